What follows belongs to an exercise in optimizing a design on an open flow for small area, a short achievable clock period and few clock cycles; a production flow would make more cautious choices. At most, simulation tests tie the RTL to the original design; equivalence was not proved. The runs stand in the order in which they began. Some may have run side by side, so a run need not build on the results above it, and the first need not be the original design. Not every run is shown, and edits may drop behaviour that the tests do not exercise. Function not checked in runs 2, 7, 8 and 10: the RTL went through the layout flow alone.

==> flow/design.v <==
package surfacePkg;
    typedef logic signed [31:0] fixedT;
    localparam fixedT FIXED_MAX = 32'sh7FFF_FFFF;
    typedef logic [23:0] colorT;
    typedef logic [11:0] primIndexT;
    typedef logic [15:0] pixelT;
    typedef logic [3:0]  bounceT;
    typedef enum logic [1:0] {
        stNone,
        stDiffuse,
        stReflect
    } surfaceTypeT;
    typedef enum logic [1:0] {
        sInit,
        sSurfacing,
        sDone
    } surfStateT;
    typedef logic [2:0] cfgAddrT;
    localparam cfgAddrT CFG_CLEAR_COLOR = 3'd0;
    localparam cfgAddrT CFG_LIGHT_X     = 3'd1;
    localparam cfgAddrT CFG_LIGHT_Y     = 3'd2;
    localparam cfgAddrT CFG_LIGHT_Z     = 3'd3;
    localparam cfgAddrT CFG_GROUND_PRIM = 3'd4;
endpackage
`timescale 1ns/1ns
module renderStateRegs (
    input  logic        clk,
    input  logic        resetn,
    input  logic        cfgWrite,
    input  surfacePkg::cfgAddrT     cfgAddr,
    input  logic [31:0] cfgData,
    output surfacePkg::colorT       clearColor,
    output surfacePkg::fixedT       lightDirX,
    output surfacePkg::fixedT       lightDirY,
    output surfacePkg::fixedT       lightDirZ,
    output surfacePkg::primIndexT   groundPrim
);
    always_ff @(posedge clk or negedge resetn) begin
        if (!resetn) begin
            clearColor <= '0;
            lightDirX  <= '0;
            lightDirY  <= '0;
            lightDirZ  <= '0;
            groundPrim <= '0;
        end else if (cfgWrite) begin
            case (cfgAddr)
                surfacePkg::CFG_CLEAR_COLOR: begin
                    clearColor <= cfgData[23:0];
                end
                surfacePkg::CFG_LIGHT_X: begin
                    lightDirX <= cfgData;
                end
                surfacePkg::CFG_LIGHT_Y: begin
                    lightDirY <= cfgData;
                end
                surfacePkg::CFG_LIGHT_Z: begin
                    lightDirZ <= cfgData;
                end
                surfacePkg::CFG_GROUND_PRIM: begin
                    groundPrim <= cfgData[11:0];
                end
                default: begin
                end
            endcase
        end
    end
endmodule
`timescale 1ns/1ns
module surfaceControl (
    input  logic   clk,
    input  logic   resetn,
    input  logic   addInput,
    input  surfacePkg::fixedT  rayOrigX,
    input  surfacePkg::fixedT  rayOrigY,
    input  surfacePkg::fixedT  rayOrigZ,
    input  surfacePkg::fixedT  rayDirX,
    input  surfacePkg::fixedT  rayDirY,
    input  surfacePkg::fixedT  rayDirZ,
    input  surfacePkg::pixelT  pixelX,
    input  surfacePkg::pixelT  pixelY,
    input  surfacePkg::bounceT bounceLevel,
    input  surfacePkg::colorT  lastColor,
    input  logic   candDone,
    input  logic   capture,
    input  logic   trackerOk,
    output logic   fifoFull,
    output logic   rayStart,
    output surfacePkg::fixedT  bufOrigX,
    output surfacePkg::fixedT  bufOrigY,
    output surfacePkg::fixedT  bufOrigZ,
    output surfacePkg::fixedT  bufDirX,
    output surfacePkg::fixedT  bufDirY,
    output surfacePkg::fixedT  bufDirZ,
    output surfacePkg::pixelT  bufPixelX,
    output surfacePkg::pixelT  bufPixelY,
    output surfacePkg::bounceT bufBounce,
    output surfacePkg::colorT  bufLastColor,
    output logic   surfFinish
);
    logic       inFull;       
    logic       bufFull;      
    logic [1:0] unstarted;    
    logic       surfacing;
    logic       acceptRay;
    logic       moveRay;
    logic       startNext;
    surfacePkg::fixedT  inOrigX, inOrigY, inOrigZ;
    surfacePkg::fixedT  inDirX, inDirY, inDirZ;
    surfacePkg::pixelT  inPixelX, inPixelY;
    surfacePkg::bounceT inBounce;
    surfacePkg::colorT  inLastColor;
    assign fifoFull   = inFull;
    assign acceptRay  = addInput && !inFull;
    assign moveRay    = inFull && (!bufFull || capture);
    assign surfFinish = surfacing && candDone;
    assign startNext  = ((unstarted != 2'd0) || acceptRay) &&
                        (!surfacing || candDone) && trackerOk;
    always_ff @(posedge clk or negedge resetn) begin
        if (!resetn) begin
            inFull    <= 1'b0;
            bufFull   <= 1'b0;
            unstarted <= 2'd0;
            surfacing <= 1'b0;
            rayStart  <= 1'b0;
        end else begin
            if (acceptRay) begin
                inFull <= 1'b1;
            end else if (moveRay) begin
                inFull <= 1'b0;
            end
            if (moveRay) begin
                bufFull <= 1'b1;
            end else if (capture) begin
                bufFull <= 1'b0;
            end
            unstarted <= unstarted + {1'b0, acceptRay} - {1'b0, startNext};
            surfacing <= startNext || (surfacing && !candDone);
            rayStart  <= startNext;
        end
    end
    always_ff @(posedge clk) begin
        if (!inFull) begin
            inOrigX     <= rayOrigX;
            inOrigY     <= rayOrigY;
            inOrigZ     <= rayOrigZ;
            inDirX      <= rayDirX;
            inDirY      <= rayDirY;
            inDirZ      <= rayDirZ;
            inPixelX    <= pixelX;
            inPixelY    <= pixelY;
            inBounce    <= bounceLevel;
            inLastColor <= lastColor;
        end
        if (moveRay) begin
            bufOrigX     <= inOrigX;
            bufOrigY     <= inOrigY;
            bufOrigZ     <= inOrigZ;
            bufDirX      <= inDirX;
            bufDirY      <= inDirY;
            bufDirZ      <= inDirZ;
            bufPixelX    <= inPixelX;
            bufPixelY    <= inPixelY;
            bufBounce    <= inBounce;
            bufLastColor <= inLastColor;
        end
    end
endmodule
`timescale 1ns/1ns
module closestHit (
    input  logic        clk,
    input  logic        resetn,
    input  logic        hitValid,
    input  surfacePkg::fixedT       hitT,
    input  surfacePkg::primIndexT   hitPrim,
    input  surfacePkg::surfaceTypeT hitSurface,
    input  surfacePkg::colorT       hitColor,
    input  logic        candDone,
    input  logic        capture,
    output logic        candDoneR,
    output surfacePkg::fixedT       finT,
    output surfacePkg::surfaceTypeT finSurface,
    output surfacePkg::primIndexT   finPrim,
    output surfacePkg::colorT       finColor
);
    logic                    candHitR;
    surfacePkg::fixedT       candTR;
    surfacePkg::primIndexT   candPrimR;
    surfacePkg::surfaceTypeT candSurfR;
    surfacePkg::colorT       candColorR;
    surfacePkg::fixedT       bestT;
    surfacePkg::surfaceTypeT bestSurface;
    surfacePkg::primIndexT   bestPrim;
    surfacePkg::colorT       bestColor;
    logic closer;
    always_ff @(posedge clk or negedge resetn) begin
        if (!resetn) begin
            candHitR  <= 1'b0;
            candDoneR <= 1'b0;
        end else begin
            candHitR  <= hitValid && (hitSurface != surfacePkg::stNone);
            candDoneR <= candDone;
        end
    end
    always_ff @(posedge clk) begin
        candTR     <= hitT;
        candPrimR  <= hitPrim;
        candSurfR  <= hitSurface;
        candColorR <= hitColor;
    end
    assign closer = candHitR && (candTR < bestT);
    assign finT       = closer ? candTR     : bestT;
    assign finSurface = closer ? candSurfR  : bestSurface;
    assign finPrim    = closer ? candPrimR  : bestPrim;
    assign finColor   = closer ? candColorR : bestColor;
    always_ff @(posedge clk or negedge resetn) begin
        if (!resetn) begin
            bestT       <= surfacePkg::FIXED_MAX;
            bestSurface <= surfacePkg::stNone;
            bestPrim    <= '0;
        end else if (capture) begin
            bestT       <= surfacePkg::FIXED_MAX;
            bestSurface <= surfacePkg::stNone;
            bestPrim    <= '0;
        end else if (closer) begin
            bestT       <= candTR;
            bestSurface <= candSurfR;
            bestPrim    <= candPrimR;
        end
    end
    always_ff @(posedge clk) begin
        if (closer) begin
            bestColor <= candColorR;
        end
    end
endmodule
module axisMul (
    input  logic        clk,
    input  logic [31:0] t,
    input  logic [31:0] d,
    input  logic [31:0] o,
    output logic [31:0] res
);
    wire s1;
    wire c2;
    wire s3;
    wire c4;
    wire s5;
    wire c6;
    wire s7;
    wire c8;
    wire s9;
    wire c10;
    wire s11;
    wire c12;
    wire s13;
    wire c14;
    wire s15;
    wire c16;
    wire s17;
    wire c18;
    wire s19;
    wire c20;
    wire s21;
    wire c22;
    wire s23;
    wire c24;
    wire s25;
    wire c26;
    wire s27;
    wire c28;
    wire s29;
    wire c30;
    wire s31;
    wire c32;
    wire s33;
    wire c34;
    wire s35;
    wire c36;
    wire s37;
    wire c38;
    wire s39;
    wire c40;
    wire s41;
    wire c42;
    wire s43;
    wire c44;
    wire s45;
    wire c46;
    wire s47;
    wire c48;
    wire s49;
    wire c50;
    wire s51;
    wire c52;
    wire s53;
    wire c54;
    wire s55;
    wire c56;
    wire s57;
    wire c58;
    wire s59;
    wire c60;
    wire s61;
    wire c62;
    wire s63;
    wire c64;
    wire s65;
    wire c66;
    wire s67;
    wire c68;
    wire s69;
    wire c70;
    wire s71;
    wire c72;
    wire s73;
    wire c74;
    wire s75;
    wire c76;
    wire s77;
    wire c78;
    wire s79;
    wire c80;
    wire s81;
    wire c82;
    wire s83;
    wire c84;
    wire s85;
    wire c86;
    wire s87;
    wire c88;
    wire s89;
    wire c90;
    wire s91;
    wire c92;
    wire s93;
    wire c94;
    wire s95;
    wire c96;
    wire s97;
    wire c98;
    wire s99;
    wire c100;
    wire s101;
    wire c102;
    wire s103;
    wire c104;
    wire s105;
    wire c106;
    wire s107;
    wire c108;
    wire s109;
    wire c110;
    wire s111;
    wire c112;
    wire s113;
    wire c114;
    wire s115;
    wire c116;
    wire s117;
    wire c118;
    wire s119;
    wire c120;
    wire s121;
    wire c122;
    wire s123;
    wire c124;
    wire s125;
    wire c126;
    wire s127;
    wire c128;
    wire s129;
    wire c130;
    wire s131;
    wire c132;
    wire s133;
    wire c134;
    wire s135;
    wire c136;
    wire s137;
    wire c138;
    wire s139;
    wire c140;
    wire s141;
    wire c142;
    wire s143;
    wire c144;
    wire s145;
    wire c146;
    wire s147;
    wire c148;
    wire s149;
    wire c150;
    wire s151;
    wire c152;
    wire s153;
    wire c154;
    wire s155;
    wire c156;
    wire s157;
    wire c158;
    wire s159;
    wire c160;
    wire s161;
    wire c162;
    wire s163;
    wire c164;
    wire s165;
    wire c166;
    wire s167;
    wire c168;
    wire s169;
    wire c170;
    wire s171;
    wire c172;
    wire s173;
    wire c174;
    wire s175;
    wire c176;
    wire s177;
    wire c178;
    wire s179;
    wire c180;
    wire s181;
    wire c182;
    wire s183;
    wire c184;
    wire s185;
    wire c186;
    wire s187;
    wire c188;
    wire s189;
    wire c190;
    wire s191;
    wire c192;
    wire s193;
    wire c194;
    wire s195;
    wire c196;
    wire s197;
    wire c198;
    wire s199;
    wire c200;
    wire s201;
    wire c202;
    wire s203;
    wire c204;
    wire s205;
    wire c206;
    wire s207;
    wire c208;
    wire s209;
    wire c210;
    wire s211;
    wire c212;
    wire s213;
    wire c214;
    wire s215;
    wire c216;
    wire s217;
    wire c218;
    wire s219;
    wire c220;
    wire s221;
    wire c222;
    wire s223;
    wire c224;
    wire s225;
    wire c226;
    wire s227;
    wire c228;
    wire s229;
    wire c230;
    wire s231;
    wire c232;
    wire s233;
    wire c234;
    wire s235;
    wire c236;
    wire s237;
    wire c238;
    wire s239;
    wire c240;
    wire s241;
    wire c242;
    wire s243;
    wire c244;
    wire s245;
    wire c246;
    wire s247;
    wire c248;
    wire s249;
    wire c250;
    wire s251;
    wire c252;
    wire s253;
    wire c254;
    wire s255;
    wire c256;
    wire s257;
    wire c258;
    wire s259;
    wire c260;
    wire s261;
    wire c262;
    wire s263;
    wire c264;
    wire s265;
    wire c266;
    wire s267;
    wire c268;
    wire s269;
    wire c270;
    wire s271;
    wire c272;
    wire s273;
    wire c274;
    wire s275;
    wire c276;
    wire s277;
    wire c278;
    wire s279;
    wire c280;
    wire s281;
    wire c282;
    wire s283;
    wire c284;
    wire s285;
    wire c286;
    wire s287;
    wire c288;
    wire s289;
    wire c290;
    wire s291;
    wire c292;
    wire s293;
    wire c294;
    wire s295;
    wire c296;
    wire s297;
    wire c298;
    wire s299;
    wire c300;
    wire s301;
    wire c302;
    wire s303;
    wire c304;
    wire s305;
    wire c306;
    wire s307;
    wire c308;
    wire s309;
    wire c310;
    wire s311;
    wire c312;
    wire s313;
    wire c314;
    wire s315;
    wire c316;
    wire s317;
    wire c318;
    wire s319;
    wire c320;
    wire s321;
    wire c322;
    wire s323;
    wire c324;
    wire s325;
    wire c326;
    wire s327;
    wire c328;
    wire s329;
    wire c330;
    wire s331;
    wire c332;
    wire s333;
    wire c334;
    wire s335;
    wire c336;
    wire s337;
    wire c338;
    wire s339;
    wire c340;
    wire s341;
    wire c342;
    wire s343;
    wire c344;
    wire s345;
    wire c346;
    wire s347;
    wire c348;
    wire s349;
    wire c350;
    wire s351;
    wire c352;
    wire s353;
    wire c354;
    wire s355;
    wire c356;
    wire s357;
    wire c358;
    wire s359;
    wire c360;
    wire s361;
    wire c362;
    wire s363;
    wire c364;
    wire s365;
    wire c366;
    wire s367;
    wire c368;
    wire s369;
    wire c370;
    wire s371;
    wire c372;
    wire s373;
    wire c374;
    wire s375;
    wire c376;
    wire s377;
    wire c378;
    wire s379;
    wire c380;
    wire s381;
    wire c382;
    wire s383;
    wire c384;
    wire s385;
    wire c386;
    wire s387;
    wire c388;
    wire s389;
    wire c390;
    wire s391;
    wire c392;
    wire s393;
    wire c394;
    wire s395;
    wire c396;
    wire s397;
    wire c398;
    wire s399;
    wire c400;
    wire s401;
    wire c402;
    wire s403;
    wire c404;
    wire s405;
    wire c406;
    wire s407;
    wire c408;
    wire s409;
    wire c410;
    wire s411;
    wire c412;
    wire s413;
    wire c414;
    wire s415;
    wire c416;
    wire s417;
    wire c418;
    wire s419;
    wire c420;
    wire s421;
    wire c422;
    wire s423;
    wire c424;
    wire s425;
    wire c426;
    wire s427;
    wire c428;
    wire s429;
    wire c430;
    wire s431;
    wire c432;
    wire s433;
    wire c434;
    wire s435;
    wire c436;
    wire s437;
    wire c438;
    wire s439;
    wire c440;
    wire s441;
    wire c442;
    wire s443;
    wire c444;
    wire s445;
    wire c446;
    wire s447;
    wire c448;
    wire s449;
    wire c450;
    wire s451;
    wire c452;
    wire s453;
    wire c454;
    wire s455;
    wire c456;
    wire s457;
    wire c458;
    wire s459;
    wire c460;
    wire s461;
    wire c462;
    wire s463;
    wire c464;
    wire s465;
    wire c466;
    wire s467;
    wire c468;
    wire s469;
    wire c470;
    wire s471;
    wire c472;
    wire s473;
    wire c474;
    wire s475;
    wire c476;
    wire s477;
    wire c478;
    wire s479;
    wire c480;
    wire s481;
    wire c482;
    wire s483;
    wire c484;
    wire s485;
    wire c486;
    wire s487;
    wire c488;
    wire s489;
    wire c490;
    wire s491;
    wire c492;
    wire s493;
    wire c494;
    wire s495;
    wire c496;
    wire s497;
    wire c498;
    wire s499;
    wire c500;
    wire s501;
    wire c502;
    wire s503;
    wire c504;
    wire s505;
    wire c506;
    wire s507;
    wire c508;
    wire s509;
    wire c510;
    wire s511;
    wire c512;
    wire s513;
    wire c514;
    wire s515;
    wire c516;
    wire s517;
    wire c518;
    wire s519;
    wire c520;
    wire s521;
    wire c522;
    wire s523;
    wire c524;
    wire s525;
    wire c526;
    wire s527;
    wire c528;
    wire s529;
    wire c530;
    wire s531;
    wire c532;
    wire s533;
    wire c534;
    wire s535;
    wire c536;
    wire s537;
    wire c538;
    wire s539;
    wire c540;
    wire s541;
    wire c542;
    wire s543;
    wire c544;
    wire s545;
    wire c546;
    wire s547;
    wire c548;
    wire s549;
    wire c550;
    wire s551;
    wire c552;
    wire s553;
    wire c554;
    wire s555;
    wire c556;
    wire s557;
    wire c558;
    wire s559;
    wire c560;
    wire s561;
    wire c562;
    wire s563;
    wire c564;
    wire s565;
    wire c566;
    wire s567;
    wire c568;
    wire s569;
    wire c570;
    wire s571;
    wire c572;
    wire s573;
    wire c574;
    wire s575;
    wire c576;
    wire s577;
    wire c578;
    wire s579;
    wire c580;
    wire s581;
    wire c582;
    wire s583;
    wire c584;
    wire s585;
    wire c586;
    wire s587;
    wire c588;
    wire s589;
    wire c590;
    wire s591;
    wire c592;
    wire s593;
    wire c594;
    wire s595;
    wire c596;
    wire s597;
    wire c598;
    wire s599;
    wire c600;
    wire s601;
    wire c602;
    wire s603;
    wire c604;
    wire s605;
    wire c606;
    wire s607;
    wire c608;
    wire s609;
    wire c610;
    wire s611;
    wire c612;
    wire s613;
    wire c614;
    wire s615;
    wire c616;
    wire s617;
    wire c618;
    wire s619;
    wire c620;
    wire s621;
    wire c622;
    wire s623;
    wire c624;
    wire s625;
    wire c626;
    wire s627;
    wire c628;
    wire s629;
    wire c630;
    wire s631;
    wire c632;
    wire s633;
    wire c634;
    wire s635;
    wire c636;
    wire s637;
    wire c638;
    wire s639;
    wire c640;
    wire s641;
    wire c642;
    wire s643;
    wire c644;
    wire s645;
    wire c646;
    wire s647;
    wire c648;
    wire s649;
    wire c650;
    wire s651;
    wire c652;
    wire s653;
    wire c654;
    wire s655;
    wire c656;
    wire s657;
    wire c658;
    wire s659;
    wire c660;
    wire s661;
    wire c662;
    wire s663;
    wire c664;
    wire s665;
    wire c666;
    wire s667;
    wire c668;
    wire s669;
    wire c670;
    wire s671;
    wire c672;
    wire s673;
    wire c674;
    wire s675;
    wire c676;
    wire s677;
    wire c678;
    wire s679;
    wire c680;
    wire s681;
    wire c682;
    wire s683;
    wire c684;
    wire s685;
    wire c686;
    wire s687;
    wire c688;
    wire s689;
    wire c690;
    wire s691;
    wire c692;
    wire s693;
    wire c694;
    wire s695;
    wire c696;
    wire s697;
    wire c698;
    wire s699;
    wire c700;
    wire s701;
    wire c702;
    wire s703;
    wire c704;
    wire s705;
    wire c706;
    wire s707;
    wire c708;
    wire s709;
    wire c710;
    wire s711;
    wire c712;
    wire s713;
    wire c714;
    wire s715;
    wire c716;
    wire s717;
    wire c718;
    wire s719;
    wire c720;
    wire s721;
    wire c722;
    wire s723;
    wire c724;
    wire s725;
    wire c726;
    wire s727;
    wire c728;
    wire s729;
    wire c730;
    wire s731;
    wire c732;
    wire s733;
    wire c734;
    wire s735;
    wire c736;
    wire s737;
    wire c738;
    wire s739;
    wire c740;
    wire s741;
    wire c742;
    wire s743;
    wire c744;
    wire s745;
    wire c746;
    wire s747;
    wire c748;
    wire s749;
    wire c750;
    wire s751;
    wire c752;
    wire s753;
    wire c754;
    wire s755;
    wire c756;
    wire s757;
    wire c758;
    wire s759;
    wire c760;
    wire s761;
    wire c762;
    wire s763;
    wire c764;
    wire s765;
    wire c766;
    wire s767;
    wire c768;
    wire s769;
    wire c770;
    wire s771;
    wire c772;
    wire s773;
    wire c774;
    wire s775;
    wire c776;
    wire s777;
    wire c778;
    wire s779;
    wire c780;
    wire s781;
    wire c782;
    wire s783;
    wire c784;
    wire s785;
    wire c786;
    wire s787;
    wire c788;
    wire s789;
    wire c790;
    wire s791;
    wire c792;
    wire s793;
    wire c794;
    wire s795;
    wire c796;
    wire s797;
    wire c798;
    wire s799;
    wire c800;
    wire s801;
    wire c802;
    wire s803;
    wire c804;
    wire s805;
    wire c806;
    wire s807;
    wire c808;
    wire s809;
    wire c810;
    wire s811;
    wire c812;
    wire s813;
    wire c814;
    wire s815;
    wire c816;
    wire s817;
    wire c818;
    wire s819;
    wire c820;
    wire s821;
    wire c822;
    logic r823;
    logic r824;
    logic r825;
    logic r826;
    logic r827;
    logic r828;
    logic r829;
    logic r830;
    logic r831;
    logic r832;
    logic r833;
    logic r834;
    logic r835;
    logic r836;
    logic r837;
    logic r838;
    logic r839;
    logic r840;
    logic r841;
    logic r842;
    logic r843;
    logic r844;
    logic r845;
    logic r846;
    logic r847;
    logic r848;
    logic r849;
    logic r850;
    logic r851;
    logic r852;
    logic r853;
    logic r854;
    logic r855;
    logic r856;
    logic r857;
    logic r858;
    logic r859;
    logic r860;
    logic r861;
    logic r862;
    logic r863;
    logic r864;
    logic r865;
    logic r866;
    logic r867;
    logic r868;
    logic r869;
    logic r870;
    logic r871;
    logic r872;
    logic r873;
    logic r874;
    logic r875;
    logic r876;
    logic r877;
    logic r878;
    logic r879;
    logic r880;
    logic r881;
    logic r882;
    logic r883;
    logic r884;
    logic r885;
    logic r886;
    logic r887;
    logic r888;
    logic r889;
    logic r890;
    logic r891;
    logic r892;
    logic r893;
    logic r894;
    logic r895;
    logic r896;
    logic r897;
    logic r898;
    logic r899;
    logic r900;
    logic r901;
    logic r902;
    logic r903;
    logic r904;
    logic r905;
    logic r906;
    logic r907;
    logic r908;
    logic r909;
    logic r910;
    logic r911;
    logic r912;
    logic r913;
    logic r914;
    logic r915;
    logic r916;
    logic r917;
    logic r918;
    logic r919;
    logic r920;
    logic r921;
    logic r922;
    logic r923;
    logic r924;
    logic r925;
    logic r926;
    logic r927;
    logic r928;
    logic r929;
    logic r930;
    logic r931;
    logic r932;
    logic r933;
    logic r934;
    logic r935;
    logic r936;
    logic r937;
    logic r938;
    logic r939;
    logic r940;
    logic r941;
    logic r942;
    logic r943;
    logic r944;
    logic r945;
    logic r946;
    logic r947;
    logic r948;
    logic r949;
    logic r950;
    logic r951;
    logic r952;
    logic r953;
    logic r954;
    logic r955;
    logic r956;
    logic r957;
    logic r958;
    logic r959;
    logic r960;
    logic r961;
    logic r962;
    wire s963;
    wire c964;
    wire s965;
    wire c966;
    wire s967;
    wire c968;
    wire s969;
    wire c970;
    wire s971;
    wire c972;
    wire s973;
    wire c974;
    wire s975;
    wire c976;
    wire s977;
    wire c978;
    wire s979;
    wire c980;
    wire s981;
    wire c982;
    wire s983;
    wire c984;
    wire s985;
    wire c986;
    wire s987;
    wire c988;
    wire s989;
    wire c990;
    wire s991;
    wire c992;
    wire s993;
    wire c994;
    wire s995;
    wire c996;
    wire s997;
    wire c998;
    wire s999;
    wire c1000;
    wire s1001;
    wire c1002;
    wire s1003;
    wire c1004;
    wire s1005;
    wire c1006;
    wire s1007;
    wire c1008;
    wire s1009;
    wire c1010;
    wire s1011;
    wire c1012;
    wire s1013;
    wire c1014;
    wire s1015;
    wire c1016;
    wire s1017;
    wire c1018;
    wire s1019;
    wire c1020;
    wire s1021;
    wire c1022;
    wire s1023;
    wire c1024;
    wire s1025;
    wire c1026;
    wire s1027;
    wire c1028;
    wire s1029;
    wire c1030;
    wire s1031;
    wire c1032;
    wire s1033;
    wire c1034;
    wire s1035;
    wire c1036;
    wire s1037;
    wire c1038;
    wire s1039;
    wire c1040;
    wire s1041;
    wire c1042;
    wire s1043;
    wire c1044;
    wire s1045;
    wire c1046;
    wire s1047;
    wire c1048;
    wire s1049;
    wire c1050;
    wire s1051;
    wire c1052;
    wire s1053;
    wire c1054;
    wire neg0 = t[1];
    wire one0 = t[0] ^ 1'b0;
    wire two0 = (t[1] & ~t[0] & ~1'b0) | (~t[1] & t[0] & 1'b0);
    wire pp0_0 = neg0 ^ (one0 & d[0]);
    wire pp0_1 = neg0 ^ ((one0 & d[1]) | (two0 & d[0]));
    wire pp0_2 = neg0 ^ ((one0 & d[2]) | (two0 & d[1]));
    wire pp0_3 = neg0 ^ ((one0 & d[3]) | (two0 & d[2]));
    wire pp0_4 = neg0 ^ ((one0 & d[4]) | (two0 & d[3]));
    wire pp0_5 = neg0 ^ ((one0 & d[5]) | (two0 & d[4]));
    wire pp0_6 = neg0 ^ ((one0 & d[6]) | (two0 & d[5]));
    wire pp0_7 = neg0 ^ ((one0 & d[7]) | (two0 & d[6]));
    wire pp0_8 = neg0 ^ ((one0 & d[8]) | (two0 & d[7]));
    wire pp0_9 = neg0 ^ ((one0 & d[9]) | (two0 & d[8]));
    wire pp0_10 = neg0 ^ ((one0 & d[10]) | (two0 & d[9]));
    wire pp0_11 = neg0 ^ ((one0 & d[11]) | (two0 & d[10]));
    wire pp0_12 = neg0 ^ ((one0 & d[12]) | (two0 & d[11]));
    wire pp0_13 = neg0 ^ ((one0 & d[13]) | (two0 & d[12]));
    wire pp0_14 = neg0 ^ ((one0 & d[14]) | (two0 & d[13]));
    wire pp0_15 = neg0 ^ ((one0 & d[15]) | (two0 & d[14]));
    wire pp0_16 = neg0 ^ ((one0 & d[16]) | (two0 & d[15]));
    wire pp0_17 = neg0 ^ ((one0 & d[17]) | (two0 & d[16]));
    wire pp0_18 = neg0 ^ ((one0 & d[18]) | (two0 & d[17]));
    wire pp0_19 = neg0 ^ ((one0 & d[19]) | (two0 & d[18]));
    wire pp0_20 = neg0 ^ ((one0 & d[20]) | (two0 & d[19]));
    wire pp0_21 = neg0 ^ ((one0 & d[21]) | (two0 & d[20]));
    wire pp0_22 = neg0 ^ ((one0 & d[22]) | (two0 & d[21]));
    wire pp0_23 = neg0 ^ ((one0 & d[23]) | (two0 & d[22]));
    wire pp0_24 = neg0 ^ ((one0 & d[24]) | (two0 & d[23]));
    wire pp0_25 = neg0 ^ ((one0 & d[25]) | (two0 & d[24]));
    wire pp0_26 = neg0 ^ ((one0 & d[26]) | (two0 & d[25]));
    wire pp0_27 = neg0 ^ ((one0 & d[27]) | (two0 & d[26]));
    wire pp0_28 = neg0 ^ ((one0 & d[28]) | (two0 & d[27]));
    wire pp0_29 = neg0 ^ ((one0 & d[29]) | (two0 & d[28]));
    wire pp0_30 = neg0 ^ ((one0 & d[30]) | (two0 & d[29]));
    wire pp0_31 = neg0 ^ ((one0 & d[31]) | (two0 & d[30]));
    wire pp0_32 = neg0 ^ ((one0 & d[31]) | (two0 & d[31]));
    wire pp0_33 = ~(neg0 ^ ((one0 & d[31]) | (two0 & d[31])));
    wire neg1 = t[3];
    wire one1 = t[2] ^ t[1];
    wire two1 = (t[3] & ~t[2] & ~t[1]) | (~t[3] & t[2] & t[1]);
    wire pp1_0 = neg1 ^ (one1 & d[0]);
    wire pp1_1 = neg1 ^ ((one1 & d[1]) | (two1 & d[0]));
    wire pp1_2 = neg1 ^ ((one1 & d[2]) | (two1 & d[1]));
    wire pp1_3 = neg1 ^ ((one1 & d[3]) | (two1 & d[2]));
    wire pp1_4 = neg1 ^ ((one1 & d[4]) | (two1 & d[3]));
    wire pp1_5 = neg1 ^ ((one1 & d[5]) | (two1 & d[4]));
    wire pp1_6 = neg1 ^ ((one1 & d[6]) | (two1 & d[5]));
    wire pp1_7 = neg1 ^ ((one1 & d[7]) | (two1 & d[6]));
    wire pp1_8 = neg1 ^ ((one1 & d[8]) | (two1 & d[7]));
    wire pp1_9 = neg1 ^ ((one1 & d[9]) | (two1 & d[8]));
    wire pp1_10 = neg1 ^ ((one1 & d[10]) | (two1 & d[9]));
    wire pp1_11 = neg1 ^ ((one1 & d[11]) | (two1 & d[10]));
    wire pp1_12 = neg1 ^ ((one1 & d[12]) | (two1 & d[11]));
    wire pp1_13 = neg1 ^ ((one1 & d[13]) | (two1 & d[12]));
    wire pp1_14 = neg1 ^ ((one1 & d[14]) | (two1 & d[13]));
    wire pp1_15 = neg1 ^ ((one1 & d[15]) | (two1 & d[14]));
    wire pp1_16 = neg1 ^ ((one1 & d[16]) | (two1 & d[15]));
    wire pp1_17 = neg1 ^ ((one1 & d[17]) | (two1 & d[16]));
    wire pp1_18 = neg1 ^ ((one1 & d[18]) | (two1 & d[17]));
    wire pp1_19 = neg1 ^ ((one1 & d[19]) | (two1 & d[18]));
    wire pp1_20 = neg1 ^ ((one1 & d[20]) | (two1 & d[19]));
    wire pp1_21 = neg1 ^ ((one1 & d[21]) | (two1 & d[20]));
    wire pp1_22 = neg1 ^ ((one1 & d[22]) | (two1 & d[21]));
    wire pp1_23 = neg1 ^ ((one1 & d[23]) | (two1 & d[22]));
    wire pp1_24 = neg1 ^ ((one1 & d[24]) | (two1 & d[23]));
    wire pp1_25 = neg1 ^ ((one1 & d[25]) | (two1 & d[24]));
    wire pp1_26 = neg1 ^ ((one1 & d[26]) | (two1 & d[25]));
    wire pp1_27 = neg1 ^ ((one1 & d[27]) | (two1 & d[26]));
    wire pp1_28 = neg1 ^ ((one1 & d[28]) | (two1 & d[27]));
    wire pp1_29 = neg1 ^ ((one1 & d[29]) | (two1 & d[28]));
    wire pp1_30 = neg1 ^ ((one1 & d[30]) | (two1 & d[29]));
    wire pp1_31 = neg1 ^ ((one1 & d[31]) | (two1 & d[30]));
    wire pp1_32 = neg1 ^ ((one1 & d[31]) | (two1 & d[31]));
    wire pp1_33 = ~(neg1 ^ ((one1 & d[31]) | (two1 & d[31])));
    wire neg2 = t[5];
    wire one2 = t[4] ^ t[3];
    wire two2 = (t[5] & ~t[4] & ~t[3]) | (~t[5] & t[4] & t[3]);
    wire pp2_0 = neg2 ^ (one2 & d[0]);
    wire pp2_1 = neg2 ^ ((one2 & d[1]) | (two2 & d[0]));
    wire pp2_2 = neg2 ^ ((one2 & d[2]) | (two2 & d[1]));
    wire pp2_3 = neg2 ^ ((one2 & d[3]) | (two2 & d[2]));
    wire pp2_4 = neg2 ^ ((one2 & d[4]) | (two2 & d[3]));
    wire pp2_5 = neg2 ^ ((one2 & d[5]) | (two2 & d[4]));
    wire pp2_6 = neg2 ^ ((one2 & d[6]) | (two2 & d[5]));
    wire pp2_7 = neg2 ^ ((one2 & d[7]) | (two2 & d[6]));
    wire pp2_8 = neg2 ^ ((one2 & d[8]) | (two2 & d[7]));
    wire pp2_9 = neg2 ^ ((one2 & d[9]) | (two2 & d[8]));
    wire pp2_10 = neg2 ^ ((one2 & d[10]) | (two2 & d[9]));
    wire pp2_11 = neg2 ^ ((one2 & d[11]) | (two2 & d[10]));
    wire pp2_12 = neg2 ^ ((one2 & d[12]) | (two2 & d[11]));
    wire pp2_13 = neg2 ^ ((one2 & d[13]) | (two2 & d[12]));
    wire pp2_14 = neg2 ^ ((one2 & d[14]) | (two2 & d[13]));
    wire pp2_15 = neg2 ^ ((one2 & d[15]) | (two2 & d[14]));
    wire pp2_16 = neg2 ^ ((one2 & d[16]) | (two2 & d[15]));
    wire pp2_17 = neg2 ^ ((one2 & d[17]) | (two2 & d[16]));
    wire pp2_18 = neg2 ^ ((one2 & d[18]) | (two2 & d[17]));
    wire pp2_19 = neg2 ^ ((one2 & d[19]) | (two2 & d[18]));
    wire pp2_20 = neg2 ^ ((one2 & d[20]) | (two2 & d[19]));
    wire pp2_21 = neg2 ^ ((one2 & d[21]) | (two2 & d[20]));
    wire pp2_22 = neg2 ^ ((one2 & d[22]) | (two2 & d[21]));
    wire pp2_23 = neg2 ^ ((one2 & d[23]) | (two2 & d[22]));
    wire pp2_24 = neg2 ^ ((one2 & d[24]) | (two2 & d[23]));
    wire pp2_25 = neg2 ^ ((one2 & d[25]) | (two2 & d[24]));
    wire pp2_26 = neg2 ^ ((one2 & d[26]) | (two2 & d[25]));
    wire pp2_27 = neg2 ^ ((one2 & d[27]) | (two2 & d[26]));
    wire pp2_28 = neg2 ^ ((one2 & d[28]) | (two2 & d[27]));
    wire pp2_29 = neg2 ^ ((one2 & d[29]) | (two2 & d[28]));
    wire pp2_30 = neg2 ^ ((one2 & d[30]) | (two2 & d[29]));
    wire pp2_31 = neg2 ^ ((one2 & d[31]) | (two2 & d[30]));
    wire pp2_32 = neg2 ^ ((one2 & d[31]) | (two2 & d[31]));
    wire pp2_33 = ~(neg2 ^ ((one2 & d[31]) | (two2 & d[31])));
    wire neg3 = t[7];
    wire one3 = t[6] ^ t[5];
    wire two3 = (t[7] & ~t[6] & ~t[5]) | (~t[7] & t[6] & t[5]);
    wire pp3_0 = neg3 ^ (one3 & d[0]);
    wire pp3_1 = neg3 ^ ((one3 & d[1]) | (two3 & d[0]));
    wire pp3_2 = neg3 ^ ((one3 & d[2]) | (two3 & d[1]));
    wire pp3_3 = neg3 ^ ((one3 & d[3]) | (two3 & d[2]));
    wire pp3_4 = neg3 ^ ((one3 & d[4]) | (two3 & d[3]));
    wire pp3_5 = neg3 ^ ((one3 & d[5]) | (two3 & d[4]));
    wire pp3_6 = neg3 ^ ((one3 & d[6]) | (two3 & d[5]));
    wire pp3_7 = neg3 ^ ((one3 & d[7]) | (two3 & d[6]));
    wire pp3_8 = neg3 ^ ((one3 & d[8]) | (two3 & d[7]));
    wire pp3_9 = neg3 ^ ((one3 & d[9]) | (two3 & d[8]));
    wire pp3_10 = neg3 ^ ((one3 & d[10]) | (two3 & d[9]));
    wire pp3_11 = neg3 ^ ((one3 & d[11]) | (two3 & d[10]));
    wire pp3_12 = neg3 ^ ((one3 & d[12]) | (two3 & d[11]));
    wire pp3_13 = neg3 ^ ((one3 & d[13]) | (two3 & d[12]));
    wire pp3_14 = neg3 ^ ((one3 & d[14]) | (two3 & d[13]));
    wire pp3_15 = neg3 ^ ((one3 & d[15]) | (two3 & d[14]));
    wire pp3_16 = neg3 ^ ((one3 & d[16]) | (two3 & d[15]));
    wire pp3_17 = neg3 ^ ((one3 & d[17]) | (two3 & d[16]));
    wire pp3_18 = neg3 ^ ((one3 & d[18]) | (two3 & d[17]));
    wire pp3_19 = neg3 ^ ((one3 & d[19]) | (two3 & d[18]));
    wire pp3_20 = neg3 ^ ((one3 & d[20]) | (two3 & d[19]));
    wire pp3_21 = neg3 ^ ((one3 & d[21]) | (two3 & d[20]));
    wire pp3_22 = neg3 ^ ((one3 & d[22]) | (two3 & d[21]));
    wire pp3_23 = neg3 ^ ((one3 & d[23]) | (two3 & d[22]));
    wire pp3_24 = neg3 ^ ((one3 & d[24]) | (two3 & d[23]));
    wire pp3_25 = neg3 ^ ((one3 & d[25]) | (two3 & d[24]));
    wire pp3_26 = neg3 ^ ((one3 & d[26]) | (two3 & d[25]));
    wire pp3_27 = neg3 ^ ((one3 & d[27]) | (two3 & d[26]));
    wire pp3_28 = neg3 ^ ((one3 & d[28]) | (two3 & d[27]));
    wire pp3_29 = neg3 ^ ((one3 & d[29]) | (two3 & d[28]));
    wire pp3_30 = neg3 ^ ((one3 & d[30]) | (two3 & d[29]));
    wire pp3_31 = neg3 ^ ((one3 & d[31]) | (two3 & d[30]));
    wire pp3_32 = neg3 ^ ((one3 & d[31]) | (two3 & d[31]));
    wire pp3_33 = ~(neg3 ^ ((one3 & d[31]) | (two3 & d[31])));
    wire neg4 = t[9];
    wire one4 = t[8] ^ t[7];
    wire two4 = (t[9] & ~t[8] & ~t[7]) | (~t[9] & t[8] & t[7]);
    wire pp4_0 = neg4 ^ (one4 & d[0]);
    wire pp4_1 = neg4 ^ ((one4 & d[1]) | (two4 & d[0]));
    wire pp4_2 = neg4 ^ ((one4 & d[2]) | (two4 & d[1]));
    wire pp4_3 = neg4 ^ ((one4 & d[3]) | (two4 & d[2]));
    wire pp4_4 = neg4 ^ ((one4 & d[4]) | (two4 & d[3]));
    wire pp4_5 = neg4 ^ ((one4 & d[5]) | (two4 & d[4]));
    wire pp4_6 = neg4 ^ ((one4 & d[6]) | (two4 & d[5]));
    wire pp4_7 = neg4 ^ ((one4 & d[7]) | (two4 & d[6]));
    wire pp4_8 = neg4 ^ ((one4 & d[8]) | (two4 & d[7]));
    wire pp4_9 = neg4 ^ ((one4 & d[9]) | (two4 & d[8]));
    wire pp4_10 = neg4 ^ ((one4 & d[10]) | (two4 & d[9]));
    wire pp4_11 = neg4 ^ ((one4 & d[11]) | (two4 & d[10]));
    wire pp4_12 = neg4 ^ ((one4 & d[12]) | (two4 & d[11]));
    wire pp4_13 = neg4 ^ ((one4 & d[13]) | (two4 & d[12]));
    wire pp4_14 = neg4 ^ ((one4 & d[14]) | (two4 & d[13]));
    wire pp4_15 = neg4 ^ ((one4 & d[15]) | (two4 & d[14]));
    wire pp4_16 = neg4 ^ ((one4 & d[16]) | (two4 & d[15]));
    wire pp4_17 = neg4 ^ ((one4 & d[17]) | (two4 & d[16]));
    wire pp4_18 = neg4 ^ ((one4 & d[18]) | (two4 & d[17]));
    wire pp4_19 = neg4 ^ ((one4 & d[19]) | (two4 & d[18]));
    wire pp4_20 = neg4 ^ ((one4 & d[20]) | (two4 & d[19]));
    wire pp4_21 = neg4 ^ ((one4 & d[21]) | (two4 & d[20]));
    wire pp4_22 = neg4 ^ ((one4 & d[22]) | (two4 & d[21]));
    wire pp4_23 = neg4 ^ ((one4 & d[23]) | (two4 & d[22]));
    wire pp4_24 = neg4 ^ ((one4 & d[24]) | (two4 & d[23]));
    wire pp4_25 = neg4 ^ ((one4 & d[25]) | (two4 & d[24]));
    wire pp4_26 = neg4 ^ ((one4 & d[26]) | (two4 & d[25]));
    wire pp4_27 = neg4 ^ ((one4 & d[27]) | (two4 & d[26]));
    wire pp4_28 = neg4 ^ ((one4 & d[28]) | (two4 & d[27]));
    wire pp4_29 = neg4 ^ ((one4 & d[29]) | (two4 & d[28]));
    wire pp4_30 = neg4 ^ ((one4 & d[30]) | (two4 & d[29]));
    wire pp4_31 = neg4 ^ ((one4 & d[31]) | (two4 & d[30]));
    wire pp4_32 = neg4 ^ ((one4 & d[31]) | (two4 & d[31]));
    wire pp4_33 = ~(neg4 ^ ((one4 & d[31]) | (two4 & d[31])));
    wire neg5 = t[11];
    wire one5 = t[10] ^ t[9];
    wire two5 = (t[11] & ~t[10] & ~t[9]) | (~t[11] & t[10] & t[9]);
    wire pp5_0 = neg5 ^ (one5 & d[0]);
    wire pp5_1 = neg5 ^ ((one5 & d[1]) | (two5 & d[0]));
    wire pp5_2 = neg5 ^ ((one5 & d[2]) | (two5 & d[1]));
    wire pp5_3 = neg5 ^ ((one5 & d[3]) | (two5 & d[2]));
    wire pp5_4 = neg5 ^ ((one5 & d[4]) | (two5 & d[3]));
    wire pp5_5 = neg5 ^ ((one5 & d[5]) | (two5 & d[4]));
    wire pp5_6 = neg5 ^ ((one5 & d[6]) | (two5 & d[5]));
    wire pp5_7 = neg5 ^ ((one5 & d[7]) | (two5 & d[6]));
    wire pp5_8 = neg5 ^ ((one5 & d[8]) | (two5 & d[7]));
    wire pp5_9 = neg5 ^ ((one5 & d[9]) | (two5 & d[8]));
    wire pp5_10 = neg5 ^ ((one5 & d[10]) | (two5 & d[9]));
    wire pp5_11 = neg5 ^ ((one5 & d[11]) | (two5 & d[10]));
    wire pp5_12 = neg5 ^ ((one5 & d[12]) | (two5 & d[11]));
    wire pp5_13 = neg5 ^ ((one5 & d[13]) | (two5 & d[12]));
    wire pp5_14 = neg5 ^ ((one5 & d[14]) | (two5 & d[13]));
    wire pp5_15 = neg5 ^ ((one5 & d[15]) | (two5 & d[14]));
    wire pp5_16 = neg5 ^ ((one5 & d[16]) | (two5 & d[15]));
    wire pp5_17 = neg5 ^ ((one5 & d[17]) | (two5 & d[16]));
    wire pp5_18 = neg5 ^ ((one5 & d[18]) | (two5 & d[17]));
    wire pp5_19 = neg5 ^ ((one5 & d[19]) | (two5 & d[18]));
    wire pp5_20 = neg5 ^ ((one5 & d[20]) | (two5 & d[19]));
    wire pp5_21 = neg5 ^ ((one5 & d[21]) | (two5 & d[20]));
    wire pp5_22 = neg5 ^ ((one5 & d[22]) | (two5 & d[21]));
    wire pp5_23 = neg5 ^ ((one5 & d[23]) | (two5 & d[22]));
    wire pp5_24 = neg5 ^ ((one5 & d[24]) | (two5 & d[23]));
    wire pp5_25 = neg5 ^ ((one5 & d[25]) | (two5 & d[24]));
    wire pp5_26 = neg5 ^ ((one5 & d[26]) | (two5 & d[25]));
    wire pp5_27 = neg5 ^ ((one5 & d[27]) | (two5 & d[26]));
    wire pp5_28 = neg5 ^ ((one5 & d[28]) | (two5 & d[27]));
    wire pp5_29 = neg5 ^ ((one5 & d[29]) | (two5 & d[28]));
    wire pp5_30 = neg5 ^ ((one5 & d[30]) | (two5 & d[29]));
    wire pp5_31 = neg5 ^ ((one5 & d[31]) | (two5 & d[30]));
    wire pp5_32 = neg5 ^ ((one5 & d[31]) | (two5 & d[31]));
    wire pp5_33 = ~(neg5 ^ ((one5 & d[31]) | (two5 & d[31])));
    wire neg6 = t[13];
    wire one6 = t[12] ^ t[11];
    wire two6 = (t[13] & ~t[12] & ~t[11]) | (~t[13] & t[12] & t[11]);
    wire pp6_0 = neg6 ^ (one6 & d[0]);
    wire pp6_1 = neg6 ^ ((one6 & d[1]) | (two6 & d[0]));
    wire pp6_2 = neg6 ^ ((one6 & d[2]) | (two6 & d[1]));
    wire pp6_3 = neg6 ^ ((one6 & d[3]) | (two6 & d[2]));
    wire pp6_4 = neg6 ^ ((one6 & d[4]) | (two6 & d[3]));
    wire pp6_5 = neg6 ^ ((one6 & d[5]) | (two6 & d[4]));
    wire pp6_6 = neg6 ^ ((one6 & d[6]) | (two6 & d[5]));
    wire pp6_7 = neg6 ^ ((one6 & d[7]) | (two6 & d[6]));
    wire pp6_8 = neg6 ^ ((one6 & d[8]) | (two6 & d[7]));
    wire pp6_9 = neg6 ^ ((one6 & d[9]) | (two6 & d[8]));
    wire pp6_10 = neg6 ^ ((one6 & d[10]) | (two6 & d[9]));
    wire pp6_11 = neg6 ^ ((one6 & d[11]) | (two6 & d[10]));
    wire pp6_12 = neg6 ^ ((one6 & d[12]) | (two6 & d[11]));
    wire pp6_13 = neg6 ^ ((one6 & d[13]) | (two6 & d[12]));
    wire pp6_14 = neg6 ^ ((one6 & d[14]) | (two6 & d[13]));
    wire pp6_15 = neg6 ^ ((one6 & d[15]) | (two6 & d[14]));
    wire pp6_16 = neg6 ^ ((one6 & d[16]) | (two6 & d[15]));
    wire pp6_17 = neg6 ^ ((one6 & d[17]) | (two6 & d[16]));
    wire pp6_18 = neg6 ^ ((one6 & d[18]) | (two6 & d[17]));
    wire pp6_19 = neg6 ^ ((one6 & d[19]) | (two6 & d[18]));
    wire pp6_20 = neg6 ^ ((one6 & d[20]) | (two6 & d[19]));
    wire pp6_21 = neg6 ^ ((one6 & d[21]) | (two6 & d[20]));
    wire pp6_22 = neg6 ^ ((one6 & d[22]) | (two6 & d[21]));
    wire pp6_23 = neg6 ^ ((one6 & d[23]) | (two6 & d[22]));
    wire pp6_24 = neg6 ^ ((one6 & d[24]) | (two6 & d[23]));
    wire pp6_25 = neg6 ^ ((one6 & d[25]) | (two6 & d[24]));
    wire pp6_26 = neg6 ^ ((one6 & d[26]) | (two6 & d[25]));
    wire pp6_27 = neg6 ^ ((one6 & d[27]) | (two6 & d[26]));
    wire pp6_28 = neg6 ^ ((one6 & d[28]) | (two6 & d[27]));
    wire pp6_29 = neg6 ^ ((one6 & d[29]) | (two6 & d[28]));
    wire pp6_30 = neg6 ^ ((one6 & d[30]) | (two6 & d[29]));
    wire pp6_31 = neg6 ^ ((one6 & d[31]) | (two6 & d[30]));
    wire pp6_32 = neg6 ^ ((one6 & d[31]) | (two6 & d[31]));
    wire pp6_33 = ~(neg6 ^ ((one6 & d[31]) | (two6 & d[31])));
    wire neg7 = t[15];
    wire one7 = t[14] ^ t[13];
    wire two7 = (t[15] & ~t[14] & ~t[13]) | (~t[15] & t[14] & t[13]);
    wire pp7_0 = neg7 ^ (one7 & d[0]);
    wire pp7_1 = neg7 ^ ((one7 & d[1]) | (two7 & d[0]));
    wire pp7_2 = neg7 ^ ((one7 & d[2]) | (two7 & d[1]));
    wire pp7_3 = neg7 ^ ((one7 & d[3]) | (two7 & d[2]));
    wire pp7_4 = neg7 ^ ((one7 & d[4]) | (two7 & d[3]));
    wire pp7_5 = neg7 ^ ((one7 & d[5]) | (two7 & d[4]));
    wire pp7_6 = neg7 ^ ((one7 & d[6]) | (two7 & d[5]));
    wire pp7_7 = neg7 ^ ((one7 & d[7]) | (two7 & d[6]));
    wire pp7_8 = neg7 ^ ((one7 & d[8]) | (two7 & d[7]));
    wire pp7_9 = neg7 ^ ((one7 & d[9]) | (two7 & d[8]));
    wire pp7_10 = neg7 ^ ((one7 & d[10]) | (two7 & d[9]));
    wire pp7_11 = neg7 ^ ((one7 & d[11]) | (two7 & d[10]));
    wire pp7_12 = neg7 ^ ((one7 & d[12]) | (two7 & d[11]));
    wire pp7_13 = neg7 ^ ((one7 & d[13]) | (two7 & d[12]));
    wire pp7_14 = neg7 ^ ((one7 & d[14]) | (two7 & d[13]));
    wire pp7_15 = neg7 ^ ((one7 & d[15]) | (two7 & d[14]));
    wire pp7_16 = neg7 ^ ((one7 & d[16]) | (two7 & d[15]));
    wire pp7_17 = neg7 ^ ((one7 & d[17]) | (two7 & d[16]));
    wire pp7_18 = neg7 ^ ((one7 & d[18]) | (two7 & d[17]));
    wire pp7_19 = neg7 ^ ((one7 & d[19]) | (two7 & d[18]));
    wire pp7_20 = neg7 ^ ((one7 & d[20]) | (two7 & d[19]));
    wire pp7_21 = neg7 ^ ((one7 & d[21]) | (two7 & d[20]));
    wire pp7_22 = neg7 ^ ((one7 & d[22]) | (two7 & d[21]));
    wire pp7_23 = neg7 ^ ((one7 & d[23]) | (two7 & d[22]));
    wire pp7_24 = neg7 ^ ((one7 & d[24]) | (two7 & d[23]));
    wire pp7_25 = neg7 ^ ((one7 & d[25]) | (two7 & d[24]));
    wire pp7_26 = neg7 ^ ((one7 & d[26]) | (two7 & d[25]));
    wire pp7_27 = neg7 ^ ((one7 & d[27]) | (two7 & d[26]));
    wire pp7_28 = neg7 ^ ((one7 & d[28]) | (two7 & d[27]));
    wire pp7_29 = neg7 ^ ((one7 & d[29]) | (two7 & d[28]));
    wire pp7_30 = neg7 ^ ((one7 & d[30]) | (two7 & d[29]));
    wire pp7_31 = neg7 ^ ((one7 & d[31]) | (two7 & d[30]));
    wire pp7_32 = neg7 ^ ((one7 & d[31]) | (two7 & d[31]));
    wire pp7_33 = ~(neg7 ^ ((one7 & d[31]) | (two7 & d[31])));
    wire neg8 = t[17];
    wire one8 = t[16] ^ t[15];
    wire two8 = (t[17] & ~t[16] & ~t[15]) | (~t[17] & t[16] & t[15]);
    wire pp8_0 = neg8 ^ (one8 & d[0]);
    wire pp8_1 = neg8 ^ ((one8 & d[1]) | (two8 & d[0]));
    wire pp8_2 = neg8 ^ ((one8 & d[2]) | (two8 & d[1]));
    wire pp8_3 = neg8 ^ ((one8 & d[3]) | (two8 & d[2]));
    wire pp8_4 = neg8 ^ ((one8 & d[4]) | (two8 & d[3]));
    wire pp8_5 = neg8 ^ ((one8 & d[5]) | (two8 & d[4]));
    wire pp8_6 = neg8 ^ ((one8 & d[6]) | (two8 & d[5]));
    wire pp8_7 = neg8 ^ ((one8 & d[7]) | (two8 & d[6]));
    wire pp8_8 = neg8 ^ ((one8 & d[8]) | (two8 & d[7]));
    wire pp8_9 = neg8 ^ ((one8 & d[9]) | (two8 & d[8]));
    wire pp8_10 = neg8 ^ ((one8 & d[10]) | (two8 & d[9]));
    wire pp8_11 = neg8 ^ ((one8 & d[11]) | (two8 & d[10]));
    wire pp8_12 = neg8 ^ ((one8 & d[12]) | (two8 & d[11]));
    wire pp8_13 = neg8 ^ ((one8 & d[13]) | (two8 & d[12]));
    wire pp8_14 = neg8 ^ ((one8 & d[14]) | (two8 & d[13]));
    wire pp8_15 = neg8 ^ ((one8 & d[15]) | (two8 & d[14]));
    wire pp8_16 = neg8 ^ ((one8 & d[16]) | (two8 & d[15]));
    wire pp8_17 = neg8 ^ ((one8 & d[17]) | (two8 & d[16]));
    wire pp8_18 = neg8 ^ ((one8 & d[18]) | (two8 & d[17]));
    wire pp8_19 = neg8 ^ ((one8 & d[19]) | (two8 & d[18]));
    wire pp8_20 = neg8 ^ ((one8 & d[20]) | (two8 & d[19]));
    wire pp8_21 = neg8 ^ ((one8 & d[21]) | (two8 & d[20]));
    wire pp8_22 = neg8 ^ ((one8 & d[22]) | (two8 & d[21]));
    wire pp8_23 = neg8 ^ ((one8 & d[23]) | (two8 & d[22]));
    wire pp8_24 = neg8 ^ ((one8 & d[24]) | (two8 & d[23]));
    wire pp8_25 = neg8 ^ ((one8 & d[25]) | (two8 & d[24]));
    wire pp8_26 = neg8 ^ ((one8 & d[26]) | (two8 & d[25]));
    wire pp8_27 = neg8 ^ ((one8 & d[27]) | (two8 & d[26]));
    wire pp8_28 = neg8 ^ ((one8 & d[28]) | (two8 & d[27]));
    wire pp8_29 = neg8 ^ ((one8 & d[29]) | (two8 & d[28]));
    wire pp8_30 = neg8 ^ ((one8 & d[30]) | (two8 & d[29]));
    wire pp8_31 = neg8 ^ ((one8 & d[31]) | (two8 & d[30]));
    wire neg9 = t[19];
    wire one9 = t[18] ^ t[17];
    wire two9 = (t[19] & ~t[18] & ~t[17]) | (~t[19] & t[18] & t[17]);
    wire pp9_0 = neg9 ^ (one9 & d[0]);
    wire pp9_1 = neg9 ^ ((one9 & d[1]) | (two9 & d[0]));
    wire pp9_2 = neg9 ^ ((one9 & d[2]) | (two9 & d[1]));
    wire pp9_3 = neg9 ^ ((one9 & d[3]) | (two9 & d[2]));
    wire pp9_4 = neg9 ^ ((one9 & d[4]) | (two9 & d[3]));
    wire pp9_5 = neg9 ^ ((one9 & d[5]) | (two9 & d[4]));
    wire pp9_6 = neg9 ^ ((one9 & d[6]) | (two9 & d[5]));
    wire pp9_7 = neg9 ^ ((one9 & d[7]) | (two9 & d[6]));
    wire pp9_8 = neg9 ^ ((one9 & d[8]) | (two9 & d[7]));
    wire pp9_9 = neg9 ^ ((one9 & d[9]) | (two9 & d[8]));
    wire pp9_10 = neg9 ^ ((one9 & d[10]) | (two9 & d[9]));
    wire pp9_11 = neg9 ^ ((one9 & d[11]) | (two9 & d[10]));
    wire pp9_12 = neg9 ^ ((one9 & d[12]) | (two9 & d[11]));
    wire pp9_13 = neg9 ^ ((one9 & d[13]) | (two9 & d[12]));
    wire pp9_14 = neg9 ^ ((one9 & d[14]) | (two9 & d[13]));
    wire pp9_15 = neg9 ^ ((one9 & d[15]) | (two9 & d[14]));
    wire pp9_16 = neg9 ^ ((one9 & d[16]) | (two9 & d[15]));
    wire pp9_17 = neg9 ^ ((one9 & d[17]) | (two9 & d[16]));
    wire pp9_18 = neg9 ^ ((one9 & d[18]) | (two9 & d[17]));
    wire pp9_19 = neg9 ^ ((one9 & d[19]) | (two9 & d[18]));
    wire pp9_20 = neg9 ^ ((one9 & d[20]) | (two9 & d[19]));
    wire pp9_21 = neg9 ^ ((one9 & d[21]) | (two9 & d[20]));
    wire pp9_22 = neg9 ^ ((one9 & d[22]) | (two9 & d[21]));
    wire pp9_23 = neg9 ^ ((one9 & d[23]) | (two9 & d[22]));
    wire pp9_24 = neg9 ^ ((one9 & d[24]) | (two9 & d[23]));
    wire pp9_25 = neg9 ^ ((one9 & d[25]) | (two9 & d[24]));
    wire pp9_26 = neg9 ^ ((one9 & d[26]) | (two9 & d[25]));
    wire pp9_27 = neg9 ^ ((one9 & d[27]) | (two9 & d[26]));
    wire pp9_28 = neg9 ^ ((one9 & d[28]) | (two9 & d[27]));
    wire pp9_29 = neg9 ^ ((one9 & d[29]) | (two9 & d[28]));
    wire neg10 = t[21];
    wire one10 = t[20] ^ t[19];
    wire two10 = (t[21] & ~t[20] & ~t[19]) | (~t[21] & t[20] & t[19]);
    wire pp10_0 = neg10 ^ (one10 & d[0]);
    wire pp10_1 = neg10 ^ ((one10 & d[1]) | (two10 & d[0]));
    wire pp10_2 = neg10 ^ ((one10 & d[2]) | (two10 & d[1]));
    wire pp10_3 = neg10 ^ ((one10 & d[3]) | (two10 & d[2]));
    wire pp10_4 = neg10 ^ ((one10 & d[4]) | (two10 & d[3]));
    wire pp10_5 = neg10 ^ ((one10 & d[5]) | (two10 & d[4]));
    wire pp10_6 = neg10 ^ ((one10 & d[6]) | (two10 & d[5]));
    wire pp10_7 = neg10 ^ ((one10 & d[7]) | (two10 & d[6]));
    wire pp10_8 = neg10 ^ ((one10 & d[8]) | (two10 & d[7]));
    wire pp10_9 = neg10 ^ ((one10 & d[9]) | (two10 & d[8]));
    wire pp10_10 = neg10 ^ ((one10 & d[10]) | (two10 & d[9]));
    wire pp10_11 = neg10 ^ ((one10 & d[11]) | (two10 & d[10]));
    wire pp10_12 = neg10 ^ ((one10 & d[12]) | (two10 & d[11]));
    wire pp10_13 = neg10 ^ ((one10 & d[13]) | (two10 & d[12]));
    wire pp10_14 = neg10 ^ ((one10 & d[14]) | (two10 & d[13]));
    wire pp10_15 = neg10 ^ ((one10 & d[15]) | (two10 & d[14]));
    wire pp10_16 = neg10 ^ ((one10 & d[16]) | (two10 & d[15]));
    wire pp10_17 = neg10 ^ ((one10 & d[17]) | (two10 & d[16]));
    wire pp10_18 = neg10 ^ ((one10 & d[18]) | (two10 & d[17]));
    wire pp10_19 = neg10 ^ ((one10 & d[19]) | (two10 & d[18]));
    wire pp10_20 = neg10 ^ ((one10 & d[20]) | (two10 & d[19]));
    wire pp10_21 = neg10 ^ ((one10 & d[21]) | (two10 & d[20]));
    wire pp10_22 = neg10 ^ ((one10 & d[22]) | (two10 & d[21]));
    wire pp10_23 = neg10 ^ ((one10 & d[23]) | (two10 & d[22]));
    wire pp10_24 = neg10 ^ ((one10 & d[24]) | (two10 & d[23]));
    wire pp10_25 = neg10 ^ ((one10 & d[25]) | (two10 & d[24]));
    wire pp10_26 = neg10 ^ ((one10 & d[26]) | (two10 & d[25]));
    wire pp10_27 = neg10 ^ ((one10 & d[27]) | (two10 & d[26]));
    wire neg11 = t[23];
    wire one11 = t[22] ^ t[21];
    wire two11 = (t[23] & ~t[22] & ~t[21]) | (~t[23] & t[22] & t[21]);
    wire pp11_0 = neg11 ^ (one11 & d[0]);
    wire pp11_1 = neg11 ^ ((one11 & d[1]) | (two11 & d[0]));
    wire pp11_2 = neg11 ^ ((one11 & d[2]) | (two11 & d[1]));
    wire pp11_3 = neg11 ^ ((one11 & d[3]) | (two11 & d[2]));
    wire pp11_4 = neg11 ^ ((one11 & d[4]) | (two11 & d[3]));
    wire pp11_5 = neg11 ^ ((one11 & d[5]) | (two11 & d[4]));
    wire pp11_6 = neg11 ^ ((one11 & d[6]) | (two11 & d[5]));
    wire pp11_7 = neg11 ^ ((one11 & d[7]) | (two11 & d[6]));
    wire pp11_8 = neg11 ^ ((one11 & d[8]) | (two11 & d[7]));
    wire pp11_9 = neg11 ^ ((one11 & d[9]) | (two11 & d[8]));
    wire pp11_10 = neg11 ^ ((one11 & d[10]) | (two11 & d[9]));
    wire pp11_11 = neg11 ^ ((one11 & d[11]) | (two11 & d[10]));
    wire pp11_12 = neg11 ^ ((one11 & d[12]) | (two11 & d[11]));
    wire pp11_13 = neg11 ^ ((one11 & d[13]) | (two11 & d[12]));
    wire pp11_14 = neg11 ^ ((one11 & d[14]) | (two11 & d[13]));
    wire pp11_15 = neg11 ^ ((one11 & d[15]) | (two11 & d[14]));
    wire pp11_16 = neg11 ^ ((one11 & d[16]) | (two11 & d[15]));
    wire pp11_17 = neg11 ^ ((one11 & d[17]) | (two11 & d[16]));
    wire pp11_18 = neg11 ^ ((one11 & d[18]) | (two11 & d[17]));
    wire pp11_19 = neg11 ^ ((one11 & d[19]) | (two11 & d[18]));
    wire pp11_20 = neg11 ^ ((one11 & d[20]) | (two11 & d[19]));
    wire pp11_21 = neg11 ^ ((one11 & d[21]) | (two11 & d[20]));
    wire pp11_22 = neg11 ^ ((one11 & d[22]) | (two11 & d[21]));
    wire pp11_23 = neg11 ^ ((one11 & d[23]) | (two11 & d[22]));
    wire pp11_24 = neg11 ^ ((one11 & d[24]) | (two11 & d[23]));
    wire pp11_25 = neg11 ^ ((one11 & d[25]) | (two11 & d[24]));
    wire neg12 = t[25];
    wire one12 = t[24] ^ t[23];
    wire two12 = (t[25] & ~t[24] & ~t[23]) | (~t[25] & t[24] & t[23]);
    wire pp12_0 = neg12 ^ (one12 & d[0]);
    wire pp12_1 = neg12 ^ ((one12 & d[1]) | (two12 & d[0]));
    wire pp12_2 = neg12 ^ ((one12 & d[2]) | (two12 & d[1]));
    wire pp12_3 = neg12 ^ ((one12 & d[3]) | (two12 & d[2]));
    wire pp12_4 = neg12 ^ ((one12 & d[4]) | (two12 & d[3]));
    wire pp12_5 = neg12 ^ ((one12 & d[5]) | (two12 & d[4]));
    wire pp12_6 = neg12 ^ ((one12 & d[6]) | (two12 & d[5]));
    wire pp12_7 = neg12 ^ ((one12 & d[7]) | (two12 & d[6]));
    wire pp12_8 = neg12 ^ ((one12 & d[8]) | (two12 & d[7]));
    wire pp12_9 = neg12 ^ ((one12 & d[9]) | (two12 & d[8]));
    wire pp12_10 = neg12 ^ ((one12 & d[10]) | (two12 & d[9]));
    wire pp12_11 = neg12 ^ ((one12 & d[11]) | (two12 & d[10]));
    wire pp12_12 = neg12 ^ ((one12 & d[12]) | (two12 & d[11]));
    wire pp12_13 = neg12 ^ ((one12 & d[13]) | (two12 & d[12]));
    wire pp12_14 = neg12 ^ ((one12 & d[14]) | (two12 & d[13]));
    wire pp12_15 = neg12 ^ ((one12 & d[15]) | (two12 & d[14]));
    wire pp12_16 = neg12 ^ ((one12 & d[16]) | (two12 & d[15]));
    wire pp12_17 = neg12 ^ ((one12 & d[17]) | (two12 & d[16]));
    wire pp12_18 = neg12 ^ ((one12 & d[18]) | (two12 & d[17]));
    wire pp12_19 = neg12 ^ ((one12 & d[19]) | (two12 & d[18]));
    wire pp12_20 = neg12 ^ ((one12 & d[20]) | (two12 & d[19]));
    wire pp12_21 = neg12 ^ ((one12 & d[21]) | (two12 & d[20]));
    wire pp12_22 = neg12 ^ ((one12 & d[22]) | (two12 & d[21]));
    wire pp12_23 = neg12 ^ ((one12 & d[23]) | (two12 & d[22]));
    wire neg13 = t[27];
    wire one13 = t[26] ^ t[25];
    wire two13 = (t[27] & ~t[26] & ~t[25]) | (~t[27] & t[26] & t[25]);
    wire pp13_0 = neg13 ^ (one13 & d[0]);
    wire pp13_1 = neg13 ^ ((one13 & d[1]) | (two13 & d[0]));
    wire pp13_2 = neg13 ^ ((one13 & d[2]) | (two13 & d[1]));
    wire pp13_3 = neg13 ^ ((one13 & d[3]) | (two13 & d[2]));
    wire pp13_4 = neg13 ^ ((one13 & d[4]) | (two13 & d[3]));
    wire pp13_5 = neg13 ^ ((one13 & d[5]) | (two13 & d[4]));
    wire pp13_6 = neg13 ^ ((one13 & d[6]) | (two13 & d[5]));
    wire pp13_7 = neg13 ^ ((one13 & d[7]) | (two13 & d[6]));
    wire pp13_8 = neg13 ^ ((one13 & d[8]) | (two13 & d[7]));
    wire pp13_9 = neg13 ^ ((one13 & d[9]) | (two13 & d[8]));
    wire pp13_10 = neg13 ^ ((one13 & d[10]) | (two13 & d[9]));
    wire pp13_11 = neg13 ^ ((one13 & d[11]) | (two13 & d[10]));
    wire pp13_12 = neg13 ^ ((one13 & d[12]) | (two13 & d[11]));
    wire pp13_13 = neg13 ^ ((one13 & d[13]) | (two13 & d[12]));
    wire pp13_14 = neg13 ^ ((one13 & d[14]) | (two13 & d[13]));
    wire pp13_15 = neg13 ^ ((one13 & d[15]) | (two13 & d[14]));
    wire pp13_16 = neg13 ^ ((one13 & d[16]) | (two13 & d[15]));
    wire pp13_17 = neg13 ^ ((one13 & d[17]) | (two13 & d[16]));
    wire pp13_18 = neg13 ^ ((one13 & d[18]) | (two13 & d[17]));
    wire pp13_19 = neg13 ^ ((one13 & d[19]) | (two13 & d[18]));
    wire pp13_20 = neg13 ^ ((one13 & d[20]) | (two13 & d[19]));
    wire pp13_21 = neg13 ^ ((one13 & d[21]) | (two13 & d[20]));
    wire neg14 = t[29];
    wire one14 = t[28] ^ t[27];
    wire two14 = (t[29] & ~t[28] & ~t[27]) | (~t[29] & t[28] & t[27]);
    wire pp14_0 = neg14 ^ (one14 & d[0]);
    wire pp14_1 = neg14 ^ ((one14 & d[1]) | (two14 & d[0]));
    wire pp14_2 = neg14 ^ ((one14 & d[2]) | (two14 & d[1]));
    wire pp14_3 = neg14 ^ ((one14 & d[3]) | (two14 & d[2]));
    wire pp14_4 = neg14 ^ ((one14 & d[4]) | (two14 & d[3]));
    wire pp14_5 = neg14 ^ ((one14 & d[5]) | (two14 & d[4]));
    wire pp14_6 = neg14 ^ ((one14 & d[6]) | (two14 & d[5]));
    wire pp14_7 = neg14 ^ ((one14 & d[7]) | (two14 & d[6]));
    wire pp14_8 = neg14 ^ ((one14 & d[8]) | (two14 & d[7]));
    wire pp14_9 = neg14 ^ ((one14 & d[9]) | (two14 & d[8]));
    wire pp14_10 = neg14 ^ ((one14 & d[10]) | (two14 & d[9]));
    wire pp14_11 = neg14 ^ ((one14 & d[11]) | (two14 & d[10]));
    wire pp14_12 = neg14 ^ ((one14 & d[12]) | (two14 & d[11]));
    wire pp14_13 = neg14 ^ ((one14 & d[13]) | (two14 & d[12]));
    wire pp14_14 = neg14 ^ ((one14 & d[14]) | (two14 & d[13]));
    wire pp14_15 = neg14 ^ ((one14 & d[15]) | (two14 & d[14]));
    wire pp14_16 = neg14 ^ ((one14 & d[16]) | (two14 & d[15]));
    wire pp14_17 = neg14 ^ ((one14 & d[17]) | (two14 & d[16]));
    wire pp14_18 = neg14 ^ ((one14 & d[18]) | (two14 & d[17]));
    wire pp14_19 = neg14 ^ ((one14 & d[19]) | (two14 & d[18]));
    wire neg15 = t[31];
    wire one15 = t[30] ^ t[29];
    wire two15 = (t[31] & ~t[30] & ~t[29]) | (~t[31] & t[30] & t[29]);
    wire pp15_0 = neg15 ^ (one15 & d[0]);
    wire pp15_1 = neg15 ^ ((one15 & d[1]) | (two15 & d[0]));
    wire pp15_2 = neg15 ^ ((one15 & d[2]) | (two15 & d[1]));
    wire pp15_3 = neg15 ^ ((one15 & d[3]) | (two15 & d[2]));
    wire pp15_4 = neg15 ^ ((one15 & d[4]) | (two15 & d[3]));
    wire pp15_5 = neg15 ^ ((one15 & d[5]) | (two15 & d[4]));
    wire pp15_6 = neg15 ^ ((one15 & d[6]) | (two15 & d[5]));
    wire pp15_7 = neg15 ^ ((one15 & d[7]) | (two15 & d[6]));
    wire pp15_8 = neg15 ^ ((one15 & d[8]) | (two15 & d[7]));
    wire pp15_9 = neg15 ^ ((one15 & d[9]) | (two15 & d[8]));
    wire pp15_10 = neg15 ^ ((one15 & d[10]) | (two15 & d[9]));
    wire pp15_11 = neg15 ^ ((one15 & d[11]) | (two15 & d[10]));
    wire pp15_12 = neg15 ^ ((one15 & d[12]) | (two15 & d[11]));
    wire pp15_13 = neg15 ^ ((one15 & d[13]) | (two15 & d[12]));
    wire pp15_14 = neg15 ^ ((one15 & d[14]) | (two15 & d[13]));
    wire pp15_15 = neg15 ^ ((one15 & d[15]) | (two15 & d[14]));
    wire pp15_16 = neg15 ^ ((one15 & d[16]) | (two15 & d[15]));
    wire pp15_17 = neg15 ^ ((one15 & d[17]) | (two15 & d[16]));
    assign s1 = pp0_22 ^ pp1_20;
    assign c2 = pp0_22 & pp1_20;
    assign s3 = pp0_23 ^ pp1_21;
    assign c4 = pp0_23 & pp1_21;
    assign s5 = pp0_24 ^ pp1_22 ^ pp2_20;
    assign c6 = (pp0_24 & pp1_22) | (pp0_24 & pp2_20) | (pp1_22 & pp2_20);
    assign s7 = pp3_18 ^ pp4_16;
    assign c8 = pp3_18 & pp4_16;
    assign s9 = pp0_25 ^ pp1_23 ^ pp2_21;
    assign c10 = (pp0_25 & pp1_23) | (pp0_25 & pp2_21) | (pp1_23 & pp2_21);
    assign s11 = pp3_19 ^ pp4_17;
    assign c12 = pp3_19 & pp4_17;
    assign s13 = pp0_26 ^ pp1_24 ^ pp2_22;
    assign c14 = (pp0_26 & pp1_24) | (pp0_26 & pp2_22) | (pp1_24 & pp2_22);
    assign s15 = pp3_20 ^ pp4_18 ^ pp5_16;
    assign c16 = (pp3_20 & pp4_18) | (pp3_20 & pp5_16) | (pp4_18 & pp5_16);
    assign s17 = pp6_14 ^ pp7_12;
    assign c18 = pp6_14 & pp7_12;
    assign s19 = pp0_27 ^ pp1_25 ^ pp2_23;
    assign c20 = (pp0_27 & pp1_25) | (pp0_27 & pp2_23) | (pp1_25 & pp2_23);
    assign s21 = pp3_21 ^ pp4_19 ^ pp5_17;
    assign c22 = (pp3_21 & pp4_19) | (pp3_21 & pp5_17) | (pp4_19 & pp5_17);
    assign s23 = pp6_15 ^ pp7_13;
    assign c24 = pp6_15 & pp7_13;
    assign s25 = pp0_28 ^ pp1_26 ^ pp2_24;
    assign c26 = (pp0_28 & pp1_26) | (pp0_28 & pp2_24) | (pp1_26 & pp2_24);
    assign s27 = pp3_22 ^ pp4_20 ^ pp5_18;
    assign c28 = (pp3_22 & pp4_20) | (pp3_22 & pp5_18) | (pp4_20 & pp5_18);
    assign s29 = pp6_16 ^ pp7_14 ^ pp8_12;
    assign c30 = (pp6_16 & pp7_14) | (pp6_16 & pp8_12) | (pp7_14 & pp8_12);
    assign s31 = pp9_10 ^ pp10_8;
    assign c32 = pp9_10 & pp10_8;
    assign s33 = pp0_29 ^ pp1_27 ^ pp2_25;
    assign c34 = (pp0_29 & pp1_27) | (pp0_29 & pp2_25) | (pp1_27 & pp2_25);
    assign s35 = pp3_23 ^ pp4_21 ^ pp5_19;
    assign c36 = (pp3_23 & pp4_21) | (pp3_23 & pp5_19) | (pp4_21 & pp5_19);
    assign s37 = pp6_17 ^ pp7_15 ^ pp8_13;
    assign c38 = (pp6_17 & pp7_15) | (pp6_17 & pp8_13) | (pp7_15 & pp8_13);
    assign s39 = pp9_11 ^ pp10_9;
    assign c40 = pp9_11 & pp10_9;
    assign s41 = pp0_30 ^ pp1_28 ^ pp2_26;
    assign c42 = (pp0_30 & pp1_28) | (pp0_30 & pp2_26) | (pp1_28 & pp2_26);
    assign s43 = pp3_24 ^ pp4_22 ^ pp5_20;
    assign c44 = (pp3_24 & pp4_22) | (pp3_24 & pp5_20) | (pp4_22 & pp5_20);
    assign s45 = pp6_18 ^ pp7_16 ^ pp8_14;
    assign c46 = (pp6_18 & pp7_16) | (pp6_18 & pp8_14) | (pp7_16 & pp8_14);
    assign s47 = pp9_12 ^ pp10_10 ^ pp11_8;
    assign c48 = (pp9_12 & pp10_10) | (pp9_12 & pp11_8) | (pp10_10 & pp11_8);
    assign s49 = pp12_6 ^ pp13_4;
    assign c50 = pp12_6 & pp13_4;
    assign s51 = pp0_31 ^ pp1_29 ^ pp2_27;
    assign c52 = (pp0_31 & pp1_29) | (pp0_31 & pp2_27) | (pp1_29 & pp2_27);
    assign s53 = pp3_25 ^ pp4_23 ^ pp5_21;
    assign c54 = (pp3_25 & pp4_23) | (pp3_25 & pp5_21) | (pp4_23 & pp5_21);
    assign s55 = pp6_19 ^ pp7_17 ^ pp8_15;
    assign c56 = (pp6_19 & pp7_17) | (pp6_19 & pp8_15) | (pp7_17 & pp8_15);
    assign s57 = pp9_13 ^ pp10_11 ^ pp11_9;
    assign c58 = (pp9_13 & pp10_11) | (pp9_13 & pp11_9) | (pp10_11 & pp11_9);
    assign s59 = pp12_7 ^ pp13_5;
    assign c60 = pp12_7 & pp13_5;
    assign s61 = pp0_32 ^ pp1_30 ^ pp2_28;
    assign c62 = (pp0_32 & pp1_30) | (pp0_32 & pp2_28) | (pp1_30 & pp2_28);
    assign s63 = pp3_26 ^ pp4_24 ^ pp5_22;
    assign c64 = (pp3_26 & pp4_24) | (pp3_26 & pp5_22) | (pp4_24 & pp5_22);
    assign s65 = pp6_20 ^ pp7_18 ^ pp8_16;
    assign c66 = (pp6_20 & pp7_18) | (pp6_20 & pp8_16) | (pp7_18 & pp8_16);
    assign s67 = pp9_14 ^ pp10_12 ^ pp11_10;
    assign c68 = (pp9_14 & pp10_12) | (pp9_14 & pp11_10) | (pp10_12 & pp11_10);
    assign s69 = pp12_8 ^ pp13_6;
    assign c70 = pp12_8 & pp13_6;
    assign s71 = pp0_33 ^ pp1_31 ^ pp2_29;
    assign c72 = (pp0_33 & pp1_31) | (pp0_33 & pp2_29) | (pp1_31 & pp2_29);
    assign s73 = pp3_27 ^ pp4_25 ^ pp5_23;
    assign c74 = (pp3_27 & pp4_25) | (pp3_27 & pp5_23) | (pp4_25 & pp5_23);
    assign s75 = pp6_21 ^ pp7_19 ^ pp8_17;
    assign c76 = (pp6_21 & pp7_19) | (pp6_21 & pp8_17) | (pp7_19 & pp8_17);
    assign s77 = pp9_15 ^ pp10_13 ^ pp11_11;
    assign c78 = (pp9_15 & pp10_13) | (pp9_15 & pp11_11) | (pp10_13 & pp11_11);
    assign s79 = pp12_9 ^ pp13_7 ^ pp14_5;
    assign c80 = (pp12_9 & pp13_7) | (pp12_9 & pp14_5) | (pp13_7 & pp14_5);
    assign s81 = pp1_32 ^ pp2_30 ^ pp3_28;
    assign c82 = (pp1_32 & pp2_30) | (pp1_32 & pp3_28) | (pp2_30 & pp3_28);
    assign s83 = pp4_26 ^ pp5_24 ^ pp6_22;
    assign c84 = (pp4_26 & pp5_24) | (pp4_26 & pp6_22) | (pp5_24 & pp6_22);
    assign s85 = pp7_20 ^ pp8_18 ^ pp9_16;
    assign c86 = (pp7_20 & pp8_18) | (pp7_20 & pp9_16) | (pp8_18 & pp9_16);
    assign s87 = pp10_14 ^ pp11_12 ^ pp12_10;
    assign c88 = (pp10_14 & pp11_12) | (pp10_14 & pp12_10) | (pp11_12 & pp12_10);
    assign s89 = pp13_8 ^ pp14_6;
    assign c90 = pp13_8 & pp14_6;
    assign s91 = pp1_33 ^ pp2_31 ^ pp3_29;
    assign c92 = (pp1_33 & pp2_31) | (pp1_33 & pp3_29) | (pp2_31 & pp3_29);
    assign s93 = pp4_27 ^ pp5_25 ^ pp6_23;
    assign c94 = (pp4_27 & pp5_25) | (pp4_27 & pp6_23) | (pp5_25 & pp6_23);
    assign s95 = pp7_21 ^ pp8_19 ^ pp9_17;
    assign c96 = (pp7_21 & pp8_19) | (pp7_21 & pp9_17) | (pp8_19 & pp9_17);
    assign s97 = pp10_15 ^ pp11_13 ^ pp12_11;
    assign c98 = (pp10_15 & pp11_13) | (pp10_15 & pp12_11) | (pp11_13 & pp12_11);
    assign s99 = pp2_32 ^ pp3_30 ^ pp4_28;
    assign c100 = (pp2_32 & pp3_30) | (pp2_32 & pp4_28) | (pp3_30 & pp4_28);
    assign s101 = pp5_26 ^ pp6_24 ^ pp7_22;
    assign c102 = (pp5_26 & pp6_24) | (pp5_26 & pp7_22) | (pp6_24 & pp7_22);
    assign s103 = pp8_20 ^ pp9_18 ^ pp10_16;
    assign c104 = (pp8_20 & pp9_18) | (pp8_20 & pp10_16) | (pp9_18 & pp10_16);
    assign s105 = pp11_14 ^ pp12_12;
    assign c106 = pp11_14 & pp12_12;
    assign s107 = pp2_33 ^ pp3_31 ^ pp4_29;
    assign c108 = (pp2_33 & pp3_31) | (pp2_33 & pp4_29) | (pp3_31 & pp4_29);
    assign s109 = pp5_27 ^ pp6_25 ^ pp7_23;
    assign c110 = (pp5_27 & pp6_25) | (pp5_27 & pp7_23) | (pp6_25 & pp7_23);
    assign s111 = pp8_21 ^ pp9_19 ^ pp10_17;
    assign c112 = (pp8_21 & pp9_19) | (pp8_21 & pp10_17) | (pp9_19 & pp10_17);
    assign s113 = pp3_32 ^ pp4_30 ^ pp5_28;
    assign c114 = (pp3_32 & pp4_30) | (pp3_32 & pp5_28) | (pp4_30 & pp5_28);
    assign s115 = pp6_26 ^ pp7_24 ^ pp8_22;
    assign c116 = (pp6_26 & pp7_24) | (pp6_26 & pp8_22) | (pp7_24 & pp8_22);
    assign s117 = pp9_20 ^ pp10_18;
    assign c118 = pp9_20 & pp10_18;
    assign s119 = pp3_33 ^ pp4_31 ^ pp5_29;
    assign c120 = (pp3_33 & pp4_31) | (pp3_33 & pp5_29) | (pp4_31 & pp5_29);
    assign s121 = pp6_27 ^ pp7_25 ^ pp8_23;
    assign c122 = (pp6_27 & pp7_25) | (pp6_27 & pp8_23) | (pp7_25 & pp8_23);
    assign s123 = pp4_32 ^ pp5_30 ^ pp6_28;
    assign c124 = (pp4_32 & pp5_30) | (pp4_32 & pp6_28) | (pp5_30 & pp6_28);
    assign s125 = pp7_26 ^ pp8_24;
    assign c126 = pp7_26 & pp8_24;
    assign s127 = pp4_33 ^ pp5_31 ^ pp6_29;
    assign c128 = (pp4_33 & pp5_31) | (pp4_33 & pp6_29) | (pp5_31 & pp6_29);
    assign s129 = pp5_32 ^ pp6_30;
    assign c130 = pp5_32 & pp6_30;
    assign s131 = pp0_16 ^ pp1_14 ^ pp2_12;
    assign c132 = (pp0_16 & pp1_14) | (pp0_16 & pp2_12) | (pp1_14 & pp2_12);
    assign s133 = pp0_17 ^ pp1_15 ^ pp2_13;
    assign c134 = (pp0_17 & pp1_15) | (pp0_17 & pp2_13) | (pp1_15 & pp2_13);
    assign s135 = pp0_18 ^ pp1_16 ^ pp2_14;
    assign c136 = (pp0_18 & pp1_16) | (pp0_18 & pp2_14) | (pp1_16 & pp2_14);
    assign s137 = pp3_12 ^ pp4_10 ^ pp5_8;
    assign c138 = (pp3_12 & pp4_10) | (pp3_12 & pp5_8) | (pp4_10 & pp5_8);
    assign s139 = pp0_19 ^ pp1_17 ^ pp2_15;
    assign c140 = (pp0_19 & pp1_17) | (pp0_19 & pp2_15) | (pp1_17 & pp2_15);
    assign s141 = pp3_13 ^ pp4_11 ^ pp5_9;
    assign c142 = (pp3_13 & pp4_11) | (pp3_13 & pp5_9) | (pp4_11 & pp5_9);
    assign s143 = pp0_20 ^ pp1_18 ^ pp2_16;
    assign c144 = (pp0_20 & pp1_18) | (pp0_20 & pp2_16) | (pp1_18 & pp2_16);
    assign s145 = pp3_14 ^ pp4_12 ^ pp5_10;
    assign c146 = (pp3_14 & pp4_12) | (pp3_14 & pp5_10) | (pp4_12 & pp5_10);
    assign s147 = pp6_8 ^ pp7_6 ^ pp8_4;
    assign c148 = (pp6_8 & pp7_6) | (pp6_8 & pp8_4) | (pp7_6 & pp8_4);
    assign s149 = pp0_21 ^ pp1_19 ^ pp2_17;
    assign c150 = (pp0_21 & pp1_19) | (pp0_21 & pp2_17) | (pp1_19 & pp2_17);
    assign s151 = pp3_15 ^ pp4_13 ^ pp5_11;
    assign c152 = (pp3_15 & pp4_13) | (pp3_15 & pp5_11) | (pp4_13 & pp5_11);
    assign s153 = pp6_9 ^ pp7_7 ^ pp8_5;
    assign c154 = (pp6_9 & pp7_7) | (pp6_9 & pp8_5) | (pp7_7 & pp8_5);
    assign s155 = s1 ^ pp2_18 ^ pp3_16;
    assign c156 = (s1 & pp2_18) | (s1 & pp3_16) | (pp2_18 & pp3_16);
    assign s157 = pp4_14 ^ pp5_12 ^ pp6_10;
    assign c158 = (pp4_14 & pp5_12) | (pp4_14 & pp6_10) | (pp5_12 & pp6_10);
    assign s159 = pp7_8 ^ pp8_6 ^ pp9_4;
    assign c160 = (pp7_8 & pp8_6) | (pp7_8 & pp9_4) | (pp8_6 & pp9_4);
    assign s161 = pp10_2 ^ pp11_0;
    assign c162 = pp10_2 & pp11_0;
    assign s163 = s3 ^ pp2_19 ^ pp3_17;
    assign c164 = (s3 & pp2_19) | (s3 & pp3_17) | (pp2_19 & pp3_17);
    assign s165 = pp4_15 ^ pp5_13 ^ pp6_11;
    assign c166 = (pp4_15 & pp5_13) | (pp4_15 & pp6_11) | (pp5_13 & pp6_11);
    assign s167 = pp7_9 ^ pp8_7 ^ pp9_5;
    assign c168 = (pp7_9 & pp8_7) | (pp7_9 & pp9_5) | (pp8_7 & pp9_5);
    assign s169 = pp10_3 ^ pp11_1 ^ o[7];
    assign c170 = (pp10_3 & pp11_1) | (pp10_3 & o[7]) | (pp11_1 & o[7]);
    assign s171 = s5 ^ s7 ^ pp5_14;
    assign c172 = (s5 & s7) | (s5 & pp5_14) | (s7 & pp5_14);
    assign s173 = pp6_12 ^ pp7_10 ^ pp8_8;
    assign c174 = (pp6_12 & pp7_10) | (pp6_12 & pp8_8) | (pp7_10 & pp8_8);
    assign s175 = pp9_6 ^ pp10_4 ^ pp11_2;
    assign c176 = (pp9_6 & pp10_4) | (pp9_6 & pp11_2) | (pp10_4 & pp11_2);
    assign s177 = pp12_0 ^ neg12 ^ o[8];
    assign c178 = (pp12_0 & neg12) | (pp12_0 & o[8]) | (neg12 & o[8]);
    assign s179 = s9 ^ s11 ^ pp5_15;
    assign c180 = (s9 & s11) | (s9 & pp5_15) | (s11 & pp5_15);
    assign s181 = pp6_13 ^ pp7_11 ^ pp8_9;
    assign c182 = (pp6_13 & pp7_11) | (pp6_13 & pp8_9) | (pp7_11 & pp8_9);
    assign s183 = pp9_7 ^ pp10_5 ^ pp11_3;
    assign c184 = (pp9_7 & pp10_5) | (pp9_7 & pp11_3) | (pp10_5 & pp11_3);
    assign s185 = pp12_1 ^ o[9] ^ c6;
    assign c186 = (pp12_1 & o[9]) | (pp12_1 & c6) | (o[9] & c6);
    assign s187 = s13 ^ s15 ^ s17;
    assign c188 = (s13 & s15) | (s13 & s17) | (s15 & s17);
    assign s189 = pp8_10 ^ pp9_8 ^ pp10_6;
    assign c190 = (pp8_10 & pp9_8) | (pp8_10 & pp10_6) | (pp9_8 & pp10_6);
    assign s191 = pp11_4 ^ pp12_2 ^ pp13_0;
    assign c192 = (pp11_4 & pp12_2) | (pp11_4 & pp13_0) | (pp12_2 & pp13_0);
    assign s193 = neg13 ^ o[10] ^ c10;
    assign c194 = (neg13 & o[10]) | (neg13 & c10) | (o[10] & c10);
    assign s195 = s19 ^ s21 ^ s23;
    assign c196 = (s19 & s21) | (s19 & s23) | (s21 & s23);
    assign s197 = pp8_11 ^ pp9_9 ^ pp10_7;
    assign c198 = (pp8_11 & pp9_9) | (pp8_11 & pp10_7) | (pp9_9 & pp10_7);
    assign s199 = pp11_5 ^ pp12_3 ^ pp13_1;
    assign c200 = (pp11_5 & pp12_3) | (pp11_5 & pp13_1) | (pp12_3 & pp13_1);
    assign s201 = o[11] ^ c14 ^ c16;
    assign c202 = (o[11] & c14) | (o[11] & c16) | (c14 & c16);
    assign s203 = s25 ^ s27 ^ s29;
    assign c204 = (s25 & s27) | (s25 & s29) | (s27 & s29);
    assign s205 = s31 ^ pp11_6 ^ pp12_4;
    assign c206 = (s31 & pp11_6) | (s31 & pp12_4) | (pp11_6 & pp12_4);
    assign s207 = pp13_2 ^ pp14_0 ^ neg14;
    assign c208 = (pp13_2 & pp14_0) | (pp13_2 & neg14) | (pp14_0 & neg14);
    assign s209 = o[12] ^ c20 ^ c22;
    assign c210 = (o[12] & c20) | (o[12] & c22) | (c20 & c22);
    assign s211 = s33 ^ s35 ^ s37;
    assign c212 = (s33 & s35) | (s33 & s37) | (s35 & s37);
    assign s213 = s39 ^ pp11_7 ^ pp12_5;
    assign c214 = (s39 & pp11_7) | (s39 & pp12_5) | (pp11_7 & pp12_5);
    assign s215 = pp13_3 ^ pp14_1 ^ o[13];
    assign c216 = (pp13_3 & pp14_1) | (pp13_3 & o[13]) | (pp14_1 & o[13]);
    assign s217 = c26 ^ c28 ^ c30;
    assign c218 = (c26 & c28) | (c26 & c30) | (c28 & c30);
    assign s219 = s41 ^ s43 ^ s45;
    assign c220 = (s41 & s43) | (s41 & s45) | (s43 & s45);
    assign s221 = s47 ^ s49 ^ pp14_2;
    assign c222 = (s47 & s49) | (s47 & pp14_2) | (s49 & pp14_2);
    assign s223 = pp15_0 ^ neg15 ^ o[14];
    assign c224 = (pp15_0 & neg15) | (pp15_0 & o[14]) | (neg15 & o[14]);
    assign s225 = c34 ^ c36 ^ c38;
    assign c226 = (c34 & c36) | (c34 & c38) | (c36 & c38);
    assign s227 = s51 ^ s53 ^ s55;
    assign c228 = (s51 & s53) | (s51 & s55) | (s53 & s55);
    assign s229 = s57 ^ s59 ^ pp14_3;
    assign c230 = (s57 & s59) | (s57 & pp14_3) | (s59 & pp14_3);
    assign s231 = pp15_1 ^ o[15] ^ c42;
    assign c232 = (pp15_1 & o[15]) | (pp15_1 & c42) | (o[15] & c42);
    assign s233 = c44 ^ c46 ^ c48;
    assign c234 = (c44 & c46) | (c44 & c48) | (c46 & c48);
    assign s235 = s61 ^ s63 ^ s65;
    assign c236 = (s61 & s63) | (s61 & s65) | (s63 & s65);
    assign s237 = s67 ^ s69 ^ pp14_4;
    assign c238 = (s67 & s69) | (s67 & pp14_4) | (s69 & pp14_4);
    assign s239 = pp15_2 ^ o[16] ^ c52;
    assign c240 = (pp15_2 & o[16]) | (pp15_2 & c52) | (o[16] & c52);
    assign s241 = c54 ^ c56 ^ c58;
    assign c242 = (c54 & c56) | (c54 & c58) | (c56 & c58);
    assign s243 = s71 ^ s73 ^ s75;
    assign c244 = (s71 & s73) | (s71 & s75) | (s73 & s75);
    assign s245 = s77 ^ s79 ^ pp15_3;
    assign c246 = (s77 & s79) | (s77 & pp15_3) | (s79 & pp15_3);
    assign s247 = 1'b1 ^ o[17] ^ c62;
    assign c248 = (1'b1 & o[17]) | (1'b1 & c62) | (o[17] & c62);
    assign s249 = c64 ^ c66 ^ c68;
    assign c250 = (c64 & c66) | (c64 & c68) | (c66 & c68);
    assign s251 = s81 ^ s83 ^ s85;
    assign c252 = (s81 & s83) | (s81 & s85) | (s83 & s85);
    assign s253 = s87 ^ s89 ^ pp15_4;
    assign c254 = (s87 & s89) | (s87 & pp15_4) | (s89 & pp15_4);
    assign s255 = 1'b1 ^ o[18] ^ c72;
    assign c256 = (1'b1 & o[18]) | (1'b1 & c72) | (o[18] & c72);
    assign s257 = c74 ^ c76 ^ c78;
    assign c258 = (c74 & c76) | (c74 & c78) | (c76 & c78);
    assign s259 = s91 ^ s93 ^ s95;
    assign c260 = (s91 & s93) | (s91 & s95) | (s93 & s95);
    assign s261 = s97 ^ pp13_9 ^ pp14_7;
    assign c262 = (s97 & pp13_9) | (s97 & pp14_7) | (pp13_9 & pp14_7);
    assign s263 = pp15_5 ^ o[19] ^ c82;
    assign c264 = (pp15_5 & o[19]) | (pp15_5 & c82) | (o[19] & c82);
    assign s265 = c84 ^ c86 ^ c88;
    assign c266 = (c84 & c86) | (c84 & c88) | (c86 & c88);
    assign s267 = s99 ^ s101 ^ s103;
    assign c268 = (s99 & s101) | (s99 & s103) | (s101 & s103);
    assign s269 = s105 ^ pp13_10 ^ pp14_8;
    assign c270 = (s105 & pp13_10) | (s105 & pp14_8) | (pp13_10 & pp14_8);
    assign s271 = pp15_6 ^ 1'b1 ^ o[20];
    assign c272 = (pp15_6 & 1'b1) | (pp15_6 & o[20]) | (1'b1 & o[20]);
    assign s273 = c92 ^ c94 ^ c96;
    assign c274 = (c92 & c94) | (c92 & c96) | (c94 & c96);
    assign s275 = s107 ^ s109 ^ s111;
    assign c276 = (s107 & s109) | (s107 & s111) | (s109 & s111);
    assign s277 = pp11_15 ^ pp12_13 ^ pp13_11;
    assign c278 = (pp11_15 & pp12_13) | (pp11_15 & pp13_11) | (pp12_13 & pp13_11);
    assign s279 = pp14_9 ^ pp15_7 ^ o[21];
    assign c280 = (pp14_9 & pp15_7) | (pp14_9 & o[21]) | (pp15_7 & o[21]);
    assign s281 = c100 ^ c102 ^ c104;
    assign c282 = (c100 & c102) | (c100 & c104) | (c102 & c104);
    assign s283 = s113 ^ s115 ^ s117;
    assign c284 = (s113 & s115) | (s113 & s117) | (s115 & s117);
    assign s285 = pp11_16 ^ pp12_14 ^ pp13_12;
    assign c286 = (pp11_16 & pp12_14) | (pp11_16 & pp13_12) | (pp12_14 & pp13_12);
    assign s287 = pp14_10 ^ pp15_8 ^ 1'b1;
    assign c288 = (pp14_10 & pp15_8) | (pp14_10 & 1'b1) | (pp15_8 & 1'b1);
    assign s289 = o[22] ^ c108 ^ c110;
    assign c290 = (o[22] & c108) | (o[22] & c110) | (c108 & c110);
    assign s291 = s119 ^ s121 ^ pp9_21;
    assign c292 = (s119 & s121) | (s119 & pp9_21) | (s121 & pp9_21);
    assign s293 = pp10_19 ^ pp11_17 ^ pp12_15;
    assign c294 = (pp10_19 & pp11_17) | (pp10_19 & pp12_15) | (pp11_17 & pp12_15);
    assign s295 = pp13_13 ^ pp14_11 ^ pp15_9;
    assign c296 = (pp13_13 & pp14_11) | (pp13_13 & pp15_9) | (pp14_11 & pp15_9);
    assign s297 = o[23] ^ c114 ^ c116;
    assign c298 = (o[23] & c114) | (o[23] & c116) | (c114 & c116);
    assign s299 = s123 ^ s125 ^ pp9_22;
    assign c300 = (s123 & s125) | (s123 & pp9_22) | (s125 & pp9_22);
    assign s301 = pp10_20 ^ pp11_18 ^ pp12_16;
    assign c302 = (pp10_20 & pp11_18) | (pp10_20 & pp12_16) | (pp11_18 & pp12_16);
    assign s303 = pp13_14 ^ pp14_12 ^ pp15_10;
    assign c304 = (pp13_14 & pp14_12) | (pp13_14 & pp15_10) | (pp14_12 & pp15_10);
    assign s305 = 1'b1 ^ o[24] ^ c120;
    assign c306 = (1'b1 & o[24]) | (1'b1 & c120) | (o[24] & c120);
    assign s307 = s127 ^ pp7_27 ^ pp8_25;
    assign c308 = (s127 & pp7_27) | (s127 & pp8_25) | (pp7_27 & pp8_25);
    assign s309 = pp9_23 ^ pp10_21 ^ pp11_19;
    assign c310 = (pp9_23 & pp10_21) | (pp9_23 & pp11_19) | (pp10_21 & pp11_19);
    assign s311 = pp12_17 ^ pp13_15 ^ pp14_13;
    assign c312 = (pp12_17 & pp13_15) | (pp12_17 & pp14_13) | (pp13_15 & pp14_13);
    assign s313 = pp15_11 ^ o[25] ^ c124;
    assign c314 = (pp15_11 & o[25]) | (pp15_11 & c124) | (o[25] & c124);
    assign s315 = s129 ^ pp7_28 ^ pp8_26;
    assign c316 = (s129 & pp7_28) | (s129 & pp8_26) | (pp7_28 & pp8_26);
    assign s317 = pp9_24 ^ pp10_22 ^ pp11_20;
    assign c318 = (pp9_24 & pp10_22) | (pp9_24 & pp11_20) | (pp10_22 & pp11_20);
    assign s319 = pp12_18 ^ pp13_16 ^ pp14_14;
    assign c320 = (pp12_18 & pp13_16) | (pp12_18 & pp14_14) | (pp13_16 & pp14_14);
    assign s321 = pp15_12 ^ 1'b1 ^ o[26];
    assign c322 = (pp15_12 & 1'b1) | (pp15_12 & o[26]) | (1'b1 & o[26]);
    assign s323 = pp5_33 ^ pp6_31 ^ pp7_29;
    assign c324 = (pp5_33 & pp6_31) | (pp5_33 & pp7_29) | (pp6_31 & pp7_29);
    assign s325 = pp8_27 ^ pp9_25 ^ pp10_23;
    assign c326 = (pp8_27 & pp9_25) | (pp8_27 & pp10_23) | (pp9_25 & pp10_23);
    assign s327 = pp11_21 ^ pp12_19 ^ pp13_17;
    assign c328 = (pp11_21 & pp12_19) | (pp11_21 & pp13_17) | (pp12_19 & pp13_17);
    assign s329 = pp14_15 ^ pp15_13 ^ o[27];
    assign c330 = (pp14_15 & pp15_13) | (pp14_15 & o[27]) | (pp15_13 & o[27]);
    assign s331 = pp6_32 ^ pp7_30 ^ pp8_28;
    assign c332 = (pp6_32 & pp7_30) | (pp6_32 & pp8_28) | (pp7_30 & pp8_28);
    assign s333 = pp9_26 ^ pp10_24 ^ pp11_22;
    assign c334 = (pp9_26 & pp10_24) | (pp9_26 & pp11_22) | (pp10_24 & pp11_22);
    assign s335 = pp12_20 ^ pp13_18 ^ pp14_16;
    assign c336 = (pp12_20 & pp13_18) | (pp12_20 & pp14_16) | (pp13_18 & pp14_16);
    assign s337 = pp15_14 ^ 1'b1;
    assign c338 = pp15_14 & 1'b1;
    assign s339 = pp6_33 ^ pp7_31 ^ pp8_29;
    assign c340 = (pp6_33 & pp7_31) | (pp6_33 & pp8_29) | (pp7_31 & pp8_29);
    assign s341 = pp9_27 ^ pp10_25 ^ pp11_23;
    assign c342 = (pp9_27 & pp10_25) | (pp9_27 & pp11_23) | (pp10_25 & pp11_23);
    assign s343 = pp12_21 ^ pp13_19 ^ pp14_17;
    assign c344 = (pp12_21 & pp13_19) | (pp12_21 & pp14_17) | (pp13_19 & pp14_17);
    assign s345 = pp7_32 ^ pp8_30 ^ pp9_28;
    assign c346 = (pp7_32 & pp8_30) | (pp7_32 & pp9_28) | (pp8_30 & pp9_28);
    assign s347 = pp10_26 ^ pp11_24 ^ pp12_22;
    assign c348 = (pp10_26 & pp11_24) | (pp10_26 & pp12_22) | (pp11_24 & pp12_22);
    assign s349 = pp13_20 ^ pp14_18;
    assign c350 = pp13_20 & pp14_18;
    assign s351 = pp7_33 ^ pp8_31 ^ pp9_29;
    assign c352 = (pp7_33 & pp8_31) | (pp7_33 & pp9_29) | (pp8_31 & pp9_29);
    assign s353 = pp10_27 ^ pp11_25 ^ pp12_23;
    assign c354 = (pp10_27 & pp11_25) | (pp10_27 & pp12_23) | (pp11_25 & pp12_23);
    assign s355 = pp0_10 ^ pp1_8;
    assign c356 = pp0_10 & pp1_8;
    assign s357 = pp0_11 ^ pp1_9;
    assign c358 = pp0_11 & pp1_9;
    assign s359 = pp0_12 ^ pp1_10 ^ pp2_8;
    assign c360 = (pp0_12 & pp1_10) | (pp0_12 & pp2_8) | (pp1_10 & pp2_8);
    assign s361 = pp3_6 ^ pp4_4;
    assign c362 = pp3_6 & pp4_4;
    assign s363 = pp0_13 ^ pp1_11 ^ pp2_9;
    assign c364 = (pp0_13 & pp1_11) | (pp0_13 & pp2_9) | (pp1_11 & pp2_9);
    assign s365 = pp3_7 ^ pp4_5;
    assign c366 = pp3_7 & pp4_5;
    assign s367 = pp0_14 ^ pp1_12 ^ pp2_10;
    assign c368 = (pp0_14 & pp1_12) | (pp0_14 & pp2_10) | (pp1_12 & pp2_10);
    assign s369 = pp3_8 ^ pp4_6 ^ pp5_4;
    assign c370 = (pp3_8 & pp4_6) | (pp3_8 & pp5_4) | (pp4_6 & pp5_4);
    assign s371 = pp6_2 ^ pp7_0;
    assign c372 = pp6_2 & pp7_0;
    assign s373 = pp0_15 ^ pp1_13 ^ pp2_11;
    assign c374 = (pp0_15 & pp1_13) | (pp0_15 & pp2_11) | (pp1_13 & pp2_11);
    assign s375 = pp3_9 ^ pp4_7 ^ pp5_5;
    assign c376 = (pp3_9 & pp4_7) | (pp3_9 & pp5_5) | (pp4_7 & pp5_5);
    assign s377 = pp6_3 ^ pp7_1;
    assign c378 = pp6_3 & pp7_1;
    assign s379 = s131 ^ pp3_10 ^ pp4_8;
    assign c380 = (s131 & pp3_10) | (s131 & pp4_8) | (pp3_10 & pp4_8);
    assign s381 = pp5_6 ^ pp6_4 ^ pp7_2;
    assign c382 = (pp5_6 & pp6_4) | (pp5_6 & pp7_2) | (pp6_4 & pp7_2);
    assign s383 = pp8_0 ^ neg8 ^ o[0];
    assign c384 = (pp8_0 & neg8) | (pp8_0 & o[0]) | (neg8 & o[0]);
    assign s385 = s133 ^ pp3_11 ^ pp4_9;
    assign c386 = (s133 & pp3_11) | (s133 & pp4_9) | (pp3_11 & pp4_9);
    assign s387 = pp5_7 ^ pp6_5 ^ pp7_3;
    assign c388 = (pp5_7 & pp6_5) | (pp5_7 & pp7_3) | (pp6_5 & pp7_3);
    assign s389 = pp8_1 ^ o[1] ^ c132;
    assign c390 = (pp8_1 & o[1]) | (pp8_1 & c132) | (o[1] & c132);
    assign s391 = s135 ^ s137 ^ pp6_6;
    assign c392 = (s135 & s137) | (s135 & pp6_6) | (s137 & pp6_6);
    assign s393 = pp7_4 ^ pp8_2 ^ pp9_0;
    assign c394 = (pp7_4 & pp8_2) | (pp7_4 & pp9_0) | (pp8_2 & pp9_0);
    assign s395 = neg9 ^ o[2] ^ c134;
    assign c396 = (neg9 & o[2]) | (neg9 & c134) | (o[2] & c134);
    assign s397 = s139 ^ s141 ^ pp6_7;
    assign c398 = (s139 & s141) | (s139 & pp6_7) | (s141 & pp6_7);
    assign s399 = pp7_5 ^ pp8_3 ^ pp9_1;
    assign c400 = (pp7_5 & pp8_3) | (pp7_5 & pp9_1) | (pp8_3 & pp9_1);
    assign s401 = o[3] ^ c136 ^ c138;
    assign c402 = (o[3] & c136) | (o[3] & c138) | (c136 & c138);
    assign s403 = s143 ^ s145 ^ s147;
    assign c404 = (s143 & s145) | (s143 & s147) | (s145 & s147);
    assign s405 = pp9_2 ^ pp10_0 ^ neg10;
    assign c406 = (pp9_2 & pp10_0) | (pp9_2 & neg10) | (pp10_0 & neg10);
    assign s407 = o[4] ^ c140 ^ c142;
    assign c408 = (o[4] & c140) | (o[4] & c142) | (c140 & c142);
    assign s409 = s149 ^ s151 ^ s153;
    assign c410 = (s149 & s151) | (s149 & s153) | (s151 & s153);
    assign s411 = pp9_3 ^ pp10_1 ^ o[5];
    assign c412 = (pp9_3 & pp10_1) | (pp9_3 & o[5]) | (pp10_1 & o[5]);
    assign s413 = c144 ^ c146 ^ c148;
    assign c414 = (c144 & c146) | (c144 & c148) | (c146 & c148);
    assign s415 = s155 ^ s157 ^ s159;
    assign c416 = (s155 & s157) | (s155 & s159) | (s157 & s159);
    assign s417 = s161 ^ neg11 ^ o[6];
    assign c418 = (s161 & neg11) | (s161 & o[6]) | (neg11 & o[6]);
    assign s419 = c150 ^ c152 ^ c154;
    assign c420 = (c150 & c152) | (c150 & c154) | (c152 & c154);
    assign s421 = s163 ^ s165 ^ s167;
    assign c422 = (s163 & s165) | (s163 & s167) | (s165 & s167);
    assign s423 = s169 ^ c2 ^ c156;
    assign c424 = (s169 & c2) | (s169 & c156) | (c2 & c156);
    assign s425 = c158 ^ c160 ^ c162;
    assign c426 = (c158 & c160) | (c158 & c162) | (c160 & c162);
    assign s427 = s171 ^ s173 ^ s175;
    assign c428 = (s171 & s173) | (s171 & s175) | (s173 & s175);
    assign s429 = s177 ^ c4 ^ c164;
    assign c430 = (s177 & c4) | (s177 & c164) | (c4 & c164);
    assign s431 = c166 ^ c168 ^ c170;
    assign c432 = (c166 & c168) | (c166 & c170) | (c168 & c170);
    assign s433 = s179 ^ s181 ^ s183;
    assign c434 = (s179 & s181) | (s179 & s183) | (s181 & s183);
    assign s435 = s185 ^ c8 ^ c172;
    assign c436 = (s185 & c8) | (s185 & c172) | (c8 & c172);
    assign s437 = c174 ^ c176 ^ c178;
    assign c438 = (c174 & c176) | (c174 & c178) | (c176 & c178);
    assign s439 = s187 ^ s189 ^ s191;
    assign c440 = (s187 & s189) | (s187 & s191) | (s189 & s191);
    assign s441 = s193 ^ c12 ^ c180;
    assign c442 = (s193 & c12) | (s193 & c180) | (c12 & c180);
    assign s443 = c182 ^ c184 ^ c186;
    assign c444 = (c182 & c184) | (c182 & c186) | (c184 & c186);
    assign s445 = s195 ^ s197 ^ s199;
    assign c446 = (s195 & s197) | (s195 & s199) | (s197 & s199);
    assign s447 = s201 ^ c18 ^ c188;
    assign c448 = (s201 & c18) | (s201 & c188) | (c18 & c188);
    assign s449 = c190 ^ c192 ^ c194;
    assign c450 = (c190 & c192) | (c190 & c194) | (c192 & c194);
    assign s451 = s203 ^ s205 ^ s207;
    assign c452 = (s203 & s205) | (s203 & s207) | (s205 & s207);
    assign s453 = s209 ^ c24 ^ c196;
    assign c454 = (s209 & c24) | (s209 & c196) | (c24 & c196);
    assign s455 = c198 ^ c200 ^ c202;
    assign c456 = (c198 & c200) | (c198 & c202) | (c200 & c202);
    assign s457 = s211 ^ s213 ^ s215;
    assign c458 = (s211 & s213) | (s211 & s215) | (s213 & s215);
    assign s459 = s217 ^ c32 ^ c204;
    assign c460 = (s217 & c32) | (s217 & c204) | (c32 & c204);
    assign s461 = c206 ^ c208 ^ c210;
    assign c462 = (c206 & c208) | (c206 & c210) | (c208 & c210);
    assign s463 = s219 ^ s221 ^ s223;
    assign c464 = (s219 & s221) | (s219 & s223) | (s221 & s223);
    assign s465 = s225 ^ c40 ^ c212;
    assign c466 = (s225 & c40) | (s225 & c212) | (c40 & c212);
    assign s467 = c214 ^ c216 ^ c218;
    assign c468 = (c214 & c216) | (c214 & c218) | (c216 & c218);
    assign s469 = s227 ^ s229 ^ s231;
    assign c470 = (s227 & s229) | (s227 & s231) | (s229 & s231);
    assign s471 = s233 ^ c50 ^ c220;
    assign c472 = (s233 & c50) | (s233 & c220) | (c50 & c220);
    assign s473 = c222 ^ c224 ^ c226;
    assign c474 = (c222 & c224) | (c222 & c226) | (c224 & c226);
    assign s475 = s235 ^ s237 ^ s239;
    assign c476 = (s235 & s237) | (s235 & s239) | (s237 & s239);
    assign s477 = s241 ^ c60 ^ c228;
    assign c478 = (s241 & c60) | (s241 & c228) | (c60 & c228);
    assign s479 = c230 ^ c232 ^ c234;
    assign c480 = (c230 & c232) | (c230 & c234) | (c232 & c234);
    assign s481 = s243 ^ s245 ^ s247;
    assign c482 = (s243 & s245) | (s243 & s247) | (s245 & s247);
    assign s483 = s249 ^ c70 ^ c236;
    assign c484 = (s249 & c70) | (s249 & c236) | (c70 & c236);
    assign s485 = c238 ^ c240 ^ c242;
    assign c486 = (c238 & c240) | (c238 & c242) | (c240 & c242);
    assign s487 = s251 ^ s253 ^ s255;
    assign c488 = (s251 & s253) | (s251 & s255) | (s253 & s255);
    assign s489 = s257 ^ c80 ^ c244;
    assign c490 = (s257 & c80) | (s257 & c244) | (c80 & c244);
    assign s491 = c246 ^ c248 ^ c250;
    assign c492 = (c246 & c248) | (c246 & c250) | (c248 & c250);
    assign s493 = s259 ^ s261 ^ s263;
    assign c494 = (s259 & s261) | (s259 & s263) | (s261 & s263);
    assign s495 = s265 ^ c90 ^ c252;
    assign c496 = (s265 & c90) | (s265 & c252) | (c90 & c252);
    assign s497 = c254 ^ c256 ^ c258;
    assign c498 = (c254 & c256) | (c254 & c258) | (c256 & c258);
    assign s499 = s267 ^ s269 ^ s271;
    assign c500 = (s267 & s269) | (s267 & s271) | (s269 & s271);
    assign s501 = s273 ^ c98 ^ c260;
    assign c502 = (s273 & c98) | (s273 & c260) | (c98 & c260);
    assign s503 = c262 ^ c264 ^ c266;
    assign c504 = (c262 & c264) | (c262 & c266) | (c264 & c266);
    assign s505 = s275 ^ s277 ^ s279;
    assign c506 = (s275 & s277) | (s275 & s279) | (s277 & s279);
    assign s507 = s281 ^ c106 ^ c268;
    assign c508 = (s281 & c106) | (s281 & c268) | (c106 & c268);
    assign s509 = c270 ^ c272 ^ c274;
    assign c510 = (c270 & c272) | (c270 & c274) | (c272 & c274);
    assign s511 = s283 ^ s285 ^ s287;
    assign c512 = (s283 & s285) | (s283 & s287) | (s285 & s287);
    assign s513 = s289 ^ c112 ^ c276;
    assign c514 = (s289 & c112) | (s289 & c276) | (c112 & c276);
    assign s515 = c278 ^ c280 ^ c282;
    assign c516 = (c278 & c280) | (c278 & c282) | (c280 & c282);
    assign s517 = s291 ^ s293 ^ s295;
    assign c518 = (s291 & s293) | (s291 & s295) | (s293 & s295);
    assign s519 = s297 ^ c118 ^ c284;
    assign c520 = (s297 & c118) | (s297 & c284) | (c118 & c284);
    assign s521 = c286 ^ c288 ^ c290;
    assign c522 = (c286 & c288) | (c286 & c290) | (c288 & c290);
    assign s523 = s299 ^ s301 ^ s303;
    assign c524 = (s299 & s301) | (s299 & s303) | (s301 & s303);
    assign s525 = s305 ^ c122 ^ c292;
    assign c526 = (s305 & c122) | (s305 & c292) | (c122 & c292);
    assign s527 = c294 ^ c296 ^ c298;
    assign c528 = (c294 & c296) | (c294 & c298) | (c296 & c298);
    assign s529 = s307 ^ s309 ^ s311;
    assign c530 = (s307 & s309) | (s307 & s311) | (s309 & s311);
    assign s531 = s313 ^ c126 ^ c300;
    assign c532 = (s313 & c126) | (s313 & c300) | (c126 & c300);
    assign s533 = c302 ^ c304 ^ c306;
    assign c534 = (c302 & c304) | (c302 & c306) | (c304 & c306);
    assign s535 = s315 ^ s317 ^ s319;
    assign c536 = (s315 & s317) | (s315 & s319) | (s317 & s319);
    assign s537 = s321 ^ c128 ^ c308;
    assign c538 = (s321 & c128) | (s321 & c308) | (c128 & c308);
    assign s539 = c310 ^ c312 ^ c314;
    assign c540 = (c310 & c312) | (c310 & c314) | (c312 & c314);
    assign s541 = s323 ^ s325 ^ s327;
    assign c542 = (s323 & s325) | (s323 & s327) | (s325 & s327);
    assign s543 = s329 ^ c130 ^ c316;
    assign c544 = (s329 & c130) | (s329 & c316) | (c130 & c316);
    assign s545 = c318 ^ c320 ^ c322;
    assign c546 = (c318 & c320) | (c318 & c322) | (c320 & c322);
    assign s547 = s331 ^ s333 ^ s335;
    assign c548 = (s331 & s333) | (s331 & s335) | (s333 & s335);
    assign s549 = s337 ^ o[28] ^ c324;
    assign c550 = (s337 & o[28]) | (s337 & c324) | (o[28] & c324);
    assign s551 = c326 ^ c328 ^ c330;
    assign c552 = (c326 & c328) | (c326 & c330) | (c328 & c330);
    assign s553 = s339 ^ s341 ^ s343;
    assign c554 = (s339 & s341) | (s339 & s343) | (s341 & s343);
    assign s555 = pp15_15 ^ o[29] ^ c332;
    assign c556 = (pp15_15 & o[29]) | (pp15_15 & c332) | (o[29] & c332);
    assign s557 = c334 ^ c336 ^ c338;
    assign c558 = (c334 & c336) | (c334 & c338) | (c336 & c338);
    assign s559 = s345 ^ s347 ^ s349;
    assign c560 = (s345 & s347) | (s345 & s349) | (s347 & s349);
    assign s561 = pp15_16 ^ 1'b1 ^ o[30];
    assign c562 = (pp15_16 & 1'b1) | (pp15_16 & o[30]) | (1'b1 & o[30]);
    assign s563 = c340 ^ c342 ^ c344;
    assign c564 = (c340 & c342) | (c340 & c344) | (c342 & c344);
    assign s565 = s351 ^ s353 ^ pp13_21;
    assign c566 = (s351 & s353) | (s351 & pp13_21) | (s353 & pp13_21);
    assign s567 = pp14_19 ^ pp15_17 ^ o[31];
    assign c568 = (pp14_19 & pp15_17) | (pp14_19 & o[31]) | (pp15_17 & o[31]);
    assign s569 = c346 ^ c348 ^ c350;
    assign c570 = (c346 & c348) | (c346 & c350) | (c348 & c350);
    assign s571 = pp0_6 ^ pp1_4;
    assign c572 = pp0_6 & pp1_4;
    assign s573 = pp0_7 ^ pp1_5;
    assign c574 = pp0_7 & pp1_5;
    assign s575 = pp0_8 ^ pp1_6 ^ pp2_4;
    assign c576 = (pp0_8 & pp1_6) | (pp0_8 & pp2_4) | (pp1_6 & pp2_4);
    assign s577 = pp3_2 ^ pp4_0;
    assign c578 = pp3_2 & pp4_0;
    assign s579 = pp0_9 ^ pp1_7 ^ pp2_5;
    assign c580 = (pp0_9 & pp1_7) | (pp0_9 & pp2_5) | (pp1_7 & pp2_5);
    assign s581 = pp3_3 ^ pp4_1;
    assign c582 = pp3_3 & pp4_1;
    assign s583 = s355 ^ pp2_6 ^ pp3_4;
    assign c584 = (s355 & pp2_6) | (s355 & pp3_4) | (pp2_6 & pp3_4);
    assign s585 = pp4_2 ^ pp5_0 ^ neg5;
    assign c586 = (pp4_2 & pp5_0) | (pp4_2 & neg5) | (pp5_0 & neg5);
    assign s587 = s357 ^ pp2_7 ^ pp3_5;
    assign c588 = (s357 & pp2_7) | (s357 & pp3_5) | (pp2_7 & pp3_5);
    assign s589 = pp4_3 ^ pp5_1 ^ c356;
    assign c590 = (pp4_3 & pp5_1) | (pp4_3 & c356) | (pp5_1 & c356);
    assign s591 = s359 ^ s361 ^ pp5_2;
    assign c592 = (s359 & s361) | (s359 & pp5_2) | (s361 & pp5_2);
    assign s593 = pp6_0 ^ neg6 ^ c358;
    assign c594 = (pp6_0 & neg6) | (pp6_0 & c358) | (neg6 & c358);
    assign s595 = s363 ^ s365 ^ pp5_3;
    assign c596 = (s363 & s365) | (s363 & pp5_3) | (s365 & pp5_3);
    assign s597 = pp6_1 ^ c360 ^ c362;
    assign c598 = (pp6_1 & c360) | (pp6_1 & c362) | (c360 & c362);
    assign s599 = s367 ^ s369 ^ s371;
    assign c600 = (s367 & s369) | (s367 & s371) | (s369 & s371);
    assign s601 = neg7 ^ c364 ^ c366;
    assign c602 = (neg7 & c364) | (neg7 & c366) | (c364 & c366);
    assign s603 = s373 ^ s375 ^ s377;
    assign c604 = (s373 & s375) | (s373 & s377) | (s375 & s377);
    assign s605 = c368 ^ c370 ^ c372;
    assign c606 = (c368 & c370) | (c368 & c372) | (c370 & c372);
    assign s607 = s379 ^ s381 ^ s383;
    assign c608 = (s379 & s381) | (s379 & s383) | (s381 & s383);
    assign s609 = c374 ^ c376 ^ c378;
    assign c610 = (c374 & c376) | (c374 & c378) | (c376 & c378);
    assign s611 = s385 ^ s387 ^ s389;
    assign c612 = (s385 & s387) | (s385 & s389) | (s387 & s389);
    assign s613 = c380 ^ c382 ^ c384;
    assign c614 = (c380 & c382) | (c380 & c384) | (c382 & c384);
    assign s615 = s391 ^ s393 ^ s395;
    assign c616 = (s391 & s393) | (s391 & s395) | (s393 & s395);
    assign s617 = c386 ^ c388 ^ c390;
    assign c618 = (c386 & c388) | (c386 & c390) | (c388 & c390);
    assign s619 = s397 ^ s399 ^ s401;
    assign c620 = (s397 & s399) | (s397 & s401) | (s399 & s401);
    assign s621 = c392 ^ c394 ^ c396;
    assign c622 = (c392 & c394) | (c392 & c396) | (c394 & c396);
    assign s623 = s403 ^ s405 ^ s407;
    assign c624 = (s403 & s405) | (s403 & s407) | (s405 & s407);
    assign s625 = c398 ^ c400 ^ c402;
    assign c626 = (c398 & c400) | (c398 & c402) | (c400 & c402);
    assign s627 = s409 ^ s411 ^ s413;
    assign c628 = (s409 & s411) | (s409 & s413) | (s411 & s413);
    assign s629 = c404 ^ c406 ^ c408;
    assign c630 = (c404 & c406) | (c404 & c408) | (c406 & c408);
    assign s631 = s415 ^ s417 ^ s419;
    assign c632 = (s415 & s417) | (s415 & s419) | (s417 & s419);
    assign s633 = c410 ^ c412 ^ c414;
    assign c634 = (c410 & c412) | (c410 & c414) | (c412 & c414);
    assign s635 = s421 ^ s423 ^ s425;
    assign c636 = (s421 & s423) | (s421 & s425) | (s423 & s425);
    assign s637 = c416 ^ c418 ^ c420;
    assign c638 = (c416 & c418) | (c416 & c420) | (c418 & c420);
    assign s639 = s427 ^ s429 ^ s431;
    assign c640 = (s427 & s429) | (s427 & s431) | (s429 & s431);
    assign s641 = c422 ^ c424 ^ c426;
    assign c642 = (c422 & c424) | (c422 & c426) | (c424 & c426);
    assign s643 = s433 ^ s435 ^ s437;
    assign c644 = (s433 & s435) | (s433 & s437) | (s435 & s437);
    assign s645 = c428 ^ c430 ^ c432;
    assign c646 = (c428 & c430) | (c428 & c432) | (c430 & c432);
    assign s647 = s439 ^ s441 ^ s443;
    assign c648 = (s439 & s441) | (s439 & s443) | (s441 & s443);
    assign s649 = c434 ^ c436 ^ c438;
    assign c650 = (c434 & c436) | (c434 & c438) | (c436 & c438);
    assign s651 = s445 ^ s447 ^ s449;
    assign c652 = (s445 & s447) | (s445 & s449) | (s447 & s449);
    assign s653 = c440 ^ c442 ^ c444;
    assign c654 = (c440 & c442) | (c440 & c444) | (c442 & c444);
    assign s655 = s451 ^ s453 ^ s455;
    assign c656 = (s451 & s453) | (s451 & s455) | (s453 & s455);
    assign s657 = c446 ^ c448 ^ c450;
    assign c658 = (c446 & c448) | (c446 & c450) | (c448 & c450);
    assign s659 = s457 ^ s459 ^ s461;
    assign c660 = (s457 & s459) | (s457 & s461) | (s459 & s461);
    assign s661 = c452 ^ c454 ^ c456;
    assign c662 = (c452 & c454) | (c452 & c456) | (c454 & c456);
    assign s663 = s463 ^ s465 ^ s467;
    assign c664 = (s463 & s465) | (s463 & s467) | (s465 & s467);
    assign s665 = c458 ^ c460 ^ c462;
    assign c666 = (c458 & c460) | (c458 & c462) | (c460 & c462);
    assign s667 = s469 ^ s471 ^ s473;
    assign c668 = (s469 & s471) | (s469 & s473) | (s471 & s473);
    assign s669 = c464 ^ c466 ^ c468;
    assign c670 = (c464 & c466) | (c464 & c468) | (c466 & c468);
    assign s671 = s475 ^ s477 ^ s479;
    assign c672 = (s475 & s477) | (s475 & s479) | (s477 & s479);
    assign s673 = c470 ^ c472 ^ c474;
    assign c674 = (c470 & c472) | (c470 & c474) | (c472 & c474);
    assign s675 = s481 ^ s483 ^ s485;
    assign c676 = (s481 & s483) | (s481 & s485) | (s483 & s485);
    assign s677 = c476 ^ c478 ^ c480;
    assign c678 = (c476 & c478) | (c476 & c480) | (c478 & c480);
    assign s679 = s487 ^ s489 ^ s491;
    assign c680 = (s487 & s489) | (s487 & s491) | (s489 & s491);
    assign s681 = c482 ^ c484 ^ c486;
    assign c682 = (c482 & c484) | (c482 & c486) | (c484 & c486);
    assign s683 = s493 ^ s495 ^ s497;
    assign c684 = (s493 & s495) | (s493 & s497) | (s495 & s497);
    assign s685 = c488 ^ c490 ^ c492;
    assign c686 = (c488 & c490) | (c488 & c492) | (c490 & c492);
    assign s687 = s499 ^ s501 ^ s503;
    assign c688 = (s499 & s501) | (s499 & s503) | (s501 & s503);
    assign s689 = c494 ^ c496 ^ c498;
    assign c690 = (c494 & c496) | (c494 & c498) | (c496 & c498);
    assign s691 = s505 ^ s507 ^ s509;
    assign c692 = (s505 & s507) | (s505 & s509) | (s507 & s509);
    assign s693 = c500 ^ c502 ^ c504;
    assign c694 = (c500 & c502) | (c500 & c504) | (c502 & c504);
    assign s695 = s511 ^ s513 ^ s515;
    assign c696 = (s511 & s513) | (s511 & s515) | (s513 & s515);
    assign s697 = c506 ^ c508 ^ c510;
    assign c698 = (c506 & c508) | (c506 & c510) | (c508 & c510);
    assign s699 = s517 ^ s519 ^ s521;
    assign c700 = (s517 & s519) | (s517 & s521) | (s519 & s521);
    assign s701 = c512 ^ c514 ^ c516;
    assign c702 = (c512 & c514) | (c512 & c516) | (c514 & c516);
    assign s703 = s523 ^ s525 ^ s527;
    assign c704 = (s523 & s525) | (s523 & s527) | (s525 & s527);
    assign s705 = c518 ^ c520 ^ c522;
    assign c706 = (c518 & c520) | (c518 & c522) | (c520 & c522);
    assign s707 = s529 ^ s531 ^ s533;
    assign c708 = (s529 & s531) | (s529 & s533) | (s531 & s533);
    assign s709 = c524 ^ c526 ^ c528;
    assign c710 = (c524 & c526) | (c524 & c528) | (c526 & c528);
    assign s711 = s535 ^ s537 ^ s539;
    assign c712 = (s535 & s537) | (s535 & s539) | (s537 & s539);
    assign s713 = c530 ^ c532 ^ c534;
    assign c714 = (c530 & c532) | (c530 & c534) | (c532 & c534);
    assign s715 = s541 ^ s543 ^ s545;
    assign c716 = (s541 & s543) | (s541 & s545) | (s543 & s545);
    assign s717 = c536 ^ c538 ^ c540;
    assign c718 = (c536 & c538) | (c536 & c540) | (c538 & c540);
    assign s719 = s547 ^ s549 ^ s551;
    assign c720 = (s547 & s549) | (s547 & s551) | (s549 & s551);
    assign s721 = c542 ^ c544 ^ c546;
    assign c722 = (c542 & c544) | (c542 & c546) | (c544 & c546);
    assign s723 = s553 ^ s555 ^ s557;
    assign c724 = (s553 & s555) | (s553 & s557) | (s555 & s557);
    assign s725 = c548 ^ c550 ^ c552;
    assign c726 = (c548 & c550) | (c548 & c552) | (c550 & c552);
    assign s727 = s559 ^ s561 ^ s563;
    assign c728 = (s559 & s561) | (s559 & s563) | (s561 & s563);
    assign s729 = c554 ^ c556 ^ c558;
    assign c730 = (c554 & c556) | (c554 & c558) | (c556 & c558);
    assign s731 = s565 ^ s567 ^ s569;
    assign c732 = (s565 & s567) | (s565 & s569) | (s567 & s569);
    assign s733 = c560 ^ c562 ^ c564;
    assign c734 = (c560 & c562) | (c560 & c564) | (c562 & c564);
    assign s735 = pp0_4 ^ pp1_2;
    assign c736 = pp0_4 & pp1_2;
    assign s737 = pp0_5 ^ pp1_3;
    assign c738 = pp0_5 & pp1_3;
    assign s739 = s571 ^ pp2_2 ^ pp3_0;
    assign c740 = (s571 & pp2_2) | (s571 & pp3_0) | (pp2_2 & pp3_0);
    assign s741 = s573 ^ pp2_3 ^ pp3_1;
    assign c742 = (s573 & pp2_3) | (s573 & pp3_1) | (pp2_3 & pp3_1);
    assign s743 = s575 ^ s577 ^ neg4;
    assign c744 = (s575 & s577) | (s575 & neg4) | (s577 & neg4);
    assign s745 = s579 ^ s581 ^ c576;
    assign c746 = (s579 & s581) | (s579 & c576) | (s581 & c576);
    assign s747 = s583 ^ s585 ^ c580;
    assign c748 = (s583 & s585) | (s583 & c580) | (s585 & c580);
    assign s749 = s587 ^ s589 ^ c584;
    assign c750 = (s587 & s589) | (s587 & c584) | (s589 & c584);
    assign s751 = s591 ^ s593 ^ c588;
    assign c752 = (s591 & s593) | (s591 & c588) | (s593 & c588);
    assign s753 = s595 ^ s597 ^ c592;
    assign c754 = (s595 & s597) | (s595 & c592) | (s597 & c592);
    assign s755 = s599 ^ s601 ^ c596;
    assign c756 = (s599 & s601) | (s599 & c596) | (s601 & c596);
    assign s757 = s603 ^ s605 ^ c600;
    assign c758 = (s603 & s605) | (s603 & c600) | (s605 & c600);
    assign s759 = s607 ^ s609 ^ c604;
    assign c760 = (s607 & s609) | (s607 & c604) | (s609 & c604);
    assign s761 = s611 ^ s613 ^ c608;
    assign c762 = (s611 & s613) | (s611 & c608) | (s613 & c608);
    assign s763 = s615 ^ s617 ^ c612;
    assign c764 = (s615 & s617) | (s615 & c612) | (s617 & c612);
    assign s765 = s619 ^ s621 ^ c616;
    assign c766 = (s619 & s621) | (s619 & c616) | (s621 & c616);
    assign s767 = s623 ^ s625 ^ c620;
    assign c768 = (s623 & s625) | (s623 & c620) | (s625 & c620);
    assign s769 = s627 ^ s629 ^ c624;
    assign c770 = (s627 & s629) | (s627 & c624) | (s629 & c624);
    assign s771 = s631 ^ s633 ^ c628;
    assign c772 = (s631 & s633) | (s631 & c628) | (s633 & c628);
    assign s773 = s635 ^ s637 ^ c632;
    assign c774 = (s635 & s637) | (s635 & c632) | (s637 & c632);
    assign s775 = s639 ^ s641 ^ c636;
    assign c776 = (s639 & s641) | (s639 & c636) | (s641 & c636);
    assign s777 = s643 ^ s645 ^ c640;
    assign c778 = (s643 & s645) | (s643 & c640) | (s645 & c640);
    assign s779 = s647 ^ s649 ^ c644;
    assign c780 = (s647 & s649) | (s647 & c644) | (s649 & c644);
    assign s781 = s651 ^ s653 ^ c648;
    assign c782 = (s651 & s653) | (s651 & c648) | (s653 & c648);
    assign s783 = s655 ^ s657 ^ c652;
    assign c784 = (s655 & s657) | (s655 & c652) | (s657 & c652);
    assign s785 = s659 ^ s661 ^ c656;
    assign c786 = (s659 & s661) | (s659 & c656) | (s661 & c656);
    assign s787 = s663 ^ s665 ^ c660;
    assign c788 = (s663 & s665) | (s663 & c660) | (s665 & c660);
    assign s789 = s667 ^ s669 ^ c664;
    assign c790 = (s667 & s669) | (s667 & c664) | (s669 & c664);
    assign s791 = s671 ^ s673 ^ c668;
    assign c792 = (s671 & s673) | (s671 & c668) | (s673 & c668);
    assign s793 = s675 ^ s677 ^ c672;
    assign c794 = (s675 & s677) | (s675 & c672) | (s677 & c672);
    assign s795 = s679 ^ s681 ^ c676;
    assign c796 = (s679 & s681) | (s679 & c676) | (s681 & c676);
    assign s797 = s683 ^ s685 ^ c680;
    assign c798 = (s683 & s685) | (s683 & c680) | (s685 & c680);
    assign s799 = s687 ^ s689 ^ c684;
    assign c800 = (s687 & s689) | (s687 & c684) | (s689 & c684);
    assign s801 = s691 ^ s693 ^ c688;
    assign c802 = (s691 & s693) | (s691 & c688) | (s693 & c688);
    assign s803 = s695 ^ s697 ^ c692;
    assign c804 = (s695 & s697) | (s695 & c692) | (s697 & c692);
    assign s805 = s699 ^ s701 ^ c696;
    assign c806 = (s699 & s701) | (s699 & c696) | (s701 & c696);
    assign s807 = s703 ^ s705 ^ c700;
    assign c808 = (s703 & s705) | (s703 & c700) | (s705 & c700);
    assign s809 = s707 ^ s709 ^ c704;
    assign c810 = (s707 & s709) | (s707 & c704) | (s709 & c704);
    assign s811 = s711 ^ s713 ^ c708;
    assign c812 = (s711 & s713) | (s711 & c708) | (s713 & c708);
    assign s813 = s715 ^ s717 ^ c712;
    assign c814 = (s715 & s717) | (s715 & c712) | (s717 & c712);
    assign s815 = s719 ^ s721 ^ c716;
    assign c816 = (s719 & s721) | (s719 & c716) | (s721 & c716);
    assign s817 = s723 ^ s725 ^ c720;
    assign c818 = (s723 & s725) | (s723 & c720) | (s725 & c720);
    assign s819 = s727 ^ s729 ^ c724;
    assign c820 = (s727 & s729) | (s727 & c724) | (s729 & c724);
    assign s821 = s731 ^ s733 ^ c728;
    assign c822 = (s731 & s733) | (s731 & c728) | (s733 & c728);
    assign s963 = r826 ^ r827;
    assign c964 = r826 & r827;
    assign s965 = r829 ^ r830;
    assign c966 = r829 & r830;
    assign s967 = r831 ^ r832 ^ r833;
    assign c968 = (r831 & r832) | (r831 & r833) | (r832 & r833);
    assign s969 = r834 ^ r835 ^ r836;
    assign c970 = (r834 & r835) | (r834 & r836) | (r835 & r836);
    assign s971 = r837 ^ r838 ^ r839;
    assign c972 = (r837 & r838) | (r837 & r839) | (r838 & r839);
    assign s973 = r840 ^ r841 ^ r842;
    assign c974 = (r840 & r841) | (r840 & r842) | (r841 & r842);
    assign s975 = r843 ^ r844 ^ r845;
    assign c976 = (r843 & r844) | (r843 & r845) | (r844 & r845);
    assign s977 = r846 ^ r847 ^ r848;
    assign c978 = (r846 & r847) | (r846 & r848) | (r847 & r848);
    assign s979 = r849 ^ r850 ^ r851;
    assign c980 = (r849 & r850) | (r849 & r851) | (r850 & r851);
    assign s981 = r852 ^ r853 ^ r854;
    assign c982 = (r852 & r853) | (r852 & r854) | (r853 & r854);
    assign s983 = r855 ^ r856 ^ r857;
    assign c984 = (r855 & r856) | (r855 & r857) | (r856 & r857);
    assign s985 = r858 ^ r859 ^ r860;
    assign c986 = (r858 & r859) | (r858 & r860) | (r859 & r860);
    assign s987 = r861 ^ r862 ^ r863;
    assign c988 = (r861 & r862) | (r861 & r863) | (r862 & r863);
    assign s989 = r864 ^ r865 ^ r866;
    assign c990 = (r864 & r865) | (r864 & r866) | (r865 & r866);
    assign s991 = r867 ^ r868 ^ r869;
    assign c992 = (r867 & r868) | (r867 & r869) | (r868 & r869);
    assign s993 = r870 ^ r871 ^ r872;
    assign c994 = (r870 & r871) | (r870 & r872) | (r871 & r872);
    assign s995 = r873 ^ r874 ^ r875;
    assign c996 = (r873 & r874) | (r873 & r875) | (r874 & r875);
    assign s997 = r876 ^ r877 ^ r878;
    assign c998 = (r876 & r877) | (r876 & r878) | (r877 & r878);
    assign s999 = r879 ^ r880 ^ r881;
    assign c1000 = (r879 & r880) | (r879 & r881) | (r880 & r881);
    assign s1001 = r882 ^ r883 ^ r884;
    assign c1002 = (r882 & r883) | (r882 & r884) | (r883 & r884);
    assign s1003 = r885 ^ r886 ^ r887;
    assign c1004 = (r885 & r886) | (r885 & r887) | (r886 & r887);
    assign s1005 = r888 ^ r889 ^ r890;
    assign c1006 = (r888 & r889) | (r888 & r890) | (r889 & r890);
    assign s1007 = r891 ^ r892 ^ r893;
    assign c1008 = (r891 & r892) | (r891 & r893) | (r892 & r893);
    assign s1009 = r894 ^ r895 ^ r896;
    assign c1010 = (r894 & r895) | (r894 & r896) | (r895 & r896);
    assign s1011 = r897 ^ r898 ^ r899;
    assign c1012 = (r897 & r898) | (r897 & r899) | (r898 & r899);
    assign s1013 = r900 ^ r901 ^ r902;
    assign c1014 = (r900 & r901) | (r900 & r902) | (r901 & r902);
    assign s1015 = r903 ^ r904 ^ r905;
    assign c1016 = (r903 & r904) | (r903 & r905) | (r904 & r905);
    assign s1017 = r906 ^ r907 ^ r908;
    assign c1018 = (r906 & r907) | (r906 & r908) | (r907 & r908);
    assign s1019 = r909 ^ r910 ^ r911;
    assign c1020 = (r909 & r910) | (r909 & r911) | (r910 & r911);
    assign s1021 = r912 ^ r913 ^ r914;
    assign c1022 = (r912 & r913) | (r912 & r914) | (r913 & r914);
    assign s1023 = r915 ^ r916 ^ r917;
    assign c1024 = (r915 & r916) | (r915 & r917) | (r916 & r917);
    assign s1025 = r918 ^ r919 ^ r920;
    assign c1026 = (r918 & r919) | (r918 & r920) | (r919 & r920);
    assign s1027 = r921 ^ r922 ^ r923;
    assign c1028 = (r921 & r922) | (r921 & r923) | (r922 & r923);
    assign s1029 = r924 ^ r925 ^ r926;
    assign c1030 = (r924 & r925) | (r924 & r926) | (r925 & r926);
    assign s1031 = r927 ^ r928 ^ r929;
    assign c1032 = (r927 & r928) | (r927 & r929) | (r928 & r929);
    assign s1033 = r930 ^ r931 ^ r932;
    assign c1034 = (r930 & r931) | (r930 & r932) | (r931 & r932);
    assign s1035 = r933 ^ r934 ^ r935;
    assign c1036 = (r933 & r934) | (r933 & r935) | (r934 & r935);
    assign s1037 = r936 ^ r937 ^ r938;
    assign c1038 = (r936 & r937) | (r936 & r938) | (r937 & r938);
    assign s1039 = r939 ^ r940 ^ r941;
    assign c1040 = (r939 & r940) | (r939 & r941) | (r940 & r941);
    assign s1041 = r942 ^ r943 ^ r944;
    assign c1042 = (r942 & r943) | (r942 & r944) | (r943 & r944);
    assign s1043 = r945 ^ r946 ^ r947;
    assign c1044 = (r945 & r946) | (r945 & r947) | (r946 & r947);
    assign s1045 = r948 ^ r949 ^ r950;
    assign c1046 = (r948 & r949) | (r948 & r950) | (r949 & r950);
    assign s1047 = r951 ^ r952 ^ r953;
    assign c1048 = (r951 & r952) | (r951 & r953) | (r952 & r953);
    assign s1049 = r954 ^ r955 ^ r956;
    assign c1050 = (r954 & r955) | (r954 & r956) | (r955 & r956);
    assign s1051 = r957 ^ r958 ^ r959;
    assign c1052 = (r957 & r958) | (r957 & r959) | (r958 & r959);
    assign s1053 = r960 ^ r961 ^ r962;
    assign c1054 = (r960 & r961) | (r960 & r962) | (r961 & r962);
    always_ff @(posedge clk) begin
        r823 <= pp0_0;
        r824 <= neg0;
        r825 <= pp0_1;
        r826 <= pp0_2;
        r827 <= pp1_0;
        r828 <= neg1;
        r829 <= pp0_3;
        r830 <= pp1_1;
        r831 <= s735;
        r832 <= pp2_0;
        r833 <= neg2;
        r834 <= s737;
        r835 <= pp2_1;
        r836 <= c736;
        r837 <= s739;
        r838 <= neg3;
        r839 <= c738;
        r840 <= s741;
        r841 <= c572;
        r842 <= c740;
        r843 <= s743;
        r844 <= c574;
        r845 <= c742;
        r846 <= s745;
        r847 <= c578;
        r848 <= c744;
        r849 <= s747;
        r850 <= c582;
        r851 <= c746;
        r852 <= s749;
        r853 <= c586;
        r854 <= c748;
        r855 <= s751;
        r856 <= c590;
        r857 <= c750;
        r858 <= s753;
        r859 <= c594;
        r860 <= c752;
        r861 <= s755;
        r862 <= c598;
        r863 <= c754;
        r864 <= s757;
        r865 <= c602;
        r866 <= c756;
        r867 <= s759;
        r868 <= c606;
        r869 <= c758;
        r870 <= s761;
        r871 <= c610;
        r872 <= c760;
        r873 <= s763;
        r874 <= c614;
        r875 <= c762;
        r876 <= s765;
        r877 <= c618;
        r878 <= c764;
        r879 <= s767;
        r880 <= c622;
        r881 <= c766;
        r882 <= s769;
        r883 <= c626;
        r884 <= c768;
        r885 <= s771;
        r886 <= c630;
        r887 <= c770;
        r888 <= s773;
        r889 <= c634;
        r890 <= c772;
        r891 <= s775;
        r892 <= c638;
        r893 <= c774;
        r894 <= s777;
        r895 <= c642;
        r896 <= c776;
        r897 <= s779;
        r898 <= c646;
        r899 <= c778;
        r900 <= s781;
        r901 <= c650;
        r902 <= c780;
        r903 <= s783;
        r904 <= c654;
        r905 <= c782;
        r906 <= s785;
        r907 <= c658;
        r908 <= c784;
        r909 <= s787;
        r910 <= c662;
        r911 <= c786;
        r912 <= s789;
        r913 <= c666;
        r914 <= c788;
        r915 <= s791;
        r916 <= c670;
        r917 <= c790;
        r918 <= s793;
        r919 <= c674;
        r920 <= c792;
        r921 <= s795;
        r922 <= c678;
        r923 <= c794;
        r924 <= s797;
        r925 <= c682;
        r926 <= c796;
        r927 <= s799;
        r928 <= c686;
        r929 <= c798;
        r930 <= s801;
        r931 <= c690;
        r932 <= c800;
        r933 <= s803;
        r934 <= c694;
        r935 <= c802;
        r936 <= s805;
        r937 <= c698;
        r938 <= c804;
        r939 <= s807;
        r940 <= c702;
        r941 <= c806;
        r942 <= s809;
        r943 <= c706;
        r944 <= c808;
        r945 <= s811;
        r946 <= c710;
        r947 <= c810;
        r948 <= s813;
        r949 <= c714;
        r950 <= c812;
        r951 <= s815;
        r952 <= c718;
        r953 <= c814;
        r954 <= s817;
        r955 <= c722;
        r956 <= c816;
        r957 <= s819;
        r958 <= c726;
        r959 <= c818;
        r960 <= s821;
        r961 <= c730;
        r962 <= c820;
    end
    wire [47:0] rowA = {s1053, s1051, s1049, s1047, s1045, s1043, s1041, s1039, s1037, s1035, s1033, s1031, s1029, s1027, s1025, s1023, s1021, s1019, s1017, s1015, s1013, s1011, s1009, s1007, s1005, s1003, s1001, s999, s997, s995, s993, s991, s989, s987, s985, s983, s981, s979, s977, s975, s973, s971, s969, s967, s965, s963, r825, r823};
    wire [47:0] rowB = {c1052, c1050, c1048, c1046, c1044, c1042, c1040, c1038, c1036, c1034, c1032, c1030, c1028, c1026, c1024, c1022, c1020, c1018, c1016, c1014, c1012, c1010, c1008, c1006, c1004, c1002, c1000, c998, c996, c994, c992, c990, c988, c986, c984, c982, c980, c978, c976, c974, c972, c970, c968, c966, c964, r828, 1'b0, r824};
    wire [47:0] sum = rowA + rowB;
    assign res = sum[47:16];
endmodule
`timescale 1ns/1ns
module surfaceUnit #(
    parameter int FRAC_BITS   = 16,
    parameter int CHECKER_BIT = 18
) (
    input  logic        clk,
    input  logic        resetn,
    input  logic        addInput,
    input  surfacePkg::fixedT       rayOrigX,
    input  surfacePkg::fixedT       rayOrigY,
    input  surfacePkg::fixedT       rayOrigZ,
    input  surfacePkg::fixedT       rayDirX,
    input  surfacePkg::fixedT       rayDirY,
    input  surfacePkg::fixedT       rayDirZ,
    input  surfacePkg::pixelT       pixelX,
    input  surfacePkg::pixelT       pixelY,
    input  surfacePkg::bounceT      bounceLevel,
    input  surfacePkg::colorT       lastColor,
    output logic        fifoFull,
    output logic        rayStart,
    input  logic        hitValid,
    input  surfacePkg::fixedT       hitT,
    input  surfacePkg::primIndexT   hitPrim,
    input  surfacePkg::surfaceTypeT hitSurface,
    input  surfacePkg::colorT       hitColor,
    input  logic        candDone,
    input  logic        outputFull,
    output logic        valid,
    output surfacePkg::colorT       outColor,
    output surfacePkg::surfaceTypeT outSurface,
    output surfacePkg::primIndexT   outPrim,
    output surfacePkg::fixedT       hitPosX,
    output surfacePkg::fixedT       hitPosY,
    output surfacePkg::fixedT       hitPosZ,
    output surfacePkg::fixedT       shadowDirX,
    output surfacePkg::fixedT       shadowDirY,
    output surfacePkg::fixedT       shadowDirZ,
    output surfacePkg::pixelT       outPixelX,
    output surfacePkg::pixelT       outPixelY,
    output surfacePkg::bounceT      outBounce,
    output surfacePkg::colorT       outLastColor,
    input  logic        cfgWrite,
    input  surfacePkg::cfgAddrT     cfgAddr,
    input  logic [31:0] cfgData
);
    surfacePkg::colorT       clearColor;
    surfacePkg::primIndexT   groundPrim;
    surfacePkg::fixedT       bufOrigX, bufOrigY, bufOrigZ;
    surfacePkg::fixedT       bufDirX, bufDirY, bufDirZ;
    surfacePkg::pixelT       bufPixelX, bufPixelY;
    surfacePkg::bounceT      bufBounce;
    surfacePkg::colorT       bufLastColor;
    logic                    candDoneR;
    surfacePkg::fixedT       finT;
    surfacePkg::surfaceTypeT finSurface;
    surfacePkg::primIndexT   finPrim;
    surfacePkg::colorT       finColor;
    logic surfFinish;
    logic trackerOk;
    logic capture;
    logic resultPend;      
    logic       bkFull;
    logic [1:0] bkAxis;    
    logic       bkGo;
    logic       bkIssue;
    logic       bkWaiting;
    logic       bkFree;
    surfacePkg::fixedT       bkT;
    surfacePkg::fixedT       bkOrigX, bkOrigY, bkOrigZ;
    surfacePkg::fixedT       bkDirX, bkDirY, bkDirZ;
    surfacePkg::surfaceTypeT bkSurface;
    surfacePkg::primIndexT   bkPrim;
    surfacePkg::colorT       bkColor;
    surfacePkg::pixelT       bkPixelX, bkPixelY;
    surfacePkg::bounceT      bkBounce;
    surfacePkg::colorT       bkLastColor;
    surfacePkg::fixedT       mulDir, mulOrig, mulRes;
    surfacePkg::fixedT       resZ1, resZ2;    
    logic       lastAxisRes;                  
    logic       recPend;                      
    logic       recHeld;
    logic       darkSquare;
    renderStateRegs i_renderState (
        .clk        (clk),
        .resetn     (resetn),
        .cfgWrite   (cfgWrite),
        .cfgAddr    (cfgAddr),
        .cfgData    (cfgData),
        .clearColor (clearColor),
        .lightDirX  (shadowDirX),
        .lightDirY  (shadowDirY),
        .lightDirZ  (shadowDirZ),
        .groundPrim (groundPrim)
    );
    surfaceControl i_control (
        .clk          (clk),
        .resetn       (resetn),
        .addInput     (addInput),
        .rayOrigX     (rayOrigX),
        .rayOrigY     (rayOrigY),
        .rayOrigZ     (rayOrigZ),
        .rayDirX      (rayDirX),
        .rayDirY      (rayDirY),
        .rayDirZ      (rayDirZ),
        .pixelX       (pixelX),
        .pixelY       (pixelY),
        .bounceLevel  (bounceLevel),
        .lastColor    (lastColor),
        .candDone     (candDone),
        .capture      (capture),
        .trackerOk    (trackerOk),
        .fifoFull     (fifoFull),
        .rayStart     (rayStart),
        .bufOrigX     (bufOrigX),
        .bufOrigY     (bufOrigY),
        .bufOrigZ     (bufOrigZ),
        .bufDirX      (bufDirX),
        .bufDirY      (bufDirY),
        .bufDirZ      (bufDirZ),
        .bufPixelX    (bufPixelX),
        .bufPixelY    (bufPixelY),
        .bufBounce    (bufBounce),
        .bufLastColor (bufLastColor),
        .surfFinish   (surfFinish)
    );
    closestHit i_closestHit (
        .clk        (clk),
        .resetn     (resetn),
        .hitValid   (hitValid),
        .hitT       (hitT),
        .hitPrim    (hitPrim),
        .hitSurface (hitSurface),
        .hitColor   (hitColor),
        .candDone   (candDone),
        .capture    (capture),
        .candDoneR  (candDoneR),
        .finT       (finT),
        .finSurface (finSurface),
        .finPrim    (finPrim),
        .finColor   (finColor)
    );
    assign bkWaiting = bkFull && (bkAxis == 2'd0);
    assign bkFree    = !bkFull || (bkAxis == 2'd2);
    assign capture   = (candDoneR || resultPend) && bkFree;
    assign recHeld = (recPend && !valid) || lastAxisRes;
    assign bkGo    = bkWaiting && (!outputFull || !recHeld);
    assign bkIssue = bkGo || (bkFull && (bkAxis != 2'd0));
    assign trackerOk = !(surfFinish && (candDoneR || resultPend)) &&
                       !((surfFinish || candDoneR || resultPend) && bkWaiting && !bkGo);
    always_ff @(posedge clk or negedge resetn) begin
        if (!resetn) begin
            resultPend  <= 1'b0;
            bkFull      <= 1'b0;
            bkAxis      <= 2'd0;
            lastAxisRes <= 1'b0;
            recPend     <= 1'b0;
            valid       <= 1'b0;
        end else begin
            resultPend <= (candDoneR || resultPend) && !capture;
            if (capture) begin
                bkFull <= 1'b1;
                bkAxis <= 2'd0;
            end else if (bkIssue) begin
                bkAxis <= (bkAxis == 2'd2) ? 2'd0 : bkAxis + 2'd1;
                if (bkAxis == 2'd2) begin
                    bkFull <= 1'b0;
                end
            end
            lastAxisRes <= bkFull && (bkAxis == 2'd2);
            recPend     <= lastAxisRes || (recPend && !valid);
            valid       <= (lastAxisRes || (recPend && !valid)) && !outputFull;
        end
    end
    always_ff @(posedge clk) begin
        if (capture) begin
            bkT         <= finT;
            bkSurface   <= finSurface;
            bkPrim      <= finPrim;
            bkColor     <= (finSurface != surfacePkg::stNone) ? finColor : clearColor;
            bkOrigX     <= bufOrigX;
            bkOrigY     <= bufOrigY;
            bkOrigZ     <= bufOrigZ;
            bkDirX      <= bufDirX;
            bkDirY      <= bufDirY;
            bkDirZ      <= bufDirZ;
            bkPixelX    <= bufPixelX;
            bkPixelY    <= bufPixelY;
            bkBounce    <= bufBounce;
            bkLastColor <= bufLastColor;
        end
    end
    always_comb begin
        case (bkAxis)
            2'd0:    begin mulDir = bkDirZ; mulOrig = bkOrigZ; end
            2'd1:    begin mulDir = bkDirX; mulOrig = bkOrigX; end
            default: begin mulDir = bkDirY; mulOrig = bkOrigY; end
        endcase
    end
    axisMul i_mul (
        .clk (clk),
        .t   (bkT),
        .d   (mulDir),
        .o   (mulOrig),
        .res (mulRes)
    );
    always_ff @(posedge clk) begin
        resZ1 <= mulRes;
        resZ2 <= resZ1;
    end
    assign darkSquare = (outSurface != surfacePkg::stNone) && (outPrim == groundPrim) &&
                        (resZ1[CHECKER_BIT] != resZ2[CHECKER_BIT]);
    always_ff @(posedge clk) begin
        if (bkFull && (bkAxis == 2'd2)) begin
            outColor     <= bkColor;
            outSurface   <= bkSurface;
            outPrim      <= bkPrim;
            outPixelX    <= bkPixelX;
            outPixelY    <= bkPixelY;
            outBounce    <= bkBounce;
            outLastColor <= bkLastColor;
        end
        if (lastAxisRes) begin
            hitPosX <= resZ1;
            hitPosY <= mulRes;
            hitPosZ <= resZ2;
            if (darkSquare) begin
                outColor <= {1'b0, outColor[23:17], 1'b0, outColor[15:9],
                             1'b0, outColor[7:1]};
            end
        end
    end
endmodule
==> flow/constraint.sdc <==
create_clock -name core_clock -period 11.0 [get_ports {clk}]
set_input_delay 2.2000 -clock core_clock [delete_from_list [all_inputs] [get_ports {clk}]]
set_output_delay 2.2000 -clock core_clock [all_outputs]
set_load 0.01 [all_outputs]
==> flow/run.sh <==
#!/bin/bash
# synth_recipe.tcl (not shown) runs the flow's synth.tcl, then flattens the netlist and writes it again
# the make line also repeats each setting of config.mk as NAME=value (left out here)
make -C /OpenROAD-flow-scripts/flow DESIGN_CONFIG=/design/flow/config.mk WORK_HOME=/design/flow/orfs CLKGATE_MAP_FILE= SYNTH_SCRIPT=/design/flow/synth_recipe.tcl finish
==> flow/config.mk <==
export PLATFORM = sky130hd
export DESIGN_NAME = surfaceUnit
export DESIGN_NICKNAME = surfaceUnit
export VERILOG_FILES = /design/flow/design.v
export SDC_FILE = /design/flow/constraint.sdc
export NUM_CORES = 4
export LEC_CHECK = 0
export CAP_MARGIN = 20
export CORE_MARGIN = 2
export CORE_UTILIZATION = 40
export PLACE_DENSITY = 0.6
export SLEW_MARGIN = 20
==> metrics.csv, run 1 <==
stage;metric;value;unit
placed_design;dp_cells;10227;
route;antenna_left;0;
sta;fmax;157;MHz
route;drt_wl_total;246;mm
global_route;grt_usage;0.238;
synth;ys_async_sr_fraction;0.128;
route;initialDrtViolationCount;5791;
route;routed_via_density;5.52;
sta;setup_violations;0;
clocking;cts_setup_buffers;0;
layout;area_growth;17.8;%
floorplan;rows;164;
sta;min_period;6360;ps
clocking;clock_path_buffers;3;
sta;fin_skew;71.1;ps
clocking;cts_root_buf;clkbuf_16;
synth;avgSynthCellArea;10.8;sq um
route;dr.pass1.iters;7;
global_route;grt_antenna_before_repair;47;
min_path;min_path_type;flip-flop to flip-flop;
floorplan;dieArea;204000;sq um
setup_path;path_max_fanout;87;
synth;syn_area;80300;sq um
layout;final_cells;10544;
global_route;grt-ovfl-total;0;
sta;slew_headroom;0.212;
floorplan;dieHeight;452;um
setup_path;end_kind;flip-flop;
global_route;grt_pass1_wl;365;mm
floorplan;io_pins;657;
layout;postLayoutCoreUtil;0.474;
sta;rsz0062_at_grt;false;
clocking;clk_latency;840;ps
sta;finalMaxSlewViolations;0;
placed_design;hpwl;170;mm
run;maxCapViolations;0;
synth;synth_enable_flop_cells;996;
floorplan;start_util;0.402;
synth;synth-seq-area-share;0.513;
floorplan;coreArea;200000;sq um
synth;ys_top_cells_by_area;edfxtp_1, fa_1, dfxtp_1;
global_route;grt_max_degree;184;
floorplan;die_w;452;um
setup_path;critPathKind;flip-flop to flip-flop;
synth;synth_nets;8341;
clocking;numCtsBuffers;161;
placed_design;portBuffers;656;
clocking;ctsHoldBuffers;0;
sta;tightest_slew;1170;ps
synth;synth_top_area_share;0.372;
sta;final.period_utilization;0.578;
clocking;cts.clk_slew.worst_paths;60;ps
sta;hold_slack;317;ps
layout;drive_gt1_frac;0.0944;
synth;yosys_warnings;5;
placed_design;gp_congestion;0.921;
synth;yosys.cell_types.count;75;
synth;yosysMostFrequentCell;edfxtp_1;
route;num_vias;58236;
global_route;grt_pass1_vias;56363;
synth;synthCells;7461;
synth;synth-main-ff-cell;edfxtp_1;
clocking;cts_resized;0;
synth;ys_ff_latch;1511;
synth;synthTopCellsByCount;edfxtp_1, nand2_1, a21oi_1;
sta;final-hold-violation-count;0;
route;drc;0;
route;wl_per_cell;23.3;um
run_status;status;no timing/DRC/antenna violations;
clocking;htree_levels;4;
synth;synth_top_cell_by_area;edfxtp_1;
setup_path;cp-start-kind;flip-flop;
sta;finalWorstSetupSlack;4640;ps
clocking;cts.sinks;1511;
setup_path;cp.arrival;7050;ps
setup_path;cp.required;11690;ps
layout;final_nets;8615;
placed_design;dp_slack;4670;ps
clocking;tritoncts;built;
## cells by family after synthesis
| group | count (synthesis) | share of synthesized area |
|---|---|---|
| flops | 1511 | 0.513 |
| mux | 275 | 0.0375 |
| compound gates | 1853 | 0.138 |
| simple gates | 1690 | 0.0854 |
| buf+inv | 1170 | 0.0550 |
| xor+xnor | 115 | 0.0125 |
| fa+ha+maj | 847 | 0.158 |
## through the flow
step                      area (sq um)  setup TNS, ps
after floorplan                  80300       -1708140
after global placement           89100              0
after detailed placement         89200              0
after CTS                        94600              0
after global routing             94600              0
final                            94600              0
## per-layer routing
layer	vias up	global-route usage	share of wire
li1	26742	-	-
met1	28246	0.293	0.39
met2	2574	0.378	0.46
met3	630	0.0632	0.090
met4	44	0.133	0.062
met5	-	0	0.0011
## critical path, cell delays in order (launching register included)
cell      delay (ps)
dfrtp_4         1060
buf_4            810
nand2_1          200
o21ai_2           90
buf_4            250
buf_4            430
o22ai_1          150
nor2_1           150
nor2_1            50
a221oi_1         270
fa_1             490
fa_1             500
fa_1             550
inv_1             60
fa_1             540
inv_1             60
fa_1             480
## worst paths after layout
check	slack (ps)	endpoint	startpoint	cells past startpoint
max	4640	i_mul.r897$_DFF_P_	bkAxis[1]$_DFFE_PN0P_	16
min	320	resZ2[29]$_DFF_P_	resZ1[29]$_DFF_P_	0
max reg2reg	4640	i_mul.r897$_DFF_P_	bkAxis[1]$_DFFE_PN0P_	16
min reg2reg	320	resZ2[29]$_DFF_P_	resZ1[29]$_DFF_P_	0
max in group asynchronous	7490	i_closestHit.bestT[2]$_DFF_PN1_	resetn	4
min in group asynchronous	1350	i_renderState.lightDirZ[29]$_DFFE_PN0P_	resetn	1
## placed cells by master, fill, tap and decap left out, types with 322 or more instances in the layout
master and n:
a21oi_1 596, clkdlybuf4s50_1 655, dfxtp_1 322, edfxtp_1 996, fa_1 391, inv_1 461, maj3_1 331, nand2_1 957
nor2_1 529, o21ai_0 481
## area by class of cell
class | count | area, sq um
Antenna cell | 16 | 40.0
Tap cell | 2656 | 3320
Inverter | 464 | 1760
Sequential cell | 1511 | 41200
Multi-Input combinational cell | 4780 | 35000
Fill cell | 18038 | 105000
Clock inverter | 94 | 1080
Timing Repair Buffer | 817 | 7900
Clock buffer | 206 | 4320
Testbench counts, summed over its fixed seeds: cycles 9,983.
Power of run 1 is not shown: default switching activity piles up to over one toggle a cycle in this logic, so the estimate is an artifact.
==> run 2: changes to the inputs <==
--- a/flow/design.v
+++ b/flow/design.v
@@ -236,5 +236,7 @@
 module axisMul (
     input  logic        clk,
-    input  logic [31:0] t,
+    input  logic [15:0] bNeg,
+    input  logic [15:0] bOne,
+    input  logic [15:0] bTwo,
     input  logic [31:0] d,
     input  logic [31:0] o,
@@ -1295,7 +1297,7 @@
     wire s1053;
     wire c1054;
-    wire neg0 = t[1];
-    wire one0 = t[0] ^ 1'b0;
-    wire two0 = (t[1] & ~t[0] & ~1'b0) | (~t[1] & t[0] & 1'b0);
+    wire neg0 = bNeg[0];
+    wire one0 = bOne[0];
+    wire two0 = bTwo[0];
     wire pp0_0 = neg0 ^ (one0 & d[0]);
     wire pp0_1 = neg0 ^ ((one0 & d[1]) | (two0 & d[0]));
@@ -1332,7 +1334,7 @@
     wire pp0_32 = neg0 ^ ((one0 & d[31]) | (two0 & d[31]));
     wire pp0_33 = ~(neg0 ^ ((one0 & d[31]) | (two0 & d[31])));
-    wire neg1 = t[3];
-    wire one1 = t[2] ^ t[1];
-    wire two1 = (t[3] & ~t[2] & ~t[1]) | (~t[3] & t[2] & t[1]);
+    wire neg1 = bNeg[1];
+    wire one1 = bOne[1];
+    wire two1 = bTwo[1];
     wire pp1_0 = neg1 ^ (one1 & d[0]);
     wire pp1_1 = neg1 ^ ((one1 & d[1]) | (two1 & d[0]));
@@ -1369,7 +1371,7 @@
     wire pp1_32 = neg1 ^ ((one1 & d[31]) | (two1 & d[31]));
     wire pp1_33 = ~(neg1 ^ ((one1 & d[31]) | (two1 & d[31])));
-    wire neg2 = t[5];
-    wire one2 = t[4] ^ t[3];
-    wire two2 = (t[5] & ~t[4] & ~t[3]) | (~t[5] & t[4] & t[3]);
+    wire neg2 = bNeg[2];
+    wire one2 = bOne[2];
+    wire two2 = bTwo[2];
     wire pp2_0 = neg2 ^ (one2 & d[0]);
     wire pp2_1 = neg2 ^ ((one2 & d[1]) | (two2 & d[0]));
@@ -1406,7 +1408,7 @@
     wire pp2_32 = neg2 ^ ((one2 & d[31]) | (two2 & d[31]));
     wire pp2_33 = ~(neg2 ^ ((one2 & d[31]) | (two2 & d[31])));
-    wire neg3 = t[7];
-    wire one3 = t[6] ^ t[5];
-    wire two3 = (t[7] & ~t[6] & ~t[5]) | (~t[7] & t[6] & t[5]);
+    wire neg3 = bNeg[3];
+    wire one3 = bOne[3];
+    wire two3 = bTwo[3];
     wire pp3_0 = neg3 ^ (one3 & d[0]);
     wire pp3_1 = neg3 ^ ((one3 & d[1]) | (two3 & d[0]));
@@ -1443,7 +1445,7 @@
     wire pp3_32 = neg3 ^ ((one3 & d[31]) | (two3 & d[31]));
     wire pp3_33 = ~(neg3 ^ ((one3 & d[31]) | (two3 & d[31])));
-    wire neg4 = t[9];
-    wire one4 = t[8] ^ t[7];
-    wire two4 = (t[9] & ~t[8] & ~t[7]) | (~t[9] & t[8] & t[7]);
+    wire neg4 = bNeg[4];
+    wire one4 = bOne[4];
+    wire two4 = bTwo[4];
     wire pp4_0 = neg4 ^ (one4 & d[0]);
     wire pp4_1 = neg4 ^ ((one4 & d[1]) | (two4 & d[0]));
@@ -1480,7 +1482,7 @@
     wire pp4_32 = neg4 ^ ((one4 & d[31]) | (two4 & d[31]));
     wire pp4_33 = ~(neg4 ^ ((one4 & d[31]) | (two4 & d[31])));
-    wire neg5 = t[11];
-    wire one5 = t[10] ^ t[9];
-    wire two5 = (t[11] & ~t[10] & ~t[9]) | (~t[11] & t[10] & t[9]);
+    wire neg5 = bNeg[5];
+    wire one5 = bOne[5];
+    wire two5 = bTwo[5];
     wire pp5_0 = neg5 ^ (one5 & d[0]);
     wire pp5_1 = neg5 ^ ((one5 & d[1]) | (two5 & d[0]));
@@ -1517,7 +1519,7 @@
     wire pp5_32 = neg5 ^ ((one5 & d[31]) | (two5 & d[31]));
     wire pp5_33 = ~(neg5 ^ ((one5 & d[31]) | (two5 & d[31])));
-    wire neg6 = t[13];
-    wire one6 = t[12] ^ t[11];
-    wire two6 = (t[13] & ~t[12] & ~t[11]) | (~t[13] & t[12] & t[11]);
+    wire neg6 = bNeg[6];
+    wire one6 = bOne[6];
+    wire two6 = bTwo[6];
     wire pp6_0 = neg6 ^ (one6 & d[0]);
     wire pp6_1 = neg6 ^ ((one6 & d[1]) | (two6 & d[0]));
@@ -1554,7 +1556,7 @@
     wire pp6_32 = neg6 ^ ((one6 & d[31]) | (two6 & d[31]));
     wire pp6_33 = ~(neg6 ^ ((one6 & d[31]) | (two6 & d[31])));
-    wire neg7 = t[15];
-    wire one7 = t[14] ^ t[13];
-    wire two7 = (t[15] & ~t[14] & ~t[13]) | (~t[15] & t[14] & t[13]);
+    wire neg7 = bNeg[7];
+    wire one7 = bOne[7];
+    wire two7 = bTwo[7];
     wire pp7_0 = neg7 ^ (one7 & d[0]);
     wire pp7_1 = neg7 ^ ((one7 & d[1]) | (two7 & d[0]));
@@ -1591,7 +1593,7 @@
     wire pp7_32 = neg7 ^ ((one7 & d[31]) | (two7 & d[31]));
     wire pp7_33 = ~(neg7 ^ ((one7 & d[31]) | (two7 & d[31])));
-    wire neg8 = t[17];
-    wire one8 = t[16] ^ t[15];
-    wire two8 = (t[17] & ~t[16] & ~t[15]) | (~t[17] & t[16] & t[15]);
+    wire neg8 = bNeg[8];
+    wire one8 = bOne[8];
+    wire two8 = bTwo[8];
     wire pp8_0 = neg8 ^ (one8 & d[0]);
     wire pp8_1 = neg8 ^ ((one8 & d[1]) | (two8 & d[0]));
@@ -1626,7 +1628,7 @@
     wire pp8_30 = neg8 ^ ((one8 & d[30]) | (two8 & d[29]));
     wire pp8_31 = neg8 ^ ((one8 & d[31]) | (two8 & d[30]));
-    wire neg9 = t[19];
-    wire one9 = t[18] ^ t[17];
-    wire two9 = (t[19] & ~t[18] & ~t[17]) | (~t[19] & t[18] & t[17]);
+    wire neg9 = bNeg[9];
+    wire one9 = bOne[9];
+    wire two9 = bTwo[9];
     wire pp9_0 = neg9 ^ (one9 & d[0]);
     wire pp9_1 = neg9 ^ ((one9 & d[1]) | (two9 & d[0]));
@@ -1659,7 +1661,7 @@
     wire pp9_28 = neg9 ^ ((one9 & d[28]) | (two9 & d[27]));
     wire pp9_29 = neg9 ^ ((one9 & d[29]) | (two9 & d[28]));
-    wire neg10 = t[21];
-    wire one10 = t[20] ^ t[19];
-    wire two10 = (t[21] & ~t[20] & ~t[19]) | (~t[21] & t[20] & t[19]);
+    wire neg10 = bNeg[10];
+    wire one10 = bOne[10];
+    wire two10 = bTwo[10];
     wire pp10_0 = neg10 ^ (one10 & d[0]);
     wire pp10_1 = neg10 ^ ((one10 & d[1]) | (two10 & d[0]));
@@ -1690,7 +1692,7 @@
     wire pp10_26 = neg10 ^ ((one10 & d[26]) | (two10 & d[25]));
     wire pp10_27 = neg10 ^ ((one10 & d[27]) | (two10 & d[26]));
-    wire neg11 = t[23];
-    wire one11 = t[22] ^ t[21];
-    wire two11 = (t[23] & ~t[22] & ~t[21]) | (~t[23] & t[22] & t[21]);
+    wire neg11 = bNeg[11];
+    wire one11 = bOne[11];
+    wire two11 = bTwo[11];
     wire pp11_0 = neg11 ^ (one11 & d[0]);
     wire pp11_1 = neg11 ^ ((one11 & d[1]) | (two11 & d[0]));
@@ -1719,7 +1721,7 @@
     wire pp11_24 = neg11 ^ ((one11 & d[24]) | (two11 & d[23]));
     wire pp11_25 = neg11 ^ ((one11 & d[25]) | (two11 & d[24]));
-    wire neg12 = t[25];
-    wire one12 = t[24] ^ t[23];
-    wire two12 = (t[25] & ~t[24] & ~t[23]) | (~t[25] & t[24] & t[23]);
+    wire neg12 = bNeg[12];
+    wire one12 = bOne[12];
+    wire two12 = bTwo[12];
     wire pp12_0 = neg12 ^ (one12 & d[0]);
     wire pp12_1 = neg12 ^ ((one12 & d[1]) | (two12 & d[0]));
@@ -1746,7 +1748,7 @@
     wire pp12_22 = neg12 ^ ((one12 & d[22]) | (two12 & d[21]));
     wire pp12_23 = neg12 ^ ((one12 & d[23]) | (two12 & d[22]));
-    wire neg13 = t[27];
-    wire one13 = t[26] ^ t[25];
-    wire two13 = (t[27] & ~t[26] & ~t[25]) | (~t[27] & t[26] & t[25]);
+    wire neg13 = bNeg[13];
+    wire one13 = bOne[13];
+    wire two13 = bTwo[13];
     wire pp13_0 = neg13 ^ (one13 & d[0]);
     wire pp13_1 = neg13 ^ ((one13 & d[1]) | (two13 & d[0]));
@@ -1771,7 +1773,7 @@
     wire pp13_20 = neg13 ^ ((one13 & d[20]) | (two13 & d[19]));
     wire pp13_21 = neg13 ^ ((one13 & d[21]) | (two13 & d[20]));
-    wire neg14 = t[29];
-    wire one14 = t[28] ^ t[27];
-    wire two14 = (t[29] & ~t[28] & ~t[27]) | (~t[29] & t[28] & t[27]);
+    wire neg14 = bNeg[14];
+    wire one14 = bOne[14];
+    wire two14 = bTwo[14];
     wire pp14_0 = neg14 ^ (one14 & d[0]);
     wire pp14_1 = neg14 ^ ((one14 & d[1]) | (two14 & d[0]));
@@ -1794,7 +1796,7 @@
     wire pp14_18 = neg14 ^ ((one14 & d[18]) | (two14 & d[17]));
     wire pp14_19 = neg14 ^ ((one14 & d[19]) | (two14 & d[18]));
-    wire neg15 = t[31];
-    wire one15 = t[30] ^ t[29];
-    wire two15 = (t[31] & ~t[30] & ~t[29]) | (~t[31] & t[30] & t[29]);
+    wire neg15 = bNeg[15];
+    wire one15 = bOne[15];
+    wire two15 = bTwo[15];
     wire pp15_0 = neg15 ^ (one15 & d[0]);
     wire pp15_1 = neg15 ^ ((one15 & d[1]) | (two15 & d[0]));
@@ -2943,5 +2945,7 @@
     logic       bkWaiting;
     logic       bkFree;
-    surfacePkg::fixedT       bkT;
+    logic [15:0]             bkNeg, bkOne, bkTwo;    
+    logic [15:0]             finNeg, finOne, finTwo;
+    logic                    selZ, selX, selY;       
     surfacePkg::fixedT       bkOrigX, bkOrigY, bkOrigZ;
     surfacePkg::fixedT       bkDirX, bkDirY, bkDirZ;
@@ -2953,5 +2957,6 @@
     surfacePkg::colorT       bkLastColor;
     surfacePkg::fixedT       mulDir, mulOrig, mulRes;
-    surfacePkg::fixedT       resZ1, resZ2;    
+    logic       resValid;                     
+    logic [1:0] resAxis;                      
     logic       lastAxisRes;                  
     logic       recPend;                      
@@ -3030,5 +3035,6 @@
             bkFull      <= 1'b0;
             bkAxis      <= 2'd0;
-            lastAxisRes <= 1'b0;
+            resValid    <= 1'b0;
+            resAxis     <= 2'd0;
             recPend     <= 1'b0;
             valid       <= 1'b0;
@@ -3044,5 +3050,6 @@
                 end
             end
-            lastAxisRes <= bkFull && (bkAxis == 2'd2);
+            resValid    <= bkIssue;
+            resAxis     <= bkAxis;
             recPend     <= lastAxisRes || (recPend && !valid);
             valid       <= (lastAxisRes || (recPend && !valid)) && !outputFull;
@@ -3051,5 +3058,7 @@
     always_ff @(posedge clk) begin
         if (capture) begin
-            bkT         <= finT;
+            bkNeg       <= finNeg;
+            bkOne       <= finOne;
+            bkTwo       <= finTwo;
             bkSurface   <= finSurface;
             bkPrim      <= finPrim;
@@ -3068,23 +3077,36 @@
     end
     always_comb begin
-        case (bkAxis)
-            2'd0:    begin mulDir = bkDirZ; mulOrig = bkOrigZ; end
-            2'd1:    begin mulDir = bkDirX; mulOrig = bkOrigX; end
-            default: begin mulDir = bkDirY; mulOrig = bkOrigY; end
-        endcase
+        for (int i = 0; i < 16; i++) begin
+            finNeg[i] = finT[2*i+1];
+            finOne[i] = finT[2*i] ^ ((i == 0) ? 1'b0 : finT[2*i-1]);
+            finTwo[i] = (finT[2*i+1] && !finT[2*i] && !((i == 0) ? 1'b0 : finT[2*i-1])) ||
+                        (!finT[2*i+1] && finT[2*i] && ((i == 0) ? 1'b0 : finT[2*i-1]));
+        end
+    end
+    always_ff @(posedge clk or negedge resetn) begin
+        if (!resetn) begin
+            selZ <= 1'b1;
+            selX <= 1'b0;
+            selY <= 1'b0;
+        end else begin
+            selZ <= capture || ((bkAxis == 2'd0) && !bkIssue) || (bkAxis == 2'd2);
+            selX <= !capture && (bkAxis == 2'd0) && bkIssue;
+            selY <= !capture && (bkAxis == 2'd1);
+        end
     end
+    assign mulDir  = ({32{selZ}} & bkDirZ) | ({32{selX}} & bkDirX) | ({32{selY}} & bkDirY);
+    assign mulOrig = ({32{selZ}} & bkOrigZ) | ({32{selX}} & bkOrigX) | ({32{selY}} & bkOrigY);
     axisMul i_mul (
-        .clk (clk),
-        .t   (bkT),
+        .clk  (clk),
+        .bNeg (bkNeg),
+        .bOne (bkOne),
+        .bTwo (bkTwo),
         .d   (mulDir),
         .o   (mulOrig),
         .res (mulRes)
     );
-    always_ff @(posedge clk) begin
-        resZ1 <= mulRes;
-        resZ2 <= resZ1;
-    end
+    assign lastAxisRes = resValid && (resAxis == 2'd2);
     assign darkSquare = (outSurface != surfacePkg::stNone) && (outPrim == groundPrim) &&
-                        (resZ1[CHECKER_BIT] != resZ2[CHECKER_BIT]);
+                        (hitPosX[CHECKER_BIT] != hitPosZ[CHECKER_BIT]);
     always_ff @(posedge clk) begin
         if (bkFull && (bkAxis == 2'd2)) begin
@@ -3097,8 +3119,12 @@
             outLastColor <= bkLastColor;
         end
+        if (resValid && (resAxis == 2'd0)) begin
+            hitPosZ <= mulRes;
+        end
+        if (resValid && (resAxis == 2'd1)) begin
+            hitPosX <= mulRes;
+        end
         if (lastAxisRes) begin
-            hitPosX <= resZ1;
             hitPosY <= mulRes;
-            hitPosZ <= resZ2;
             if (darkSquare) begin
                 outColor <= {1'b0, outColor[23:17], 1'b0, outColor[15:9],
--- a/flow/config.mk
+++ b/flow/config.mk
@@ -6,7 +6,9 @@
 export NUM_CORES = 4
 export LEC_CHECK = 0
+export ABC_CLOCK_PERIOD_IN_PS = 3000
 export CAP_MARGIN = 20
 export CORE_MARGIN = 2
 export CORE_UTILIZATION = 40
 export PLACE_DENSITY = 0.6
+export SETUP_SLACK_MARGIN = 5
 export SLEW_MARGIN = 20
==> run 2 against run 1 <==
Against the previous run: sequential share of layout area is 5.8 points higher; worst hold slack improved by 73 ps; core utilization is 1.2 points higher; flip-flop and latch count down 43; critical endpoint is now i_mul.r924$_DFF_P_; final cell count down 26%.
==> metrics.csv, run 2 <==
stage;metric;value;unit;change
sta;finalMaxSlewViolations;0;;unchanged
run;maxCapViolations;0;;unchanged
route;wl_per_cell;23.6;um;+1.1%
setup_path;end_kind;flip-flop;;
floorplan;dieHeight;416;um;-8.0%
sta;tightest_slew;1170;ps;-2.55 ps
setup_path;cp-startpoint;selZ$_DFF_PN1_;;
setup_path;cp.required;11660;ps;-30 ps
global_route;grt_max_degree;156;;-15%
route;routed_via_density;5.21;;-5.6%
sta;fmax;181;MHz;+15%
route;dr_wl_met3;14.8;mm;-33%
placed_design;dp_cells;7486;;-27%
setup_path;cp-start-kind;flip-flop;;
sta;rsz0062_at_grt;false;;
route;drc;0;;unchanged
global_route;grt_pass1_wl;275;mm;-25%
min_path;holdPathEnd;bkOrigY[3]$_DFFE_PP_;;
layout;final_cells;7790;;-26%
layout;layout_common_cells;edfxtp_1, clkdlybuf4s50_1, inv_1;;
synth;synthCells;4809;;-36%
clocking;cts_root_buf;clkbuf_16;;
synth;avgSynthCellArea;14.1;sq um;+31%
floorplan;die_w;416;um;-8.0%
synth;synth-seq-area-share;0.597;;+0.0842
clocking;tritoncts;built;;
synth;yosys_warnings;5;;unchanged
layout;drive_gt1_frac;0.105;;+0.0108
synth;synth_top_cell_by_area;edfxtp_1;;
layout;postLayoutCoreUtil;0.486;;+0.0125
layout;multi_input_area;24500;sq um;-30%
synth;syn_area;67900;sq um;-16%
clocking;htree_levels;4;;unchanged
clocking;cts.sinks;1468;;-2.8%
placed_design;gp_congestion;0.861;;-6.5%
min_path;holdPathStages;0;;unchanged
synth;ys_ff_latch;1468;;-2.8%
clocking;clock_path_buffers;3;;unchanged
clocking;ctsHoldBuffers;0;;unchanged
route;initialDrtViolationCount;3349;;-42%
placed_design;hpwl;125;mm;-26%
route;routed-wl-met2;89.3;mm;-21%
setup_path;ff2ff_setup_slack;5470;ps;+830 ps
route;dr.pass1.iters;6;;-1
sta;slew_headroom;0.222;;+0.00994
layout;area_growth;21.0;%;
global_route;grt_antenna_before_repair;56;;+19%
placed_design;portBuffers;656;;unchanged
layout;nFillCells;14735;;-18%
sta;fin_skew;39.7;ps;-31.4 ps
sta;setup_violations;0;;unchanged
floorplan;rows;151;;-7.9%
run_status;status;no timing/DRC/antenna violations;;
min_path;hold_start;i_control.bufOrigY[3]$_DFFE_PP_;;
floorplan;io_pins;657;;unchanged
clocking;cts.clk_slew.worst_paths;60;ps;about the same
layout;final_common_cell;edfxtp_1;;
synth;yosysMostFrequentCell;edfxtp_1;;
clocking;clk_latency;810;ps;-30 ps
clocking;cts_resized;0;;unchanged
setup_path;path_max_fanout;47;;-46%
clocking;numCtsBuffers;156;;-3.1%
route;antenna_left;0;;unchanged
layout;final_nets;6307;;-27%
placed_design;dp_slack;5500;ps;+832 ps
synth;yosys.cell_types.count;70;;-6.7%
setup_path;critPathKind;flip-flop to flip-flop;;
synth;synth_nets;5689;;-32%
floorplan;dieArea;173000;sq um;-15%
layout;regArea;40600;sq um;-1.7%
setup_path;timing.rr.start;selZ$_DFF_PN1_;;
floorplan;coreArea;169000;sq um;-15%
synth;synth_enable_flop_cells;1012;;+1.6%
synth;synthTopCellsByCount;edfxtp_1, inv_1, a22oi_1;;
synth;ys_async_sr_fraction;0.135;;+0.00715
min_path;min_path_type;flip-flop to flip-flop;;
synth;synth-main-ff-cell;edfxtp_1;;
global_route;grt-ovfl-total;0;;unchanged
route;met1_length;73.2;mm;-24%
setup_path;cp.arrival;6190;ps;-860 ps
sta;final.period_utilization;0.503;;-0.0754
sta;final-hold-violation-count;0;;unchanged
synth;synth_top_area_share;0.448;;+0.0754
floorplan;start_util;0.402;;-0.000479
sta;min_period;5530;ps;-829 ps
global_route;grt_usage;0.213;;-0.0244
synth;ys_top_cells_by_area;edfxtp_1, fa_1, dfxtp_1;;
clocking;cts_setup_buffers;0;;unchanged
route;num_vias;40598;;-30%
setup_path;r2r_end;i_mul.r924$_DFF_P_;;
sta;finalWorstSetupSlack;5470;ps;+829 ps
route;drt_wl_total;184;mm;-25%
global_route;grt_pass1_vias;42314;;-25%
route;topRoutingLayerUsed;met5;;
sta;hold_slack;390;ps;+73.0 ps
setup_path;r2r_cells;10;;-6
run 2: changes by cell type after synthesis, moves of 64 or more:
cell	change
a21oi_1	-520
a22oi_1	+440
clkbuf_1	-364
dfxtp_1	-64
maj3_1	-330
mux2i_1	-66
nand2_1	-686
nor2_1	-443
o21ai_0	-462
o221ai_1	-112
o22ai_1	-275
xnor2_1	+263
xor2_1	+189
run 2: layer usage:
layer  global-route usage  vias to the layer above
met4               0.0821                       50
met3               0.0573                      339
met2                0.349                     1586
li1                     -                    18091
met1                0.270                    20532
met5             0.000556                        -
run 2: worst max-delay path: stages, from the launching register on:
cell and delay (ps):
dfstp_2 800, buf_4 620, a22oi_1 170, nand2_2 760
a22oi_1 190, xnor2_1 260, fa_1 490, fa_1 580
fa_1 450, fa_1 520, fa_1 470
run 2: per-stage QoR:
stage	area [sq um]	setup TNS (ps)
finish	82200	0
global route	82100	0
CTS	82100	0
detailed placement	77100	0
global placement	77000	0
floorplan	67900	-1691880
run 2: how the worst max path moves through the flow:
stage | end | cells after the start
floorplan | i_control.bufBounce[0]$_DFFE_PP_ | 2
global placement | i_mul.r891$_DFF_P_ | 15
detailed placement | i_mul.r891$_DFF_P_ | 15
CTS | i_mul.r891$_DFF_P_ | 15
global route | i_mul.r924$_DFF_P_ | 10
finish | i_mul.r924$_DFF_P_ | 10
run 2: area by class of cell:
type | count | share of cell area
diodes | 20 | 0.000609
clock buffers | 223 | 0.0544
clock inverters | 60 | 0.00704
inverters | 491 | 0.0226
multi-input cells | 2542 | 0.298
flip-flops and latches | 1468 | 0.494
well taps | 2218 | 0.0338
repair buffers | 768 | 0.0904
run 2: logic make-up after synthesis:
group           count (synthesis)  share of synthesized area
flops                        1468                      0.597
buf+inv                       799                     0.0447
compound gates                793                     0.0860
xor+xnor                      567                     0.0732
fa+ha+maj                     517                      0.138
simple gates                  498                     0.0327
mux                           167                     0.0277
Power of run 2 is left out for the same reason.
==> run 3: changes to the inputs <==
--- a/flow/design.v
+++ b/flow/design.v
@@ -977,92 +977,92 @@
     wire s733;
     wire c734;
-    wire s735;
-    wire c736;
-    wire s737;
-    wire c738;
-    wire s739;
-    wire c740;
-    wire s741;
-    wire c742;
-    wire s743;
-    wire c744;
-    wire s745;
-    wire c746;
-    wire s747;
-    wire c748;
-    wire s749;
-    wire c750;
-    wire s751;
-    wire c752;
-    wire s753;
-    wire c754;
-    wire s755;
-    wire c756;
-    wire s757;
-    wire c758;
-    wire s759;
-    wire c760;
-    wire s761;
-    wire c762;
-    wire s763;
-    wire c764;
-    wire s765;
-    wire c766;
-    wire s767;
-    wire c768;
-    wire s769;
-    wire c770;
-    wire s771;
-    wire c772;
-    wire s773;
-    wire c774;
-    wire s775;
-    wire c776;
-    wire s777;
-    wire c778;
-    wire s779;
-    wire c780;
-    wire s781;
-    wire c782;
-    wire s783;
-    wire c784;
-    wire s785;
-    wire c786;
-    wire s787;
-    wire c788;
-    wire s789;
-    wire c790;
-    wire s791;
-    wire c792;
-    wire s793;
-    wire c794;
-    wire s795;
-    wire c796;
-    wire s797;
-    wire c798;
-    wire s799;
-    wire c800;
-    wire s801;
-    wire c802;
-    wire s803;
-    wire c804;
-    wire s805;
-    wire c806;
-    wire s807;
-    wire c808;
-    wire s809;
-    wire c810;
-    wire s811;
-    wire c812;
-    wire s813;
-    wire c814;
-    wire s815;
-    wire c816;
-    wire s817;
-    wire c818;
-    wire s819;
-    wire c820;
-    wire s821;
-    wire c822;
+    logic r735;
+    logic r736;
+    logic r737;
+    logic r738;
+    logic r739;
+    logic r740;
+    logic r741;
+    logic r742;
+    logic r743;
+    logic r744;
+    logic r745;
+    logic r746;
+    logic r747;
+    logic r748;
+    logic r749;
+    logic r750;
+    logic r751;
+    logic r752;
+    logic r753;
+    logic r754;
+    logic r755;
+    logic r756;
+    logic r757;
+    logic r758;
+    logic r759;
+    logic r760;
+    logic r761;
+    logic r762;
+    logic r763;
+    logic r764;
+    logic r765;
+    logic r766;
+    logic r767;
+    logic r768;
+    logic r769;
+    logic r770;
+    logic r771;
+    logic r772;
+    logic r773;
+    logic r774;
+    logic r775;
+    logic r776;
+    logic r777;
+    logic r778;
+    logic r779;
+    logic r780;
+    logic r781;
+    logic r782;
+    logic r783;
+    logic r784;
+    logic r785;
+    logic r786;
+    logic r787;
+    logic r788;
+    logic r789;
+    logic r790;
+    logic r791;
+    logic r792;
+    logic r793;
+    logic r794;
+    logic r795;
+    logic r796;
+    logic r797;
+    logic r798;
+    logic r799;
+    logic r800;
+    logic r801;
+    logic r802;
+    logic r803;
+    logic r804;
+    logic r805;
+    logic r806;
+    logic r807;
+    logic r808;
+    logic r809;
+    logic r810;
+    logic r811;
+    logic r812;
+    logic r813;
+    logic r814;
+    logic r815;
+    logic r816;
+    logic r817;
+    logic r818;
+    logic r819;
+    logic r820;
+    logic r821;
+    logic r822;
     logic r823;
     logic r824;
@@ -1160,141 +1160,184 @@
     logic r916;
     logic r917;
-    logic r918;
-    logic r919;
-    logic r920;
-    logic r921;
-    logic r922;
-    logic r923;
-    logic r924;
-    logic r925;
-    logic r926;
-    logic r927;
-    logic r928;
-    logic r929;
-    logic r930;
-    logic r931;
-    logic r932;
-    logic r933;
-    logic r934;
-    logic r935;
-    logic r936;
-    logic r937;
-    logic r938;
-    logic r939;
-    logic r940;
-    logic r941;
-    logic r942;
-    logic r943;
-    logic r944;
-    logic r945;
-    logic r946;
-    logic r947;
-    logic r948;
-    logic r949;
-    logic r950;
-    logic r951;
-    logic r952;
-    logic r953;
-    logic r954;
-    logic r955;
-    logic r956;
-    logic r957;
-    logic r958;
-    logic r959;
-    logic r960;
-    logic r961;
-    logic r962;
-    wire s963;
-    wire c964;
-    wire s965;
-    wire c966;
-    wire s967;
-    wire c968;
-    wire s969;
-    wire c970;
-    wire s971;
-    wire c972;
-    wire s973;
-    wire c974;
-    wire s975;
-    wire c976;
-    wire s977;
-    wire c978;
-    wire s979;
-    wire c980;
-    wire s981;
-    wire c982;
-    wire s983;
-    wire c984;
-    wire s985;
-    wire c986;
-    wire s987;
-    wire c988;
-    wire s989;
-    wire c990;
-    wire s991;
-    wire c992;
-    wire s993;
-    wire c994;
-    wire s995;
-    wire c996;
-    wire s997;
-    wire c998;
-    wire s999;
-    wire c1000;
-    wire s1001;
-    wire c1002;
-    wire s1003;
-    wire c1004;
-    wire s1005;
-    wire c1006;
-    wire s1007;
-    wire c1008;
-    wire s1009;
-    wire c1010;
-    wire s1011;
-    wire c1012;
-    wire s1013;
-    wire c1014;
-    wire s1015;
-    wire c1016;
-    wire s1017;
-    wire c1018;
-    wire s1019;
-    wire c1020;
-    wire s1021;
-    wire c1022;
-    wire s1023;
-    wire c1024;
-    wire s1025;
-    wire c1026;
-    wire s1027;
-    wire c1028;
-    wire s1029;
-    wire c1030;
-    wire s1031;
-    wire c1032;
-    wire s1033;
-    wire c1034;
-    wire s1035;
-    wire c1036;
-    wire s1037;
-    wire c1038;
-    wire s1039;
-    wire c1040;
-    wire s1041;
-    wire c1042;
-    wire s1043;
-    wire c1044;
-    wire s1045;
-    wire c1046;
-    wire s1047;
-    wire c1048;
-    wire s1049;
-    wire c1050;
-    wire s1051;
-    wire c1052;
-    wire s1053;
-    wire c1054;
+    wire s918;
+    wire c919;
+    wire s920;
+    wire c921;
+    wire s922;
+    wire c923;
+    wire s924;
+    wire c925;
+    wire s926;
+    wire c927;
+    wire s928;
+    wire c929;
+    wire s930;
+    wire c931;
+    wire s932;
+    wire c933;
+    wire s934;
+    wire c935;
+    wire s936;
+    wire c937;
+    wire s938;
+    wire c939;
+    wire s940;
+    wire c941;
+    wire s942;
+    wire c943;
+    wire s944;
+    wire c945;
+    wire s946;
+    wire c947;
+    wire s948;
+    wire c949;
+    wire s950;
+    wire c951;
+    wire s952;
+    wire c953;
+    wire s954;
+    wire c955;
+    wire s956;
+    wire c957;
+    wire s958;
+    wire c959;
+    wire s960;
+    wire c961;
+    wire s962;
+    wire c963;
+    wire s964;
+    wire c965;
+    wire s966;
+    wire c967;
+    wire s968;
+    wire c969;
+    wire s970;
+    wire c971;
+    wire s972;
+    wire c973;
+    wire s974;
+    wire c975;
+    wire s976;
+    wire c977;
+    wire s978;
+    wire c979;
+    wire s980;
+    wire c981;
+    wire s982;
+    wire c983;
+    wire s984;
+    wire c985;
+    wire s986;
+    wire c987;
+    wire s988;
+    wire c989;
+    wire s990;
+    wire c991;
+    wire s992;
+    wire c993;
+    wire s994;
+    wire c995;
+    wire s996;
+    wire c997;
+    wire s998;
+    wire c999;
+    wire s1000;
+    wire c1001;
+    wire s1002;
+    wire c1003;
+    wire s1004;
+    wire c1005;
+    wire s1006;
+    wire c1007;
+    wire s1008;
+    wire c1009;
+    wire s1010;
+    wire c1011;
+    wire s1012;
+    wire c1013;
+    wire s1014;
+    wire c1015;
+    wire s1016;
+    wire c1017;
+    wire s1018;
+    wire c1019;
+    wire s1020;
+    wire c1021;
+    wire s1022;
+    wire c1023;
+    wire s1024;
+    wire c1025;
+    wire s1026;
+    wire c1027;
+    wire s1028;
+    wire c1029;
+    wire s1030;
+    wire c1031;
+    wire s1032;
+    wire c1033;
+    wire s1034;
+    wire c1035;
+    wire s1036;
+    wire c1037;
+    wire s1038;
+    wire c1039;
+    wire s1040;
+    wire c1041;
+    wire s1042;
+    wire c1043;
+    wire s1044;
+    wire c1045;
+    wire s1046;
+    wire c1047;
+    wire s1048;
+    wire c1049;
+    wire s1050;
+    wire c1051;
+    wire s1052;
+    wire c1053;
+    wire s1054;
+    wire c1055;
+    wire s1056;
+    wire c1057;
+    wire s1058;
+    wire c1059;
+    wire s1060;
+    wire c1061;
+    wire s1062;
+    wire c1063;
+    wire s1064;
+    wire c1065;
+    wire s1066;
+    wire c1067;
+    wire s1068;
+    wire c1069;
+    wire s1070;
+    wire c1071;
+    wire s1072;
+    wire c1073;
+    wire s1074;
+    wire c1075;
+    wire s1076;
+    wire c1077;
+    wire s1078;
+    wire c1079;
+    wire s1080;
+    wire c1081;
+    wire s1082;
+    wire c1083;
+    wire s1084;
+    wire c1085;
+    wire s1086;
+    wire c1087;
+    wire s1088;
+    wire c1089;
+    wire s1090;
+    wire c1091;
+    wire s1092;
+    wire c1093;
+    wire s1094;
+    wire c1095;
+    wire s1096;
+    wire c1097;
     wire neg0 = bNeg[0];
     wire one0 = bOne[0];
@@ -2551,328 +2594,371 @@
     assign s733 = c560 ^ c562 ^ c564;
     assign c734 = (c560 & c562) | (c560 & c564) | (c562 & c564);
-    assign s735 = pp0_4 ^ pp1_2;
-    assign c736 = pp0_4 & pp1_2;
-    assign s737 = pp0_5 ^ pp1_3;
-    assign c738 = pp0_5 & pp1_3;
-    assign s739 = s571 ^ pp2_2 ^ pp3_0;
-    assign c740 = (s571 & pp2_2) | (s571 & pp3_0) | (pp2_2 & pp3_0);
-    assign s741 = s573 ^ pp2_3 ^ pp3_1;
-    assign c742 = (s573 & pp2_3) | (s573 & pp3_1) | (pp2_3 & pp3_1);
-    assign s743 = s575 ^ s577 ^ neg4;
-    assign c744 = (s575 & s577) | (s575 & neg4) | (s577 & neg4);
-    assign s745 = s579 ^ s581 ^ c576;
-    assign c746 = (s579 & s581) | (s579 & c576) | (s581 & c576);
-    assign s747 = s583 ^ s585 ^ c580;
-    assign c748 = (s583 & s585) | (s583 & c580) | (s585 & c580);
-    assign s749 = s587 ^ s589 ^ c584;
-    assign c750 = (s587 & s589) | (s587 & c584) | (s589 & c584);
-    assign s751 = s591 ^ s593 ^ c588;
-    assign c752 = (s591 & s593) | (s591 & c588) | (s593 & c588);
-    assign s753 = s595 ^ s597 ^ c592;
-    assign c754 = (s595 & s597) | (s595 & c592) | (s597 & c592);
-    assign s755 = s599 ^ s601 ^ c596;
-    assign c756 = (s599 & s601) | (s599 & c596) | (s601 & c596);
-    assign s757 = s603 ^ s605 ^ c600;
-    assign c758 = (s603 & s605) | (s603 & c600) | (s605 & c600);
-    assign s759 = s607 ^ s609 ^ c604;
-    assign c760 = (s607 & s609) | (s607 & c604) | (s609 & c604);
-    assign s761 = s611 ^ s613 ^ c608;
-    assign c762 = (s611 & s613) | (s611 & c608) | (s613 & c608);
-    assign s763 = s615 ^ s617 ^ c612;
-    assign c764 = (s615 & s617) | (s615 & c612) | (s617 & c612);
-    assign s765 = s619 ^ s621 ^ c616;
-    assign c766 = (s619 & s621) | (s619 & c616) | (s621 & c616);
-    assign s767 = s623 ^ s625 ^ c620;
-    assign c768 = (s623 & s625) | (s623 & c620) | (s625 & c620);
-    assign s769 = s627 ^ s629 ^ c624;
-    assign c770 = (s627 & s629) | (s627 & c624) | (s629 & c624);
-    assign s771 = s631 ^ s633 ^ c628;
-    assign c772 = (s631 & s633) | (s631 & c628) | (s633 & c628);
-    assign s773 = s635 ^ s637 ^ c632;
-    assign c774 = (s635 & s637) | (s635 & c632) | (s637 & c632);
-    assign s775 = s639 ^ s641 ^ c636;
-    assign c776 = (s639 & s641) | (s639 & c636) | (s641 & c636);
-    assign s777 = s643 ^ s645 ^ c640;
-    assign c778 = (s643 & s645) | (s643 & c640) | (s645 & c640);
-    assign s779 = s647 ^ s649 ^ c644;
-    assign c780 = (s647 & s649) | (s647 & c644) | (s649 & c644);
-    assign s781 = s651 ^ s653 ^ c648;
-    assign c782 = (s651 & s653) | (s651 & c648) | (s653 & c648);
-    assign s783 = s655 ^ s657 ^ c652;
-    assign c784 = (s655 & s657) | (s655 & c652) | (s657 & c652);
-    assign s785 = s659 ^ s661 ^ c656;
-    assign c786 = (s659 & s661) | (s659 & c656) | (s661 & c656);
-    assign s787 = s663 ^ s665 ^ c660;
-    assign c788 = (s663 & s665) | (s663 & c660) | (s665 & c660);
-    assign s789 = s667 ^ s669 ^ c664;
-    assign c790 = (s667 & s669) | (s667 & c664) | (s669 & c664);
-    assign s791 = s671 ^ s673 ^ c668;
-    assign c792 = (s671 & s673) | (s671 & c668) | (s673 & c668);
-    assign s793 = s675 ^ s677 ^ c672;
-    assign c794 = (s675 & s677) | (s675 & c672) | (s677 & c672);
-    assign s795 = s679 ^ s681 ^ c676;
-    assign c796 = (s679 & s681) | (s679 & c676) | (s681 & c676);
-    assign s797 = s683 ^ s685 ^ c680;
-    assign c798 = (s683 & s685) | (s683 & c680) | (s685 & c680);
-    assign s799 = s687 ^ s689 ^ c684;
-    assign c800 = (s687 & s689) | (s687 & c684) | (s689 & c684);
-    assign s801 = s691 ^ s693 ^ c688;
-    assign c802 = (s691 & s693) | (s691 & c688) | (s693 & c688);
-    assign s803 = s695 ^ s697 ^ c692;
-    assign c804 = (s695 & s697) | (s695 & c692) | (s697 & c692);
-    assign s805 = s699 ^ s701 ^ c696;
-    assign c806 = (s699 & s701) | (s699 & c696) | (s701 & c696);
-    assign s807 = s703 ^ s705 ^ c700;
-    assign c808 = (s703 & s705) | (s703 & c700) | (s705 & c700);
-    assign s809 = s707 ^ s709 ^ c704;
-    assign c810 = (s707 & s709) | (s707 & c704) | (s709 & c704);
-    assign s811 = s711 ^ s713 ^ c708;
-    assign c812 = (s711 & s713) | (s711 & c708) | (s713 & c708);
-    assign s813 = s715 ^ s717 ^ c712;
-    assign c814 = (s715 & s717) | (s715 & c712) | (s717 & c712);
-    assign s815 = s719 ^ s721 ^ c716;
-    assign c816 = (s719 & s721) | (s719 & c716) | (s721 & c716);
-    assign s817 = s723 ^ s725 ^ c720;
-    assign c818 = (s723 & s725) | (s723 & c720) | (s725 & c720);
-    assign s819 = s727 ^ s729 ^ c724;
-    assign c820 = (s727 & s729) | (s727 & c724) | (s729 & c724);
-    assign s821 = s731 ^ s733 ^ c728;
-    assign c822 = (s731 & s733) | (s731 & c728) | (s733 & c728);
-    assign s963 = r826 ^ r827;
-    assign c964 = r826 & r827;
-    assign s965 = r829 ^ r830;
-    assign c966 = r829 & r830;
-    assign s967 = r831 ^ r832 ^ r833;
-    assign c968 = (r831 & r832) | (r831 & r833) | (r832 & r833);
-    assign s969 = r834 ^ r835 ^ r836;
-    assign c970 = (r834 & r835) | (r834 & r836) | (r835 & r836);
-    assign s971 = r837 ^ r838 ^ r839;
-    assign c972 = (r837 & r838) | (r837 & r839) | (r838 & r839);
-    assign s973 = r840 ^ r841 ^ r842;
-    assign c974 = (r840 & r841) | (r840 & r842) | (r841 & r842);
-    assign s975 = r843 ^ r844 ^ r845;
-    assign c976 = (r843 & r844) | (r843 & r845) | (r844 & r845);
-    assign s977 = r846 ^ r847 ^ r848;
-    assign c978 = (r846 & r847) | (r846 & r848) | (r847 & r848);
-    assign s979 = r849 ^ r850 ^ r851;
-    assign c980 = (r849 & r850) | (r849 & r851) | (r850 & r851);
-    assign s981 = r852 ^ r853 ^ r854;
-    assign c982 = (r852 & r853) | (r852 & r854) | (r853 & r854);
-    assign s983 = r855 ^ r856 ^ r857;
-    assign c984 = (r855 & r856) | (r855 & r857) | (r856 & r857);
-    assign s985 = r858 ^ r859 ^ r860;
-    assign c986 = (r858 & r859) | (r858 & r860) | (r859 & r860);
-    assign s987 = r861 ^ r862 ^ r863;
-    assign c988 = (r861 & r862) | (r861 & r863) | (r862 & r863);
-    assign s989 = r864 ^ r865 ^ r866;
-    assign c990 = (r864 & r865) | (r864 & r866) | (r865 & r866);
-    assign s991 = r867 ^ r868 ^ r869;
-    assign c992 = (r867 & r868) | (r867 & r869) | (r868 & r869);
-    assign s993 = r870 ^ r871 ^ r872;
-    assign c994 = (r870 & r871) | (r870 & r872) | (r871 & r872);
-    assign s995 = r873 ^ r874 ^ r875;
-    assign c996 = (r873 & r874) | (r873 & r875) | (r874 & r875);
-    assign s997 = r876 ^ r877 ^ r878;
-    assign c998 = (r876 & r877) | (r876 & r878) | (r877 & r878);
-    assign s999 = r879 ^ r880 ^ r881;
-    assign c1000 = (r879 & r880) | (r879 & r881) | (r880 & r881);
-    assign s1001 = r882 ^ r883 ^ r884;
-    assign c1002 = (r882 & r883) | (r882 & r884) | (r883 & r884);
-    assign s1003 = r885 ^ r886 ^ r887;
-    assign c1004 = (r885 & r886) | (r885 & r887) | (r886 & r887);
-    assign s1005 = r888 ^ r889 ^ r890;
-    assign c1006 = (r888 & r889) | (r888 & r890) | (r889 & r890);
-    assign s1007 = r891 ^ r892 ^ r893;
-    assign c1008 = (r891 & r892) | (r891 & r893) | (r892 & r893);
-    assign s1009 = r894 ^ r895 ^ r896;
-    assign c1010 = (r894 & r895) | (r894 & r896) | (r895 & r896);
-    assign s1011 = r897 ^ r898 ^ r899;
-    assign c1012 = (r897 & r898) | (r897 & r899) | (r898 & r899);
-    assign s1013 = r900 ^ r901 ^ r902;
-    assign c1014 = (r900 & r901) | (r900 & r902) | (r901 & r902);
-    assign s1015 = r903 ^ r904 ^ r905;
-    assign c1016 = (r903 & r904) | (r903 & r905) | (r904 & r905);
-    assign s1017 = r906 ^ r907 ^ r908;
-    assign c1018 = (r906 & r907) | (r906 & r908) | (r907 & r908);
-    assign s1019 = r909 ^ r910 ^ r911;
-    assign c1020 = (r909 & r910) | (r909 & r911) | (r910 & r911);
-    assign s1021 = r912 ^ r913 ^ r914;
-    assign c1022 = (r912 & r913) | (r912 & r914) | (r913 & r914);
-    assign s1023 = r915 ^ r916 ^ r917;
-    assign c1024 = (r915 & r916) | (r915 & r917) | (r916 & r917);
-    assign s1025 = r918 ^ r919 ^ r920;
-    assign c1026 = (r918 & r919) | (r918 & r920) | (r919 & r920);
-    assign s1027 = r921 ^ r922 ^ r923;
-    assign c1028 = (r921 & r922) | (r921 & r923) | (r922 & r923);
-    assign s1029 = r924 ^ r925 ^ r926;
-    assign c1030 = (r924 & r925) | (r924 & r926) | (r925 & r926);
-    assign s1031 = r927 ^ r928 ^ r929;
-    assign c1032 = (r927 & r928) | (r927 & r929) | (r928 & r929);
-    assign s1033 = r930 ^ r931 ^ r932;
-    assign c1034 = (r930 & r931) | (r930 & r932) | (r931 & r932);
-    assign s1035 = r933 ^ r934 ^ r935;
-    assign c1036 = (r933 & r934) | (r933 & r935) | (r934 & r935);
-    assign s1037 = r936 ^ r937 ^ r938;
-    assign c1038 = (r936 & r937) | (r936 & r938) | (r937 & r938);
-    assign s1039 = r939 ^ r940 ^ r941;
-    assign c1040 = (r939 & r940) | (r939 & r941) | (r940 & r941);
-    assign s1041 = r942 ^ r943 ^ r944;
-    assign c1042 = (r942 & r943) | (r942 & r944) | (r943 & r944);
-    assign s1043 = r945 ^ r946 ^ r947;
-    assign c1044 = (r945 & r946) | (r945 & r947) | (r946 & r947);
-    assign s1045 = r948 ^ r949 ^ r950;
-    assign c1046 = (r948 & r949) | (r948 & r950) | (r949 & r950);
-    assign s1047 = r951 ^ r952 ^ r953;
-    assign c1048 = (r951 & r952) | (r951 & r953) | (r952 & r953);
-    assign s1049 = r954 ^ r955 ^ r956;
-    assign c1050 = (r954 & r955) | (r954 & r956) | (r955 & r956);
-    assign s1051 = r957 ^ r958 ^ r959;
-    assign c1052 = (r957 & r958) | (r957 & r959) | (r958 & r959);
-    assign s1053 = r960 ^ r961 ^ r962;
-    assign c1054 = (r960 & r961) | (r960 & r962) | (r961 & r962);
+    assign s918 = r743 ^ r744;
+    assign c919 = r743 & r744;
+    assign s920 = r747 ^ r748;
+    assign c921 = r747 & r748;
+    assign s922 = r750 ^ r751 ^ r752;
+    assign c923 = (r750 & r751) | (r750 & r752) | (r751 & r752);
+    assign s924 = r754 ^ r755 ^ r756;
+    assign c925 = (r754 & r755) | (r754 & r756) | (r755 & r756);
+    assign s926 = r758 ^ r759 ^ r760;
+    assign c927 = (r758 & r759) | (r758 & r760) | (r759 & r760);
+    assign s928 = r762 ^ r763 ^ r764;
+    assign c929 = (r762 & r763) | (r762 & r764) | (r763 & r764);
+    assign s930 = r766 ^ r767 ^ r768;
+    assign c931 = (r766 & r767) | (r766 & r768) | (r767 & r768);
+    assign s932 = r770 ^ r771 ^ r772;
+    assign c933 = (r770 & r771) | (r770 & r772) | (r771 & r772);
+    assign s934 = r774 ^ r775 ^ r776;
+    assign c935 = (r774 & r775) | (r774 & r776) | (r775 & r776);
+    assign s936 = r778 ^ r779 ^ r780;
+    assign c937 = (r778 & r779) | (r778 & r780) | (r779 & r780);
+    assign s938 = r782 ^ r783 ^ r784;
+    assign c939 = (r782 & r783) | (r782 & r784) | (r783 & r784);
+    assign s940 = r786 ^ r787 ^ r788;
+    assign c941 = (r786 & r787) | (r786 & r788) | (r787 & r788);
+    assign s942 = r790 ^ r791 ^ r792;
+    assign c943 = (r790 & r791) | (r790 & r792) | (r791 & r792);
+    assign s944 = r794 ^ r795 ^ r796;
+    assign c945 = (r794 & r795) | (r794 & r796) | (r795 & r796);
+    assign s946 = r798 ^ r799 ^ r800;
+    assign c947 = (r798 & r799) | (r798 & r800) | (r799 & r800);
+    assign s948 = r802 ^ r803 ^ r804;
+    assign c949 = (r802 & r803) | (r802 & r804) | (r803 & r804);
+    assign s950 = r806 ^ r807 ^ r808;
+    assign c951 = (r806 & r807) | (r806 & r808) | (r807 & r808);
+    assign s952 = r810 ^ r811 ^ r812;
+    assign c953 = (r810 & r811) | (r810 & r812) | (r811 & r812);
+    assign s954 = r814 ^ r815 ^ r816;
+    assign c955 = (r814 & r815) | (r814 & r816) | (r815 & r816);
+    assign s956 = r818 ^ r819 ^ r820;
+    assign c957 = (r818 & r819) | (r818 & r820) | (r819 & r820);
+    assign s958 = r822 ^ r823 ^ r824;
+    assign c959 = (r822 & r823) | (r822 & r824) | (r823 & r824);
+    assign s960 = r826 ^ r827 ^ r828;
+    assign c961 = (r826 & r827) | (r826 & r828) | (r827 & r828);
+    assign s962 = r830 ^ r831 ^ r832;
+    assign c963 = (r830 & r831) | (r830 & r832) | (r831 & r832);
+    assign s964 = r834 ^ r835 ^ r836;
+    assign c965 = (r834 & r835) | (r834 & r836) | (r835 & r836);
+    assign s966 = r838 ^ r839 ^ r840;
+    assign c967 = (r838 & r839) | (r838 & r840) | (r839 & r840);
+    assign s968 = r842 ^ r843 ^ r844;
+    assign c969 = (r842 & r843) | (r842 & r844) | (r843 & r844);
+    assign s970 = r846 ^ r847 ^ r848;
+    assign c971 = (r846 & r847) | (r846 & r848) | (r847 & r848);
+    assign s972 = r850 ^ r851 ^ r852;
+    assign c973 = (r850 & r851) | (r850 & r852) | (r851 & r852);
+    assign s974 = r854 ^ r855 ^ r856;
+    assign c975 = (r854 & r855) | (r854 & r856) | (r855 & r856);
+    assign s976 = r858 ^ r859 ^ r860;
+    assign c977 = (r858 & r859) | (r858 & r860) | (r859 & r860);
+    assign s978 = r862 ^ r863 ^ r864;
+    assign c979 = (r862 & r863) | (r862 & r864) | (r863 & r864);
+    assign s980 = r866 ^ r867 ^ r868;
+    assign c981 = (r866 & r867) | (r866 & r868) | (r867 & r868);
+    assign s982 = r870 ^ r871 ^ r872;
+    assign c983 = (r870 & r871) | (r870 & r872) | (r871 & r872);
+    assign s984 = r874 ^ r875 ^ r876;
+    assign c985 = (r874 & r875) | (r874 & r876) | (r875 & r876);
+    assign s986 = r878 ^ r879 ^ r880;
+    assign c987 = (r878 & r879) | (r878 & r880) | (r879 & r880);
+    assign s988 = r882 ^ r883 ^ r884;
+    assign c989 = (r882 & r883) | (r882 & r884) | (r883 & r884);
+    assign s990 = r886 ^ r887 ^ r888;
+    assign c991 = (r886 & r887) | (r886 & r888) | (r887 & r888);
+    assign s992 = r890 ^ r891 ^ r892;
+    assign c993 = (r890 & r891) | (r890 & r892) | (r891 & r892);
+    assign s994 = r894 ^ r895 ^ r896;
+    assign c995 = (r894 & r895) | (r894 & r896) | (r895 & r896);
+    assign s996 = r898 ^ r899 ^ r900;
+    assign c997 = (r898 & r899) | (r898 & r900) | (r899 & r900);
+    assign s998 = r902 ^ r903 ^ r904;
+    assign c999 = (r902 & r903) | (r902 & r904) | (r903 & r904);
+    assign s1000 = r906 ^ r907 ^ r908;
+    assign c1001 = (r906 & r907) | (r906 & r908) | (r907 & r908);
+    assign s1002 = r910 ^ r911 ^ r912;
+    assign c1003 = (r910 & r911) | (r910 & r912) | (r911 & r912);
+    assign s1004 = r914 ^ r915 ^ r916;
+    assign c1005 = (r914 & r915) | (r914 & r916) | (r915 & r916);
+    assign s1006 = r738 ^ r739;
+    assign c1007 = r738 & r739;
+    assign s1008 = r741 ^ r742;
+    assign c1009 = r741 & r742;
+    assign s1010 = s918 ^ r745 ^ r746;
+    assign c1011 = (s918 & r745) | (s918 & r746) | (r745 & r746);
+    assign s1012 = s920 ^ r749 ^ c919;
+    assign c1013 = (s920 & r749) | (s920 & c919) | (r749 & c919);
+    assign s1014 = s922 ^ r753 ^ c921;
+    assign c1015 = (s922 & r753) | (s922 & c921) | (r753 & c921);
+    assign s1016 = s924 ^ r757 ^ c923;
+    assign c1017 = (s924 & r757) | (s924 & c923) | (r757 & c923);
+    assign s1018 = s926 ^ r761 ^ c925;
+    assign c1019 = (s926 & r761) | (s926 & c925) | (r761 & c925);
+    assign s1020 = s928 ^ r765 ^ c927;
+    assign c1021 = (s928 & r765) | (s928 & c927) | (r765 & c927);
+    assign s1022 = s930 ^ r769 ^ c929;
+    assign c1023 = (s930 & r769) | (s930 & c929) | (r769 & c929);
+    assign s1024 = s932 ^ r773 ^ c931;
+    assign c1025 = (s932 & r773) | (s932 & c931) | (r773 & c931);
+    assign s1026 = s934 ^ r777 ^ c933;
+    assign c1027 = (s934 & r777) | (s934 & c933) | (r777 & c933);
+    assign s1028 = s936 ^ r781 ^ c935;
+    assign c1029 = (s936 & r781) | (s936 & c935) | (r781 & c935);
+    assign s1030 = s938 ^ r785 ^ c937;
+    assign c1031 = (s938 & r785) | (s938 & c937) | (r785 & c937);
+    assign s1032 = s940 ^ r789 ^ c939;
+    assign c1033 = (s940 & r789) | (s940 & c939) | (r789 & c939);
+    assign s1034 = s942 ^ r793 ^ c941;
+    assign c1035 = (s942 & r793) | (s942 & c941) | (r793 & c941);
+    assign s1036 = s944 ^ r797 ^ c943;
+    assign c1037 = (s944 & r797) | (s944 & c943) | (r797 & c943);
+    assign s1038 = s946 ^ r801 ^ c945;
+    assign c1039 = (s946 & r801) | (s946 & c945) | (r801 & c945);
+    assign s1040 = s948 ^ r805 ^ c947;
+    assign c1041 = (s948 & r805) | (s948 & c947) | (r805 & c947);
+    assign s1042 = s950 ^ r809 ^ c949;
+    assign c1043 = (s950 & r809) | (s950 & c949) | (r809 & c949);
+    assign s1044 = s952 ^ r813 ^ c951;
+    assign c1045 = (s952 & r813) | (s952 & c951) | (r813 & c951);
+    assign s1046 = s954 ^ r817 ^ c953;
+    assign c1047 = (s954 & r817) | (s954 & c953) | (r817 & c953);
+    assign s1048 = s956 ^ r821 ^ c955;
+    assign c1049 = (s956 & r821) | (s956 & c955) | (r821 & c955);
+    assign s1050 = s958 ^ r825 ^ c957;
+    assign c1051 = (s958 & r825) | (s958 & c957) | (r825 & c957);
+    assign s1052 = s960 ^ r829 ^ c959;
+    assign c1053 = (s960 & r829) | (s960 & c959) | (r829 & c959);
+    assign s1054 = s962 ^ r833 ^ c961;
+    assign c1055 = (s962 & r833) | (s962 & c961) | (r833 & c961);
+    assign s1056 = s964 ^ r837 ^ c963;
+    assign c1057 = (s964 & r837) | (s964 & c963) | (r837 & c963);
+    assign s1058 = s966 ^ r841 ^ c965;
+    assign c1059 = (s966 & r841) | (s966 & c965) | (r841 & c965);
+    assign s1060 = s968 ^ r845 ^ c967;
+    assign c1061 = (s968 & r845) | (s968 & c967) | (r845 & c967);
+    assign s1062 = s970 ^ r849 ^ c969;
+    assign c1063 = (s970 & r849) | (s970 & c969) | (r849 & c969);
+    assign s1064 = s972 ^ r853 ^ c971;
+    assign c1065 = (s972 & r853) | (s972 & c971) | (r853 & c971);
+    assign s1066 = s974 ^ r857 ^ c973;
+    assign c1067 = (s974 & r857) | (s974 & c973) | (r857 & c973);
+    assign s1068 = s976 ^ r861 ^ c975;
+    assign c1069 = (s976 & r861) | (s976 & c975) | (r861 & c975);
+    assign s1070 = s978 ^ r865 ^ c977;
+    assign c1071 = (s978 & r865) | (s978 & c977) | (r865 & c977);
+    assign s1072 = s980 ^ r869 ^ c979;
+    assign c1073 = (s980 & r869) | (s980 & c979) | (r869 & c979);
+    assign s1074 = s982 ^ r873 ^ c981;
+    assign c1075 = (s982 & r873) | (s982 & c981) | (r873 & c981);
+    assign s1076 = s984 ^ r877 ^ c983;
+    assign c1077 = (s984 & r877) | (s984 & c983) | (r877 & c983);
+    assign s1078 = s986 ^ r881 ^ c985;
+    assign c1079 = (s986 & r881) | (s986 & c985) | (r881 & c985);
+    assign s1080 = s988 ^ r885 ^ c987;
+    assign c1081 = (s988 & r885) | (s988 & c987) | (r885 & c987);
+    assign s1082 = s990 ^ r889 ^ c989;
+    assign c1083 = (s990 & r889) | (s990 & c989) | (r889 & c989);
+    assign s1084 = s992 ^ r893 ^ c991;
+    assign c1085 = (s992 & r893) | (s992 & c991) | (r893 & c991);
+    assign s1086 = s994 ^ r897 ^ c993;
+    assign c1087 = (s994 & r897) | (s994 & c993) | (r897 & c993);
+    assign s1088 = s996 ^ r901 ^ c995;
+    assign c1089 = (s996 & r901) | (s996 & c995) | (r901 & c995);
+    assign s1090 = s998 ^ r905 ^ c997;
+    assign c1091 = (s998 & r905) | (s998 & c997) | (r905 & c997);
+    assign s1092 = s1000 ^ r909 ^ c999;
+    assign c1093 = (s1000 & r909) | (s1000 & c999) | (r909 & c999);
+    assign s1094 = s1002 ^ r913 ^ c1001;
+    assign c1095 = (s1002 & r913) | (s1002 & c1001) | (r913 & c1001);
+    assign s1096 = s1004 ^ r917 ^ c1003;
+    assign c1097 = (s1004 & r917) | (s1004 & c1003) | (r917 & c1003);
     always_ff @(posedge clk) begin
-        r823 <= pp0_0;
-        r824 <= neg0;
-        r825 <= pp0_1;
-        r826 <= pp0_2;
-        r827 <= pp1_0;
-        r828 <= neg1;
-        r829 <= pp0_3;
-        r830 <= pp1_1;
-        r831 <= s735;
-        r832 <= pp2_0;
-        r833 <= neg2;
-        r834 <= s737;
-        r835 <= pp2_1;
-        r836 <= c736;
-        r837 <= s739;
-        r838 <= neg3;
-        r839 <= c738;
-        r840 <= s741;
-        r841 <= c572;
-        r842 <= c740;
-        r843 <= s743;
-        r844 <= c574;
-        r845 <= c742;
-        r846 <= s745;
-        r847 <= c578;
-        r848 <= c744;
-        r849 <= s747;
-        r850 <= c582;
-        r851 <= c746;
-        r852 <= s749;
-        r853 <= c586;
-        r854 <= c748;
-        r855 <= s751;
-        r856 <= c590;
-        r857 <= c750;
-        r858 <= s753;
-        r859 <= c594;
-        r860 <= c752;
-        r861 <= s755;
-        r862 <= c598;
-        r863 <= c754;
-        r864 <= s757;
-        r865 <= c602;
-        r866 <= c756;
-        r867 <= s759;
-        r868 <= c606;
-        r869 <= c758;
-        r870 <= s761;
-        r871 <= c610;
-        r872 <= c760;
-        r873 <= s763;
-        r874 <= c614;
-        r875 <= c762;
-        r876 <= s765;
-        r877 <= c618;
-        r878 <= c764;
-        r879 <= s767;
-        r880 <= c622;
-        r881 <= c766;
-        r882 <= s769;
-        r883 <= c626;
-        r884 <= c768;
-        r885 <= s771;
-        r886 <= c630;
-        r887 <= c770;
-        r888 <= s773;
-        r889 <= c634;
-        r890 <= c772;
-        r891 <= s775;
-        r892 <= c638;
-        r893 <= c774;
-        r894 <= s777;
-        r895 <= c642;
-        r896 <= c776;
-        r897 <= s779;
-        r898 <= c646;
-        r899 <= c778;
-        r900 <= s781;
-        r901 <= c650;
-        r902 <= c780;
-        r903 <= s783;
-        r904 <= c654;
-        r905 <= c782;
-        r906 <= s785;
-        r907 <= c658;
-        r908 <= c784;
-        r909 <= s787;
-        r910 <= c662;
-        r911 <= c786;
-        r912 <= s789;
-        r913 <= c666;
-        r914 <= c788;
-        r915 <= s791;
-        r916 <= c670;
-        r917 <= c790;
-        r918 <= s793;
-        r919 <= c674;
-        r920 <= c792;
-        r921 <= s795;
-        r922 <= c678;
-        r923 <= c794;
-        r924 <= s797;
-        r925 <= c682;
-        r926 <= c796;
-        r927 <= s799;
-        r928 <= c686;
-        r929 <= c798;
-        r930 <= s801;
-        r931 <= c690;
-        r932 <= c800;
-        r933 <= s803;
-        r934 <= c694;
-        r935 <= c802;
-        r936 <= s805;
-        r937 <= c698;
-        r938 <= c804;
-        r939 <= s807;
-        r940 <= c702;
-        r941 <= c806;
-        r942 <= s809;
-        r943 <= c706;
-        r944 <= c808;
-        r945 <= s811;
-        r946 <= c710;
-        r947 <= c810;
-        r948 <= s813;
-        r949 <= c714;
-        r950 <= c812;
-        r951 <= s815;
-        r952 <= c718;
-        r953 <= c814;
-        r954 <= s817;
-        r955 <= c722;
-        r956 <= c816;
-        r957 <= s819;
-        r958 <= c726;
-        r959 <= c818;
-        r960 <= s821;
-        r961 <= c730;
-        r962 <= c820;
+        r735 <= pp0_0;
+        r736 <= neg0;
+        r737 <= pp0_1;
+        r738 <= pp0_2;
+        r739 <= pp1_0;
+        r740 <= neg1;
+        r741 <= pp0_3;
+        r742 <= pp1_1;
+        r743 <= pp0_4;
+        r744 <= pp1_2;
+        r745 <= pp2_0;
+        r746 <= neg2;
+        r747 <= pp0_5;
+        r748 <= pp1_3;
+        r749 <= pp2_1;
+        r750 <= s571;
+        r751 <= pp2_2;
+        r752 <= pp3_0;
+        r753 <= neg3;
+        r754 <= s573;
+        r755 <= pp2_3;
+        r756 <= pp3_1;
+        r757 <= c572;
+        r758 <= s575;
+        r759 <= s577;
+        r760 <= neg4;
+        r761 <= c574;
+        r762 <= s579;
+        r763 <= s581;
+        r764 <= c576;
+        r765 <= c578;
+        r766 <= s583;
+        r767 <= s585;
+        r768 <= c580;
+        r769 <= c582;
+        r770 <= s587;
+        r771 <= s589;
+        r772 <= c584;
+        r773 <= c586;
+        r774 <= s591;
+        r775 <= s593;
+        r776 <= c588;
+        r777 <= c590;
+        r778 <= s595;
+        r779 <= s597;
+        r780 <= c592;
+        r781 <= c594;
+        r782 <= s599;
+        r783 <= s601;
+        r784 <= c596;
+        r785 <= c598;
+        r786 <= s603;
+        r787 <= s605;
+        r788 <= c600;
+        r789 <= c602;
+        r790 <= s607;
+        r791 <= s609;
+        r792 <= c604;
+        r793 <= c606;
+        r794 <= s611;
+        r795 <= s613;
+        r796 <= c608;
+        r797 <= c610;
+        r798 <= s615;
+        r799 <= s617;
+        r800 <= c612;
+        r801 <= c614;
+        r802 <= s619;
+        r803 <= s621;
+        r804 <= c616;
+        r805 <= c618;
+        r806 <= s623;
+        r807 <= s625;
+        r808 <= c620;
+        r809 <= c622;
+        r810 <= s627;
+        r811 <= s629;
+        r812 <= c624;
+        r813 <= c626;
+        r814 <= s631;
+        r815 <= s633;
+        r816 <= c628;
+        r817 <= c630;
+        r818 <= s635;
+        r819 <= s637;
+        r820 <= c632;
+        r821 <= c634;
+        r822 <= s639;
+        r823 <= s641;
+        r824 <= c636;
+        r825 <= c638;
+        r826 <= s643;
+        r827 <= s645;
+        r828 <= c640;
+        r829 <= c642;
+        r830 <= s647;
+        r831 <= s649;
+        r832 <= c644;
+        r833 <= c646;
+        r834 <= s651;
+        r835 <= s653;
+        r836 <= c648;
+        r837 <= c650;
+        r838 <= s655;
+        r839 <= s657;
+        r840 <= c652;
+        r841 <= c654;
+        r842 <= s659;
+        r843 <= s661;
+        r844 <= c656;
+        r845 <= c658;
+        r846 <= s663;
+        r847 <= s665;
+        r848 <= c660;
+        r849 <= c662;
+        r850 <= s667;
+        r851 <= s669;
+        r852 <= c664;
+        r853 <= c666;
+        r854 <= s671;
+        r855 <= s673;
+        r856 <= c668;
+        r857 <= c670;
+        r858 <= s675;
+        r859 <= s677;
+        r860 <= c672;
+        r861 <= c674;
+        r862 <= s679;
+        r863 <= s681;
+        r864 <= c676;
+        r865 <= c678;
+        r866 <= s683;
+        r867 <= s685;
+        r868 <= c680;
+        r869 <= c682;
+        r870 <= s687;
+        r871 <= s689;
+        r872 <= c684;
+        r873 <= c686;
+        r874 <= s691;
+        r875 <= s693;
+        r876 <= c688;
+        r877 <= c690;
+        r878 <= s695;
+        r879 <= s697;
+        r880 <= c692;
+        r881 <= c694;
+        r882 <= s699;
+        r883 <= s701;
+        r884 <= c696;
+        r885 <= c698;
+        r886 <= s703;
+        r887 <= s705;
+        r888 <= c700;
+        r889 <= c702;
+        r890 <= s707;
+        r891 <= s709;
+        r892 <= c704;
+        r893 <= c706;
+        r894 <= s711;
+        r895 <= s713;
+        r896 <= c708;
+        r897 <= c710;
+        r898 <= s715;
+        r899 <= s717;
+        r900 <= c712;
+        r901 <= c714;
+        r902 <= s719;
+        r903 <= s721;
+        r904 <= c716;
+        r905 <= c718;
+        r906 <= s723;
+        r907 <= s725;
+        r908 <= c720;
+        r909 <= c722;
+        r910 <= s727;
+        r911 <= s729;
+        r912 <= c724;
+        r913 <= c726;
+        r914 <= s731;
+        r915 <= s733;
+        r916 <= c728;
+        r917 <= c730;
     end
-    wire [47:0] rowA = {s1053, s1051, s1049, s1047, s1045, s1043, s1041, s1039, s1037, s1035, s1033, s1031, s1029, s1027, s1025, s1023, s1021, s1019, s1017, s1015, s1013, s1011, s1009, s1007, s1005, s1003, s1001, s999, s997, s995, s993, s991, s989, s987, s985, s983, s981, s979, s977, s975, s973, s971, s969, s967, s965, s963, r825, r823};
-    wire [47:0] rowB = {c1052, c1050, c1048, c1046, c1044, c1042, c1040, c1038, c1036, c1034, c1032, c1030, c1028, c1026, c1024, c1022, c1020, c1018, c1016, c1014, c1012, c1010, c1008, c1006, c1004, c1002, c1000, c998, c996, c994, c992, c990, c988, c986, c984, c982, c980, c978, c976, c974, c972, c970, c968, c966, c964, r828, 1'b0, r824};
+    wire [47:0] rowA = {s1096, s1094, s1092, s1090, s1088, s1086, s1084, s1082, s1080, s1078, s1076, s1074, s1072, s1070, s1068, s1066, s1064, s1062, s1060, s1058, s1056, s1054, s1052, s1050, s1048, s1046, s1044, s1042, s1040, s1038, s1036, s1034, s1032, s1030, s1028, s1026, s1024, s1022, s1020, s1018, s1016, s1014, s1012, s1010, s1008, s1006, r737, r735};
+    wire [47:0] rowB = {c1095, c1093, c1091, c1089, c1087, c1085, c1083, c1081, c1079, c1077, c1075, c1073, c1071, c1069, c1067, c1065, c1063, c1061, c1059, c1057, c1055, c1053, c1051, c1049, c1047, c1045, c1043, c1041, c1039, c1037, c1035, c1033, c1031, c1029, c1027, c1025, c1023, c1021, c1019, c1017, c1015, c1013, c1011, c1009, c1007, r740, 1'b0, r736};
     wire [47:0] sum = rowA + rowB;
     assign res = sum[47:16];
@@ -2947,7 +3033,6 @@
     logic [15:0]             bkNeg, bkOne, bkTwo;    
     logic [15:0]             finNeg, finOne, finTwo;
-    logic                    selZ, selX, selY;       
-    surfacePkg::fixedT       bkOrigX, bkOrigY, bkOrigZ;
-    surfacePkg::fixedT       bkDirX, bkDirY, bkDirZ;
+    surfacePkg::fixedT       bkOrigX, bkOrigY;
+    surfacePkg::fixedT       bkDirX, bkDirY;
     surfacePkg::surfaceTypeT bkSurface;
     surfacePkg::primIndexT   bkPrim;
@@ -3066,8 +3151,6 @@
             bkOrigX     <= bufOrigX;
             bkOrigY     <= bufOrigY;
-            bkOrigZ     <= bufOrigZ;
             bkDirX      <= bufDirX;
             bkDirY      <= bufDirY;
-            bkDirZ      <= bufDirZ;
             bkPixelX    <= bufPixelX;
             bkPixelY    <= bufPixelY;
@@ -3084,17 +3167,13 @@
         end
     end
-    always_ff @(posedge clk or negedge resetn) begin
-        if (!resetn) begin
-            selZ <= 1'b1;
-            selX <= 1'b0;
-            selY <= 1'b0;
-        end else begin
-            selZ <= capture || ((bkAxis == 2'd0) && !bkIssue) || (bkAxis == 2'd2);
-            selX <= !capture && (bkAxis == 2'd0) && bkIssue;
-            selY <= !capture && (bkAxis == 2'd1);
+    always_ff @(posedge clk) begin
+        if (capture) begin
+            mulDir  <= bufDirZ;
+            mulOrig <= bufOrigZ;
+        end else if (bkIssue) begin
+            mulDir  <= (bkAxis == 2'd0) ? bkDirX : bkDirY;
+            mulOrig <= (bkAxis == 2'd0) ? bkOrigX : bkOrigY;
         end
     end
-    assign mulDir  = ({32{selZ}} & bkDirZ) | ({32{selX}} & bkDirX) | ({32{selY}} & bkDirY);
-    assign mulOrig = ({32{selZ}} & bkOrigZ) | ({32{selX}} & bkOrigX) | ({32{selY}} & bkOrigY);
     axisMul i_mul (
         .clk  (clk),
==> run 3 against run 2 <==
Against the previous run: register-to-register slack gained 1200 ps; clock-buffer cell count fell by 26; first-iteration DRC count down 8.9%; critical path type unchanged; largest cell class unchanged.
==> metrics.csv, run 3 <==
stage;metric;value;unit;change
setup_path;cp.required;11570;ps;-90 ps
synth;ys_ff_latch;1508;;+2.7%
sta;tightest_slew;1110;ps;-52.3 ps
sta;hold_slack;410;ps;+20.7 ps
floorplan;dieArea;174000;sq um;+0.62%
synth;synth_top_cell_by_area;edfxtp_1;;
layout;final_nets;6184;;-2.0%
run;maxCapViolations;0;;unchanged
sta;rsz0062_at_grt;false;;
synth;synth-seq-area-share;0.605;;+0.00776
clocking;ctsHoldBuffers;0;;unchanged
clocking;cts.clk_slew.worst_paths;60;ps;about the same
layout;final_common_cell;edfxtp_1;;
layout;nFillCells;14516;;-1.5%
synth;ys_async_sr_fraction;0.129;;-0.00557
floorplan;dieHeight;417;um;+0.31%
global_route;grt_pass1_wl;277;mm;+0.53%
sta;final.period_utilization;0.389;;-0.113
route;topRoutingLayerUsed;met5;;
clocking;tritoncts;built;;
floorplan;rows;151;;unchanged
synth;yosysMostFrequentCell;edfxtp_1;;
floorplan;die_w;417;um;+0.31%
layout;area_growth;20.9;%;
setup_path;cp-start-kind;flip-flop;;
clocking;clk_latency;800;ps;about the same
route;wl_per_cell;24.2;um;+2.8%
synth;yosys.cell_types.count;75;;+7.1%
placed_design;portBuffers;656;;unchanged
sta;fmax;234;MHz;+29%
synth;yosys_warnings;5;;unchanged
run_status;status;no timing/DRC/antenna violations;;
route;drc;0;;unchanged
route;met1_length;72.1;mm;-1.5%
clocking;cts_setup_buffers;0;;unchanged
sta;tns;0;ps;unchanged
synth;avgSynthCellArea;14.6;sq um;+3.1%
clocking;cts_root_buf;clkbuf_16;;
global_route;grt-ovfl-total;0;;unchanged
synth;synth_nets;5577;;-2.0%
clocking;cts_resized;0;;unchanged
placed_design;gp_congestion;0.841;;-2.3%
placed_design;hpwl;123;mm;-1.7%
global_route;grt_usage;0.214;;+0.000932
clocking;cts.sinks;1508;;+2.7%
synth;synthCells;4695;;-2.4%
layout;drive_gt1_frac;0.109;;+0.00388
global_route;grt_max_degree;112;;-28%
clocking;clock_path_buffers;3;;unchanged
sta;finalMaxSlewViolations;0;;unchanged
sta;fin_skew;39.0;ps;-0.713 ps
floorplan;coreArea;169000;sq um;+0.34%
synth;synth-main-ff-cell;edfxtp_1;;
sta;min_period;4280;ps;-1250 ps
synth;synth_enable_flop_cells;1012;;unchanged
setup_path;critPathKind;flip-flop to flip-flop;;
route;dr.pass1.iters;6;;unchanged
synth;ys_top_cells_by_area;edfxtp_1, fa_1, dfxtp_1;;
layout;layout_common_cells;edfxtp_1, clkdlybuf4s50_1, a22oi_1;;
synth;synthTopCellsByCount;edfxtp_1, a22oi_1, fa_1;;
sta;slew_headroom;0.257;;+0.0349
setup_path;path_max_fanout;5;;-89%
route;initialDrtViolationCount;3052;;-8.9%
route;routed_via_density;5.26;;+0.97%
route;routed-wl-met2;90.0;mm;+0.75%
floorplan;io_pins;657;;unchanged
route;antenna_left;0;;unchanged
synth;synth_top_area_share;0.445;;-0.00279
setup_path;cp.arrival;4850;ps;-1340 ps
sta;setup_violations;0;;unchanged
route;drt_wl_total;186;mm;+1.2%
route;num_vias;40369;;-0.56%
clocking;htree_levels;4;;unchanged
min_path;min_path_type;flip-flop to flip-flop;;
sta;final-hold-violation-count;0;;unchanged
floorplan;start_util;0.403;;+0.00117
global_route;grt_pass1_vias;42510;;+0.46%
route;dr_wl_met3;16.6;mm;+12%
setup_path;end_kind;flip-flop;;
synth;syn_area;68300;sq um;+0.63%
clocking;numCtsBuffers;159;;+1.9%
global_route;grt_antenna_before_repair;57;;+1.8%
## run 3: changes by cell type in the layout (fill, tap and decap cells not counted), sizes merged, moves of 26 or more
cell    before  now
dfxtp      258  301
a222oi      32    0
or3         27    0
mux2i        2   66
clkinv      34   74
nand2      273  229
clkbuf     224  198
xor2       235  202
a22oi      471  442
a21oi       77  103
inv        497  312
o21ai       49  131
## run 3: path summary, 6_finish.rpt
path                            slack, ps                       startpoint  cells after the start                                       to
worst max-delay path                 6720               i_mul.r776$_DFF_P_                     13                    hitPosZ[26]$_DFFE_PP_
worst min-delay path                  410  i_control.bufOrigY[1]$_DFFE_PP_                      0                     bkOrigY[1]$_DFFE_PP_
worst max register to register       6720               i_mul.r776$_DFF_P_                     13                    hitPosZ[26]$_DFFE_PP_
worst min register to register        410  i_control.bufOrigY[1]$_DFFE_PP_                      0                     bkOrigY[1]$_DFFE_PP_
max in group asynchronous            8220                           resetn                      2             i_control.inFull$_DFFE_PN0P_
min in group asynchronous            1390                           resetn                      1  i_renderState.lightDirZ[14]$_DFFE_PN0P_
## run 3: layout make-up
| class | instances | area, sq um | share of cell area |
|---|---|---|---|
| tap | 2218 | 2780 | 0.0336 |
| multi-input combinational | 2562 | 24700 | 0.299 |
| timing repair buffer | 764 | 7400 | 0.0896 |
| clock inverter | 99 | 918 | 0.0111 |
| antenna | 17 | 42.5 | 0.000515 |
| sequential | 1508 | 41300 | 0.501 |
| clock buffer | 197 | 4270 | 0.0517 |
| inverter | 307 | 1170 | 0.0141 |
## run 3: critical path: stages, from the launching register on
cell and delay [ps]:
dfxtp_1 320, fa_1 510, fa_1 500, ha_1 400
nand4_1 180, nor3_2 280, a2111oi_4 90, a31oi_2 310
a31oi_4 210, o21ai_4 430, a41oi_2 190, a21oi_1 230
a21oi_1 120, xnor2_1 290
## run 3: cell families after synthesis
kind of cell             Yosys count  synth area share
AO/OA/AOI/OAI                    824            0.0845
XOR/XNOR                         559            0.0717
adder cells (fa/ha/maj)          518             0.139
buffers and inverters            625            0.0351
flip-flops                      1508             0.605
multiplexers                     234            0.0374
AND/OR/NAND/NOR                  427            0.0273
## run 3: per-layer routing
layer / global-route usage / vias up
li1: - / 17818
met1: 0.262 / 20269
met2: 0.353 / 1736
met3: 0.0681 / 488
met4: 0.0816 / 58
met5: 0 / -
## run 3: through the flow
step / worst slack (ps) / utilization / instance area (sq um) / std cells
6_report: 6720 / 0.487 / 82600 / 7672
3_5_place_dp: 6690 / 0.456 / 77300 / 7359
4_1_cts: 6680 / 0.487 / 82500 / 7655
3_3_place_gp: 6700 / 0.456 / 77300 / 7359
2_1_floorplan: -6710 / - / 68300 / 4695
5_1_grt: 6510 / 0.487 / 82600 / 7669
Testbench counts for the RTL of run 3, summed over its fixed seeds: cycles 9,983.
Power of run 3 is left out for the same reason.
==> run 4: changes to the inputs <==
--- a/flow/design.v
+++ b/flow/design.v
@@ -977,92 +977,92 @@
     wire s733;
     wire c734;
-    logic r735;
-    logic r736;
-    logic r737;
-    logic r738;
-    logic r739;
-    logic r740;
-    logic r741;
-    logic r742;
-    logic r743;
-    logic r744;
-    logic r745;
-    logic r746;
-    logic r747;
-    logic r748;
-    logic r749;
-    logic r750;
-    logic r751;
-    logic r752;
-    logic r753;
-    logic r754;
-    logic r755;
-    logic r756;
-    logic r757;
-    logic r758;
-    logic r759;
-    logic r760;
-    logic r761;
-    logic r762;
-    logic r763;
-    logic r764;
-    logic r765;
-    logic r766;
-    logic r767;
-    logic r768;
-    logic r769;
-    logic r770;
-    logic r771;
-    logic r772;
-    logic r773;
-    logic r774;
-    logic r775;
-    logic r776;
-    logic r777;
-    logic r778;
-    logic r779;
-    logic r780;
-    logic r781;
-    logic r782;
-    logic r783;
-    logic r784;
-    logic r785;
-    logic r786;
-    logic r787;
-    logic r788;
-    logic r789;
-    logic r790;
-    logic r791;
-    logic r792;
-    logic r793;
-    logic r794;
-    logic r795;
-    logic r796;
-    logic r797;
-    logic r798;
-    logic r799;
-    logic r800;
-    logic r801;
-    logic r802;
-    logic r803;
-    logic r804;
-    logic r805;
-    logic r806;
-    logic r807;
-    logic r808;
-    logic r809;
-    logic r810;
-    logic r811;
-    logic r812;
-    logic r813;
-    logic r814;
-    logic r815;
-    logic r816;
-    logic r817;
-    logic r818;
-    logic r819;
-    logic r820;
-    logic r821;
-    logic r822;
+    wire s735;
+    wire c736;
+    wire s737;
+    wire c738;
+    wire s739;
+    wire c740;
+    wire s741;
+    wire c742;
+    wire s743;
+    wire c744;
+    wire s745;
+    wire c746;
+    wire s747;
+    wire c748;
+    wire s749;
+    wire c750;
+    wire s751;
+    wire c752;
+    wire s753;
+    wire c754;
+    wire s755;
+    wire c756;
+    wire s757;
+    wire c758;
+    wire s759;
+    wire c760;
+    wire s761;
+    wire c762;
+    wire s763;
+    wire c764;
+    wire s765;
+    wire c766;
+    wire s767;
+    wire c768;
+    wire s769;
+    wire c770;
+    wire s771;
+    wire c772;
+    wire s773;
+    wire c774;
+    wire s775;
+    wire c776;
+    wire s777;
+    wire c778;
+    wire s779;
+    wire c780;
+    wire s781;
+    wire c782;
+    wire s783;
+    wire c784;
+    wire s785;
+    wire c786;
+    wire s787;
+    wire c788;
+    wire s789;
+    wire c790;
+    wire s791;
+    wire c792;
+    wire s793;
+    wire c794;
+    wire s795;
+    wire c796;
+    wire s797;
+    wire c798;
+    wire s799;
+    wire c800;
+    wire s801;
+    wire c802;
+    wire s803;
+    wire c804;
+    wire s805;
+    wire c806;
+    wire s807;
+    wire c808;
+    wire s809;
+    wire c810;
+    wire s811;
+    wire c812;
+    wire s813;
+    wire c814;
+    wire s815;
+    wire c816;
+    wire s817;
+    wire c818;
+    wire s819;
+    wire c820;
+    wire s821;
+    wire c822;
     logic r823;
     logic r824;
@@ -1160,184 +1160,141 @@
     logic r916;
     logic r917;
-    wire s918;
-    wire c919;
-    wire s920;
-    wire c921;
-    wire s922;
-    wire c923;
-    wire s924;
-    wire c925;
-    wire s926;
-    wire c927;
-    wire s928;
-    wire c929;
-    wire s930;
-    wire c931;
-    wire s932;
-    wire c933;
-    wire s934;
-    wire c935;
-    wire s936;
-    wire c937;
-    wire s938;
-    wire c939;
-    wire s940;
-    wire c941;
-    wire s942;
-    wire c943;
-    wire s944;
-    wire c945;
-    wire s946;
-    wire c947;
-    wire s948;
-    wire c949;
-    wire s950;
-    wire c951;
-    wire s952;
-    wire c953;
-    wire s954;
-    wire c955;
-    wire s956;
-    wire c957;
-    wire s958;
-    wire c959;
-    wire s960;
-    wire c961;
-    wire s962;
-    wire c963;
-    wire s964;
-    wire c965;
-    wire s966;
-    wire c967;
-    wire s968;
-    wire c969;
-    wire s970;
-    wire c971;
-    wire s972;
-    wire c973;
-    wire s974;
-    wire c975;
-    wire s976;
-    wire c977;
-    wire s978;
-    wire c979;
-    wire s980;
-    wire c981;
-    wire s982;
-    wire c983;
-    wire s984;
-    wire c985;
-    wire s986;
-    wire c987;
-    wire s988;
-    wire c989;
-    wire s990;
-    wire c991;
-    wire s992;
-    wire c993;
-    wire s994;
-    wire c995;
-    wire s996;
-    wire c997;
-    wire s998;
-    wire c999;
-    wire s1000;
-    wire c1001;
-    wire s1002;
-    wire c1003;
-    wire s1004;
-    wire c1005;
-    wire s1006;
-    wire c1007;
-    wire s1008;
-    wire c1009;
-    wire s1010;
-    wire c1011;
-    wire s1012;
-    wire c1013;
-    wire s1014;
-    wire c1015;
-    wire s1016;
-    wire c1017;
-    wire s1018;
-    wire c1019;
-    wire s1020;
-    wire c1021;
-    wire s1022;
-    wire c1023;
-    wire s1024;
-    wire c1025;
-    wire s1026;
-    wire c1027;
-    wire s1028;
-    wire c1029;
-    wire s1030;
-    wire c1031;
-    wire s1032;
-    wire c1033;
-    wire s1034;
-    wire c1035;
-    wire s1036;
-    wire c1037;
-    wire s1038;
-    wire c1039;
-    wire s1040;
-    wire c1041;
-    wire s1042;
-    wire c1043;
-    wire s1044;
-    wire c1045;
-    wire s1046;
-    wire c1047;
-    wire s1048;
-    wire c1049;
-    wire s1050;
-    wire c1051;
-    wire s1052;
-    wire c1053;
-    wire s1054;
-    wire c1055;
-    wire s1056;
-    wire c1057;
-    wire s1058;
-    wire c1059;
-    wire s1060;
-    wire c1061;
-    wire s1062;
-    wire c1063;
-    wire s1064;
-    wire c1065;
-    wire s1066;
-    wire c1067;
-    wire s1068;
-    wire c1069;
-    wire s1070;
-    wire c1071;
-    wire s1072;
-    wire c1073;
-    wire s1074;
-    wire c1075;
-    wire s1076;
-    wire c1077;
-    wire s1078;
-    wire c1079;
-    wire s1080;
-    wire c1081;
-    wire s1082;
-    wire c1083;
-    wire s1084;
-    wire c1085;
-    wire s1086;
-    wire c1087;
-    wire s1088;
-    wire c1089;
-    wire s1090;
-    wire c1091;
-    wire s1092;
-    wire c1093;
-    wire s1094;
-    wire c1095;
-    wire s1096;
-    wire c1097;
+    logic r918;
+    logic r919;
+    logic r920;
+    logic r921;
+    logic r922;
+    logic r923;
+    logic r924;
+    logic r925;
+    logic r926;
+    logic r927;
+    logic r928;
+    logic r929;
+    logic r930;
+    logic r931;
+    logic r932;
+    logic r933;
+    logic r934;
+    logic r935;
+    logic r936;
+    logic r937;
+    logic r938;
+    logic r939;
+    logic r940;
+    logic r941;
+    logic r942;
+    logic r943;
+    logic r944;
+    logic r945;
+    logic r946;
+    logic r947;
+    logic r948;
+    logic r949;
+    logic r950;
+    logic r951;
+    logic r952;
+    logic r953;
+    logic r954;
+    logic r955;
+    logic r956;
+    logic r957;
+    logic r958;
+    logic r959;
+    logic r960;
+    logic r961;
+    logic r962;
+    wire s963;
+    wire c964;
+    wire s965;
+    wire c966;
+    wire s967;
+    wire c968;
+    wire s969;
+    wire c970;
+    wire s971;
+    wire c972;
+    wire s973;
+    wire c974;
+    wire s975;
+    wire c976;
+    wire s977;
+    wire c978;
+    wire s979;
+    wire c980;
+    wire s981;
+    wire c982;
+    wire s983;
+    wire c984;
+    wire s985;
+    wire c986;
+    wire s987;
+    wire c988;
+    wire s989;
+    wire c990;
+    wire s991;
+    wire c992;
+    wire s993;
+    wire c994;
+    wire s995;
+    wire c996;
+    wire s997;
+    wire c998;
+    wire s999;
+    wire c1000;
+    wire s1001;
+    wire c1002;
+    wire s1003;
+    wire c1004;
+    wire s1005;
+    wire c1006;
+    wire s1007;
+    wire c1008;
+    wire s1009;
+    wire c1010;
+    wire s1011;
+    wire c1012;
+    wire s1013;
+    wire c1014;
+    wire s1015;
+    wire c1016;
+    wire s1017;
+    wire c1018;
+    wire s1019;
+    wire c1020;
+    wire s1021;
+    wire c1022;
+    wire s1023;
+    wire c1024;
+    wire s1025;
+    wire c1026;
+    wire s1027;
+    wire c1028;
+    wire s1029;
+    wire c1030;
+    wire s1031;
+    wire c1032;
+    wire s1033;
+    wire c1034;
+    wire s1035;
+    wire c1036;
+    wire s1037;
+    wire c1038;
+    wire s1039;
+    wire c1040;
+    wire s1041;
+    wire c1042;
+    wire s1043;
+    wire c1044;
+    wire s1045;
+    wire c1046;
+    wire s1047;
+    wire c1048;
+    wire s1049;
+    wire c1050;
+    wire s1051;
+    wire c1052;
+    wire s1053;
+    wire c1054;
     wire neg0 = bNeg[0];
     wire one0 = bOne[0];
@@ -2594,371 +2551,328 @@
     assign s733 = c560 ^ c562 ^ c564;
     assign c734 = (c560 & c562) | (c560 & c564) | (c562 & c564);
-    assign s918 = r743 ^ r744;
-    assign c919 = r743 & r744;
-    assign s920 = r747 ^ r748;
-    assign c921 = r747 & r748;
-    assign s922 = r750 ^ r751 ^ r752;
-    assign c923 = (r750 & r751) | (r750 & r752) | (r751 & r752);
-    assign s924 = r754 ^ r755 ^ r756;
-    assign c925 = (r754 & r755) | (r754 & r756) | (r755 & r756);
-    assign s926 = r758 ^ r759 ^ r760;
-    assign c927 = (r758 & r759) | (r758 & r760) | (r759 & r760);
-    assign s928 = r762 ^ r763 ^ r764;
-    assign c929 = (r762 & r763) | (r762 & r764) | (r763 & r764);
-    assign s930 = r766 ^ r767 ^ r768;
-    assign c931 = (r766 & r767) | (r766 & r768) | (r767 & r768);
-    assign s932 = r770 ^ r771 ^ r772;
-    assign c933 = (r770 & r771) | (r770 & r772) | (r771 & r772);
-    assign s934 = r774 ^ r775 ^ r776;
-    assign c935 = (r774 & r775) | (r774 & r776) | (r775 & r776);
-    assign s936 = r778 ^ r779 ^ r780;
-    assign c937 = (r778 & r779) | (r778 & r780) | (r779 & r780);
-    assign s938 = r782 ^ r783 ^ r784;
-    assign c939 = (r782 & r783) | (r782 & r784) | (r783 & r784);
-    assign s940 = r786 ^ r787 ^ r788;
-    assign c941 = (r786 & r787) | (r786 & r788) | (r787 & r788);
-    assign s942 = r790 ^ r791 ^ r792;
-    assign c943 = (r790 & r791) | (r790 & r792) | (r791 & r792);
-    assign s944 = r794 ^ r795 ^ r796;
-    assign c945 = (r794 & r795) | (r794 & r796) | (r795 & r796);
-    assign s946 = r798 ^ r799 ^ r800;
-    assign c947 = (r798 & r799) | (r798 & r800) | (r799 & r800);
-    assign s948 = r802 ^ r803 ^ r804;
-    assign c949 = (r802 & r803) | (r802 & r804) | (r803 & r804);
-    assign s950 = r806 ^ r807 ^ r808;
-    assign c951 = (r806 & r807) | (r806 & r808) | (r807 & r808);
-    assign s952 = r810 ^ r811 ^ r812;
-    assign c953 = (r810 & r811) | (r810 & r812) | (r811 & r812);
-    assign s954 = r814 ^ r815 ^ r816;
-    assign c955 = (r814 & r815) | (r814 & r816) | (r815 & r816);
-    assign s956 = r818 ^ r819 ^ r820;
-    assign c957 = (r818 & r819) | (r818 & r820) | (r819 & r820);
-    assign s958 = r822 ^ r823 ^ r824;
-    assign c959 = (r822 & r823) | (r822 & r824) | (r823 & r824);
-    assign s960 = r826 ^ r827 ^ r828;
-    assign c961 = (r826 & r827) | (r826 & r828) | (r827 & r828);
-    assign s962 = r830 ^ r831 ^ r832;
-    assign c963 = (r830 & r831) | (r830 & r832) | (r831 & r832);
-    assign s964 = r834 ^ r835 ^ r836;
-    assign c965 = (r834 & r835) | (r834 & r836) | (r835 & r836);
-    assign s966 = r838 ^ r839 ^ r840;
-    assign c967 = (r838 & r839) | (r838 & r840) | (r839 & r840);
-    assign s968 = r842 ^ r843 ^ r844;
-    assign c969 = (r842 & r843) | (r842 & r844) | (r843 & r844);
-    assign s970 = r846 ^ r847 ^ r848;
-    assign c971 = (r846 & r847) | (r846 & r848) | (r847 & r848);
-    assign s972 = r850 ^ r851 ^ r852;
-    assign c973 = (r850 & r851) | (r850 & r852) | (r851 & r852);
-    assign s974 = r854 ^ r855 ^ r856;
-    assign c975 = (r854 & r855) | (r854 & r856) | (r855 & r856);
-    assign s976 = r858 ^ r859 ^ r860;
-    assign c977 = (r858 & r859) | (r858 & r860) | (r859 & r860);
-    assign s978 = r862 ^ r863 ^ r864;
-    assign c979 = (r862 & r863) | (r862 & r864) | (r863 & r864);
-    assign s980 = r866 ^ r867 ^ r868;
-    assign c981 = (r866 & r867) | (r866 & r868) | (r867 & r868);
-    assign s982 = r870 ^ r871 ^ r872;
-    assign c983 = (r870 & r871) | (r870 & r872) | (r871 & r872);
-    assign s984 = r874 ^ r875 ^ r876;
-    assign c985 = (r874 & r875) | (r874 & r876) | (r875 & r876);
-    assign s986 = r878 ^ r879 ^ r880;
-    assign c987 = (r878 & r879) | (r878 & r880) | (r879 & r880);
-    assign s988 = r882 ^ r883 ^ r884;
-    assign c989 = (r882 & r883) | (r882 & r884) | (r883 & r884);
-    assign s990 = r886 ^ r887 ^ r888;
-    assign c991 = (r886 & r887) | (r886 & r888) | (r887 & r888);
-    assign s992 = r890 ^ r891 ^ r892;
-    assign c993 = (r890 & r891) | (r890 & r892) | (r891 & r892);
-    assign s994 = r894 ^ r895 ^ r896;
-    assign c995 = (r894 & r895) | (r894 & r896) | (r895 & r896);
-    assign s996 = r898 ^ r899 ^ r900;
-    assign c997 = (r898 & r899) | (r898 & r900) | (r899 & r900);
-    assign s998 = r902 ^ r903 ^ r904;
-    assign c999 = (r902 & r903) | (r902 & r904) | (r903 & r904);
-    assign s1000 = r906 ^ r907 ^ r908;
-    assign c1001 = (r906 & r907) | (r906 & r908) | (r907 & r908);
-    assign s1002 = r910 ^ r911 ^ r912;
-    assign c1003 = (r910 & r911) | (r910 & r912) | (r911 & r912);
-    assign s1004 = r914 ^ r915 ^ r916;
-    assign c1005 = (r914 & r915) | (r914 & r916) | (r915 & r916);
-    assign s1006 = r738 ^ r739;
-    assign c1007 = r738 & r739;
-    assign s1008 = r741 ^ r742;
-    assign c1009 = r741 & r742;
-    assign s1010 = s918 ^ r745 ^ r746;
-    assign c1011 = (s918 & r745) | (s918 & r746) | (r745 & r746);
-    assign s1012 = s920 ^ r749 ^ c919;
-    assign c1013 = (s920 & r749) | (s920 & c919) | (r749 & c919);
-    assign s1014 = s922 ^ r753 ^ c921;
-    assign c1015 = (s922 & r753) | (s922 & c921) | (r753 & c921);
-    assign s1016 = s924 ^ r757 ^ c923;
-    assign c1017 = (s924 & r757) | (s924 & c923) | (r757 & c923);
-    assign s1018 = s926 ^ r761 ^ c925;
-    assign c1019 = (s926 & r761) | (s926 & c925) | (r761 & c925);
-    assign s1020 = s928 ^ r765 ^ c927;
-    assign c1021 = (s928 & r765) | (s928 & c927) | (r765 & c927);
-    assign s1022 = s930 ^ r769 ^ c929;
-    assign c1023 = (s930 & r769) | (s930 & c929) | (r769 & c929);
-    assign s1024 = s932 ^ r773 ^ c931;
-    assign c1025 = (s932 & r773) | (s932 & c931) | (r773 & c931);
-    assign s1026 = s934 ^ r777 ^ c933;
-    assign c1027 = (s934 & r777) | (s934 & c933) | (r777 & c933);
-    assign s1028 = s936 ^ r781 ^ c935;
-    assign c1029 = (s936 & r781) | (s936 & c935) | (r781 & c935);
-    assign s1030 = s938 ^ r785 ^ c937;
-    assign c1031 = (s938 & r785) | (s938 & c937) | (r785 & c937);
-    assign s1032 = s940 ^ r789 ^ c939;
-    assign c1033 = (s940 & r789) | (s940 & c939) | (r789 & c939);
-    assign s1034 = s942 ^ r793 ^ c941;
-    assign c1035 = (s942 & r793) | (s942 & c941) | (r793 & c941);
-    assign s1036 = s944 ^ r797 ^ c943;
-    assign c1037 = (s944 & r797) | (s944 & c943) | (r797 & c943);
-    assign s1038 = s946 ^ r801 ^ c945;
-    assign c1039 = (s946 & r801) | (s946 & c945) | (r801 & c945);
-    assign s1040 = s948 ^ r805 ^ c947;
-    assign c1041 = (s948 & r805) | (s948 & c947) | (r805 & c947);
-    assign s1042 = s950 ^ r809 ^ c949;
-    assign c1043 = (s950 & r809) | (s950 & c949) | (r809 & c949);
-    assign s1044 = s952 ^ r813 ^ c951;
-    assign c1045 = (s952 & r813) | (s952 & c951) | (r813 & c951);
-    assign s1046 = s954 ^ r817 ^ c953;
-    assign c1047 = (s954 & r817) | (s954 & c953) | (r817 & c953);
-    assign s1048 = s956 ^ r821 ^ c955;
-    assign c1049 = (s956 & r821) | (s956 & c955) | (r821 & c955);
-    assign s1050 = s958 ^ r825 ^ c957;
-    assign c1051 = (s958 & r825) | (s958 & c957) | (r825 & c957);
-    assign s1052 = s960 ^ r829 ^ c959;
-    assign c1053 = (s960 & r829) | (s960 & c959) | (r829 & c959);
-    assign s1054 = s962 ^ r833 ^ c961;
-    assign c1055 = (s962 & r833) | (s962 & c961) | (r833 & c961);
-    assign s1056 = s964 ^ r837 ^ c963;
-    assign c1057 = (s964 & r837) | (s964 & c963) | (r837 & c963);
-    assign s1058 = s966 ^ r841 ^ c965;
-    assign c1059 = (s966 & r841) | (s966 & c965) | (r841 & c965);
-    assign s1060 = s968 ^ r845 ^ c967;
-    assign c1061 = (s968 & r845) | (s968 & c967) | (r845 & c967);
-    assign s1062 = s970 ^ r849 ^ c969;
-    assign c1063 = (s970 & r849) | (s970 & c969) | (r849 & c969);
-    assign s1064 = s972 ^ r853 ^ c971;
-    assign c1065 = (s972 & r853) | (s972 & c971) | (r853 & c971);
-    assign s1066 = s974 ^ r857 ^ c973;
-    assign c1067 = (s974 & r857) | (s974 & c973) | (r857 & c973);
-    assign s1068 = s976 ^ r861 ^ c975;
-    assign c1069 = (s976 & r861) | (s976 & c975) | (r861 & c975);
-    assign s1070 = s978 ^ r865 ^ c977;
-    assign c1071 = (s978 & r865) | (s978 & c977) | (r865 & c977);
-    assign s1072 = s980 ^ r869 ^ c979;
-    assign c1073 = (s980 & r869) | (s980 & c979) | (r869 & c979);
-    assign s1074 = s982 ^ r873 ^ c981;
-    assign c1075 = (s982 & r873) | (s982 & c981) | (r873 & c981);
-    assign s1076 = s984 ^ r877 ^ c983;
-    assign c1077 = (s984 & r877) | (s984 & c983) | (r877 & c983);
-    assign s1078 = s986 ^ r881 ^ c985;
-    assign c1079 = (s986 & r881) | (s986 & c985) | (r881 & c985);
-    assign s1080 = s988 ^ r885 ^ c987;
-    assign c1081 = (s988 & r885) | (s988 & c987) | (r885 & c987);
-    assign s1082 = s990 ^ r889 ^ c989;
-    assign c1083 = (s990 & r889) | (s990 & c989) | (r889 & c989);
-    assign s1084 = s992 ^ r893 ^ c991;
-    assign c1085 = (s992 & r893) | (s992 & c991) | (r893 & c991);
-    assign s1086 = s994 ^ r897 ^ c993;
-    assign c1087 = (s994 & r897) | (s994 & c993) | (r897 & c993);
-    assign s1088 = s996 ^ r901 ^ c995;
-    assign c1089 = (s996 & r901) | (s996 & c995) | (r901 & c995);
-    assign s1090 = s998 ^ r905 ^ c997;
-    assign c1091 = (s998 & r905) | (s998 & c997) | (r905 & c997);
-    assign s1092 = s1000 ^ r909 ^ c999;
-    assign c1093 = (s1000 & r909) | (s1000 & c999) | (r909 & c999);
-    assign s1094 = s1002 ^ r913 ^ c1001;
-    assign c1095 = (s1002 & r913) | (s1002 & c1001) | (r913 & c1001);
-    assign s1096 = s1004 ^ r917 ^ c1003;
-    assign c1097 = (s1004 & r917) | (s1004 & c1003) | (r917 & c1003);
+    assign s735 = pp0_4 ^ pp1_2;
+    assign c736 = pp0_4 & pp1_2;
+    assign s737 = pp0_5 ^ pp1_3;
+    assign c738 = pp0_5 & pp1_3;
+    assign s739 = s571 ^ pp2_2 ^ pp3_0;
+    assign c740 = (s571 & pp2_2) | (s571 & pp3_0) | (pp2_2 & pp3_0);
+    assign s741 = s573 ^ pp2_3 ^ pp3_1;
+    assign c742 = (s573 & pp2_3) | (s573 & pp3_1) | (pp2_3 & pp3_1);
+    assign s743 = s575 ^ s577 ^ neg4;
+    assign c744 = (s575 & s577) | (s575 & neg4) | (s577 & neg4);
+    assign s745 = s579 ^ s581 ^ c576;
+    assign c746 = (s579 & s581) | (s579 & c576) | (s581 & c576);
+    assign s747 = s583 ^ s585 ^ c580;
+    assign c748 = (s583 & s585) | (s583 & c580) | (s585 & c580);
+    assign s749 = s587 ^ s589 ^ c584;
+    assign c750 = (s587 & s589) | (s587 & c584) | (s589 & c584);
+    assign s751 = s591 ^ s593 ^ c588;
+    assign c752 = (s591 & s593) | (s591 & c588) | (s593 & c588);
+    assign s753 = s595 ^ s597 ^ c592;
+    assign c754 = (s595 & s597) | (s595 & c592) | (s597 & c592);
+    assign s755 = s599 ^ s601 ^ c596;
+    assign c756 = (s599 & s601) | (s599 & c596) | (s601 & c596);
+    assign s757 = s603 ^ s605 ^ c600;
+    assign c758 = (s603 & s605) | (s603 & c600) | (s605 & c600);
+    assign s759 = s607 ^ s609 ^ c604;
+    assign c760 = (s607 & s609) | (s607 & c604) | (s609 & c604);
+    assign s761 = s611 ^ s613 ^ c608;
+    assign c762 = (s611 & s613) | (s611 & c608) | (s613 & c608);
+    assign s763 = s615 ^ s617 ^ c612;
+    assign c764 = (s615 & s617) | (s615 & c612) | (s617 & c612);
+    assign s765 = s619 ^ s621 ^ c616;
+    assign c766 = (s619 & s621) | (s619 & c616) | (s621 & c616);
+    assign s767 = s623 ^ s625 ^ c620;
+    assign c768 = (s623 & s625) | (s623 & c620) | (s625 & c620);
+    assign s769 = s627 ^ s629 ^ c624;
+    assign c770 = (s627 & s629) | (s627 & c624) | (s629 & c624);
+    assign s771 = s631 ^ s633 ^ c628;
+    assign c772 = (s631 & s633) | (s631 & c628) | (s633 & c628);
+    assign s773 = s635 ^ s637 ^ c632;
+    assign c774 = (s635 & s637) | (s635 & c632) | (s637 & c632);
+    assign s775 = s639 ^ s641 ^ c636;
+    assign c776 = (s639 & s641) | (s639 & c636) | (s641 & c636);
+    assign s777 = s643 ^ s645 ^ c640;
+    assign c778 = (s643 & s645) | (s643 & c640) | (s645 & c640);
+    assign s779 = s647 ^ s649 ^ c644;
+    assign c780 = (s647 & s649) | (s647 & c644) | (s649 & c644);
+    assign s781 = s651 ^ s653 ^ c648;
+    assign c782 = (s651 & s653) | (s651 & c648) | (s653 & c648);
+    assign s783 = s655 ^ s657 ^ c652;
+    assign c784 = (s655 & s657) | (s655 & c652) | (s657 & c652);
+    assign s785 = s659 ^ s661 ^ c656;
+    assign c786 = (s659 & s661) | (s659 & c656) | (s661 & c656);
+    assign s787 = s663 ^ s665 ^ c660;
+    assign c788 = (s663 & s665) | (s663 & c660) | (s665 & c660);
+    assign s789 = s667 ^ s669 ^ c664;
+    assign c790 = (s667 & s669) | (s667 & c664) | (s669 & c664);
+    assign s791 = s671 ^ s673 ^ c668;
+    assign c792 = (s671 & s673) | (s671 & c668) | (s673 & c668);
+    assign s793 = s675 ^ s677 ^ c672;
+    assign c794 = (s675 & s677) | (s675 & c672) | (s677 & c672);
+    assign s795 = s679 ^ s681 ^ c676;
+    assign c796 = (s679 & s681) | (s679 & c676) | (s681 & c676);
+    assign s797 = s683 ^ s685 ^ c680;
+    assign c798 = (s683 & s685) | (s683 & c680) | (s685 & c680);
+    assign s799 = s687 ^ s689 ^ c684;
+    assign c800 = (s687 & s689) | (s687 & c684) | (s689 & c684);
+    assign s801 = s691 ^ s693 ^ c688;
+    assign c802 = (s691 & s693) | (s691 & c688) | (s693 & c688);
+    assign s803 = s695 ^ s697 ^ c692;
+    assign c804 = (s695 & s697) | (s695 & c692) | (s697 & c692);
+    assign s805 = s699 ^ s701 ^ c696;
+    assign c806 = (s699 & s701) | (s699 & c696) | (s701 & c696);
+    assign s807 = s703 ^ s705 ^ c700;
+    assign c808 = (s703 & s705) | (s703 & c700) | (s705 & c700);
+    assign s809 = s707 ^ s709 ^ c704;
+    assign c810 = (s707 & s709) | (s707 & c704) | (s709 & c704);
+    assign s811 = s711 ^ s713 ^ c708;
+    assign c812 = (s711 & s713) | (s711 & c708) | (s713 & c708);
+    assign s813 = s715 ^ s717 ^ c712;
+    assign c814 = (s715 & s717) | (s715 & c712) | (s717 & c712);
+    assign s815 = s719 ^ s721 ^ c716;
+    assign c816 = (s719 & s721) | (s719 & c716) | (s721 & c716);
+    assign s817 = s723 ^ s725 ^ c720;
+    assign c818 = (s723 & s725) | (s723 & c720) | (s725 & c720);
+    assign s819 = s727 ^ s729 ^ c724;
+    assign c820 = (s727 & s729) | (s727 & c724) | (s729 & c724);
+    assign s821 = s731 ^ s733 ^ c728;
+    assign c822 = (s731 & s733) | (s731 & c728) | (s733 & c728);
+    assign s963 = r826 ^ r827;
+    assign c964 = r826 & r827;
+    assign s965 = r829 ^ r830;
+    assign c966 = r829 & r830;
+    assign s967 = r831 ^ r832 ^ r833;
+    assign c968 = (r831 & r832) | (r831 & r833) | (r832 & r833);
+    assign s969 = r834 ^ r835 ^ r836;
+    assign c970 = (r834 & r835) | (r834 & r836) | (r835 & r836);
+    assign s971 = r837 ^ r838 ^ r839;
+    assign c972 = (r837 & r838) | (r837 & r839) | (r838 & r839);
+    assign s973 = r840 ^ r841 ^ r842;
+    assign c974 = (r840 & r841) | (r840 & r842) | (r841 & r842);
+    assign s975 = r843 ^ r844 ^ r845;
+    assign c976 = (r843 & r844) | (r843 & r845) | (r844 & r845);
+    assign s977 = r846 ^ r847 ^ r848;
+    assign c978 = (r846 & r847) | (r846 & r848) | (r847 & r848);
+    assign s979 = r849 ^ r850 ^ r851;
+    assign c980 = (r849 & r850) | (r849 & r851) | (r850 & r851);
+    assign s981 = r852 ^ r853 ^ r854;
+    assign c982 = (r852 & r853) | (r852 & r854) | (r853 & r854);
+    assign s983 = r855 ^ r856 ^ r857;
+    assign c984 = (r855 & r856) | (r855 & r857) | (r856 & r857);
+    assign s985 = r858 ^ r859 ^ r860;
+    assign c986 = (r858 & r859) | (r858 & r860) | (r859 & r860);
+    assign s987 = r861 ^ r862 ^ r863;
+    assign c988 = (r861 & r862) | (r861 & r863) | (r862 & r863);
+    assign s989 = r864 ^ r865 ^ r866;
+    assign c990 = (r864 & r865) | (r864 & r866) | (r865 & r866);
+    assign s991 = r867 ^ r868 ^ r869;
+    assign c992 = (r867 & r868) | (r867 & r869) | (r868 & r869);
+    assign s993 = r870 ^ r871 ^ r872;
+    assign c994 = (r870 & r871) | (r870 & r872) | (r871 & r872);
+    assign s995 = r873 ^ r874 ^ r875;
+    assign c996 = (r873 & r874) | (r873 & r875) | (r874 & r875);
+    assign s997 = r876 ^ r877 ^ r878;
+    assign c998 = (r876 & r877) | (r876 & r878) | (r877 & r878);
+    assign s999 = r879 ^ r880 ^ r881;
+    assign c1000 = (r879 & r880) | (r879 & r881) | (r880 & r881);
+    assign s1001 = r882 ^ r883 ^ r884;
+    assign c1002 = (r882 & r883) | (r882 & r884) | (r883 & r884);
+    assign s1003 = r885 ^ r886 ^ r887;
+    assign c1004 = (r885 & r886) | (r885 & r887) | (r886 & r887);
+    assign s1005 = r888 ^ r889 ^ r890;
+    assign c1006 = (r888 & r889) | (r888 & r890) | (r889 & r890);
+    assign s1007 = r891 ^ r892 ^ r893;
+    assign c1008 = (r891 & r892) | (r891 & r893) | (r892 & r893);
+    assign s1009 = r894 ^ r895 ^ r896;
+    assign c1010 = (r894 & r895) | (r894 & r896) | (r895 & r896);
+    assign s1011 = r897 ^ r898 ^ r899;
+    assign c1012 = (r897 & r898) | (r897 & r899) | (r898 & r899);
+    assign s1013 = r900 ^ r901 ^ r902;
+    assign c1014 = (r900 & r901) | (r900 & r902) | (r901 & r902);
+    assign s1015 = r903 ^ r904 ^ r905;
+    assign c1016 = (r903 & r904) | (r903 & r905) | (r904 & r905);
+    assign s1017 = r906 ^ r907 ^ r908;
+    assign c1018 = (r906 & r907) | (r906 & r908) | (r907 & r908);
+    assign s1019 = r909 ^ r910 ^ r911;
+    assign c1020 = (r909 & r910) | (r909 & r911) | (r910 & r911);
+    assign s1021 = r912 ^ r913 ^ r914;
+    assign c1022 = (r912 & r913) | (r912 & r914) | (r913 & r914);
+    assign s1023 = r915 ^ r916 ^ r917;
+    assign c1024 = (r915 & r916) | (r915 & r917) | (r916 & r917);
+    assign s1025 = r918 ^ r919 ^ r920;
+    assign c1026 = (r918 & r919) | (r918 & r920) | (r919 & r920);
+    assign s1027 = r921 ^ r922 ^ r923;
+    assign c1028 = (r921 & r922) | (r921 & r923) | (r922 & r923);
+    assign s1029 = r924 ^ r925 ^ r926;
+    assign c1030 = (r924 & r925) | (r924 & r926) | (r925 & r926);
+    assign s1031 = r927 ^ r928 ^ r929;
+    assign c1032 = (r927 & r928) | (r927 & r929) | (r928 & r929);
+    assign s1033 = r930 ^ r931 ^ r932;
+    assign c1034 = (r930 & r931) | (r930 & r932) | (r931 & r932);
+    assign s1035 = r933 ^ r934 ^ r935;
+    assign c1036 = (r933 & r934) | (r933 & r935) | (r934 & r935);
+    assign s1037 = r936 ^ r937 ^ r938;
+    assign c1038 = (r936 & r937) | (r936 & r938) | (r937 & r938);
+    assign s1039 = r939 ^ r940 ^ r941;
+    assign c1040 = (r939 & r940) | (r939 & r941) | (r940 & r941);
+    assign s1041 = r942 ^ r943 ^ r944;
+    assign c1042 = (r942 & r943) | (r942 & r944) | (r943 & r944);
+    assign s1043 = r945 ^ r946 ^ r947;
+    assign c1044 = (r945 & r946) | (r945 & r947) | (r946 & r947);
+    assign s1045 = r948 ^ r949 ^ r950;
+    assign c1046 = (r948 & r949) | (r948 & r950) | (r949 & r950);
+    assign s1047 = r951 ^ r952 ^ r953;
+    assign c1048 = (r951 & r952) | (r951 & r953) | (r952 & r953);
+    assign s1049 = r954 ^ r955 ^ r956;
+    assign c1050 = (r954 & r955) | (r954 & r956) | (r955 & r956);
+    assign s1051 = r957 ^ r958 ^ r959;
+    assign c1052 = (r957 & r958) | (r957 & r959) | (r958 & r959);
+    assign s1053 = r960 ^ r961 ^ r962;
+    assign c1054 = (r960 & r961) | (r960 & r962) | (r961 & r962);
     always_ff @(posedge clk) begin
-        r735 <= pp0_0;
-        r736 <= neg0;
-        r737 <= pp0_1;
-        r738 <= pp0_2;
-        r739 <= pp1_0;
-        r740 <= neg1;
-        r741 <= pp0_3;
-        r742 <= pp1_1;
-        r743 <= pp0_4;
-        r744 <= pp1_2;
-        r745 <= pp2_0;
-        r746 <= neg2;
-        r747 <= pp0_5;
-        r748 <= pp1_3;
-        r749 <= pp2_1;
-        r750 <= s571;
-        r751 <= pp2_2;
-        r752 <= pp3_0;
-        r753 <= neg3;
-        r754 <= s573;
-        r755 <= pp2_3;
-        r756 <= pp3_1;
-        r757 <= c572;
-        r758 <= s575;
-        r759 <= s577;
-        r760 <= neg4;
-        r761 <= c574;
-        r762 <= s579;
-        r763 <= s581;
-        r764 <= c576;
-        r765 <= c578;
-        r766 <= s583;
-        r767 <= s585;
-        r768 <= c580;
-        r769 <= c582;
-        r770 <= s587;
-        r771 <= s589;
-        r772 <= c584;
-        r773 <= c586;
-        r774 <= s591;
-        r775 <= s593;
-        r776 <= c588;
-        r777 <= c590;
-        r778 <= s595;
-        r779 <= s597;
-        r780 <= c592;
-        r781 <= c594;
-        r782 <= s599;
-        r783 <= s601;
-        r784 <= c596;
-        r785 <= c598;
-        r786 <= s603;
-        r787 <= s605;
-        r788 <= c600;
-        r789 <= c602;
-        r790 <= s607;
-        r791 <= s609;
-        r792 <= c604;
-        r793 <= c606;
-        r794 <= s611;
-        r795 <= s613;
-        r796 <= c608;
-        r797 <= c610;
-        r798 <= s615;
-        r799 <= s617;
-        r800 <= c612;
-        r801 <= c614;
-        r802 <= s619;
-        r803 <= s621;
-        r804 <= c616;
-        r805 <= c618;
-        r806 <= s623;
-        r807 <= s625;
-        r808 <= c620;
-        r809 <= c622;
-        r810 <= s627;
-        r811 <= s629;
-        r812 <= c624;
-        r813 <= c626;
-        r814 <= s631;
-        r815 <= s633;
-        r816 <= c628;
-        r817 <= c630;
-        r818 <= s635;
-        r819 <= s637;
-        r820 <= c632;
-        r821 <= c634;
-        r822 <= s639;
-        r823 <= s641;
-        r824 <= c636;
-        r825 <= c638;
-        r826 <= s643;
-        r827 <= s645;
-        r828 <= c640;
-        r829 <= c642;
-        r830 <= s647;
-        r831 <= s649;
-        r832 <= c644;
-        r833 <= c646;
-        r834 <= s651;
-        r835 <= s653;
-        r836 <= c648;
-        r837 <= c650;
-        r838 <= s655;
-        r839 <= s657;
-        r840 <= c652;
-        r841 <= c654;
-        r842 <= s659;
-        r843 <= s661;
-        r844 <= c656;
-        r845 <= c658;
-        r846 <= s663;
-        r847 <= s665;
-        r848 <= c660;
-        r849 <= c662;
-        r850 <= s667;
-        r851 <= s669;
-        r852 <= c664;
-        r853 <= c666;
-        r854 <= s671;
-        r855 <= s673;
-        r856 <= c668;
-        r857 <= c670;
-        r858 <= s675;
-        r859 <= s677;
-        r860 <= c672;
-        r861 <= c674;
-        r862 <= s679;
-        r863 <= s681;
-        r864 <= c676;
-        r865 <= c678;
-        r866 <= s683;
-        r867 <= s685;
-        r868 <= c680;
-        r869 <= c682;
-        r870 <= s687;
-        r871 <= s689;
-        r872 <= c684;
-        r873 <= c686;
-        r874 <= s691;
-        r875 <= s693;
-        r876 <= c688;
-        r877 <= c690;
-        r878 <= s695;
-        r879 <= s697;
-        r880 <= c692;
-        r881 <= c694;
-        r882 <= s699;
-        r883 <= s701;
-        r884 <= c696;
-        r885 <= c698;
-        r886 <= s703;
-        r887 <= s705;
-        r888 <= c700;
-        r889 <= c702;
-        r890 <= s707;
-        r891 <= s709;
-        r892 <= c704;
-        r893 <= c706;
-        r894 <= s711;
-        r895 <= s713;
-        r896 <= c708;
-        r897 <= c710;
-        r898 <= s715;
-        r899 <= s717;
-        r900 <= c712;
-        r901 <= c714;
-        r902 <= s719;
-        r903 <= s721;
-        r904 <= c716;
-        r905 <= c718;
-        r906 <= s723;
-        r907 <= s725;
-        r908 <= c720;
-        r909 <= c722;
-        r910 <= s727;
-        r911 <= s729;
-        r912 <= c724;
-        r913 <= c726;
-        r914 <= s731;
-        r915 <= s733;
-        r916 <= c728;
-        r917 <= c730;
+        r823 <= pp0_0;
+        r824 <= neg0;
+        r825 <= pp0_1;
+        r826 <= pp0_2;
+        r827 <= pp1_0;
+        r828 <= neg1;
+        r829 <= pp0_3;
+        r830 <= pp1_1;
+        r831 <= s735;
+        r832 <= pp2_0;
+        r833 <= neg2;
+        r834 <= s737;
+        r835 <= pp2_1;
+        r836 <= c736;
+        r837 <= s739;
+        r838 <= neg3;
+        r839 <= c738;
+        r840 <= s741;
+        r841 <= c572;
+        r842 <= c740;
+        r843 <= s743;
+        r844 <= c574;
+        r845 <= c742;
+        r846 <= s745;
+        r847 <= c578;
+        r848 <= c744;
+        r849 <= s747;
+        r850 <= c582;
+        r851 <= c746;
+        r852 <= s749;
+        r853 <= c586;
+        r854 <= c748;
+        r855 <= s751;
+        r856 <= c590;
+        r857 <= c750;
+        r858 <= s753;
+        r859 <= c594;
+        r860 <= c752;
+        r861 <= s755;
+        r862 <= c598;
+        r863 <= c754;
+        r864 <= s757;
+        r865 <= c602;
+        r866 <= c756;
+        r867 <= s759;
+        r868 <= c606;
+        r869 <= c758;
+        r870 <= s761;
+        r871 <= c610;
+        r872 <= c760;
+        r873 <= s763;
+        r874 <= c614;
+        r875 <= c762;
+        r876 <= s765;
+        r877 <= c618;
+        r878 <= c764;
+        r879 <= s767;
+        r880 <= c622;
+        r881 <= c766;
+        r882 <= s769;
+        r883 <= c626;
+        r884 <= c768;
+        r885 <= s771;
+        r886 <= c630;
+        r887 <= c770;
+        r888 <= s773;
+        r889 <= c634;
+        r890 <= c772;
+        r891 <= s775;
+        r892 <= c638;
+        r893 <= c774;
+        r894 <= s777;
+        r895 <= c642;
+        r896 <= c776;
+        r897 <= s779;
+        r898 <= c646;
+        r899 <= c778;
+        r900 <= s781;
+        r901 <= c650;
+        r902 <= c780;
+        r903 <= s783;
+        r904 <= c654;
+        r905 <= c782;
+        r906 <= s785;
+        r907 <= c658;
+        r908 <= c784;
+        r909 <= s787;
+        r910 <= c662;
+        r911 <= c786;
+        r912 <= s789;
+        r913 <= c666;
+        r914 <= c788;
+        r915 <= s791;
+        r916 <= c670;
+        r917 <= c790;
+        r918 <= s793;
+        r919 <= c674;
+        r920 <= c792;
+        r921 <= s795;
+        r922 <= c678;
+        r923 <= c794;
+        r924 <= s797;
+        r925 <= c682;
+        r926 <= c796;
+        r927 <= s799;
+        r928 <= c686;
+        r929 <= c798;
+        r930 <= s801;
+        r931 <= c690;
+        r932 <= c800;
+        r933 <= s803;
+        r934 <= c694;
+        r935 <= c802;
+        r936 <= s805;
+        r937 <= c698;
+        r938 <= c804;
+        r939 <= s807;
+        r940 <= c702;
+        r941 <= c806;
+        r942 <= s809;
+        r943 <= c706;
+        r944 <= c808;
+        r945 <= s811;
+        r946 <= c710;
+        r947 <= c810;
+        r948 <= s813;
+        r949 <= c714;
+        r950 <= c812;
+        r951 <= s815;
+        r952 <= c718;
+        r953 <= c814;
+        r954 <= s817;
+        r955 <= c722;
+        r956 <= c816;
+        r957 <= s819;
+        r958 <= c726;
+        r959 <= c818;
+        r960 <= s821;
+        r961 <= c730;
+        r962 <= c820;
     end
-    wire [47:0] rowA = {s1096, s1094, s1092, s1090, s1088, s1086, s1084, s1082, s1080, s1078, s1076, s1074, s1072, s1070, s1068, s1066, s1064, s1062, s1060, s1058, s1056, s1054, s1052, s1050, s1048, s1046, s1044, s1042, s1040, s1038, s1036, s1034, s1032, s1030, s1028, s1026, s1024, s1022, s1020, s1018, s1016, s1014, s1012, s1010, s1008, s1006, r737, r735};
-    wire [47:0] rowB = {c1095, c1093, c1091, c1089, c1087, c1085, c1083, c1081, c1079, c1077, c1075, c1073, c1071, c1069, c1067, c1065, c1063, c1061, c1059, c1057, c1055, c1053, c1051, c1049, c1047, c1045, c1043, c1041, c1039, c1037, c1035, c1033, c1031, c1029, c1027, c1025, c1023, c1021, c1019, c1017, c1015, c1013, c1011, c1009, c1007, r740, 1'b0, r736};
+    wire [47:0] rowA = {s1053, s1051, s1049, s1047, s1045, s1043, s1041, s1039, s1037, s1035, s1033, s1031, s1029, s1027, s1025, s1023, s1021, s1019, s1017, s1015, s1013, s1011, s1009, s1007, s1005, s1003, s1001, s999, s997, s995, s993, s991, s989, s987, s985, s983, s981, s979, s977, s975, s973, s971, s969, s967, s965, s963, r825, r823};
+    wire [47:0] rowB = {c1052, c1050, c1048, c1046, c1044, c1042, c1040, c1038, c1036, c1034, c1032, c1030, c1028, c1026, c1024, c1022, c1020, c1018, c1016, c1014, c1012, c1010, c1008, c1006, c1004, c1002, c1000, c998, c996, c994, c992, c990, c988, c986, c984, c982, c980, c978, c976, c974, c972, c970, c968, c966, c964, r828, 1'b0, r824};
     wire [47:0] sum = rowA + rowB;
     assign res = sum[47:16];
==> run 4 against run 3 <==
Against the previous run: die area about the same; maximum frequency decreased by 15%; non-clock buffer count shrank 3; still clean; worst hold slack worse by 0.60 ps; flip-flop and latch count is 43 lower; wire length is 0.27% lower; clock-buffer cell count is 23 higher; setup slack worse by 730 ps.
==> metrics.csv, run 4 <==
stage;metric;value;unit;change
sta;finalMaxSlewViolations;0;;unchanged
synth;synth_comb_area_leader;adder cells;;
synth;synth-adder-area-share;0.137;;-0.00144
layout;final_nets;6308;;+2.0%
sta;fin_skew;49.5;ps;+10.5 ps
sta;tns;0;ps;unchanged
route;drt_wl_total;185;mm;-0.27%
setup_path;r2r_end;bkColor[12]$_DFFE_PP_;;
global_route;grt_pass1_wl;274;mm;-0.79%
clocking;cts.sinks;1465;;-2.9%
clocking;ctsHoldBuffers;0;;unchanged
clocking;cts_root_buf;clkbuf_16;;
route;routed_via_density;5.20;;-1.1%
setup_path;cp.arrival;5560;ps;+710 ps
placed_design;gp_congestion;0.872;;+3.7%
clocking;cts.clk_slew.worst_paths;60;ps;about the same
synth;yosys.area_share.simple;0.0311;;+0.00380
sta;slew_headroom;0.275;;+0.0183
sta;setup_violations;0;;unchanged
layout;nFillCells;14718;;+1.4%
layout;final_common_cell;edfxtp_1;;
floorplan;io_pins;657;;unchanged
layout;final_cells;7793;;+1.6%
setup_path;end_kind;flip-flop;;
layout;regArea;40500;sq um;-2.1%
setup_path;cp-endpoint;bkColor[12]$_DFFE_PP_;;
synth;synth-seq-area-share;0.592;;-0.0131
route;num_vias;40555;;+0.46%
synth;yosys.cell_types.count;75;;unchanged
floorplan;die_w;417;um;about the same
clocking;numCtsBuffers;157;;-1.3%
synth;yosys_warnings;5;;unchanged
synth;synth-main-ff-cell;edfxtp_1;;
synth;ys_ff_latch;1465;;-2.9%
clocking;htree_levels;4;;unchanged
placed_design;portBuffers;656;;unchanged
sta;rsz0062_at_grt;false;;
floorplan;dieHeight;417;um;about the same
synth;synthTopCellsByCount;edfxtp_1, inv_1, a22oi_1;;
placed_design;hpwl;123;mm;about the same
layout;area_growth;21.0;%;
synth;syn_area;68400;sq um;about the same
layout;multi_input_area;25000;sq um;+1.4%
clocking;clock_path_buffers;3;;unchanged
sta;final.period_utilization;0.455;;+0.0662
floorplan;coreArea;170000;sq um;+0.11%
sta;tightest_slew;1070;ps;-44.3 ps
clocking;cts_resized;0;;unchanged
placed_design;place_area;77500;sq um;+0.14%
placed_design;dp_cells;7487;;+1.7%
setup_path;cp.required;11550;ps;-20 ps
route;antenna_left;0;;unchanged
synth;ys_top_cells_by_area;edfxtp_1, fa_1, dfxtp_1;;
synth;synth_top_cell_by_area;edfxtp_1;;
sta;final-hold-violation-count;0;;unchanged
setup_path;critPathKind;flip-flop to flip-flop;;
setup_path;cp-startpoint;i_closestHit.bestT[7]$_DFF_PN1_;;
sta;fmax;200;MHz;-15%
synth;synth_enable_flop_cells;1012;;unchanged
synth;synth_compound_area_frac;0.0791;;-0.00544
synth;synth_nets;5695;;+2.1%
min_path;hold_start;i_control.inOrigX[13]$_DFFE_PN_;;
floorplan;rows;151;;unchanged
floorplan;dieArea;174000;sq um;about the same
synth;yosysMostFrequentCell;edfxtp_1;;
setup_path;timing.rr.start;i_closestHit.bestT[7]$_DFF_PN1_;;
floorplan;start_util;0.403;;about the same
synth;synth_top_area_share;0.444;;about the same
clocking;tritoncts;built;;
run;maxCapViolations;0;;unchanged
synth;ys_async_sr_fraction;0.133;;+0.00380
synth;synthMuxAreaShare;0.0437;;+0.00630
clocking;clk_latency;820;ps;+20 ps
setup_path;path_max_fanout;85;;+80
global_route;grt_pass1_vias;42231;;-0.66%
global_route;grt_max_degree;138;;+23%
layout;layout_common_cells;edfxtp_1, clkdlybuf4s50_1, inv_1;;
synth;synthCells;4815;;+2.6%
route;initialDrtViolationCount;3458;;+13%
global_route;grt_antenna_before_repair;49;;-14%
global_route;grt-ovfl-total;0;;unchanged
setup_path;r2r_cells;12;;-1
synth;avgSynthCellArea;14.2;sq um;-2.4%
setup_path;cp-start-kind;flip-flop;;
route;wl_per_cell;23.8;um;-1.8%
sta;hold_slack;410;ps;-0.604 ps
run_status;status;no timing/DRC/antenna violations;;
clocking;cts_setup_buffers;0;;unchanged
layout;drive_gt1_frac;0.110;;+0.00100
min_path;min_path_type;flip-flop to flip-flop;;
route;dr.pass1.iters;6;;unchanged
sta;min_period;5010;ps;+729 ps
route;drc;0;;unchanged
setup_path;ff2ff_setup_slack;5990;ps;-730 ps
synth;synth-xor-area-share;0.0731;;+0.00147
global_route;grt_usage;0.213;;-0.00112
layout;final_area;82700;sq um;+0.21%
run 4: changes by cell type in the layout (fill, tap and decap cells not counted), moves of 16 or more:
cell / change
or3_1: +26
nand2_1: -27
nand3_1: +22
clkinv_2: -16
o211ai_1: -17
dfxtp_1: -43
a21oi_1: -35
inv_1: +169
o221a_2: +24
mux2_2: +18
nor2_1: -25
xnor2_1: +20
o32ai_1: -24
run 4: worst min-delay path by stage:
| stage | to | cells after the start | slack [ps] |
|---|---|---|---|
| floorplan | i_mul.r824$_DFF_P_ | 0 | 350 |
| global placement | outPrim[8]$_DFFE_PP_ | 0 | 400 |
| detailed placement | bkDirX[10]$_DFFE_PP_ | 0 | 400 |
| CTS | i_control.bufDirZ[27]$_DFFE_PP_ | 0 | 400 |
| global route | i_control.bufOrigY[11]$_DFFE_PP_ | 0 | 410 |
| finish | i_control.bufOrigX[13]$_DFFE_PP_ | 0 | 410 |
run 4: area by class of cell:
| class | instances | area share |
|---|---|---|
| sequential | 1465 | 0.489 |
| multi-input combinational | 2568 | 0.302 |
| timing repair buffer | 761 | 0.0893 |
| clock buffer | 220 | 0.0529 |
| tap | 2218 | 0.0335 |
| inverter | 475 | 0.0217 |
| clock inverter | 71 | 0.0106 |
| antenna | 15 | 0.000454 |
run 4: through the flow:
step | worst slack (ps) | utilization
CTS | 6070 | 0.487
global route | 5690 | 0.488
finish | 5990 | 0.488
global placement | 6170 | 0.457
detailed placement | 6130 | 0.457
floorplan | -6710 | -
run 4: cells by family after synthesis:
| logic type | after synthesis |
|---|---|
| AO/OA/AOI/OAI | 760 |
| XOR/XNOR | 571 |
| adder cells (fa/ha/maj) | 517 |
| buffers and inverters | 782 |
| flip-flops | 1465 |
| multiplexers | 274 |
| AND/OR/NAND/NOR | 446 |
run 4: routing by layer:
layer,vias to the layer above,global-route usage,share of wire
met5,-,0,0.0019
met4,58,0.0832,0.034
met3,442,0.0656,0.087
met2,1610,0.352,0.49
met1,20366,0.261,0.39
li1,18079,-,-
run 4: critical path, cell delays in order (launching register included):
cell and delay, ps:
dfstp_2 580, inv_1 80, ha_1 300, nand4_1 90, o31ai_1 530, a31oi_1 220, o21ai_1 280, mux2i_4 330
buf_4 650, buf_4 880, o21ai_2 100, buf_4 270, o221a_2 290
Testbench counts for the RTL of run 4, summed over its fixed seeds: cycles 9,983.
Power of run 4 is left out for the same reason.
==> run 5: changes to the inputs <==
==> flow/design.v: back to that of run 3 <==
==> flow/flow/run.sh (new file) <==
#!/bin/bash
# Standard layout, with timing repair aiming for extra setup slack
# (the clock period and constraints are the design's, unchanged).
set -o pipefail
cp standard.sh standard_sh_copy.log 2>/dev/null
export SETUP_SLACK_MARGIN=7
bash standard.sh > standard_flow.log 2>&1
==> flow/standard.sh (new file) <==
#!/bin/bash
# synth_recipe.tcl (not shown) runs the flow's synth.tcl, then flattens the netlist and writes it again
# the make line also repeats each setting of config.mk as NAME=value (left out here)
make -C /OpenROAD-flow-scripts/flow DESIGN_CONFIG=/design/flow/config.mk WORK_HOME=/design/flow/orfs CLKGATE_MAP_FILE= SYNTH_SCRIPT=/design/flow/synth_recipe.tcl "${@:-finish}"
--- a/flow/config.mk
+++ b/flow/config.mk
@@ -11,4 +11,3 @@
 export CORE_UTILIZATION = 40
 export PLACE_DENSITY = 0.6
-export SETUP_SLACK_MARGIN = 5
 export SLEW_MARGIN = 20
removed: flow/run.sh
==> run 5 against run 4 <==
Against the previous run: first-iteration DRC count down 4.0%; worst hold slack worse by 8.0 ps; critical path depth up 2; design area up 0.77%; synthesized cell count down 2.5%; area after synthesis about the same; non-clock buffer count up 26.
==> metrics.csv, run 5 <==
stage;metric;value;unit;change
run_status;status;no timing/DRC/antenna violations;;
layout;postLayoutCoreUtil;0.492;;+0.00429
layout;area_growth;22.1;%;
layout;drive_gt1_frac;0.123;;+0.0131
layout;final_common_cell;edfxtp_1;;
setup_path;cp.required;11510;ps;-40 ps
synth;avgSynthCellArea;14.6;sq um;+2.5%
setup_path;path_cells;fa_1 -> fa_1 -> ha_4 -> a21o_1 -> a21o_1 -> a2111oi_4 -> a31oi_4 -> a31oi_4 -> o21ai_4 -> buf_6 -> a21oi_4 -> inv_2 -> a221oi_4 -> xnor2_2;;
clocking;clk_latency;820;ps;about the same
synth;synth_top_cell_by_area;edfxtp_1;;
sta;final-hold-violation-count;0;;unchanged
sta;tightest_slew;1100;ps;+30.9 ps
synth;ys_top_cells_by_area;edfxtp_1, fa_1, dfxtp_1;;
setup_path;crit_family;compound AO/OA/AOI/OAI gates;;
min_path;min_path_type;flip-flop to flip-flop;;
synth;synth-seq-area-share;0.605;;+0.0131
setup_path;crit_cells;14;;+2
synth;ys_ff_latch;1508;;+2.9%
floorplan;dieHeight;417;um;about the same
setup_path;cp-start-kind;flip-flop;;
sta;slew_headroom;0.266;;-0.00929
setup_path;cp-endpoint;hitPosY[22]$_DFFE_PP_;;
placed_design;portBuffers;656;;unchanged
setup_path;max_stage_delay;540;ps;-340 ps
setup_path;cp_slowest_cell;fa_1;;
route;num_vias;40483;;-0.18%
floorplan;dieArea;174000;sq um;about the same
clocking;cts.sinks;1508;;+2.9%
route;dr.pass1.iters;6;;unchanged
synth;syn_area;68300;sq um;about the same
setup_path;timing.rr.start;i_mul.r768$_DFF_P_;;
synth;yosys_warnings;5;;unchanged
floorplan;coreArea;169000;sq um;-0.11%
clocking;cts_root_buf;clkbuf_16;;
global_route;grt_usage;0.214;;+0.00111
sta;min_period;3990;ps;-1020 ps
floorplan;rows;151;;unchanged
floorplan;die_w;417;um;about the same
setup_path;end_kind;flip-flop;;
synth;synthTopCellsByCount;edfxtp_1, a22oi_1, fa_1;;
setup_path;cp-startpoint;i_mul.r768$_DFF_P_;;
synth;synth_nets;5577;;-2.1%
sta;final.period_utilization;0.363;;-0.0923
setup_path;r2r_end;hitPosY[22]$_DFFE_PP_;;
clocking;cts.clk_slew.worst_paths;60;ps;about the same
synth;ys_async_sr_fraction;0.129;;-0.00380
sta;setup_violations;0;;unchanged
clocking;tritoncts;built;;
synth;yosys.cell_types.count;75;;unchanged
sta;fin_skew;42.1;ps;-7.41 ps
synth;synth_enable_flop_cells;1012;;unchanged
global_route;grt_max_degree;144;;+4.3%
route;routed_via_density;5.25;;+0.95%
setup_path;critPathKind;flip-flop to flip-flop;;
clocking;htree_levels;4;;unchanged
global_route;grt-ovfl-total;0;;unchanged
setup_path;path_max_fanout;4;;-95%
placed_design;hpwl;122;mm;-1.4%
synth;yosysMostFrequentCell;edfxtp_1;;
clocking;clock_path_buffers;3;;unchanged
sta;fmax;250;MHz;+25%
placed_design;gp_congestion;0.839;;-3.8%
synth;synth_top_area_share;0.445;;about the same
layout;final_nets;6210;;-1.6%
sta;rsz0062_at_grt;true;;
route;antenna_left;0;;unchanged
route;drc;0;;unchanged
floorplan;io_pins;657;;unchanged
global_route;grt_antenna_before_repair;59;;+20%
route;wl_per_cell;24.1;um;+1.5%
synth;synthCells;4695;;-2.5%
clocking;numCtsBuffers;160;;+1.9%
run;maxCapViolations;0;;unchanged
global_route;grt_pass1_wl;276;mm;+0.54%
route;drt_wl_total;186;mm;+0.38%
clocking;ctsHoldBuffers;0;;unchanged
layout;layout_common_cells;edfxtp_1, clkdlybuf4s50_1, a22oi_1;;
synth;synth-main-ff-cell;edfxtp_1;;
setup_path;crit_buf_inv;2;;-2
setup_path;cp.arrival;4510;ps;-1050 ps
global_route;grt_pass1_vias;42622;;+0.93%
setup_path;ff2ff_setup_slack;7010;ps;+1020 ps
floorplan;start_util;0.403;;about the same
setup_path;r2r_cells;14;;+2
route;initialDrtViolationCount;3320;;-4.0%
sta;finalMaxSlewViolations;0;;unchanged
[run 5: cell types whose count changed in the layout (fill, tap and decap cells not counted), sizes merged, moves of 27 or more]
| cell | delta |
|---|---|
| a21oi | +39 |
| clkdlybuf4s50 | -74 |
| dfxtp | +43 |
| dlygate4sd2 | +63 |
| inv | -167 |
| nand2 | +27 |
[run 5: logic make-up after synthesis]
kind of cell / Yosys count / synth area share
xor gates and xnor gates: 559 / 0.0717
AOI/OAI and AO/OA: 824 / 0.0845
DFF: 1508 / 0.605
buffers and inverters: 625 / 0.0351
adders and majority gates: 518 / 0.139
muxes: 234 / 0.0374
and+or+nand+nor: 427 / 0.0273
[run 5: worst min path at each step]
stage	startpoint	end	slack, ps	depth (start not counted)
3_5_place_dp	i_control.bufBounce[3]$_DFFE_PP_	bkBounce[3]$_DFFE_PP_	400	0
6_report	i_control.bufDirY[15]$_DFFE_PP_	bkDirY[15]$_DFFE_PP_	400	0
5_1_grt	i_control.inDirY[14]$_DFFE_PN_	i_control.bufDirY[14]$_DFFE_PP_	400	0
3_3_place_gp	i_control.bufPixelX[6]$_DFFE_PP_	bkPixelX[6]$_DFFE_PP_	400	0
2_1_floorplan	bkNeg[0]$_DFFE_PP_	i_mul.r736$_DFF_P_	350	0
4_1_cts	i_control.bufDirY[15]$_DFFE_PP_	bkDirY[15]$_DFFE_PP_	390	0
[run 5: metal layers]
metal / vias up / global-route usage / wire length (um)
met5: - / 0 / 356
met4: 54 / 0.0901 / 7050
met3: 467 / 0.0646 / 16100
met2: 1626 / 0.349 / 89800
met1: 20467 / 0.264 / 72800
li1: 17869 / - / -
[run 5: metrics by stage]
stage	hold slack, ps	cells	TNS [ps]	area [sq um]	worst slack, ps
6_report	402	7706	0	83400	7010
5_1_grt	401	7700	0	83400	6820
4_1_cts	394	7667	0	82900	6860
3_5_place_dp	405	7354	0	77300	6400
3_3_place_gp	400	7354	0	77300	6440
2_1_floorplan	346	4695	-1691880	68300	-6710
[run 5: layout make-up]
cell class	count	area, sq um
diodes	25	62.6
inverters	307	1170
clock buffers	216	4370
repair buffers	787	7600
flip-flops and latches	1508	41300
fillers	14521	86100
multi-input cells	2564	25100
clock inverters	81	943
well taps	2218	2780
[run 5: what timing repair did]
item,in CTS,in global routing
setup buffers,14,14
cloned,2,0
endpoints found under the hold margin,0,0
setup endpoints to repair,222,178
resized for setup,103,45
pin swaps,30,24
Testbench counts for the RTL of run 5, summed over its fixed seeds: cycles 9,983.
Power of run 5 is left out for the same reason.
==> run 6: changes to the inputs <==
--- a/flow/flow/run.sh
+++ b/flow/flow/run.sh
@@ -4,4 +4,4 @@
 set -o pipefail
 cp standard.sh standard_sh_copy.log 2>/dev/null
-export SETUP_SLACK_MARGIN=7
+export SETUP_SLACK_MARGIN=8
 bash standard.sh > standard_flow.log 2>&1
==> run 6 against run 5 <==
Against the previous run: clock skew grew 20 ps; register-to-register slack lost 50 ps; die area is the same.
==> metrics.csv, run 6 <==
stage;metric;value;unit;change
run_status;status;no timing/DRC/antenna violations;;
synth;synth_nets;5577;;unchanged
route;antenna_left;0;;unchanged
sta;slew_headroom;0.394;;+0.128
global_route;grt_usage;0.236;;+0.0224
layout;multi_input_area;27500;sq um;+9.6%
clocking;htree_levels;4;;unchanged
floorplan;dieArea;174000;sq um;unchanged
clocking;tritoncts;built;;
setup_path;timing.rr.start;i_mul.r800$_DFF_P_;;
clocking;cts_root_buf;clkbuf_16;;
route;dr.pass1.iters;6;;unchanged
sta;tightest_slew;909;ps;-192 ps
synth;synth_top_cell_by_area;edfxtp_1;;
setup_path;crit_buf_inv;1;;-1
placed_design;gp_congestion;0.837;;-0.26%
layout;final_nets;6564;;+5.7%
route;routed_via_density;5.40;;+2.8%
sta;rsz0062_at_grt;true;;
sta;setup_violations;0;;unchanged
sta;finalWorstSetupSlack;6960;ps;-49.7 ps
sta;fmax;247;MHz;-1.2%
floorplan;io_pins;657;;unchanged
route;num_vias;43568;;+7.6%
route;drt_wl_total;212;mm;+14%
synth;synth-seq-area-share;0.605;;unchanged
synth;ys_ff_latch;1508;;unchanged
placed_design;dp_slack;6450;ps;+48.7 ps
setup_path;path_cells;fa_1 -> fa_1 -> ha_1 -> a21oi_1 -> o21ai_1 -> a21oi_1 -> o31ai_2 -> a31oi_4 -> o21ai_4 -> buf_12 -> a311oi_4 -> o21bai_4 -> a21oi_2 -> xnor2_1;;
route;drc;0;;unchanged
placed_design;portBuffers;656;;unchanged
setup_path;cp.required;11500;ps;about the same
synth;synthCells;4695;;unchanged
global_route;grt_pass1_vias;44978;;+5.5%
global_route;grt_pass1_wl;301;mm;+8.9%
layout;area_growth;32.5;%;
synth;synth_top_area_share;0.445;;unchanged
route;wl_per_cell;26.3;um;+8.9%
min_path;min_path_type;flip-flop to flip-flop;;
min_path;hold_start;i_control.inOrigZ[6]$_DFFE_PN_;;
global_route;grt_antenna_before_repair;71;;+20%
setup_path;cp-start-kind;flip-flop;;
setup_path;path_max_fanout;5;;+1
clocking;numCtsBuffers;161;;+0.63%
setup_path;cp-startpoint;i_mul.r800$_DFF_P_;;
sta;tns;0;ps;unchanged
synth;ys_top_cells_by_area;edfxtp_1, fa_1, dfxtp_1;;
floorplan;die_w;417;um;unchanged
run;maxCapViolations;0;;unchanged
sta;fin_skew;62.0;ps;+20.0 ps
setup_path;cp_slowest_cell;fa_1;;
floorplan;dieHeight;417;um;unchanged
layout;final_common_cell;edfxtp_1;;
sta;min_period;4040;ps;+49.7 ps
sta;finalMaxSlewViolations;0;;unchanged
clocking;clock_path_buffers;3;;unchanged
synth;synthTopCellsByCount;edfxtp_1, a22oi_1, fa_1;;
setup_path;crit_family;compound AO/OA/AOI/OAI gates;;
clocking;clk_latency;830;ps;about the same
floorplan;rows;151;;unchanged
route;initialDrtViolationCount;4095;;+23%
setup_path;critPathKind;flip-flop to flip-flop;;
clocking;cts.clk_slew.worst_paths;60;ps;about the same
setup_path;end_kind;flip-flop;;
synth;yosys_warnings;5;;unchanged
placed_design;hpwl;120;mm;-1.4%
sta;final-hold-violation-count;0;;unchanged
synth;avgSynthCellArea;14.6;sq um;unchanged
setup_path;max_stage_delay;520;ps;-20 ps
sta;hold_slack;399;ps;-2.54 ps
floorplan;start_util;0.403;;unchanged
setup_path;cp.arrival;4540;ps;+30 ps
layout;final_cells;8071;;+4.7%
placed_design;dp_cells;7353;;-0.014%
synth;syn_area;68300;sq um;unchanged
synth;synth-main-ff-cell;edfxtp_1;;
synth;ys_async_sr_fraction;0.129;;unchanged
synth;yosys.cell_types.count;75;;unchanged
synth;yosysMostFrequentCell;edfxtp_1;;
sta;final.period_utilization;0.368;;+0.00452
floorplan;coreArea;169000;sq um;unchanged
layout;drive_gt1_frac;0.311;;+0.188
layout;regArea;41400;sq um;about the same
synth;synth_enable_flop_cells;1012;;unchanged
global_route;grt_max_degree;86;;-40%
layout;layout_common_cells;edfxtp_1, clkdlybuf4s50_1, xnor2_1;;
layout;nFillCells;13848;;-4.6%
global_route;grt-ovfl-total;0;;unchanged
clocking;cts.sinks;1508;;unchanged
[run 6: area by class of cell]
class / count / share of cell area
diodes: 33 / 0.000912
clock buffers: 205 / 0.0484
clock inverters: 96 / 0.0114
inverters: 307 / 0.0133
multi-input cells: 2572 / 0.304
flip-flops and latches: 1508 / 0.457
well taps: 2218 / 0.0307
repair buffers: 1131 / 0.134
repair inverters: 1 / 0.0000968
[run 6: cell families (layout without fill, tap and decap cells)]
| kind of cell | Yosys count | after routing | share of synthesized area |
|---|---|---|---|
| flip-flops | 1508 | 1508 | 0.605 |
| AO/OA/AOI/OAI | 824 | 831 | 0.0845 |
| buffers and inverters | 625 | 1740 | 0.0351 |
| XOR/XNOR | 559 | 559 | 0.0717 |
| adder cells (fa/ha/maj) | 518 | 518 | 0.139 |
| AND/OR/NAND/NOR | 427 | 427 | 0.0273 |
| multiplexers | 234 | 237 | 0.0374 |
| other | 0 | 33 | 0 |
[run 6: per-stage QoR]
step	instance area [sq um]	utilization
after floorplan	68700	-
after global placement	77500	0.457
after detailed placement	77500	0.457
after CTS	87800	0.518
after global routing	90500	0.534
final	90500	0.534
[run 6: path summary, 6_finish.rpt]
check / depth (start not counted) / slack [ps] / to
min in group asynchronous: 1 / 1300 / i_renderState.lightDirZ[15]$_DFFE_PN0P_
setup reg to reg: 14 / 6960 / hitPosY[31]$_DFFE_PP_
max in group asynchronous: 3 / 8240 / i_closestHit.bestT[0]$_DFF_PN1_
setup / recovery: 14 / 6960 / hitPosY[31]$_DFFE_PP_
hold reg to reg: 0 / 400 / i_control.bufOrigZ[6]$_DFFE_PP_
hold / removal: 0 / 400 / i_control.bufOrigZ[6]$_DFFE_PP_
[run 6: repair_timing]
item,CTS,global route
resized for setup,1900,351
pin swaps,275,178
setup endpoints to repair,1300,775
gates cloned,59,23
setup buffers,215,87
hold buffers,0,0
[run 6: routing by layer]
layer | up-vias | GRT usage | routed length, um
li1 | 18645 | - | -
met1 | 21890 | 0.286 | 79400
met2 | 2250 | 0.375 | 99100
met3 | 725 | 0.0801 | 22000
met4 | 58 | 0.122 | 11400
met5 | - | 0 | 391
Power of run 6 is left out for the same reason.
==> run 7: changes to the inputs <==
--- a/flow/design.v
+++ b/flow/design.v
@@ -175,7 +175,5 @@
     input  surfacePkg::surfaceTypeT hitSurface,
     input  surfacePkg::colorT       hitColor,
-    input  logic        candDone,
     input  logic        capture,
-    output logic        candDoneR,
     output surfacePkg::fixedT       finT,
     output surfacePkg::surfaceTypeT finSurface,
@@ -183,9 +181,4 @@
     output surfacePkg::colorT       finColor
 );
-    logic                    candHitR;
-    surfacePkg::fixedT       candTR;
-    surfacePkg::primIndexT   candPrimR;
-    surfacePkg::surfaceTypeT candSurfR;
-    surfacePkg::colorT       candColorR;
     surfacePkg::fixedT       bestT;
     surfacePkg::surfaceTypeT bestSurface;
@@ -193,24 +186,9 @@
     surfacePkg::colorT       bestColor;
     logic closer;
-    always_ff @(posedge clk or negedge resetn) begin
-        if (!resetn) begin
-            candHitR  <= 1'b0;
-            candDoneR <= 1'b0;
-        end else begin
-            candHitR  <= hitValid && (hitSurface != surfacePkg::stNone);
-            candDoneR <= candDone;
-        end
-    end
-    always_ff @(posedge clk) begin
-        candTR     <= hitT;
-        candPrimR  <= hitPrim;
-        candSurfR  <= hitSurface;
-        candColorR <= hitColor;
-    end
-    assign closer = candHitR && (candTR < bestT);
-    assign finT       = closer ? candTR     : bestT;
-    assign finSurface = closer ? candSurfR  : bestSurface;
-    assign finPrim    = closer ? candPrimR  : bestPrim;
-    assign finColor   = closer ? candColorR : bestColor;
+    assign closer = hitValid && (hitSurface != surfacePkg::stNone) && (hitT < bestT);
+    assign finT       = closer ? hitT       : bestT;
+    assign finSurface = closer ? hitSurface : bestSurface;
+    assign finPrim    = closer ? hitPrim    : bestPrim;
+    assign finColor   = closer ? hitColor   : bestColor;
     always_ff @(posedge clk or negedge resetn) begin
         if (!resetn) begin
@@ -223,12 +201,12 @@
             bestPrim    <= '0;
         end else if (closer) begin
-            bestT       <= candTR;
-            bestSurface <= candSurfR;
-            bestPrim    <= candPrimR;
+            bestT       <= hitT;
+            bestSurface <= hitSurface;
+            bestPrim    <= hitPrim;
         end
     end
     always_ff @(posedge clk) begin
         if (closer) begin
-            bestColor <= candColorR;
+            bestColor <= hitColor;
         end
     end
@@ -3016,5 +2994,4 @@
     surfacePkg::bounceT      bufBounce;
     surfacePkg::colorT       bufLastColor;
-    logic                    candDoneR;
     surfacePkg::fixedT       finT;
     surfacePkg::surfaceTypeT finSurface;
@@ -3099,7 +3076,5 @@
         .hitSurface (hitSurface),
         .hitColor   (hitColor),
-        .candDone   (candDone),
         .capture    (capture),
-        .candDoneR  (candDoneR),
         .finT       (finT),
         .finSurface (finSurface),
@@ -3109,10 +3084,9 @@
     assign bkWaiting = bkFull && (bkAxis == 2'd0);
     assign bkFree    = !bkFull || (bkAxis == 2'd2);
-    assign capture   = (candDoneR || resultPend) && bkFree;
+    assign capture   = (surfFinish || resultPend) && bkFree;
     assign recHeld = (recPend && !valid) || lastAxisRes;
     assign bkGo    = bkWaiting && (!outputFull || !recHeld);
     assign bkIssue = bkGo || (bkFull && (bkAxis != 2'd0));
-    assign trackerOk = !(surfFinish && (candDoneR || resultPend)) &&
-                       !((surfFinish || candDoneR || resultPend) && bkWaiting && !bkGo);
+    assign trackerOk = !(surfFinish || resultPend) || bkFree || (bkFull && (bkAxis == 2'd1));
     always_ff @(posedge clk or negedge resetn) begin
         if (!resetn) begin
@@ -3125,5 +3099,5 @@
             valid       <= 1'b0;
         end else begin
-            resultPend <= (candDoneR || resultPend) && !capture;
+            resultPend <= (surfFinish || resultPend) && !capture;
             if (capture) begin
                 bkFull <= 1'b1;
--- a/flow/flow/run.sh
+++ b/flow/flow/run.sh
@@ -4,4 +4,4 @@
 set -o pipefail
 cp standard.sh standard_sh_copy.log 2>/dev/null
-export SETUP_SLACK_MARGIN=8
+export SETUP_SLACK_MARGIN=7
 bash standard.sh > standard_flow.log 2>&1
==> run 7 against run 6 <==
Against the previous run: clock skew is 13 ps lower; wire length is 3.7% lower; register-to-register slack better by 40 ps; synthesized cell count is 0.43% higher; clock-buffer cell count stayed put; critical path depth is 1 higher; setup slack worse by 39 ps; flip-flop and latch count is 72 lower; via count is 4.3% lower; worst hold slack better by 7.9 ps; die area is 1.5% lower; critical endpoint is now bkTwo[4]$_DFFE_PP_.
==> metrics.csv, run 7 <==
stage;metric;value;unit;change
run_status;status;no timing/DRC/antenna violations;;
synth;ys_ff_latch;1436;;-4.8%
floorplan;coreArea;167000;sq um;-1.3%
route;routed_via_density;5.40;;about the same
setup_path;path_max_fanout;8;;+3
sta;min_period;4080;ps;+39.3 ps
clocking;numCtsBuffers;154;;-4.3%
global_route;grt_pass1_vias;43417;;-3.5%
sta;finalMaxSlewViolations;0;;unchanged
synth;synth_enable_flop_cells;1012;;unchanged
sta;final-hold-violation-count;0;;unchanged
placed_design;portBuffers;656;;unchanged
synth;yosys.cell_types.count;79;;+5.3%
synth;ys_top_cells_by_area;edfxtp_1, fa_1, dfxtp_1;;
setup_path;timing.rr.start;i_mul.r884$_DFF_P_;;
floorplan;dieHeight;414;um;-0.74%
clocking;ctsHoldBuffers;0;;unchanged
clocking;cts_root_buf;clkbuf_16;;
sta;slew_headroom;0.216;;-0.178
sta;setup_violations;0;;unchanged
clocking;htree_levels;4;;unchanged
setup_path;critPathKind;input pin to flip-flop;;
layout;final_common_cell;edfxtp_1;;
synth;ys_async_sr_fraction;0.134;;+0.00509
route;drc;0;;unchanged
clocking;cts.clk_slew.worst_paths;60;ps;about the same
synth;yosysMostFrequentCell;edfxtp_1;;
floorplan;io_pins;657;;unchanged
setup_path;cp.arrival;4600;ps;+60 ps
synth;avgSynthCellArea;14.3;sq um;-1.9%
placed_design;gp_congestion;0.850;;+1.5%
global_route;grt-ovfl-total;0;;unchanged
setup_path;cp-start-kind;input pin;;
global_route;grt_usage;0.235;;-0.00162
layout;area_growth;23.5;%;
placed_design;hpwl;133;mm;+11%
floorplan;dieArea;172000;sq um;-1.5%
min_path;min_path_type;flip-flop to flip-flop;;
sta;fmax;245;MHz;-0.96%
sta;tightest_slew;1170;ps;+261 ps
floorplan;die_w;414;um;-0.74%
layout;drive_gt1_frac;0.146;;-0.164
synth;synth-seq-area-share;0.593;;-0.0125
synth;synth_top_cell_by_area;edfxtp_1;;
clocking;clk_latency;820;ps;about the same
sta;final.period_utilization;0.371;;+0.00357
clocking;clock_path_buffers;3;;unchanged
run;maxCapViolations;0;;unchanged
sta;fin_skew;49.3;ps;-12.7 ps
layout;layout_common_cells;edfxtp_1, clkdlybuf4s50_1, a22oi_1;;
clocking;cts.sinks;1436;;-4.8%
route;wl_per_cell;26.5;um;+0.67%
synth;synth_top_area_share;0.452;;+0.00667
route;drt_wl_total;204;mm;-3.7%
route;antenna_left;0;;unchanged
synth;synthTopCellsByCount;edfxtp_1, a22oi_1, fa_1;;
sta;finalWorstSetupSlack;6920;ps;-39.3 ps
setup_path;ff2ff_setup_slack;7000;ps;+40 ps
setup_path;cp.required;11510;ps;about the same
layout;final_nets;6252;;-4.8%
clocking;tritoncts;built;;
sta;rsz0062_at_grt;true;;
route;dr.pass1.iters;6;;unchanged
setup_path;end_kind;flip-flop;;
synth;synth_nets;5597;;+0.36%
floorplan;start_util;0.402;;-0.000618
synth;synthCells;4715;;+0.43%
synth;yosys_warnings;5;;unchanged
global_route;grt_pass1_wl;296;mm;-1.7%
route;initialDrtViolationCount;3218;;-21%
min_path;hold_start;i_control.bufPixelY[7]$_DFFE_PP_;;
global_route;grt_max_degree;160;;+86%
synth;syn_area;67300;sq um;-1.5%
floorplan;rows;150;;-0.66%
setup_path;cp-startpoint;hitT[8];;
route;num_vias;41682;;-4.3%
placed_design;dp_slack;4040;ps;-2410 ps
global_route;grt_antenna_before_repair;67;;-5.6%
synth;synth-main-ff-cell;edfxtp_1;;
-- run 7: final cells by class --
cell class              instances  area (sq um)
multi-input cells            2677         26400
repair buffers                818          7900
diodes                         21          52.6
inverters                     282          1080
well taps                    2204          2760
clock inverters                79           913
clock buffers                 205          4160
flip-flops and latches       1436         39900
fillers                     14441         84100
repair inverters                1          8.76
-- run 7: timing repair --
action / CTS / global route
gates cloned: 8 / 6
gates resized for setup: 293 / 91
setup endpoints to repair: 842 / 323
setup buffers: 31 / 23
pin swaps: 46 / 28
-- run 7: routing by layer --
layer / GRT usage / part of all wire / wire length (um)
met1: 0.288 / 0.39 / 79500
met2: 0.380 / 0.47 / 96900
met3: 0.0725 / 0.089 / 18200
met4: 0.108 / 0.047 / 9560
met5: 0 / 0.0020 / 402
-- run 7: path summary, 6_finish.rpt --
path,to,depth (start not counted)
setup / recovery,bkTwo[4]$_DFFE_PP_,15
hold / removal,bkPixelY[7]$_DFFE_PP_,0
setup reg to reg,hitPosY[30]$_DFFE_PP_,12
hold reg to reg,bkPixelY[7]$_DFFE_PP_,0
max in group asynchronous,i_renderState.groundPrim[6]$_DFFE_PN0P_,3
min in group asynchronous,i_renderState.lightDirX[31]$_DFFE_PN0P_,1
-- run 7: per-stage QoR --
stage / area, sq um / TNS (ps) / hold slack [ps] / util / cells
6_report: 83100 / 0 / 407 / 0.497 / 7723
3_3_place_gp: 76700 / 0 / 401 / 0.459 / 7350
5_1_grt: 83100 / 0 / 415 / 0.497 / 7715
2_1_floorplan: 67900 / -1708270 / 346 / - / 4715
4_1_cts: 82500 / 0 / 408 / 0.493 / 7673
3_5_place_dp: 76700 / 0 / 405 / 0.459 / 7350
-- run 7: logic make-up (layout without fill, tap and decap cells) --
family,count (synthesis),after routing,synth area share
flip-flops,1436,1436,0.593
AO/OA/AOI/OAI,846,850,0.0841
buffers and inverters,611,1385,0.0347
XOR/XNOR,553,553,0.0720
adder cells (fa/ha/maj),518,518,0.141
AND/OR/NAND/NOR,481,486,0.0324
multiplexers,270,270,0.0432
other,0,21,0
-- run 7: critical path, stage by stage --
cell and delay [ps]:
buf_2 140, ha_1 210, a21o_1 180, a21oi_1 140
nor2b_1 60, o21ai_1 150, o2111ai_2 130, a311o_2 380
buf_6 140, a21oi_4 210, nor2_4 110, buf_6 130
buf_6 120, buf_12 140, mux2i_2 140
Power of run 7 is left out for the same reason.
==> run 8: changes to the inputs <==
--- a/flow/design.v
+++ b/flow/design.v
@@ -175,5 +175,7 @@
     input  surfacePkg::surfaceTypeT hitSurface,
     input  surfacePkg::colorT       hitColor,
+    input  logic        candDone,
     input  logic        capture,
+    output logic        candDoneR,
     output surfacePkg::fixedT       finT,
     output surfacePkg::surfaceTypeT finSurface,
@@ -181,4 +183,9 @@
     output surfacePkg::colorT       finColor
 );
+    logic                    candHitR;
+    surfacePkg::fixedT       candTR;
+    surfacePkg::primIndexT   candPrimR;
+    surfacePkg::surfaceTypeT candSurfR;
+    surfacePkg::colorT       candColorR;
     surfacePkg::fixedT       bestT;
     surfacePkg::surfaceTypeT bestSurface;
@@ -186,9 +193,24 @@
     surfacePkg::colorT       bestColor;
     logic closer;
-    assign closer = hitValid && (hitSurface != surfacePkg::stNone) && (hitT < bestT);
-    assign finT       = closer ? hitT       : bestT;
-    assign finSurface = closer ? hitSurface : bestSurface;
-    assign finPrim    = closer ? hitPrim    : bestPrim;
-    assign finColor   = closer ? hitColor   : bestColor;
+    always_ff @(posedge clk or negedge resetn) begin
+        if (!resetn) begin
+            candHitR  <= 1'b0;
+            candDoneR <= 1'b0;
+        end else begin
+            candHitR  <= hitValid && (hitSurface != surfacePkg::stNone);
+            candDoneR <= candDone;
+        end
+    end
+    always_ff @(posedge clk) begin
+        candTR     <= hitT;
+        candPrimR  <= hitPrim;
+        candSurfR  <= hitSurface;
+        candColorR <= hitColor;
+    end
+    assign closer = candHitR && (candTR < bestT);
+    assign finT       = closer ? candTR     : bestT;
+    assign finSurface = closer ? candSurfR  : bestSurface;
+    assign finPrim    = closer ? candPrimR  : bestPrim;
+    assign finColor   = closer ? candColorR : bestColor;
     always_ff @(posedge clk or negedge resetn) begin
         if (!resetn) begin
@@ -201,12 +223,12 @@
             bestPrim    <= '0;
         end else if (closer) begin
-            bestT       <= hitT;
-            bestSurface <= hitSurface;
-            bestPrim    <= hitPrim;
+            bestT       <= candTR;
+            bestSurface <= candSurfR;
+            bestPrim    <= candPrimR;
         end
     end
     always_ff @(posedge clk) begin
         if (closer) begin
-            bestColor <= hitColor;
+            bestColor <= candColorR;
         end
     end
@@ -1318,4 +1340,99 @@
     wire s1096;
     wire c1097;
+    logic r1098;
+    logic r1099;
+    logic r1100;
+    logic r1101;
+    logic r1102;
+    logic r1103;
+    logic r1104;
+    logic r1105;
+    logic r1106;
+    logic r1107;
+    logic r1108;
+    logic r1109;
+    logic r1110;
+    logic r1111;
+    logic r1112;
+    logic r1113;
+    logic r1114;
+    logic r1115;
+    logic r1116;
+    logic r1117;
+    logic r1118;
+    logic r1119;
+    logic r1120;
+    logic r1121;
+    logic r1122;
+    logic r1123;
+    logic r1124;
+    logic r1125;
+    logic r1126;
+    logic r1127;
+    logic r1128;
+    logic r1129;
+    logic r1130;
+    logic r1131;
+    logic r1132;
+    logic r1133;
+    logic r1134;
+    logic r1135;
+    logic r1136;
+    logic r1137;
+    logic r1138;
+    logic r1139;
+    logic r1140;
+    logic r1141;
+    logic r1142;
+    logic r1143;
+    logic r1144;
+    logic r1145;
+    logic r1146;
+    logic r1147;
+    logic r1148;
+    logic r1149;
+    logic r1150;
+    logic r1151;
+    logic r1152;
+    logic r1153;
+    logic r1154;
+    logic r1155;
+    logic r1156;
+    logic r1157;
+    logic r1158;
+    logic r1159;
+    logic r1160;
+    logic r1161;
+    logic r1162;
+    logic r1163;
+    logic r1164;
+    logic r1165;
+    logic r1166;
+    logic r1167;
+    logic r1168;
+    logic r1169;
+    logic r1170;
+    logic r1171;
+    logic r1172;
+    logic r1173;
+    logic r1174;
+    logic r1175;
+    logic r1176;
+    logic r1177;
+    logic r1178;
+    logic r1179;
+    logic r1180;
+    logic r1181;
+    logic r1182;
+    logic r1183;
+    logic r1184;
+    logic r1185;
+    logic r1186;
+    logic r1187;
+    logic r1188;
+    logic r1189;
+    logic r1190;
+    logic r1191;
+    logic r1192;
     wire neg0 = bNeg[0];
     wire one0 = bOne[0];
@@ -2936,7 +3053,102 @@
         r916 <= c728;
         r917 <= c730;
+        r1098 <= r735;
+        r1099 <= r736;
+        r1100 <= r737;
+        r1101 <= s1006;
+        r1102 <= r740;
+        r1103 <= s1008;
+        r1104 <= c1007;
+        r1105 <= s1010;
+        r1106 <= c1009;
+        r1107 <= s1012;
+        r1108 <= c1011;
+        r1109 <= s1014;
+        r1110 <= c1013;
+        r1111 <= s1016;
+        r1112 <= c1015;
+        r1113 <= s1018;
+        r1114 <= c1017;
+        r1115 <= s1020;
+        r1116 <= c1019;
+        r1117 <= s1022;
+        r1118 <= c1021;
+        r1119 <= s1024;
+        r1120 <= c1023;
+        r1121 <= s1026;
+        r1122 <= c1025;
+        r1123 <= s1028;
+        r1124 <= c1027;
+        r1125 <= s1030;
+        r1126 <= c1029;
+        r1127 <= s1032;
+        r1128 <= c1031;
+        r1129 <= s1034;
+        r1130 <= c1033;
+        r1131 <= s1036;
+        r1132 <= c1035;
+        r1133 <= s1038;
+        r1134 <= c1037;
+        r1135 <= s1040;
+        r1136 <= c1039;
+        r1137 <= s1042;
+        r1138 <= c1041;
+        r1139 <= s1044;
+        r1140 <= c1043;
+        r1141 <= s1046;
+        r1142 <= c1045;
+        r1143 <= s1048;
+        r1144 <= c1047;
+        r1145 <= s1050;
+        r1146 <= c1049;
+        r1147 <= s1052;
+        r1148 <= c1051;
+        r1149 <= s1054;
+        r1150 <= c1053;
+        r1151 <= s1056;
+        r1152 <= c1055;
+        r1153 <= s1058;
+        r1154 <= c1057;
+        r1155 <= s1060;
+        r1156 <= c1059;
+        r1157 <= s1062;
+        r1158 <= c1061;
+        r1159 <= s1064;
+        r1160 <= c1063;
+        r1161 <= s1066;
+        r1162 <= c1065;
+        r1163 <= s1068;
+        r1164 <= c1067;
+        r1165 <= s1070;
+        r1166 <= c1069;
+        r1167 <= s1072;
+        r1168 <= c1071;
+        r1169 <= s1074;
+        r1170 <= c1073;
+        r1171 <= s1076;
+        r1172 <= c1075;
+        r1173 <= s1078;
+        r1174 <= c1077;
+        r1175 <= s1080;
+        r1176 <= c1079;
+        r1177 <= s1082;
+        r1178 <= c1081;
+        r1179 <= s1084;
+        r1180 <= c1083;
+        r1181 <= s1086;
+        r1182 <= c1085;
+        r1183 <= s1088;
+        r1184 <= c1087;
+        r1185 <= s1090;
+        r1186 <= c1089;
+        r1187 <= s1092;
+        r1188 <= c1091;
+        r1189 <= s1094;
+        r1190 <= c1093;
+        r1191 <= s1096;
+        r1192 <= c1095;
     end
-    wire [47:0] rowA = {s1096, s1094, s1092, s1090, s1088, s1086, s1084, s1082, s1080, s1078, s1076, s1074, s1072, s1070, s1068, s1066, s1064, s1062, s1060, s1058, s1056, s1054, s1052, s1050, s1048, s1046, s1044, s1042, s1040, s1038, s1036, s1034, s1032, s1030, s1028, s1026, s1024, s1022, s1020, s1018, s1016, s1014, s1012, s1010, s1008, s1006, r737, r735};
-    wire [47:0] rowB = {c1095, c1093, c1091, c1089, c1087, c1085, c1083, c1081, c1079, c1077, c1075, c1073, c1071, c1069, c1067, c1065, c1063, c1061, c1059, c1057, c1055, c1053, c1051, c1049, c1047, c1045, c1043, c1041, c1039, c1037, c1035, c1033, c1031, c1029, c1027, c1025, c1023, c1021, c1019, c1017, c1015, c1013, c1011, c1009, c1007, r740, 1'b0, r736};
+    wire [47:0] rowA = {r1191, r1189, r1187, r1185, r1183, r1181, r1179, r1177, r1175, r1173, r1171, r1169, r1167, r1165, r1163, r1161, r1159, r1157, r1155, r1153, r1151, r1149, r1147, r1145, r1143, r1141, r1139, r1137, r1135, r1133, r1131, r1129, r1127, r1125, r1123, r1121, r1119, r1117, r1115, r1113, r1111, r1109, r1107, r1105, r1103, r1101, r1100, r1098};
+    wire [47:0] rowB = {r1192, r1190, r1188, r1186, r1184, r1182, r1180, r1178, r1176, r1174, r1172, r1170, r1168, r1166, r1164, r1162, r1160, r1158, r1156, r1154, r1152, r1150, r1148, r1146, r1144, r1142, r1140, r1138, r1136, r1134, r1132, r1130, r1128, r1126, r1124, r1122, r1120, r1118, r1116, r1114, r1112, r1110, r1108, r1106, r1104, r1102, 1'b0, r1099};
     wire [47:0] sum = rowA + rowB;
     assign res = sum[47:16];
@@ -2994,4 +3206,5 @@
     surfacePkg::bounceT      bufBounce;
     surfacePkg::colorT       bufLastColor;
+    logic                    candDoneR;
     surfacePkg::fixedT       finT;
     surfacePkg::surfaceTypeT finSurface;
@@ -3019,4 +3232,6 @@
     surfacePkg::colorT       bkLastColor;
     surfacePkg::fixedT       mulDir, mulOrig, mulRes;
+    logic       midValid;                     
+    logic [1:0] midAxis;
     logic       resValid;                     
     logic [1:0] resAxis;                      
@@ -3076,5 +3291,7 @@
         .hitSurface (hitSurface),
         .hitColor   (hitColor),
+        .candDone   (candDone),
         .capture    (capture),
+        .candDoneR  (candDoneR),
         .finT       (finT),
         .finSurface (finSurface),
@@ -3084,9 +3301,11 @@
     assign bkWaiting = bkFull && (bkAxis == 2'd0);
     assign bkFree    = !bkFull || (bkAxis == 2'd2);
-    assign capture   = (surfFinish || resultPend) && bkFree;
+    assign capture   = (candDoneR || resultPend) && bkFree;
     assign recHeld = (recPend && !valid) || lastAxisRes;
-    assign bkGo    = bkWaiting && (!outputFull || !recHeld);
+    assign bkGo    = bkWaiting && (!outputFull || !recHeld) &&
+                     !(midValid && (midAxis == 2'd2));
     assign bkIssue = bkGo || (bkFull && (bkAxis != 2'd0));
-    assign trackerOk = !(surfFinish || resultPend) || bkFree || (bkFull && (bkAxis == 2'd1));
+    assign trackerOk = !(surfFinish && (candDoneR || resultPend)) &&
+                       !((surfFinish || candDoneR || resultPend) && bkWaiting && !bkGo);
     always_ff @(posedge clk or negedge resetn) begin
         if (!resetn) begin
@@ -3094,4 +3313,6 @@
             bkFull      <= 1'b0;
             bkAxis      <= 2'd0;
+            midValid    <= 1'b0;
+            midAxis     <= 2'd0;
             resValid    <= 1'b0;
             resAxis     <= 2'd0;
@@ -3099,5 +3320,5 @@
             valid       <= 1'b0;
         end else begin
-            resultPend <= (surfFinish || resultPend) && !capture;
+            resultPend <= (candDoneR || resultPend) && !capture;
             if (capture) begin
                 bkFull <= 1'b1;
@@ -3109,6 +3330,8 @@
                 end
             end
-            resValid    <= bkIssue;
-            resAxis     <= bkAxis;
+            midValid    <= bkIssue;
+            midAxis     <= bkAxis;
+            resValid    <= midValid;
+            resAxis     <= midAxis;
             recPend     <= lastAxisRes || (recPend && !valid);
             valid       <= (lastAxisRes || (recPend && !valid)) && !outputFull;
--- a/flow/flow/run.sh
+++ b/flow/flow/run.sh
@@ -5,3 +5,5 @@
 cp standard.sh standard_sh_copy.log 2>/dev/null
 export SETUP_SLACK_MARGIN=7
+# Port buffers: the smallest plain buffer instead of the default pick
+export BUFFER_PORTS_ARGS="-buffer_cell sky130_fd_sc_hd__buf_1"
 bash standard.sh > standard_flow.log 2>&1
==> run 8 against run 7 <==
Against the previous run: flip-flop and latch count up 170; maximum frequency increased by 5.1%; synthesized cell count is 4.4% higher; non-clock buffer count is 49 lower; area after synthesis up 5.8%; design area is 1.6% lower; final cell count grew 3.9%; critical path depth is 8 lower; setup slack gained 200 ps; global-route usage decreased by 2.8 points; register-to-register slack improved by 110 ps; core utilization decreased by 3.4 points.
==> metrics.csv, run 8 <==
stage;metric;value;unit;change
floorplan;dieArea;181000;sq um;+5.8%
clocking;cts_root_buf;clkbuf_16;;
synth;synthTopCellsByCount;edfxtp_1, a22oi_1, dfxtp_1;;
global_route;use_met2;0.330;;-0.0504
placed_design;gp_congestion;0.876;;+3.2%
layout;layout_common_cells;edfxtp_1, buf_1, a22oi_1;;
sta;slew_headroom;0.318;;+0.102
global_route;use_met1;0.264;;-0.0236
setup_path;cp.arrival;4570;ps;-30 ps
route;antenna_left;0;;unchanged
global_route;grt_max_degree;152;;-5.0%
global_route;grt_pass1_wl;279;mm;-5.7%
setup_path;path_max_fanout;28;;+20
synth;ys_top_cells_by_area;edfxtp_1, dfxtp_1, fa_1;;
global_route;grt_pass1_vias;43377;;-0.092%
clocking;htree_levels;4;;unchanged
sta;finalWorstSetupSlack;7110;ps;+198 ps
global_route;grt_most_used_layer;met2;;
synth;yosysMostFrequentCell;edfxtp_1;;
route;dr.pass1.iters;6;;unchanged
synth;synth_top_area_share;0.427;;-0.0248
global_route;grt-ovfl-total;0;;unchanged
sta;finalMaxSlewViolations;0;;unchanged
floorplan;rows;154;;+2.7%
run_status;status;no timing/DRC/antenna violations;;
synth;ys_ff_latch;1606;;+12%
sta;fmax;257;MHz;+5.1%
synth;yosys_warnings;5;;unchanged
placed_design;dp_slack;6630;ps;+2590 ps
synth;synth-seq-area-share;0.608;;+0.0156
sta;final-hold-violation-count;0;;unchanged
sta;min_period;3890;ps;-198 ps
route;wl_per_cell;23.4;um;-12%
layout;area_growth;14.8;%;
route;num_vias;41822;;+0.34%
setup_path;critPathKind;flip-flop to flip-flop;;
global_route;grt_util_met3;0.0576;;-0.0149
route;initialDrtViolationCount;3777;;+17%
synth;synth_top_cell_by_area;edfxtp_1;;
floorplan;start_util;0.403;;+0.00101
floorplan;coreArea;176000;sq um;+5.5%
global_route;grt_usage;0.207;;-0.0279
layout;regArea;43300;sq um;+8.6%
sta;fin_skew;75.7;ps;+26.4 ps
placed_design;dp_cells;7707;;+4.9%
synth;ys_async_sr_fraction;0.123;;-0.0111
synth;synth_enable_flop_cells;1012;;unchanged
route;routed_via_density;5.21;;-3.4%
clocking;clk_latency;850;ps;+30 ps
floorplan;die_w;426;um;+2.8%
sta;setup_violations;0;;unchanged
global_route;grt_antenna_before_repair;32;;-52%
synth;syn_area;71200;sq um;+5.8%
route;drc;0;;unchanged
layout;final_common_cell;edfxtp_1;;
placed_design;portBuffers;656;;unchanged
layout;drive_gt1_frac;0.111;;-0.0358
sta;tns;0;ps;unchanged
setup_path;cp-start-kind;flip-flop;;
layout;nFillCells;15641;;+8.3%
sta;rsz0062_at_grt;true;;
placed_design;hpwl;123;mm;-7.5%
sta;tightest_slew;1020;ps;-147 ps
synth;avgSynthCellArea;14.5;sq um;+1.3%
sta;final.period_utilization;0.353;;-0.0180
layout;final_nets;6419;;+2.7%
synth;synthCells;4924;;+4.4%
setup_path;cp.required;11690;ps;+180 ps
min_path;min_path_type;flip-flop to flip-flop;;
clocking;ctsHoldBuffers;0;;unchanged
layout;multi_input_area;25400;sq um;-3.6%
clocking;clock_path_buffers;3;;unchanged
route;drt_wl_total;187;mm;-8.3%
synth;synth_nets;5806;;+3.7%
floorplan;dieHeight;426;um;+2.8%
clocking;cts.sinks;1606;;+12%
setup_path;end_kind;flip-flop;;
floorplan;io_pins;657;;unchanged
synth;yosys.cell_types.count;69;;-13%
clocking;cts.clk_slew.worst_paths;60;ps;about the same
clocking;numCtsBuffers;164;;+6.5%
clocking;tritoncts;built;;
run;maxCapViolations;0;;unchanged
synth;synth-main-ff-cell;edfxtp_1;;
layout;final_cells;8022;;+3.9%
-- run 8: changes by cell type after synthesis, moves of 24 or more --
cell,delta
nand3_1,-90
o221a_2,+24
mux2_2,+32
inv_1,+69
a21oi_1,-63
o21ai_0,-35
dfxtp_1,+165
or3_1,+24
mux2i_1,-41
-- run 8: final timing paths --
check	start	to	slack (ps)	cells after the start
max	bkNeg[5]$_DFFE_PP_	i_mul.r838$_DFF_P_	7110	7
min	i_mul.r740$_DFF_P_	i_mul.r1102$_DFF_P_	330	0
max reg2reg	bkNeg[5]$_DFFE_PP_	i_mul.r838$_DFF_P_	7110	7
min reg2reg	i_mul.r740$_DFF_P_	i_mul.r1102$_DFF_P_	330	0
max in group asynchronous	resetn	i_renderState.lightDirZ[19]$_DFFE_PN0P_	7910	2
min in group asynchronous	resetn	bkFull$_DFFE_PN0P_	1550	1
-- run 8: kinds of logic (layout without fill, tap and decap cells) --
group / count (synthesis) / count (layout) / share of synthesized area
flops: 1606 / 1606 / 0.608
compound gates: 838 / 838 / 0.0825
buf+inv: 672 / 1415 / 0.0365
xor+xnor: 563 / 563 / 0.0692
fa+ha+maj: 518 / 518 / 0.132
simple gates: 468 / 468 / 0.0302
mux: 259 / 260 / 0.0409
other cells: 0 / 14 / 0
-- run 8: metal layers --
| metal | part of all wire | vias up |
|---|---|---|
| met5 | 0.0010 | - |
| met4 | 0.038 | 26 |
| met3 | 0.082 | 467 |
| met2 | 0.47 | 1743 |
| met1 | 0.41 | 21001 |
| li1 | - | 18585 |
-- run 8: layout make-up --
class / count / share of cell area
antenna: 14 / 0.000428
clock buffer: 220 / 0.0556
clock inverter: 77 / 0.00967
inverter: 349 / 0.0162
multi-input combinational: 2647 / 0.311
sequential: 1606 / 0.530
tap: 2340 / 0.0358
timing repair buffer: 769 / 0.0416
-- run 8: through the flow --
| stage | hold slack [ps] | cell area (sq um) | util |
|---|---|---|---|
| floorplan | 310 | 71200 | - |
| global placement | 317 | 76300 | 0.432 |
| detailed placement | 316 | 76300 | 0.432 |
| CTS | 330 | 81700 | 0.463 |
| global route | 342 | 81800 | 0.463 |
| finish | 327 | 81800 | 0.463 |
-- run 8: critical path, cell delays in order, from the launching register on --
cell      delay [ps]
edfxtp_1         640
buf_4            600
xor2_1           250
fa_1             470
fa_1             520
inv_1             60
fa_1             690
fa_1             430
-- run 8: timing repair --
item                                    in CTS  in global routing
pin swaps                                    0                  0
endpoints found under the setup margin     127                 50
gates resized for setup                      5                  4
setup buffers                                0                  1
gates cloned                                 1                  0
endpoints found under the hold margin        0                  0
Power of run 8 is left out for the same reason.
==> run 9: changes to the inputs <==
==> flow/design.v: back to that of run 3 <==
==> run 9 against run 8 <==
Against the previous run: maximum frequency fell by 3.6%; critical endpoint is now hitPosY[30]$_DFFE_PP_; wire length fell by 2.7%; sequential share of layout area fell by 0.61 points; still clean on timing, DRC and antenna; register-to-register slack got worse by 140 ps; flip-flop and latch count fell by 98; setup slack got worse by 140 ps; first-iteration DRC count fell by 13%.
==> metrics.csv, run 9 <==
stage;metric;value;unit;change
run_status;status;no timing/DRC/antenna violations;;
synth;synthCells;4695;;-4.7%
sta;setup_violations;0;;unchanged
synth;synth_top_cell_by_area;edfxtp_1;;
sta;hold_slack;403;ps;+76.2 ps
layout;final_nets;6201;;-3.4%
route;dr.pass1.iters;5;;-1
sta;final-hold-violation-count;0;;unchanged
floorplan;coreArea;169000;sq um;-4.0%
run;maxCapViolations;0;;unchanged
sta;tns;0;ps;unchanged
synth;synth_top_area_share;0.445;;+0.0181
layout;final_common_cell;edfxtp_1;;
synth;yosysMostFrequentCell;edfxtp_1;;
layout;drive_gt1_frac;0.115;;+0.00471
layout;layout_common_cells;edfxtp_1, buf_1, a22oi_1;;
synth;yosys.cell_types.count;75;;+8.7%
setup_path;critPathKind;flip-flop to flip-flop;;
min_path;min_path_type;flip-flop to flip-flop;;
route;num_vias;40433;;-3.3%
sta;tightest_slew;1040;ps;+18.4 ps
synth;synth-seq-area-share;0.605;;-0.00310
global_route;grt_antenna_before_repair;50;;+56%
synth;syn_area;68300;sq um;-4.1%
setup_path;timing.rr.start;i_mul.r768$_DFF_P_;;
synth;ys_async_sr_fraction;0.129;;+0.00602
floorplan;dieArea;174000;sq um;-4.0%
route;routed_via_density;5.25;;+0.77%
clocking;clock_path_buffers;3;;unchanged
placed_design;portBuffers;656;;unchanged
synth;synth-main-ff-cell;edfxtp_1;;
sta;min_period;4030;ps;+143 ps
route;antenna_left;0;;unchanged
global_route;grt_max_degree;161;;+5.9%
setup_path;cp-startpoint;i_mul.r768$_DFF_P_;;
route;drc;0;;unchanged
global_route;grt_pass1_vias;42123;;-2.9%
sta;slew_headroom;0.304;;-0.0133
synth;synth_nets;5577;;-3.9%
synth;synthTopCellsByCount;edfxtp_1, a22oi_1, fa_1;;
floorplan;io_pins;657;;unchanged
floorplan;die_w;417;um;-2.0%
setup_path;cp.arrival;4560;ps;about the same
floorplan;start_util;0.403;;about the same
sta;final.period_utilization;0.366;;+0.0130
synth;synth_enable_flop_cells;1012;;unchanged
clocking;cts.clk_slew.worst_paths;60;ps;about the same
global_route;grt_pass1_wl;269;mm;-3.4%
clocking;tritoncts;built;;
setup_path;cp-start-kind;flip-flop;;
layout;area_growth;15.6;%;
route;drt_wl_total;182;mm;-2.7%
global_route;grt_usage;0.209;;+0.00181
placed_design;hpwl;119;mm;-3.1%
sta;rsz0062_at_grt;true;;
clocking;htree_levels;4;;unchanged
route;initialDrtViolationCount;3293;;-13%
layout;nFillCells;14917;;-4.6%
placed_design;gp_congestion;0.847;;-3.3%
setup_path;path_max_fanout;5;;-82%
setup_path;end_kind;flip-flop;;
min_path;hold_start;i_control.bufDirY[6]$_DFFE_PP_;;
setup_path;cp.required;11530;ps;-160 ps
clocking;cts_root_buf;clkbuf_16;;
sta;fin_skew;68.3;ps;-7.40 ps
clocking;clk_latency;840;ps;about the same
clocking;cts.sinks;1508;;-6.1%
global_route;grt-ovfl-total;0;;unchanged
sta;fmax;248;MHz;-3.6%
floorplan;rows;151;;-1.9%
synth;ys_ff_latch;1508;;-6.1%
clocking;numCtsBuffers;160;;-2.4%
sta;finalMaxSlewViolations;0;;unchanged
synth;ys_top_cells_by_area;edfxtp_1, fa_1, dfxtp_1;;
floorplan;dieHeight;417;um;-2.0%
synth;avgSynthCellArea;14.6;sq um;+0.60%
route;wl_per_cell;23.7;um;+1.4%
synth;yosys_warnings;5;;unchanged
[run 9: logic make-up after synthesis]
group,count (synthesis),synth area share
muxes,234,0.0374
xor gates and xnor gates,559,0.0717
adders and majority gates,518,0.139
DFF,1508,0.605
and+or+nand+nor,427,0.0273
AOI/OAI and AO/OA,824,0.0845
buffers and inverters,625,0.0351
[run 9: area by class of cell]
class | instances | area, sq um | share of cell area
multi-input combinational | 2562 | 25000 | 0.316
timing repair buffer | 780 | 3530 | 0.0448
sequential | 1508 | 41300 | 0.524
inverter | 307 | 1170 | 0.0148
antenna | 24 | 60.1 | 0.000761
clock buffer | 202 | 4190 | 0.0531
clock inverter | 95 | 911 | 0.0115
tap | 2218 | 2780 | 0.0351
[run 9: critical path: stages, from the launching register on]
cell and delay [ps]:
dfxtp_2 320, fa_1 490, fa_1 560, ha_4 220, a21o_1 150, a21o_1 190, a2111oi_4 380, a31oi_2 200
a31oi_4 320, o21ai_4 80, buf_12 160, a311oi_4 250, o21bai_2 120, buf_4 150, xor2_2 150
[run 9: path summary, 6_finish.rpt]
| kind | cells past startpoint | slack, ps | end |
|---|---|---|---|
| min | 0 | 400 | bkDirY[6]$_DFFE_PP_ |
| max in group asynchronous | 2 | 8010 | i_renderState.groundPrim[10]$_DFFE_PN0P_ |
| min reg2reg | 0 | 400 | bkDirY[6]$_DFFE_PP_ |
| max reg2reg | 14 | 6970 | hitPosY[30]$_DFFE_PP_ |
| min in group asynchronous | 1 | 1510 | i_renderState.lightDirZ[15]$_DFFE_PN0P_ |
| max | 14 | 6970 | hitPosY[30]$_DFFE_PP_ |
[run 9: per-layer routing]
metal / track usage / share of wire
met2: 0.338 / 0.48
met1: 0.259 / 0.39
met3: 0.0596 / 0.086
met5: 0 / 0.0013
met4: 0.0964 / 0.042
[run 9: stage by stage]
step                      utilization  cells  cell area, sq um  worst slack [ps]
after floorplan                     -   4695             68300             -6710
after global placement          0.432   7357             73300              6450
after detailed placement        0.432   7357             73300              6400
after CTS                       0.464   7658             78600              6860
after global routing            0.466   7691             78900              6810
final                           0.466   7696             79000              6970
[run 9: what timing repair did]
action,4_1_cts,5_1_grt
endpoints found under the setup margin,175,163
gates resized for setup,31,27
hold buffers,0,0
setup buffers,4,13
pin swaps,20,22
Testbench counts for the RTL of run 9, summed over its fixed seeds: cycles 9,983.
Power of run 9 is left out for the same reason.
==> run 10: changes to the inputs <==
==> flow/design.v: back to that of run 8 <==
--- a/flow/flow/run.sh
+++ b/flow/flow/run.sh
@@ -4,5 +4,5 @@
 set -o pipefail
 cp standard.sh standard_sh_copy.log 2>/dev/null
-export SETUP_SLACK_MARGIN=7
+export SETUP_SLACK_MARGIN=7.6
 # Port buffers: the smallest plain buffer instead of the default pick
 export BUFFER_PORTS_ARGS="-buffer_cell sky130_fd_sc_hd__buf_1"
==> run 10 against run 9 <==
Against the previous run: still clean; synthesized cell count grew 4.9%; global-route usage grew 0.55 points; wire length grew 11%.
==> metrics.csv, run 10 <==
stage;metric;value;unit;change
synth;ys_async_sr_fraction;0.123;;-0.00602
route;drc;0;;unchanged
setup_path;cp_slowest_cell;edfxtp_1;;
synth;yosys.cell_types.count;69;;-8.0%
layout;layout_common_cells;edfxtp_1, buf_1, fa_1;;
global_route;grt_pass1_wl;287;mm;+6.7%
global_route;grt-ovfl-total;0;;unchanged
setup_path;max_stage_delay;460;ps;-100 ps
route;drt_wl_total;203;mm;+11%
floorplan;die_w;426;um;+2.1%
placed_design;portBuffers;656;;unchanged
route;wl_per_cell;24.5;um;+3.4%
setup_path;cp-startpoint;outBounce[3]$_DFFE_PP_;;
global_route;grt_pass1_vias;44636;;+6.0%
layout;final_area;87100;sq um;+10%
sta;setup_violations;0;;unchanged
clocking;htree_levels;4;;unchanged
synth;yosys_warnings;5;;unchanged
sta;rsz0062_at_grt;true;;
global_route;grt_max_degree;160;;-0.62%
setup_path;critPathKind;flip-flop to primary output;;
floorplan;coreArea;176000;sq um;+4.1%
route;antenna_left;0;;unchanged
min_path;min_path_type;flip-flop to flip-flop;;
synth;synth-main-ff-cell;edfxtp_1;;
run_status;status;no timing/DRC/antenna violations;;
sta;slew_headroom;0.298;;-0.00643
setup_path;cp-start-kind;flip-flop;;
sta;tns;0;ps;unchanged
setup_path;end_kind;primary output;;
synth;syn_area;71200;sq um;+4.2%
setup_path;cp-endpoint;outBounce[3];;
setup_path;r2r_cells;9;;-5
layout;drive_gt1_frac;0.217;;+0.102
layout;final_common_cell;edfxtp_1;;
setup_path;ff2ff_setup_slack;7510;ps;+540 ps
setup_path;cp.arrival;1440;ps;-3120 ps
setup_path;path_cells;buf_6;;
sta;final.period_utilization;0.331;;-0.0353
sta;tightest_slew;1050;ps;+11.2 ps
synth;synth_top_cell_by_area;edfxtp_1;;
floorplan;rows;154;;+2.0%
sta;fmax;275;MHz;+11%
clocking;clk_latency;840;ps;about the same
clocking;cts_root_buf;clkbuf_16;;
floorplan;start_util;0.403;;about the same
synth;synth-seq-area-share;0.608;;+0.00310
synth;synth_nets;5806;;+4.1%
sta;final-hold-violation-count;0;;unchanged
sta;fin_skew;84.5;ps;+16.2 ps
synth;synth_enable_flop_cells;1012;;unchanged
setup_path;crit_family;flip-flops;;
floorplan;dieHeight;426;um;+2.1%
synth;yosysMostFrequentCell;edfxtp_1;;
synth;synthTopCellsByCount;edfxtp_1, a22oi_1, dfxtp_1;;
run;maxCapViolations;0;;unchanged
route;num_vias;43465;;+7.5%
floorplan;io_pins;657;;unchanged
synth;ys_top_cells_by_area;edfxtp_1, dfxtp_1, fa_1;;
global_route;grt_usage;0.214;;+0.00550
floorplan;dieArea;181000;sq um;+4.2%
placed_design;hpwl;124;mm;+3.7%
clocking;clock_path_buffers;3;;unchanged
clocking;cts.clk_slew.worst_paths;60;ps;about the same
setup_path;crit_cells;1;;-13
placed_design;gp_congestion;0.867;;+2.3%
sta;finalMaxSlewViolations;0;;unchanged
synth;ys_ff_latch;1606;;+6.5%
layout;area_growth;22.2;%;
clocking;numCtsBuffers;168;;+5.0%
setup_path;r2r_end;i_mul.r838$_DFF_P_;;
setup_path;crit_buf_inv;1;;-1
synth;synthCells;4924;;+4.9%
clocking;tritoncts;built;;
synth;synth_top_area_share;0.427;;-0.0181
setup_path;path_max_fanout;1;;-4
sta;min_period;3640;ps;-388 ps
layout;final_nets;6633;;+7.0%
route;initialDrtViolationCount;3818;;+16%
setup_path;timing.rr.start;mulDir[21]$_DFFE_PP_;;
clocking;ctsHoldBuffers;0;;unchanged
clocking;cts.sinks;1606;;+6.5%
synth;avgSynthCellArea;14.5;sq um;-0.60%
setup_path;cp.required;8800;ps;-2730 ps
route;dr.pass1.iters;8;;+3
placed_design;place_area;76300;sq um;+4.2%
global_route;grt_antenna_before_repair;48;;-4.0%
route;routed_via_density;5.26;;+0.16%
==> run 10: what timing repair did <==
item,CTS,global route
cloned,14,27
resized for setup,383,358
setup buffers,87,87
pin swaps,19,92
setup endpoints to repair,745,610
hold endpoints to repair,0,0
==> run 10: worst min path at each step <==
stage,startpoint,endpoint,depth (start not counted)
after floorplan,i_mul.r735$_DFF_P_,i_mul.r1098$_DFF_P_,0
after global placement,i_mul.r737$_DFF_P_,i_mul.r1100$_DFF_P_,0
after detailed placement,i_mul.r735$_DFF_P_,i_mul.r1098$_DFF_P_,0
after CTS,i_mul.r735$_DFF_P_,i_mul.r1098$_DFF_P_,0
after global routing,i_mul.r735$_DFF_P_,i_mul.r1098$_DFF_P_,0
final,i_mul.r735$_DFF_P_,i_mul.r1098$_DFF_P_,0
==> run 10: cells by family after synthesis <==
kind of cell,Yosys count,share of synthesized area
multiplexers,259,0.0409
XOR/XNOR,563,0.0692
buffers and inverters,672,0.0365
AO/OA/AOI/OAI,838,0.0825
flip-flops,1606,0.608
AND/OR/NAND/NOR,468,0.0302
adder cells (fa/ha/maj),518,0.132
==> run 10: layout make-up <==
type,count,area (sq um)
timing repair buffer,979,7440
multi-input combinational,2647,26200
fill,15211,89400
sequential,1606,43400
inverter,349,1340
clock inverter,95,1060
antenna,26,65.1
tap,2340,2930
clock buffer,218,4670
==> run 10: stage by stage <==
step                setup slack, ps  utilization  instances  hold WS (ps)
floorplan                     -6710            -       4924           310
global route                   7270        0.493       8258           329
global placement               6680        0.432       7705           317
detailed placement             6630        0.432       7705           313
CTS                            7260        0.478       8119           327
finish                         7360        0.493       8260           327
==> run 10: per-layer routing <==
metal | GRT usage | vias to the layer above | share of wire
li1 | - | 19056 | -
met1 | 0.269 | 21662 | 0.39
met2 | 0.337 | 2094 | 0.46
met3 | 0.0639 | 621 | 0.095
met4 | 0.107 | 32 | 0.052
met5 | 0 | - | 0.0011
Power of run 10 is left out for the same reason.
==> run 11: changes to the inputs <==
==> flow/design.v: back to that of run 3 <==
--- a/flow/flow/run.sh
+++ b/flow/flow/run.sh
@@ -4,5 +4,5 @@
 set -o pipefail
 cp standard.sh standard_sh_copy.log 2>/dev/null
-export SETUP_SLACK_MARGIN=7.6
+export SETUP_SLACK_MARGIN=7
 # Port buffers: the smallest plain buffer instead of the default pick
 export BUFFER_PORTS_ARGS="-buffer_cell sky130_fd_sc_hd__buf_1"
--- a/flow/config.mk
+++ b/flow/config.mk
@@ -9,5 +9,6 @@
 export CAP_MARGIN = 20
 export CORE_MARGIN = 2
-export CORE_UTILIZATION = 40
-export PLACE_DENSITY = 0.6
+export CORE_UTILIZATION = 58
+export CTS_BUF_LIST = sky130_fd_sc_hd__clkbuf_4 sky130_fd_sc_hd__clkbuf_8
+export PLACE_DENSITY = 0.72
 export SLEW_MARGIN = 20
==> run 11 against run 10 <==
Against the previous run: synthesized cell count fell by 4.7%; wire length fell by 16%; design area fell by 11%; critical endpoint is now hitPosY[26]$_DFFE_PP_; highest routed layer is now met4.
==> metrics.csv, run 11 <==
stage;metric;value;unit;change
sta;tightest_slew;1020;ps;-33.6 ps
clocking;numCtsBuffers;227;;+35%
sta;min_period;4040;ps;+399 ps
placed_design;portBuffers;656;;unchanged
clocking;clk_latency;960;ps;+120 ps
layout;drive_gt1_frac;0.143;;-0.0743
setup_path;end_kind;flip-flop;;
synth;synth_nets;5577;;-3.9%
synth;ys_async_sr_fraction;0.129;;+0.00602
sta;hold_slack;399;ps;+72.3 ps
sta;rsz0062_at_grt;true;;
layout;final_common_cell;edfxtp_1;;
synth;synthTopCellsByCount;edfxtp_1, a22oi_1, fa_1;;
clocking;cts.clk_slew.worst_paths;70;ps;about the same
synth;synth_enable_flop_cells;1012;;unchanged
sta;setup_violations;0;;unchanged
placed_design;hpwl;109;mm;-12%
min_path;min_path_type;flip-flop to flip-flop;;
synth;yosysMostFrequentCell;edfxtp_1;;
route;drt_wl_total;170;mm;-16%
route;routed-wl-met2;81.1;mm;-14%
sta;finalMaxSlewViolations;0;;unchanged
synth;avgSynthCellArea;14.6;sq um;+0.60%
synth;synth-seq-area-share;0.605;;-0.00310
synth;ys_ff_latch;1508;;-6.1%
route;wl_per_cell;23.9;um;-2.7%
setup_path;ff2ff_setup_slack;6960;ps;-550 ps
synth;yosys.cell_types.count;75;;+8.7%
clocking;htree_levels;4;;unchanged
synth;synth_top_cell_by_area;edfxtp_1;;
sta;final.period_utilization;0.367;;+0.0362
global_route;grt-ovfl-total;0;;unchanged
route;antenna_left;0;;unchanged
global_route;grt_max_degree;158;;-1.3%
sta;fmax;248;MHz;-9.9%
route;dr_wl_met3;16.0;mm;-17%
layout;final_nets;6271;;-5.5%
setup_path;timing.rr.start;i_mul.r796$_DFF_P_;;
floorplan;die_w;347;um;-18%
synth;syn_area;68300;sq um;-4.1%
setup_path;r2r_end;hitPosY[26]$_DFFE_PP_;;
sta;fin_skew;89.1;ps;+4.55 ps
min_path;holdPathEnd;bkOrigY[1]$_DFFE_PP_;;
layout;final_cells;7131;;-14%
sta;tns;0;ps;unchanged
route;drc;0;;unchanged
floorplan;start_util;0.586;;+0.183
run;maxCapViolations;0;;unchanged
sta;slew_headroom;0.320;;+0.0224
route;initialDrtViolationCount;3930;;+2.9%
sta;final-hold-violation-count;0;;unchanged
floorplan;coreArea;117000;sq um;-34%
clocking;tritoncts;built;;
global_route;grt_usage;0.283;;+0.0688
route;dr.pass1.iters;7;;-1
synth;synth_top_area_share;0.445;;+0.0181
floorplan;io_pins;657;;unchanged
run_status;status;no timing/DRC/antenna violations;;
clocking;clock_path_buffers;3;;unchanged
layout;postLayoutCoreUtil;0.667;;+0.174
floorplan;dieHeight;347;um;-18%
setup_path;path_max_fanout;5;;+4
global_route;grt_pass1_wl;255;mm;-11%
placed_design;dp_cells;6659;;-14%
clocking;cts_root_buf;clkbuf_8;;
clocking;ctsHoldBuffers;0;;unchanged
synth;synthCells;4695;;-4.7%
setup_path;r2r_cells;13;;+4
synth;yosys_warnings;5;;unchanged
floorplan;dieArea;121000;sq um;-34%
route;routed_via_density;5.75;;+9.3%
synth;ys_top_cells_by_area;edfxtp_1, fa_1, dfxtp_1;;
synth;synth-main-ff-cell;edfxtp_1;;
placed_design;gp_congestion;0.882;;+1.8%
layout;area_growth;13.8;%;
route;topRoutingLayerUsed;met4;;
floorplan;rows;125;;-19%
global_route;grt_antenna_before_repair;23;;-52%
setup_path;cp.arrival;4710;ps;+3270 ps
setup_path;cp.required;11670;ps;+2870 ps
setup_path;cp-start-kind;flip-flop;;
clocking;cts.sinks;1508;;-6.1%
route;num_vias;41010;;-5.6%
layout;layout_common_cells;edfxtp_1, buf_1, a22oi_1;;
global_route;grt_pass1_vias;42330;;-5.2%
min_path;holdPathStages;0;;unchanged
route;met1_length;64.9;mm;-17%
min_path;hold_start;i_control.bufOrigY[1]$_DFFE_PP_;;
setup_path;critPathKind;flip-flop to flip-flop;;
-- run 11: critical path, cell delays in order, from the launching register on --
cell	delay [ps]
dfxtp_1	310
fa_1	500
fa_1	510
ha_1	440
nand2_1	110
o21ai_1	230
a21oi_1	120
o31ai_2	280
a31oi_4	110
o21ai_4	410
a41oi_2	210
a21oi_2	260
a21oi_2	100
xnor2_1	150
-- run 11: how the worst max path moves through the flow --
stage                                                start                                  to  slack [ps]  cells past startpoint
after global placement    i_closestHit.bestT[25]$_DFF_PN1_  i_closestHit.bestPrim[5]$_DFF_PN0_        6540                     12
final                                   i_mul.r796$_DFF_P_               hitPosY[26]$_DFFE_PP_        6960                     13
after floorplan               i_control.inFull$_DFFE_PN0P_    i_control.bufBounce[0]$_DFFE_PP_       -6710                      2
after CTS                               i_mul.r768$_DFF_P_               hitPosY[22]$_DFFE_PP_        6970                     13
after detailed placement  i_closestHit.bestT[25]$_DFF_PN1_  i_closestHit.bestPrim[5]$_DFF_PN0_        6530                     12
after global routing                    i_mul.r876$_DFF_P_               hitPosY[31]$_DFFE_PP_        6840                     13
-- run 11: logic make-up (layout without fill, tap and decap cells) --
kind of cell,Yosys count,after routing,synth area share
simple gates,427,427,0.0273
xor+xnor,559,559,0.0717
compound gates,824,827,0.0845
buf+inv,625,1510,0.0351
fa+ha+maj,518,518,0.139
flops,1508,1508,0.605
mux,234,234,0.0374
other cells,0,24,0
-- run 11: final cells by class --
cell class	count	area, sq um
flip-flops and latches	1508	41300
fillers	8273	38800
multi-input cells	2565	24900
clock buffers	340	4190
repair buffers	780	3480
well taps	1524	1910
inverters	307	1170
clock inverters	83	654
diodes	24	60.1
-- run 11: stage by stage --
step / worst slack, ps / area (sq um)
4_1_cts: 6970 / 77400
5_1_grt: 6840 / 77700
6_report: 6960 / 77700
3_5_place_dp: 6530 / 72300
3_3_place_gp: 6540 / 72300
2_1_floorplan: -6710 / 68300
-- run 11: per-layer routing --
| metal | GRT usage | vias to the layer above |
|---|---|---|
| li1 | - | 18016 |
| met1 | 0.366 | 20349 |
| met2 | 0.447 | 2168 |
| met3 | 0.0730 | 477 |
| met4 | 0.140 | 0 |
| met5 | 0 | - |
-- run 11: what timing repair did --
| action | 4_1_cts | 5_1_grt |
|---|---|---|
| cloned | 3 | 0 |
| setup buffers | 4 | 17 |
| gates resized for setup | 24 | 30 |
| setup endpoints to repair | 277 | 243 |
| pin swaps | 29 | 20 |
Testbench counts for the RTL of run 11, summed over its fixed seeds: cycles 9,983.
Power of run 11 is left out for the same reason.
==> run 12: changes to the inputs <==
--- a/flow/config.mk
+++ b/flow/config.mk
@@ -10,5 +10,4 @@
 export CORE_MARGIN = 2
 export CORE_UTILIZATION = 58
-export CTS_BUF_LIST = sky130_fd_sc_hd__clkbuf_4 sky130_fd_sc_hd__clkbuf_8
 export PLACE_DENSITY = 0.72
 export SLEW_MARGIN = 20
==> run 12 against run 11 <==
Against the previous run: wire length grew 0.33%; global-route usage is essentially flat; via count shrank 0.78%; setup slack gained 42 ps; critical endpoint is now hitPosZ[22]$_DFFE_PP_.
==> metrics.csv, run 12 <==
stage;metric;value;unit;change
route;wl_per_cell;24.5;um;+2.6%
global_route;grt-ovfl-total;0;;unchanged
placed_design;gp_congestion;0.882;;unchanged
synth;synthCells;4695;;unchanged
min_path;hold_start;i_control.bufOrigY[15]$_DFFE_PP_;;
synth;yosys_warnings;5;;unchanged
setup_path;cp-startpoint;i_mul.r768$_DFF_P_;;
route;antenna_left;0;;unchanged
global_route;grt_max_degree;158;;unchanged
layout;area_growth;13.9;%;about the same
placed_design;dp_cells;6659;;unchanged
synth;ys_async_sr_fraction;0.129;;unchanged
sta;slew_headroom;0.328;;+0.00713
synth;synth_enable_flop_cells;1012;;unchanged
floorplan;dieArea;121000;sq um;unchanged
clocking;numCtsBuffers;149;;-34%
synth;synthMuxAreaShare;0.0374;;unchanged
run;maxCapViolations;0;;unchanged
synth;yosys.cell_types.count;75;;unchanged
synth;synth_comb_area_leader;adder cells;;
clocking;cts.sinks;1508;;unchanged
route;drt_wl_total;171;mm;+0.33%
sta;rsz0062_at_grt;true;;
setup_path;path_max_fanout;5;;unchanged
layout;regArea;41300;sq um;unchanged
clocking;clk_latency;770;ps;-190 ps
placed_design;portBuffers;656;;unchanged
global_route;grt_usage;0.283;;about the same
sta;min_period;4000;ps;-42.3 ps
synth;synth-main-ff-cell;edfxtp_1;;
synth;synth_nets;5577;;unchanged
route;drc;0;;unchanged
placed_design;hpwl;109;mm;unchanged
setup_path;timing.rr.start;i_mul.r768$_DFF_P_;;
layout;multi_input_area;25000;sq um;about the same
setup_path;cp.arrival;4460;ps;-250 ps
global_route;grt_antenna_before_repair;22;;-4.3%
run_status;status;no timing/DRC/antenna violations;;
synth;synthTopCellsByCount;edfxtp_1, a22oi_1, fa_1;;
layout;layout_common_cells;edfxtp_1, buf_1, a22oi_1;;
global_route;grt_pass1_wl;255;mm;about the same
synth;synth-xor-area-share;0.0717;;unchanged
clocking;htree_levels;4;;unchanged
layout;final_common_cell;edfxtp_1;;
min_path;min_path_type;flip-flop to flip-flop;;
sta;final.period_utilization;0.363;;-0.00384
synth;yosys.area_share.simple;0.0273;;unchanged
synth;ys_ff_latch;1508;;unchanged
clocking;tritoncts;built;;
setup_path;critPathKind;flip-flop to flip-flop;;
sta;fin_skew;57.9;ps;-31.2 ps
placed_design;place_area;72300;sq um;unchanged
synth;ys_top_cells_by_area;edfxtp_1, fa_1, dfxtp_1;;
synth;synth-adder-area-share;0.139;;unchanged
floorplan;io_pins;657;;unchanged
synth;avgSynthCellArea;14.6;sq um;unchanged
clocking;cts.clk_slew.worst_paths;60;ps;about the same
synth;synth_top_cell_by_area;edfxtp_1;;
floorplan;start_util;0.586;;unchanged
synth;synth_top_area_share;0.445;;unchanged
sta;setup_violations;0;;unchanged
clocking;clock_path_buffers;3;;unchanged
floorplan;coreArea;117000;sq um;unchanged
sta;fmax;250;MHz;+1.1%
route;routed_via_density;5.83;;+1.4%
global_route;grt_pass1_vias;41928;;-0.95%
setup_path;end_kind;flip-flop;;
route;num_vias;40692;;-0.78%
layout;drive_gt1_frac;0.113;;-0.0293
floorplan;dieHeight;347;um;unchanged
sta;finalWorstSetupSlack;7000;ps;+42.3 ps
layout;final_cells;6976;;-2.2%
floorplan;rows;125;;unchanged
sta;tightest_slew;1010;ps;-10.7 ps
setup_path;cp.required;11460;ps;-210 ps
layout;nFillCells;8256;;-0.21%
sta;finalMaxSlewViolations;0;;unchanged
synth;synth_compound_area_frac;0.0845;;unchanged
layout;final_nets;6188;;-1.3%
floorplan;die_w;347;um;unchanged
placed_design;dp_slack;6530;ps;unchanged
route;dr.pass1.iters;6;;-1
route;initialDrtViolationCount;3968;;+0.97%
layout;final_area;77800;sq um;about the same
synth;yosysMostFrequentCell;edfxtp_1;;
sta;final-hold-violation-count;0;;unchanged
synth;syn_area;68300;sq um;unchanged
setup_path;cp-start-kind;flip-flop;;
synth;synth-seq-area-share;0.605;;unchanged
clocking;cts_root_buf;clkbuf_16;;
## run 12: cell counts after synthesis
No cell type changed its count.
## run 12: critical path: stages (launching register included)
cell,delay [ps]
dfxtp_2,320
fa_1,550
fa_1,460
ha_4,250
a21o_1,170
a21o_1,190
a2111oi_4,400
a31oi_4,170
a31oi_4,280
o21ai_4,180
a21oi_2,240
inv_2,80
a221oi_4,280
xnor2_2,110
## run 12: layout make-up
cell class                 count  area share
clock buffer                 217      0.0538
antenna                       23    0.000740
timing repair buffer         775      0.0441
tap                         1524      0.0245
clock inverter                57     0.00950
inverter                     307      0.0151
sequential                  1508       0.531
multi-input combinational   2565       0.321
## run 12: worst paths after layout
kind                            slack, ps  depth (start not counted)                                        to
worst max register to register       7000                         13                     hitPosZ[22]$_DFFE_PP_
worst max-delay path                 7000                         13                     hitPosZ[22]$_DFFE_PP_
max in group asynchronous            8100                          2   i_renderState.lightDirZ[22]$_DFFE_PN0P_
min in group asynchronous            1490                          1  i_renderState.clearColor[11]$_DFFE_PN0P_
worst min-delay path                  390                          0                     bkOrigY[15]$_DFFE_PP_
worst min register to register        390                          0                     bkOrigY[15]$_DFFE_PP_
## run 12: what timing repair did
item | CTS | global route
endpoints found under the setup margin | 271 | 291
pin swaps | 23 | 23
setup buffers | 4 | 12
gates cloned | 3 | 0
hold buffers | 0 | 0
resized for setup | 25 | 33
## run 12: logic make-up after synthesis
group	Yosys count
buffers and inverters	625
AOI/OAI and AO/OA	824
and+or+nand+nor	427
DFF	1508
adders and majority gates	518
muxes	234
xor gates and xnor gates	559
## run 12: per-layer routing
| metal | routed length [um] | vias up | track usage |
|---|---|---|---|
| li1 | - | 17807 | - |
| met1 | 65200 | 20280 | 0.365 |
| met2 | 82400 | 2132 | 0.453 |
| met3 | 15200 | 471 | 0.0692 |
| met4 | 7870 | 2 | 0.138 |
| met5 | 12 | - | 0 |
## run 12: metrics by stage
stage	hold slack (ps)	setup TNS [ps]	util
floorplan	346	-1691880	-
global placement	400	0	0.621
detailed placement	405	0	0.621
CTS	384	0	0.665
global route	388	0	0.668
finish	389	0	0.668
Power of run 12 is left out for the same reason.
==> run 13: changes to the inputs <==
--- a/flow/config.mk
+++ b/flow/config.mk
@@ -10,4 +10,6 @@
 export CORE_MARGIN = 2
 export CORE_UTILIZATION = 58
+export CTS_CLUSTER_DIAMETER = 80
+export CTS_CLUSTER_SIZE = 30
 export PLACE_DENSITY = 0.72
 export SLEW_MARGIN = 20
==> run 13 against run 12 <==
Against the previous run: synthesized cell count stayed put; clock-buffer cell count is 129 lower; flip-flop and latch count stayed put; maximum frequency is 1.3% lower; first-iteration DRC count is 4.9% lower; worst hold slack better by 25 ps; final cell count is 2.4% lower; critical path type unchanged.
==> metrics.csv, run 13 <==
stage;metric;value;unit;change
run_status;status;no timing/DRC/antenna violations;;
layout;final_cells;6810;;-2.4%
setup_path;cp-startpoint;i_mul.r792$_DFF_P_;;
floorplan;dieHeight;347;um;unchanged
layout;layout_common_cells;edfxtp_1, buf_1, a22oi_1;;
setup_path;cp_slowest_cell;fa_1;;
clocking;ctsHoldBuffers;0;;unchanged
synth;yosys.cell_types.count;75;;unchanged
sta;finalMaxSlewViolations;0;;unchanged
synth;syn_area;68300;sq um;unchanged
synth;synth-adder-area-share;0.139;;unchanged
layout;area_growth;9.77;%;
synth;synth_top_cell_by_area;edfxtp_1;;
setup_path;path_cells;fa_1 -> fa_1 -> ha_2 -> a21oi_1 -> o21ai_1 -> a21oi_1 -> o31ai_2 -> a31oi_4 -> o21ai_4 -> a41oi_2 -> a21oi_2 -> a21oi_2 -> xnor2_2;;
synth;synth-main-ff-cell;edfxtp_1;;
route;num_vias;39921;;-1.9%
floorplan;die_w;347;um;unchanged
route;initialDrtViolationCount;3772;;-4.9%
floorplan;dieArea;121000;sq um;unchanged
clocking;cts.clk_slew.worst_paths;110;ps;+50 ps
sta;fmax;247;MHz;-1.3%
setup_path;crit_buf_inv;0;;-1
global_route;grt_pass1_wl;249;mm;-2.1%
setup_path;critPathKind;flip-flop to flip-flop;;
setup_path;path_max_fanout;5;;unchanged
sta;final-hold-violation-count;0;;unchanged
setup_path;cp-start-kind;flip-flop;;
route;dr.pass1.iters;6;;unchanged
setup_path;r2r_cells;13;;unchanged
layout;final_common_cell;edfxtp_1;;
clocking;tritoncts;built;;
placed_design;place_area;72300;sq um;unchanged
floorplan;io_pins;657;;unchanged
synth;synth-seq-area-share;0.605;;unchanged
layout;nFillCells;8592;;+4.1%
setup_path;crit_cells;13;;unchanged
setup_path;crit_family;compound AO/OA/AOI/OAI gates;;
route;antenna_left;0;;unchanged
synth;synth_nets;5577;;unchanged
synth;yosys_warnings;5;;unchanged
global_route;grt_pass1_vias;40733;;-2.9%
synth;yosys.area_share.simple;0.0273;;unchanged
global_route;grt-ovfl-total;0;;unchanged
synth;synthCells;4695;;unchanged
clocking;htree_levels;3;;-1
synth;synth-xor-area-share;0.0717;;unchanged
setup_path;timing.rr.start;i_mul.r792$_DFF_P_;;
placed_design;gp_congestion;0.882;;unchanged
synth;ys_ff_latch;1508;;unchanged
floorplan;coreArea;117000;sq um;unchanged
sta;fin_skew;53.5;ps;-4.39 ps
route;drt_wl_total;167;mm;-2.3%
placed_design;portBuffers;656;;unchanged
synth;synthTopCellsByCount;edfxtp_1, a22oi_1, fa_1;;
synth;ys_async_sr_fraction;0.129;;unchanged
min_path;hold_start;i_control.inPixelY[13]$_DFFE_PN_;;
global_route;grt_max_degree;158;;unchanged
clocking;clk_latency;700;ps;-70 ps
synth;synth_compound_area_frac;0.0845;;unchanged
synth;synth_comb_area_leader;adder cells;;
synth;ys_top_cells_by_area;edfxtp_1, fa_1, dfxtp_1;;
synth;synthMuxAreaShare;0.0374;;unchanged
synth;synth_enable_flop_cells;1012;;unchanged
run;maxCapViolations;0;;unchanged
synth;synth_top_area_share;0.445;;unchanged
setup_path;max_stage_delay;530;ps;-20 ps
clocking;cts_root_buf;clkbuf_16;;
floorplan;rows;125;;unchanged
global_route;grt_usage;0.276;;-0.00689
sta;min_period;4050;ps;+54.2 ps
sta;final.period_utilization;0.368;;+0.00493
sta;rsz0062_at_grt;true;;
route;wl_per_cell;24.5;um;about the same
sta;tns;0;ps;unchanged
min_path;min_path_type;flip-flop to flip-flop;;
layout;final_area;75000;sq um;-3.6%
layout;final_nets;6106;;-1.3%
global_route;grt_antenna_before_repair;18;;-18%
min_path;holdPathStages;0;;unchanged
sta;tightest_slew;1010;ps;-1.62 ps
clocking;cts.sinks;1508;;unchanged
floorplan;start_util;0.586;;unchanged
setup_path;cp.required;11430;ps;-30 ps
setup_path;cp.arrival;4480;ps;+20 ps
layout;drive_gt1_frac;0.0945;;-0.0187
sta;slew_headroom;0.329;;+0.00108
route;routed_via_density;5.86;;+0.50%
sta;setup_violations;0;;unchanged
synth;yosysMostFrequentCell;edfxtp_1;;
layout;postLayoutCoreUtil;0.644;;-0.0241
placed_design;dp_cells;6659;;unchanged
synth;avgSynthCellArea;14.6;sq um;unchanged
route;drc;0;;unchanged
clocking;numCtsBuffers;67;;-55%
placed_design;hpwl;109;mm;unchanged
clocking;clock_path_buffers;3;;unchanged
setup_path;end_kind;flip-flop;;
## run 13: layout make-up
type	instances	area, sq um	area share
clock inverter	25	362	0.00482
multi-input combinational	2566	25000	0.333
tap	1524	1910	0.0254
clock buffer	88	1800	0.0240
inverter	307	1170	0.0156
timing repair buffer	774	3420	0.0456
sequential	1508	41300	0.551
antenna	18	45.0	0.000601
## run 13: worst paths after layout
kind | endpoint | slack [ps]
setup reg to reg | hitPosZ[26]$_DFFE_PP_ | 6950
hold / removal | i_control.bufPixelY[13]$_DFFE_PP_ | 410
setup / recovery | hitPosZ[26]$_DFFE_PP_ | 6950
hold reg to reg | i_control.bufPixelY[13]$_DFFE_PP_ | 410
max in group asynchronous | i_renderState.lightDirX[25]$_DFFE_PN0P_ | 8030
min in group asynchronous | i_renderState.clearColor[11]$_DFFE_PN0P_ | 1560
## run 13: timing repair
action                     4_1_cts  5_1_grt
cloned                           3        1
setup endpoints to repair      271      272
resized for setup               21       33
hold endpoints to repair         0        0
pin swaps                       16       28
setup buffers                    4       11
## run 13: logic make-up (layout without fill, tap and decap cells)
kind of cell / count (synthesis) / count (layout)
DFF: 1508 / 1508
muxes: 234 / 234
AOI/OAI and AO/OA: 824 / 828
buffers and inverters: 625 / 1194
and+or+nand+nor: 427 / 427
adders and majority gates: 518 / 518
xor gates and xnor gates: 559 / 559
other: 0 / 18
## run 13: metal layers
layer	wire length, um	GRT usage	up-vias
li1	-	-	17527
met1	63800	0.362	19974
met2	80700	0.446	2000
met3	14800	0.0591	420
met4	7430	0.125	0
met5	0	0	-
## run 13: per-stage QoR
| step | worst slack [ps] | hold slack [ps] |
|---|---|---|
| after detailed placement | 6530 | 405 |
| final | 6950 | 413 |
| after floorplan | -6710 | 346 |
| after CTS | 6980 | 413 |
| after global placement | 6540 | 400 |
| after global routing | 6860 | 417 |
Power of run 13 is left out for the same reason.
==> run 14: changes to the inputs <==
--- a/flow/config.mk
+++ b/flow/config.mk
@@ -6,10 +6,8 @@
 export NUM_CORES = 4
 export LEC_CHECK = 0
-export ABC_CLOCK_PERIOD_IN_PS = 3000
+export ABC_AREA = 1
 export CAP_MARGIN = 20
 export CORE_MARGIN = 2
 export CORE_UTILIZATION = 58
-export CTS_CLUSTER_DIAMETER = 80
-export CTS_CLUSTER_SIZE = 30
 export PLACE_DENSITY = 0.72
 export SLEW_MARGIN = 20
==> run 14 against run 13 <==
Against the previous run: global-route usage rose by 1.6 points; clock-buffer cell count increased by 95; wire length up 6.2%; synthesized cell count is 17% higher; maximum frequency increased by 2.2%; clock skew fell by 8.8 ps; area after synthesis rose by 0.70%; still clean on timing, DRC and antenna; first-iteration DRC count up 29%; critical path depth decreased by 6; sequential share of layout area shrank 2.2 points; non-clock buffer count shrank 24; die area is 0.70% higher.
==> metrics.csv, run 14 <==
stage;metric;value;unit;change
run_status;status;no timing/DRC/antenna violations;;
layout;drive_gt1_frac;0.0685;;-0.0260
synth;avgSynthCellArea;12.5;sq um;-14%
synth;ys_async_sr_fraction;0.129;;unchanged
placed_design;gp_congestion;0.978;;+11%
setup_path;max_stage_delay;860;ps;+330 ps
clocking;numCtsBuffers;152;;+130%
clocking;clock_path_buffers;3;;unchanged
synth;syn_area;68800;sq um;+0.70%
global_route;grt_usage;0.293;;+0.0163
placed_design;hpwl;120;mm;+10%
synth;synthTopCellsByCount;edfxtp_1, nand2_1, inv_1;;
route;drt_wl_total;177;mm;+6.2%
clocking;htree_levels;4;;+1
sta;fmax;252;MHz;+2.2%
clocking;tritoncts;built;;
layout;multi_input_area;24200;sq um;-3.1%
floorplan;dieArea;121000;sq um;+0.70%
layout;final_nets;6957;;+14%
setup_path;path_cells;inv_1 -> o22ai_1 -> xor2_1 -> fa_1 -> fa_1 -> fa_1 -> fa_1;;
synth;synthCells;5483;;+17%
clocking;cts.sinks;1508;;unchanged
synth;synth-main-ff-cell;edfxtp_1;;
setup_path;end_kind;flip-flop;;
layout;layout_common_cells;edfxtp_1, nand2_1, buf_1;;
sta;fin_skew;44.7;ps;-8.81 ps
layout;final_cells;7757;;+14%
synth;synth-seq-area-share;0.601;;-0.00423
setup_path;cp.required;11660;ps;+230 ps
layout;regArea;41300;sq um;about the same
sta;rsz0062_at_grt;true;;
global_route;grt_pass1_vias;44858;;+10%
route;num_vias;44573;;+12%
synth;synth_top_cell_by_area;edfxtp_1;;
sta;final-hold-violation-count;0;;unchanged
route;dr.pass1.iters;8;;+2
clocking;cts.clk_slew.worst_paths;60;ps;-50 ps
setup_path;cp_slowest_cell;inv_1;;
clocking;cts_root_buf;clkbuf_16;;
global_route;grt_max_degree;181;;+15%
floorplan;io_pins;657;;unchanged
setup_path;cp-start-kind;flip-flop;;
sta;finalMaxSlewViolations;0;;unchanged
route;antenna_left;0;;unchanged
global_route;grt_pass1_wl;267;mm;+6.9%
synth;yosysMostFrequentCell;edfxtp_1;;
layout;nFillCells;8652;;+0.70%
setup_path;cp_common_cell;fa_1;;
run;maxCapViolations;0;;unchanged
synth;ys_ff_latch;1508;;unchanged
synth;synth_enable_flop_cells;1012;;unchanged
sta;final.period_utilization;0.360;;-0.00798
route;routed_via_density;5.75;;-2.0%
placed_design;dp_cells;7448;;+12%
route;drc;0;;unchanged
setup_path;cp.arrival;4620;ps;+140 ps
layout;area_growth;13.5;%;
layout;final_common_cell;edfxtp_1;;
global_route;grt_antenna_before_repair;18;;unchanged
setup_path;critPathKind;flip-flop to flip-flop;;
floorplan;coreArea;118000;sq um;+1.2%
setup_path;path_max_fanout;23;;+18
floorplan;die_w;348;um;+0.35%
min_path;min_path_type;flip-flop to flip-flop;;
synth;yosys.cell_types.count;46;;-39%
sta;setup_violations;0;;unchanged
sta;min_period;3960;ps;-87.8 ps
route;wl_per_cell;22.8;um;-6.8%
sta;tightest_slew;1200;ps;+192 ps
clocking;clk_latency;790;ps;+90 ps
synth;yosys_warnings;5;;unchanged
floorplan;start_util;0.583;;-0.00291
sta;slew_headroom;0.199;;-0.129
floorplan;rows;126;;+0.80%
floorplan;dieHeight;348;um;+0.35%
synth;synth_nets;6365;;+14%
placed_design;portBuffers;656;;unchanged
route;initialDrtViolationCount;4873;;+29%
global_route;grt-ovfl-total;0;;unchanged
synth;synth_top_area_share;0.442;;-0.00311
synth;ys_top_cells_by_area;edfxtp_1, fa_1, dfxtp_1;;
==> run 14: through the flow <==
step            TNS, ps  hold slack [ps]  utilization  instance area [sq um]  setup slack, ps
3_5_place_dp          0              405        0.616                  72700             6170
4_1_cts               0              411        0.660                  77800             6970
2_1_floorplan  -1706270              346            -                  68800            -6750
6_report              0              408        0.662                  78100             7040
3_3_place_gp          0              400        0.616                  72700             6200
5_1_grt               0              413        0.662                  78100             7000
==> run 14: worst max-delay path: cells and delay by family (launching register included) <==
family / cells / cell delay [ps]
adder cells (fa/ha/maj): 4 / 2140
flip-flops: 1 / 360
buffers and inverters: 1 / 860
XOR/XNOR: 1 / 220
AO/OA/AOI/OAI: 1 / 220
==> run 14: final cells by class <==
cell class              count  area share
flip-flops and latches   1508       0.529
multi-input cells        3094       0.310
clock buffers             183      0.0513
repair buffers            750      0.0415
inverters                 569      0.0281
well taps                1536      0.0246
clock inverters            99      0.0146
diodes                     18    0.000577
==> run 14: logic make-up after synthesis <==
group | count (synthesis) | synth area share
multiplexers | 3 | 0.000491
XOR/XNOR | 521 | 0.0663
AO/OA/AOI/OAI | 902 | 0.0768
AND/OR/NAND/NOR | 1150 | 0.0680
buffers and inverters | 881 | 0.0495
adder cells (fa/ha/maj) | 518 | 0.138
flip-flops | 1508 | 0.601
==> run 14: what timing repair did <==
| action | in CTS | in global routing |
|---|---|---|
| hold buffers | 0 | 0 |
| setup endpoints to repair | 50 | 289 |
| gates resized for setup | 5 | 28 |
| setup buffers | 0 | 9 |
==> run 14: final timing paths <==
| path | startpoint | endpoint | slack (ps) | cells past startpoint |
|---|---|---|---|---|
| max in group asynchronous | resetn | i_closestHit.candHitR$_DFF_PN0_ | 7370 | 3 |
| setup / recovery | mulDir[25]$_DFFE_PP_ | i_mul.r826$_DFF_P_ | 7040 | 7 |
| hold reg to reg | i_control.inDirX[27]$_DFFE_PN_ | i_control.bufDirX[27]$_DFFE_PP_ | 410 | 0 |
| setup reg to reg | mulDir[25]$_DFFE_PP_ | i_mul.r826$_DFF_P_ | 7040 | 7 |
| hold / removal | i_control.inDirX[27]$_DFFE_PN_ | i_control.bufDirX[27]$_DFFE_PP_ | 410 | 0 |
| min in group asynchronous | resetn | i_closestHit.bestPrim[0]$_DFF_PN0_ | 1500 | 1 |
==> run 14: routing by layer <==
metal | GRT usage | vias to the layer above | share of wire
met5 | 0 | - | 0.00023
met4 | 0.134 | 6 | 0.045
met3 | 0.0837 | 564 | 0.10
met2 | 0.456 | 2525 | 0.46
met1 | 0.384 | 21603 | 0.39
li1 | - | 19875 | -
Power of run 14 is left out for the same reason.
==> run 15: changes to the inputs <==
==> flow/design.v: back to that of run 4 <==
--- a/flow/config.mk
+++ b/flow/config.mk
@@ -6,8 +6,10 @@
 export NUM_CORES = 4
 export LEC_CHECK = 0
-export ABC_AREA = 1
+export ABC_CLOCK_PERIOD_IN_PS = 3000
 export CAP_MARGIN = 20
 export CORE_MARGIN = 2
 export CORE_UTILIZATION = 58
+export CTS_CLUSTER_DIAMETER = 75
+export CTS_CLUSTER_SIZE = 28
 export PLACE_DENSITY = 0.72
 export SLEW_MARGIN = 20
==> run 15 against run 14 <==
Against the previous run: still clean on timing, DRC and antenna; via count shrank 8.7%; register-to-register slack hardly changed; final cell count fell by 10%; clock skew up 16 ps; first-iteration DRC count shrank 15%; non-clock buffer count is 49 higher; critical endpoint is now i_mul.r924$_DFF_P_; largest cell class unchanged; highest routed layer unchanged.
==> metrics.csv, run 15 <==
stage;metric;value;unit;change
synth;ys_async_sr_fraction;0.133;;+0.00380
global_route;grt_max_degree;176;;-2.8%
synth;synth_nets;5695;;-11%
route;antenna_left;0;;unchanged
setup_path;path_max_fanout;12;;-48%
synth;yosys.cell_types.count;75;;+63%
sta;finalMaxSlewViolations;0;;unchanged
clocking;ctsHoldBuffers;0;;unchanged
clocking;cts.sinks;1465;;-2.9%
placed_design;dp_slack;6380;ps;+208 ps
synth;synth-seq-area-share;0.592;;-0.00892
sta;tightest_slew;1060;ps;-140 ps
sta;setup_violations;0;;unchanged
floorplan;die_w;347;um;-0.30%
route;initialDrtViolationCount;4133;;-15%
global_route;grt_pass1_vias;41511;;-7.5%
setup_path;ff2ff_setup_slack;7040;ps;about the same
floorplan;dieHeight;347;um;-0.30%
synth;yosys_warnings;5;;unchanged
floorplan;start_util;0.587;;+0.00345
clocking;clock_path_buffers;3;;unchanged
placed_design;gp_congestion;0.876;;-10%
synth;ys_top_cells_by_area;edfxtp_1, fa_1, dfxtp_1;;
sta;rsz0062_at_grt;true;;
global_route;grt_usage;0.281;;-0.0114
layout;drive_gt1_frac;0.112;;+0.0433
synth;syn_area;68400;sq um;-0.61%
synth;synth_enable_flop_cells;1012;;unchanged
layout;final_common_cell;edfxtp_1;;
clocking;clk_latency;730;ps;-60 ps
sta;final.period_utilization;0.360;;about the same
clocking;cts_root_buf;clkbuf_16;;
route;drc;0;;unchanged
clocking;tritoncts;built;;
run_status;status;no timing/DRC/antenna violations;;
clocking;htree_levels;3;;-1
placed_design;portBuffers;656;;unchanged
sta;finalWorstSetupSlack;7040;ps;+1.49 ps
setup_path;cp-start-kind;flip-flop;;
setup_path;cp.required;11630;ps;-30 ps
global_route;grt_antenna_before_repair;19;;+1
min_path;min_path_type;flip-flop to flip-flop;;
route;wl_per_cell;24.6;um;+7.7%
layout;layout_common_cells;edfxtp_1, buf_1, inv_1;;
global_route;grt_pass1_wl;254;mm;-4.7%
sta;tns;0;ps;unchanged
setup_path;end_kind;flip-flop;;
layout;nFillCells;8456;;-2.3%
synth;synth_top_cell_by_area;edfxtp_1;;
synth;synth_top_area_share;0.444;;+0.00270
layout;final_nets;6269;;-9.9%
floorplan;rows;125;;-0.79%
layout;area_growth;12.1;%;
sta;min_period;3960;ps;-1.49 ps
layout;regArea;40500;sq um;-2.1%
synth;synthCells;4815;;-12%
placed_design;hpwl;113;mm;-5.9%
route;drt_wl_total;172;mm;-3.1%
sta;slew_headroom;0.293;;+0.0935
setup_path;cp.arrival;4590;ps;-30 ps
layout;multi_input_area;25400;sq um;+5.0%
floorplan;dieArea;121000;sq um;-0.60%
synth;synth-main-ff-cell;edfxtp_1;;
sta;final-hold-violation-count;0;;unchanged
setup_path;critPathKind;flip-flop to flip-flop;;
run;maxCapViolations;0;;unchanged
sta;fmax;252;MHz;about the same
route;num_vias;40683;;-8.7%
floorplan;coreArea;117000;sq um;-1.2%
clocking;numCtsBuffers;79;;-48%
synth;yosysMostFrequentCell;edfxtp_1;;
route;dr.pass1.iters;7;;-1
global_route;grt-ovfl-total;0;;unchanged
synth;avgSynthCellArea;14.2;sq um;+13%
floorplan;io_pins;657;;unchanged
synth;synthTopCellsByCount;edfxtp_1, inv_1, a22oi_1;;
synth;ys_ff_latch;1465;;-2.9%
route;routed_via_density;5.83;;+1.4%
clocking;cts.clk_slew.worst_paths;100;ps;+40 ps
sta;fin_skew;60.5;ps;+15.9 ps
## run 15: stage by stage
step                cell area [sq um]  instances  utilization  hold WS (ps)
finish                          76600       6984        0.658           412
detailed placement              72500       6789        0.622           405
CTS                             75600       6945        0.649           413
global placement                72400       6789        0.622           400
floorplan                       68400       4815            -           346
global route                    76600       6984        0.658           417
## run 15: final timing paths
path / from / endpoint / cells after the start
max in group asynchronous: resetn / i_closestHit.bestT[31]$_DFF_PN0_ / 3
setup reg to reg: mulDir[23]$_DFFE_PP_ / i_mul.r924$_DFF_P_ / 9
hold reg to reg: i_control.bufDirX[25]$_DFFE_PP_ / bkDirX[25]$_DFFE_PP_ / 0
setup / recovery: mulDir[23]$_DFFE_PP_ / i_mul.r924$_DFF_P_ / 9
hold / removal: i_control.bufDirX[25]$_DFFE_PP_ / bkDirX[25]$_DFFE_PP_ / 0
min in group asynchronous: resetn / i_renderState.lightDirX[30]$_DFFE_PN0P_ / 1
## run 15: layer usage
| layer | vias up | global-route usage | part of all wire |
|---|---|---|---|
| met5 | - | 0.000800 | 0.000076 |
| met4 | 2 | 0.134 | 0.050 |
| met3 | 486 | 0.0645 | 0.097 |
| met2 | 2042 | 0.454 | 0.47 |
| met1 | 20246 | 0.362 | 0.38 |
| li1 | 17907 | - | - |
## run 15: cell type report
| class | instances | area share |
|---|---|---|
| inverter | 475 | 0.0235 |
| multi-input combinational | 2569 | 0.332 |
| clock buffer | 91 | 0.0268 |
| sequential | 1465 | 0.528 |
| timing repair buffer | 799 | 0.0550 |
| tap | 1524 | 0.0249 |
| antenna | 13 | 0.000425 |
| clock inverter | 48 | 0.00955 |
## run 15: kinds of logic after synthesis
group	count (synthesis)	share of synthesized area
adder cells (fa/ha/maj)	517	0.137
multiplexers	274	0.0437
AO/OA/AOI/OAI	760	0.0791
flip-flops	1465	0.592
XOR/XNOR	571	0.0731
buffers and inverters	782	0.0436
AND/OR/NAND/NOR	446	0.0311
## run 15: what timing repair did
item,CTS,global route
resized for setup,41,157
setup buffers,16,18
setup endpoints to repair,140,239
pin swaps,1,34
cloned,1,8
endpoints found under the hold margin,0,0
## run 15: critical path: stages, from the launching register on
cell and delay (ps):
edfxtp_1 500, buf_6 180, clkbuf_16 180, a22oi_1 210, xnor2_1 120, fa_1 650
fa_1 480, fa_1 570, fa_1 440, fa_1 540
Testbench counts for the RTL of run 15, summed over its fixed seeds: cycles 9,983.
Power of run 15 is left out for the same reason.

-- re-timing with driven ports --
Ports are ideal in the flow. The routed layouts listed here were re-timed in OpenROAD. Step 1, drivers: a clkbuf_16 drives clk and a buf_2 each remaining input, both assumed. Step 2 moves the port delays by t, midway between the first and last clock arrival at a register: inputs arrive t later, outputs are due t later. That takes back most of the time a late clock gives input paths. Slacks: ideal / step 1 / step 2; pairs: ideal / step 1.
run	t, ns	setup slack, ns	worst setup path at the end	slew at the worst register clock pin (ns)
run 1	0.890	4.643 / 4.643 / 4.643	register to register	0.07 / 0.07
run 2	0.875	5.472 / 5.472 / 5.472	register to register	0.07 / 0.07
run 3	0.866	6.719 / 6.719 / 6.647	input to register	0.08 / 0.08
run 4	0.882	5.990 / 5.990 / 5.990	register to register	0.07 / 0.07
run 5	0.879	7.006 / 6.980 / 6.647	input to register	0.07 / 0.07
run 6	0.885	6.956 / 6.956 / 6.956	register to register	0.07 / 0.07
run 7	0.893	6.917 / 6.967 / 6.075	input to register	0.07 / 0.07
run 8	0.904	7.114 / 7.114 / 6.828	input to register	0.07 / 0.07
run 9	0.889	6.971 / 6.971 / 6.585	input to register	0.07 / 0.07
run 10	0.889	7.359 / 7.273 / 6.986	input to register	0.07 / 0.07
run 11	0.994	6.960 / 6.960 / 6.909	input to register	0.07 / 0.07
run 12	0.827	7.003 / 7.003 / 6.893	input to register	0.07 / 0.07
run 13	0.748	6.948 / 6.948 / 6.922	input to register	0.12 / 0.12
run 14	0.846	7.036 / 7.036 / 6.574	input, reset recovery	0.07 / 0.07
run 15	0.773	7.038 / 7.038 / 6.567	input to register	0.11 / 0.11
After both steps setup and hold are still met in every run listed. For run 7, which loses most, drivers alone change the setup slack by +0.050 ns; drivers and shift together by -0.842 ns. Setup slack includes reset recovery checks.
